From an optimization exercise on the open Yosys and OpenROAD flow, aimed at small area, a short achievable clock period and few clock cycles per item; shortcuts taken in it are not production practice. At most, simulation tests tie the RTL to the original design; equivalence was not proved. Order is by start time. A run may have started before the one above it ended, and the first run may already hold edits. The series may have gaps, and a smaller design here may also do less where the tests do not look. No functional check of the RTL was part of runs 5 to 8, 13, 15, 16, 19, 20, 23 and 26 to 29. Power figures rest on the tool's default switching activity, not on a simulated workload.

`flow/run.sh`:
```
#!/bin/bash
# synth_recipe.tcl (not shown) runs the flow's synth.tcl, then flattens the netlist and writes it again
# the make line also repeats each setting of config.mk as NAME=value (left out here)
make -C /OpenROAD-flow-scripts/flow DESIGN_CONFIG=/design/flow/config.mk WORK_HOME=/design/flow/orfs CLKGATE_MAP_FILE= SYNTH_SCRIPT=/design/flow/synth_recipe.tcl finish
```
`flow/config.mk`:
```
export PLATFORM = sky130hd
export DESIGN_NAME = uri_component_splitter_top
export DESIGN_NICKNAME = uri_component_splitter_top
export VERILOG_FILES = /design/flow/design.v
export SDC_FILE = /design/flow/constraint.sdc
export NUM_CORES = 4
export LEC_CHECK = 0
export CAP_MARGIN = 20
export CORE_MARGIN = 2
export CORE_UTILIZATION = 40
export SLEW_MARGIN = 20
```
`flow/constraint.sdc`:
```
create_clock -name core_clock -period 5.0 [get_ports {clk}]
set_input_delay 1.0000 -clock core_clock [delete_from_list [all_inputs] [get_ports {clk}]]
set_output_delay 1.0000 -clock core_clock [all_outputs]
set_load 0.01 [all_outputs]
```
`flow/design.v`:
```
`timescale 1ns / 1ps
package ucs_pkg;
  localparam int MAX_LEN_DEF = 4096;
  localparam int CH_W     = 8;
  localparam int OFS_W    = 13;
  localparam int PORT_W   = 16;
  localparam int ACC_W    = 17;
  localparam int DIGIT_W  = 3;
  localparam int NUM_COMP = 7;
  localparam logic [DIGIT_W-1:0] PORT_MAX_DIGITS = 3'd5;
  localparam logic [CH_W-1:0] CH_HASH  = 8'h23;
  localparam logic [CH_W-1:0] CH_QUEST = 8'h3F;
  localparam logic [CH_W-1:0] CH_SLASH = 8'h2F;
  localparam logic [CH_W-1:0] CH_COLON = 8'h3A;
  localparam logic [CH_W-1:0] CH_PLUS  = 8'h2B;
  localparam logic [CH_W-1:0] CH_MINUS = 8'h2D;
  localparam logic [CH_W-1:0] CH_DOT   = 8'h2E;
  localparam logic [CH_W-1:0] CH_ZERO  = 8'h30;
  localparam logic [CH_W-1:0] CH_NINE  = 8'h39;
  typedef enum logic [2:0] {
    COMP_SCHEME   = 3'd0,
    COMP_HOST     = 3'd1,
    COMP_PORT     = 3'd2,
    COMP_PATH     = 3'd3,
    COMP_QUERY    = 3'd4,
    COMP_FRAGMENT = 3'd5,
    COMP_CLOSE    = 3'd6
  } ucs_comp_t;
  typedef struct packed {
    logic [NUM_COMP-1:0] mask;
    logic [OFS_W-1:0]    scheme_len;
    logic [OFS_W-1:0]    host_start;
    logic [OFS_W-1:0]    host_len;
    logic [OFS_W-1:0]    port_start;
    logic [OFS_W-1:0]    port_len;
    logic [PORT_W-1:0]   port_value;
    logic [OFS_W-1:0]    path_start;
    logic [OFS_W-1:0]    path_len;
    logic [OFS_W-1:0]    query_start;
    logic [OFS_W-1:0]    query_len;
    logic [OFS_W-1:0]    frag_start;
    logic [OFS_W-1:0]    frag_len;
    logic [OFS_W-1:0]    total_len;
    logic                abs_flag;
    logic                frag_only_flag;
    logic                overflow;
  } ucs_snap_t;
  function automatic logic is_alpha(input logic [CH_W-1:0] c);
    is_alpha = ((c >= 8'h61 && c <= 8'h7A) || (c >= 8'h41 && c <= 8'h5A));
  endfunction
  function automatic logic is_digit(input logic [CH_W-1:0] c);
    is_digit = ((c >= CH_ZERO) && (c <= CH_NINE));
  endfunction
  function automatic logic is_scheme_char(input logic [CH_W-1:0] c);
    is_scheme_char = (is_alpha(c) || is_digit(c) || c == CH_PLUS || c == CH_MINUS || c == CH_DOT);
  endfunction
endpackage
`timescale 1ns / 1ps
module ucs_parser #(
  parameter int MAX_LEN = ucs_pkg::MAX_LEN_DEF
) (
  input  logic            clk,
  input  logic            rst,
  input  logic            take,
  input  logic [ucs_pkg::CH_W-1:0] ch,
  input  logic            end_of_uri,
  output ucs_pkg::ucs_snap_t       snap
);
  localparam int PW = $clog2(MAX_LEN + 1);
  localparam logic [PW-1:0] MAX_POS = PW'(MAX_LEN);
  typedef enum logic [2:0] {
    M_START, M_SCHEME, M_AT_P, M_SLASH1, M_AUTH, M_PATH, M_QUERY, M_FRAG
  } mode_t;
  mode_t                mode, mode_next;
  logic [PW-1:0]        position, position_next;
  logic [PW-1:0]        scheme_length, scheme_length_next;
  logic                 absolute, absolute_next;
  logic                 frag_only, frag_only_next;
  logic [PW-1:0]        part_start, part_start_next;
  logic [PW-1:0]        host_begin, host_begin_next;
  logic [PW-1:0]        last_colon, last_colon_next;
  logic                 colon_seen, colon_seen_next;
  logic [PW-1:0]        authority_end, authority_end_next;
  logic [PW-1:0]        path_begin, path_begin_next;
  logic [PW-1:0]        path_len, path_len_next;
  logic [PW-1:0]        query_begin, query_begin_next;
  logic [PW-1:0]        query_len, query_len_next;
  logic [PW-1:0]        frag_begin, frag_begin_next;
  logic                 has_host, has_host_next;
  logic                 has_path, has_path_next;
  logic                 has_query, has_query_next;
  logic                 has_frag, has_frag_next;
  logic [ucs_pkg::ACC_W-1:0]     port_accum, port_accum_next;
  logic [ucs_pkg::DIGIT_W-1:0]   port_digits, port_digits_next;
  logic                 port_bad, port_bad_next;
  logic                 overflow, overflow_next;
  logic          do_at_p, do_begin_path, do_path_char;
  logic [PW-1:0] bp_at, pos_p1;
  assign pos_p1 = position + PW'(1);
  always_comb begin
    mode_next          = mode;
    position_next      = position;
    scheme_length_next = scheme_length;
    absolute_next      = absolute;
    frag_only_next     = frag_only;
    part_start_next    = part_start;
    host_begin_next    = host_begin;
    last_colon_next    = last_colon;
    colon_seen_next    = colon_seen;
    authority_end_next = authority_end;
    path_begin_next    = path_begin;
    path_len_next      = path_len;
    query_begin_next   = query_begin;
    query_len_next     = query_len;
    frag_begin_next    = frag_begin;
    has_host_next      = has_host;
    has_path_next      = has_path;
    has_query_next     = has_query;
    has_frag_next      = has_frag;
    port_accum_next    = port_accum;
    port_digits_next   = port_digits;
    port_bad_next      = port_bad;
    overflow_next      = overflow;
    do_at_p            = 1'b0;
    do_begin_path      = 1'b0;
    do_path_char       = 1'b0;
    bp_at              = position;
    if (take && end_of_uri) begin
      mode_next          = M_START;
      position_next      = '0;
      scheme_length_next = '0;
      absolute_next      = 1'b0;
      frag_only_next     = 1'b0;
      part_start_next    = '0;
      host_begin_next    = '0;
      last_colon_next    = '0;
      colon_seen_next    = 1'b0;
      authority_end_next = '0;
      path_begin_next    = '0;
      path_len_next      = '0;
      query_begin_next   = '0;
      query_len_next     = '0;
      frag_begin_next    = '0;
      has_host_next      = 1'b0;
      has_path_next      = 1'b0;
      has_query_next     = 1'b0;
      has_frag_next      = 1'b0;
      port_accum_next    = '0;
      port_digits_next   = '0;
      port_bad_next      = 1'b0;
      overflow_next      = 1'b0;
    end else if (take && position >= MAX_POS) begin
      overflow_next = 1'b1;
    end else if (take) begin
      position_next = pos_p1;
      unique case (mode)
        M_START: begin
          if (ch == ucs_pkg::CH_HASH) begin
            frag_only_next  = 1'b1;
            frag_begin_next = PW'(1);
            has_frag_next   = 1'b1;
            mode_next       = M_FRAG;
          end else if (ucs_pkg::is_alpha(ch)) begin
            mode_next = M_SCHEME;
          end else begin
            do_at_p = 1'b1;
          end
        end
        M_SCHEME: begin
          if (ch == ucs_pkg::CH_COLON) begin
            absolute_next      = 1'b1;
            scheme_length_next = position;
            mode_next          = M_AT_P;
          end else if (!ucs_pkg::is_scheme_char(ch)) begin
            do_begin_path = 1'b1;
            bp_at         = '0;
            do_path_char  = 1'b1;
          end
        end
        M_AT_P: do_at_p = 1'b1;
        M_SLASH1: begin
          if (ch == ucs_pkg::CH_SLASH) begin
            host_begin_next = pos_p1;
            has_host_next   = 1'b1;
            mode_next       = M_AUTH;
          end else begin
            do_begin_path = 1'b1;
            bp_at         = part_start;
            do_path_char  = 1'b1;
          end
        end
        M_AUTH: begin
          if (ch == ucs_pkg::CH_SLASH || ch == ucs_pkg::CH_QUEST || ch == ucs_pkg::CH_HASH) begin
            authority_end_next = position;
            do_at_p            = 1'b1;
            do_begin_path      = (ch == ucs_pkg::CH_SLASH);
          end else if (ch == ucs_pkg::CH_COLON) begin
            colon_seen_next  = 1'b1;
            last_colon_next  = position;
            port_accum_next  = '0;
            port_digits_next = '0;
            port_bad_next    = 1'b0;
          end else if (colon_seen) begin
            if (!ucs_pkg::is_digit(ch) || port_digits >= ucs_pkg::PORT_MAX_DIGITS) begin
              port_bad_next = 1'b1;
            end else begin
              port_accum_next  = ucs_pkg::ACC_W'(port_accum * ucs_pkg::ACC_W'(10))
                                 + {{(ucs_pkg::ACC_W-4){1'b0}}, ch[3:0]};
              port_digits_next = port_digits + ucs_pkg::DIGIT_W'(1);
            end
          end
        end
        M_PATH: do_path_char = 1'b1;
        M_QUERY: begin
          if (ch == ucs_pkg::CH_HASH) begin
            query_len_next  = position - query_begin;
            frag_begin_next = pos_p1;
            has_frag_next   = 1'b1;
            mode_next       = M_FRAG;
          end
        end
        M_FRAG: ;
        default: ;
      endcase
      if (do_at_p) begin
        if (ch == ucs_pkg::CH_SLASH) begin
          part_start_next = position;
          mode_next       = M_SLASH1;
        end else if (ch == ucs_pkg::CH_QUEST) begin
          query_begin_next = pos_p1;
          has_query_next   = 1'b1;
          mode_next        = M_QUERY;
        end else if (ch == ucs_pkg::CH_HASH) begin
          frag_begin_next = pos_p1;
          has_frag_next   = 1'b1;
          mode_next       = M_FRAG;
        end else begin
          path_begin_next = position;
          has_path_next   = 1'b1;
          mode_next       = M_PATH;
        end
      end
      if (do_begin_path) begin
        path_begin_next = bp_at;
        has_path_next   = 1'b1;
        mode_next       = M_PATH;
      end
      if (do_path_char) begin
        if (ch == ucs_pkg::CH_QUEST) begin
          path_len_next    = position - path_begin_next;
          query_begin_next = pos_p1;
          has_query_next   = 1'b1;
          mode_next        = M_QUERY;
        end else if (ch == ucs_pkg::CH_HASH) begin
          path_len_next   = position - path_begin_next;
          frag_begin_next = pos_p1;
          has_frag_next   = 1'b1;
          mode_next       = M_FRAG;
        end
      end
    end
  end
  always_ff @(posedge clk) begin
    if (rst) begin
      mode          <= M_START;
      position      <= '0;
      scheme_length <= '0;
      absolute      <= 1'b0;
      frag_only     <= 1'b0;
      part_start    <= '0;
      host_begin    <= '0;
      last_colon    <= '0;
      colon_seen    <= 1'b0;
      authority_end <= '0;
      path_begin    <= '0;
      path_len      <= '0;
      query_begin   <= '0;
      query_len     <= '0;
      frag_begin    <= '0;
      has_host      <= 1'b0;
      has_path      <= 1'b0;
      has_query     <= 1'b0;
      has_frag      <= 1'b0;
      port_accum    <= '0;
      port_digits   <= '0;
      port_bad      <= 1'b0;
      overflow      <= 1'b0;
    end else begin
      mode          <= mode_next;
      position      <= position_next;
      scheme_length <= scheme_length_next;
      absolute      <= absolute_next;
      frag_only     <= frag_only_next;
      part_start    <= part_start_next;
      host_begin    <= host_begin_next;
      last_colon    <= last_colon_next;
      colon_seen    <= colon_seen_next;
      authority_end <= authority_end_next;
      path_begin    <= path_begin_next;
      path_len      <= path_len_next;
      query_begin   <= query_begin_next;
      query_len     <= query_len_next;
      frag_begin    <= frag_begin_next;
      has_host      <= has_host_next;
      has_path      <= has_path_next;
      has_query     <= has_query_next;
      has_frag      <= has_frag_next;
      port_accum    <= port_accum_next;
      port_digits   <= port_digits_next;
      port_bad      <= port_bad_next;
      overflow      <= overflow_next;
    end
  end
  logic [PW-1:0] auth_stop_f, host_end_f, path_begin_f, path_len_f, query_len_f;
  logic          has_path_f;
  always_comb begin
    auth_stop_f  = (mode == M_AUTH) ? position : authority_end;
    host_end_f   = colon_seen ? last_colon : auth_stop_f;
    path_begin_f = path_begin;
    path_len_f   = path_len;
    has_path_f   = has_path;
    case (mode)
      M_SCHEME: begin
        path_begin_f = '0;
        path_len_f   = position;
        has_path_f   = 1'b1;
      end
      M_SLASH1: begin
        path_begin_f = part_start;
        path_len_f   = position - part_start;
        has_path_f   = 1'b1;
      end
      M_PATH: path_len_f = position - path_begin;
      default: ;
    endcase
    query_len_f = (mode == M_QUERY) ? position - query_begin : query_len;
    snap.mask = {1'b1, has_frag, has_query, has_path_f, has_host & colon_seen,
                 has_host, absolute};
    snap.scheme_len  = ucs_pkg::OFS_W'(scheme_length);
    snap.host_start  = ucs_pkg::OFS_W'(host_begin);
    snap.host_len    = ucs_pkg::OFS_W'(host_end_f - host_begin);
    snap.port_start  = ucs_pkg::OFS_W'(last_colon + PW'(1));
    snap.port_len    = ucs_pkg::OFS_W'(auth_stop_f - last_colon - PW'(1));
    snap.port_value  = (!port_bad && port_digits != '0 && !port_accum[ucs_pkg::ACC_W-1])
                       ? port_accum[ucs_pkg::PORT_W-1:0] : '0;
    snap.path_start  = ucs_pkg::OFS_W'(path_begin_f);
    snap.path_len    = ucs_pkg::OFS_W'(path_len_f);
    snap.query_start = ucs_pkg::OFS_W'(query_begin);
    snap.query_len   = ucs_pkg::OFS_W'(query_len_f);
    snap.frag_start  = ucs_pkg::OFS_W'(frag_begin);
    snap.frag_len    = ucs_pkg::OFS_W'(position - frag_begin);
    snap.total_len   = ucs_pkg::OFS_W'(position);
    snap.abs_flag       = absolute;
    snap.frag_only_flag = frag_only;
    snap.overflow       = overflow;
  end
endmodule
`timescale 1ns / 1ps
module ucs_emit (
  input  logic       clk,
  input  logic       rst,
  input  logic       load,
  input  ucs_pkg::ucs_snap_t  snap_in,
  output logic       free,
  output logic              rec_valid,
  input  logic              rec_ready,
  output logic [2:0]        rec_component,
  output logic [ucs_pkg::OFS_W-1:0]  rec_start_offset,
  output logic [ucs_pkg::OFS_W-1:0]  rec_length,
  output logic [ucs_pkg::PORT_W-1:0] rec_port_value,
  output logic              rec_abs_flag,
  output logic              rec_frag_only_flag,
  output logic              rec_overflow,
  output logic              rec_last
);
  localparam logic [ucs_pkg::NUM_COMP-1:0] CLOSE_ONLY = ucs_pkg::NUM_COMP'(1) << ucs_pkg::COMP_CLOSE;
  ucs_pkg::ucs_snap_t           snap;
  logic [ucs_pkg::NUM_COMP-1:0] pending, pending_next;
  logic [ucs_pkg::NUM_COMP-1:0] sel;
  logic                out_valid;
  logic                advance;
  ucs_pkg::ucs_comp_t           sel_comp;
  always_comb begin
    sel      = '0;
    sel_comp = ucs_pkg::COMP_CLOSE;
    for (int i = ucs_pkg::NUM_COMP - 1; i >= 0; i--) begin
      if (pending[i]) begin
        sel      = ucs_pkg::NUM_COMP'(1) << i;
        sel_comp = ucs_pkg::ucs_comp_t'(3'(i));
      end
    end
  end
  assign advance = (pending != '0) && (!out_valid || rec_ready);
  assign free    = (pending == '0) || (pending == CLOSE_ONLY && advance);
  always_comb begin
    pending_next = advance ? (pending & ~sel) : pending;
    if (load) begin
      pending_next = snap_in.mask;
    end
  end
  always_ff @(posedge clk) begin
    if (rst) begin
      pending   <= '0;
      out_valid <= 1'b0;
    end else begin
      pending <= pending_next;
      if (advance) begin
        out_valid <= 1'b1;
      end else if (rec_ready) begin
        out_valid <= 1'b0;
      end
    end
  end
  always_ff @(posedge clk) begin
    if (load) begin
      snap <= snap_in;
    end
    if (advance) begin
      rec_component      <= sel_comp;
      rec_port_value     <= '0;
      rec_abs_flag       <= snap.abs_flag;
      rec_frag_only_flag <= snap.frag_only_flag;
      rec_overflow       <= snap.overflow;
      rec_last           <= 1'b0;
      case (sel_comp)
        ucs_pkg::COMP_SCHEME: begin
          rec_start_offset <= '0;
          rec_length       <= snap.scheme_len;
        end
        ucs_pkg::COMP_HOST: begin
          rec_start_offset <= snap.host_start;
          rec_length       <= snap.host_len;
        end
        ucs_pkg::COMP_PORT: begin
          rec_start_offset <= snap.port_start;
          rec_length       <= snap.port_len;
          rec_port_value   <= snap.port_value;
        end
        ucs_pkg::COMP_PATH: begin
          rec_start_offset <= snap.path_start;
          rec_length       <= snap.path_len;
        end
        ucs_pkg::COMP_QUERY: begin
          rec_start_offset <= snap.query_start;
          rec_length       <= snap.query_len;
        end
        ucs_pkg::COMP_FRAGMENT: begin
          rec_start_offset <= snap.frag_start;
          rec_length       <= snap.frag_len;
        end
        default: begin
          rec_start_offset <= '0;
          rec_length       <= snap.total_len;
          rec_last         <= 1'b1;
        end
      endcase
    end
  end
  assign rec_valid = out_valid;
endmodule
`timescale 1ns / 1ps
module uri_component_splitter_top #(
  parameter int MAX_LEN = ucs_pkg::MAX_LEN_DEF
) (
  input  logic              clk,
  input  logic              rst,
  input  logic              uri_valid,
  output logic              uri_ready,
  input  logic [ucs_pkg::CH_W-1:0]   uri_ch,
  input  logic              uri_end_of_uri,
  output logic              rec_valid,
  input  logic              rec_ready,
  output logic [2:0]        rec_component,
  output logic [ucs_pkg::OFS_W-1:0]  rec_start_offset,
  output logic [ucs_pkg::OFS_W-1:0]  rec_length,
  output logic [ucs_pkg::PORT_W-1:0] rec_port_value,
  output logic              rec_abs_flag,
  output logic              rec_frag_only_flag,
  output logic              rec_overflow,
  output logic              rec_last
);
  ucs_pkg::ucs_snap_t snap;
  logic      free;
  logic      take;
  assign uri_ready = free || !uri_end_of_uri;
  assign take      = uri_valid && uri_ready;
  ucs_parser #(
    .MAX_LEN (MAX_LEN)
  ) u_parser (
    .clk        (clk),
    .rst        (rst),
    .take       (take),
    .ch         (uri_ch),
    .end_of_uri (uri_end_of_uri),
    .snap       (snap)
  );
  ucs_emit u_emit (
    .clk     (clk),
    .rst     (rst),
    .load    (take && uri_end_of_uri),
    .snap_in (snap),
    .free    (free),
    .rec_valid          (rec_valid),
    .rec_ready          (rec_ready),
    .rec_component      (rec_component),
    .rec_start_offset   (rec_start_offset),
    .rec_length         (rec_length),
    .rec_port_value     (rec_port_value),
    .rec_abs_flag       (rec_abs_flag),
    .rec_frag_only_flag (rec_frag_only_flag),
    .rec_overflow       (rec_overflow),
    .rec_last           (rec_last)
  );
endmodule
```
==> run notes, run 1 <==
- Row count: 84
- P_leak: 8.88 nW
- Nets: 2,344
- YS warnings: 2
- Later-pin clock latency in the skew report: 580 ps
- Worst-path clk slew: 60 ps
- Cell count after synthesis: 2,152
- Hold-fix buffers, CTS: 0
- Syn Area/Cell: 9.84 um^2
- Post-place instance area: 22,800 um^2
- HP Class: flip-flop to flip-flop
- Total setup buffers inserted after CTS: 0
- CP required: 5410 ps
- WL final: 59,500 um
- Drt first pass iters: 7
- Cell mode on critical path: mux2i_1
- Final Hold Viols: 0
- Die Area: 54,800 um^2
- Post-Place Cells: 2,861
- MaxCap Viol Count: 0
- Gr ovfl total: 0
- Final setup viols: 0
- Die extent in x: 234 um
- Predominant post-synthesis flop cell: edfxtp_1
- Post-DR vias/cell: 5.61
- Initial Util: 40.4%
- Core area: 52,400 um^2
- Yosys reg bits: 407
- Area share of the largest cell type after synthesis: 31.8%
- Placer Congestion: 0.911
- R2R depth: 15
- DR DRC count: 0
- Unique masters post-synth: 88
- CTS max path bufs: 3
- Boundary pin count: 64
- Post-synth EDFFs: 224
- Crit path launch type: primary input
- CTS tree: done
- Final HPWL from detailed placement: 42,400 um
- Port bufs: 63
- Share of layout cells above drive strength 1: 8.92%
- Top flop regs: u_emit.snap x175, u_parser.port_accum x17, u_emit.rec_port_value x16
- Critical path cell sequence: clkdlybuf4s50_1, or3_4, o311ai_4, o311a_2, mux2i_1, o21ai_0, ha_1, fa_1, inv_1, a21oi_1, o32ai_1, o211ai_2, a22oi_2, nand4_1, nand4b_1, mux2i_1, a211oi_1
- FILL cells: 4,800
- VDD IR-drop max: 0.000204 V
- Yosys top cell by area: edfxtp_1
- RSZ-0062 raised after global routing: no
- Htree depth: 2
- Critical path type: primary input to flip-flop
- CTS buffer count: 44
- Largest net degree at the start of global routing: 159
- Status: complete, no violations
- Post-synthesis sequential area ratio: 49.1%
- Max transition margin: 26.1%
- CTS sink cnt: 407
- Top Family by Delay on Critical Path: compound AO/OA/AOI/OAI gates
- Antenna fix cells: 0
- Total number of vias: 16,500
- Pwr Density: 310 nW/um^2
- Final Non-Filler Cells: 2,942
- CTS resizes: 0
- Final-report max-slew violation count: 0
- Async set-reset flop share out of synthesis: 0%
- Most common cell after layout, fill and taps aside: nor2_1
- Endpoint class of the critical path: flip-flop
- Final period utilization: 91.3%
- Largest Register: u_emit.snap
- Area growth, synth to finish: 14.4%
- Slowest stage cell, crit path: clkdlybuf4s50_1
- Root buffer cell: clkbuf_16
- Final TNS setup: 0 ps
- Post-Synthesis Cell Area: 21,200 um^2
- CP Depth: 17
- Initial DRC count: 1,697
- ANT nets after route: 0
- Post-Syn Nets: 2,277
- Data arrival, critical path: 4970 ps
- Max reg flops: 175
- Fin Clk Skew: 22.8 ps
- WHS: 426 ps
- Top cells by area, synth: edfxtp_1 32%, dfxtp_1 17%, ha_1 6.1%, nor2_1 4.6%, a21oi_1 3.6%
- Buf+Inv Stages, Crit Path: 2
- Die Y: 234 um
- Total track usage: 21.5%
- Hold depth: 0
- Vias in the first global route: 15,200
- Drt wl/cell: 20.2 um
- Commonest non-fill, non-tap cells in the layout: 260 x nor2_1, 224 x edfxtp_1, 204 x nand2_1, 183 x dfxtp_1, 153 x a21oi_1
- Worst slew pin tran: 1090 ps
- First-pass GRT wire length: 90,400 um
- Initial antenna violation count: 0
- Period minus WS final: 4560 ps
- Crit path max fanout: 7
- Fmax: 219 MHz
- Final Cell Area: 24,200 um^2
- Worst path max stage delay: 520 ps
## synth_stat cells, types with 16 or more instances
cell type	number
a211oi_1	33
a21oi_1	153
a22oi_1	60
a31oi_1	17
and2_1	30
and3_1	30
buf_2	16
clkbuf_1	82
dfxtp_1	183
edfxtp_1	224
ha_1	104
inv_1	125
mux2i_1	71
nand2_1	204
nand3_1	35
nor2_1	262
nor2b_1	34
nor3_1	34
o21ai_0	107
xnor2_1	73
xor2_1	32
## power by group
group          internal [W]  switching (W)
Combinational      0.000225       0.000383
Clock               0.00183        0.00140
Sequential          0.00362      0.0000417
Total               0.00568        0.00182
## worst reg2reg max path: stages, from the launching register on
cell,delay [ps]
dfxtp_1,530
buf_4,400
nor2b_1,110
nand2_1,110
buf_4,250
mux2i_1,170
fa_1,460
a21o_1,180
a21oi_1,220
o21bai_1,120
a211oi_1,410
nor3_1,140
nor3_1,450
nor2_1,180
mux4_2,460
o211ai_1,160
## through the flow
| step | utilization (%) | total power [W] | worst slack (ps) |
|---|---|---|---|
| after floorplan | - | 0.00410 | 34.3 |
| after global placement | 43.5 | 0.00432 | 9.88 |
| after detailed placement | 43.5 | 0.00434 | -126 |
| after CTS | 46.2 | 0.00756 | 474 |
| after global routing | 46.2 | 0.00774 | 116 |
| final | 46.2 | 0.00750 | 436 |
## cell type report
class | instances | area [um^2] | area share, %
Sequential cell | 407 | 10400 | 42.9
Multi-Input combinational cell | 1500 | 9820 | 40.6
Timing Repair Buffer | 140 | 1250 | 5.15
Clock buffer | 58 | 1210 | 5.02
Tap cell | 688 | 861 | 3.55
Inverter | 126 | 478 | 1.97
Clock inverter | 23 | 201 | 0.832
## path summary, 6_finish.rpt
kind,from,endpoint,slack (ps)
max,uri_ch[3],u_parser.path_len[12]$_SDFFE_PP0P_,440
min,u_parser.scheme_length[12]$_SDFFE_PP0P_,u_emit.snap[174]$_DFFE_PP_,430
max reg2reg,u_parser.mode[1]$_SDFFE_PP0P_,u_emit.snap[80]$_DFFE_PP_,440
min reg2reg,u_parser.scheme_length[12]$_SDFFE_PP0P_,u_emit.snap[174]$_DFFE_PP_,430
## metal layers
| layer | vias to the layer above | share of wire (%) | wire length (um) | GRT usage [%] |
|---|---|---|---|---|
| met5 | - | 0 | 0 | 0 |
| met2 | 580 | 44 | 26200 | 32.3 |
| met1 | 8019 | 47 | 27700 | 32.0 |
| met4 | 0 | 2.5 | 1510 | 6.88 |
| met3 | 90 | 6.8 | 4070 | 2.75 |
| li1 | 7814 | - | - | - |
## cell families after synthesis
logic type / share of synthesized area [%]
mux: 3.52
flops: 49.1
xor+xnor: 4.45
buf+inv: 4.74
compound gates: 16.1
simple gates: 15.2
fa+ha+maj: 6.90
Testbench counts, summed over its fixed seeds: cycles 95,171, items 94,275.
==> run 2, diff against run 1 <==
==> flow/design.v (replaced) <==
`timescale 1ns / 1ps
package ucs_pkg;
  localparam int MAX_LEN_DEF = 4096;
  localparam int CH_W     = 8;
  localparam int OFS_W    = 13;
  localparam int PORT_W   = 16;
  localparam int NUM_COMP = 7;
  localparam logic [CH_W-1:0] CH_HASH  = 8'h23;
  localparam logic [CH_W-1:0] CH_QUEST = 8'h3F;
  localparam logic [CH_W-1:0] CH_SLASH = 8'h2F;
  localparam logic [CH_W-1:0] CH_COLON = 8'h3A;
  localparam logic [CH_W-1:0] CH_PLUS  = 8'h2B;
  localparam logic [CH_W-1:0] CH_MINUS = 8'h2D;
  localparam logic [CH_W-1:0] CH_DOT   = 8'h2E;
  localparam logic [CH_W-1:0] CH_ZERO  = 8'h30;
  localparam logic [CH_W-1:0] CH_NINE  = 8'h39;
  typedef struct packed {
    logic [NUM_COMP-1:0] mask;
    logic [OFS_W-1:0]    c;
    logic [OFS_W-1:0]    l;
    logic [OFS_W-1:0]    e;
    logic [OFS_W-1:0]    q;
    logic [OFS_W-1:0]    h;
    logic [OFS_W-1:0]    n;
    logic [PORT_W-1:0]   port_value;
    logic                has_host;
    logic                abs_flag;
    logic                frag_only_flag;
    logic                overflow;
  } ucs_snap_t;
  function automatic logic is_alpha(input logic [CH_W-1:0] c);
    is_alpha = ((c >= 8'h61 && c <= 8'h7A) || (c >= 8'h41 && c <= 8'h5A));
  endfunction
  function automatic logic is_digit(input logic [CH_W-1:0] c);
    is_digit = ((c >= CH_ZERO) && (c <= CH_NINE));
  endfunction
  function automatic logic is_scheme_char(input logic [CH_W-1:0] c);
    is_scheme_char = (is_alpha(c) || is_digit(c) || c == CH_PLUS || c == CH_MINUS || c == CH_DOT);
  endfunction
endpackage
`timescale 1ns / 1ps
module ucs_parser (
  input  logic                     clk,
  input  logic                     rst,
  input  logic                     step,    
  input  logic                     clear,   
  input  logic [ucs_pkg::CH_W-1:0] ch,
  output ucs_pkg::ucs_snap_t       snap
);
  localparam int W = ucs_pkg::OFS_W;
  typedef enum logic [2:0] {
    M_START, M_SCHEME, M_AT_P, M_SLASH1, M_AUTH, M_PATH, M_QUERY, M_FRAG
  } mode_t;
  mode_t         mode, mode_n;
  logic [W-1:0]  pos;
  logic [W-1:0]  c_pos, l_pos, e_pos, q_pos, h_pos;
  logic          absolute, frag_only, has_host, colon_seen;
  logic          has_path, has_query, has_frag, overflow;
  logic [13:0]   acc;       
  logic [3:0]    dig;       
  logic [2:0]    cnt;       
  logic          bad;
  logic [16:0]   port_val;
  assign port_val = 17'(acc) * 17'd10 + 17'(dig);
  logic is_hash, is_quest, is_slash, is_colon, is_al, is_dg, is_sc;
  assign is_hash  = (ch == ucs_pkg::CH_HASH);
  assign is_quest = (ch == ucs_pkg::CH_QUEST);
  assign is_slash = (ch == ucs_pkg::CH_SLASH);
  assign is_colon = (ch == ucs_pkg::CH_COLON);
  assign is_al    = ucs_pkg::is_alpha(ch);
  assign is_dg    = ucs_pkg::is_digit(ch);
  assign is_sc    = ucs_pkg::is_scheme_char(ch);
  logic live;   
  assign live = step && !pos[W-1];
  logic set_c, set_l, set_e, set_q, set_h, set_path, set_host, set_fonly;
  logic port_acc, port_bad;
  always_comb begin
    mode_n    = mode;
    set_c     = 1'b0;
    set_l     = 1'b0;
    set_e     = 1'b0;
    set_q     = 1'b0;
    set_h     = 1'b0;
    set_path  = 1'b0;
    set_host  = 1'b0;
    set_fonly = 1'b0;
    port_acc  = 1'b0;
    port_bad  = 1'b0;
    unique case (mode)
      M_START, M_AT_P: begin
        if (is_hash) begin
          set_h     = 1'b1;
          set_fonly = (mode == M_START);
          mode_n    = M_FRAG;
        end else if (is_quest) begin
          set_q  = 1'b1;
          mode_n = M_QUERY;
        end else if (mode == M_START && is_al) begin
          mode_n = M_SCHEME;
        end else if (is_slash) begin
          mode_n = M_SLASH1;
        end else begin
          set_path = 1'b1;
          mode_n   = M_PATH;
        end
      end
      M_SCHEME: begin
        if (is_colon) begin
          set_c  = 1'b1;
          mode_n = M_AT_P;
        end else if (!is_sc) begin
          set_path = 1'b1;
          mode_n   = M_PATH;
          if (is_quest) begin
            set_q  = 1'b1;
            mode_n = M_QUERY;
          end else if (is_hash) begin
            set_h  = 1'b1;
            mode_n = M_FRAG;
          end
        end
      end
      M_SLASH1: begin
        if (is_slash) begin
          set_host = 1'b1;
          mode_n   = M_AUTH;
        end else begin
          set_path = 1'b1;
          mode_n   = M_PATH;
          if (is_quest) begin
            set_q  = 1'b1;
            mode_n = M_QUERY;
          end else if (is_hash) begin
            set_h  = 1'b1;
            mode_n = M_FRAG;
          end
        end
      end
      M_AUTH: begin
        if (is_slash) begin
          set_e    = 1'b1;
          set_path = 1'b1;
          mode_n   = M_PATH;
        end else if (is_quest) begin
          set_e  = 1'b1;
          set_q  = 1'b1;
          mode_n = M_QUERY;
        end else if (is_hash) begin
          set_e  = 1'b1;
          set_h  = 1'b1;
          mode_n = M_FRAG;
        end else if (is_colon) begin
          set_l = 1'b1;
        end else if (colon_seen) begin
          if (!is_dg || cnt >= 3'd5) port_bad = 1'b1;
          else                       port_acc = 1'b1;
        end
      end
      M_PATH: begin
        if (is_quest) begin
          set_q  = 1'b1;
          mode_n = M_QUERY;
        end else if (is_hash) begin
          set_h  = 1'b1;
          mode_n = M_FRAG;
        end
      end
      M_QUERY: begin
        if (is_hash) begin
          set_h  = 1'b1;
          mode_n = M_FRAG;
        end
      end
      default: ;
    endcase
  end
  always_ff @(posedge clk) begin
    if (rst || clear) begin
      mode       <= M_START;
      pos        <= '0;
      absolute   <= 1'b0;
      frag_only  <= 1'b0;
      has_host   <= 1'b0;
      colon_seen <= 1'b0;
      has_path   <= 1'b0;
      has_query  <= 1'b0;
      has_frag   <= 1'b0;
      overflow   <= 1'b0;
    end else if (step) begin
      if (pos[W-1]) begin
        overflow <= 1'b1;
      end else begin
        pos  <= pos + W'(1);
        mode <= mode_n;
        if (set_c)     absolute   <= 1'b1;
        if (set_fonly) frag_only  <= 1'b1;
        if (set_host)  has_host   <= 1'b1;
        if (set_l)     colon_seen <= 1'b1;
        if (set_path)  has_path   <= 1'b1;
        if (set_q)     has_query  <= 1'b1;
        if (set_h)     has_frag   <= 1'b1;
      end
    end
  end
  always_ff @(posedge clk) begin
    if (live && set_c) c_pos <= pos;
    if (live && set_l) l_pos <= pos;
    if (live && set_e) e_pos <= pos;
    if (live && set_q) q_pos <= pos;
    if (live && set_h) h_pos <= pos;
    if (live && set_l) begin
      acc <= '0;
      dig <= '0;
      cnt <= '0;
      bad <= 1'b0;
    end else if (live && port_bad) begin
      bad <= 1'b1;
    end else if (live && port_acc) begin
      acc <= port_val[13:0];
      dig <= ch[3:0];
      cnt <= cnt + 3'd1;
    end
  end
  always_comb begin
    snap.mask = {1'b1, has_frag, has_query,
                 has_path || mode == M_SCHEME || mode == M_SLASH1,
                 colon_seen, has_host, absolute};
    snap.c          = c_pos;
    snap.l          = l_pos;
    snap.e          = (mode == M_AUTH) ? pos : e_pos;
    snap.q          = q_pos;
    snap.h          = h_pos;
    snap.n          = pos;
    snap.port_value = (!bad && cnt != 3'd0 && !port_val[16]) ? port_val[15:0] : '0;
    snap.has_host   = has_host;
    snap.abs_flag       = absolute;
    snap.frag_only_flag = frag_only;
    snap.overflow       = overflow;
  end
endmodule
`timescale 1ns / 1ps
module ucs_emit (
  input  logic                        clk,
  input  logic                        rst,
  input  logic                        load,
  input  ucs_pkg::ucs_snap_t          snap_in,
  output logic                        free,
  output logic                        rec_valid,
  input  logic                        rec_ready,
  output logic [2:0]                  rec_component,
  output logic [ucs_pkg::OFS_W-1:0]   rec_start_offset,
  output logic [ucs_pkg::OFS_W-1:0]   rec_length,
  output logic [ucs_pkg::PORT_W-1:0]  rec_port_value,
  output logic                        rec_abs_flag,
  output logic                        rec_frag_only_flag,
  output logic                        rec_overflow,
  output logic                        rec_last
);
  localparam int W = ucs_pkg::OFS_W;
  localparam logic [ucs_pkg::NUM_COMP-1:0] CLOSE_ONLY = 7'b1000000;
  ucs_pkg::ucs_snap_t           snap;
  logic [ucs_pkg::NUM_COMP-1:0] pending;
  logic [ucs_pkg::NUM_COMP-1:0] sel;
  logic [2:0]                   sel_comp;
  logic                         out_valid;
  logic                         advance;
  always_comb begin
    sel      = '0;
    sel_comp = 3'd6;
    for (int i = ucs_pkg::NUM_COMP - 1; i >= 0; i--) begin
      if (pending[i]) begin
        sel      = ucs_pkg::NUM_COMP'(1) << i;
        sel_comp = 3'(i);
      end
    end
  end
  assign advance = (pending != '0) && (!out_valid || rec_ready);
  assign free    = (pending == '0) || (pending == CLOSE_ONLY && advance);
  logic [W-1:0] base, stop, start, len;
  logic [1:0]   k;
  always_comb begin
    base = '0;
    k    = 2'd0;
    stop = snap.n;
    unique case (1'b1)
      sel[0]: begin                                    
        stop = snap.c;
      end
      sel[1]: begin                                    
        base = snap.abs_flag ? snap.c : '0;
        k    = snap.abs_flag ? 2'd3 : 2'd2;
        stop = pending[2] ? snap.l : snap.e;
      end
      sel[2]: begin                                    
        base = snap.l;
        k    = 2'd1;
        stop = snap.e;
      end
      sel[3]: begin                                    
        base = snap.has_host ? snap.e : (snap.abs_flag ? snap.c : '0);
        k    = {1'b0, !snap.has_host && snap.abs_flag};
        stop = pending[4] ? snap.q : (pending[5] ? snap.h : snap.n);
      end
      sel[4]: begin                                    
        base = snap.q;
        k    = 2'd1;
        stop = pending[5] ? snap.h : snap.n;
      end
      sel[5]: begin                                    
        base = snap.h;
        k    = 2'd1;
      end
      default: ;                                       
    endcase
  end
  assign start = base + W'(k);
  assign len   = stop - start;
  always_ff @(posedge clk) begin
    if (rst) begin
      pending   <= '0;
      out_valid <= 1'b0;
    end else begin
      if (load)         pending <= snap_in.mask;
      else if (advance) pending <= pending & ~sel;
      if (advance)        out_valid <= 1'b1;
      else if (rec_ready) out_valid <= 1'b0;
    end
  end
  always_ff @(posedge clk) begin
    if (load) snap <= snap_in;
    if (advance) begin
      rec_component      <= sel_comp;
      rec_start_offset   <= start;
      rec_length         <= len;
      rec_abs_flag       <= snap.abs_flag;
      rec_frag_only_flag <= snap.frag_only_flag;
      rec_overflow       <= snap.overflow;
    end
  end
  assign rec_port_value = (rec_component == 3'd2) ? snap.port_value : '0;
  assign rec_last       = (rec_component == 3'd6);
  assign rec_valid      = out_valid;
endmodule
`timescale 1ns / 1ps
module uri_component_splitter_top #(
  parameter int MAX_LEN = ucs_pkg::MAX_LEN_DEF
) (
  input  logic              clk,
  input  logic              rst,
  input  logic              uri_valid,
  output logic              uri_ready,
  input  logic [ucs_pkg::CH_W-1:0]   uri_ch,
  input  logic              uri_end_of_uri,
  output logic              rec_valid,
  input  logic              rec_ready,
  output logic [2:0]        rec_component,
  output logic [ucs_pkg::OFS_W-1:0]  rec_start_offset,
  output logic [ucs_pkg::OFS_W-1:0]  rec_length,
  output logic [ucs_pkg::PORT_W-1:0] rec_port_value,
  output logic              rec_abs_flag,
  output logic              rec_frag_only_flag,
  output logic              rec_overflow,
  output logic              rec_last
);
  ucs_pkg::ucs_snap_t snap;
  logic      free;
  logic      waiting;    
  logic      take, ended, load;
  assign uri_ready = !waiting;
  assign take      = uri_valid && !waiting;
  assign ended     = take && uri_end_of_uri;
  assign load      = free && (ended || waiting);
  always_ff @(posedge clk) begin
    if (rst) waiting <= 1'b0;
    else     waiting <= (ended || waiting) && !free;
  end
  ucs_parser u_parser (
    .clk   (clk),
    .rst   (rst),
    .step  (take && !uri_end_of_uri),
    .clear (load),
    .ch    (uri_ch),
    .snap  (snap)
  );
  ucs_emit u_emit (
    .clk     (clk),
    .rst     (rst),
    .load    (load),
    .snap_in (snap),
    .free    (free),
    .rec_valid          (rec_valid),
    .rec_ready          (rec_ready),
    .rec_component      (rec_component),
    .rec_start_offset   (rec_start_offset),
    .rec_length         (rec_length),
    .rec_port_value     (rec_port_value),
    .rec_abs_flag       (rec_abs_flag),
    .rec_frag_only_flag (rec_frag_only_flag),
    .rec_overflow       (rec_overflow),
    .rec_last           (rec_last)
  );
endmodule
==> run 2 against run 1 <==
Compared with the run above:
- maximum frequency grew 2.1%
- combinational power is 39% lower
- cell count is 48% lower
- still clean
- largest cell class unchanged
- wire length decreased by 55%
- register-to-register slack better by 90 ps
- sequential cell count is 157 lower
==> run notes, run 2 <==
- Status: complete, no violations
- Top cells by area, synth: edfxtp_1 49%, dfxtp_1 9.2%, ha_1 4.7%, nor2_1 4.1%, a21oi_1 3.1%
- Drt wl/cell: 17.6 um
- Final Util: 47.2%
- Gr ovfl total: 0
- First-pass GRT wire length: 42,700 um
- Worst setup margin: 531 ps
- Die extent in x: 177 um
- Initial Util: 40.5%
- Share of layout cells above drive strength 1: 8.31%
- RSZ-0062 raised after global routing: no
- Port bufs: 63
- Register area: 6960 um^2
- YS warnings: 3
- Root buffer cell: clkbuf_16
- Slowest stage cell, crit path: dfxtp_1
- CTS tree: done
- Unique masters post-synth: 75
- WL final: 26,800 um
- Placer Congestion: 0.931
- Antenna fix cells: 0
- Vias in the first global route: 7,666
- Top flop regs: u_emit.snap x98, u_parser.acc x14
- Final-report max-slew violation count: 0
- Die Y: 177 um
- Area growth, synth to finish: 16.4%
- Row count: 63
- Worst slack at placement: 637 ps
- DR DRC count: 0
- Most common cell after layout, fill and taps aside: edfxtp_1
- Die Area: 31,300 um^2
- Post-synth EDFFs: 195
- Cell mode on critical path: ha_1
- Htree depth: 1
- Yosys top cell by area: edfxtp_1
- FILL cells: 2,642
- Post-Syn Nets: 1,107
- Post-place instance area: 13,100 um^2
- Initial antenna violation count: 0
- CP required: 5260 ps
- Predominant post-synthesis flop cell: edfxtp_1
- CTS buffer count: 25
- GRT Max-Usage Layer: met2
- Endpoint class of the critical path: flip-flop
- Synth cell count leaders: 195 x edfxtp_1, 131 x nor2_1, 75 x a21oi_1
- Crit path launch type: flip-flop
- Met1 GRT Util: 25.3%
- Met2 GRT Util: 26.6%
- Total number of vias: 8,175
- Fin Clk Skew: 22.2 ps
- Final HPWL from detailed placement: 19,400 um
- Area of the multi-input gates: 4670 um^2
- Post-DR vias/cell: 5.37
- Drt first pass iters: 5
- Cell count after synthesis: 1,045
- Post-synthesis sequential area ratio: 58.1%
- CTS max path bufs: 3
- Later-pin clock latency in the skew report: 530 ps
- Max transition margin: 40.2%
- Nets: 1,174
- R2R setup slack: 530 ps
- P_leak: 5.03 nW
- CTS sink cnt: 250
- Fmax: 224 MHz
- Area share of the largest cell type after synthesis: 48.9%
- Final setup viols: 0
- Crit path max fanout: 16
- Hold-fix buffers, CTS: 0
- Commonest non-fill, non-tap cells in the layout: 195 x edfxtp_1, 130 x nor2_1, 75 x a21oi_1, 63 x clkdlybuf4s50_1, 60 x nand2_1
- Period minus WS final: 4470 ps
- Worst slew pin tran: 894 ps
- Most common cell in the netlist: edfxtp_1
- Boundary pin count: 64
- Critical path cell sequence: nor3b_1, o211a_1, a221o_1, ha_1, fa_1, inv_1, ha_1, a21o_1, a21oi_1, o21bai_1, a31o_2, a41o_1, o41ai_1, xnor2_1
- Syn Area/Cell: 11.5 um^2
- Core area: 29,600 um^2
- Critical path type: flip-flop to flip-flop
- Post-Synthesis Cell Area: 12,000 um^2
- Max reg flops: 98
- Largest net degree at the start of global routing: 88
- Final Cell Area: 13,900 um^2
- Yosys reg bits: 250
- Async set-reset flop share out of synthesis: 0%
- ANT nets after route: 0
- Met3 usage: 2.56%
- Worst-path clk slew: 60 ps
- HP Class: flip-flop to flip-flop
- MaxCap Viol Count: 0
- Pwr Density: 332 nW/um^2
- Data arrival, critical path: 4730 ps
- Final Hold Viols: 0
- Worst path max stage delay: 680 ps
- Final period utilization: 89.4%
- Final TNS setup: 0 ps
- Largest Register: u_emit.snap
- Total track usage: 17.2%
- Initial DRC count: 646
- VDD IR-drop max: 0.000231 V
- Total setup buffers inserted after CTS: 0
- CTS resizes: 0
## run 2: cell types whose count changed in the layout (fill, tap and decap cells not counted), moves of 44 or more
cell / change
xnor2_1: -44
a22oi_1: -47
ha_1: -59
o21ai_0: -70
dfxtp_1: -128
nor2_1: -130
nand2_1: -144
inv_1: -82
buf_4: -50
mux2i_1: -59
a21oi_1: -78
## run 2: final timing paths
kind                                  startpoint                              end  cells past startpoint
hold / removal       u_parser.l_pos[5]$_DFFE_PP_        u_emit.snap[77]$_DFFE_PP_                      0
setup / recovery  u_emit.pending[2]$_SDFFE_PP0P_  u_emit.rec_length[11]$_DFFE_PP_                     14
setup reg to reg  u_emit.pending[2]$_SDFFE_PP0P_  u_emit.rec_length[11]$_DFFE_PP_                     14
hold reg to reg      u_parser.l_pos[5]$_DFFE_PP_        u_emit.snap[77]$_DFFE_PP_                      0
## run 2: layout make-up
class                           instances  share of cell area (%)
Timing Repair Buffer                   88                    5.96
Tap cell                              390                    3.50
Inverter                               43                    1.16
Sequential cell                       250                    49.9
Multi-Input combinational cell        704                    33.5
Clock buffer                           28                    4.64
Clock inverter                         18                    1.36
## run 2: worst max-delay path: cells and delay by family (launching register included)
kind,cells,cell delay (ps)
flops,1,680
xor+xnor,1,100
simple gates,1,130
buf+inv,1,80
compound gates,8,2200
fa+ha+maj,3,1010
## run 2: logic make-up after synthesis
group,after synthesis,synth area share [%]
simple gates,349,14.6
flops,250,58.1
compound gates,225,12.5
buf+inv,91,3.10
xor+xnor,54,3.95
fa+ha+maj,49,5.37
mux,27,2.43
## run 2: power breakdown
| group | internal, W | leakage [nW] | total [W] | switching, W |
|---|---|---|---|---|
| Sequential | 0.00231 | 2.31 | 0.00235 | 0.0000392 |
| Combinational | 0.000162 | 2.32 | 0.000370 | 0.000208 |
| Clock | 0.00114 | 0.408 | 0.00191 | 0.000772 |
| Total | 0.00361 | 5.03 | 0.00463 | 0.00102 |
## run 2: metrics by stage
| step | hold WS (ps) | cells | total power [W] |
|---|---|---|---|
| 2_1_floorplan | 400 | 1045 | 0.00261 |
| 3_3_place_gp | 400 | 1475 | 0.00276 |
| 3_5_place_dp | 405 | 1475 | 0.00276 |
| 4_1_cts | 416 | 1521 | 0.00466 |
| 5_1_grt | 421 | 1521 | 0.00478 |
| 6_report | 413 | 1521 | 0.00463 |
## run 2: layer usage
layer,part of all wire (%),wire length [um]
met1,48,12900
met2,44,11800
met3,5.7,1520
met4,2.0,544
met5,0,0
Testbench counts for the RTL of run 2, summed over its fixed seeds: cycles 95,171, items 94,275.
==> run 3, diff against run 2 <==
--- a/flow/config.mk
+++ b/flow/config.mk
@@ -5,6 +5,7 @@
 export SDC_FILE = /design/flow/constraint.sdc
 export NUM_CORES = 4
 export LEC_CHECK = 0
+export ABC_CLOCK_PERIOD_IN_PS = 2000
 export CAP_MARGIN = 20
 export CORE_MARGIN = 2
 export CORE_UTILIZATION = 40
==> run 3 against run 2 <==
Compared with the run above:
- highest routed layer unchanged
- synthesized area did not move
- critical path type unchanged
- largest power group unchanged
- clock power barely moved
- core utilization unchanged
- setup slack stayed put
- maximum frequency did not move
- clock skew stayed put
==> run notes, run 3 <==
- Status: complete, no violations
- Nets: 1,174
- Die Y: 177 um
- Critical path origin: u_emit.pending[2]$_SDFFE_PP0P_
- Final HPWL from detailed placement: 19,400 um
- Final setup viols: 0
- Top flop regs: u_emit.snap x98, u_parser.acc x14
- Drt first pass iters: 5
- Synth cell count leaders: 195 x edfxtp_1, 131 x nor2_1, 75 x a21oi_1
- Vias in the first global route: 7,666
- Post-synthesis sequential area ratio: 58.1%
- Area growth, synth to finish: 16.4%
- CTS buffer count: 25
- Worst-path clk slew: 60 ps
- Hold-fix buffers, CTS: 0
- RSZ-0062 raised after global routing: no
- Initial antenna violation count: 0
- Initial DRC count: 646
- Antenna fix cells: 0
- Slowest stage cell, crit path: dfxtp_1
- Top cells by area, synth: edfxtp_1 49%, dfxtp_1 9.2%, ha_1 4.7%, nor2_1 4.1%, a21oi_1 3.1%
- Core area: 29,600 um^2
- Area share of the largest cell type after synthesis: 48.9%
- FILL cells: 2,642
- Crit path max fanout: 16
- Initial Util: 40.5%
- Post-synth EDFFs: 195
- Comb pwr share: 8.0%
- Placer Congestion: 0.931
- Sw Share: 22.0%
- Cell count after synthesis: 1,045
- Post-Synthesis Cell Area: 12,000 um^2
- Register share of total power: 50.8%
- Htree depth: 1
- Die extent in x: 177 um
- Commonest non-fill, non-tap cells in the layout: 195 x edfxtp_1, 130 x nor2_1, 75 x a21oi_1, 63 x clkdlybuf4s50_1, 60 x nand2_1
- Yosys reg bits: 250
- Yosys top cell by area: edfxtp_1
- Unique masters post-synth: 75
- Fmax: 224 MHz
- VDD IR-drop max: 0.000231 V
- Worst path max stage delay: 680 ps
- Share of layout cells above drive strength 1: 8.31%
- P_leak: 5.03 nW
- Final-report max-slew violation count: 0
- Total track usage: 17.2%
- Drt wl/cell: 17.6 um
- Post-DR vias/cell: 5.37
- GRT Max-Usage Layer: met2
- Worst slack at placement: 637 ps
- CP required: 5260 ps
- Fin Clk Skew: 22.2 ps
- DR DRC count: 0
- Cell mode on critical path: ha_1
- Period minus WS final: 4470 ps
- Port bufs: 63
- Total setup buffers inserted after CTS: 0
- MaxCap Viol Count: 0
- WHS: 413 ps
- Later-pin clock latency in the skew report: 530 ps
- Most common cell in the netlist: edfxtp_1
- Syn Area/Cell: 11.5 um^2
- R2R setup slack: 530 ps
- Crit path launch type: flip-flop
- Data arrival, critical path: 4730 ps
- Row count: 63
- Critical path type: flip-flop to flip-flop
- CTS tree: done
- Max reg flops: 98
- ANT nets after route: 0
- YS warnings: 3
- Predominant post-synthesis flop cell: edfxtp_1
- CTS max path bufs: 3
- WL final: 26,800 um
- CTS resizes: 0
- Worst setup margin: 531 ps
- Endpoint class of the critical path: flip-flop
- Post-Syn Nets: 1,107
- Sw Pwr: 0.00102 W
- Pwr Density: 332 nW/um^2
- Largest Register: u_emit.snap
- Met2 GRT Util: 26.6%
- Async set-reset flop share out of synthesis: 0%
- Boundary pin count: 64
- Met1 GRT Util: 25.3%
- Met3 usage: 2.56%
- CTS sink cnt: 250
- Largest net degree at the start of global routing: 88
- Critical path cell sequence: nor3b_1, o211a_1, a221o_1, ha_1, fa_1, inv_1, ha_1, a21o_1, a21oi_1, o21bai_1, a31o_2, a41o_1, o41ai_1, xnor2_1
- Max transition margin: 40.2%
- Clock power frac: 41.2%
- Final period utilization: 89.4%
- Final TNS setup: 0 ps
- Final Hold Viols: 0
- Reg2reg start: u_emit.pending[2]$_SDFFE_PP0P_
- Hold Crit Start: u_parser.l_pos[5]$_DFFE_PP_
- Internal: 0.00361 W
- Root buffer cell: clkbuf_16
- HP Class: flip-flop to flip-flop
- Total number of vias: 8,175
- Die Area: 31,300 um^2
- Most common cell after layout, fill and taps aside: edfxtp_1
- Worst slew pin tran: 894 ps
- Gr ovfl total: 0
- First-pass GRT wire length: 42,700 um
run 3: cell counts in the layout (fill, tap and decap cells not counted):
Identical to the previous run, type by type.
run 3: layout make-up:
cell class	count	area (um^2)	share of cell area [%]
clock buffers	28	647	4.64
clock inverters	18	190	1.36
inverters	43	161	1.16
multi-input cells	704	4670	33.5
flip-flops and latches	250	6960	49.9
well taps	390	488	3.50
repair buffers	88	831	5.96
run 3: path summary, 6_finish.rpt:
path	cells past startpoint	endpoint
min	0	u_emit.snap[77]$_DFFE_PP_
max	14	u_emit.rec_length[11]$_DFFE_PP_
min reg2reg	0	u_emit.snap[77]$_DFFE_PP_
max reg2reg	14	u_emit.rec_length[11]$_DFFE_PP_
run 3: stage by stage:
stage	std cells	util [%]	cell area, um^2	power [W]
2_1_floorplan	1045	-	12000	0.00261
3_3_place_gp	1475	44.4	13100	0.00276
3_5_place_dp	1475	44.4	13100	0.00276
4_1_cts	1521	47.2	13900	0.00466
5_1_grt	1521	47.2	13900	0.00478
6_report	1521	47.2	13900	0.00463
run 3: kinds of logic (layout without fill, tap and decap cells):
| kind of cell | count (synthesis) | in the layout | share of synthesized area [%] |
|---|---|---|---|
| AO/OA/AOI/OAI | 225 | 225 | 12.5 |
| XOR/XNOR | 54 | 54 | 3.95 |
| adder cells (fa/ha/maj) | 49 | 49 | 5.37 |
| buffers and inverters | 91 | 177 | 3.10 |
| flip-flops | 250 | 250 | 58.1 |
| multiplexers | 27 | 27 | 2.43 |
| AND/OR/NAND/NOR | 349 | 349 | 14.6 |
run 3: layer usage:
layer | up-vias | wire length (um)
li1 | 3979 | -
met1 | 3892 | 12900
met2 | 259 | 11800
met3 | 45 | 1520
met4 | 0 | 544
met5 | - | 0
run 3: critical path: cells and delay by family (launching register included):
| family | cells | cell delay [ps] |
|---|---|---|
| AOI/OAI and AO/OA | 8 | 2200 |
| xor gates and xnor gates | 1 | 100 |
| adders and majority gates | 3 | 1010 |
| buffers and inverters | 1 | 80 |
| DFF | 1 | 680 |
| and+or+nand+nor | 1 | 130 |
run 3: power by group through the flow:
stage | clock network [W] | registers [W] | logic [W]
5_1_grt | 0.00202 | 0.00235 | 0.000409
3_5_place_dp | 0 | 0.00239 | 0.000369
3_3_place_gp | 0 | 0.00239 | 0.000367
2_1_floorplan | 0 | 0.00239 | 0.000219
4_1_cts | 0.00194 | 0.00235 | 0.000370
6_report | 0.00191 | 0.00235 | 0.000370
==> run 4, diff against run 3 <==
--- a/flow/config.mk
+++ b/flow/config.mk
@@ -5,8 +5,8 @@
 export SDC_FILE = /design/flow/constraint.sdc
 export NUM_CORES = 4
 export LEC_CHECK = 0
-export ABC_CLOCK_PERIOD_IN_PS = 2000
 export CAP_MARGIN = 20
 export CORE_MARGIN = 2
 export CORE_UTILIZATION = 40
+export SETUP_SLACK_MARGIN = 2.0
 export SLEW_MARGIN = 20
==> run 4 against run 3 <==
Compared with the run above:
- non-clock buffer count grew 53
- wire length grew 6.4%
- sequential cell count is the same
- sequential power is essentially flat
- maximum frequency grew 21%
- critical path type unchanged
- largest cell class unchanged
==> run notes, run 4 <==
- Max transition margin: 49.1%
- Post-Place Cells: 1,472
- CTS tree: done
- Register share of total power: 48.5%
- Initial Util: 40.5%
- Clock power frac: 41.8%
- Mux contribution to synthesized area: 2.43%
- Largest Register: u_emit.snap
- Max reg flops: 98
- Internal: 0.00374 W
- CTS buffer count: 27
- Largest net degree at the start of global routing: 52
- Slowest stage cell, crit path: fa_2
- Worst slew pin tran: 764 ps
- Data arrival, critical path: 3960 ps
- Total number of vias: 8,479
- Port bufs: 63
- Compound-cell area share of the yosys netlist: 12.5%
- VDD IR-drop max: 0.000234 V
- Period minus WS final: 3690 ps
- Vias in the first global route: 8,257
- Worst path max stage delay: 460 ps
- Die extent in x: 177 um
- Reg2reg start: u_emit.pending[2]$_SDFFE_PP0P_
- Hold Path End: u_emit.snap[77]$_DFFE_PP_
- Antenna fix cells: 0
- Status: complete, no violations
- Final Non-Filler Cells: 1,578
- Adder-cell share of the synthesized area: 5.37%
- Post-Synthesis Cell Area: 12,000 um^2
- Post-DR vias/cell: 5.37
- FILL cells: 2,627
- Commonest non-fill, non-tap cells in the layout: 195 x edfxtp_1, 123 x nor2_1, 70 x a21oi_1, 64 x buf_4, 59 x nand2_1
- CTS max path bufs: 3
- Initial antenna violation count: 0
- Largest family of logic cells by synthesized area: simple AND/OR/NAND/NOR gates
- Syn Area/Cell: 11.5 um^2
- Nets: 1,230
- Crit path max fanout: 6
- MaxCap Viol Count: 0
- Hold depth: 0
- Post-synthesis sequential area ratio: 58.1%
- Endpoint class of the critical path: flip-flop
- RSZ-0062 raised after global routing: yes
- Hold Crit Start: u_parser.l_pos[5]$_DFFE_PP_
- Yosys top cell by area: edfxtp_1
- Core area: 29,600 um^2
- Initial DRC count: 532
- Final-report max-slew violation count: 0
- Crit path launch type: flip-flop
- Async set-reset flop share out of synthesis: 0%
- Gr ovfl total: 0
- Share of layout cells above drive strength 1: 19.1%
- Unique masters post-synth: 75
- Fmax: 271 MHz
- Drt first pass iters: 7
- Critical path cell sequence: buf_6, nor4b_4, nand3_1, o21ai_2, a221o_1, ha_2, fa_2, inv_2, ha_4, a21o_1, a21oi_2, o21bai_1, a31o_2, a41o_1, o41ai_2, xnor2_1
- Boundary pin count: 64
- Most common cell after layout, fill and taps aside: edfxtp_1
- Top cells by area, synth: edfxtp_1 49%, dfxtp_1 9.2%, ha_1 4.7%, nor2_1 4.1%, a21oi_1 3.1%
- First-pass GRT wire length: 44,800 um
- Cell count after synthesis: 1,045
- Top flop regs: u_emit.snap x98, u_parser.acc x14
- R2R setup slack: 1310 ps
- Final TNS setup: 0 ps
- YS warnings: 3
- Top Family by Delay on Critical Path: compound AO/OA/AOI/OAI gates
- Final HPWL from detailed placement: 18,900 um
- Most common cell in the netlist: edfxtp_1
- WL final: 28,500 um
- Drt wl/cell: 18.0 um
- Htree depth: 1
- Row count: 63
- DR DRC count: 0
- Synth cell count leaders: 195 x edfxtp_1, 131 x nor2_1, 75 x a21oi_1
- Placer Congestion: 0.888
- Fin Clk Skew: 8.78 ps
- Total track usage: 18.2%
- Later-pin clock latency in the skew report: 530 ps
- CP required: 5270 ps
- P_leak: 5.54 nW
- Die Y: 177 um
- Xor/xnor share of the synthesized area: 3.95%
- Area share of the largest cell type after synthesis: 48.9%
- Post-Syn Nets: 1,107
- Area growth, synth to finish: 25.0%
- Final period utilization: 73.7%
- Comb pwr share: 9.7%
- Reg-to-Reg End: u_emit.rec_length[11]$_DFFE_PP_
- Sw Pwr: 0.00110 W
- Worst-path clk slew: 60 ps
- Yosys reg bits: 250
- Sw Share: 22.6%
- Die Area: 31,300 um^2
- ANT nets after route: 0
- Post-synthesis simple-gate area fraction: 14.6%
- R2R depth: 16
- Final setup viols: 0
- Buf+Inv Stages, Crit Path: 2
- Predominant post-synthesis flop cell: edfxtp_1
- Critical path type: flip-flop to flip-flop
- HP Class: flip-flop to flip-flop
- Root buffer cell: clkbuf_16
- Final Hold Viols: 0
- WHS: 413 ps
- CTS sink cnt: 250
- Pwr Density: 323 nW/um^2
- Post-synth EDFFs: 195
run 4: cell counts after synthesis:
Identical to the previous run, type by type.
run 4: timing repair:
action / CTS / global route
endpoints found under the hold margin: 0 / 0
pin swaps: 30 / 21
hold buffers: 0 / 0
endpoints found under the setup margin: 238 / 130
setup buffers: 42 / 9
gates resized for setup: 78 / 30
gates cloned: 4 / 2
run 4: cell type report:
cell class | count | area (um^2) | share of cell area (%)
Sequential cell | 250 | 6980 | 46.6
Tap cell | 390 | 488 | 3.26
Multi-Input combinational cell | 705 | 5080 | 33.9
Inverter | 43 | 164 | 1.09
Timing Repair Buffer | 141 | 1350 | 9.01
Clock inverter | 20 | 218 | 1.45
Clock buffer | 29 | 693 | 4.63
run 4: logic make-up (layout without fill, tap and decap cells):
kind of cell / Yosys count / in the layout
AND/OR/NAND/NOR: 349 / 350
flip-flops: 250 / 250
AO/OA/AOI/OAI: 225 / 225
buffers and inverters: 91 / 233
XOR/XNOR: 54 / 54
adder cells (fa/ha/maj): 49 / 49
multiplexers: 27 / 27
run 4: how the worst max path moves through the flow:
stage	end	startpoint	depth (start not counted)
final	u_emit.rec_length[11]$_DFFE_PP_	u_emit.pending[2]$_SDFFE_PP0P_	16
after CTS	u_emit.rec_length[12]$_DFFE_PP_	u_emit.pending[2]$_SDFFE_PP0P_	16
after global placement	u_emit.rec_length[12]$_DFFE_PP_	u_emit.pending[2]$_SDFFE_PP0P_	16
after floorplan	u_emit.rec_length[11]$_DFFE_PP_	u_emit.pending[1]$_SDFFE_PP0P_	17
after global routing	u_emit.rec_length[11]$_DFFE_PP_	u_emit.pending[2]$_SDFFE_PP0P_	16
after detailed placement	u_emit.rec_length[12]$_DFFE_PP_	u_emit.pending[2]$_SDFFE_PP0P_	16
run 4: per-layer routing:
layer / part of all wire [%] / global-route usage (%) / vias to the layer above
met2: 48 / 31.2 / 239
met4: 3.0 / 5.34 / 0
met5: 0 / 0 / -
li1: - / - / 4097
met3: 5.0 / 2.62 / 62
met1: 44 / 24.0 / 4081
run 4: per-stage QoR:
| step | utilization (%) | area [um^2] | setup WS (ps) | power (W) |
|---|---|---|---|---|
| floorplan | - | 12100 | 1190 | 0.00262 |
| global placement | 44.6 | 13200 | 782 | 0.00276 |
| detailed placement | 44.7 | 13200 | 699 | 0.00277 |
| CTS | 49.8 | 14700 | 1350 | 0.00485 |
| global route | 50.7 | 15000 | 1110 | 0.00501 |
| finish | 50.7 | 15000 | 1310 | 0.00484 |
run 4: power groups by stage:
stage,logic [W],clock network (W),registers [W]
after floorplan,0.000228,0,0.00239
after global placement,0.000370,0,0.00239
after detailed placement,0.000374,0,0.00240
after CTS,0.000440,0.00207,0.00235
after global routing,0.000509,0.00215,0.00235
final,0.000469,0.00202,0.00235
==> run 5, diff against run 4 <==
--- a/flow/design.v
+++ b/flow/design.v
@@ -257,77 +257,78 @@
   output logic                        rec_last
 );
   localparam int W = ucs_pkg::OFS_W;
-  localparam logic [ucs_pkg::NUM_COMP-1:0] CLOSE_ONLY = 7'b1000000;
   ucs_pkg::ucs_snap_t           snap;
-  logic [ucs_pkg::NUM_COMP-1:0] pending;
-  logic [ucs_pkg::NUM_COMP-1:0] sel;
+  logic [ucs_pkg::NUM_COMP-1:0] pending;    
+  logic [ucs_pkg::NUM_COMP-1:0] sel;        
+  logic [ucs_pkg::NUM_COMP-1:0] after_sel, sel_after, sel_load;
   logic [2:0]                   sel_comp;
   logic                         out_valid;
   logic                         advance;
+  function automatic logic [ucs_pkg::NUM_COMP-1:0] lowest(input logic [ucs_pkg::NUM_COMP-1:0] m);
+    lowest = m & (~m + ucs_pkg::NUM_COMP'(1));
+  endfunction
+  assign after_sel = pending & ~sel;
+  assign sel_after = lowest(after_sel);
+  assign sel_load  = lowest(snap_in.mask);
   always_comb begin
-    sel      = '0;
     sel_comp = 3'd6;
     for (int i = ucs_pkg::NUM_COMP - 1; i >= 0; i--) begin
-      if (pending[i]) begin
-        sel      = ucs_pkg::NUM_COMP'(1) << i;
-        sel_comp = 3'(i);
-      end
+      if (sel[i]) sel_comp = 3'(i);
     end
   end
   assign advance = (pending != '0) && (!out_valid || rec_ready);
-  assign free    = (pending == '0) || (pending == CLOSE_ONLY && advance);
+  assign free    = (pending == '0) || (sel[6] && advance);
   logic [W-1:0] base, stop, start, len;
-  logic [1:0]   k;
+  logic         k;
   always_comb begin
     base = '0;
-    k    = 2'd0;
-    stop = snap.n;
-    unique case (1'b1)
-      sel[0]: begin                                    
-        stop = snap.c;
-      end
-      sel[1]: begin                                    
-        base = snap.abs_flag ? snap.c : '0;
-        k    = snap.abs_flag ? 2'd3 : 2'd2;
-        stop = pending[2] ? snap.l : snap.e;
-      end
-      sel[2]: begin                                    
-        base = snap.l;
-        k    = 2'd1;
-        stop = snap.e;
-      end
-      sel[3]: begin                                    
-        base = snap.has_host ? snap.e : (snap.abs_flag ? snap.c : '0);
-        k    = {1'b0, !snap.has_host && snap.abs_flag};
-        stop = pending[4] ? snap.q : (pending[5] ? snap.h : snap.n);
-      end
-      sel[4]: begin                                    
-        base = snap.q;
-        k    = 2'd1;
-        stop = pending[5] ? snap.h : snap.n;
-      end
-      sel[5]: begin                                    
-        base = snap.h;
-        k    = 2'd1;
-      end
-      default: ;                                       
-    endcase
+    stop = '0;
+    k    = 1'b0;
+    if (sel[0])                 stop = stop | snap.c;
+    if (sel[1])                 base = base | snap.c;
+    if (sel[1] && pending[2])   stop = stop | snap.l;
+    if (sel[1] && !pending[2])  stop = stop | snap.e;
+    if (sel[2])                 base = base | snap.l;
+    if (sel[2])                 stop = stop | snap.e;
+    if (sel[3] && snap.has_host)  base = base | snap.e;
+    if (sel[3] && !snap.has_host) base = base | snap.c;
+    if (sel[3] && pending[4])   stop = stop | snap.q;
+    if (sel[3] && !pending[4] && pending[5]) stop = stop | snap.h;
+    if (sel[4])                 base = base | snap.q;
+    if (sel[4] && pending[5])   stop = stop | snap.h;
+    if (sel[5])                 base = base | snap.h;
+    if ((sel[3] && !pending[4] && !pending[5]) || (sel[4] && !pending[5]) || sel[5] || sel[6])
+      stop = stop | snap.n;
+    k = sel[2] | sel[4] | sel[5];
   end
+  logic [W:0] len_x;
   assign start = base + W'(k);
-  assign len   = stop - start;
+  assign len_x = {stop, 1'b1} + {~base, !k};
+  assign len   = len_x[W:1];
   always_ff @(posedge clk) begin
     if (rst) begin
       pending   <= '0;
+      sel       <= '0;
       out_valid <= 1'b0;
     end else begin
-      if (load)         pending <= snap_in.mask;
-      else if (advance) pending <= pending & ~sel;
+      if (load) begin
+        pending <= snap_in.mask;
+        sel     <= sel_load;
+      end else if (advance) begin
+        pending <= after_sel;
+        sel     <= sel_after;
+      end
       if (advance)        out_valid <= 1'b1;
       else if (rec_ready) out_valid <= 1'b0;
     end
   end
   always_ff @(posedge clk) begin
-    if (load) snap <= snap_in;
+    if (load) begin
+      snap   <= snap_in;
+      snap.c <= snap_in.abs_flag ? snap_in.c : (snap_in.has_host ? W'(2) : W'(0));
+    end else if (advance && sel[0]) begin
+      snap.c <= snap.c + (snap.has_host ? W'(3) : W'(1));
+    end
     if (advance) begin
       rec_component      <= sel_comp;
       rec_start_offset   <= start;
--- a/flow/config.mk
+++ b/flow/config.mk
@@ -8,5 +8,5 @@
 export CAP_MARGIN = 20
 export CORE_MARGIN = 2
 export CORE_UTILIZATION = 40
-export SETUP_SLACK_MARGIN = 2.0
+export SETUP_SLACK_MARGIN = 3.0
 export SLEW_MARGIN = 20
==> run 5 against run 4 <==
Compared with the run above:
- sequential cell count increased by 6
- global-route usage up 2.7 points
- maximum frequency increased by 9.3%
- highest routed layer unchanged
- register-to-register slack improved by 310 ps
- via count increased by 14%
- clock skew barely moved
- total power increased by 14%
- count of clock-buffer cells in the layout is the same
- wire length up 26%
==> run notes, run 5 <==
- Status: complete, no violations
- Async set-reset flop share out of synthesis: 0%
- Largest net degree at the start of global routing: 23
- Sw Pwr: 0.00137 W
- Htree depth: 1
- Cell count after synthesis: 1,078
- Clock power frac: 37.3%
- Total number of vias: 9,691
- Later-pin clock latency in the skew report: 530 ps
- Critical path cell sequence: ha_4, ha_4, inv_2, fa_2, nand2b_4, a21o_1, and4b_4, or3_4, a2111oi_4, nand4_1, buf_6, nand3_4, and2b_2
- Gr ovfl total: 0
- Placer Congestion: 0.843
- Pwr Density: 300 nW/um^2
- Register share of total power: 45.0%
- CTS buffer count: 28
- Most common cell in the netlist: edfxtp_1
- Port bufs: 63
- Endpoint class of the critical path: flip-flop
- Antenna fix cells: 0
- Period minus WS final: 3370 ps
- Critical path type: flip-flop to flip-flop
- Vias in the first global route: 9,458
- Final TNS setup: 0 ps
- Final Hold Viols: 0
- Area growth, synth to finish: 46.9%
- Sw Share: 25.0%
- DR DRC count: 0
- Synth cell count leaders: 195 x edfxtp_1, 101 x nor2_1, 93 x nand2_1
- Drt first pass iters: 7
- Top flop regs: u_emit.snap x98, u_parser.acc x14
- WL final: 36,000 um
- Top cells by area, synth: edfxtp_1 47%, dfxtp_1 9.8%, ha_1 4.6%, mux2_2 3.4%, nor2_1 3.0%
- Crit path launch type: flip-flop
- Commonest non-fill, non-tap cells in the layout: 195 x edfxtp_1, 90 x buf_4, 80 x buf_6, 78 x nor2_1, 77 x nand2_1
- Final setup viols: 0
- Hold-fix buffers, CTS: 0
- Post-DR vias/cell: 5.53
- Initial DRC count: 861
- CTS sink cnt: 256
- YS warnings: 3
- CP required: 5290 ps
- First-pass GRT wire length: 54,000 um
- Post-synthesis sequential area ratio: 56.7%
- Initial Util: 40.7%
- HP Class: flip-flop to flip-flop
- Cell mode on critical path: ha_4
- Max reg flops: 98
- Predominant post-synthesis flop cell: edfxtp_1
- Worst slew pin tran: 1130 ps
- Post-synth EDFFs: 195
- Worst-path clk slew: 60 ps
- Core area: 30,700 um^2
- Nets: 1,398
- Area share of the largest cell type after synthesis: 47.0%
- Row count: 64
- Final-report max-slew violation count: 0
- Root buffer cell: clkbuf_16
- Boundary pin count: 64
- Max transition margin: 24.6%
- Initial antenna violation count: 0
- Fmax: 297 MHz
- MaxCap Viol Count: 0
- Slowest stage cell, crit path: a2111oi_4
- Unique masters post-synth: 72
- Final HPWL from detailed placement: 19,900 um
- ANT nets after route: 0
- Syn Area/Cell: 11.6 um^2
- Worst setup margin: 1630 ps
- Post-Syn Nets: 1,141
- Yosys top cell by area: edfxtp_1
- Post-Synthesis Cell Area: 12,500 um^2
- Largest Register: u_emit.snap
- Most common cell after layout, fill and taps aside: edfxtp_1
- VDD IR-drop max: 0.000253 V
- P_leak: 6.90 nW
- CTS tree: done
- Fin Clk Skew: 8.90 ps
- RSZ-0062 raised after global routing: yes
- Die extent in x: 181 um
- Total track usage: 20.9%
- Drt wl/cell: 20.5 um
- Worst slack at placement: 1070 ps
- Data arrival, critical path: 3660 ps
- Die Y: 181 um
- Crit path max fanout: 6
- CTS max path bufs: 3
- Post-layout total power: 0.00550 W
- Top Family by Delay on Critical Path: simple AND/OR/NAND/NOR gates
- Share of layout cells above drive strength 1: 45.0%
- Internal: 0.00412 W
- Worst path max stage delay: 390 ps
- Yosys reg bits: 256
- Final Util: 59.8%
- Comb pwr share: 17.8%
- Buf+Inv Stages, Crit Path: 2
- Final period utilization: 67.4%
- Die Area: 32,600 um^2
- WHS: 411 ps
run 5: worst paths after layout:
| check | slack, ps | from | end | cells past startpoint |
|---|---|---|---|---|
| worst max-delay path | 1630 | u_parser.acc[1]$_SDFFE_PP0P_ | u_emit.snap[7]$_SDFFCE_PN0P_ | 13 |
| worst min-delay path | 410 | u_parser.h_pos[2]$_DFFE_PP_ | u_emit.snap[35]$_DFFE_PP_ | 0 |
| worst max register to register | 1630 | u_parser.acc[1]$_SDFFE_PP0P_ | u_emit.snap[7]$_SDFFCE_PN0P_ | 13 |
| worst min register to register | 410 | u_parser.h_pos[2]$_DFFE_PP_ | u_emit.snap[35]$_DFFE_PP_ | 0 |
run 5: kinds of logic (layout without fill, tap and decap cells):
logic type      Yosys count  count (layout)  synth area share [%]
simple gates            366             372                  14.6
mux                      51              51                  4.47
xor+xnor                 67              67                  4.71
compound gates          200             200                  11.3
flops                   256             256                  56.7
buf+inv                  88             361                  2.85
fa+ha+maj                50              50                  5.26
run 5: layout make-up:
class | instances | area (um^2)
inverters | 35 | 148
clock inverters | 23 | 200
well taps | 396 | 495
clock buffers | 29 | 726
repair buffers | 267 | 3060
flip-flops and latches | 256 | 7120
multi-input cells | 740 | 6460
fillers | 2334 | 12300
repair inverters | 7 | 119
run 5: routing by layer:
layer / vias to the layer above / GRT usage (%) / share of wire [%]
met4: 0 / 6.16 / 2.7
met1: 4765 / 29.7 / 44
met3: 61 / 2.00 / 5.1
met2: 338 / 34.3 / 48
met5: - / 0 / 0
li1: 4527 / - / -
run 5: through the flow:
step	std cells	cell area, um^2
finish	1753	18300
global route	1753	18300
CTS	1705	17300
detailed placement	1499	14100
global placement	1499	14100
floorplan	1078	13300
run 5: power groups by stage:
stage               registers [W]  logic (W)  clock network (W)
CTS                       0.00247   0.000843            0.00208
global placement          0.00252   0.000627                  0
global route              0.00248    0.00104            0.00217
floorplan                 0.00250   0.000460                  0
detailed placement        0.00252   0.000630                  0
finish                    0.00247   0.000977            0.00205
run 5: repair_timing:
| action | CTS | global route |
|---|---|---|
| cloned | 26 | 5 |
| setup buffers | 128 | 43 |
| setup endpoints to repair | 359 | 359 |
| pin swaps | 74 | 49 |
| resized for setup | 472 | 126 |
==> run 6, diff against run 5 <==
--- a/flow/config.mk
+++ b/flow/config.mk
@@ -8,5 +8,5 @@
 export CAP_MARGIN = 20
 export CORE_MARGIN = 2
 export CORE_UTILIZATION = 40
-export SETUP_SLACK_MARGIN = 3.0
+export SETUP_SLACK_MARGIN = 2.0
 export SLEW_MARGIN = 20
==> run 6 against run 5 <==
Compared with the run above:
- still clean on timing, DRC and antenna
- total power is 5.0% lower
- combinational power is 26% lower
- design area is 16% lower
- sequential share of layout area is 7.6 points higher
- via count is 8.6% lower
- global-route usage is 3.2 points lower
- cell count is 8.2% lower
- critical path depth is 1 lower
- critical path type unchanged
- largest cell class unchanged
==> run notes, run 6 <==
- Largest net degree at the start of global routing: 74
- Initial antenna violation count: 0
- Final HPWL from detailed placement: 19,400 um
- Sw Pwr: 0.00124 W
- RSZ-0062 raised after global routing: yes
- Crit path max fanout: 9
- Syn Area/Cell: 11.6 um^2
- Critical path type: flip-flop to flip-flop
- Top cells by area, synth: edfxtp_1 47%, dfxtp_1 9.8%, ha_1 4.6%, mux2_2 3.4%, nor2_1 3.0%
- Post-synth EDFFs: 195
- Final-report max-slew violation count: 0
- Total track usage: 17.7%
- Nets: 1,254
- FILL cells: 2,726
- Worst path max stage delay: 420 ps
- Crit path launch type: flip-flop
- Sw Share: 23.7%
- Final Util: 49.9%
- Post-synthesis simple-gate area fraction: 14.6%
- Yosys reg bits: 256
- Final period utilization: 66.7%
- Largest family of logic cells by synthesized area: simple AND/OR/NAND/NOR gates
- Htree depth: 1
- Root buffer cell: clkbuf_16
- Later-pin clock latency in the skew report: 530 ps
- Post-synthesis sequential area ratio: 56.7%
- Row count: 64
- Drt first pass iters: 6
- CTS tree: done
- Worst slack at placement: 1220 ps
- Period minus WS final: 3340 ps
- Top flop regs: u_emit.snap x98, u_parser.acc x14
- MaxCap Viol Count: 0
- CTS sink cnt: 256
- Post-DR vias/cell: 5.50
- Data arrival, critical path: 3620 ps
- Placer Congestion: 0.850
- Worst setup margin: 1660 ps
- Area growth, synth to finish: 22.7%
- Worst-path clk slew: 60 ps
- Worst slew pin tran: 820 ps
- Status: complete, no violations
- Final setup viols: 0
- Async set-reset flop share out of synthesis: 0%
- Share of layout cells above drive strength 1: 21.2%
- Vias in the first global route: 8,444
- First-pass GRT wire length: 46,900 um
- Fin Clk Skew: 11.7 ps
- Cell count after synthesis: 1,078
- DR DRC count: 0
- Die Y: 181 um
- Synth cell count leaders: 195 x edfxtp_1, 101 x nor2_1, 93 x nand2_1
- Final Hold Viols: 0
- Compound-cell area share of the yosys netlist: 11.3%
- Initial Util: 40.7%
- Xor/xnor share of the synthesized area: 4.71%
- Unique masters post-synth: 72
- Critical path cell sequence: ha_4, ha_4, inv_2, fa_2, nand2b_4, a21o_1, and4b_4, or4_4, a311oi_2, nand4_1, nand3_4, and2b_2
- P_leak: 5.47 nW
- VDD IR-drop max: 0.000266 V
- Comb pwr share: 13.9%
- Predominant post-synthesis flop cell: edfxtp_1
- Max transition margin: 45.2%
- Die extent in x: 181 um
- Internal: 0.00399 W
- Boundary pin count: 64
- Yosys top cell by area: edfxtp_1
- Fmax: 300 MHz
- Max reg flops: 98
- Cell mode on critical path: ha_4
- Post-Synthesis Cell Area: 12,500 um^2
- YS warnings: 3
- Pwr Density: 341 nW/um^2
- Endpoint class of the critical path: flip-flop
- Commonest non-fill, non-tap cells in the layout: 195 x edfxtp_1, 99 x nor2_1, 92 x nand2_1, 63 x buf_4, 50 x dfxtp_1
- Largest Register: u_emit.snap
- HP Class: flip-flop to flip-flop
- Drt wl/cell: 18.2 um
- Most common cell in the netlist: edfxtp_1
- ANT nets after route: 0
- Clock power frac: 38.9%
- Register share of total power: 47.2%
- CTS max path bufs: 3
- Post-Syn Nets: 1,141
- Die Area: 32,600 um^2
- Area share of the largest cell type after synthesis: 47.0%
- CP required: 5290 ps
- Mux contribution to synthesized area: 4.47%
- CTS buffer count: 28
- Adder-cell share of the synthesized area: 5.26%
- Gr ovfl total: 0
- Core area: 30,700 um^2
- Initial DRC count: 714
- Antenna fix cells: 0
- Most common cell after layout, fill and taps aside: edfxtp_1
- Slowest stage cell, crit path: or4_4
- WL final: 29,400 um
- Hold-fix buffers, CTS: 0
- Total number of vias: 8,856
- Port bufs: 63
- Final TNS setup: 0 ps
==> run 6: logic make-up (layout without fill, tap and decap cells) <==
logic type | count (synthesis) | after routing
xor gates and xnor gates | 67 | 67
AOI/OAI and AO/OA | 200 | 200
and+or+nand+nor | 366 | 366
DFF | 256 | 256
buffers and inverters | 88 | 223
muxes | 51 | 51
adders and majority gates | 50 | 50
==> run 6: layout make-up <==
cell class	count	area (um^2)	share of cell area, %
Tap cell	396	495	3.24
Timing Repair Buffer	136	1200	7.87
Inverter	35	144	0.940
Clock buffer	45	900	5.88
Sequential cell	256	7110	46.5
Clock inverter	7	42.5	0.278
Multi-Input combinational cell	734	5410	35.3
==> run 6: power groups by stage <==
stage | Sequential (W) | Combinational [W] | Clock, W
after floorplan | 0.00250 | 0.000380 | 0
after global routing | 0.00248 | 0.000783 | 0.00217
final | 0.00247 | 0.000724 | 0.00203
after global placement | 0.00251 | 0.000580 | 0
after detailed placement | 0.00251 | 0.000584 | 0
after CTS | 0.00247 | 0.000630 | 0.00208
==> run 6: worst paths after layout <==
path                                              startpoint                      endpoint  slack (ps)  cells after the start
worst max register to register  u_parser.acc[1]$_SDFFE_PP0P_  u_emit.snap[8]$_SDFFCE_PN0P_        1660                     12
worst min register to register   u_parser.h_pos[1]$_DFFE_PP_     u_emit.snap[34]$_DFFE_PP_         410                      0
worst max-delay path            u_parser.acc[1]$_SDFFE_PP0P_  u_emit.snap[8]$_SDFFCE_PN0P_        1660                     12
worst min-delay path             u_parser.h_pos[1]$_DFFE_PP_     u_emit.snap[34]$_DFFE_PP_         410                      0
==> run 6: critical path: cells and delay by family, from the launching register on <==
| kind | cells | cell delay [ps] |
|---|---|---|
| DFF | 1 | 350 |
| AOI/OAI and AO/OA | 2 | 510 |
| buffers and inverters | 1 | 40 |
| and+or+nand+nor | 6 | 1420 |
| adders and majority gates | 3 | 770 |
==> run 6: repair_timing <==
| item | 4_1_cts | 5_1_grt |
|---|---|---|
| gates resized for setup | 60 | 65 |
| gates cloned | 2 | 1 |
| setup buffers | 28 | 20 |
| endpoints found under the setup margin | 96 | 115 |
| pin swaps | 7 | 25 |
==> run 6: per-layer routing <==
metal	routed length, um	GRT usage, %	part of all wire, %
met1	13900	26.4	47
met3	1610	2.47	5.5
met2	13000	26.8	44
met4	778	5.39	2.7
met5	0	0	0
==> run 6: metrics by stage <==
stage | total power [W] | cells | cell area (um^2) | hold slack, ps
global route | 0.00543 | 1609 | 15300 | 421
detailed placement | 0.00310 | 1506 | 13600 | 405
global placement | 0.00309 | 1506 | 13600 | 401
finish | 0.00522 | 1609 | 15300 | 414
CTS | 0.00518 | 1588 | 14900 | 415
floorplan | 0.00288 | 1078 | 12600 | 400
==> run 7, diff against run 6 <==
--- a/flow/design.v
+++ b/flow/design.v
@@ -17,12 +17,9 @@
   typedef struct packed {
     logic [NUM_COMP-1:0] mask;
     logic [OFS_W-1:0]    c;
-    logic [OFS_W-1:0]    l;
-    logic [OFS_W-1:0]    e;
     logic [OFS_W-1:0]    q;
     logic [OFS_W-1:0]    h;
     logic [OFS_W-1:0]    n;
-    logic [PORT_W-1:0]   port_value;
     logic                has_host;
     logic                abs_flag;
     logic                frag_only_flag;
@@ -45,7 +42,11 @@
   input  logic                     step,    
   input  logic                     clear,   
   input  logic [ucs_pkg::CH_W-1:0] ch,
-  output ucs_pkg::ucs_snap_t       snap
+  output ucs_pkg::ucs_snap_t       snap,
+  output logic [ucs_pkg::OFS_W-1:0]  l_out,
+  output logic [ucs_pkg::OFS_W-1:0]  e_out,
+  output logic [ucs_pkg::PORT_W-1:0] port_out,
+  output logic                     in_auth
 );
   localparam int W = ucs_pkg::OFS_W;
   typedef enum logic [2:0] {
@@ -56,12 +57,11 @@
   logic [W-1:0]  c_pos, l_pos, e_pos, q_pos, h_pos;
   logic          absolute, frag_only, has_host, colon_seen;
   logic          has_path, has_query, has_frag, overflow;
-  logic [13:0]   acc;       
+  logic [16:0]   acc;       
   logic [3:0]    dig;       
+  logic          fold;
   logic [2:0]    cnt;       
   logic          bad;
-  logic [16:0]   port_val;
-  assign port_val = 17'(acc) * 17'd10 + 17'(dig);
   logic is_hash, is_quest, is_slash, is_colon, is_al, is_dg, is_sc;
   assign is_hash  = (ch == ucs_pkg::CH_HASH);
   assign is_quest = (ch == ucs_pkg::CH_QUEST);
@@ -205,38 +205,44 @@
   always_ff @(posedge clk) begin
     if (live && set_c) c_pos <= pos;
     if (live && set_l) l_pos <= pos;
-    if (live && set_e) e_pos <= pos;
+    if ((live && set_e) || (clear && mode == M_AUTH)) e_pos <= pos;
     if (live && set_q) q_pos <= pos;
     if (live && set_h) h_pos <= pos;
     if (live && set_l) begin
-      acc <= '0;
-      dig <= '0;
-      cnt <= '0;
-      bad <= 1'b0;
-    end else if (live && port_bad) begin
-      bad <= 1'b1;
-    end else if (live && port_acc) begin
-      acc <= port_val[13:0];
-      dig <= ch[3:0];
-      cnt <= cnt + 3'd1;
+      acc  <= '0;
+      cnt  <= '0;
+      bad  <= 1'b0;
+    end else begin
+      if (fold) acc <= 17'(acc[13:0]) * 17'd10 + 17'(dig);
+      if (live && port_bad) begin
+        bad <= 1'b1;
+      end else if (live && port_acc) begin
+        dig <= ch[3:0];
+        cnt <= cnt + 3'd1;
+      end
     end
   end
+  always_ff @(posedge clk) begin
+    if (rst) fold <= 1'b0;
+    else     fold <= live && port_acc && !set_l;
+  end
   always_comb begin
     snap.mask = {1'b1, has_frag, has_query,
                  has_path || mode == M_SCHEME || mode == M_SLASH1,
                  colon_seen, has_host, absolute};
     snap.c          = c_pos;
-    snap.l          = l_pos;
-    snap.e          = (mode == M_AUTH) ? pos : e_pos;
     snap.q          = q_pos;
     snap.h          = h_pos;
     snap.n          = pos;
-    snap.port_value = (!bad && cnt != 3'd0 && !port_val[16]) ? port_val[15:0] : '0;
     snap.has_host   = has_host;
     snap.abs_flag       = absolute;
     snap.frag_only_flag = frag_only;
     snap.overflow       = overflow;
   end
+  assign l_out    = l_pos;
+  assign e_out    = e_pos;
+  assign port_out = (!bad && cnt != 3'd0 && !acc[16]) ? acc[15:0] : '0;
+  assign in_auth  = (mode == M_AUTH);
 endmodule
 `timescale 1ns / 1ps
 module ucs_emit (
@@ -244,7 +250,11 @@
   input  logic                        rst,
   input  logic                        load,
   input  ucs_pkg::ucs_snap_t          snap_in,
+  input  logic [ucs_pkg::OFS_W-1:0]   l_in,
+  input  logic [ucs_pkg::OFS_W-1:0]   e_in,
+  input  logic [ucs_pkg::PORT_W-1:0]  port_in,
   output logic                        free,
+  output logic                        le_busy,
   output logic                        rec_valid,
   input  logic                        rec_ready,
   output logic [2:0]                  rec_component,
@@ -286,11 +296,11 @@
     k    = 1'b0;
     if (sel[0])                 stop = stop | snap.c;
     if (sel[1])                 base = base | snap.c;
-    if (sel[1] && pending[2])   stop = stop | snap.l;
-    if (sel[1] && !pending[2])  stop = stop | snap.e;
-    if (sel[2])                 base = base | snap.l;
-    if (sel[2])                 stop = stop | snap.e;
-    if (sel[3] && snap.has_host)  base = base | snap.e;
+    if (sel[1] && pending[2])   stop = stop | l_in;
+    if (sel[1] && !pending[2])  stop = stop | e_in;
+    if (sel[2])                 base = base | l_in;
+    if (sel[2])                 stop = stop | e_in;
+    if (sel[3] && snap.has_host)  base = base | e_in;
     if (sel[3] && !snap.has_host) base = base | snap.c;
     if (sel[3] && pending[4])   stop = stop | snap.q;
     if (sel[3] && !pending[4] && pending[5]) stop = stop | snap.h;
@@ -338,7 +348,9 @@
       rec_overflow       <= snap.overflow;
     end
   end
-  assign rec_port_value = (rec_component == 3'd2) ? snap.port_value : '0;
+  assign le_busy = pending[1] || pending[2] || (pending[3] && snap.has_host) ||
+                   (out_valid && rec_component == 3'd2);
+  assign rec_port_value = (rec_component == 3'd2) ? port_in : '0;
   assign rec_last       = (rec_component == 3'd6);
   assign rec_valid      = out_valid;
 endmodule
@@ -364,11 +376,14 @@
   output logic              rec_last
 );
   ucs_pkg::ucs_snap_t snap;
+  logic [ucs_pkg::OFS_W-1:0]  l_pos, e_pos;
+  logic [ucs_pkg::PORT_W-1:0] port_value;
+  logic      in_auth, le_busy;
   logic      free;
   logic      waiting;    
   logic      take, ended, load;
-  assign uri_ready = !waiting;
-  assign take      = uri_valid && !waiting;
+  assign uri_ready = !waiting && !(in_auth && le_busy);
+  assign take      = uri_valid && uri_ready;
   assign ended     = take && uri_end_of_uri;
   assign load      = free && (ended || waiting);
   always_ff @(posedge clk) begin
@@ -381,14 +396,22 @@
     .step  (take && !uri_end_of_uri),
     .clear (load),
     .ch    (uri_ch),
-    .snap  (snap)
+    .snap  (snap),
+    .l_out    (l_pos),
+    .e_out    (e_pos),
+    .port_out (port_value),
+    .in_auth  (in_auth)
   );
   ucs_emit u_emit (
     .clk     (clk),
     .rst     (rst),
     .load    (load),
     .snap_in (snap),
+    .l_in    (l_pos),
+    .e_in    (e_pos),
+    .port_in (port_value),
     .free    (free),
+    .le_busy (le_busy),
     .rec_valid          (rec_valid),
     .rec_ready          (rec_ready),
     .rec_component      (rec_component),
--- a/flow/config.mk
+++ b/flow/config.mk
@@ -8,5 +8,5 @@
 export CAP_MARGIN = 20
 export CORE_MARGIN = 2
 export CORE_UTILIZATION = 40
-export SETUP_SLACK_MARGIN = 2.0
+export SETUP_SLACK_MARGIN = 2.5
 export SLEW_MARGIN = 20
==> run 7 against run 6 <==
Compared with the run above:
- sequential power shrank 15%
- design area shrank 0.76%
- cell count shrank 4.3%
- wire length grew 5.8%
- highest routed layer unchanged
==> run notes, run 7 <==
- Status: complete, no violations
- Fin Clk Skew: 14.0 ps
- Die Y: 170 um
- Post-synth EDFFs: 157
- Max reg flops: 56
- Htree depth: 1
- Worst-path clk slew: 60 ps
- Hold Path End: u_emit.snap[22]$_DFFE_PP_
- Clock power frac: 38.6%
- Final setup viols: 0
- Sw Share: 25.4%
- Post-DR vias/cell: 5.66
- Unique masters post-synth: 71
- Commonest non-fill, non-tap cells in the layout: 157 x edfxtp_1, 93 x nand2_1, 89 x nor2_1, 65 x buf_4, 44 x buf_6
- Post-Synthesis Cell Area: 11,000 um^2
- Cell mode on critical path: buf_6
- CTS sink cnt: 218
- Crit path launch type: flip-flop
- Crit path max fanout: 4
- Final period utilization: 66.3%
- Final Hold Viols: 0
- Hold depth: 0
- CTS max path bufs: 3
- Post-synthesis sequential area ratio: 53.7%
- Top flop regs: u_emit.snap x56, u_parser.acc x17
- Post-layout total power: 0.00495 W
- Vias in the first global route: 8,129
- Sw Pwr: 0.00126 W
- Largest Register: u_emit.snap
- CTS tree: done
- P_leak: 5.61 nW
- Pwr Density: 326 nW/um^2
- R2R setup slack: 1830 ps
- Register share of total power: 42.2%
- Port bufs: 63
- Initial antenna violation count: 0
- Register area: 5980 um^2
- CP required: 4000 ps
- Hold Crit Start: u_parser.h_pos[5]$_DFFE_PP_
- Async set-reset flop share out of synthesis: 0%
- Worst slew pin tran: 834 ps
- Max transition margin: 44.2%
- Comb pwr share: 19.2%
- DR DRC count: 0
- Buf+Inv Stages, Crit Path: 5
- VDD IR-drop max: 0.000218 V
- Die extent in x: 170 um
- Total number of vias: 8,720
- Slowest stage cell, crit path: edfxtp_1
- CP Depth: 8
- Nets: 1,244
- Area growth, synth to finish: 37.4%
- Core area: 27,000 um^2
- Top Family by Delay on Critical Path: buffers and inverters
- Boundary pin count: 64
- Total track usage: 20.1%
- Post-place instance area: 12,300 um^2
- Syn Area/Cell: 10.9 um^2
- Most common cell in the netlist: edfxtp_1
- Internal: 0.00369 W
- Post-Syn Nets: 1,081
- Final-report max-slew violation count: 0
- Initial Util: 40.9%
- HP Class: flip-flop to flip-flop
- MaxCap Viol Count: 0
- Period minus WS final: 3310 ps
- Hold-fix buffers, CTS: 0
- Final Cell Area: 15,200 um^2
- Reg-to-Reg End: u_emit.rec_length[12]$_DFFE_PP_
- Data arrival, critical path: 2310 ps
- FILL cells: 2,206
- Die Area: 29,000 um^2
- RSZ-0062 raised after global routing: yes
- Area of the multi-input gates: 5790 um^2
- Endpoint class of the critical path: primary output
- Cell count after synthesis: 1,018
- Critical path origin: u_emit.rec_component[1]$_SDFFCE_PP0P_
- Post-Place Cells: 1,384
- YS warnings: 3
- Critical path cell sequence: or3b_4, a2111oi_4, buf_4, clkbuf_16, buf_6, buf_6, and2_4, buf_6
- Top cells by area, synth: edfxtp_1 43%, dfxtp_1 11%, ha_1 5.2%, nand2_1 3.4%, nor2_1 3.4%
- Root buffer cell: clkbuf_16
- Final TNS setup: 0 ps
- Yosys reg bits: 218
- Drt wl/cell: 20.2 um
- Gr ovfl total: 0
- Antenna fix cells: 0
- WHS: 415 ps
- ANT nets after route: 0
- First-pass GRT wire length: 45,500 um
- Later-pin clock latency in the skew report: 520 ps
- Fmax: 302 MHz
- Drt first pass iters: 7
- Final Non-Filler Cells: 1,540
- Final HPWL from detailed placement: 18,500 um
- Yosys top cell by area: edfxtp_1
- WL final: 31,100 um
- Row count: 60
- Placer Congestion: 0.812
- R2R depth: 12
- CTS buffer count: 24
- Worst path max stage delay: 450 ps
- Share of layout cells above drive strength 1: 31.5%
- Initial DRC count: 962
- Largest net degree at the start of global routing: 35
- Reg2reg start: u_emit.pending[4]$_SDFFE_PP0P_
- Area share of the largest cell type after synthesis: 42.7%
- Most common cell after layout, fill and taps aside: edfxtp_1
- Synth cell count leaders: 157 x edfxtp_1, 100 x nand2_1, 99 x nor2_1
- Predominant post-synthesis flop cell: edfxtp_1
- Critical path type: flip-flop to primary output
[run 7: power groups by stage]
stage          registers (W)  clock network [W]  logic, W
5_1_grt              0.00210            0.00201   0.00102
3_3_place_gp         0.00214                  0  0.000638
4_1_cts              0.00209            0.00193  0.000812
2_1_floorplan        0.00212                  0  0.000455
3_5_place_dp         0.00214                  0  0.000644
6_report             0.00209            0.00191  0.000952
[run 7: cell families after synthesis]
logic type                 after synthesis  synth area share [%]
AOI/OAI and AO/OA                      210                  12.9
xor gates and xnor gates                64                  5.07
DFF                                    218                  53.7
muxes                                   33                  3.26
adders and majority gates               50                  5.93
and+or+nand+nor                        357                  16.1
buffers and inverters                   86                  2.99
[run 7: worst max path at each step]
stage / to / slack (ps)
after floorplan: u_emit.rec_length[12]$_DFFE_PP_ / 2060
after global placement: u_emit.snap[52]$_DFFE_PP_ / 1460
after detailed placement: u_emit.rec_length[12]$_DFFE_PP_ / 1390
after CTS: rec_port_value[10] / 1500
after global routing: rec_port_value[10] / 1610
final: rec_port_value[11] / 1690
[run 7: final cells by class]
cell class,count,share of cell area [%]
repair buffers,180,12.7
inverters,38,1.15
multi-input cells,717,38.1
well taps,341,2.81
flip-flops and latches,218,39.4
clock inverters,10,0.873
clock buffers,34,4.82
repair inverters,2,0.124
[run 7: what timing repair did]
| action | 4_1_cts | 5_1_grt |
|---|---|---|
| gates resized for setup | 186 | 130 |
| setup buffers | 65 | 34 |
| gates cloned | 4 | 9 |
| endpoints found under the setup margin | 260 | 183 |
| pin swaps | 55 | 54 |
[run 7: worst reg2reg max path, stage by stage, from the launching register on]
cell and delay (ps):
dfxtp_4 360, and2_4 180, buf_4 150, a222oi_1 310
nand2_1 90, a221o_1 300, ha_1 350, and2_1 180
o21ai_1 320, a31oi_2 180, a211o_1 300, a21oi_2 130
xnor2_1 70
[run 7: metrics by stage]
step	worst slack [ps]	utilization, %
after floorplan	2060	-
after detailed placement	1390	45.6
after CTS	1500	52.6
after global placement	1460	45.6
final	1690	56.2
after global routing	1610	56.2
[run 7: routing by layer]
metal / part of all wire [%] / GRT usage, % / vias up
met5: 0 / 0 / -
met4: 2.3 / 5.20 / 0
met3: 7.3 / 2.58 / 55
met2: 45 / 30.9 / 403
met1: 46 / 30.0 / 4173
li1: - / - / 4089
==> run 8, diff against run 7 <==
--- a/flow/config.mk
+++ b/flow/config.mk
@@ -8,5 +8,5 @@
 export CAP_MARGIN = 20
 export CORE_MARGIN = 2
 export CORE_UTILIZATION = 40
-export SETUP_SLACK_MARGIN = 2.5
+export SETUP_SLACK_MARGIN = 2.0
 export SLEW_MARGIN = 20
==> run 8 against run 7 <==
Compared with the run above:
- still clean on timing, DRC and antenna
- maximum frequency rose by 0.66%
- sequential cell count stayed put
- critical path depth shrank 1
- non-clock buffer count down 51
- sequential power hardly changed
- count of clock-buffer cells in the layout rose by 1
- setup slack better by 22 ps
- first-iteration DRC count fell by 34%
- wire length shrank 13%
- core utilization is 5.2 points lower
- critical endpoint unchanged
- highest routed layer unchanged
==> run notes, run 8 <==
- Max reg flops: 56
- Vias in the first global route: 7,876
- Fmax: 304 MHz
- Area share of the largest cell type after synthesis: 42.7%
- Post-synth EDFFs: 157
- Mux contribution to synthesized area: 3.26%
- Post-Place Cells: 1,389
- Register area: 5970 um^2
- Hold Crit Start: u_parser.h_pos[7]$_DFFE_PP_
- Antenna fix cells: 0
- WHS: 413 ps
- Final Non-Filler Cells: 1,485
- MaxCap Viol Count: 0
- Yosys reg bits: 218
- Total number of vias: 8,162
- Syn Area/Cell: 10.9 um^2
- Die Area: 29,000 um^2
- Largest net degree at the start of global routing: 76
- Worst-path clk slew: 60 ps
- Endpoint class of the critical path: primary output
- Area growth, synth to finish: 24.8%
- Initial DRC count: 633
- Boundary pin count: 64
- Drt wl/cell: 18.2 um
- P_leak: 5.05 nW
- CTS buffer count: 25
- Yosys top cell by area: edfxtp_1
- Root buffer cell: clkbuf_16
- Post-layout total power: 0.00456 W
- Largest family of logic cells by synthesized area: simple AND/OR/NAND/NOR gates
- Worst slew pin tran: 779 ps
- RSZ-0062 raised after global routing: yes
- ANT nets after route: 0
- Async set-reset flop share out of synthesis: 0%
- Pwr Density: 331 nW/um^2
- Final Hold Viols: 0
- Final-report max-slew violation count: 0
- Area of the multi-input gates: 5270 um^2
- Die extent in x: 170 um
- Crit path max fanout: 3
- Htree depth: 1
- Period minus WS final: 3290 ps
- Placer Congestion: 0.843
- Later-pin clock latency in the skew report: 520 ps
- CP required: 4000 ps
- FILL cells: 2,380
- Top flop regs: u_emit.snap x56, u_parser.acc x17
- Post-synthesis sequential area ratio: 53.7%
- Compound-cell area share of the yosys netlist: 12.9%
- Nets: 1,189
- Xor/xnor share of the synthesized area: 5.07%
- Final period utilization: 65.9%
- Predominant post-synthesis flop cell: edfxtp_1
- Gr ovfl total: 0
- WL final: 27,100 um
- Clock power frac: 36.7%
- Data arrival, critical path: 2290 ps
- Most common cell in the netlist: edfxtp_1
- Unique masters post-synth: 71
- Total track usage: 18.7%
- Sw Pwr: 0.00114 W
- Comb pwr share: 17.5%
- Sw Share: 24.9%
- Die Y: 170 um
- Fin Clk Skew: 13.0 ps
- Max transition margin: 47.9%
- Crit path launch type: flip-flop
- Row count: 60
- Register share of total power: 45.8%
- Reg2reg start: u_emit.sel[3]$_SDFFE_PP0P_
- Final TNS setup: 0 ps
- YS warnings: 3
- Final setup viols: 0
- CTS sink cnt: 218
- Initial Util: 40.9%
- CTS tree: done
- Cell count after synthesis: 1,018
- First-pass GRT wire length: 42,700 um
- Critical path origin: u_emit.rec_component[0]$_SDFFCE_PP0P_
- Initial antenna violation count: 0
- Status: complete, no violations
- VDD IR-drop max: 0.000230 V
- HP Class: flip-flop to flip-flop
- Most common cell after layout, fill and taps aside: edfxtp_1
- DR DRC count: 0
- Share of layout cells above drive strength 1: 21.3%
- CTS max path bufs: 3
- Port bufs: 63
- Commonest non-fill, non-tap cells in the layout: 157 x edfxtp_1, 99 x nand2_1, 97 x nor2_1, 49 x a21oi_1, 47 x buf_4
- Top cells by area, synth: edfxtp_1 43%, dfxtp_1 11%, ha_1 5.2%, nand2_1 3.4%, nor2_1 3.4%
- Core area: 27,000 um^2
- Internal: 0.00342 W
- Post-DR vias/cell: 5.50
- Synth cell count leaders: 157 x edfxtp_1, 100 x nand2_1, 99 x nor2_1
- Final HPWL from detailed placement: 17,900 um
- Largest Register: u_emit.snap
- Post-Synthesis Cell Area: 11,000 um^2
- Drt first pass iters: 5
- Post-Syn Nets: 1,081
- Critical path type: flip-flop to primary output
- Post-synthesis simple-gate area fraction: 16.1%
- Adder-cell share of the synthesized area: 5.93%
run 8: area by class of cell:
type                    count  area share [%]
repair buffers            129            9.02
inverters                  38            1.03
multi-input cells         714            38.2
flip-flops and latches    218            43.3
well taps                 341            3.09
clock inverters            10           0.526
clock buffers              35            4.88
run 8: power by group through the flow:
stage / clock network, W / registers (W) / logic [W]
final: 0.00167 / 0.00209 / 0.000796
after global placement: 0 / 0.00213 / 0.000615
after detailed placement: 0 / 0.00213 / 0.000619
after global routing: 0.00178 / 0.00210 / 0.000870
after floorplan: 0 / 0.00213 / 0.000428
after CTS: 0.00171 / 0.00209 / 0.000719
run 8: cell families (layout without fill, tap and decap cells):
group,Yosys count,after routing
DFF,218,218
adders and majority gates,50,50
buffers and inverters,86,212
xor gates and xnor gates,64,64
and+or+nand+nor,357,357
AOI/OAI and AO/OA,210,210
muxes,33,33
run 8: worst max-delay path, stage by stage, from the launching register on:
cell	delay [ps]
edfxtp_1	390
or3b_4	450
a2111oi_4	300
buf_4	210
buf_6	100
buf_6	90
and2_4	130
buf_6	90
run 8: worst paths after layout:
check                           slack (ps)  cells past startpoint                              end
worst max register to register        1800                     13  u_emit.rec_length[12]$_DFFE_PP_
worst min-delay path                   410                      0        u_emit.snap[24]$_DFFE_PP_
worst max-delay path                  1710                      7               rec_port_value[11]
worst min register to register         410                      0        u_emit.snap[24]$_DFFE_PP_
run 8: what timing repair did:
| action | 4_1_cts | 5_1_grt |
|---|---|---|
| pin swaps | 40 | 34 |
| gates cloned | 2 | 0 |
| hold buffers | 0 | 0 |
| setup buffers | 36 | 13 |
| setup endpoints to repair | 81 | 180 |
| resized for setup | 155 | 52 |
run 8: stage by stage:
stage               worst slack (ps)  area (um^2)  util (%)
finish                          1710        13800      51.0
global route                    1600        13800      51.0
CTS                             1710        13500      49.9
detailed placement              1380        12100      44.8
global placement                1440        12100      44.8
floorplan                       1990        11100         -
run 8: layer usage:
metal / part of all wire, % / GRT usage (%)
met1: 47 / 26.4
met2: 46 / 30.1
met3: 6.1 / 3.00
met4: 1.4 / 4.42
met5: 0 / 0
==> run 9, diff against run 8 <==
--- a/flow/design.v
+++ b/flow/design.v
@@ -46,6 +46,7 @@
   output logic [ucs_pkg::OFS_W-1:0]  l_out,
   output logic [ucs_pkg::OFS_W-1:0]  e_out,
   output logic [ucs_pkg::PORT_W-1:0] port_out,
+  output logic                     port_ok,
   output logic                     in_auth
 );
   localparam int W = ucs_pkg::OFS_W;
@@ -241,7 +242,8 @@
   end
   assign l_out    = l_pos;
   assign e_out    = e_pos;
-  assign port_out = (!bad && cnt != 3'd0 && !acc[16]) ? acc[15:0] : '0;
+  assign port_out = acc[15:0];
+  assign port_ok  = !bad && cnt != 3'd0 && !acc[16];
   assign in_auth  = (mode == M_AUTH);
 endmodule
 `timescale 1ns / 1ps
@@ -253,6 +255,7 @@
   input  logic [ucs_pkg::OFS_W-1:0]   l_in,
   input  logic [ucs_pkg::OFS_W-1:0]   e_in,
   input  logic [ucs_pkg::PORT_W-1:0]  port_in,
+  input  logic                        port_valid,
   output logic                        free,
   output logic                        le_busy,
   output logic                        rec_valid,
@@ -271,9 +274,11 @@
   logic [ucs_pkg::NUM_COMP-1:0] pending;    
   logic [ucs_pkg::NUM_COMP-1:0] sel;        
   logic [ucs_pkg::NUM_COMP-1:0] after_sel, sel_after, sel_load;
+  logic                         busy;       
   logic [2:0]                   sel_comp;
   logic                         out_valid;
   logic                         advance;
+  logic                         port_ok;    
   function automatic logic [ucs_pkg::NUM_COMP-1:0] lowest(input logic [ucs_pkg::NUM_COMP-1:0] m);
     lowest = m & (~m + ucs_pkg::NUM_COMP'(1));
   endfunction
@@ -286,47 +291,59 @@
       if (sel[i]) sel_comp = 3'(i);
     end
   end
-  assign advance = (pending != '0) && (!out_valid || rec_ready);
-  assign free    = (pending == '0) || (sel[6] && advance);
+  assign advance = busy && (!out_valid || rec_ready);
+  assign free    = !busy || (sel[6] && advance);
+  typedef struct packed {
+    logic b_c, b_l, b_e, b_q, b_h;
+    logic s_c, s_l, s_e, s_q, s_h, s_n;
+    logic k;
+  } pick_t;
+  function automatic pick_t pick_of(input logic [ucs_pkg::NUM_COMP-1:0] r,
+                                    input logic [ucs_pkg::NUM_COMP-1:0] p,
+                                    input logic hh);
+    pick_t x;
+    x.b_c = r[1] | (r[3] & !hh);
+    x.b_l = r[2];
+    x.b_e = r[3] & hh;
+    x.b_q = r[4];
+    x.b_h = r[5];
+    x.s_c = r[0];
+    x.s_l = r[1] & p[2];
+    x.s_e = (r[1] & !p[2]) | r[2];
+    x.s_q = r[3] & p[4];
+    x.s_h = (r[3] & !p[4] & p[5]) | (r[4] & p[5]);
+    x.s_n = (r[3] & !p[4] & !p[5]) | (r[4] & !p[5]) | r[5] | r[6];
+    x.k   = r[2] | r[4] | r[5];
+    pick_of = x;
+  endfunction
+  pick_t pick;
   logic [W-1:0] base, stop, start, len;
-  logic         k;
-  always_comb begin
-    base = '0;
-    stop = '0;
-    k    = 1'b0;
-    if (sel[0])                 stop = stop | snap.c;
-    if (sel[1])                 base = base | snap.c;
-    if (sel[1] && pending[2])   stop = stop | l_in;
-    if (sel[1] && !pending[2])  stop = stop | e_in;
-    if (sel[2])                 base = base | l_in;
-    if (sel[2])                 stop = stop | e_in;
-    if (sel[3] && snap.has_host)  base = base | e_in;
-    if (sel[3] && !snap.has_host) base = base | snap.c;
-    if (sel[3] && pending[4])   stop = stop | snap.q;
-    if (sel[3] && !pending[4] && pending[5]) stop = stop | snap.h;
-    if (sel[4])                 base = base | snap.q;
-    if (sel[4] && pending[5])   stop = stop | snap.h;
-    if (sel[5])                 base = base | snap.h;
-    if ((sel[3] && !pending[4] && !pending[5]) || (sel[4] && !pending[5]) || sel[5] || sel[6])
-      stop = stop | snap.n;
-    k = sel[2] | sel[4] | sel[5];
-  end
+  assign base = ({W{pick.b_c}} & snap.c) | ({W{pick.b_l}} & l_in) | ({W{pick.b_e}} & e_in) |
+                ({W{pick.b_q}} & snap.q) | ({W{pick.b_h}} & snap.h);
+  assign stop = ({W{pick.s_c}} & snap.c) | ({W{pick.s_l}} & l_in) | ({W{pick.s_e}} & e_in) |
+                ({W{pick.s_q}} & snap.q) | ({W{pick.s_h}} & snap.h) | ({W{pick.s_n}} & snap.n);
   logic [W:0] len_x;
-  assign start = base + W'(k);
-  assign len_x = {stop, 1'b1} + {~base, !k};
+  assign start = base + W'(pick.k);
+  assign len_x = {stop, 1'b1} + {~base, !pick.k};
   assign len   = len_x[W:1];
   always_ff @(posedge clk) begin
     if (rst) begin
       pending   <= '0;
       sel       <= '0;
+      busy      <= 1'b0;
+      pick      <= '0;
       out_valid <= 1'b0;
     end else begin
       if (load) begin
         pending <= snap_in.mask;
         sel     <= sel_load;
+        busy    <= 1'b1;
+        pick    <= pick_of(sel_load, snap_in.mask, snap_in.has_host);
       end else if (advance) begin
         pending <= after_sel;
         sel     <= sel_after;
+        busy    <= !sel[6];
+        pick    <= pick_of(sel_after, after_sel, snap.has_host);
       end
       if (advance)        out_valid <= 1'b1;
       else if (rec_ready) out_valid <= 1'b0;
@@ -346,12 +363,13 @@
       rec_abs_flag       <= snap.abs_flag;
       rec_frag_only_flag <= snap.frag_only_flag;
       rec_overflow       <= snap.overflow;
+      rec_last           <= sel[6];
+      port_ok            <= sel[2] && port_valid;
     end
   end
   assign le_busy = pending[1] || pending[2] || (pending[3] && snap.has_host) ||
-                   (out_valid && rec_component == 3'd2);
-  assign rec_port_value = (rec_component == 3'd2) ? port_in : '0;
-  assign rec_last       = (rec_component == 3'd6);
+                   (out_valid && port_ok);
+  assign rec_port_value = port_ok ? port_in : '0;
   assign rec_valid      = out_valid;
 endmodule
 `timescale 1ns / 1ps
@@ -378,40 +396,56 @@
   ucs_pkg::ucs_snap_t snap;
   logic [ucs_pkg::OFS_W-1:0]  l_pos, e_pos;
   logic [ucs_pkg::PORT_W-1:0] port_value;
+  logic      port_ok;
   logic      in_auth, le_busy;
   logic      free;
   logic      waiting;    
-  logic      take, ended, load;
-  assign uri_ready = !waiting && !(in_auth && le_busy);
-  assign take      = uri_valid && uri_ready;
-  assign ended     = take && uri_end_of_uri;
+  logic      consume, ended, load;
+  logic                      in_v, in_eou;
+  logic [ucs_pkg::CH_W-1:0]  in_ch;
+  assign consume   = in_v && !waiting && !(in_auth && le_busy);
+  assign uri_ready = !in_v || consume;
+  assign ended     = consume && in_eou;
   assign load      = free && (ended || waiting);
   always_ff @(posedge clk) begin
-    if (rst) waiting <= 1'b0;
-    else     waiting <= (ended || waiting) && !free;
+    if (rst) begin
+      in_v    <= 1'b0;
+      waiting <= 1'b0;
+    end else begin
+      if (uri_ready) in_v <= uri_valid;
+      waiting <= (ended || waiting) && !free;
+    end
+  end
+  always_ff @(posedge clk) begin
+    if (uri_ready) begin
+      in_ch  <= uri_ch;
+      in_eou <= uri_end_of_uri;
+    end
   end
   ucs_parser u_parser (
-    .clk   (clk),
-    .rst   (rst),
-    .step  (take && !uri_end_of_uri),
-    .clear (load),
-    .ch    (uri_ch),
-    .snap  (snap),
+    .clk      (clk),
+    .rst      (rst),
+    .step     (consume && !in_eou),
+    .clear    (load),
+    .ch       (in_ch),
+    .snap     (snap),
     .l_out    (l_pos),
     .e_out    (e_pos),
     .port_out (port_value),
+    .port_ok  (port_ok),
     .in_auth  (in_auth)
   );
   ucs_emit u_emit (
-    .clk     (clk),
-    .rst     (rst),
-    .load    (load),
-    .snap_in (snap),
-    .l_in    (l_pos),
-    .e_in    (e_pos),
-    .port_in (port_value),
-    .free    (free),
-    .le_busy (le_busy),
+    .clk        (clk),
+    .rst        (rst),
+    .load       (load),
+    .snap_in    (snap),
+    .l_in       (l_pos),
+    .e_in       (e_pos),
+    .port_in    (port_value),
+    .port_valid (port_ok),
+    .free       (free),
+    .le_busy    (le_busy),
     .rec_valid          (rec_valid),
     .rec_ready          (rec_ready),
     .rec_component      (rec_component),
--- a/flow/config.mk
+++ b/flow/config.mk
@@ -8,5 +8,5 @@
 export CAP_MARGIN = 20
 export CORE_MARGIN = 2
 export CORE_UTILIZATION = 40
-export SETUP_SLACK_MARGIN = 2.0
+export SETUP_SLACK_MARGIN = 2.5
 export SLEW_MARGIN = 20
==> run 9 against run 8 <==
Compared with the run above:
- critical endpoint is now u_emit.rec_length[12]$_DFFE_PP_
- synthesized cell count up 4.8%
- still clean
- maximum frequency up 14%
- sequential power up 6%
- sequential cell count up 21
- core utilization up 0.28 points
- clock skew up 18 ps
- largest cell class unchanged
- clock power up 13%
- setup slack better by 400 ps
- first-iteration DRC count up 27%
- synthesized area up 6.0%
- critical path type is now flip-flop to flip-flop
==> run notes, run 9 <==
- DR DRC count: 0
- Commonest non-fill, non-tap cells in the layout: 168 x edfxtp_1, 99 x nor2_1, 76 x nand2_1, 52 x nand3_1
- Share of layout cells above drive strength 1: 22.1%
- Period minus WS final: 2900 ps
- Initial Util: 40.7%
- Area growth, synth to finish: 26.1%
- Worst-path clk slew: 60 ps
- VDD IR-drop max: 0.000271 V
- Synth cell count leaders: 168 x edfxtp_1, 106 x nor2_1, 80 x nand2_1
- CTS tree: done
- Root buffer cell: clkbuf_16
- WL final: 28,000 um
- Syn Area/Cell: 11.0 um^2
- CTS sink cnt: 239
- Setup crit end: u_emit.rec_length[12]$_DFFE_PP_
- Gr ovfl total: 0
- Reg-to-Reg End: u_emit.rec_length[12]$_DFFE_PP_
- Final Hold Viols: 0
- Most common cell in the netlist: edfxtp_1
- Nets: 1,240
- Yosys top cell by area: edfxtp_1
- Status: complete, no violations
- Critical path origin: u_emit.snap[43]$_DFFE_PP_
- Htree depth: 1
- Most common cell after layout, fill and taps aside: edfxtp_1
- Post-DR vias/cell: 5.47
- RSZ-0062 raised after global routing: yes
- CTS max path bufs: 3
- Initial DRC count: 807
- Total number of vias: 8,645
- Antenna fix cells: 0
- Vias in the first global route: 8,044
- R2R depth: 11
- Fmax: 345 MHz
- Die extent in x: 175 um
- ANT nets after route: 0
- Post-Synthesis Cell Area: 11,700 um^2
- Final period utilization: 57.9%
- Async set-reset flop share out of synthesis: 0%
- Reg2reg start: u_emit.snap[43]$_DFFE_PP_
- Final HPWL from detailed placement: 18,400 um
- Post-synth EDFFs: 168
- Final TNS setup: 0 ps
- Crit path max fanout: 2
- CTS buffer count: 27
- WHS: 400 ps
- Max reg flops: 56
- Post-Syn Nets: 1,133
- Drt first pass iters: 8
- Pwr Density: 317 nW/um^2
- Predominant post-synthesis flop cell: edfxtp_1
- Final setup viols: 0
- Largest Register: u_emit.snap
- Post-layout total power: 0.00469 W
- YS warnings: 3
- Fin Clk Skew: 31.2 ps
- P_leak: 5.35 nW
- Port bufs: 63
- Drt wl/cell: 17.7 um
- First-pass GRT wire length: 44,300 um
- Die Y: 175 um
- Row count: 62
- Worst slew pin tran: 912 ps
- Final-report max-slew violation count: 0
- Core area: 28,800 um^2
- Post-synthesis sequential area ratio: 55.2%
- MaxCap Viol Count: 0
- R2R setup slack: 2100 ps
- Top flop regs: u_emit.snap x56, u_parser.acc x17
- HP Class: flip-flop to flip-flop
- Top cells by area, synth: edfxtp_1 43%, dfxtp_1 12%, ha_1 5.2%, nor2_1 3.4%, a22oi_1 3.3%
- Area share of the largest cell type after synthesis: 43.1%
- Die Area: 30,700 um^2
- FILL cells: 2,506
- Yosys reg bits: 239
- Cell count after synthesis: 1,067
- Later-pin clock latency in the skew report: 540 ps
- Critical path type: flip-flop to flip-flop
- Boundary pin count: 64
- CP required: 5380 ps
- Unique masters post-synth: 82
- Data arrival, critical path: 3280 ps
- Placer Congestion: 0.837
- Total track usage: 18.0%
- Endpoint class of the critical path: flip-flop
- Crit path launch type: flip-flop
- Largest net degree at the start of global routing: 46
- Initial antenna violation count: 0
- Max transition margin: 39.1%
## run 9: cell types whose count changed after synthesis, moves of 12 or more
cell     delta
a22oi_1    +24
nand3_1    +15
nor3_1     +12
mux2_2     -24
nand2_1    -20
## run 9: area by class of cell
cell class	count	area (um^2)	area share (%)
Clock buffer	36	774	5.24
Clock inverter	14	92.6	0.627
Inverter	43	164	1.11
Multi-Input combinational cell	731	5500	37.2
Sequential cell	239	6540	44.3
Tap cell	384	480	3.25
Timing Repair Buffer	132	1220	8.29
## run 9: worst max-delay path, cell delays in order, from the launching register on
cell and delay (ps):
edfxtp_1 430, a22oi_1 200, nand3_1 150, ha_1 310, nor2b_4 130, o21ai_4 140
a21boi_2 90, o41ai_2 300, nor2_1 100, or3_4 400, a2111o_1 380, o211ai_1 100
## run 9: what timing repair did
item                       4_1_cts  5_1_grt
setup endpoints to repair      260      164
pin swaps                       35       38
hold buffers                     0        0
gates resized for setup         93      115
setup buffers                   36       23
cloned                           0        1
## run 9: logic make-up (layout without fill, tap and decap cells)
| kind of cell | Yosys count | count (layout) | share of synthesized area (%) |
|---|---|---|---|
| AND/OR/NAND/NOR | 366 | 366 | 15.6 |
| flip-flops | 239 | 239 | 55.2 |
| multiplexers | 9 | 9 | 0.769 |
| XOR/XNOR | 68 | 68 | 5.28 |
| AO/OA/AOI/OAI | 235 | 235 | 13.9 |
| buffers and inverters | 97 | 225 | 3.28 |
| adder cells (fa/ha/maj) | 53 | 53 | 5.92 |
## run 9: metal layers
layer	routed length, um	vias up	GRT usage [%]	share of wire, %
met5	0	-	0	0
met3	1690	41	2.22	6.1
met2	12600	296	27.6	45
met1	13000	4144	26.8	47
met4	638	0	4.86	2.3
li1	-	4164	-	-
## run 9: how the worst min path moves through the flow
stage	startpoint	to	slack, ps	depth (start not counted)
final	u_parser.h_pos[10]$_DFFE_PP_	u_emit.snap[27]$_DFFE_PP_	400	0
after global routing	u_parser.h_pos[8]$_DFFE_PP_	u_emit.snap[25]$_DFFE_PP_	410	0
after CTS	u_parser.h_pos[10]$_DFFE_PP_	u_emit.snap[27]$_DFFE_PP_	400	0
after detailed placement	u_parser.h_pos[10]$_DFFE_PP_	u_emit.snap[27]$_DFFE_PP_	400	0
after global placement	u_parser.q_pos[5]$_DFFE_PP_	u_emit.snap[35]$_DFFE_PP_	400	0
after floorplan	u_emit.snap[2]$_DFFE_PP_	u_emit.rec_abs_flag$_DFFE_PP_	400	0
## run 9: metrics by stage
stage / util, % / std cells / worst slack, ps / cell area [um^2]
finish: 51.3 / 1579 / 2100 / 14800
CTS: 49.5 / 1555 / 2150 / 14300
global route: 51.3 / 1579 / 2010 / 14800
global placement: 44.4 / 1469 / 1670 / 12800
detailed placement: 44.4 / 1469 / 1610 / 12800
floorplan: - / 1067 / 2160 / 11900
## run 9: report_power, final
group / switching [W] / internal, W / total [W] / leakage [nW]
Combinational: 0.000294 / 0.000288 / 0.000582 / 2.76
Sequential: 0.0000521 / 0.00217 / 0.00222 / 2.16
Clock: 0.000784 / 0.00109 / 0.00188 / 0.431
Testbench counts for the RTL of run 9, summed over its fixed seeds: cycles 95,490, items 94,275.
==> run 10, diff against run 9 <==
--- a/flow/config.mk
+++ b/flow/config.mk
@@ -8,5 +8,5 @@
 export CAP_MARGIN = 20
 export CORE_MARGIN = 2
 export CORE_UTILIZATION = 40
-export SETUP_SLACK_MARGIN = 2.5
+export SETUP_SLACK_MARGIN = 2.0
 export SLEW_MARGIN = 20
==> run 10 against run 9 <==
Compared with the run above:
- non-clock buffer count down 33
- worst hold slack better by 12 ps
- die area stayed put
- core utilization decreased by 2.6 points
- clock skew is 21 ps lower
- register-to-register slack about the same
- design area fell by 5.1%
- sequential share of layout area increased by 2.2 points
- sequential power about the same
- cell count down 2.4%
- setup slack improved by 7.8 ps
- global-route usage rose by 0.11 points
- critical endpoint is now u_parser.acc[16]$_SDFFE_PP0P_
==> run notes, run 10 <==
- Area share of the largest cell type after synthesis: 43.1%
- R2R setup slack: 2110 ps
- Final period utilization: 57.8%
- Total track usage: 18.1%
- Pwr Density: 338 nW/um^2
- Predominant post-synthesis flop cell: edfxtp_1
- VDD IR-drop max: 0.000251 V
- Final Hold Viols: 0
- Critical path cell sequence: ha_1, ha_1, or4_1, o22a_2, buf_4, buf_4, a221o_1, xor2_1, xnor2_1, a211oi_2
- Post-DR vias/cell: 5.47
- Comb pwr share: 10.0%
- Nets: 1,205
- Final HPWL from detailed placement: 19,200 um
- Drt wl/cell: 18.1 um
- Sw Share: 22.3%
- Cell count after synthesis: 1,067
- Most common cell after layout, fill and taps aside: edfxtp_1
- RSZ-0062 raised after global routing: yes
- Commonest non-fill, non-tap cells in the layout: 168 x edfxtp_1, 105 x nor2_1, 80 x nand2_1, 62 x clkdlybuf4s50_1, 54 x nand3_1
- Later-pin clock latency in the skew report: 520 ps
- CP required: 5440 ps
- Final setup viols: 0
- Core area: 28,800 um^2
- Syn Area/Cell: 11.0 um^2
- ANT nets after route: 0
- CTS sink cnt: 239
- Fmax: 346 MHz
- Die extent in x: 175 um
- Clock power frac: 43.1%
- Crit path max fanout: 4
- Row count: 62
- MaxCap Viol Count: 0
- Worst path max stage delay: 550 ps
- Period minus WS final: 2890 ps
- Async set-reset flop share out of synthesis: 0%
- Yosys top cell by area: edfxtp_1
- Drt first pass iters: 6
- Placer Congestion: 0.868
- Post-Synthesis Cell Area: 11,700 um^2
- Initial antenna violation count: 0
- Synth cell count leaders: 168 x edfxtp_1, 106 x nor2_1, 80 x nand2_1
- Post-place instance area: 12,700 um^2
- FILL cells: 2,612
- Largest net degree at the start of global routing: 52
- Sw Pwr: 0.00105 W
- Area growth, synth to finish: 19.6%
- DR DRC count: 0
- Crit path launch type: flip-flop
- Initial Util: 40.7%
- Worst-path clk slew: 60 ps
- Most common cell in the netlist: edfxtp_1
- Endpoint class of the critical path: flip-flop
- Register share of total power: 47.0%
- Htree depth: 1
- Largest Register: u_emit.snap
- Data arrival, critical path: 3330 ps
- Worst slew pin tran: 1020 ps
- Max reg flops: 56
- Slowest stage cell, crit path: or4_1
- Boundary pin count: 64
- Share of layout cells above drive strength 1: 12.9%
- Die Y: 175 um
- Die Area: 30,700 um^2
- YS warnings: 3
- Port bufs: 63
- Antenna fix cells: 0
- Yosys reg bits: 239
- Top flop regs: u_emit.snap x56, u_parser.acc x17
- CTS max path bufs: 3
- Unique masters post-synth: 82
- Final TNS setup: 0 ps
- Initial DRC count: 879
- Top Family by Delay on Critical Path: compound AO/OA/AOI/OAI gates
- Post-Syn Nets: 1,133
- Gr ovfl total: 0
- Buf+Inv Stages, Crit Path: 2
- Critical path type: flip-flop to flip-flop
- First-pass GRT wire length: 44,200 um
- Internal: 0.00368 W
- Fin Clk Skew: 10.5 ps
- Status: complete, no violations
- Total number of vias: 8,428
- Final-report max-slew violation count: 0
- P_leak: 4.97 nW
- CTS tree: done
- WL final: 28,000 um
- Max transition margin: 32.2%
- Vias in the first global route: 7,847
- Top cells by area, synth: edfxtp_1 43%, dfxtp_1 12%, ha_1 5.2%, nor2_1 3.4%, a22oi_1 3.3%
- Post-synth EDFFs: 168
- Hold-fix buffers, CTS: 0
- Root buffer cell: clkbuf_16
- HP Class: flip-flop to flip-flop
- Final Cell Area: 14,000 um^2
- CTS buffer count: 25
- Post-synthesis sequential area ratio: 55.2%
## run 10: cell types whose count changed in the layout (fill, tap and decap cells not counted), moves of 7 or more
cell,change
buf_4,-17
buf_6,-12
bufinv_16,+7
clkdlybuf4s50_1,+18
dfxtp_4,-7
ha_1,+9
ha_4,-8
## run 10: stage by stage
stage | setup slack, ps | power, W | util, % | cells | hold WS [ps]
6_report | 2110 | 0.00474 | 48.7 | 1541 | 412
5_1_grt | 1910 | 0.00492 | 48.7 | 1541 | 425
4_1_cts | 1980 | 0.00476 | 48.0 | 1527 | 417
3_5_place_dp | 1470 | 0.00271 | 44.0 | 1468 | 405
3_3_place_gp | 1530 | 0.00270 | 44.0 | 1468 | 402
2_1_floorplan | 2020 | 0.00257 | - | 1067 | 400
## run 10: repair_timing
item | CTS | global route
setup endpoints to repair | 80 | 77
setup buffers | 14 | 13
gates resized for setup | 39 | 29
pin swaps | 12 | 8
hold endpoints to repair | 0 | 0
## run 10: cells by family (layout without fill, tap and decap cells)
family	after synthesis	in the layout	share of synthesized area [%]
xor+xnor	68	68	5.28
fa+ha+maj	53	53	5.92
mux	9	9	0.769
compound gates	235	235	13.9
flops	239	239	55.2
buf+inv	97	187	3.28
simple gates	366	366	15.6
## run 10: worst paths after layout
| path | start | end | cells past startpoint |
|---|---|---|---|
| hold reg to reg | u_parser.q_pos[12]$_DFFE_PP_ | u_emit.snap[42]$_DFFE_PP_ | 0 |
| hold / removal | u_parser.q_pos[12]$_DFFE_PP_ | u_emit.snap[42]$_DFFE_PP_ | 0 |
| setup reg to reg | u_parser.acc[9]$_SDFFE_PP0P_ | u_parser.acc[16]$_SDFFE_PP0P_ | 10 |
| setup / recovery | u_parser.acc[9]$_SDFFE_PP0P_ | u_parser.acc[16]$_SDFFE_PP0P_ | 10 |
## run 10: final cells by class
class	count	area (um^2)	share of cell area, %
Multi-Input combinational cell	731	5020	35.8
Clock buffer	28	647	4.62
Tap cell	384	480	3.43
Clock inverter	17	270	1.93
Timing Repair Buffer	99	916	6.54
Inverter	43	164	1.17
Sequential cell	239	6510	46.5
## run 10: power groups by stage
stage	registers (W)	clock network (W)	logic, W
after floorplan	0.00225	0	0.000323
after global placement	0.00227	0	0.000430
after detailed placement	0.00227	0	0.000434
after CTS	0.00222	0.00208	0.000454
after global routing	0.00223	0.00217	0.000523
final	0.00222	0.00204	0.000472
## run 10: routing by layer
| layer | global-route usage, % | share of wire [%] | vias up |
|---|---|---|---|
| li1 | - | - | 4080 |
| met1 | 28.5 | 48 | 3946 |
| met2 | 25.5 | 41 | 356 |
| met3 | 3.02 | 8.9 | 46 |
| met4 | 4.65 | 2.2 | 0 |
| met5 | 0 | 0 | - |
==> run 11, diff against run 10 <==
--- a/flow/config.mk
+++ b/flow/config.mk
@@ -7,6 +7,6 @@
 export LEC_CHECK = 0
 export CAP_MARGIN = 20
 export CORE_MARGIN = 2
-export CORE_UTILIZATION = 40
+export CORE_UTILIZATION = 65
 export SETUP_SLACK_MARGIN = 2.0
 export SLEW_MARGIN = 20
==> run 11 against run 10 <==
Compared with the run above:
- sequential share of layout area grew 1.5 points
- count of clock-buffer cells in the layout up 5
- synthesized area stayed put
- critical path depth increased by 1
- worst hold slack better by 0.54 ps
- combinational power increased by 1%
- largest cell class unchanged
==> run notes, run 11 <==
- Status: complete, no violations
- Post-Place Cells: 1,315
- Post-Synthesis Cell Area: 11,700 um^2
- First-pass GRT wire length: 41,600 um
- DR DRC count: 0
- Synth cell count leaders: 168 x edfxtp_1, 106 x nor2_1, 80 x nand2_1
- MaxCap Viol Count: 0
- CTS sink cnt: 239
- Post-synthesis sequential area ratio: 55.2%
- Met1 GRT Util: 39.9%
- Endpoint class of the critical path: flip-flop
- Commonest non-fill, non-tap cells in the layout: 168 x edfxtp_1, 105 x nor2_1, 80 x nand2_1, 62 x clkdlybuf4s50_1
- Final Non-Filler Cells: 1,378
- Root buffer cell: clkbuf_16
- Max transition margin: 38.9%
- Htree depth: 1
- Critical path cell sequence: a222oi_1, and3_4, ha_1, o21a_1, o21ai_0, inv_1, o41ai_4, nor2_1, or3_1, a2111o_1, o211ai_1
- Pwr Density: 321 nW/um^2
- Final TNS setup: 0 ps
- Die Y: 138 um
- Largest net degree at the start of global routing: 52
- CTS tree: done
- Predominant post-synthesis flop cell: edfxtp_1
- YS warnings: 3
- Area share of the largest cell type after synthesis: 43.1%
- Largest Register: u_emit.snap
- CTS buffer count: 24
- Met2 GRT Util: 41.1%
- WL final: 25,900 um
- CTS max path bufs: 3
- Placer Congestion: 0.899
- Final setup viols: 0
- WHS: 412 ps
- Final Hold Viols: 0
- Later-pin clock latency in the skew report: 530 ps
- Crit path max fanout: 4
- VDD IR-drop max: 0.000350 V
- Top flop regs: u_emit.snap x56, u_parser.acc x17
- Fin Clk Skew: 27.3 ps
- Vias in the first global route: 7,844
- Fmax: 333 MHz
- Antenna fix cells: 0
- Initial antenna violation count: 0
- Drt wl/cell: 18.8 um
- Final-report max-slew violation count: 0
- Post-layout total power: 0.00436 W
- Initial DRC count: 798
- Die extent in x: 138 um
- Drt first pass iters: 6
- CP required: 5380 ps
- Total track usage: 26.8%
- Initial Util: 65.6%
- Met3 usage: 5.96%
- Yosys top cell by area: edfxtp_1
- Top cells by area, synth: edfxtp_1 43%, dfxtp_1 12%, ha_1 5.2%, nor2_1 3.4%, a22oi_1 3.3%
- Worst path max stage delay: 430 ps
- Final HPWL from detailed placement: 17,400 um
- Cell count after synthesis: 1,067
- Final period utilization: 60.1%
- Syn Area/Cell: 11.0 um^2
- Post-Syn Nets: 1,133
- P_leak: 4.85 nW
- Gr ovfl total: 0
- Final Util: 76.1%
- Total number of vias: 8,389
- Row count: 49
- Data arrival, critical path: 3380 ps
- RSZ-0062 raised after global routing: yes
- FILL cells: 1,225
- Share of layout cells above drive strength 1: 11.4%
- Worst slew pin tran: 917 ps
- Boundary pin count: 64
- Period minus WS final: 3010 ps
- Nets: 1,199
- Die Area: 19,100 um^2
- Core area: 17,800 um^2
- Yosys reg bits: 239
- Max reg flops: 56
- Port bufs: 63
- Async set-reset flop share out of synthesis: 0%
- Most common cell after layout, fill and taps aside: edfxtp_1
- Most common cell in the netlist: edfxtp_1
- ANT nets after route: 0
- Unique masters post-synth: 82
- Crit path launch type: flip-flop
- Post-synth EDFFs: 168
- Critical path type: flip-flop to flip-flop
- Area growth, synth to finish: 15.9%
- HP Class: flip-flop to flip-flop
- Worst-path clk slew: 70 ps
- Post-DR vias/cell: 6.09
- Slowest stage cell, crit path: a222oi_1
- GRT Max-Usage Layer: met2
- Hold-fix buffers, CTS: 0
==> run 11: worst paths after layout <==
| kind | end | start | depth (start not counted) | slack (ps) |
|---|---|---|---|---|
| worst max register to register | u_emit.rec_length[12]$_DFFE_PP_ | u_parser.e_pos[3]$_DFFE_PP_ | 11 | 1990 |
| worst min register to register | u_emit.snap[31]$_DFFE_PP_ | u_parser.q_pos[1]$_DFFE_PP_ | 0 | 410 |
| worst min-delay path | u_emit.snap[31]$_DFFE_PP_ | u_parser.q_pos[1]$_DFFE_PP_ | 0 | 410 |
| worst max-delay path | u_emit.rec_length[12]$_DFFE_PP_ | u_parser.e_pos[3]$_DFFE_PP_ | 11 | 1990 |
==> run 11: logic make-up after synthesis <==
family	Yosys count	share of synthesized area [%]
and+or+nand+nor	366	15.6
DFF	239	55.2
AOI/OAI and AO/OA	235	13.9
buffers and inverters	97	3.28
xor gates and xnor gates	68	5.28
adders and majority gates	53	5.92
muxes	9	0.769
==> run 11: timing repair <==
| action | in CTS | in global routing |
|---|---|---|
| resized for setup | 34 | 26 |
| pin swaps | 11 | 12 |
| setup buffers | 12 | 9 |
| endpoints found under the setup margin | 25 | 17 |
==> run 11: critical path, delay by kind of cell (launching register included) <==
family	cells	cell delay, ps
flops	1	400
buf+inv	1	100
compound gates	6	1310
simple gates	3	760
fa+ha+maj	1	290
==> run 11: routing by layer <==
layer / vias up / wire length [um] / share of wire [%]
met5: - / 0 / 0
met4: 0 / 427 / 1.6
met3: 50 / 2450 / 9.5
met2: 355 / 11500 / 44
met1: 3907 / 11600 / 45
li1: 4077 / - / -
==> run 11: final cells by class <==
cell class	count	area [um^2]	area share (%)
clock buffers	33	664	4.90
clock inverters	9	60.1	0.443
inverters	43	161	1.19
multi-input cells	731	5020	37.0
flip-flops and latches	239	6510	48.0
well taps	229	287	2.11
repair buffers	94	866	6.38
==> run 11: through the flow <==
stage | instance area, um^2 | worst slack [ps]
floorplan | 11700 | 2020
global placement | 12500 | 1570
detailed placement | 12500 | 1400
CTS | 13400 | 1980
global route | 13600 | 1900
finish | 13600 | 1990
==> run 11: power breakdown <==
group          leakage, nW  switching [W]  total (W)  internal (W)
clock                0.353       0.000724    0.00165      0.000930
sequential            2.16      0.0000507    0.00222       0.00217
combinational         2.34       0.000257   0.000478      0.000221
==> run 12, diff against run 11 <==
--- a/flow/config.mk
+++ b/flow/config.mk
@@ -7,6 +7,8 @@
 export LEC_CHECK = 0
 export CAP_MARGIN = 20
 export CORE_MARGIN = 2
-export CORE_UTILIZATION = 65
+export CORE_UTILIZATION = 40
+export CTS_CLUSTER_DIAMETER = 100
+export CTS_CLUSTER_SIZE = 28
 export SETUP_SLACK_MARGIN = 2.0
 export SLEW_MARGIN = 20
==> run 12 against run 11 <==
Compared with the run above:
- critical path type unchanged
- clock power is 35% lower
- die area rose by 60%
- still clean
- sequential cell count did not move
- critical endpoint is now u_parser.acc[16]$_SDFFE_PP0P_
==> run notes, run 12 <==
- Status: complete, no violations
- Total number of vias: 8,441
- Max transition margin: 38.7%
- Die Area: 30,700 um^2
- Synth cell count leaders: 168 x edfxtp_1, 106 x nor2_1, 80 x nand2_1
- Row count: 62
- Post-Synthesis Cell Area: 11,700 um^2
- Largest net degree at the start of global routing: 52
- Drt first pass iters: 5
- Final Util: 46.9%
- Initial DRC count: 799
- Boundary pin count: 64
- P_leak: 4.73 nW
- Adder-cell share of the synthesized area: 5.92%
- Final period utilization: 57.7%
- Top flop regs: u_emit.snap x56, u_parser.acc x17
- Syn Area/Cell: 11.0 um^2
- Compound-cell area share of the yosys netlist: 13.9%
- Worst-path clk slew: 100 ps
- CTS buffer count: 12
- YS warnings: 3
- DR DRC count: 0
- Worst setup margin: 2120 ps
- First-pass GRT wire length: 43,600 um
- Xor/xnor share of the synthesized area: 5.28%
- WHS: 426 ps
- Fin Clk Skew: 18.8 ps
- Drt wl/cell: 18.1 um
- Total track usage: 17.8%
- CP required: 5400 ps
- Antenna fix cells: 0
- Async set-reset flop share out of synthesis: 0%
- Data arrival, critical path: 3280 ps
- Fmax: 347 MHz
- Port bufs: 63
- Crit path max fanout: 6
- Most common cell after layout, fill and taps aside: edfxtp_1
- CTS max path bufs: 3
- WL final: 27,500 um
- Final-report max-slew violation count: 0
- Die Y: 175 um
- Hold-fix buffers, CTS: 0
- Vias in the first global route: 7,752
- Period minus WS final: 2880 ps
- Crit path launch type: flip-flop
- Yosys top cell by area: edfxtp_1
- Final Hold Viols: 0
- Commonest non-fill, non-tap cells in the layout: 168 x edfxtp_1, 105 x nor2_1, 80 x nand2_1, 62 x clkdlybuf4s50_1, 53 x nand3_1
- Cell count after synthesis: 1,067
- Post-DR vias/cell: 5.55
- Gr ovfl total: 0
- Share of layout cells above drive strength 1: 11.4%
- Area growth, synth to finish: 15.3%
- Htree depth: 1
- Predominant post-synthesis flop cell: edfxtp_1
- Pwr Density: 279 nW/um^2
- Final HPWL from detailed placement: 19,200 um
- Later-pin clock latency in the skew report: 480 ps
- Worst slack at placement: 1470 ps
- MaxCap Viol Count: 0
- Final setup viols: 0
- Worst slew pin tran: 919 ps
- Placer Congestion: 0.868
- Mux contribution to synthesized area: 0.769%
- Final TNS setup: 0 ps
- Endpoint class of the critical path: flip-flop
- Post-Syn Nets: 1,133
- Critical path type: flip-flop to flip-flop
- Root buffer cell: clkbuf_16
- Largest family of logic cells by synthesized area: simple AND/OR/NAND/NOR gates
- R2R setup slack: 2120 ps
- Core area: 28,800 um^2
- CTS sink cnt: 239
- Post-synthesis simple-gate area fraction: 15.6%
- Unique masters post-synth: 82
- RSZ-0062 raised after global routing: no
- Max reg flops: 56
- Die extent in x: 175 um
- Top cells by area, synth: edfxtp_1 43%, dfxtp_1 12%, ha_1 5.2%, nor2_1 3.4%, a22oi_1 3.3%
- Post-synth EDFFs: 168
- Largest Register: u_emit.snap
- ANT nets after route: 0
- VDD IR-drop max: 0.000162 V
- Initial antenna violation count: 0
- Nets: 1,196
- FILL cells: 2,653
- Yosys reg bits: 239
- CTS tree: done
- Most common cell in the netlist: edfxtp_1
- HP Class: flip-flop to flip-flop
- Initial Util: 40.7%
- Area share of the largest cell type after synthesis: 43.1%
- Post-synthesis sequential area ratio: 55.2%
## run 12: cell counts after synthesis
Identical to the previous run, type by type.
## run 12: timing repair
action,CTS,global route
pin swaps,12,10
setup buffers,15,16
gates resized for setup,43,30
endpoints found under the setup margin,81,39
## run 12: area by class of cell
type	count	area [um^2]	share of cell area [%]
Clock buffer	19	348	2.58
Clock inverter	1	16.3	0.120
Inverter	43	164	1.21
Multi-Input combinational cell	731	5030	37.3
Sequential cell	239	6520	48.3
Tap cell	384	480	3.56
Timing Repair Buffer	103	943	6.99
## run 12: through the flow
| stage | power (W) | area [um^2] | instances |
|---|---|---|---|
| after floorplan | 0.00257 | 11700 | 1067 |
| after detailed placement | 0.00271 | 12700 | 1468 |
| after global routing | 0.00394 | 13500 | 1520 |
| final | 0.00377 | 13500 | 1520 |
| after global placement | 0.00270 | 12700 | 1468 |
| after CTS | 0.00379 | 13300 | 1503 |
## run 12: final timing paths
kind / start / endpoint / cells after the start
worst max-delay path: u_parser.acc[8]$_SDFFE_PP0P_ / u_parser.acc[16]$_SDFFE_PP0P_ / 10
worst max register to register: u_parser.acc[8]$_SDFFE_PP0P_ / u_parser.acc[16]$_SDFFE_PP0P_ / 10
worst min-delay path: u_parser.h_pos[1]$_DFFE_PP_ / u_emit.snap[18]$_DFFE_PP_ / 0
worst min register to register: u_parser.h_pos[1]$_DFFE_PP_ / u_emit.snap[18]$_DFFE_PP_ / 0
## run 12: routing by layer
metal	GRT usage (%)	wire length (um)
met1	28.2	13300
met2	25.2	11600
met3	2.83	2090
met4	3.89	477
met5	0	0
## run 12: cell families after synthesis
family                   Yosys count
flip-flops                       239
AO/OA/AOI/OAI                    235
XOR/XNOR                          68
adder cells (fa/ha/maj)           53
buffers and inverters             97
AND/OR/NAND/NOR                  366
multiplexers                       9
## run 12: power by group
part	switching (W)	leakage [nW]	internal [W]	total (W)
Combinational	0.000253	2.40	0.000217	0.000470
Sequential	0.0000512	2.16	0.00217	0.00222
Clock	0.000586	0.174	0.000492	0.00108
Total	0.000890	4.73	0.00288	0.00377
## run 12: worst max-delay path, cell delays in order, from the launching register on
cell	delay (ps)
dfxtp_2	360
ha_1	290
ha_1	270
or4_1	520
o22a_2	280
buf_4	140
buf_4	120
a221o_1	320
xor2_1	160
xnor2_1	150
a211oi_2	210
==> run 13, diff against run 12 <==
--- a/flow/design.v
+++ b/flow/design.v
@@ -34,6 +34,28 @@
   function automatic logic is_scheme_char(input logic [CH_W-1:0] c);
     is_scheme_char = (is_alpha(c) || is_digit(c) || c == CH_PLUS || c == CH_MINUS || c == CH_DOT);
   endfunction
+  function automatic logic [OFS_W-1:0] add_ofs(input logic [OFS_W-1:0] a,
+                                               input logic [OFS_W-1:0] b,
+                                               input logic             cin);
+    logic [OFS_W:0] g, p, gn, pn;
+    logic [OFS_W-1:0] s;
+    g = {a & b, cin};
+    p = {a ^ b, 1'b0};
+    for (int d = 1; d <= OFS_W; d = d * 2) begin
+      gn = g;
+      pn = p;
+      for (int i = 0; i <= OFS_W; i++) begin
+        if ((i & d) != 0) begin
+          gn[i] = g[i] | (p[i] & g[(i & ~(d - 1)) - 1]);
+          pn[i] = p[i] & p[(i & ~(d - 1)) - 1];
+        end
+      end
+      g = gn;
+      p = pn;
+    end
+    for (int i = 0; i < OFS_W; i++) s[i] = a[i] ^ b[i] ^ g[i];
+    add_ofs = s;
+  endfunction
 endpackage
 `timescale 1ns / 1ps
 module ucs_parser (
@@ -322,10 +344,8 @@
                 ({W{pick.b_q}} & snap.q) | ({W{pick.b_h}} & snap.h);
   assign stop = ({W{pick.s_c}} & snap.c) | ({W{pick.s_l}} & l_in) | ({W{pick.s_e}} & e_in) |
                 ({W{pick.s_q}} & snap.q) | ({W{pick.s_h}} & snap.h) | ({W{pick.s_n}} & snap.n);
-  logic [W:0] len_x;
-  assign start = base + W'(pick.k);
-  assign len_x = {stop, 1'b1} + {~base, !pick.k};
-  assign len   = len_x[W:1];
+  assign start = ucs_pkg::add_ofs(base, '0, pick.k);
+  assign len   = ucs_pkg::add_ofs(stop, ~base, !pick.k);
   always_ff @(posedge clk) begin
     if (rst) begin
       pending   <= '0;
==> run 13 against run 12 <==
Compared with the run above:
- still clean on timing, DRC and antenna
- clock power is 4% higher
- sequential share of layout area is 0.32 points higher
- sequential cell count stayed put
- via count is 5.3% lower
- synthesized cell count is 5.6% lower
- setup slack worse by 130 ps
- first-iteration DRC count is 3.6% higher
- critical path depth is 2 higher
- clock skew is 3.4 ps higher
- largest power group unchanged
==> run notes, run 13 <==
- Fin Clk Skew: 22.2 ps
- Slowest stage cell, crit path: edfxtp_1
- Port bufs: 63
- Max transition margin: 43.3%
- Worst-path clk slew: 110 ps
- Met2 GRT Util: 27.1%
- Hold-fix buffers, CTS: 0
- Yosys top cell by area: edfxtp_1
- Core area: 27,900 um^2
- Initial antenna violation count: 0
- R2R setup slack: 1980 ps
- Synth cell count leaders: 168 x edfxtp_1, 99 x nor2_1, 76 x nand2_1
- VDD IR-drop max: 0.000165 V
- Drt wl/cell: 17.8 um
- Nets: 1,171
- Initial DRC count: 828
- CTS max path bufs: 3
- Cell mode on critical path: a21o_1
- GRT Max-Usage Layer: met2
- Antenna fix cells: 0
- Drt first pass iters: 6
- Final setup viols: 0
- Unique masters post-synth: 74
- Top cells by area, synth: edfxtp_1 44%, dfxtp_1 12%, ha_1 5.5%, a22oi_1 3.4%, nor2_1 3.3%
- Buf+Inv Stages, Crit Path: 1
- RSZ-0062 raised after global routing: yes
- Die Y: 173 um
- Top flop regs: u_emit.snap x56, u_parser.acc x17
- Met1 GRT Util: 25.6%
- Post-Syn Nets: 1,077
- Placer Congestion: 0.836
- First-pass GRT wire length: 41,600 um
- Commonest non-fill, non-tap cells in the layout: 168 x edfxtp_1, 97 x nor2_1, 73 x nand2_1, 62 x clkdlybuf4s50_1, 56 x buf_4
- Largest net degree at the start of global routing: 50
- Critical path cell sequence: a222oi_1, nand2_1, inv_2, ha_4, a21o_1, a21o_1, a21oi_2, nor2b_2, o41a_1, a41o_1, o41ai_2, xnor2_1
- CP Depth: 12
- Pwr Density: 288 nW/um^2
- Final TNS setup: 0 ps
- CTS sink cnt: 239
- Later-pin clock latency in the skew report: 490 ps
- Fmax: 332 MHz
- CTS buffer count: 12
- Most common cell after layout, fill and taps aside: edfxtp_1
- FILL cells: 2,544
- Total track usage: 17.2%
- Max reg flops: 56
- DR DRC count: 0
- Crit path max fanout: 4
- Most common cell in the netlist: edfxtp_1
- Final-report max-slew violation count: 0
- Yosys reg bits: 239
- Async set-reset flop share out of synthesis: 0%
- Root buffer cell: clkbuf_16
- Worst slew pin tran: 849 ps
- Post-synth EDFFs: 168
- Hold depth: 0
- Boundary pin count: 64
- Cell count after synthesis: 1,007
- Status: complete, no violations
- Worst path max stage delay: 480 ps
- Post-layout total power: 0.00387 W
- HP Class: flip-flop to flip-flop
- Top Family by Delay on Critical Path: compound AO/OA/AOI/OAI gates
- Total number of vias: 7,992
- Die extent in x: 173 um
- Post-DR vias/cell: 5.38
- Syn Area/Cell: 11.3 um^2
- P_leak: 4.77 nW
- Gr ovfl total: 0
- Row count: 61
- R2R depth: 12
- Post-synthesis sequential area ratio: 56.7%
- Htree depth: 1
- MaxCap Viol Count: 0
- Data arrival, critical path: 3240 ps
- Met3 usage: 2.09%
- Largest Register: u_emit.snap
- WL final: 26,400 um
- Final HPWL from detailed placement: 17,600 um
- Vias in the first global route: 7,568
- Die Area: 29,900 um^2
- YS warnings: 3
- Period minus WS final: 3020 ps
- Final Hold Viols: 0
- Final period utilization: 60.3%
- CTS tree: done
- Post-Synthesis Cell Area: 11,400 um^2
- Area share of the largest cell type after synthesis: 44.2%
- ANT nets after route: 0
- Critical path type: flip-flop to flip-flop
- Initial Util: 40.8%
- Predominant post-synthesis flop cell: edfxtp_1
- CP required: 5220 ps
- Final Util: 48.0%
- Share of layout cells above drive strength 1: 13.3%
- Endpoint class of the critical path: flip-flop
- Crit path launch type: flip-flop
- Area growth, synth to finish: 17.6%
run 13: cell types whose count changed after synthesis, moves of 4 or more:
| cell | change |
|---|---|
| a21o_1 | +7 |
| a21oi_1 | +6 |
| a311oi_1 | +4 |
| and2_1 | -5 |
| and3_1 | -4 |
| clkbuf_1 | -5 |
| nand2_1 | -4 |
| nor2_1 | -7 |
| o21ai_0 | -32 |
| o21ai_1 | +9 |
| xnor2_1 | -6 |
run 13: worst reg2reg max path: stages, from the launching register on:
cell and delay (ps):
edfxtp_1 480, a222oi_1 340, nand2_1 150, inv_2 100
ha_4 190, a21o_1 170, a21o_1 180, a21oi_2 140
nor2b_2 60, o41a_1 340, a41o_1 250, o41ai_2 240
xnor2_1 120
run 13: kinds of logic (layout without fill, tap and decap cells):
family                     count (synthesis)  count (layout)  share of synthesized area [%]
and+or+nand+nor                          333             333                           14.1
DFF                                      239             239                           56.7
AOI/OAI and AO/OA                        212             212                           13.5
buffers and inverters                     93             193                           3.19
xor gates and xnor gates                  65              65                           5.19
adders and majority gates                 57              57                           6.71
muxes                                      8               8                          0.702
run 13: final timing paths:
path	startpoint	to
max	u_emit.snap[31]$_DFFE_PP_	u_emit.rec_length[12]$_DFFE_PP_
min	u_parser.q_pos[1]$_DFFE_PP_	u_emit.snap[31]$_DFFE_PP_
max reg2reg	u_emit.snap[31]$_DFFE_PP_	u_emit.rec_length[12]$_DFFE_PP_
min reg2reg	u_parser.q_pos[1]$_DFFE_PP_	u_emit.snap[31]$_DFFE_PP_
run 13: area by class of cell:
class	instances	area [um^2]	area share [%]
Inverter	47	179	1.33
Multi-Input combinational cell	675	4730	35.3
Tap cell	378	473	3.52
Sequential cell	239	6520	48.6
Clock inverter	1	16.3	0.121
Timing Repair Buffer	126	1140	8.49
Clock buffer	19	358	2.67
run 13: power by group:
part           internal [W]  switching, W
sequential          0.00217     0.0000513
combinational      0.000252      0.000273
clock              0.000507      0.000612
total               0.00293      0.000936
run 13: per-layer routing:
metal | share of wire [%] | vias up
li1 | - | 3885
met1 | 47 | 3809
met2 | 45 | 274
met3 | 6.9 | 24
met4 | 1.0 | 0
met5 | 0 | -
run 13: what timing repair did:
action | in CTS | in global routing
setup buffers | 32 | 16
setup endpoints to repair | 71 | 126
resized for setup | 46 | 21
pin swaps | 22 | 18
run 13: through the flow:
step	std cells	setup WS, ps	hold WS (ps)	area, um^2
final	1485	1980	417	13400
after global routing	1485	1820	423	13400
after CTS	1469	1910	413	13200
after detailed placement	1417	1380	405	12500
after global placement	1417	1430	401	12500
after floorplan	1007	2010	400	11500
==> run 14, diff against run 13 <==
--- a/flow/design.v
+++ b/flow/design.v
@@ -34,28 +34,6 @@
   function automatic logic is_scheme_char(input logic [CH_W-1:0] c);
     is_scheme_char = (is_alpha(c) || is_digit(c) || c == CH_PLUS || c == CH_MINUS || c == CH_DOT);
   endfunction
-  function automatic logic [OFS_W-1:0] add_ofs(input logic [OFS_W-1:0] a,
-                                               input logic [OFS_W-1:0] b,
-                                               input logic             cin);
-    logic [OFS_W:0] g, p, gn, pn;
-    logic [OFS_W-1:0] s;
-    g = {a & b, cin};
-    p = {a ^ b, 1'b0};
-    for (int d = 1; d <= OFS_W; d = d * 2) begin
-      gn = g;
-      pn = p;
-      for (int i = 0; i <= OFS_W; i++) begin
-        if ((i & d) != 0) begin
-          gn[i] = g[i] | (p[i] & g[(i & ~(d - 1)) - 1]);
-          pn[i] = p[i] & p[(i & ~(d - 1)) - 1];
-        end
-      end
-      g = gn;
-      p = pn;
-    end
-    for (int i = 0; i < OFS_W; i++) s[i] = a[i] ^ b[i] ^ g[i];
-    add_ofs = s;
-  endfunction
 endpackage
 `timescale 1ns / 1ps
 module ucs_parser (
@@ -344,8 +322,10 @@
                 ({W{pick.b_q}} & snap.q) | ({W{pick.b_h}} & snap.h);
   assign stop = ({W{pick.s_c}} & snap.c) | ({W{pick.s_l}} & l_in) | ({W{pick.s_e}} & e_in) |
                 ({W{pick.s_q}} & snap.q) | ({W{pick.s_h}} & snap.h) | ({W{pick.s_n}} & snap.n);
-  assign start = ucs_pkg::add_ofs(base, '0, pick.k);
-  assign len   = ucs_pkg::add_ofs(stop, ~base, !pick.k);
+  logic [W:0] len_x;
+  assign start = base + W'(pick.k);
+  assign len_x = {stop, 1'b1} + {~base, !pick.k};
+  assign len   = len_x[W:1];
   always_ff @(posedge clk) begin
     if (rst) begin
       pending   <= '0;
==> flow/flow/run.sh (new file) <==
#!/bin/bash
# The standard layout, with the port buffers made from buf_2 cells instead of
# the delay buffers buffer_ports picks by default.
set -e
export BUFFER_PORTS_ARGS="-buffer_cell sky130_fd_sc_hd__buf_2"
bash standard.sh > standard.log 2>&1
==> flow/standard.sh (new file) <==
#!/bin/bash
# synth_recipe.tcl (not shown) runs the flow's synth.tcl, then flattens the netlist and writes it again
# the make line also repeats each setting of config.mk as NAME=value (left out here)
make -C /OpenROAD-flow-scripts/flow DESIGN_CONFIG=/design/flow/config.mk WORK_HOME=/design/flow/orfs CLKGATE_MAP_FILE= SYNTH_SCRIPT=/design/flow/synth_recipe.tcl "${@:-finish}"
removed: flow/run.sh
==> run 14 against run 13 <==
Compared with the run above:
- clock skew up 2.7 ps
- register-to-register slack better by 70 ps
- combinational power fell by 15%
- design area shrank 2.1%
- count of clock-buffer cells in the layout is 3 lower
- cell count grew 2.4%
- sequential cell count unchanged
- die area rose by 2.6%
- setup slack improved by 74 ps
- core utilization fell by 2.4 points
==> run notes, run 14 <==
- Status: complete, no violations
- Initial antenna violation count: 0
- ANT nets after route: 0
- Most common cell after layout, fill and taps aside: edfxtp_1
- Cell count after synthesis: 1,067
- Share of layout cells above drive strength 1: 16.1%
- Total number of vias: 8,294
- Final setup viols: 0
- Post-place instance area: 12,400 um^2
- CTS max path bufs: 3
- Largest net degree at the start of global routing: 41
- Critical path type: flip-flop to flip-flop
- CTS buffer count: 13
- Critical path origin: u_emit.pick[8]$_SDFFE_PP0P_
- Crit path launch type: flip-flop
- Pwr Density: 290 nW/um^2
- Fmax: 340 MHz
- Reg2reg start: u_emit.pick[8]$_SDFFE_PP0P_
- Root buffer cell: clkbuf_16
- YS warnings: 3
- Max reg flops: 56
- Area share of the largest cell type after synthesis: 43.1%
- Die Area: 30,700 um^2
- Data arrival, critical path: 3270 ps
- Max transition margin: 26.9%
- First-pass GRT wire length: 43,200 um
- MaxCap Viol Count: 0
- DR DRC count: 0
- Vias in the first global route: 7,702
- Core area: 28,800 um^2
- Hold Crit Start: u_parser.h_pos[12]$_DFFE_PP_
- Final HPWL from detailed placement: 19,400 um
- Endpoint class of the critical path: flip-flop
- R2R setup slack: 2060 ps
- Initial Util: 40.7%
- CP required: 5320 ps
- Post-Synthesis Cell Area: 11,700 um^2
- Worst setup margin: 2060 ps
- Crit path max fanout: 17
- Post-DR vias/cell: 5.46
- Die Y: 175 um
- Unique masters post-synth: 82
- Row count: 62
- Final TNS setup: 0 ps
- Commonest non-fill, non-tap cells in the layout: 168 x edfxtp_1, 105 x nor2_1, 80 x nand2_1, 63 x buf_2, 55 x dfxtp_1
- Synth cell count leaders: 168 x edfxtp_1, 106 x nor2_1, 80 x nand2_1
- Top flop regs: u_emit.snap x56, u_parser.acc x17
- Drt first pass iters: 6
- Syn Area/Cell: 11.0 um^2
- P_leak: 4.75 nW
- FILL cells: 2,635
- RSZ-0062 raised after global routing: yes
- Nets: 1,196
- Placer Congestion: 0.887
- Period minus WS final: 2940 ps
- Final Hold Viols: 0
- Worst slack at placement: 1500 ps
- Final-report max-slew violation count: 0
- Port bufs: 63
- Async set-reset flop share out of synthesis: 0%
- Post-synthesis sequential area ratio: 55.2%
- Top cells by area, synth: edfxtp_1 43%, dfxtp_1 12%, ha_1 5.2%, nor2_1 3.4%, a22oi_1 3.3%
- Post-synth EDFFs: 168
- Final Cell Area: 13,100 um^2
- Die extent in x: 175 um
- Predominant post-synthesis flop cell: edfxtp_1
- Largest Register: u_emit.snap
- Htree depth: 1
- Most common cell in the netlist: edfxtp_1
- CTS sink cnt: 239
- Gr ovfl total: 0
- Post-Syn Nets: 1,133
- Area growth, synth to finish: 12.2%
- Final period utilization: 58.8%
- Fin Clk Skew: 24.9 ps
- Worst-path clk slew: 100 ps
- WL final: 27,300 um
- HP Class: flip-flop to flip-flop
- Drt wl/cell: 17.9 um
- Final Util: 45.7%
- VDD IR-drop max: 0.000224 V
- Worst slew pin tran: 1100 ps
- Yosys reg bits: 239
- Yosys top cell by area: edfxtp_1
- Antenna fix cells: 0
- Later-pin clock latency in the skew report: 490 ps
- Initial DRC count: 885
- Boundary pin count: 64
- Total track usage: 17.7%
- CTS tree: done
## run 14: cell type report
type	count	area, um^2	share of cell area [%]
clock buffer	16	337	2.56
clock inverter	5	53.8	0.409
inverter	43	161	1.23
multi-input combinational	731	4990	38.0
sequential	239	6510	49.5
tap	384	480	3.66
timing repair buffer	102	608	4.63
## run 14: what timing repair did
action / CTS / global route
hold buffers: 0 / 0
pin swaps: 3 / 15
setup buffers: 8 / 20
gates resized for setup: 35 / 19
setup endpoints to repair: 76 / 16
## run 14: critical path, stage by stage (launching register included)
cell and delay [ps]:
dfxtp_4 430, a222oi_1 380, and3_2 300, ha_1 290
o21a_1 200, o21ai_0 140, inv_1 60, o41ai_2 60
nor2_1 100, or3_1 340, a2111o_1 370, o211ai_1 90
## run 14: where the power goes
| part | leakage (nW) | total [W] | internal [W] | switching [W] |
|---|---|---|---|---|
| Combinational | 2.40 | 0.000445 | 0.000192 | 0.000254 |
| Clock | 0.191 | 0.00115 | 0.000503 | 0.000645 |
| Sequential | 2.16 | 0.00222 | 0.00217 | 0.0000499 |
## run 14: per-layer routing
metal | part of all wire (%) | GRT usage [%] | vias to the layer above
li1 | - | - | 4053
met2 | 43 | 26.5 | 257
met4 | 1.9 | 4.20 | 0
met5 | 0 | 0 | -
met3 | 5.7 | 2.15 | 33
met1 | 49 | 27.3 | 3951
## run 14: through the flow
step,hold WS (ps),instances,total power [W]
detailed placement,405,1471,0.00269
CTS,419,1500,0.00383
global placement,401,1471,0.00268
floorplan,400,1067,0.00257
finish,421,1520,0.00381
global route,423,1520,0.00398
## run 14: cells by family (layout without fill, tap and decap cells)
logic type      Yosys count  count (layout)  share of synthesized area (%)
compound gates          235             235                           13.9
simple gates            366             366                           15.6
xor+xnor                 68              68                           5.28
mux                       9               9                          0.769
buf+inv                  97             166                           3.28
flops                   239             239                           55.2
fa+ha+maj                53              53                           5.92
## run 14: path summary, 6_finish.rpt
kind,to,cells past startpoint
min reg2reg,u_emit.snap[29]$_DFFE_PP_,0
min,u_emit.snap[29]$_DFFE_PP_,0
max reg2reg,u_emit.rec_length[12]$_DFFE_PP_,11
max,u_emit.rec_length[12]$_DFFE_PP_,11
Testbench counts for the RTL of run 14, summed over its fixed seeds: cycles 95,490, items 94,275.
==> run 15, diff against run 14 <==
--- a/flow/design.v
+++ b/flow/design.v
@@ -16,7 +16,7 @@
   localparam logic [CH_W-1:0] CH_NINE  = 8'h39;
   typedef struct packed {
     logic [NUM_COMP-1:0] mask;
-    logic [OFS_W-1:0]    c;
+    logic [OFS_W-1:0]    s;
     logic [OFS_W-1:0]    q;
     logic [OFS_W-1:0]    h;
     logic [OFS_W-1:0]    n;
@@ -55,7 +55,7 @@
   } mode_t;
   mode_t         mode, mode_n;
   logic [W-1:0]  pos;
-  logic [W-1:0]  c_pos, l_pos, e_pos, q_pos, h_pos;
+  logic [W-1:0]  s_pos, l_pos, e_pos, q_pos, h_pos, p1;
   logic          absolute, frag_only, has_host, colon_seen;
   logic          has_path, has_query, has_frag, overflow;
   logic [16:0]   acc;       
@@ -71,6 +71,7 @@
   assign is_al    = ucs_pkg::is_alpha(ch);
   assign is_dg    = ucs_pkg::is_digit(ch);
   assign is_sc    = ucs_pkg::is_scheme_char(ch);
+  assign p1 = pos + W'(1);
   logic live;   
   assign live = step && !pos[W-1];
   logic set_c, set_l, set_e, set_q, set_h, set_path, set_host, set_fonly;
@@ -191,7 +192,7 @@
       if (pos[W-1]) begin
         overflow <= 1'b1;
       end else begin
-        pos  <= pos + W'(1);
+        pos  <= p1;
         mode <= mode_n;
         if (set_c)     absolute   <= 1'b1;
         if (set_fonly) frag_only  <= 1'b1;
@@ -204,11 +205,11 @@
     end
   end
   always_ff @(posedge clk) begin
-    if (live && set_c) c_pos <= pos;
-    if (live && set_l) l_pos <= pos;
+    if (live && (set_c || set_host)) s_pos <= p1;
+    if (live && set_l) l_pos <= p1;
     if ((live && set_e) || (clear && mode == M_AUTH)) e_pos <= pos;
-    if (live && set_q) q_pos <= pos;
-    if (live && set_h) h_pos <= pos;
+    if (live && set_q) q_pos <= p1;
+    if (live && set_h) h_pos <= p1;
     if (live && set_l) begin
       acc  <= '0;
       cnt  <= '0;
@@ -231,7 +232,7 @@
     snap.mask = {1'b1, has_frag, has_query,
                  has_path || mode == M_SCHEME || mode == M_SLASH1,
                  colon_seen, has_host, absolute};
-    snap.c          = c_pos;
+    snap.s          = (absolute || has_host) ? s_pos : '0;
     snap.q          = q_pos;
     snap.h          = h_pos;
     snap.n          = pos;
@@ -282,6 +283,7 @@
   function automatic logic [ucs_pkg::NUM_COMP-1:0] lowest(input logic [ucs_pkg::NUM_COMP-1:0] m);
     lowest = m & (~m + ucs_pkg::NUM_COMP'(1));
   endfunction
+  assign sel       = lowest(pending);
   assign after_sel = pending & ~sel;
   assign sel_after = lowest(after_sel);
   assign sel_load  = lowest(snap_in.mask);
@@ -294,54 +296,51 @@
   assign advance = busy && (!out_valid || rec_ready);
   assign free    = !busy || (sel[6] && advance);
   typedef struct packed {
-    logic b_c, b_l, b_e, b_q, b_h;
-    logic s_c, s_l, s_e, s_q, s_h, s_n;
-    logic k;
+    logic b_s, b_l, b_e, b_q, b_h;
+    logic s_s, s_l, s_e, s_q, s_h, s_n;
+    logic two, ci;
   } pick_t;
   function automatic pick_t pick_of(input logic [ucs_pkg::NUM_COMP-1:0] r,
                                     input logic [ucs_pkg::NUM_COMP-1:0] p,
                                     input logic hh);
     pick_t x;
-    x.b_c = r[1] | (r[3] & !hh);
+    x.b_s = r[1] | (r[3] & !hh);
     x.b_l = r[2];
     x.b_e = r[3] & hh;
     x.b_q = r[4];
     x.b_h = r[5];
-    x.s_c = r[0];
+    x.s_s = r[0];
     x.s_l = r[1] & p[2];
     x.s_e = (r[1] & !p[2]) | r[2];
     x.s_q = r[3] & p[4];
     x.s_h = (r[3] & !p[4] & p[5]) | (r[4] & p[5]);
     x.s_n = (r[3] & !p[4] & !p[5]) | (r[4] & !p[5]) | r[5] | r[6];
-    x.k   = r[2] | r[4] | r[5];
+    x.two = r[0] & hh;
+    x.ci  = x.s_e | x.s_n;
     pick_of = x;
   endfunction
   pick_t pick;
-  logic [W-1:0] base, stop, start, len;
-  assign base = ({W{pick.b_c}} & snap.c) | ({W{pick.b_l}} & l_in) | ({W{pick.b_e}} & e_in) |
+  logic [W-1:0] base, stop, len;
+  assign base = ({W{pick.b_s}} & snap.s) | ({W{pick.b_l}} & l_in) | ({W{pick.b_e}} & e_in) |
                 ({W{pick.b_q}} & snap.q) | ({W{pick.b_h}} & snap.h);
-  assign stop = ({W{pick.s_c}} & snap.c) | ({W{pick.s_l}} & l_in) | ({W{pick.s_e}} & e_in) |
+  assign stop = ({W{pick.s_s}} & snap.s) | ({W{pick.s_l}} & l_in) | ({W{pick.s_e}} & e_in) |
                 ({W{pick.s_q}} & snap.q) | ({W{pick.s_h}} & snap.h) | ({W{pick.s_n}} & snap.n);
   logic [W:0] len_x;
-  assign start = base + W'(pick.k);
-  assign len_x = {stop, 1'b1} + {~base, !pick.k};
+  assign len_x = {stop, 1'b1} + {~(base | {{(W-2){1'b0}}, pick.two, 1'b0}), pick.ci};
   assign len   = len_x[W:1];
   always_ff @(posedge clk) begin
     if (rst) begin
       pending   <= '0;
-      sel       <= '0;
       busy      <= 1'b0;
       pick      <= '0;
       out_valid <= 1'b0;
     end else begin
       if (load) begin
         pending <= snap_in.mask;
-        sel     <= sel_load;
         busy    <= 1'b1;
         pick    <= pick_of(sel_load, snap_in.mask, snap_in.has_host);
       end else if (advance) begin
         pending <= after_sel;
-        sel     <= sel_after;
         busy    <= !sel[6];
         pick    <= pick_of(sel_after, after_sel, snap.has_host);
       end
@@ -350,15 +349,10 @@
     end
   end
   always_ff @(posedge clk) begin
-    if (load) begin
-      snap   <= snap_in;
-      snap.c <= snap_in.abs_flag ? snap_in.c : (snap_in.has_host ? W'(2) : W'(0));
-    end else if (advance && sel[0]) begin
-      snap.c <= snap.c + (snap.has_host ? W'(3) : W'(1));
-    end
+    if (load) snap <= snap_in;
     if (advance) begin
       rec_component      <= sel_comp;
-      rec_start_offset   <= start;
+      rec_start_offset   <= base;
       rec_length         <= len;
       rec_abs_flag       <= snap.abs_flag;
       rec_frag_only_flag <= snap.frag_only_flag;
==> flow/run.sh (new file) <==
#!/bin/bash
# synth_recipe.tcl (not shown) runs the flow's synth.tcl, then flattens the netlist and writes it again
# the make line also repeats each setting of config.mk as NAME=value (left out here)
make -C /OpenROAD-flow-scripts/flow DESIGN_CONFIG=/design/flow/config.mk WORK_HOME=/design/flow/orfs CLKGATE_MAP_FILE= SYNTH_SCRIPT=/design/flow/synth_recipe.tcl finish
removed: flow/flow/run.sh
removed: flow/standard.sh
==> run 15 against run 14 <==
Compared with the run above:
- still clean
- critical path depth shrank 6
- setup slack got worse by 140 ps
- non-clock buffer count shrank 6
- synthesized cell count decreased by 2.6%
- clock power is 5% lower
- register-to-register slack lost 20 ps
- first-iteration DRC count decreased by 42%
==> run notes, run 15 <==
- Drt first pass iters: 5
- Commonest non-fill, non-tap cells in the layout: 168 x edfxtp_1, 95 x nand2_1, 91 x nor2_1, 62 x clkdlybuf4s50_1, 58 x a21oi_1
- RSZ-0062 raised after global routing: yes
- Gr ovfl total: 0
- First-pass GRT wire length: 39,700 um
- Slowest stage cell, crit path: or3b_4
- Max reg flops: 56
- YS warnings: 3
- DR DRC count: 0
- Port bufs: 63
- Nets: 1,156
- Placer Congestion: 0.810
- Row count: 62
- Hold-fix buffers, CTS: 0
- MaxCap Viol Count: 0
- ANT nets after route: 0
- GRT Max-Usage Layer: met2
- Htree depth: 1
- Top cells by area, synth: edfxtp_1 44%, dfxtp_1 12%, ha_1 5.1%, a22oi_1 3.5%, nand2_1 3.1%
- Pwr Density: 273 nW/um^2
- Share of layout cells above drive strength 1: 11.1%
- Initial DRC count: 513
- Most common cell after layout, fill and taps aside: edfxtp_1
- Yosys top cell by area: edfxtp_1
- VDD IR-drop max: 0.000162 V
- Area growth, synth to finish: 15.3%
- Endpoint class of the critical path: primary output
- FILL cells: 2,658
- Largest Register: u_emit.snap
- Initial antenna violation count: 0
- Cell count after synthesis: 1,039
- Antenna fix cells: 0
- Critical path cell sequence: or3b_4, a31oi_4, o21ai_1, buf_4, dlygate4sd2_1
- Post-Synthesis Cell Area: 11,500 um^2
- Vias in the first global route: 7,411
- Period minus WS final: 3080 ps
- HP Class: flip-flop to flip-flop
- Critical path type: flip-flop to primary output
- Async set-reset flop share out of synthesis: 0%
- Met3 usage: 2.11%
- Initial Util: 40.3%
- Post-DR vias/cell: 5.34
- Die extent in x: 173 um
- Later-pin clock latency in the skew report: 480 ps
- Worst slack at placement: 1260 ps
- Data arrival, critical path: 2080 ps
- Post-Place Cells: 1,442
- CTS sink cnt: 237
- Worst setup margin: 1920 ps
- Synth cell count leaders: 168 x edfxtp_1, 95 x nand2_1, 92 x nor2_1
- Fin Clk Skew: 27.5 ps
- Met1 GRT Util: 23.4%
- Post-synthesis sequential area ratio: 56.0%
- Final period utilization: 61.7%
- Top flop regs: u_emit.snap x56, u_parser.acc x17
- Total number of vias: 7,926
- Final Non-Filler Cells: 1,483
- Worst slew pin tran: 1060 ps
- Core area: 28,500 um^2
- Met2 GRT Util: 26.5%
- Die Area: 30,100 um^2
- Unique masters post-synth: 81
- CTS tree: done
- Buf+Inv Stages, Crit Path: 2
- Crit path launch type: flip-flop
- CTS buffer count: 12
- Post-Syn Nets: 1,102
- Post-synth EDFFs: 168
- Boundary pin count: 64
- WL final: 25,100 um
- CTS max path bufs: 3
- Worst-path clk slew: 110 ps
- Area share of the largest cell type after synthesis: 43.9%
- Fmax: 324 MHz
- Status: complete, no violations
- Final-report max-slew violation count: 0
- Die Y: 173 um
- Root buffer cell: clkbuf_16
- Final Hold Viols: 0
- Top Family by Delay on Critical Path: buffers and inverters
- Final TNS setup: 0 ps
- Max transition margin: 29.5%
- Drt wl/cell: 16.9 um
- CP required: 4000 ps
- P_leak: 4.77 nW
- Predominant post-synthesis flop cell: edfxtp_1
- Syn Area/Cell: 11.1 um^2
- Final HPWL from detailed placement: 17,100 um
- Most common cell in the netlist: edfxtp_1
- Yosys reg bits: 237
- Worst path max stage delay: 450 ps
- Largest net degree at the start of global routing: 46
- Post-layout total power: 0.00361 W
- Total track usage: 16.3%
- Crit path max fanout: 11
- Final setup viols: 0
[run 15: cell type report]
type	count	area [um^2]	area share, %
inverters	44	180	1.36
well taps	384	480	3.63
flip-flops and latches	237	6480	49.0
clock inverters	2	17.5	0.132
clock buffers	18	344	2.60
repair buffers	96	922	6.97
multi-input cells	702	4810	36.3
[run 15: cell families (layout without fill, tap and decap cells)]
group           count (synthesis)  in the layout  share of synthesized area, %
simple gates                  351            351                          15.5
flops                         237            237                          56.0
compound gates                228            228                          13.6
buf+inv                       100            160                          3.64
xor+xnor                       64             64                          4.88
fa+ha+maj                      51             51                          5.73
mux                             8              8                         0.697
[run 15: per-stage QoR]
stage / instance area, um^2 / util [%] / hold slack [ps]
after global placement: 12500 / 43.8 / 402
after CTS: 13100 / 45.9 / 426
final: 13200 / 46.5 / 421
after detailed placement: 12500 / 43.8 / 405
after floorplan: 11500 / - / 400
after global routing: 13200 / 46.5 / 433
[run 15: what timing repair did]
item / CTS / global route
pin swaps: 16 / 21
setup buffers: 11 / 10
resized for setup: 48 / 24
endpoints found under the setup margin: 158 / 95
[run 15: per-layer routing]
layer	share of wire, %	up-vias
li1	-	3892
met1	47	3789
met2	46	216
met3	5.3	29
met4	1.6	0
met5	0	-
[run 15: final timing paths]
check	depth (start not counted)	endpoint	slack, ps	from
min	0	u_emit.snap[40]$_DFFE_PP_	420	u_parser.q_pos[10]$_DFFE_PP_
max reg2reg	12	u_emit.rec_length[12]$_DFFE_PP_	2040	u_emit.pick[8]$_SDFFE_PP0P_
min reg2reg	0	u_emit.snap[40]$_DFFE_PP_	420	u_parser.q_pos[10]$_DFFE_PP_
max	5	uri_ready	1920	u_parser.mode[1]$_SDFFE_PP0P_
[run 15: report_power, final]
part | total [W] | internal [W] | switching (W) | leakage, nW
sequential | 0.00217 | 0.00213 | 0.0000366 | 2.26
combinational | 0.000354 | 0.000165 | 0.000189 | 2.34
clock | 0.00109 | 0.000492 | 0.000597 | 0.175
total | 0.00361 | 0.00279 | 0.000823 | 4.77
==> run 16, diff against run 15 <==
--- a/flow/config.mk
+++ b/flow/config.mk
@@ -10,5 +10,5 @@
 export CORE_UTILIZATION = 40
 export CTS_CLUSTER_DIAMETER = 100
 export CTS_CLUSTER_SIZE = 28
-export SETUP_SLACK_MARGIN = 2.0
+export SETUP_SLACK_MARGIN = 2.3
 export SLEW_MARGIN = 20
==> run 16 against run 15 <==
Compared with the run above:
- wire length up 6.9%
- critical endpoint unchanged
- worst hold slack worse by 24 ps
- combinational power grew 23%
- synthesized area did not move
- highest routed layer unchanged
- largest cell class unchanged
- maximum frequency increased by 3.1%
- clock skew increased by 16 ps
- first-iteration DRC count is 12% lower
- setup slack gained 94 ps
- critical path type unchanged
==> run notes, run 16 <==
- Core area: 28,500 um^2
- Reg2reg start: u_parser.acc[3]$_SDFFE_PP0P_
- Critical path type: flip-flop to primary output
- Total number of vias: 8,142
- DR DRC count: 0
- Die extent in x: 173 um
- Worst-path clk slew: 110 ps
- Max transition margin: 61.1%
- Crit path max fanout: 8
- Most common cell in the netlist: edfxtp_1
- Pwr Density: 275 nW/um^2
- Final period utilization: 59.8%
- Largest Register: u_emit.snap
- R2R depth: 12
- First-pass GRT wire length: 42,200 um
- Final Hold Viols: 0
- Most common cell after layout, fill and taps aside: edfxtp_1
- Area growth, synth to finish: 19.6%
- Worst slew pin tran: 583 ps
- Hold-fix buffers, CTS: 0
- ANT nets after route: 0
- CTS sink cnt: 237
- CTS buffer count: 13
- Root buffer cell: clkbuf_16
- Data arrival, critical path: 1990 ps
- Final Util: 48.2%
- Die Area: 30,100 um^2
- Commonest non-fill, non-tap cells in the layout: 168 x edfxtp_1, 92 x nand2_1, 91 x nor2_1, 53 x a21oi_1, 51 x a22oi_1
- Initial DRC count: 449
- Gr ovfl total: 0
- CTS max path bufs: 3
- Area share of the largest cell type after synthesis: 43.9%
- Fin Clk Skew: 44.0 ps
- Post-Syn Nets: 1,102
- Post-Place Cells: 1,441
- P_leak: 5.08 nW
- Unique masters post-synth: 81
- Area of the multi-input gates: 4940 um^2
- Hold Path End: u_emit.rec_frag_only_flag$_DFFE_PP_
- Period minus WS final: 2990 ps
- Crit path launch type: flip-flop
- Async set-reset flop share out of synthesis: 0%
- Yosys reg bits: 237
- Reg-to-Reg End: u_parser.acc[16]$_SDFFE_PP0P_
- Top cells by area, synth: edfxtp_1 44%, dfxtp_1 12%, ha_1 5.1%, a22oi_1 3.5%, nand2_1 3.1%
- Total track usage: 17.4%
- FILL cells: 2,618
- Register area: 6490 um^2
- Drt wl/cell: 17.7 um
- RSZ-0062 raised after global routing: yes
- Vias in the first global route: 7,718
- Final-report max-slew violation count: 0
- Drt first pass iters: 5
- Yosys top cell by area: edfxtp_1
- Critical path cell sequence: or3b_4, a31oi_4, o21ai_1, buf_6, clkdlybuf4s15_1
- CP required: 4000 ps
- R2R setup slack: 2090 ps
- Cell count after synthesis: 1,039
- VDD IR-drop max: 0.000190 V
- Die Y: 173 um
- Slowest stage cell, crit path: or3b_4
- Initial Util: 40.3%
- Post-DR vias/cell: 5.37
- Share of layout cells above drive strength 1: 15.6%
- YS warnings: 3
- WHS: 396 ps
- CTS tree: done
- Fmax: 334 MHz
- Max reg flops: 56
- Placer Congestion: 0.827
- MaxCap Viol Count: 0
- Final TNS setup: 0 ps
- Boundary pin count: 64
- Top flop regs: u_emit.snap x56, u_parser.acc x17
- Hold Crit Start: u_emit.snap[1]$_DFFE_PP_
- Later-pin clock latency in the skew report: 510 ps
- Antenna fix cells: 0
- Worst path max stage delay: 430 ps
- Post-Synthesis Cell Area: 11,500 um^2
- Largest net degree at the start of global routing: 46
- Final Non-Filler Cells: 1,515
- Predominant post-synthesis flop cell: edfxtp_1
- Status: complete, no violations
- Synth cell count leaders: 168 x edfxtp_1, 95 x nand2_1, 92 x nor2_1
- HP Class: flip-flop to flip-flop
- Post-synth EDFFs: 168
- Syn Area/Cell: 11.1 um^2
- Final HPWL from detailed placement: 17,400 um
- Row count: 62
- Final setup viols: 0
- WL final: 26,800 um
- Hold depth: 0
- Initial antenna violation count: 0
- Post-synthesis sequential area ratio: 56.0%
- Htree depth: 1
- Nets: 1,187
- Port bufs: 63
- Endpoint class of the critical path: primary output
[run 16: cell counts after synthesis]
No cell type changed its count.
[run 16: routing by layer]
metal | track usage [%] | vias to the layer above | part of all wire [%]
met5 | 0 | - | 0
met3 | 2.11 | 41 | 5.1
li1 | - | 3950 | -
met4 | 4.13 | 0 | 1.7
met2 | 28.0 | 210 | 46
met1 | 25.0 | 3941 | 47
[run 16: worst max-delay path by stage]
stage,start,to,cells past startpoint
floorplan,u_parser.acc[10]$_SDFFE_PP0P_,u_parser.acc[15]$_SDFFE_PP0P_,10
finish,u_parser.mode[0]$_SDFFE_PP0P_,uri_ready,5
global placement,rec_ready,u_emit.snap[52]$_SDFFCE_PP0P_,7
detailed placement,rec_ready,u_emit.snap[44]$_SDFFCE_PP0P_,7
global route,u_parser.mode[0]$_SDFFE_PP0P_,uri_ready,5
CTS,u_emit.pending[2]$_SDFFE_PP0P_,uri_ready,5
[run 16: cell families after synthesis]
group | synth area share, %
AO/OA/AOI/OAI | 13.6
flip-flops | 56.0
XOR/XNOR | 4.88
buffers and inverters | 3.64
multiplexers | 0.697
AND/OR/NAND/NOR | 15.5
adder cells (fa/ha/maj) | 5.73
[run 16: worst max-delay path: cells and delay by family, from the launching register on]
family                 cells  cell delay (ps)
buffers and inverters      2              380
AOI/OAI and AO/OA          2              300
DFF                        1              360
and+or+nand+nor            1              430
[run 16: metrics by stage]
| step | total power (W) | setup slack [ps] | instance area (um^2) |
|---|---|---|---|
| 2_1_floorplan | 0.00245 | 2280 | 11600 |
| 3_3_place_gp | 0.00255 | 1330 | 12500 |
| 6_report | 0.00378 | 2010 | 13700 |
| 4_1_cts | 0.00376 | 1880 | 13400 |
| 3_5_place_dp | 0.00255 | 1280 | 12500 |
| 5_1_grt | 0.00391 | 1940 | 13700 |
[run 16: what timing repair did]
item / in CTS / in global routing
setup buffers: 29 / 20
cloned: 2 / 1
resized for setup: 82 / 33
pin swaps: 25 / 26
setup endpoints to repair: 242 / 148
[run 16: cell type report]
cell class	count	area share, %
Sequential cell	237	47.3
Timing Repair Buffer	125	8.81
Inverter	44	1.38
Multi-Input combinational cell	702	36.0
Timing Repair inverter	1	0.0456
Clock inverter	5	0.501
Tap cell	384	3.50
Clock buffer	17	2.48
[run 16: power by group]
part / switching [W] / internal [W] / leakage [nW]
combinational: 0.000218 / 0.000219 / 2.63
sequential: 0.0000370 / 0.00213 / 2.26
clock: 0.000665 / 0.000511 / 0.192
total: 0.000920 / 0.00286 / 5.08
==> run 17, diff against run 16 <==
--- a/flow/design.v
+++ b/flow/design.v
@@ -47,7 +47,8 @@
   output logic [ucs_pkg::OFS_W-1:0]  e_out,
   output logic [ucs_pkg::PORT_W-1:0] port_out,
   output logic                     port_ok,
-  output logic                     in_auth
+  output logic                     in_auth,
+  output logic                     in_auth_next   
 );
   localparam int W = ucs_pkg::OFS_W;
   typedef enum logic [2:0] {
@@ -246,6 +247,7 @@
   assign port_out = acc[15:0];
   assign port_ok  = !bad && cnt != 3'd0 && !acc[16];
   assign in_auth  = (mode == M_AUTH);
+  assign in_auth_next = !(rst || clear) && (live ? (mode_n == M_AUTH) : in_auth);
 endmodule
 `timescale 1ns / 1ps
 module ucs_emit (
@@ -259,6 +261,7 @@
   input  logic                        port_valid,
   output logic                        free,
   output logic                        le_busy,
+  output logic                        le_busy_next,   
   output logic                        rec_valid,
   input  logic                        rec_ready,
   output logic [2:0]                  rec_component,
@@ -358,9 +361,17 @@
       rec_frag_only_flag <= snap.frag_only_flag;
       rec_overflow       <= snap.overflow;
       rec_last           <= sel[6];
-      port_ok            <= sel[2] && port_valid;
     end
   end
+  logic port_ok_next, out_valid_next, hh_next;
+  logic [ucs_pkg::NUM_COMP-1:0] pending_next;
+  assign port_ok_next   = (advance & sel[2] & port_valid) | (!advance & port_ok);
+  assign out_valid_next = !rst && (advance || (out_valid && !rec_ready));
+  assign pending_next   = rst ? '0 : load ? snap_in.mask : advance ? after_sel : pending;
+  assign hh_next        = load ? snap_in.has_host : snap.has_host;
+  assign le_busy_next   = pending_next[1] || pending_next[2] || (pending_next[3] && hh_next) ||
+                          (out_valid_next && port_ok_next);
+  always_ff @(posedge clk) port_ok <= port_ok_next;
   assign le_busy = pending[1] || pending[2] || (pending[3] && snap.has_host) ||
                    (out_valid && port_ok);
   assign rec_port_value = port_ok ? port_in : '0;
@@ -391,24 +402,24 @@
   logic [ucs_pkg::OFS_W-1:0]  l_pos, e_pos;
   logic [ucs_pkg::PORT_W-1:0] port_value;
   logic      port_ok;
-  logic      in_auth, le_busy;
+  logic      in_auth, le_busy, in_auth_next, le_busy_next;
+  logic      ready;      
   logic      free;
   logic      waiting;    
   logic      consume, ended, load;
   logic                      in_v, in_eou;
   logic [ucs_pkg::CH_W-1:0]  in_ch;
-  assign consume   = in_v && !waiting && !(in_auth && le_busy);
-  assign uri_ready = !in_v || consume;
+  logic in_v_next, waiting_next;
+  assign consume   = in_v && ready;
+  assign uri_ready = ready;
   assign ended     = consume && in_eou;
   assign load      = free && (ended || waiting);
+  assign in_v_next    = !rst && (ready ? uri_valid : in_v);
+  assign waiting_next = !rst && (ended || waiting) && !free;
   always_ff @(posedge clk) begin
-    if (rst) begin
-      in_v    <= 1'b0;
-      waiting <= 1'b0;
-    end else begin
-      if (uri_ready) in_v <= uri_valid;
-      waiting <= (ended || waiting) && !free;
-    end
+    in_v    <= in_v_next;
+    waiting <= waiting_next;
+    ready   <= !in_v_next || (!waiting_next && !(in_auth_next && le_busy_next));
   end
   always_ff @(posedge clk) begin
     if (uri_ready) begin
@@ -427,7 +438,8 @@
     .e_out    (e_pos),
     .port_out (port_value),
     .port_ok  (port_ok),
-    .in_auth  (in_auth)
+    .in_auth  (in_auth),
+    .in_auth_next (in_auth_next)
   );
   ucs_emit u_emit (
     .clk        (clk),
@@ -440,6 +452,7 @@
     .port_valid (port_ok),
     .free       (free),
     .le_busy    (le_busy),
+    .le_busy_next (le_busy_next),
     .rec_valid          (rec_valid),
     .rec_ready          (rec_ready),
     .rec_component      (rec_component),
==> run 17 against run 16 <==
Compared with the run above:
- still clean
- combinational power shrank 13%
- global-route usage grew 0.44 points
- critical path depth grew 8
- synthesized area shrank 2.6%
- sequential share of layout area grew 0.35 points
- non-clock buffer count grew 8
- cell count shrank 0.92%
- setup slack lost 14 ps
- maximum frequency shrank 0.46%
- sequential cell count grew 1
- wire length shrank 0.70%
- worst hold slack gained 27 ps
- critical path type is now flip-flop to flip-flop
==> run notes, run 17 <==
- Initial Util: 40.5%
- DR DRC count: 0
- Final period utilization: 60.1%
- WL final: 26,700 um
- CTS max path bufs: 3
- Port bufs: 63
- Row count: 61
- Unique masters post-synth: 65
- Crit path max fanout: 4
- Area growth, synth to finish: 21.7%
- Worst slew pin tran: 1020 ps
- Most common cell in the netlist: edfxtp_1
- Top cells by area, synth: edfxtp_1 45%, dfxtp_1 13%, ha_1 5.3%, a22oi_1 3.5%, nand2_1 3.5%
- Initial antenna violation count: 0
- Slowest stage cell, crit path: dfxtp_4
- Post-synth EDFFs: 167
- Post-Synthesis Cell Area: 11,200 um^2
- Die extent in x: 171 um
- Largest net degree at the start of global routing: 42
- P_leak: 5.02 nW
- Htree depth: 1
- Nets: 1,179
- Cell mode on critical path: ha_4
- Final-report max-slew violation count: 0
- Post-layout total power: 0.00375 W
- Async set-reset flop share out of synthesis: 0%
- Crit path launch type: flip-flop
- Worst path max stage delay: 380 ps
- Synth cell count leaders: 167 x edfxtp_1, 104 x nand2_1, 87 x nor2_1
- First-pass GRT wire length: 41,100 um
- CP required: 5400 ps
- Yosys top cell by area: edfxtp_1
- Die Y: 171 um
- Top flop regs: u_emit.snap x56, u_parser.acc x17
- Gr ovfl total: 0
- Commonest non-fill, non-tap cells in the layout: 167 x edfxtp_1, 103 x nand2_1, 83 x nor2_1, 57 x clkdlybuf4s50_1, 57 x buf_4
- VDD IR-drop max: 0.000267 V
- Endpoint class of the critical path: flip-flop
- Yosys reg bits: 238
- Placer Congestion: 0.801
- RSZ-0062 raised after global routing: yes
- Core area: 27,600 um^2
- Final Util: 49.3%
- Antenna fix cells: 0
- Initial DRC count: 706
- Hold-fix buffers, CTS: 0
- Period minus WS final: 3000 ps
- Status: complete, no violations
- Data arrival, critical path: 3400 ps
- Share of layout cells above drive strength 1: 15.2%
- Boundary pin count: 64
- CTS buffer count: 13
- Predominant post-synthesis flop cell: edfxtp_1
- Drt wl/cell: 17.8 um
- Post-DR vias/cell: 5.38
- Cell count after synthesis: 1,013
- Final TNS setup: 0 ps
- Worst-path clk slew: 110 ps
- Later-pin clock latency in the skew report: 500 ps
- Vias in the first global route: 7,620
- HP Class: flip-flop to flip-flop
- CTS sink cnt: 238
- Worst slack at placement: 1230 ps
- YS warnings: 3
- Area share of the largest cell type after synthesis: 44.8%
- Post-synthesis sequential area ratio: 57.5%
- Pwr Density: 275 nW/um^2
- CTS tree: done
- Buf+Inv Stages, Crit Path: 1
- Drt first pass iters: 6
- Fmax: 333 MHz
- Die Area: 29,300 um^2
- Largest Register: u_emit.snap
- Final HPWL from detailed placement: 16,800 um
- Total track usage: 17.8%
- MaxCap Viol Count: 0
- Top Family by Delay on Critical Path: simple AND/OR/NAND/NOR gates
- Critical path type: flip-flop to flip-flop
- Max reg flops: 56
- Final Hold Viols: 0
- Post-Syn Nets: 1,076
- Critical path cell sequence: ha_4, ha_4, inv_2, fa_2, nand2b_4, a21oi_4, xor2_2, nand4_1, or3_4, nor4b_4, nand3_1, xnor2_1, a211oi_1
- Total number of vias: 8,077
- Fin Clk Skew: 41.3 ps
- ANT nets after route: 0
- Root buffer cell: clkbuf_16
- Most common cell after layout, fill and taps aside: edfxtp_1
- Worst setup margin: 2000 ps
- Syn Area/Cell: 11.0 um^2
- Final setup viols: 0
- Max transition margin: 32.0%
[run 17: changes by cell type after synthesis, sizes merged, moves of 6 or more]
cell	change
nand4	-8
or3	+6
o31ai	+6
nand2	+9
nand3	+7
and4	+6
buf	-7
[run 17: layout make-up]
| class | count | area (um^2) |
|---|---|---|
| Clock buffer | 17 | 340 |
| Clock inverter | 5 | 81.3 |
| Fill cell | 2526 | 14000 |
| Inverter | 45 | 188 |
| Multi-Input combinational cell | 684 | 4730 |
| Sequential cell | 238 | 6490 |
| Tap cell | 378 | 473 |
| Timing Repair Buffer | 133 | 1300 |
| Timing Repair inverter | 1 | 16.3 |
[run 17: cells by family (layout without fill, tap and decap cells)]
kind of cell	Yosys count	in the layout	synth area share [%]
fa+ha+maj	53	53	6.06
flops	238	238	57.5
compound gates	216	216	12.5
xor+xnor	56	56	4.38
simple gates	351	352	15.5
mux	7	7	0.626
buf+inv	92	201	3.33
[run 17: path summary, 6_finish.rpt]
check	slack, ps	startpoint	depth (start not counted)	to
hold reg to reg	420	u_parser.q_pos[5]$_DFFE_PP_	0	u_emit.snap[35]$_DFFE_PP_
hold / removal	420	u_parser.q_pos[5]$_DFFE_PP_	0	u_emit.snap[35]$_DFFE_PP_
setup reg to reg	2000	u_parser.acc[3]$_SDFFE_PP0P_	13	u_parser.acc[16]$_SDFFE_PP0P_
setup / recovery	2000	u_parser.acc[3]$_SDFFE_PP0P_	13	u_parser.acc[16]$_SDFFE_PP0P_
[run 17: metrics by stage]
stage | instance area (um^2) | std cells | hold WS, ps
3_3_place_gp | 12300 | 1419 | 401
3_5_place_dp | 12300 | 1419 | 405
5_1_grt | 13600 | 1501 | 434
2_1_floorplan | 11300 | 1013 | 400
4_1_cts | 13300 | 1483 | 425
6_report | 13600 | 1501 | 423
[run 17: power breakdown]
group | internal (W) | total (W) | switching (W)
Clock | 0.000537 | 0.00120 | 0.000661
Combinational | 0.000185 | 0.000378 | 0.000193
Sequential | 0.00214 | 0.00217 | 0.0000313
Total | 0.00287 | 0.00375 | 0.000886
[run 17: what timing repair did]
item / 4_1_cts / 5_1_grt
cloned: 2 / 2
endpoints found under the setup margin: 158 / 107
setup buffers: 40 / 16
pin swaps: 21 / 24
resized for setup: 70 / 45
endpoints found under the hold margin: 0 / 0
[run 17: layer usage]
layer	vias to the layer above	global-route usage, %	share of wire, %
met4	0	5.01	2.4
met1	3893	24.1	44
met2	250	30.4	48
met3	41	1.96	5.1
met5	-	0	0
li1	3893	-	-
Testbench counts for the RTL of run 17, summed over its fixed seeds: cycles 95,490, items 94,275.
==> run 18, diff against run 17 <==
--- a/flow/config.mk
+++ b/flow/config.mk
@@ -10,5 +10,5 @@
 export CORE_UTILIZATION = 40
 export CTS_CLUSTER_DIAMETER = 100
 export CTS_CLUSTER_SIZE = 28
-export SETUP_SLACK_MARGIN = 2.3
+export SETUP_SLACK_MARGIN = 2.0
 export SLEW_MARGIN = 20
==> run 18 against run 17 <==
Compared with the run above:
- synthesized area stayed put
- critical path depth stayed put
- clock skew is 11 ps higher
- wire length is 7.0% lower
- register-to-register slack better by 50 ps
- clock power is 3% lower
- sequential cell count stayed put
- total power is 2.5% lower
- setup slack better by 52 ps
==> run notes, run 18 <==
- DR DRC count: 0
- Area growth, synth to finish: 15.8%
- Final TNS setup: 0 ps
- Die Y: 171 um
- Yosys top cell by area: edfxtp_1
- Final HPWL from detailed placement: 16,900 um
- Unique masters post-synth: 65
- VDD IR-drop max: 0.000265 V
- Boundary pin count: 64
- Post-DR vias/cell: 5.32
- Hold depth: 0
- Largest Register: u_emit.snap
- Port bufs: 63
- CTS sink cnt: 238
- P_leak: 4.59 nW
- Area of the multi-input gates: 4580 um^2
- Antenna fix cells: 0
- Synth cell count leaders: 167 x edfxtp_1, 104 x nand2_1, 87 x nor2_1
- Met3 wire len: 1530 um
- Critical path type: flip-flop to flip-flop
- Commonest non-fill, non-tap cells in the layout: 167 x edfxtp_1, 103 x nand2_1, 84 x nor2_1, 63 x clkdlybuf4s50_1, 57 x a21oi_1
- Syn Area/Cell: 11.0 um^2
- Htree depth: 1
- Max transition margin: 34.1%
- Status: complete, no violations
- Fin Clk Skew: 52.0 ps
- Die extent in x: 171 um
- Final-report max-slew violation count: 0
- RSZ-0062 raised after global routing: yes
- Placer Congestion: 0.837
- HP Class: flip-flop to flip-flop
- WL met2: 11,600 um
- Total track usage: 16.9%
- WHS: 423 ps
- Max layer used: met4
- Post-synth EDFFs: 167
- Met1 WL: 11,400 um
- MaxCap Viol Count: 0
- Nets: 1,134
- Core area: 27,600 um^2
- Row count: 61
- R2R setup slack: 2050 ps
- YS warnings: 3
- Final period utilization: 59.0%
- Share of layout cells above drive strength 1: 9.75%
- Max reg flops: 56
- FILL cells: 2,615
- Root buffer cell: clkbuf_16
- Register area: 6470 um^2
- Final setup viols: 0
- Later-pin clock latency in the skew report: 500 ps
- Endpoint class of the critical path: flip-flop
- Vias in the first global route: 7,227
- Total number of vias: 7,736
- CP required: 5420 ps
- Pwr Density: 282 nW/um^2
- Yosys reg bits: 238
- Die Area: 29,300 um^2
- WL final: 24,800 um
- Worst-path clk slew: 110 ps
- CTS buffer count: 13
- Largest net degree at the start of global routing: 49
- Top flop regs: u_emit.snap x56, u_parser.acc x17
- Predominant post-synthesis flop cell: edfxtp_1
- Post-Synthesis Cell Area: 11,200 um^2
- ANT nets after route: 0
- CTS max path bufs: 3
- Cell count after synthesis: 1,013
- Worst slew pin tran: 987 ps
- Data arrival, critical path: 3370 ps
- Async set-reset flop share out of synthesis: 0%
- Fmax: 339 MHz
- Drt first pass iters: 5
- Post-Syn Nets: 1,076
- Final Hold Viols: 0
- Initial DRC count: 598
- Crit path max fanout: 4
- Initial antenna violation count: 0
- Top cells by area, synth: edfxtp_1 45%, dfxtp_1 13%, ha_1 5.3%, a22oi_1 3.5%, nand2_1 3.5%
- Drt wl/cell: 17.0 um
- Initial Util: 40.5%
- Post-synthesis sequential area ratio: 57.5%
- Most common cell after layout, fill and taps aside: edfxtp_1
- Period minus WS final: 2950 ps
- Area share of the largest cell type after synthesis: 44.8%
- R2R depth: 13
- Crit path launch type: flip-flop
- First-pass GRT wire length: 39,100 um
- CTS tree: done
- Gr ovfl total: 0
- Most common cell in the netlist: edfxtp_1
[run 18: cells by family after synthesis]
group                      Yosys count  synth area share (%)
and+or+nand+nor                    351                  15.5
DFF                                238                  57.5
AOI/OAI and AO/OA                  216                  12.5
buffers and inverters               92                  3.33
xor gates and xnor gates            56                  4.38
adders and majority gates           53                  6.06
muxes                                7                 0.626
[run 18: layout make-up]
cell class,count,area share [%]
timing repair buffer,90,6.59
tap,378,3.65
sequential,238,50.0
inverter,45,1.36
multi-input combinational,683,35.4
clock inverter,2,0.386
clock buffer,19,2.69
[run 18: worst paths after layout]
| check | from | end |
|---|---|---|
| max | u_parser.acc[1]$_SDFFE_PP0P_ | u_parser.acc[16]$_SDFFE_PP0P_ |
| min | u_parser.q_pos[8]$_DFFE_PP_ | u_emit.snap[38]$_DFFE_PP_ |
| max reg2reg | u_parser.acc[1]$_SDFFE_PP0P_ | u_parser.acc[16]$_SDFFE_PP0P_ |
| min reg2reg | u_parser.q_pos[8]$_DFFE_PP_ | u_emit.snap[38]$_DFFE_PP_ |
[run 18: repair_timing]
| action | in CTS | in global routing |
|---|---|---|
| setup buffers | 2 | 8 |
| hold buffers | 0 | 0 |
| setup endpoints to repair | 95 | 87 |
| pin swaps | 3 | 11 |
| gates resized for setup | 30 | 37 |
[run 18: per-layer routing]
layer,vias up,GRT usage [%]
li1,3781,-
met1,3693,24.5
met2,239,27.2
met3,23,2.05
met4,0,3.61
met5,-,0
[run 18: through the flow]
stage	instance area, um^2	cells	util (%)	setup slack, ps	total power (W)
finish	13000	1455	46.9	2050	0.00366
global route	13000	1455	46.9	1890	0.00380
CTS	12800	1447	46.2	1960	0.00368
detailed placement	12200	1424	44.3	1650	0.00251
global placement	12200	1424	44.3	1670	0.00251
floorplan	11200	1013	-	2000	0.00242
[run 18: worst max-delay path: stages (launching register included)]
cell	delay, ps
dfxtp_4	370
ha_4	270
ha_4	130
inv_2	30
fa_2	330
nand2b_4	170
a21oi_4	180
o21a_1	150
o31ai_2	100
or3_4	410
nor4b_4	250
nand3_1	120
xnor2_1	140
a211oi_1	210
[run 18: power breakdown]
group / total (W) / switching [W] / internal [W]
logic: 0.000316 / 0.000171 / 0.000145
clock network: 0.00116 / 0.000651 / 0.000513
registers: 0.00218 / 0.0000305 / 0.00215
==> run 19, diff against run 18 <==
--- a/flow/design.v
+++ b/flow/design.v
@@ -34,6 +34,27 @@
   function automatic logic is_scheme_char(input logic [CH_W-1:0] c);
     is_scheme_char = (is_alpha(c) || is_digit(c) || c == CH_PLUS || c == CH_MINUS || c == CH_DOT);
   endfunction
+  function automatic logic [16:0] times10_plus(input logic [13:0] a, input logic [3:0] d);
+    logic [16:0] x, y, z, sv, cv, g, p, gn, pn;
+    x  = {a, 3'b000};
+    y  = {2'b00, a, 1'b0};
+    z  = {13'd0, d};
+    sv = x ^ y ^ z;
+    cv = {((x & y) | (x & z) | (y & z)), 1'b0};
+    g  = sv & cv;
+    p  = sv ^ cv;
+    for (int dd = 1; dd < 17; dd = dd * 2) begin
+      gn = g;
+      pn = p;
+      for (int i = dd; i < 17; i++) begin
+        gn[i] = g[i] | (p[i] & g[i - dd]);
+        pn[i] = p[i] & p[i - dd];
+      end
+      g = gn;
+      p = pn;
+    end
+    times10_plus = (sv ^ cv) ^ {g[15:0], 1'b0};
+  endfunction
 endpackage
 `timescale 1ns / 1ps
 module ucs_parser (
@@ -216,7 +237,7 @@
       cnt  <= '0;
       bad  <= 1'b0;
     end else begin
-      if (fold) acc <= 17'(acc[13:0]) * 17'd10 + 17'(dig);
+      if (fold) acc <= ucs_pkg::times10_plus(acc[13:0], dig);
       if (live && port_bad) begin
         bad <= 1'b1;
       end else if (live && port_acc) begin
==> run 19 against run 18 <==
Compared with the run above:
- first-iteration DRC count is 19% higher
- design area is 1.8% lower
- wire length is 2.4% higher
==> run notes, run 19 <==
- MaxCap Viol Count: 0
- CP required: 5250 ps
- Reg-to-Reg End: u_emit.rec_length[12]$_DFFE_PP_
- Reg2reg start: u_emit.pick[10]$_SDFFE_PP0P_
- Syn Area/Cell: 11.2 um^2
- Sw Share: 23.5%
- Largest Register: u_emit.snap
- Final setup viols: 0
- Final period utilization: 57.5%
- CTS sink cnt: 238
- Post-DR vias/cell: 5.41
- Total number of vias: 7,754
- Area share of the largest cell type after synthesis: 44.5%
- Async set-reset flop share out of synthesis: 0%
- Commonest non-fill, non-tap cells in the layout: 167 x edfxtp_1, 96 x nand2_1, 88 x nor2_1, 63 x clkdlybuf4s50_1, 59 x dfxtp_1
- First-pass GRT wire length: 39,900 um
- Port bufs: 63
- Total track usage: 17.3%
- Critical path type: flip-flop to flip-flop
- Area growth, synth to finish: 13.0%
- Max transition margin: 30.8%
- Internal: 0.00281 W
- Endpoint class of the critical path: flip-flop
- Gr ovfl total: 0
- Comb pwr share: 8.5%
- Crit path max fanout: 14
- Top cells by area, synth: edfxtp_1 45%, dfxtp_1 13%, ha_1 5.2%, a22oi_1 3.5%, nand2_1 3.2%
- Vias in the first global route: 7,374
- CTS max path bufs: 3
- Post-synth EDFFs: 167
- Final-report max-slew violation count: 0
- Hold depth: 0
- Final HPWL from detailed placement: 16,700 um
- GRT Max-Usage Layer: met2
- Synth cell count leaders: 167 x edfxtp_1, 96 x nand2_1, 89 x nor2_1
- CTS tree: done
- Antenna fix cells: 0
- Initial antenna violation count: 0
- DR DRC count: 0
- R2R depth: 8
- CTS buffer count: 13
- Post-Syn Nets: 1,068
- Later-pin clock latency in the skew report: 500 ps
- Post-synthesis sequential area ratio: 57.2%
- Clock power frac: 32.0%
- Placer Congestion: 0.842
- Fin Clk Skew: 32.3 ps
- Met3 usage: 1.82%
- WL final: 25,400 um
- Worst-path clk slew: 110 ps
- Top flop regs: u_emit.snap x56, u_parser.acc x17
- Unique masters post-synth: 78
- Hold-fix buffers, CTS: 0
- WHS: 402 ps
- Initial Util: 40.5%
- Fmax: 348 MHz
- FILL cells: 2,600
- Sw Pwr: 0.000867 W
- Drt first pass iters: 5
- Drt wl/cell: 17.7 um
- VDD IR-drop max: 0.000192 V
- Post-Place Cells: 1,405
- Final TNS setup: 0 ps
- Data arrival, critical path: 3130 ps
- Die Y: 172 um
- Met1 GRT Util: 23.3%
- Pwr Density: 289 nW/um^2
- HP Class: flip-flop to flip-flop
- Met2 GRT Util: 29.3%
- Root buffer cell: clkbuf_16
- Period minus WS final: 2870 ps
- Initial DRC count: 711
- Final Non-Filler Cells: 1,433
- Share of layout cells above drive strength 1: 6.26%
- Most common cell in the netlist: edfxtp_1
- Crit path launch type: flip-flop
- R2R setup slack: 2130 ps
- Die extent in x: 172 um
- Hold Crit Start: u_parser.q_pos[7]$_DFFE_PP_
- Yosys reg bits: 238
- Predominant post-synthesis flop cell: edfxtp_1
- P_leak: 4.51 nW
- Final Hold Viols: 0
- Row count: 61
- Max reg flops: 56
- Yosys top cell by area: edfxtp_1
- ANT nets after route: 0
- Status: complete, no violations
- Boundary pin count: 64
- RSZ-0062 raised after global routing: yes
- Largest net degree at the start of global routing: 73
- Nets: 1,111
- Hold Path End: u_emit.snap[37]$_DFFE_PP_
- Die Area: 29,500 um^2
- YS warnings: 3
- Post-Synthesis Cell Area: 11,300 um^2
- Core area: 27,800 um^2
- Register share of total power: 59.5%
- Htree depth: 1
- Most common cell after layout, fill and taps aside: edfxtp_1
- Worst slack at placement: 1200 ps
- Cell count after synthesis: 1,005
- Worst setup margin: 2130 ps
- Worst slew pin tran: 1030 ps
run 19: changes by cell type after synthesis, moves of 8 or more:
cell | previous run | this run
inv_1 | 42 | 32
a211oi_1 | 13 | 5
buf_2 | 3 | 12
nand2_1 | 104 | 96
xor2_1 | 30 | 19
a21oi_1 | 61 | 50
clkbuf_1 | 39 | 29
run 19: critical path, stage by stage (launching register included):
cell and delay, ps:
dfxtp_2 590, a22oi_1 130, and4_1 250, ha_1 350
a21o_1 180, a21o_1 190, a211o_1 340, o2111a_1 240
or3_1 360
run 19: area by class of cell:
type | instances | area, um^2 | area share [%]
Tap cell | 378 | 473 | 3.72
Multi-Input combinational cell | 682 | 4480 | 35.2
Clock inverter | 5 | 57.6 | 0.452
Sequential cell | 238 | 6460 | 50.8
Timing Repair Buffer | 78 | 759 | 5.97
Inverter | 35 | 140 | 1.10
Clock buffer | 17 | 350 | 2.75
run 19: cells by family after synthesis:
| kind of cell | synth area share, % |
|---|---|
| buffers and inverters | 3.30 |
| adders and majority gates | 5.84 |
| muxes | 1.16 |
| AOI/OAI and AO/OA | 13.5 |
| xor gates and xnor gates | 3.50 |
| DFF | 57.2 |
| and+or+nand+nor | 15.5 |
run 19: worst max path at each step:
stage                                             start                         endpoint  slack (ps)  depth (start not counted)
final                      u_emit.pick[10]$_SDFFE_PP0P_  u_emit.rec_length[12]$_DFFE_PP_        2130                          8
after floorplan                               rec_ready      u_parser.e_pos[0]$_DFFE_PP_        2010                          9
after global routing      u_emit.snap[44]$_SDFFCE_PP0P_   u_emit.rec_length[9]$_DFFE_PP_        1970                         10
after global placement                        rec_ready      u_emit.pick[2]$_SDFFE_PP0P_        1300                          9
after CTS                  u_emit.pick[11]$_SDFFE_PP0P_  u_emit.rec_length[12]$_DFFE_PP_        1910                          9
after detailed placement                      rec_ready      u_emit.pick[2]$_SDFFE_PP0P_        1200                          9
run 19: routing by layer:
layer,vias up,wire length [um]
met5,-,0
met2,195,12000
met3,37,1200
li1,3782,-
met1,3740,11500
met4,0,697
run 19: what timing repair did:
| item | CTS | global route |
|---|---|---|
| setup buffers | 0 | 6 |
| endpoints found under the hold margin | 0 | 0 |
| resized for setup | 14 | 11 |
| pin swaps | 0 | 4 |
| endpoints found under the setup margin | 115 | 88 |
run 19: power groups by stage:
stage / Combinational (W) / Clock (W) / Sequential (W)
after CTS: 0.000303 / 0.00122 / 0.00219
after global routing: 0.000344 / 0.00127 / 0.00219
final: 0.000314 / 0.00118 / 0.00219
after detailed placement: 0.000301 / 0 / 0.00224
after global placement: 0.000297 / 0 / 0.00224
after floorplan: 0.000219 / 0 / 0.00222
run 19: stage by stage:
| stage | instance area (um^2) | utilization [%] | power [W] |
|---|---|---|---|
| final | 12700 | 45.8 | 0.00368 |
| after global routing | 12700 | 45.8 | 0.00381 |
| after CTS | 12600 | 45.5 | 0.00371 |
| after detailed placement | 12200 | 44.0 | 0.00254 |
| after global placement | 12200 | 44.0 | 0.00253 |
| after floorplan | 11300 | - | 0.00244 |
==> run 20, diff against run 19 <==
--- a/flow/config.mk
+++ b/flow/config.mk
@@ -10,5 +10,5 @@
 export CORE_UTILIZATION = 40
 export CTS_CLUSTER_DIAMETER = 100
 export CTS_CLUSTER_SIZE = 28
-export SETUP_SLACK_MARGIN = 2.0
+export SETUP_SLACK_MARGIN = 2.3
 export SLEW_MARGIN = 20
==> run 20 against run 19 <==
Compared with the run above:
- design area up 3.1%
- synthesized area unchanged
- wire length up 4.8%
- critical path depth up 2
- sequential cell count unchanged
- total power up 1.1%
- largest power group unchanged
- combinational power up 16%
- maximum frequency up 6.0%
- setup slack better by 160 ps
- cell count up 1.8%
==> run notes, run 20 <==
- Status: complete, no violations
- Drt first pass iters: 5
- Period minus WS final: 2710 ps
- Internal: 0.00284 W
- Register area: 6490 um^2
- Hold Path End: u_emit.snap[42]$_DFFE_PP_
- HP Class: flip-flop to flip-flop
- WL final: 26,600 um
- RSZ-0062 raised after global routing: yes
- R2R setup slack: 2290 ps
- Core area: 27,800 um^2
- Placer Congestion: 0.845
- Htree depth: 1
- Total number of vias: 7,928
- Cell count after synthesis: 1,005
- Crit path launch type: flip-flop
- Worst setup margin: 2290 ps
- Clock power frac: 31.5%
- Max transition margin: 38.0%
- Total track usage: 18.4%
- Reg-to-Reg End: u_emit.rec_length[12]$_DFFE_PP_
- Final Cell Area: 13,100 um^2
- Sw Pwr: 0.000885 W
- Largest net degree at the start of global routing: 41
- Post-synth EDFFs: 167
- Yosys reg bits: 238
- Share of layout cells above drive strength 1: 11.2%
- CTS sink cnt: 238
- Fmax: 369 MHz
- ANT nets after route: 0
- Async set-reset flop share out of synthesis: 0%
- Reg2reg start: u_emit.pick[12]$_SDFFE_PP0P_
- First-pass GRT wire length: 42,700 um
- Worst-path clk slew: 110 ps
- Crit path max fanout: 6
- Post-DR vias/cell: 5.43
- Final HPWL from detailed placement: 17,200 um
- P_leak: 4.70 nW
- Unique masters post-synth: 78
- Boundary pin count: 64
- MaxCap Viol Count: 0
- Port bufs: 63
- Top cells by area, synth: edfxtp_1 45%, dfxtp_1 13%, ha_1 5.2%, a22oi_1 3.5%, nand2_1 3.2%
- CTS buffer count: 13
- Syn Area/Cell: 11.2 um^2
- CTS max path bufs: 3
- Die Y: 172 um
- Drt wl/cell: 18.2 um
- Later-pin clock latency in the skew report: 490 ps
- R2R depth: 10
- Pwr Density: 284 nW/um^2
- Final Hold Viols: 0
- YS warnings: 3
- DR DRC count: 0
- Post-synthesis sequential area ratio: 57.2%
- Most common cell in the netlist: edfxtp_1
- CP required: 5230 ps
- Yosys top cell by area: edfxtp_1
- Row count: 61
- Endpoint class of the critical path: flip-flop
- Post-Synthesis Cell Area: 11,300 um^2
- Post-place instance area: 12,200 um^2
- Initial DRC count: 714
- Largest Register: u_emit.snap
- Worst slack at placement: 1150 ps
- Hold Crit Start: u_parser.q_pos[12]$_DFFE_PP_
- Register share of total power: 58.7%
- Final period utilization: 54.2%
- Gr ovfl total: 0
- Most common cell after layout, fill and taps aside: edfxtp_1
- Critical path type: flip-flop to flip-flop
- VDD IR-drop max: 0.000184 V
- Antenna fix cells: 0
- Vias in the first global route: 7,717
- Comb pwr share: 9.8%
- Initial antenna violation count: 0
- CTS tree: done
- Final TNS setup: 0 ps
- Root buffer cell: clkbuf_16
- Predominant post-synthesis flop cell: edfxtp_1
- FILL cells: 2,589
- Commonest non-fill, non-tap cells in the layout: 167 x edfxtp_1, 94 x nand2_1, 86 x nor2_1, 62 x clkdlybuf4s50_1, 55 x dfxtp_1
- Sw Share: 23.8%
- Hold depth: 0
- Final-report max-slew violation count: 0
- Die Area: 29,500 um^2
- Nets: 1,138
- Area of the multi-input gates: 4620 um^2
- Area growth, synth to finish: 16.5%
- Area share of the largest cell type after synthesis: 44.5%
- Fin Clk Skew: 21.4 ps
- Initial Util: 40.5%
- Final setup viols: 0
- Data arrival, critical path: 2940 ps
- Top flop regs: u_emit.snap x56, u_parser.acc x17
- Die extent in x: 172 um
- Synth cell count leaders: 167 x edfxtp_1, 96 x nand2_1, 89 x nor2_1
- Worst slew pin tran: 928 ps
- Max reg flops: 56
- WHS: 408 ps
- Post-Syn Nets: 1,068
[run 20: power groups by stage]
stage	clock network [W]	registers (W)	logic [W]
6_report	0.00117	0.00219	0.000363
5_1_grt	0.00127	0.00219	0.000399
4_1_cts	0.00121	0.00219	0.000331
3_5_place_dp	0	0.00224	0.000302
3_3_place_gp	0	0.00224	0.000297
2_1_floorplan	0	0.00222	0.000222
[run 20: cell type report]
type,count,area share (%)
timing repair inverter,1,0.0477
multi-input combinational,682,35.2
tap,378,3.60
inverter,35,1.11
timing repair buffer,104,7.57
clock buffer,17,2.67
clock inverter,4,0.343
sequential,238,49.4
[run 20: worst max-delay path by stage]
stage	from	endpoint	slack (ps)	cells after the start
finish	u_emit.pick[12]$_SDFFE_PP0P_	u_emit.rec_length[12]$_DFFE_PP_	2290	10
global route	u_emit.snap[44]$_SDFFCE_PP0P_	u_emit.rec_length[9]$_DFFE_PP_	2190	10
CTS	u_emit.port_ok$_DFF_P_	rec_port_value[1]	2270	2
detailed placement	rec_ready	u_emit.pick[8]$_SDFFE_PP0P_	1150	9
global placement	rec_ready	u_emit.pick[8]$_SDFFE_PP0P_	1240	9
floorplan	rec_ready	u_emit.pick[0]$_SDFFE_PP0P_	2290	6
[run 20: what timing repair did]
item                       4_1_cts  5_1_grt
setup buffers                   22       11
gates resized for setup         44       29
gates cloned                     1        0
hold buffers                     0        0
pin swaps                       17       23
setup endpoints to repair      157       82
[run 20: kinds of logic (layout without fill, tap and decap cells)]
family                     Yosys count  after routing  synth area share (%)
and+or+nand+nor                    350            350                  15.5
buffers and inverters               85            161                  3.30
adders and majority gates           51             51                  5.84
AOI/OAI and AO/OA                  223            223                  13.5
DFF                                238            238                  57.2
xor gates and xnor gates            45             45                  3.50
muxes                               13             13                  1.16
[run 20: stage by stage]
stage,util (%),cells,power (W)
CTS,46.5,1448,0.00372
global placement,44.0,1404,0.00253
detailed placement,44.0,1404,0.00254
global route,47.2,1459,0.00386
floorplan,-,1005,0.00244
finish,47.2,1459,0.00372
[run 20: critical path, stage by stage (launching register included)]
cell and delay (ps):
dfxtp_4 370, buf_6 140, buf_6 130, nand2_1 50, and4_4 260, ha_4 220
a21o_1 160, a21o_1 180, a211o_1 330, o2111a_1 250, or3_1 360
[run 20: routing by layer]
| layer | wire [um] | global-route usage, % |
|---|---|---|
| met3 | 1170 | 1.68 |
| met4 | 649 | 5.37 |
| met1 | 12100 | 25.1 |
| met2 | 12700 | 31.3 |
| met5 | 0 | 0 |
==> run 21, diff against run 20 <==
--- a/flow/design.v
+++ b/flow/design.v
@@ -69,7 +69,9 @@
   output logic [ucs_pkg::PORT_W-1:0] port_out,
   output logic                     port_ok,
   output logic                     in_auth,
-  output logic                     in_auth_next   
+  output logic                     in_auth_next,  
+  input  logic [ucs_pkg::CH_W-1:0] ch_next,
+  output logic                     auth_write_next
 );
   localparam int W = ucs_pkg::OFS_W;
   typedef enum logic [2:0] {
@@ -269,6 +271,9 @@
   assign port_ok  = !bad && cnt != 3'd0 && !acc[16];
   assign in_auth  = (mode == M_AUTH);
   assign in_auth_next = !(rst || clear) && (live ? (mode_n == M_AUTH) : in_auth);
+  assign auth_write_next = (ch_next == ucs_pkg::CH_SLASH) || (ch_next == ucs_pkg::CH_QUEST) ||
+                           (ch_next == ucs_pkg::CH_HASH)  || (ch_next == ucs_pkg::CH_COLON) ||
+                           (colon_seen || (live && set_l));
 endmodule
 `timescale 1ns / 1ps
 module ucs_emit (
@@ -430,7 +435,8 @@
   logic      consume, ended, load;
   logic                      in_v, in_eou;
   logic [ucs_pkg::CH_W-1:0]  in_ch;
-  logic in_v_next, waiting_next;
+  logic in_v_next, waiting_next, in_eou_next, auth_write_next;
+  logic [ucs_pkg::CH_W-1:0] in_ch_next;
   assign consume   = in_v && ready;
   assign uri_ready = ready;
   assign ended     = consume && in_eou;
@@ -440,13 +446,14 @@
   always_ff @(posedge clk) begin
     in_v    <= in_v_next;
     waiting <= waiting_next;
-    ready   <= !in_v_next || (!waiting_next && !(in_auth_next && le_busy_next));
+    ready   <= !in_v_next ||
+               (!waiting_next && !(in_auth_next && le_busy_next && !in_eou_next && auth_write_next));
   end
+  assign in_ch_next  = ready ? uri_ch : in_ch;
+  assign in_eou_next = ready ? uri_end_of_uri : in_eou;
   always_ff @(posedge clk) begin
-    if (uri_ready) begin
-      in_ch  <= uri_ch;
-      in_eou <= uri_end_of_uri;
-    end
+    in_ch  <= in_ch_next;
+    in_eou <= in_eou_next;
   end
   ucs_parser u_parser (
     .clk      (clk),
@@ -460,7 +467,9 @@
     .port_out (port_value),
     .port_ok  (port_ok),
     .in_auth  (in_auth),
-    .in_auth_next (in_auth_next)
+    .in_auth_next (in_auth_next),
+    .ch_next         (in_ch_next),
+    .auth_write_next (auth_write_next)
   );
   ucs_emit u_emit (
     .clk        (clk),
--- a/flow/config.mk
+++ b/flow/config.mk
@@ -10,5 +10,5 @@
 export CORE_UTILIZATION = 40
 export CTS_CLUSTER_DIAMETER = 100
 export CTS_CLUSTER_SIZE = 28
-export SETUP_SLACK_MARGIN = 2.3
+export SETUP_SLACK_MARGIN = 2.6
 export SLEW_MARGIN = 20
==> run 21 against run 20 <==
Compared with the run above:
- wire length is 0.30% higher
- worst hold slack better by 16 ps
- setup slack better by 86 ps
- count of clock-buffer cells in the layout stayed put
- total power hardly changed
- design area is 2.9% higher
- via count is 0.23% higher
- clock skew is 1.1 ps lower
- sequential cell count stayed put
- critical path depth is 1 lower
- synthesized cell count is 0.40% lower
- largest power group unchanged
==> run notes, run 21 <==
- Worst slew pin tran: 1060 ps
- Antenna fix cells: 0
- Status: complete, no violations
- Core area: 27,600 um^2
- First-pass GRT wire length: 42,000 um
- ANT nets after route: 0
- VDD IR-drop max: 0.000171 V
- Crit path launch type: flip-flop
- Fmax: 381 MHz
- Total track usage: 18.2%
- CTS buffer count: 12
- Final setup viols: 0
- Post-synthesis simple-gate area fraction: 15.7%
- Yosys reg bits: 238
- Largest net degree at the start of global routing: 34
- Worst slack at placement: 1390 ps
- Final Hold Viols: 0
- CTS sink cnt: 238
- Post-synthesis sequential area ratio: 56.9%
- Later-pin clock latency in the skew report: 490 ps
- Vias in the first global route: 7,688
- Predominant post-synthesis flop cell: edfxtp_1
- CP required: 5370 ps
- Comb pwr share: 11.7%
- Worst setup margin: 2370 ps
- Initial antenna violation count: 0
- Initial DRC count: 679
- Xor/xnor share of the synthesized area: 3.77%
- Share of layout cells above drive strength 1: 17.9%
- Final Util: 48.9%
- Placer Congestion: 0.797
- Hold-fix buffers, CTS: 0
- Die extent in x: 171 um
- Internal: 0.00284 W
- Post-DR vias/cell: 5.40
- Fin Clk Skew: 20.3 ps
- Total number of vias: 7,946
- Most common cell after layout, fill and taps aside: edfxtp_1
- Final Cell Area: 13,500 um^2
- Clock power frac: 29.6%
- RSZ-0062 raised after global routing: yes
- Final period utilization: 52.5%
- Worst-path clk slew: 110 ps
- Nets: 1,150
- Sw Share: 23.6%
- Slowest stage cell, crit path: fa_1
- Drt wl/cell: 18.2 um
- Commonest non-fill, non-tap cells in the layout: 158 x edfxtp_1, 95 x nand2_1, 80 x nor2_1, 57 x dfxtp_1, 51 x buf_4
- Unique masters post-synth: 71
- Syn Area/Cell: 11.1 um^2
- YS warnings: 3
- WL final: 26,700 um
- Async set-reset flop share out of synthesis: 0%
- Worst path max stage delay: 500 ps
- Final HPWL from detailed placement: 16,900 um
- Root buffer cell: clkbuf_16
- Post-place instance area: 12,200 um^2
- Largest Register: u_emit.snap
- Largest family of logic cells by synthesized area: simple AND/OR/NAND/NOR gates
- Compound-cell area share of the yosys netlist: 12.3%
- Synth cell count leaders: 158 x edfxtp_1, 97 x nand2_1, 85 x nor2_1
- Max reg flops: 56
- WHS: 424 ps
- Yosys top cell by area: edfxtp_1
- Top cells by area, synth: edfxtp_1 43%, dfxtp_1 14%, ha_1 5.3%, a22oi_1 3.5%, nand2_1 3.3%
- Adder-cell share of the synthesized area: 6.08%
- Die Area: 29,200 um^2
- Critical path cell sequence: fa_1, fa_2, a211oi_2, o21a_1, o31ai_2, o41a_1, xor2_1, mux2i_1, nor2_1
- Boundary pin count: 64
- Die Y: 171 um
- Data arrival, critical path: 3000 ps
- Gr ovfl total: 0
- Max transition margin: 29.2%
- Final-report max-slew violation count: 0
- Post-Syn Nets: 1,064
- Critical path type: flip-flop to flip-flop
- Cell count after synthesis: 1,001
- Area growth, synth to finish: 21.0%
- Area share of the largest cell type after synthesis: 42.5%
- Most common cell in the netlist: edfxtp_1
- Post-Synthesis Cell Area: 11,200 um^2
- Top Family by Delay on Critical Path: adder cells
- Buf+Inv Stages, Crit Path: 0
- Sw Pwr: 0.000879 W
- CTS tree: done
- Top flop regs: u_emit.snap x56, u_parser.acc x17
- Hold Crit Start: u_parser.h_pos[10]$_DFFE_PP_
- Pwr Density: 276 nW/um^2
- DR DRC count: 0
- CTS max path bufs: 3
- P_leak: 4.97 nW
- Register share of total power: 58.6%
- Final TNS setup: 0 ps
- Critical path origin: u_parser.dig[3]$_DFFE_PP_
- Endpoint class of the critical path: flip-flop
- Mux contribution to synthesized area: 2.24%
- Reg2reg start: u_parser.dig[3]$_DFFE_PP_
- Initial Util: 40.4%
- Crit path max fanout: 2
- MaxCap Viol Count: 0
- Period minus WS final: 2630 ps
- Htree depth: 1
- Row count: 61
- Port bufs: 63
- Drt first pass iters: 5
- Post-synth EDFFs: 158
- HP Class: flip-flop to flip-flop
run 21: worst register-to-register path: cells and delay by family (launching register included):
| family | cells | cell delay, ps |
|---|---|---|
| adders and majority gates | 2 | 880 |
| muxes | 1 | 130 |
| and+or+nand+nor | 1 | 50 |
| xor gates and xnor gates | 1 | 160 |
| DFF | 1 | 430 |
| AOI/OAI and AO/OA | 4 | 860 |
run 21: per-stage QoR:
| stage | std cells | power [W] |
|---|---|---|
| floorplan | 1001 | 0.00248 |
| global placement | 1398 | 0.00259 |
| detailed placement | 1398 | 0.00259 |
| CTS | 1456 | 0.00375 |
| global route | 1471 | 0.00386 |
| finish | 1471 | 0.00372 |
run 21: worst paths after layout:
| check | to | slack (ps) | cells after the start |
|---|---|---|---|
| hold reg to reg | u_emit.snap[27]$_DFFE_PP_ | 420 | 0 |
| setup / recovery | u_parser.acc[14]$_SDFFE_PP0P_ | 2370 | 9 |
| setup reg to reg | u_parser.acc[14]$_SDFFE_PP0P_ | 2370 | 9 |
| hold / removal | u_emit.snap[27]$_DFFE_PP_ | 420 | 0 |
run 21: layer usage:
metal	vias up	GRT usage [%]	share of wire (%)
li1	3852	-	-
met1	3816	24.8	44
met2	233	30.1	47
met3	45	1.94	5.6
met4	0	6.56	2.9
met5	-	0	0
run 21: layout make-up:
cell class,count,area (um^2)
Clock buffer,17,340
Inverter,29,128
Multi-Input combinational cell,681,4920
Timing Repair Buffer,124,1210
Timing Repair inverter,1,8.76
Sequential cell,238,6410
Fill cell,2509,14100
Tap cell,378,473
Clock inverter,3,21.3
run 21: power by group through the flow:
| stage | combinational, W | sequential [W] | clock [W] |
|---|---|---|---|
| after global routing | 0.000479 | 0.00219 | 0.00120 |
| after CTS | 0.000420 | 0.00219 | 0.00114 |
| after detailed placement | 0.000351 | 0.00224 | 0 |
| final | 0.000437 | 0.00218 | 0.00110 |
| after floorplan | 0.000263 | 0.00222 | 0 |
| after global placement | 0.000346 | 0.00224 | 0 |
run 21: repair_timing:
action	CTS	global route
endpoints found under the setup margin	249	73
pin swaps	41	25
setup buffers	34	15
gates cloned	4	0
gates resized for setup	123	52
run 21: logic make-up after synthesis:
| logic type | Yosys count |
|---|---|
| DFF | 238 |
| buffers and inverters | 83 |
| adders and majority gates | 53 |
| and+or+nand+nor | 349 |
| xor gates and xnor gates | 48 |
| muxes | 24 |
| AOI/OAI and AO/OA | 206 |
Testbench counts for the RTL of run 21, summed over its fixed seeds: cycles 95,248, items 94,275.
==> run 22, diff against run 21 <==
--- a/flow/config.mk
+++ b/flow/config.mk
@@ -10,5 +10,5 @@
 export CORE_UTILIZATION = 40
 export CTS_CLUSTER_DIAMETER = 100
 export CTS_CLUSTER_SIZE = 28
-export SETUP_SLACK_MARGIN = 2.6
+export SETUP_SLACK_MARGIN = 2.3
 export SLEW_MARGIN = 20
==> run 22 against run 21 <==
Compared with the run above:
- critical path depth grew 1
- maximum frequency shrank 1.2%
- global-route usage shrank 1.1 points
- via count shrank 2.6%
- sequential power is essentially flat
- synthesized area is the same
- register-to-register slack lost 30 ps
- die area is the same
- sequential share of layout area grew 2.2 points
- clock power grew 5%
- critical endpoint is now u_parser.acc[16]$_SDFFE_PP0P_
- sequential cell count is the same
- first-iteration DRC count shrank 14%
==> run notes, run 22 <==
- CP required: 5370 ps
- Largest Register: u_emit.snap
- Final period utilization: 53.2%
- ANT nets after route: 0
- VDD IR-drop max: 0.000173 V
- Area growth, synth to finish: 15.2%
- Boundary pin count: 64
- Data arrival, critical path: 3030 ps
- Final TNS setup: 0 ps
- Die extent in x: 171 um
- Top cells by area, synth: edfxtp_1 43%, dfxtp_1 14%, ha_1 5.3%, a22oi_1 3.5%, nand2_1 3.3%
- Yosys top cell by area: edfxtp_1
- R2R depth: 10
- Cell count after synthesis: 1,001
- Critical path type: flip-flop to flip-flop
- Post-DR vias/cell: 5.39
- Synth cell count leaders: 158 x edfxtp_1, 97 x nand2_1, 85 x nor2_1
- WL final: 25,600 um
- P_leak: 4.61 nW
- CTS max path bufs: 3
- Sw Pwr: 0.000890 W
- Final-report max-slew violation count: 0
- Reg2reg start: u_parser.dig[2]$_DFFE_PP_
- Fin Clk Skew: 19.5 ps
- Critical path origin: u_parser.dig[2]$_DFFE_PP_
- CTS sink cnt: 238
- Antenna fix cells: 0
- Internal: 0.00282 W
- Most common cell after layout, fill and taps aside: edfxtp_1
- Total track usage: 17.1%
- Vias in the first global route: 7,313
- Period minus WS final: 2660 ps
- Status: complete, no violations
- Htree depth: 1
- Initial antenna violation count: 0
- Post-Place Cells: 1,400
- Crit path max fanout: 3
- Later-pin clock latency in the skew report: 480 ps
- Fmax: 376 MHz
- Max reg flops: 56
- HP Class: flip-flop to flip-flop
- Final setup viols: 0
- Die Area: 29,200 um^2
- Most common cell in the netlist: edfxtp_1
- Drt first pass iters: 7
- Top flop regs: u_emit.snap x56, u_parser.acc x17
- Clock power frac: 31.2%
- Hold depth: 0
- Area share of the largest cell type after synthesis: 42.5%
- Hold Crit Start: u_parser.h_pos[12]$_DFFE_PP_
- Max transition margin: 29.5%
- Pwr Density: 289 nW/um^2
- Total number of vias: 7,741
- Final Non-Filler Cells: 1,437
- Drt wl/cell: 17.8 um
- Core area: 27,600 um^2
- Register share of total power: 58.9%
- Initial DRC count: 582
- Port bufs: 63
- First-pass GRT wire length: 39,200 um
- Post-Synthesis Cell Area: 11,200 um^2
- Final Util: 46.5%
- Syn Area/Cell: 11.1 um^2
- DR DRC count: 0
- YS warnings: 3
- Sw Share: 24.0%
- Comb pwr share: 9.9%
- Die Y: 171 um
- MaxCap Viol Count: 0
- Largest net degree at the start of global routing: 38
- Post-synth EDFFs: 158
- Commonest non-fill, non-tap cells in the layout: 158 x edfxtp_1, 97 x nand2_1, 83 x nor2_1, 64 x dfxtp_1, 63 x clkdlybuf4s50_1
- Worst slew pin tran: 1060 ps
- Predominant post-synthesis flop cell: edfxtp_1
- Crit path launch type: flip-flop
- Gr ovfl total: 0
- Unique masters post-synth: 71
- Hold-fix buffers, CTS: 0
- Share of layout cells above drive strength 1: 10.0%
- Root buffer cell: clkbuf_16
- Final HPWL from detailed placement: 16,700 um
- Post-Syn Nets: 1,064
- Placer Congestion: 0.782
- RSZ-0062 raised after global routing: yes
- Worst-path clk slew: 110 ps
- Async set-reset flop share out of synthesis: 0%
- Yosys reg bits: 238
- Initial Util: 40.4%
- CTS tree: done
- Endpoint class of the critical path: flip-flop
- Final Hold Viols: 0
- Row count: 61
- Nets: 1,116
- CTS buffer count: 13
- Post-synthesis sequential area ratio: 56.9%
==> run 22: worst max-delay path: stages, from the launching register on <==
cell and delay [ps]:
edfxtp_1 410, ha_1 300, ha_2 220, fa_2 400, a211oi_4 240, o21a_1 160
o31ai_1 100, o41a_1 360, nand3_1 120, and4b_1 190, nor3_1 50
==> run 22: layout make-up <==
| type | instances | area (um^2) |
|---|---|---|
| timing repair buffer | 91 | 891 |
| multi-input combinational | 680 | 4600 |
| inverter | 29 | 116 |
| clock inverter | 4 | 50.0 |
| tap | 378 | 473 |
| sequential | 238 | 6390 |
| fill | 2585 | 14800 |
| clock buffer | 17 | 340 |
==> run 22: power by group through the flow <==
| stage | sequential, W | clock (W) | combinational [W] |
|---|---|---|---|
| 6_report | 0.00219 | 0.00116 | 0.000367 |
| 5_1_grt | 0.00219 | 0.00125 | 0.000402 |
| 4_1_cts | 0.00219 | 0.00119 | 0.000341 |
| 3_5_place_dp | 0.00224 | 0 | 0.000334 |
| 3_3_place_gp | 0.00224 | 0 | 0.000330 |
| 2_1_floorplan | 0.00222 | 0 | 0.000243 |
==> run 22: timing repair <==
| action | 4_1_cts | 5_1_grt |
|---|---|---|
| setup buffers | 2 | 13 |
| resized for setup | 34 | 25 |
| setup endpoints to repair | 176 | 56 |
| pin swaps | 4 | 13 |
| gates cloned | 0 | 1 |
==> run 22: kinds of logic (layout without fill, tap and decap cells) <==
group	count (synthesis)	after routing	share of synthesized area, %
and+or+nand+nor	349	349	15.7
xor gates and xnor gates	48	48	3.77
AOI/OAI and AO/OA	206	206	12.3
adders and majority gates	53	53	6.08
DFF	238	238	56.9
buffers and inverters	83	141	2.98
muxes	24	24	2.24
==> run 22: routing by layer <==
layer	track usage (%)	routed length, um	part of all wire [%]
met1	23.1	11800	46
met2	29.5	12200	48
met3	1.94	1220	4.7
met4	4.02	382	1.5
met5	0	0	0
==> run 22: worst paths after layout <==
path,to,slack [ps]
worst min register to register,u_emit.snap[29]$_DFFE_PP_,410
worst min-delay path,u_emit.snap[29]$_DFFE_PP_,410
worst max register to register,u_parser.acc[16]$_SDFFE_PP0P_,2340
worst max-delay path,u_parser.acc[16]$_SDFFE_PP0P_,2340
==> run 22: stage by stage <==
step | area (um^2) | worst slack, ps | total power, W | hold WS [ps]
after floorplan | 11200 | 2160 | 0.00246 | 400
after global placement | 12200 | 1460 | 0.00257 | 400
after detailed placement | 12200 | 1430 | 0.00257 | 405
after CTS | 12600 | 2200 | 0.00372 | 419
after global routing | 12900 | 2200 | 0.00385 | 418
final | 12900 | 2340 | 0.00371 | 415
==> run 23, diff against run 22 <==
--- a/flow/design.v
+++ b/flow/design.v
@@ -55,6 +55,24 @@
     end
     times10_plus = (sv ^ cv) ^ {g[15:0], 1'b0};
   endfunction
+  function automatic logic [OFS_W-1:0] add_ofs(input logic [OFS_W-1:0] a,
+                                               input logic [OFS_W-1:0] b,
+                                               input logic             cin);
+    logic [OFS_W:0] g, p, gn, pn;
+    g = {a & b, cin};
+    p = {a ^ b, 1'b0};
+    for (int dd = 1; dd <= OFS_W; dd = dd * 2) begin
+      gn = g;
+      pn = p;
+      for (int i = dd; i <= OFS_W; i++) begin
+        gn[i] = g[i] | (p[i] & g[i - dd]);
+        pn[i] = p[i] & p[i - dd];
+      end
+      g = gn;
+      p = pn;
+    end
+    add_ofs = (a ^ b) ^ g[OFS_W-1:0];
+  endfunction
 endpackage
 `timescale 1ns / 1ps
 module ucs_parser (
@@ -354,9 +372,7 @@
                 ({W{pick.b_q}} & snap.q) | ({W{pick.b_h}} & snap.h);
   assign stop = ({W{pick.s_s}} & snap.s) | ({W{pick.s_l}} & l_in) | ({W{pick.s_e}} & e_in) |
                 ({W{pick.s_q}} & snap.q) | ({W{pick.s_h}} & snap.h) | ({W{pick.s_n}} & snap.n);
-  logic [W:0] len_x;
-  assign len_x = {stop, 1'b1} + {~(base | {{(W-2){1'b0}}, pick.two, 1'b0}), pick.ci};
-  assign len   = len_x[W:1];
+  assign len = ucs_pkg::add_ofs(stop, ~(base | {{(W-2){1'b0}}, pick.two, 1'b0}), pick.ci);
   always_ff @(posedge clk) begin
     if (rst) begin
       pending   <= '0;
==> run 23 against run 22 <==
Compared with the run above:
- global-route usage is 0.78 points higher
- highest routed layer unchanged
- register-to-register slack worse by 50 ps
- non-clock buffer count stayed put
- clock skew is 2.0 ps lower
- setup slack worse by 54 ps
- still clean
- sequential share of layout area is 0.072 points lower
==> run notes, run 23 <==
- Hold depth: 0
- Final-report max-slew violation count: 0
- CTS sink cnt: 238
- Status: complete, no violations
- Die Area: 29,100 um^2
- Fin Clk Skew: 17.5 ps
- Hold Crit Start: u_parser.h_pos[8]$_DFFE_PP_
- Period minus WS final: 2710 ps
- HP Class: flip-flop to flip-flop
- Yosys top cell by area: edfxtp_1
- Share of layout cells above drive strength 1: 11.0%
- Die Y: 171 um
- Crit path launch type: flip-flop
- CTS max path bufs: 3
- Row count: 60
- Initial DRC count: 682
- Placer Congestion: 0.804
- DR DRC count: 0
- Commonest non-fill, non-tap cells in the layout: 158 x edfxtp_1, 88 x nand2_1, 82 x nor2_1, 64 x dfxtp_1, 63 x clkdlybuf4s50_1
- R2R setup slack: 2290 ps
- Core area: 27,100 um^2
- Boundary pin count: 64
- Yosys reg bits: 238
- CTS tree: done
- Mux contribution to synthesized area: 2.24%
- WHS: 423 ps
- Pwr Density: 278 nW/um^2
- Syn Area/Cell: 11.2 um^2
- Post-synthesis sequential area ratio: 57.2%
- Final HPWL from detailed placement: 17,000 um
- Area growth, synth to finish: 16.1%
- Endpoint class of the critical path: flip-flop
- Crit path max fanout: 3
- CP required: 5360 ps
- Compound-cell area share of the yosys netlist: 12.7%
- Worst-path clk slew: 100 ps
- Vias in the first global route: 7,231
- Most common cell after layout, fill and taps aside: edfxtp_1
- ANT nets after route: 0
- RSZ-0062 raised after global routing: yes
- Worst slew pin tran: 1030 ps
- Top flop regs: u_emit.snap x56, u_parser.acc x17
- Initial antenna violation count: 0
- Total number of vias: 7,791
- Unique masters post-synth: 67
- P_leak: 4.56 nW
- WL final: 25,900 um
- Later-pin clock latency in the skew report: 490 ps
- R2R depth: 9
- Largest family of logic cells by synthesized area: simple AND/OR/NAND/NOR gates
- Xor/xnor share of the synthesized area: 3.71%
- Reg2reg start: u_parser.dig[3]$_DFFE_PP_
- Predominant post-synthesis flop cell: edfxtp_1
- Max reg flops: 56
- Antenna fix cells: 0
- Adder-cell share of the synthesized area: 6.02%
- YS warnings: 3
- Cell count after synthesis: 991
- Total track usage: 17.9%
- Reg-to-Reg End: u_parser.acc[16]$_SDFFE_PP0P_
- Post-layout total power: 0.00358 W
- Critical path type: flip-flop to flip-flop
- Final Hold Viols: 0
- Synth cell count leaders: 158 x edfxtp_1, 89 x nand2_1, 86 x nor2_1
- Die extent in x: 171 um
- Final period utilization: 54.3%
- Post-Syn Nets: 1,054
- Most common cell in the netlist: edfxtp_1
- MaxCap Viol Count: 0
- Largest net degree at the start of global routing: 45
- Post-synthesis simple-gate area fraction: 15.0%
- Max transition margin: 31.0%
- Gr ovfl total: 0
- Post-Synthesis Cell Area: 11,100 um^2
- Nets: 1,109
- Area share of the largest cell type after synthesis: 42.8%
- Async set-reset flop share out of synthesis: 0%
- Top cells by area, synth: edfxtp_1 43%, dfxtp_1 14%, ha_1 5.3%, a22oi_1 3.5%, nand2_1 3.0%
- First-pass GRT wire length: 41,100 um
- Hold Path End: u_emit.snap[25]$_DFFE_PP_
- Data arrival, critical path: 3080 ps
- FILL cells: 2,463
- Largest Register: u_emit.snap
- Initial Util: 41.0%
- Final setup viols: 0
- Post-DR vias/cell: 5.47
- Root buffer cell: clkbuf_16
- Drt first pass iters: 5
- CTS buffer count: 12
- Post-synth EDFFs: 158
- Fmax: 369 MHz
- VDD IR-drop max: 0.000155 V
- Drt wl/cell: 18.2 um
- Port bufs: 63
- Final TNS setup: 0 ps
- Htree depth: 1
[run 23: changes by cell type after synthesis, sizes merged, moves of 3 or more]
| cell | change |
|---|---|
| a211oi | -5 |
| a31oi | +4 |
| a41oi | +3 |
| inv | +5 |
| nor4b | -4 |
| o21ai | +10 |
| buf | +3 |
| o211ai | +3 |
| clkbuf | -6 |
| or3 | -3 |
| and2 | -3 |
| nand2 | -8 |
[run 23: kinds of logic (layout without fill, tap and decap cells)]
logic type | count (synthesis) | count (layout)
adders and majority gates | 52 | 52
buffers and inverters | 85 | 145
and+or+nand+nor | 331 | 332
xor gates and xnor gates | 47 | 47
DFF | 238 | 238
muxes | 24 | 24
AOI/OAI and AO/OA | 214 | 214
[run 23: per-layer routing]
layer | GRT usage (%) | routed length (um) | share of wire [%]
met1 | 26.8 | 12300 | 47
met4 | 3.60 | 441 | 1.7
met3 | 2.08 | 1480 | 5.7
met2 | 27.9 | 11700 | 45
met5 | 0 | 0 | 0
[run 23: final cells by class]
| type | instances | area (um^2) | area share [%] |
|---|---|---|---|
| Clock buffer | 18 | 344 | 2.67 |
| Sequential cell | 238 | 6390 | 49.6 |
| Timing Repair Buffer | 91 | 890 | 6.90 |
| Multi-Input combinational cell | 669 | 4640 | 36.0 |
| Tap cell | 372 | 465 | 3.61 |
| Clock inverter | 2 | 17.5 | 0.136 |
| Inverter | 34 | 138 | 1.07 |
[run 23: timing repair]
action,in CTS,in global routing
cloned,1,0
setup buffers,10,10
endpoints found under the setup margin,156,116
pin swaps,9,15
resized for setup,33,34
hold buffers,0,0
[run 23: report_power, final]
group	internal, W	leakage [nW]	switching, W
registers	0.00213	2.12	0.0000379
clock network	0.000492	0.175	0.000607
logic	0.000143	2.27	0.000170
[run 23: worst max-delay path by stage]
| stage | from | to | slack (ps) | cells after the start |
|---|---|---|---|---|
| after detailed placement | rec_ready | u_emit.pick[11]$_SDFFE_PP0P_ | 1410 | 9 |
| after global routing | u_parser.dig[3]$_DFFE_PP_ | u_parser.acc[15]$_SDFFE_PP0P_ | 2160 | 10 |
| after CTS | u_parser.dig[3]$_DFFE_PP_ | u_parser.acc[16]$_SDFFE_PP0P_ | 2200 | 9 |
| after floorplan | rec_ready | u_parser.e_pos[0]$_DFFE_PP_ | 2310 | 7 |
| after global placement | rec_ready | u_emit.pick[11]$_SDFFE_PP0P_ | 1430 | 9 |
| final | u_parser.dig[3]$_DFFE_PP_ | u_parser.acc[16]$_SDFFE_PP0P_ | 2290 | 9 |
[run 23: worst max-delay path, stage by stage (launching register included)]
cell and delay [ps]:
edfxtp_1 430, fa_1 500, fa_2 400, a211oi_4 250
o21a_1 190, o31ai_2 90, o41a_1 370, nand3_2 110
and4b_1 200, nor4_2 50
[run 23: stage by stage]
stage / std cells / setup WS, ps / utilization, % / area (um^2)
3_3_place_gp: 1383 / 1430 / 44.6 / 12100
5_1_grt: 1424 / 2160 / 47.5 / 12900
4_1_cts: 1414 / 2200 / 46.6 / 12600
2_1_floorplan: 991 / 2310 / - / 11200
6_report: 1424 / 2290 / 47.5 / 12900
3_5_place_dp: 1383 / 1410 / 44.6 / 12100
==> run 24, diff against run 23 <==
--- a/flow/design.v
+++ b/flow/design.v
@@ -55,24 +55,6 @@
     end
     times10_plus = (sv ^ cv) ^ {g[15:0], 1'b0};
   endfunction
-  function automatic logic [OFS_W-1:0] add_ofs(input logic [OFS_W-1:0] a,
-                                               input logic [OFS_W-1:0] b,
-                                               input logic             cin);
-    logic [OFS_W:0] g, p, gn, pn;
-    g = {a & b, cin};
-    p = {a ^ b, 1'b0};
-    for (int dd = 1; dd <= OFS_W; dd = dd * 2) begin
-      gn = g;
-      pn = p;
-      for (int i = dd; i <= OFS_W; i++) begin
-        gn[i] = g[i] | (p[i] & g[i - dd]);
-        pn[i] = p[i] & p[i - dd];
-      end
-      g = gn;
-      p = pn;
-    end
-    add_ofs = (a ^ b) ^ g[OFS_W-1:0];
-  endfunction
 endpackage
 `timescale 1ns / 1ps
 module ucs_parser (
@@ -372,7 +354,9 @@
                 ({W{pick.b_q}} & snap.q) | ({W{pick.b_h}} & snap.h);
   assign stop = ({W{pick.s_s}} & snap.s) | ({W{pick.s_l}} & l_in) | ({W{pick.s_e}} & e_in) |
                 ({W{pick.s_q}} & snap.q) | ({W{pick.s_h}} & snap.h) | ({W{pick.s_n}} & snap.n);
-  assign len = ucs_pkg::add_ofs(stop, ~(base | {{(W-2){1'b0}}, pick.two, 1'b0}), pick.ci);
+  logic [W:0] len_x;
+  assign len_x = {stop, 1'b1} + {~(base | {{(W-2){1'b0}}, pick.two, 1'b0}), pick.ci};
+  assign len   = len_x[W:1];
   always_ff @(posedge clk) begin
     if (rst) begin
       pending   <= '0;
==> flow/flow/run.sh (new file) <==
#!/bin/bash
# The standard layout, with the port buffers made from buf_2 cells instead of
# the delay buffers buffer_ports picks by default.
set -e
export BUFFER_PORTS_ARGS="-buffer_cell sky130_fd_sc_hd__buf_2"
bash standard.sh > standard.log 2>&1
==> flow/standard.sh (new file) <==
#!/bin/bash
# synth_recipe.tcl (not shown) runs the flow's synth.tcl, then flattens the netlist and writes it again
# the make line also repeats each setting of config.mk as NAME=value (left out here)
make -C /OpenROAD-flow-scripts/flow DESIGN_CONFIG=/design/flow/config.mk WORK_HOME=/design/flow/orfs CLKGATE_MAP_FILE= SYNTH_SCRIPT=/design/flow/synth_recipe.tcl "${@:-finish}"
--- a/flow/config.mk
+++ b/flow/config.mk
@@ -10,5 +10,5 @@
 export CORE_UTILIZATION = 40
 export CTS_CLUSTER_DIAMETER = 100
 export CTS_CLUSTER_SIZE = 28
-export SETUP_SLACK_MARGIN = 2.3
+export SETUP_SLACK_MARGIN = 2.5
 export SLEW_MARGIN = 20
removed: flow/run.sh
==> run 24 against run 23 <==
Compared with the run above:
- core utilization fell by 0.71 points
- synthesized cell count up 1.0%
- critical path depth stayed put
- clock power barely moved
- critical path type unchanged
- global-route usage fell by 0.53 points
- count of clock-buffer cells in the layout up 1
- critical endpoint is now u_parser.acc[14]$_SDFFE_PP0P_
- still clean on timing, DRC and antenna
==> run notes, run 24 <==
- CTS sink cnt: 238
- Status: complete, no violations
- Unique masters post-synth: 71
- Period minus WS final: 2690 ps
- Critical path cell sequence: fa_1, fa_2, a211oi_2, o21a_1, o31ai_2, o41a_1, xor2_1, mux2i_1, nor2_1
- Total number of vias: 7,882
- Post-DR vias/cell: 5.40
- Hold Crit Start: u_parser.h_pos[10]$_DFFE_PP_
- Hold-fix buffers, CTS: 0
- Endpoint class of the critical path: flip-flop
- Post-Synthesis Cell Area: 11,200 um^2
- Predominant post-synthesis flop cell: edfxtp_1
- Post-layout total power: 0.00370 W
- CTS buffer count: 12
- Slowest stage cell, crit path: fa_1
- Initial Util: 40.4%
- ANT nets after route: 0
- Boundary pin count: 64
- Final setup viols: 0
- Yosys top cell by area: edfxtp_1
- Initial DRC count: 609
- Critical path type: flip-flop to flip-flop
- Top flop regs: u_emit.snap x56, u_parser.acc x17
- Nets: 1,139
- Cell count after synthesis: 1,001
- Internal: 0.00282 W
- Largest net degree at the start of global routing: 64
- R2R depth: 9
- Htree depth: 1
- Comb pwr share: 11.0%
- DR DRC count: 0
- Critical path origin: u_parser.dig[3]$_DFFE_PP_
- Sw Pwr: 0.000876 W
- Pwr Density: 286 nW/um^2
- WL final: 25,800 um
- Later-pin clock latency in the skew report: 490 ps
- Post-Place Cells: 1,396
- Worst path max stage delay: 490 ps
- Clock power frac: 30.0%
- Vias in the first global route: 7,326
- Synth cell count leaders: 158 x edfxtp_1, 97 x nand2_1, 85 x nor2_1
- Sw Share: 23.7%
- Yosys reg bits: 238
- Most common cell after layout, fill and taps aside: edfxtp_1
- Post-synthesis sequential area ratio: 56.9%
- Async set-reset flop share out of synthesis: 0%
- Core area: 27,600 um^2
- CTS max path bufs: 3
- Fin Clk Skew: 25.1 ps
- Max transition margin: 26.9%
- Final HPWL from detailed placement: 16,700 um
- Worst-path clk slew: 110 ps
- Final Hold Viols: 0
- Antenna fix cells: 0
- Final period utilization: 53.8%
- Gr ovfl total: 0
- Share of layout cells above drive strength 1: 20.5%
- RSZ-0062 raised after global routing: yes
- Post-synth EDFFs: 158
- Fmax: 372 MHz
- P_leak: 4.79 nW
- Data arrival, critical path: 3070 ps
- Die Y: 171 um
- Drt first pass iters: 6
- Drt wl/cell: 17.6 um
- Final Non-Filler Cells: 1,460
- CP required: 5380 ps
- Max reg flops: 56
- Initial antenna violation count: 0
- Root buffer cell: clkbuf_16
- Post-Syn Nets: 1,064
- Hold depth: 0
- Largest Register: u_emit.snap
- Worst slew pin tran: 1100 ps
- Commonest non-fill, non-tap cells in the layout: 158 x edfxtp_1, 96 x nand2_1, 83 x nor2_1, 63 x buf_2, 59 x dfxtp_1
- Final-report max-slew violation count: 0
- Placer Congestion: 0.783
- Total track usage: 17.3%
- VDD IR-drop max: 0.000185 V
- CTS tree: done
- Top cells by area, synth: edfxtp_1 43%, dfxtp_1 14%, ha_1 5.3%, a22oi_1 3.5%, nand2_1 3.3%
- Reg2reg start: u_parser.dig[3]$_DFFE_PP_
- HP Class: flip-flop to flip-flop
- YS warnings: 3
- First-pass GRT wire length: 40,200 um
- Port bufs: 63
- Crit path max fanout: 2
- Row count: 61
- Area growth, synth to finish: 16.0%
- Register share of total power: 59.0%
- Syn Area/Cell: 11.1 um^2
- Most common cell in the netlist: edfxtp_1
- Crit path launch type: flip-flop
- Die Area: 29,200 um^2
- Final TNS setup: 0 ps
- Die extent in x: 171 um
- MaxCap Viol Count: 0
- Area share of the largest cell type after synthesis: 42.5%
run 24: worst max-delay path, delay by kind of cell, from the launching register on:
| kind | cells | cell delay, ps |
|---|---|---|
| and+or+nand+nor | 1 | 50 |
| DFF | 1 | 420 |
| xor gates and xnor gates | 1 | 160 |
| adders and majority gates | 2 | 860 |
| AOI/OAI and AO/OA | 4 | 950 |
| muxes | 1 | 140 |
run 24: logic make-up after synthesis:
logic type | after synthesis | share of synthesized area, %
flops | 238 | 56.9
compound gates | 206 | 12.3
simple gates | 349 | 15.7
xor+xnor | 48 | 3.77
fa+ha+maj | 53 | 6.08
mux | 24 | 2.24
buf+inv | 83 | 2.98
run 24: power by group through the flow:
stage / clock (W) / combinational [W] / sequential [W]
final: 0.00111 / 0.000406 / 0.00219
after detailed placement: 0 / 0.000320 / 0.00224
after global placement: 0 / 0.000314 / 0.00224
after CTS: 0.00114 / 0.000368 / 0.00218
after global routing: 0.00120 / 0.000442 / 0.00219
after floorplan: 0 / 0.000251 / 0.00222
run 24: path summary, 6_finish.rpt:
kind | end | slack (ps)
worst min-delay path | u_emit.snap[27]$_DFFE_PP_ | 420
worst max register to register | u_parser.acc[14]$_SDFFE_PP0P_ | 2310
worst max-delay path | u_parser.acc[14]$_SDFFE_PP0P_ | 2310
worst min register to register | u_emit.snap[27]$_DFFE_PP_ | 420
run 24: stage by stage:
step | util, % | hold slack (ps) | instance area [um^2] | setup WS [ps]
2_1_floorplan | - | 400 | 11200 | 2160
3_3_place_gp | 42.9 | 402 | 11800 | 1800
3_5_place_dp | 42.9 | 405 | 11900 | 1760
4_1_cts | 45.7 | 424 | 12600 | 2280
5_1_grt | 46.8 | 439 | 12900 | 2210
6_report | 46.8 | 421 | 12900 | 2310
run 24: area by class of cell:
cell class,count,area (um^2)
clock buffer,19,348
clock inverter,1,16.3
fill,2577,14700
inverter,29,109
multi-input combinational,680,4800
sequential,238,6400
tap,378,473
timing repair buffer,115,795
run 24: layer usage:
metal / global-route usage [%] / part of all wire [%] / up-vias
met4: 4.24 / 1.4 / 0
met3: 1.92 / 4.8 / 27
li1: - / - / 3834
met1: 24.1 / 47 / 3804
met2: 29.0 / 47 / 217
met5: 0 / 0 / -
run 24: repair_timing:
item	4_1_cts	5_1_grt
endpoints found under the setup margin	200	114
gates resized for setup	46	52
pin swaps	19	28
setup buffers	32	12
Testbench counts for the RTL of run 24, summed over its fixed seeds: cycles 95,248, items 94,275.
==> run 25, diff against run 24 <==
--- a/flow/config.mk
+++ b/flow/config.mk
@@ -10,5 +10,5 @@
 export CORE_UTILIZATION = 40
 export CTS_CLUSTER_DIAMETER = 100
 export CTS_CLUSTER_SIZE = 28
-export SETUP_SLACK_MARGIN = 2.5
+export SETUP_SLACK_MARGIN = 2.3
 export SLEW_MARGIN = 20
==> run 25 against run 24 <==
Compared with the run above:
- setup slack worse by 93 ps
- count of clock-buffer cells in the layout down 2
- sequential power about the same
- clock skew up 1.6 ps
- synthesized cell count unchanged
==> run notes, run 25 <==
- Reg2reg start: u_parser.dig[2]$_DFFE_PP_
- First-pass GRT wire length: 38,700 um
- Pwr Density: 294 nW/um^2
- Largest net degree at the start of global routing: 44
- Vias in the first global route: 7,102
- Final period utilization: 55.6%
- Reg-to-Reg End: u_parser.acc[14]$_SDFFE_PP0P_
- Total track usage: 16.7%
- Status: complete, no violations
- Sw Pwr: 0.000888 W
- Crit path max fanout: 3
- Total number of vias: 7,690
- Final Hold Viols: 0
- Comb pwr share: 9.2%
- Async set-reset flop share out of synthesis: 0%
- Yosys reg bits: 238
- HP Class: flip-flop to flip-flop
- Final HPWL from detailed placement: 16,400 um
- Yosys top cell by area: edfxtp_1
- Post-Synthesis Cell Area: 11,200 um^2
- WL final: 24,700 um
- Predominant post-synthesis flop cell: edfxtp_1
- Initial Util: 40.4%
- Final-report max-slew violation count: 0
- Post-synthesis sequential area ratio: 56.9%
- FILL cells: 2,599
- Share of layout cells above drive strength 1: 16.4%
- Worst setup margin: 2220 ps
- R2R depth: 10
- Synth cell count leaders: 158 x edfxtp_1, 97 x nand2_1, 85 x nor2_1
- VDD IR-drop max: 0.000242 V
- Post-synth EDFFs: 158
- Worst slack at placement: 1760 ps
- Drt wl/cell: 17.2 um
- Worst slew pin tran: 1050 ps
- Crit path launch type: flip-flop
- Commonest non-fill, non-tap cells in the layout: 158 x edfxtp_1, 96 x nand2_1, 83 x nor2_1, 63 x dfxtp_1, 63 x buf_2
- Area growth, synth to finish: 12.5%
- Sw Share: 24.1%
- Area of the multi-input gates: 4660 um^2
- Hold Crit Start: u_parser.q_pos[7]$_DFFE_PP_
- Htree depth: 1
- P_leak: 4.62 nW
- Top cells by area, synth: edfxtp_1 43%, dfxtp_1 14%, ha_1 5.3%, a22oi_1 3.5%, nand2_1 3.3%
- Die Area: 29,200 um^2
- Fmax: 359 MHz
- CP required: 5370 ps
- Area share of the largest cell type after synthesis: 42.5%
- Placer Congestion: 0.817
- Register area: 6390 um^2
- Max transition margin: 29.7%
- DR DRC count: 0
- Root buffer cell: clkbuf_16
- Post-DR vias/cell: 5.36
- Top flop regs: u_emit.snap x56, u_parser.acc x17
- Initial antenna violation count: 0
- Die extent in x: 171 um
- Endpoint class of the critical path: flip-flop
- Largest Register: u_emit.snap
- Hold depth: 0
- ANT nets after route: 0
- R2R setup slack: 2220 ps
- Clock power frac: 31.5%
- Register share of total power: 59.3%
- Gr ovfl total: 0
- Port bufs: 63
- Drt first pass iters: 8
- Data arrival, critical path: 3150 ps
- Max reg flops: 56
- Worst-path clk slew: 110 ps
- Fin Clk Skew: 26.7 ps
- MaxCap Viol Count: 0
- Later-pin clock latency in the skew report: 500 ps
- Hold-fix buffers, CTS: 0
- Final setup viols: 0
- Cell count after synthesis: 1,001
- CTS max path bufs: 3
- RSZ-0062 raised after global routing: yes
- Internal: 0.00280 W
- Most common cell in the netlist: edfxtp_1
- Syn Area/Cell: 11.1 um^2
- Core area: 27,600 um^2
- Nets: 1,112
- Initial DRC count: 591
- Final TNS setup: 0 ps
- Period minus WS final: 2780 ps
- Antenna fix cells: 0
- Post-Syn Nets: 1,064
- CTS sink cnt: 238
- Hold Path End: u_emit.snap[37]$_DFFE_PP_
- Boundary pin count: 64
- Row count: 61
- Most common cell after layout, fill and taps aside: edfxtp_1
- CTS buffer count: 13
- YS warnings: 3
- Die Y: 171 um
- CTS tree: done
- Unique masters post-synth: 71
- Critical path type: flip-flop to flip-flop
run 25: cell counts after synthesis:
No cell type changed its count.
run 25: cell type report:
| type | instances | share of cell area, % |
|---|---|---|
| Clock buffer | 17 | 2.71 |
| Multi-Input combinational cell | 680 | 37.1 |
| Sequential cell | 238 | 50.9 |
| Tap cell | 378 | 3.77 |
| Clock inverter | 5 | 0.488 |
| Inverter | 29 | 0.927 |
| Timing Repair Buffer | 87 | 4.11 |
run 25: critical path, cell delays in order, from the launching register on:
cell and delay (ps):
edfxtp_1 480, ha_4 260, ha_4 170, fa_2 420, a211oi_4 260, o21a_1 210
o31ai_4 70, o41a_1 420, xor2_1 170, mux2i_1 140, nor2_1 70
run 25: metal layers:
metal | vias to the layer above | part of all wire (%) | wire length (um) | GRT usage (%)
met5 | - | 0 | 0 | 0
met4 | 0 | 2.0 | 482 | 3.43
met3 | 32 | 4.8 | 1190 | 1.73
met2 | 202 | 47 | 11600 | 28.2
met1 | 3661 | 46 | 11400 | 23.4
li1 | 3795 | - | - | -
run 25: timing repair:
action                                 CTS  global route
pin swaps                                5            19
resized for setup                       34            33
setup endpoints to repair              161            51
cloned                                   0             0
setup buffers                            3            12
endpoints found under the hold margin    0             0
run 25: worst max-delay path by stage:
stage | start | to | cells after the start
floorplan | rec_ready | ready$_DFF_P_ | 9
global placement | rec_ready | ready$_DFF_P_ | 10
detailed placement | rec_ready | ready$_DFF_P_ | 8
CTS | u_parser.dig[3]$_DFFE_PP_ | u_parser.acc[15]$_SDFFE_PP0P_ | 10
global route | u_parser.dig[2]$_DFFE_PP_ | u_parser.acc[14]$_SDFFE_PP0P_ | 10
finish | u_parser.dig[2]$_DFFE_PP_ | u_parser.acc[14]$_SDFFE_PP0P_ | 10
run 25: per-stage QoR:
| stage | instance area [um^2] | utilization, % | cells | hold slack, ps | total power, W |
|---|---|---|---|---|---|
| 2_1_floorplan | 11200 | - | 1001 | 400 | 0.00246 |
| 3_3_place_gp | 11800 | 42.7 | 1397 | 402 | 0.00254 |
| 3_5_place_dp | 11800 | 42.7 | 1397 | 405 | 0.00255 |
| 4_1_cts | 12300 | 44.6 | 1422 | 425 | 0.00370 |
| 5_1_grt | 12600 | 45.4 | 1434 | 429 | 0.00383 |
| 6_report | 12600 | 45.4 | 1434 | 420 | 0.00369 |
run 25: cell families (layout without fill, tap and decap cells):
family / after synthesis / after routing / synth area share, %
compound gates: 206 / 206 / 12.3
xor+xnor: 48 / 48 / 3.77
fa+ha+maj: 53 / 53 / 6.08
buf+inv: 83 / 138 / 2.98
flops: 238 / 238 / 56.9
mux: 24 / 24 / 2.24
simple gates: 349 / 349 / 15.7
run 25: power by group through the flow:
stage | clock, W | combinational, W | sequential [W]
floorplan | 0 | 0.000243 | 0.00222
global placement | 0 | 0.000306 | 0.00224
detailed placement | 0 | 0.000307 | 0.00224
CTS | 0.00119 | 0.000315 | 0.00219
global route | 0.00125 | 0.000377 | 0.00220
finish | 0.00116 | 0.000341 | 0.00219
==> run 26, diff against run 25 <==
--- a/flow/design.v
+++ b/flow/design.v
@@ -83,8 +83,6 @@
   logic          absolute, frag_only, has_host, colon_seen;
   logic          has_path, has_query, has_frag, overflow;
   logic [16:0]   acc;       
-  logic [3:0]    dig;       
-  logic          fold;
   logic [2:0]    cnt;       
   logic          bad;
   logic is_hash, is_quest, is_slash, is_colon, is_al, is_dg, is_sc;
@@ -238,20 +236,13 @@
       acc  <= '0;
       cnt  <= '0;
       bad  <= 1'b0;
-    end else begin
-      if (fold) acc <= ucs_pkg::times10_plus(acc[13:0], dig);
-      if (live && port_bad) begin
-        bad <= 1'b1;
-      end else if (live && port_acc) begin
-        dig <= ch[3:0];
-        cnt <= cnt + 3'd1;
-      end
+    end else if (live && port_bad) begin
+      bad <= 1'b1;
+    end else if (live && port_acc) begin
+      acc <= ucs_pkg::times10_plus(acc[13:0], ch[3:0]);
+      cnt <= cnt + 3'd1;
     end
   end
-  always_ff @(posedge clk) begin
-    if (rst) fold <= 1'b0;
-    else     fold <= live && port_acc && !set_l;
-  end
   always_comb begin
     snap.mask = {1'b1, has_frag, has_query,
                  has_path || mode == M_SCHEME || mode == M_SLASH1,
==> flow/run.sh (new file) <==
#!/bin/bash
# synth_recipe.tcl (not shown) runs the flow's synth.tcl, then flattens the netlist and writes it again
# the make line also repeats each setting of config.mk as NAME=value (left out here)
make -C /OpenROAD-flow-scripts/flow DESIGN_CONFIG=/design/flow/config.mk WORK_HOME=/design/flow/orfs CLKGATE_MAP_FILE= SYNTH_SCRIPT=/design/flow/synth_recipe.tcl finish
removed: flow/flow/run.sh
removed: flow/standard.sh
==> run 26 against run 25 <==
Compared with the run above:
- global-route usage hardly changed
- design area is 2.1% higher
- synthesized cell count is 0.80% higher
- clock skew is 3.2 ps lower
- synthesized area is 1.5% lower
- setup slack worse by 190 ps
- critical endpoint is now u_emit.rec_length[12]$_DFFE_PP_
- core utilization is 2.1 points higher
- cell count is 1.4% lower
- sequential power is 3% lower
- count of clock-buffer cells in the layout is 1 lower
- still clean
- first-iteration DRC count is 16% lower
==> run notes, run 26 <==
- Hold-fix buffers, CTS: 0
- Nets: 1,130
- P_leak: 4.58 nW
- Boundary pin count: 64
- Row count: 60
- Root buffer cell: clkbuf_16
- Async set-reset flop share out of synthesis: 0%
- Initial antenna violation count: 0
- CTS buffer count: 13
- Largest Register: u_emit.snap
- Critical path type: flip-flop to flip-flop
- Vias in the first global route: 7,301
- Cell count after synthesis: 1,009
- Crit path launch type: flip-flop
- Data arrival, critical path: 3310 ps
- Post-synth EDFFs: 154
- Htree depth: 1
- Endpoint class of the critical path: flip-flop
- Synth cell count leaders: 154 x edfxtp_1, 130 x nand2_1, 79 x dfxtp_1
- VDD IR-drop max: 0.000197 V
- Largest net degree at the start of global routing: 38
- Crit path max fanout: 3
- Most common cell in the netlist: edfxtp_1
- Post-Place Cells: 1,373
- Antenna fix cells: 0
- Top cells by area, synth: edfxtp_1 42%, dfxtp_1 14%, ha_1 5.3%, nand2_1 4.4%, a22oi_1 3.6%
- Top flop regs: u_emit.snap x56, u_parser.acc x17
- CP required: 5350 ps
- Area share of the largest cell type after synthesis: 42.1%
- Most common cell after layout, fill and taps aside: edfxtp_1
- Gr ovfl total: 0
- Yosys reg bits: 233
- Die Area: 28,800 um^2
- Core area: 27,000 um^2
- WL final: 24,900 um
- Pwr Density: 285 nW/um^2
- Die extent in x: 170 um
- Predominant post-synthesis flop cell: edfxtp_1
- Final setup viols: 0
- CTS tree: done
- Final TNS setup: 0 ps
- Final Non-Filler Cells: 1,414
- RSZ-0062 raised after global routing: yes
- MaxCap Viol Count: 0
- Later-pin clock latency in the skew report: 480 ps
- Yosys top cell by area: edfxtp_1
- Max reg flops: 56
- Post-DR vias/cell: 5.52
- HP Class: flip-flop to flip-flop
- Total number of vias: 7,803
- Post-Synthesis Cell Area: 11,000 um^2
- Final HPWL from detailed placement: 16,800 um
- Commonest non-fill, non-tap cells in the layout: 154 x edfxtp_1, 128 x nand2_1, 77 x nor2_1, 62 x clkdlybuf4s50_1
- Status: complete, no violations
- Fmax: 337 MHz
- YS warnings: 3
- Initial DRC count: 494
- Drt first pass iters: 5
- Period minus WS final: 2970 ps
- Unique masters post-synth: 67
- CTS max path bufs: 3
- Post-Syn Nets: 1,072
- Post-synthesis sequential area ratio: 56.4%
- Port bufs: 63
- Worst slew pin tran: 1030 ps
- Final-report max-slew violation count: 0
- ANT nets after route: 0
- Placer Congestion: 0.854
- Syn Area/Cell: 10.9 um^2
- Initial Util: 40.8%
- Final Hold Viols: 0
- Die Y: 170 um
- Worst-path clk slew: 100 ps
- CTS sink cnt: 233
- Fin Clk Skew: 23.5 ps
- Drt wl/cell: 17.6 um
- Post-layout total power: 0.00365 W
- Max transition margin: 31.5%
- Total track usage: 16.8%
- First-pass GRT wire length: 38,800 um
- Share of layout cells above drive strength 1: 12.4%
- Area growth, synth to finish: 16.6%
- DR DRC count: 0
- Final period utilization: 59.3%
run 26: critical path, stage by stage, from the launching register on:
cell and delay, ps:
edfxtp_1 420, a222oi_1 350, nand2_1 160, nor2_1 110, ha_1 260, a21o_1 210, a2111oi_4 420, o31ai_2 140
o211a_1 270, or4_1 400, nand4_1 90
run 26: kinds of logic (layout without fill, tap and decap cells):
| kind of cell | count (synthesis) | count (layout) | synth area share (%) |
|---|---|---|---|
| adders and majority gates | 51 | 51 | 5.99 |
| and+or+nand+nor | 368 | 368 | 16.4 |
| xor gates and xnor gates | 47 | 47 | 3.74 |
| muxes | 12 | 12 | 1.19 |
| AOI/OAI and AO/OA | 216 | 216 | 13.1 |
| DFF | 233 | 233 | 56.4 |
| buffers and inverters | 82 | 146 | 3.08 |
run 26: path summary, 6_finish.rpt:
kind	from	endpoint	slack (ps)	cells after the start
hold reg to reg	u_parser.h_pos[9]$_DFFE_PP_	u_emit.snap[26]$_DFFE_PP_	410	0
setup reg to reg	u_emit.snap[44]$_SDFFCE_PP0P_	u_emit.rec_length[12]$_DFFE_PP_	2030	10
hold / removal	u_parser.h_pos[9]$_DFFE_PP_	u_emit.snap[26]$_DFFE_PP_	410	0
setup / recovery	u_emit.snap[44]$_SDFFCE_PP0P_	u_emit.rec_length[12]$_DFFE_PP_	2030	10
run 26: final cells by class:
type,count,area [um^2]
tap,341,427
sequential,233,6260
multi-input combinational,694,4700
timing repair buffer,95,916
fill,2430,14100
clock inverter,5,57.6
inverter,30,130
clock buffer,16,337
run 26: timing repair:
action                                  CTS  global route
setup buffers                             3            17
pin swaps                                 3            23
endpoints found under the setup margin  185           114
gates resized for setup                  38            53
run 26: power by group:
group / internal, W / leakage [nW] / total, W / switching, W
clock: 0.000508 / 0.189 / 0.00115 / 0.000645
sequential: 0.00210 / 2.08 / 0.00213 / 0.0000343
combinational: 0.000171 / 2.32 / 0.000371 / 0.000200
run 26: per-stage QoR:
step | setup slack [ps] | hold slack, ps | cell area [um^2] | util, %
floorplan | 2100 | 400 | 11000 | -
global placement | 1550 | 401 | 12000 | 44.4
detailed placement | 1480 | 405 | 12000 | 44.4
CTS | 2060 | 412 | 12500 | 46.2
global route | 1950 | 405 | 12800 | 47.6
finish | 2030 | 407 | 12800 | 47.6
run 26: per-layer routing:
metal  track usage (%)  vias to the layer above  wire length (um)
met5                 0                        -                 0
met4              3.01                        0               318
met3              1.96                       21              1430
met2              27.8                      237             11500
met1              24.0                     3731             11600
li1                  -                     3814                 -
==> run 27, diff against run 26 <==
--- a/flow/design.v
+++ b/flow/design.v
@@ -16,7 +16,6 @@
   localparam logic [CH_W-1:0] CH_NINE  = 8'h39;
   typedef struct packed {
     logic [NUM_COMP-1:0] mask;
-    logic [OFS_W-1:0]    s;
     logic [OFS_W-1:0]    q;
     logic [OFS_W-1:0]    h;
     logic [OFS_W-1:0]    n;
@@ -64,6 +63,7 @@
   input  logic                     clear,   
   input  logic [ucs_pkg::CH_W-1:0] ch,
   output ucs_pkg::ucs_snap_t       snap,
+  output logic [ucs_pkg::OFS_W-1:0]  s_out,
   output logic [ucs_pkg::OFS_W-1:0]  l_out,
   output logic [ucs_pkg::OFS_W-1:0]  e_out,
   output logic [ucs_pkg::PORT_W-1:0] port_out,
@@ -71,7 +71,8 @@
   output logic                     in_auth,
   output logic                     in_auth_next,  
   input  logic [ucs_pkg::CH_W-1:0] ch_next,
-  output logic                     auth_write_next
+  output logic                     auth_write_next,
+  output logic                     s_write_next
 );
   localparam int W = ucs_pkg::OFS_W;
   typedef enum logic [2:0] {
@@ -247,7 +248,6 @@
     snap.mask = {1'b1, has_frag, has_query,
                  has_path || mode == M_SCHEME || mode == M_SLASH1,
                  colon_seen, has_host, absolute};
-    snap.s          = (absolute || has_host) ? s_pos : '0;
     snap.q          = q_pos;
     snap.h          = h_pos;
     snap.n          = pos;
@@ -256,12 +256,17 @@
     snap.frag_only_flag = frag_only;
     snap.overflow       = overflow;
   end
+  assign s_out    = s_pos;
   assign l_out    = l_pos;
   assign e_out    = e_pos;
   assign port_out = acc[15:0];
   assign port_ok  = !bad && cnt != 3'd0 && !acc[16];
   assign in_auth  = (mode == M_AUTH);
   assign in_auth_next = !(rst || clear) && (live ? (mode_n == M_AUTH) : in_auth);
+  mode_t mode_next;
+  assign mode_next = (rst || clear) ? M_START : (live ? mode_n : mode);
+  assign s_write_next = ((mode_next == M_SCHEME) && (ch_next == ucs_pkg::CH_COLON)) ||
+                        ((mode_next == M_SLASH1) && (ch_next == ucs_pkg::CH_SLASH));
   assign auth_write_next = (ch_next == ucs_pkg::CH_SLASH) || (ch_next == ucs_pkg::CH_QUEST) ||
                            (ch_next == ucs_pkg::CH_HASH)  || (ch_next == ucs_pkg::CH_COLON) ||
                            (colon_seen || (live && set_l));
@@ -272,6 +277,7 @@
   input  logic                        rst,
   input  logic                        load,
   input  ucs_pkg::ucs_snap_t          snap_in,
+  input  logic [ucs_pkg::OFS_W-1:0]   s_in,
   input  logic [ucs_pkg::OFS_W-1:0]   l_in,
   input  logic [ucs_pkg::OFS_W-1:0]   e_in,
   input  logic [ucs_pkg::PORT_W-1:0]  port_in,
@@ -279,6 +285,7 @@
   output logic                        free,
   output logic                        le_busy,
   output logic                        le_busy_next,   
+  output logic                        s_busy_next,    
   output logic                        rec_valid,
   input  logic                        rec_ready,
   output logic [2:0]                  rec_component,
@@ -322,9 +329,9 @@
   } pick_t;
   function automatic pick_t pick_of(input logic [ucs_pkg::NUM_COMP-1:0] r,
                                     input logic [ucs_pkg::NUM_COMP-1:0] p,
-                                    input logic hh);
+                                    input logic hh, input logic ab);
     pick_t x;
-    x.b_s = r[1] | (r[3] & !hh);
+    x.b_s = r[1] | (r[3] & !hh & ab);
     x.b_l = r[2];
     x.b_e = r[3] & hh;
     x.b_q = r[4];
@@ -341,9 +348,9 @@
   endfunction
   pick_t pick;
   logic [W-1:0] base, stop, len;
-  assign base = ({W{pick.b_s}} & snap.s) | ({W{pick.b_l}} & l_in) | ({W{pick.b_e}} & e_in) |
+  assign base = ({W{pick.b_s}} & s_in) | ({W{pick.b_l}} & l_in) | ({W{pick.b_e}} & e_in) |
                 ({W{pick.b_q}} & snap.q) | ({W{pick.b_h}} & snap.h);
-  assign stop = ({W{pick.s_s}} & snap.s) | ({W{pick.s_l}} & l_in) | ({W{pick.s_e}} & e_in) |
+  assign stop = ({W{pick.s_s}} & s_in) | ({W{pick.s_l}} & l_in) | ({W{pick.s_e}} & e_in) |
                 ({W{pick.s_q}} & snap.q) | ({W{pick.s_h}} & snap.h) | ({W{pick.s_n}} & snap.n);
   logic [W:0] len_x;
   assign len_x = {stop, 1'b1} + {~(base | {{(W-2){1'b0}}, pick.two, 1'b0}), pick.ci};
@@ -358,11 +365,11 @@
       if (load) begin
         pending <= snap_in.mask;
         busy    <= 1'b1;
-        pick    <= pick_of(sel_load, snap_in.mask, snap_in.has_host);
+        pick    <= pick_of(sel_load, snap_in.mask, snap_in.has_host, snap_in.abs_flag);
       end else if (advance) begin
         pending <= after_sel;
         busy    <= !sel[6];
-        pick    <= pick_of(sel_after, after_sel, snap.has_host);
+        pick    <= pick_of(sel_after, after_sel, snap.has_host, snap.abs_flag);
       end
       if (advance)        out_valid <= 1'b1;
       else if (rec_ready) out_valid <= 1'b0;
@@ -377,7 +384,6 @@
       rec_abs_flag       <= snap.abs_flag;
       rec_frag_only_flag <= snap.frag_only_flag;
       rec_overflow       <= snap.overflow;
-      rec_last           <= sel[6];
     end
   end
   logic port_ok_next, out_valid_next, hh_next;
@@ -386,12 +392,14 @@
   assign out_valid_next = !rst && (advance || (out_valid && !rec_ready));
   assign pending_next   = rst ? '0 : load ? snap_in.mask : advance ? after_sel : pending;
   assign hh_next        = load ? snap_in.has_host : snap.has_host;
+  assign s_busy_next    = pending_next[0] || pending_next[1] || (pending_next[3] && !hh_next);
   assign le_busy_next   = pending_next[1] || pending_next[2] || (pending_next[3] && hh_next) ||
                           (out_valid_next && port_ok_next);
   always_ff @(posedge clk) port_ok <= port_ok_next;
   assign le_busy = pending[1] || pending[2] || (pending[3] && snap.has_host) ||
                    (out_valid && port_ok);
   assign rec_port_value = port_ok ? port_in : '0;
+  assign rec_last       = rec_component[2] && rec_component[1];    
   assign rec_valid      = out_valid;
 endmodule
 `timescale 1ns / 1ps
@@ -416,7 +424,8 @@
   output logic              rec_last
 );
   ucs_pkg::ucs_snap_t snap;
-  logic [ucs_pkg::OFS_W-1:0]  l_pos, e_pos;
+  logic [ucs_pkg::OFS_W-1:0]  s_pos, l_pos, e_pos;
+  logic      s_write_next, s_busy_next;
   logic [ucs_pkg::PORT_W-1:0] port_value;
   logic      port_ok;
   logic      in_auth, le_busy, in_auth_next, le_busy_next;
@@ -438,7 +447,9 @@
     in_v    <= in_v_next;
     waiting <= waiting_next;
     ready   <= !in_v_next ||
-               (!waiting_next && !(in_auth_next && le_busy_next && !in_eou_next && auth_write_next));
+               (!waiting_next && !(!in_eou_next &&
+                                   ((in_auth_next && le_busy_next && auth_write_next) ||
+                                    (s_write_next && s_busy_next))));
   end
   assign in_ch_next  = ready ? uri_ch : in_ch;
   assign in_eou_next = ready ? uri_end_of_uri : in_eou;
@@ -460,13 +471,16 @@
     .in_auth  (in_auth),
     .in_auth_next (in_auth_next),
     .ch_next         (in_ch_next),
-    .auth_write_next (auth_write_next)
+    .auth_write_next (auth_write_next),
+    .s_write_next    (s_write_next),
+    .s_out    (s_pos)
   );
   ucs_emit u_emit (
     .clk        (clk),
     .rst        (rst),
     .load       (load),
     .snap_in    (snap),
+    .s_in       (s_pos),
     .l_in       (l_pos),
     .e_in       (e_pos),
     .port_in    (port_value),
@@ -474,6 +488,7 @@
     .free       (free),
     .le_busy    (le_busy),
     .le_busy_next (le_busy_next),
+    .s_busy_next  (s_busy_next),
     .rec_valid          (rec_valid),
     .rec_ready          (rec_ready),
     .rec_component      (rec_component),
==> flow/flow/run.sh (new file) <==
#!/bin/bash
# The standard layout, with the port buffers made from buf_2 cells instead of
# the delay buffers buffer_ports picks by default.
set -e
export BUFFER_PORTS_ARGS="-buffer_cell sky130_fd_sc_hd__buf_2"
bash standard.sh > standard.log 2>&1
==> flow/standard.sh (new file) <==
#!/bin/bash
# synth_recipe.tcl (not shown) runs the flow's synth.tcl, then flattens the netlist and writes it again
# the make line also repeats each setting of config.mk as NAME=value (left out here)
make -C /OpenROAD-flow-scripts/flow DESIGN_CONFIG=/design/flow/config.mk WORK_HOME=/design/flow/orfs CLKGATE_MAP_FILE= SYNTH_SCRIPT=/design/flow/synth_recipe.tcl "${@:-finish}"
--- a/flow/config.mk
+++ b/flow/config.mk
@@ -10,5 +10,5 @@
 export CORE_UTILIZATION = 40
 export CTS_CLUSTER_DIAMETER = 100
 export CTS_CLUSTER_SIZE = 28
-export SETUP_SLACK_MARGIN = 2.3
+export SETUP_SLACK_MARGIN = 2.5
 export SLEW_MARGIN = 20
removed: flow/run.sh
==> run 27 against run 26 <==
Compared with the run above:
- design area increased by 0.15%
- via count up 4.8%
- critical path depth grew 1
- cell count rose by 3.2%
- clock skew fell by 6.9 ps
- non-clock buffer count is 57 higher
- sequential power decreased by 6%
- still clean on timing, DRC and antenna
- wire length grew 8.8%
- combinational power is 17% higher
- core utilization grew 1.7 points
==> run notes, run 27 <==
- Fin Clk Skew: 16.6 ps
- Fmax: 316 MHz
- First-pass GRT wire length: 42,600 um
- Port bufs: 63
- Async set-reset flop share out of synthesis: 0%
- WL final: 27,100 um
- Die extent in x: 167 um
- Post-synth EDFFs: 140
- Root buffer cell: clkbuf_16
- Top cells by area, synth: edfxtp_1 40%, dfxtp_1 15%, ha_1 5.5%, nand2_1 4.2%, a22oi_1 3.7%
- Comb pwr share: 12.2%
- Most common cell in the netlist: edfxtp_1
- Most common cell after layout, fill and taps aside: edfxtp_1
- Register share of total power: 56.4%
- Cell count after synthesis: 1,001
- Initial antenna violation count: 0
- Hold depth: 0
- Critical path type: flip-flop to flip-flop
- Synth cell count leaders: 140 x edfxtp_1, 120 x nand2_1, 83 x nor2_1
- Share of layout cells above drive strength 1: 24.6%
- Slowest stage cell, crit path: or4_4
- P_leak: 4.95 nW
- Later-pin clock latency in the skew report: 480 ps
- Area share of the largest cell type after synthesis: 39.6%
- Crit path max fanout: 3
- CTS sink cnt: 220
- Reg2reg start: u_parser.s_pos[1]$_DFFE_PP_
- Final Hold Viols: 0
- R2R setup slack: 1840 ps
- Hold-fix buffers, CTS: 0
- FILL cells: 2,341
- Buf+Inv Stages, Crit Path: 1
- WHS: 416 ps
- Largest Register: u_emit.snap
- R2R depth: 11
- Status: complete, no violations
- Predominant post-synthesis flop cell: edfxtp_1
- Htree depth: 1
- Unique masters post-synth: 74
- Area of the multi-input gates: 4760 um^2
- Vias in the first global route: 7,817
- Syn Area/Cell: 10.6 um^2
- Max reg flops: 43
- Crit path launch type: flip-flop
- Row count: 59
- Nets: 1,181
- ANT nets after route: 0
- Top flop regs: u_emit.snap x43, u_parser.acc x17
- Final setup viols: 0
- DR DRC count: 0
- Antenna fix cells: 0
- Register area: 5890 um^2
- Top Family by Delay on Critical Path: compound AO/OA/AOI/OAI gates
- Clock power frac: 31.4%
- Post-Synthesis Cell Area: 10,600 um^2
- Total track usage: 19.0%
- Hold Path End: u_emit.snap[22]$_DFFE_PP_
- VDD IR-drop max: 0.000211 V
- Final Cell Area: 12,800 um^2
- Pwr Density: 276 nW/um^2
- Largest net degree at the start of global routing: 34
- Hold Crit Start: u_parser.h_pos[5]$_DFFE_PP_
- CP required: 5240 ps
- Reg-to-Reg End: u_emit.rec_length[12]$_DFFE_PP_
- Placer Congestion: 0.823
- Commonest non-fill, non-tap cells in the layout: 140 x edfxtp_1, 118 x nand2_1, 76 x nor2_1, 63 x buf_2, 62 x a21oi_1
- Sw Pwr: 0.000872 W
- Total number of vias: 8,176
- Data arrival, critical path: 3400 ps
- Internal: 0.00268 W
- Worst path max stage delay: 430 ps
- Worst-path clk slew: 110 ps
- Final period utilization: 63.3%
- Yosys top cell by area: edfxtp_1
- Critical path cell sequence: buf_4, a22oi_1, nand3_1, ha_1, a21o_1, a2111oi_4, o31ai_2, or4_4, a31o_2, a21oi_2, xnor2_1
- Final TNS setup: 0 ps
- Post-place instance area: 11,300 um^2
- CTS tree: done
- Core area: 26,100 um^2
- Period minus WS final: 3160 ps
- YS warnings: 3
- Final HPWL from detailed placement: 16,800 um
- Area growth, synth to finish: 21.0%
- Drt first pass iters: 5
- Sw Share: 24.6%
- Post-synthesis sequential area ratio: 54.7%
- Post-DR vias/cell: 5.60
- Die Area: 27,900 um^2
- Yosys reg bits: 220
- Worst slew pin tran: 973 ps
- Final-report max-slew violation count: 0
- Endpoint class of the critical path: flip-flop
- RSZ-0062 raised after global routing: yes
- Gr ovfl total: 0
- Initial Util: 40.7%
- MaxCap Viol Count: 0
- Post-Syn Nets: 1,064
- HP Class: flip-flop to flip-flop
- CTS max path bufs: 3
- Max transition margin: 33.3%
- Die Y: 167 um
- CTS buffer count: 12
- Boundary pin count: 64
- Initial DRC count: 757
- Drt wl/cell: 18.6 um
[run 27: cell count changes after synthesis, moves of 6 or more]
cell      delta
nand2_1     -10
xor2_1       -7
edfxtp_1    -14
xnor2_1      +7
a21oi_1      +8
inv_1       +13
and4_1       -8
nor2_1       +6
clkbuf_1     +6
nor2b_1     -12
buf_2        -9
[run 27: worst max-delay path by stage]
stage	startpoint	end	slack, ps	cells past startpoint
final	u_parser.s_pos[1]$_DFFE_PP_	u_emit.rec_length[12]$_DFFE_PP_	1840	11
after global routing	u_parser.s_pos[1]$_DFFE_PP_	u_emit.rec_length[12]$_DFFE_PP_	1710	11
after CTS	u_parser.s_pos[0]$_DFFE_PP_	u_emit.rec_length[12]$_DFFE_PP_	1860	11
after detailed placement	u_emit.pick[11]$_SDFFE_PP0P_	u_emit.rec_length[12]$_DFFE_PP_	1600	11
after global placement	u_emit.pick[11]$_SDFFE_PP0P_	u_emit.rec_length[12]$_DFFE_PP_	1640	11
after floorplan	u_parser.s_pos[1]$_DFFE_PP_	u_emit.rec_length[12]$_DFFE_PP_	2140	11
[run 27: layout make-up]
| cell class | count | area share (%) |
|---|---|---|
| Multi-Input combinational cell | 686 | 37.0 |
| Tap cell | 335 | 3.26 |
| Clock buffer | 17 | 2.73 |
| Clock inverter | 3 | 0.322 |
| Sequential cell | 220 | 45.9 |
| Timing Repair Buffer | 152 | 8.99 |
| Inverter | 43 | 1.49 |
| Timing Repair inverter | 3 | 0.312 |
[run 27: metal layers]
layer	up-vias	track usage, %	wire length, um
li1	3893	-	-
met4	0	5.21	578
met1	3965	25.7	11900
met3	48	2.64	1600
met2	270	32.0	13100
met5	-	0	0
[run 27: cells by family (layout without fill, tap and decap cells)]
group	after synthesis	after routing	synth area share, %
simple gates	347	347	15.5
compound gates	228	228	14.6
flops	220	220	54.7
buf+inv	95	218	3.77
fa+ha+maj	51	51	6.20
xor+xnor	47	47	3.88
mux	13	13	1.34
[run 27: what timing repair did]
item                                    in CTS  in global routing
resized for setup                           65                 59
gates cloned                                 4                  1
setup buffers                               56                 24
endpoints found under the setup margin     161                 65
pin swaps                                   30                 36
[run 27: per-stage QoR]
| stage | setup WS (ps) | instances | total power, W | util, % |
|---|---|---|---|---|
| after floorplan | 2140 | 1001 | 0.00231 | - |
| after global placement | 1640 | 1354 | 0.00239 | 43.4 |
| after detailed placement | 1600 | 1354 | 0.00239 | 43.4 |
| after CTS | 1860 | 1434 | 0.00353 | 47.6 |
| after global routing | 1710 | 1459 | 0.00369 | 49.3 |
| final | 1840 | 1459 | 0.00355 | 49.3 |
[run 27: power by group through the flow]
| stage | sequential [W] | combinational, W | clock [W] |
|---|---|---|---|
| 6_report | 0.00200 | 0.000435 | 0.00111 |
| 3_5_place_dp | 0.00206 | 0.000332 | 0 |
| 4_1_cts | 0.00200 | 0.000388 | 0.00115 |
| 3_3_place_gp | 0.00206 | 0.000328 | 0 |
| 2_1_floorplan | 0.00204 | 0.000269 | 0 |
| 5_1_grt | 0.00201 | 0.000475 | 0.00121 |
==> run 28, diff against run 27 <==
==> flow/run.sh (new file) <==
#!/bin/bash
# synth_recipe.tcl (not shown) runs the flow's synth.tcl, then flattens the netlist and writes it again
# the make line also repeats each setting of config.mk as NAME=value (left out here)
make -C /OpenROAD-flow-scripts/flow DESIGN_CONFIG=/design/flow/config.mk WORK_HOME=/design/flow/orfs CLKGATE_MAP_FILE= SYNTH_SCRIPT=/design/flow/synth_recipe.tcl finish
--- a/flow/config.mk
+++ b/flow/config.mk
@@ -10,5 +10,5 @@
 export CORE_UTILIZATION = 40
 export CTS_CLUSTER_DIAMETER = 100
 export CTS_CLUSTER_SIZE = 28
-export SETUP_SLACK_MARGIN = 2.5
+export SETUP_SLACK_MARGIN = 2.3
 export SLEW_MARGIN = 20
removed: flow/flow/run.sh
removed: flow/standard.sh
==> run 28 against run 27 <==
Compared with the run above:
- largest power group unchanged
- clock power barely moved
- clock skew is 4.5 ps lower
- critical path type unchanged
- via count shrank 3.9%
- sequential share of layout area shrank 0.056 points
- design area decreased by 0.41%
- still clean on timing, DRC and antenna
- global-route usage fell by 0.54 points
- maximum frequency up 2.8%
==> run notes, run 28 <==
- Status: complete, no violations
- P_leak: 4.86 nW
- Yosys reg bits: 220
- CP required: 5220 ps
- Max transition margin: 40.7%
- CTS buffer count: 12
- Final TNS setup: 0 ps
- Reg2reg start: u_parser.e_pos[0]$_DFFE_PP_
- CTS max path bufs: 3
- Post-synthesis sequential area ratio: 54.7%
- Register share of total power: 57.0%
- Die Y: 167 um
- Drt wl/cell: 18.2 um
- Post-synth EDFFs: 140
- Final Hold Viols: 0
- Die Area: 27,900 um^2
- Die extent in x: 167 um
- WL final: 26,000 um
- Boundary pin count: 64
- Htree depth: 1
- Hold Crit Start: u_parser.h_pos[10]$_DFFE_PP_
- Initial DRC count: 537
- Endpoint class of the critical path: flip-flop
- Crit path launch type: flip-flop
- ANT nets after route: 0
- Max reg flops: 43
- Drt first pass iters: 5
- Pwr Density: 276 nW/um^2
- Placer Congestion: 0.886
- Row count: 59
- WHS: 420 ps
- Nets: 1,152
- Share of layout cells above drive strength 1: 16.1%
- CTS sink cnt: 220
- Total number of vias: 7,855
- Slowest stage cell, crit path: edfxtp_1
- Worst path max stage delay: 440 ps
- Most common cell in the netlist: edfxtp_1
- Largest net degree at the start of global routing: 33
- Syn Area/Cell: 10.6 um^2
- Area share of the largest cell type after synthesis: 39.6%
- Total track usage: 18.5%
- Synth cell count leaders: 140 x edfxtp_1, 120 x nand2_1, 83 x nor2_1
- Port bufs: 63
- YS warnings: 3
- Final Non-Filler Cells: 1,430
- Critical path type: flip-flop to flip-flop
- CTS tree: done
- Worst-path clk slew: 110 ps
- DR DRC count: 0
- Post-Syn Nets: 1,064
- Top flop regs: u_emit.snap x43, u_parser.acc x17
- Comb pwr share: 12.3%
- Area growth, synth to finish: 20.5%
- Data arrival, critical path: 3300 ps
- Initial antenna violation count: 0
- Unique masters post-synth: 74
- Antenna fix cells: 0
- Post-Synthesis Cell Area: 10,600 um^2
- Root buffer cell: clkbuf_16
- Clock power frac: 30.7%
- Top cells by area, synth: edfxtp_1 40%, dfxtp_1 15%, ha_1 5.5%, nand2_1 4.2%, a22oi_1 3.7%
- FILL cells: 2,378
- Post-DR vias/cell: 5.49
- Crit path max fanout: 2
- VDD IR-drop max: 0.000234 V
- Yosys top cell by area: edfxtp_1
- Initial Util: 40.7%
- Later-pin clock latency in the skew report: 470 ps
- Core area: 26,100 um^2
- Sw Share: 24.1%
- Final HPWL from detailed placement: 17,700 um
- Cell mode on critical path: a21o_1
- Fin Clk Skew: 12.1 ps
- Cell count after synthesis: 1,001
- MaxCap Viol Count: 0
- Commonest non-fill, non-tap cells in the layout: 140 x edfxtp_1, 120 x nand2_1, 77 x nor2_1, 63 x a21oi_1, 58 x dfxtp_1
- Final period utilization: 61.5%
- Critical path origin: u_parser.e_pos[0]$_DFFE_PP_
- Largest Register: u_emit.snap
- Most common cell after layout, fill and taps aside: edfxtp_1
- Final-report max-slew violation count: 0
- Predominant post-synthesis flop cell: edfxtp_1
- Worst slew pin tran: 865 ps
- Sw Pwr: 0.000850 W
- Period minus WS final: 3080 ps
- Vias in the first global route: 7,771
- RSZ-0062 raised after global routing: yes
- Post-Place Cells: 1,366
- Final setup viols: 0
- Async set-reset flop share out of synthesis: 0%
- First-pass GRT wire length: 41,700 um
- Internal: 0.00267 W
- Gr ovfl total: 0
- Critical path cell sequence: a22oi_1, nand3_2, ha_1, a21o_1, a21o_1, a2111oi_4, o31ai_2, or4_4, a31o_2, a21oi_2, xnor2_1
- Fmax: 325 MHz
- HP Class: flip-flop to flip-flop
==> run 28: cell counts after synthesis <==
No cell type changed its count.
==> run 28: repair_timing <==
action | in CTS | in global routing
hold buffers | 0 | 0
setup buffers | 28 | 14
hold endpoints to repair | 0 | 0
gates cloned | 2 | 0
resized for setup | 61 | 45
pin swaps | 22 | 34
setup endpoints to repair | 107 | 24
==> run 28: cell families (layout without fill, tap and decap cells) <==
logic type | after synthesis | in the layout | share of synthesized area (%)
AOI/OAI and AO/OA | 228 | 228 | 14.6
xor gates and xnor gates | 47 | 47 | 3.88
adders and majority gates | 51 | 51 | 6.20
buffers and inverters | 95 | 189 | 3.77
DFF | 220 | 220 | 54.7
muxes | 13 | 13 | 1.34
and+or+nand+nor | 347 | 347 | 15.5
==> run 28: layer usage <==
layer / global-route usage (%) / up-vias / share of wire, %
met4: 4.80 / 0 / 2.2
met2: 31.7 / 221 / 49
li1: - / 3829 / -
met3: 2.12 / 44 / 3.9
met1: 24.8 / 3761 / 45
met5: 0 / - / 0
==> run 28: power groups by stage <==
stage / registers [W] / clock network [W] / logic (W)
finish: 0.00201 / 0.00108 / 0.000433
detailed placement: 0.00206 / 0 / 0.000363
floorplan: 0.00204 / 0 / 0.000265
global route: 0.00201 / 0.00118 / 0.000475
global placement: 0.00206 / 0 / 0.000356
CTS: 0.00201 / 0.00112 / 0.000409
==> run 28: final cells by class <==
| class | count | area [um^2] | area share (%) |
|---|---|---|---|
| flip-flops and latches | 220 | 5860 | 45.8 |
| multi-input cells | 686 | 4710 | 36.9 |
| repair buffers | 125 | 1220 | 9.55 |
| well taps | 335 | 419 | 3.28 |
| clock buffers | 15 | 333 | 2.60 |
| inverters | 43 | 191 | 1.50 |
| clock inverters | 5 | 45.0 | 0.352 |
| repair inverters | 1 | 8.76 | 0.0685 |
==> run 28: stage by stage <==
step / total power [W] / instance area, um^2 / utilization [%] / setup WS [ps]
2_1_floorplan: 0.00230 / 10700 / - / 2140
3_3_place_gp: 0.00241 / 11700 / 44.8 / 1350
3_5_place_dp: 0.00242 / 11700 / 44.8 / 1280
4_1_cts: 0.00354 / 12500 / 48.0 / 1860
5_1_grt: 0.00367 / 12800 / 49.1 / 1770
6_report: 0.00352 / 12800 / 49.1 / 1920
==> run 28: worst paths after layout <==
kind,end,slack (ps),cells after the start
worst max-delay path,u_emit.rec_length[12]$_DFFE_PP_,1920,11
worst min-delay path,u_emit.snap[27]$_DFFE_PP_,420,0
worst max register to register,u_emit.rec_length[12]$_DFFE_PP_,1920,11
worst min register to register,u_emit.snap[27]$_DFFE_PP_,420,0
==> run 28: critical path, delay by kind of cell, from the launching register on <==
kind,cells,cell delay [ps]
AOI/OAI and AO/OA,7,1490
xor gates and xnor gates,1,70
adders and majority gates,1,300
DFF,1,440
and+or+nand+nor,2,540
==> run 29, diff against run 28 <==
--- a/flow/design.v
+++ b/flow/design.v
@@ -54,6 +54,24 @@
     end
     times10_plus = (sv ^ cv) ^ {g[15:0], 1'b0};
   endfunction
+  function automatic logic [OFS_W-1:0] add_ofs(input logic [OFS_W-1:0] a,
+                                               input logic [OFS_W-1:0] b,
+                                               input logic             cin);
+    logic [OFS_W:0] g, p, gn, pn;
+    g = {a & b, cin};
+    p = {a ^ b, 1'b0};
+    for (int dd = 1; dd <= OFS_W; dd = dd * 2) begin
+      gn = g;
+      pn = p;
+      for (int i = dd; i <= OFS_W; i++) begin
+        gn[i] = g[i] | (p[i] & g[i - dd]);
+        pn[i] = p[i] & p[i - dd];
+      end
+      g = gn;
+      p = pn;
+    end
+    add_ofs = (a ^ b) ^ g[OFS_W-1:0];
+  endfunction
 endpackage
 `timescale 1ns / 1ps
 module ucs_parser (
@@ -72,7 +90,8 @@
   output logic                     in_auth_next,  
   input  logic [ucs_pkg::CH_W-1:0] ch_next,
   output logic                     auth_write_next,
-  output logic                     s_write_next
+  output logic                     s_write_next,
+  input  logic                     s_busy
 );
   localparam int W = ucs_pkg::OFS_W;
   typedef enum logic [2:0] {
@@ -81,6 +100,8 @@
   mode_t         mode, mode_n;
   logic [W-1:0]  pos;
   logic [W-1:0]  s_pos, l_pos, e_pos, q_pos, h_pos, p1;
+  logic          s_two;     
+  logic          at0, at1;  
   logic          absolute, frag_only, has_host, colon_seen;
   logic          has_path, has_query, has_frag, overflow;
   logic [16:0]   acc;       
@@ -200,6 +221,11 @@
     endcase
   end
   always_ff @(posedge clk) begin
+    if (rst)                                 s_two <= 1'b0;
+    else if (live && (set_c || set_host))    s_two <= s_busy && at1;
+    else if (!s_busy)                        s_two <= 1'b0;
+  end
+  always_ff @(posedge clk) begin
     if (rst || clear) begin
       mode       <= M_START;
       pos        <= '0;
@@ -228,7 +254,8 @@
     end
   end
   always_ff @(posedge clk) begin
-    if (live && (set_c || set_host)) s_pos <= p1;
+    if (live && (set_c || set_host) && !(s_busy && at1)) s_pos <= p1;
+    else if (s_two && !s_busy)                                   s_pos <= W'(2);
     if (live && set_l) l_pos <= p1;
     if ((live && set_e) || (clear && mode == M_AUTH)) e_pos <= pos;
     if (live && set_q) q_pos <= p1;
@@ -265,8 +292,16 @@
   assign in_auth_next = !(rst || clear) && (live ? (mode_n == M_AUTH) : in_auth);
   mode_t mode_next;
   assign mode_next = (rst || clear) ? M_START : (live ? mode_n : mode);
-  assign s_write_next = ((mode_next == M_SCHEME) && (ch_next == ucs_pkg::CH_COLON)) ||
-                        ((mode_next == M_SLASH1) && (ch_next == ucs_pkg::CH_SLASH));
+  logic at0_next, at1_next;
+  assign at0_next = (rst || clear) || (!live && at0);
+  assign at1_next = !(rst || clear) && (live ? at0 : at1);
+  always_ff @(posedge clk) begin
+    at0 <= at0_next;
+    at1 <= at1_next;
+  end
+  assign s_write_next = (((mode_next == M_SCHEME) && (ch_next == ucs_pkg::CH_COLON)) ||
+                         ((mode_next == M_SLASH1) && (ch_next == ucs_pkg::CH_SLASH))) &&
+                        !at1_next;
   assign auth_write_next = (ch_next == ucs_pkg::CH_SLASH) || (ch_next == ucs_pkg::CH_QUEST) ||
                            (ch_next == ucs_pkg::CH_HASH)  || (ch_next == ucs_pkg::CH_COLON) ||
                            (colon_seen || (live && set_l));
@@ -286,6 +321,7 @@
   output logic                        le_busy,
   output logic                        le_busy_next,   
   output logic                        s_busy_next,    
+  output logic                        s_busy,
   output logic                        rec_valid,
   input  logic                        rec_ready,
   output logic [2:0]                  rec_component,
@@ -352,9 +388,7 @@
                 ({W{pick.b_q}} & snap.q) | ({W{pick.b_h}} & snap.h);
   assign stop = ({W{pick.s_s}} & s_in) | ({W{pick.s_l}} & l_in) | ({W{pick.s_e}} & e_in) |
                 ({W{pick.s_q}} & snap.q) | ({W{pick.s_h}} & snap.h) | ({W{pick.s_n}} & snap.n);
-  logic [W:0] len_x;
-  assign len_x = {stop, 1'b1} + {~(base | {{(W-2){1'b0}}, pick.two, 1'b0}), pick.ci};
-  assign len   = len_x[W:1];
+  assign len = ucs_pkg::add_ofs(stop, ~(base | {{(W-2){1'b0}}, pick.two, 1'b0}), pick.ci);
   always_ff @(posedge clk) begin
     if (rst) begin
       pending   <= '0;
@@ -392,6 +426,7 @@
   assign out_valid_next = !rst && (advance || (out_valid && !rec_ready));
   assign pending_next   = rst ? '0 : load ? snap_in.mask : advance ? after_sel : pending;
   assign hh_next        = load ? snap_in.has_host : snap.has_host;
+  assign s_busy         = pending[0] || pending[1] || (pending[3] && !snap.has_host);
   assign s_busy_next    = pending_next[0] || pending_next[1] || (pending_next[3] && !hh_next);
   assign le_busy_next   = pending_next[1] || pending_next[2] || (pending_next[3] && hh_next) ||
                           (out_valid_next && port_ok_next);
@@ -425,7 +460,7 @@
 );
   ucs_pkg::ucs_snap_t snap;
   logic [ucs_pkg::OFS_W-1:0]  s_pos, l_pos, e_pos;
-  logic      s_write_next, s_busy_next;
+  logic      s_write_next, s_busy_next, s_busy;
   logic [ucs_pkg::PORT_W-1:0] port_value;
   logic      port_ok;
   logic      in_auth, le_busy, in_auth_next, le_busy_next;
@@ -473,6 +508,7 @@
     .ch_next         (in_ch_next),
     .auth_write_next (auth_write_next),
     .s_write_next    (s_write_next),
+    .s_busy          (s_busy),
     .s_out    (s_pos)
   );
   ucs_emit u_emit (
@@ -489,6 +525,7 @@
     .le_busy    (le_busy),
     .le_busy_next (le_busy_next),
     .s_busy_next  (s_busy_next),
+    .s_busy       (s_busy),
     .rec_valid          (rec_valid),
     .rec_ready          (rec_ready),
     .rec_component      (rec_component),
==> run 29 against run 28 <==
Compared with the run above:
- sequential share of layout area is 0.97 points higher
- largest power group unchanged
- die area is 1.8% higher
- design area is 1.1% lower
- critical path type unchanged
- highest routed layer unchanged
- synthesized area is 1.8% higher
==> run notes, run 29 <==
- Max transition margin: 38.6%
- Clock power frac: 29.5%
- Worst slew pin tran: 895 ps
- Htree depth: 1
- Post-Synthesis Cell Area: 10,800 um^2
- Top flop regs: u_emit.snap x43, u_parser.acc x17
- Total track usage: 18.2%
- Period minus WS final: 2730 ps
- Unique masters post-synth: 67
- Sw Pwr: 0.000923 W
- Critical path type: flip-flop to flip-flop
- Row count: 60
- Post-synthesis sequential area ratio: 54.3%
- Hold depth: 0
- Final HPWL from detailed placement: 17,400 um
- FILL cells: 2,451
- Die extent in x: 168 um
- Final Cell Area: 12,600 um^2
- Largest net degree at the start of global routing: 43
- Die Area: 28,300 um^2
- R2R depth: 8
- Predominant post-synthesis flop cell: edfxtp_1
- Antenna fix cells: 0
- Worst-path clk slew: 100 ps
- Post-DR vias/cell: 5.51
- Hold-fix buffers, CTS: 0
- Area share of the largest cell type after synthesis: 38.9%
- Sw Share: 25.1%
- Internal: 0.00276 W
- Drt wl/cell: 18.3 um
- Final setup viols: 0
- Post-synth EDFFs: 140
- Final Hold Viols: 0
- Final-report max-slew violation count: 0
- Fin Clk Skew: 30.6 ps
- Initial antenna violation count: 0
- Data arrival, critical path: 3080 ps
- Later-pin clock latency in the skew report: 490 ps
- First-pass GRT wire length: 41,200 um
- Final period utilization: 54.6%
- Final Util: 47.3%
- Status: complete, no violations
- Port bufs: 63
- VDD IR-drop max: 0.000178 V
- Top cells by area, synth: edfxtp_1 39%, dfxtp_1 15%, ha_1 5.4%, nand2_1 4.2%, a22oi_1 3.8%
- Endpoint class of the critical path: flip-flop
- CP required: 5350 ps
- Register share of total power: 55.9%
- Pwr Density: 291 nW/um^2
- CTS tree: done
- Post-layout total power: 0.00368 W
- CTS buffer count: 12
- Nets: 1,159
- Most common cell after layout, fill and taps aside: edfxtp_1
- Total number of vias: 7,951
- Share of layout cells above drive strength 1: 12.2%
- Comb pwr share: 14.6%
- Largest Register: u_emit.snap
- Yosys reg bits: 223
- Boundary pin count: 64
- WL final: 26,500 um
- Core area: 26,700 um^2
- Crit path max fanout: 23
- Initial Util: 40.4%
- Commonest non-fill, non-tap cells in the layout: 140 x edfxtp_1, 118 x nand2_1, 78 x nor2_1, 66 x dfxtp_1, 57 x a21oi_1
- Gr ovfl total: 0
- Post-Syn Nets: 1,090
- Synth cell count leaders: 140 x edfxtp_1, 122 x nand2_1, 83 x dfxtp_1
- Area growth, synth to finish: 17.0%
- Root buffer cell: clkbuf_16
- Die Y: 168 um
- Fmax: 366 MHz
- Syn Area/Cell: 10.5 um^2
- RSZ-0062 raised after global routing: yes
- WHS: 404 ps
- MaxCap Viol Count: 0
- Final TNS setup: 0 ps
- P_leak: 4.77 nW
- HP Class: flip-flop to flip-flop
- Vias in the first global route: 7,616
- Most common cell in the netlist: edfxtp_1
- Crit path launch type: flip-flop
- YS warnings: 3
- DR DRC count: 0
- Max reg flops: 43
- Async set-reset flop share out of synthesis: 0%
- Yosys top cell by area: edfxtp_1
- Placer Congestion: 0.842
- Initial DRC count: 688
- CTS sink cnt: 223
- ANT nets after route: 0
- Cell count after synthesis: 1,027
- Post-place instance area: 11,800 um^2
- Drt first pass iters: 5
- CTS max path bufs: 3
==> run 29: changes by cell type after synthesis, moves of 8 or more <==
cell / change
o21ai_0: +11
a211oi_1: +10
and4_1: +8
and3_1: +14
nand4_1: -10
a21oi_1: -9
==> run 29: power by group through the flow <==
stage	clock [W]	sequential (W)	combinational, W
after floorplan	0	0.00208	0.000334
after global placement	0	0.00210	0.000442
after detailed placement	0	0.00210	0.000452
after CTS	0.00112	0.00206	0.000504
after global routing	0.00118	0.00206	0.000591
final	0.00109	0.00205	0.000536
==> run 29: critical path: stages (launching register included) <==
cell      delay (ps)
dfxtp_1          460
or4_4            650
o41ai_4          430
nand2b_4         180
nand2b_1         110
buf_4            280
a211oi_1         110
mux2i_1          250
a41oi_1          130
==> run 29: cell families (layout without fill, tap and decap cells) <==
logic type | Yosys count | count (layout) | share of synthesized area [%]
AO/OA/AOI/OAI | 230 | 230 | 14.3
AND/OR/NAND/NOR | 371 | 372 | 16.6
XOR/XNOR | 47 | 47 | 3.81
flip-flops | 223 | 223 | 54.3
buffers and inverters | 88 | 162 | 3.35
adder cells (fa/ha/maj) | 52 | 52 | 6.18
multiplexers | 16 | 16 | 1.55
==> run 29: routing by layer <==
metal	part of all wire, %	GRT usage [%]	vias up
li1	-	-	3902
met1	47	25.7	3796
met2	47	30.2	217
met3	3.8	1.72	36
met4	1.8	4.80	0
met5	0	0	-
==> run 29: layout make-up <==
class                      instances  area (um^2)  share of cell area (%)
sequential                       223         5910                    46.8
timing repair buffer             104          976                    7.72
clock buffer                      16          337                    2.66
inverter                          38          168                    1.33
tap                              341          427                    3.38
clock inverter                     4         33.8                   0.267
multi-input combinational        717         4790                    37.9
==> run 29: timing repair <==
item	in CTS	in global routing
setup buffers	16	13
cloned	1	0
hold endpoints to repair	0	0
pin swaps	23	15
resized for setup	48	34
setup endpoints to repair	185	96
==> run 29: metrics by stage <==
stage                     setup slack [ps]  instances
after floorplan                       2300       1027
after global placement                1180       1393
after detailed placement               996       1393
after CTS                             2150       1430
after global routing                  2100       1443
final                                 2270       1443
==> run 29: worst paths after layout <==
kind	startpoint	to	slack (ps)
worst max-delay path	u_emit.pending[2]$_DFF_P_	ready$_DFF_P_	2270
worst max register to register	u_emit.pending[2]$_DFF_P_	ready$_DFF_P_	2270
worst min-delay path	u_parser.q_pos[6]$_DFFE_PP_	u_emit.snap[36]$_DFFE_PP_	400
worst min register to register	u_parser.q_pos[6]$_DFFE_PP_	u_emit.snap[36]$_DFFE_PP_	400
==> run 30, diff against run 29 <==
--- a/flow/design.v
+++ b/flow/design.v
@@ -54,24 +54,6 @@
     end
     times10_plus = (sv ^ cv) ^ {g[15:0], 1'b0};
   endfunction
-  function automatic logic [OFS_W-1:0] add_ofs(input logic [OFS_W-1:0] a,
-                                               input logic [OFS_W-1:0] b,
-                                               input logic             cin);
-    logic [OFS_W:0] g, p, gn, pn;
-    g = {a & b, cin};
-    p = {a ^ b, 1'b0};
-    for (int dd = 1; dd <= OFS_W; dd = dd * 2) begin
-      gn = g;
-      pn = p;
-      for (int i = dd; i <= OFS_W; i++) begin
-        gn[i] = g[i] | (p[i] & g[i - dd]);
-        pn[i] = p[i] & p[i - dd];
-      end
-      g = gn;
-      p = pn;
-    end
-    add_ofs = (a ^ b) ^ g[OFS_W-1:0];
-  endfunction
 endpackage
 `timescale 1ns / 1ps
 module ucs_parser (
@@ -388,7 +370,9 @@
                 ({W{pick.b_q}} & snap.q) | ({W{pick.b_h}} & snap.h);
   assign stop = ({W{pick.s_s}} & s_in) | ({W{pick.s_l}} & l_in) | ({W{pick.s_e}} & e_in) |
                 ({W{pick.s_q}} & snap.q) | ({W{pick.s_h}} & snap.h) | ({W{pick.s_n}} & snap.n);
-  assign len = ucs_pkg::add_ofs(stop, ~(base | {{(W-2){1'b0}}, pick.two, 1'b0}), pick.ci);
+  logic [W:0] len_x;
+  assign len_x = {stop, 1'b1} + {~(base | {{(W-2){1'b0}}, pick.two, 1'b0}), pick.ci};
+  assign len   = len_x[W:1];
   always_ff @(posedge clk) begin
     if (rst) begin
       pending   <= '0;
--- a/flow/config.mk
+++ b/flow/config.mk
@@ -7,7 +7,7 @@
 export LEC_CHECK = 0
 export CAP_MARGIN = 20
 export CORE_MARGIN = 2
-export CORE_UTILIZATION = 40
+export CORE_UTILIZATION = 55
 export CTS_CLUSTER_DIAMETER = 100
 export CTS_CLUSTER_SIZE = 28
 export SETUP_SLACK_MARGIN = 2.3
==> run 30 against run 29 <==
Compared with the run above:
- total power is 0.98% higher
- combinational power is 4.7% higher
- die area down 25%
- highest routed layer unchanged
- worst hold slack better by 17 ps
- clock skew shrank 11 ps
- sequential cell count did not move
- still clean on timing, DRC and antenna
- core utilization grew 18 points
- critical path depth increased by 4
- wire length rose by 3.8%
- setup slack worse by 61 ps
- register-to-register slack got worse by 60 ps
- critical endpoint is now u_emit.rec_length[12]$_DFFE_PP_
==> run notes, run 30 <==
- Cell count after synthesis: 1,052
- Worst path max stage delay: 470 ps
- Later-pin clock latency in the skew report: 480 ps
- Hold-fix buffers, CTS: 0
- YS warnings: 3
- Hold Path End: u_emit.snap[23]$_DFFE_PP_
- GRT Max-Usage Layer: met2
- CTS sink cnt: 223
- HP Class: flip-flop to flip-flop
- Post-place instance area: 11,900 um^2
- P_leak: 4.70 nW
- Final Hold Viols: 0
- Sw Pwr: 0.000949 W
- Post-layout total power: 0.00371 W
- Largest Register: u_emit.snap
- Yosys reg bits: 223
- Compound-cell area share of the yosys netlist: 15.1%
- Most common cell in the netlist: edfxtp_1
- Met3 usage: 3.51%
- Port bufs: 63
- Root buffer cell: clkbuf_16
- Crit path launch type: flip-flop
- Status: complete, no violations
- Syn Area/Cell: 10.5 um^2
- R2R setup slack: 2210 ps
- Hold Crit Start: u_parser.h_pos[6]$_DFFE_PP_
- Fmax: 358 MHz
- Reg-to-Reg End: u_emit.rec_length[12]$_DFFE_PP_
- Clock power frac: 29.4%
- Unique masters post-synth: 79
- CP required: 5230 ps
- Row count: 51
- R2R depth: 12
- CTS buffer count: 12
- Commonest non-fill, non-tap cells in the layout: 140 x edfxtp_1, 122 x nand2_1, 72 x nor2_1, 65 x a21oi_1, 65 x dfxtp_1
- Max transition margin: 52.1%
- Total number of vias: 8,404
- Largest net degree at the start of global routing: 45
- Total track usage: 24.9%
- Critical path type: flip-flop to flip-flop
- Die Area: 21,200 um^2
- Final TNS setup: 0 ps
- Final setup viols: 0
- Reg2reg start: u_emit.pick[8]$_SDFFE_PP0P_
- Endpoint class of the critical path: flip-flop
- Buf+Inv Stages, Crit Path: 2
- Predominant post-synthesis flop cell: edfxtp_1
- Hold depth: 0
- Pwr Density: 291 nW/um^2
- Post-Place Cells: 1,338
- Mux contribution to synthesized area: 1.34%
- Critical path cell sequence: a222oi_1, nand2_1, nor2_1, ha_1, buf_4, buf_6, a21oi_4, nand2b_4, a211oi_4, o31ai_2, nand4b_1, nand4_1
- Die Y: 146 um
- CTS max path bufs: 3
- Internal: 0.00276 W
- Nets: 1,177
- Final Non-Filler Cells: 1,385
- Boundary pin count: 64
- Die extent in x: 146 um
- Sw Share: 25.6%
- Worst slew pin tran: 700 ps
- Top cells by area, synth: edfxtp_1 38%, dfxtp_1 15%, ha_1 5.3%, nand2_1 4.3%, a22oi_1 3.5%
- RSZ-0062 raised after global routing: yes
- Post-Syn Nets: 1,115
- Vias in the first global route: 7,905
- VDD IR-drop max: 0.000316 V
- Largest family of logic cells by synthesized area: simple AND/OR/NAND/NOR gates
- Htree depth: 1
- Top Family by Delay on Critical Path: compound AO/OA/AOI/OAI gates
- Area growth, synth to finish: 15.8%
- Yosys top cell by area: edfxtp_1
- Synth cell count leaders: 140 x edfxtp_1, 125 x nand2_1, 83 x dfxtp_1
- ANT nets after route: 0
- Final Cell Area: 12,800 um^2
- Top flop regs: u_emit.snap x43, u_parser.acc x17
- Met1 GRT Util: 35.8%
- DR DRC count: 0
- Antenna fix cells: 0
- First-pass GRT wire length: 42,500 um
- Adder-cell share of the synthesized area: 5.98%
- Final-report max-slew violation count: 0
- Async set-reset flop share out of synthesis: 0%
- Fin Clk Skew: 20.1 ps
- Post-synthesis sequential area ratio: 53.3%
- Area share of the largest cell type after synthesis: 38.2%
- MaxCap Viol Count: 0
- Share of layout cells above drive strength 1: 12.7%
- Post-DR vias/cell: 6.07
- Met2 GRT Util: 40.2%
- Comb pwr share: 15.1%
- Post-synthesis simple-gate area fraction: 17.3%
- Post-Synthesis Cell Area: 11,000 um^2
- Placer Congestion: 0.878
- Data arrival, critical path: 3020 ps
- Initial Util: 56.4%
- Worst setup margin: 2210 ps
- Register share of total power: 55.5%
- WL final: 27,500 um
- Most common cell after layout, fill and taps aside: edfxtp_1
- Crit path max fanout: 14
- Period minus WS final: 2790 ps
- Drt first pass iters: 5
- Initial DRC count: 697
- Worst slack at placement: 1260 ps
- CTS tree: done
- Worst-path clk slew: 110 ps
- Core area: 19,500 um^2
- Gr ovfl total: 0
- Final period utilization: 55.9%
- Slowest stage cell, crit path: dfxtp_2
- Drt wl/cell: 19.8 um
- Xor/xnor share of the synthesized area: 3.58%
- Final HPWL from detailed placement: 17,800 um
- Initial antenna violation count: 0
- Post-synth EDFFs: 140
- Max reg flops: 43
-- run 30: changes by cell type in the layout (fill, tap and decap cells not counted), sizes merged, moves of 5 or more --
| cell | change |
|---|---|
| or2 | +6 |
| o21ai | -12 |
| a211o | +5 |
| nor2 | -7 |
| a21oi | +10 |
| and3 | -11 |
| nor2b | +10 |
| nand4 | +5 |
| o211ai | +6 |
| a211oi | -7 |
-- run 30: kinds of logic (layout without fill, tap and decap cells) --
| kind of cell | after synthesis | count (layout) |
|---|---|---|
| multiplexers | 14 | 14 |
| AND/OR/NAND/NOR | 385 | 385 |
| buffers and inverters | 92 | 160 |
| XOR/XNOR | 45 | 45 |
| AO/OA/AOI/OAI | 242 | 242 |
| flip-flops | 223 | 223 |
| adder cells (fa/ha/maj) | 51 | 51 |
-- run 30: power groups by stage --
stage               sequential (W)  combinational (W)  clock (W)
floorplan                  0.00208           0.000339          0
global placement           0.00211           0.000456          0
detailed placement         0.00211           0.000463          0
CTS                        0.00206           0.000493    0.00112
global route               0.00207           0.000615    0.00117
finish                     0.00206           0.000561    0.00109
-- run 30: routing by layer --
metal  part of all wire (%)  wire length (um)
met3                    7.5              2050
met4                    2.3               638
met5                      0                 0
met1                     44             12200
met2                     46             12600
-- run 30: how the worst max path moves through the flow --
stage                     slack [ps]                             from  depth (start not counted)                               to
after floorplan                 2330                 in_ch[7]$_DFF_P_                          4      u_parser.h_pos[0]$_DFFE_PP_
after global placement          1350                        rec_ready                          9      u_emit.pick[8]$_SDFFE_PP0P_
after detailed placement        1260                        rec_ready                          9      u_emit.pick[8]$_SDFFE_PP0P_
after CTS                       2210                 in_ch[3]$_DFF_P_                          9    u_parser.acc[15]$_SDFFE_PP0P_
after global routing            2090  u_parser.s_pos[1]$_SDFFCE_PN1P_                         11  u_emit.rec_length[11]$_DFFE_PP_
final                           2210      u_emit.pick[8]$_SDFFE_PP0P_                         12  u_emit.rec_length[12]$_DFFE_PP_
-- run 30: worst reg2reg max path: cells and delay by family (launching register included) --
family	cells	cell delay [ps]
flip-flops	1	470
adder cells (fa/ha/maj)	1	270
buffers and inverters	2	260
AND/OR/NAND/NOR	5	720
AO/OA/AOI/OAI	4	820
-- run 30: final cells by class --
cell class	instances	area, um^2
fill	1594	6770
timing repair buffer	101	991
multi-input combinational	737	4990
inverter	39	150
clock buffer	17	340
tap	265	332
sequential	223	5920
clock inverter	3	35.0
-- run 30: stage by stage --
step	util [%]	hold slack (ps)
after floorplan	-	400
after global placement	60.7	401
after detailed placement	60.7	405
after CTS	63.6	424
after global routing	65.3	434
final	65.3	421
-- run 30: timing repair --
item	in CTS	in global routing
gates resized for setup	43	48
pin swaps	15	30
gates cloned	0	0
setup buffers	11	16
setup endpoints to repair	124	104
Testbench counts for the RTL of run 30, summed over its fixed seeds: cycles 95,248, items 94,275.
==> run 31, diff against run 30 <==
--- a/flow/config.mk
+++ b/flow/config.mk
@@ -7,7 +7,7 @@
 export LEC_CHECK = 0
 export CAP_MARGIN = 20
 export CORE_MARGIN = 2
-export CORE_UTILIZATION = 55
+export CORE_UTILIZATION = 40
 export CTS_CLUSTER_DIAMETER = 100
 export CTS_CLUSTER_SIZE = 28
 export SETUP_SLACK_MARGIN = 2.3
==> run 31 against run 30 <==
Compared with the run above:
- clock power grew 6%
- total power grew 0.30%
- cell count increased by 5.2%
- design area grew 0.26%
- non-clock buffer count is 4 lower
- die area grew 36%
==> run notes, run 31 <==
- Post-Syn Nets: 1,115
- Crit path max fanout: 3
- VDD IR-drop max: 0.000175 V
- Slowest stage cell, crit path: edfxtp_1
- Area growth, synth to finish: 16.1%
- CTS max path bufs: 3
- Post-Synthesis Cell Area: 11,000 um^2
- Antenna fix cells: 0
- CTS tree: done
- Yosys top cell by area: edfxtp_1
- DR DRC count: 0
- CTS buffer count: 12
- Clock power frac: 31.0%
- Port bufs: 63
- CTS sink cnt: 223
- Critical path cell sequence: a22oi_1, and4_1, inv_1, fa_2, nor2b_4, o21ai_4, a21boi_2, o211ai_1, a21oi_2, nor3_2, xnor2_1
- YS warnings: 3
- Top flop regs: u_emit.snap x43, u_parser.acc x17
- Gr ovfl total: 0
- Post-DR vias/cell: 5.58
- P_leak: 4.90 nW
- RSZ-0062 raised after global routing: yes
- Initial antenna violation count: 0
- Buf+Inv Stages, Crit Path: 1
- ANT nets after route: 0
- Data arrival, critical path: 2880 ps
- Commonest non-fill, non-tap cells in the layout: 140 x edfxtp_1, 123 x nand2_1, 73 x nor2_1, 67 x a21oi_1, 62 x dfxtp_1
- Yosys reg bits: 223
- Initial DRC count: 644
- Final setup viols: 0
- Die extent in x: 170 um
- Post-synthesis sequential area ratio: 53.3%
- Placer Congestion: 0.849
- Core area: 27,000 um^2
- Internal: 0.00280 W
- Hold-fix buffers, CTS: 0
- Fin Clk Skew: 29.1 ps
- Fmax: 376 MHz
- Async set-reset flop share out of synthesis: 0%
- Nets: 1,173
- Cell count after synthesis: 1,052
- Endpoint class of the critical path: flip-flop
- Largest net degree at the start of global routing: 40
- Later-pin clock latency in the skew report: 490 ps
- Initial Util: 40.7%
- Period minus WS final: 2660 ps
- Die Area: 28,900 um^2
- Sw Pwr: 0.000921 W
- Total number of vias: 8,133
- Top Family by Delay on Critical Path: compound AO/OA/AOI/OAI gates
- Synth cell count leaders: 140 x edfxtp_1, 125 x nand2_1, 83 x dfxtp_1
- Vias in the first global route: 7,735
- Crit path launch type: flip-flop
- Syn Area/Cell: 10.5 um^2
- CP required: 5220 ps
- Comb pwr share: 13.6%
- Register share of total power: 55.4%
- Unique masters post-synth: 79
- Boundary pin count: 64
- Row count: 60
- Post-synth EDFFs: 140
- Drt first pass iters: 5
- Predominant post-synthesis flop cell: edfxtp_1
- Pwr Density: 291 nW/um^2
- WHS: 428 ps
- Most common cell after layout, fill and taps aside: edfxtp_1
- Drt wl/cell: 18.1 um
- WL final: 26,400 um
- Htree depth: 1
- Final TNS setup: 0 ps
- Die Y: 170 um
- Most common cell in the netlist: edfxtp_1
- Max reg flops: 43
- Final HPWL from detailed placement: 18,000 um
- Top cells by area, synth: edfxtp_1 38%, dfxtp_1 15%, ha_1 5.3%, nand2_1 4.3%, a22oi_1 3.5%
- Worst-path clk slew: 100 ps
- Sw Share: 24.7%
- Final Hold Viols: 0
- First-pass GRT wire length: 42,100 um
- HP Class: flip-flop to flip-flop
- Largest Register: u_emit.snap
- FILL cells: 2,510
- Share of layout cells above drive strength 1: 12.1%
- Final period utilization: 53.2%
- Critical path type: flip-flop to flip-flop
- Total track usage: 18.1%
- Root buffer cell: clkbuf_16
- Final-report max-slew violation count: 0
- MaxCap Viol Count: 0
- Status: complete, no violations
- Worst slew pin tran: 707 ps
- Area share of the largest cell type after synthesis: 38.2%
- Worst path max stage delay: 480 ps
- Max transition margin: 52.9%
## run 31: what timing repair did
item,in CTS,in global routing
endpoints found under the setup margin,115,79
setup buffers,3,21
gates resized for setup,43,46
pin swaps,4,19
## run 31: through the flow
stage               cells  setup WS (ps)  total power, W  utilization, %  instance area (um^2)
finish               1457           2340         0.00373            47.3                 12800
global route         1457           2180         0.00389            47.3                 12800
CTS                  1436           2240         0.00372            46.2                 12500
detailed placement   1413           1220         0.00256            44.2                 11900
global placement     1413           1300         0.00255            44.2                 11900
floorplan            1052           2330         0.00242               -                 11000
## run 31: cell type report
type | count | area (um^2) | area share, %
multi-input cells | 737 | 4940 | 38.6
repair buffers | 97 | 953 | 7.45
clock buffers | 18 | 387 | 3.02
well taps | 341 | 427 | 3.34
clock inverters | 2 | 25.0 | 0.196
inverters | 39 | 153 | 1.19
flip-flops and latches | 223 | 5910 | 46.2
## run 31: final timing paths
path,startpoint,endpoint,slack (ps),cells after the start
setup / recovery,u_parser.l_pos[0]$_DFFE_PP_,u_emit.rec_length[9]$_DFFE_PP_,2340,11
hold / removal,u_parser.h_pos[2]$_DFFE_PP_,u_emit.snap[19]$_DFFE_PP_,430,0
setup reg to reg,u_parser.l_pos[0]$_DFFE_PP_,u_emit.rec_length[9]$_DFFE_PP_,2340,11
hold reg to reg,u_parser.h_pos[2]$_DFFE_PP_,u_emit.snap[19]$_DFFE_PP_,430,0
## run 31: power by group through the flow
stage	sequential, W	clock [W]	combinational [W]
3_3_place_gp	0.00211	0	0.000446
5_1_grt	0.00207	0.00126	0.000563
3_5_place_dp	0.00211	0	0.000454
6_report	0.00206	0.00116	0.000506
2_1_floorplan	0.00208	0	0.000339
4_1_cts	0.00206	0.00119	0.000470
## run 31: metal layers
layer / GRT usage, % / vias to the layer above / part of all wire, % / wire (um)
met1: 25.6 / 3864 / 46 / 12200
met4: 4.16 / 0 / 1.5 / 403
met3: 2.51 / 31 / 6.4 / 1680
li1: - / 3970 / - / -
met2: 29.6 / 268 / 46 / 12100
met5: 0 / - / 0 / 0
## run 31: kinds of logic (layout without fill, tap and decap cells)
logic type / count (synthesis) / after routing / share of synthesized area (%)
multiplexers: 14 / 14 / 1.34
flip-flops: 223 / 223 / 53.3
AO/OA/AOI/OAI: 242 / 242 / 15.1
XOR/XNOR: 45 / 45 / 3.58
buffers and inverters: 92 / 156 / 3.41
AND/OR/NAND/NOR: 385 / 385 / 17.3
adder cells (fa/ha/maj): 51 / 51 / 5.98
==> run 32, diff against run 31 <==
--- a/flow/config.mk
+++ b/flow/config.mk
@@ -7,7 +7,7 @@
 export LEC_CHECK = 0
 export CAP_MARGIN = 20
 export CORE_MARGIN = 2
-export CORE_UTILIZATION = 40
+export CORE_UTILIZATION = 70
 export CTS_CLUSTER_DIAMETER = 100
 export CTS_CLUSTER_SIZE = 28
 export SETUP_SLACK_MARGIN = 2.3
==> run 32 against run 31 <==
Compared with the run above:
- non-clock buffer count shrank 1
- largest cell class unchanged
- first-iteration DRC count increased by 44%
- synthesized cell count unchanged
- still clean on timing, DRC and antenna
- design area decreased by 2.6%
- wire length is 1.2% lower
- cell count is 9.2% lower
- combinational power increased by 4.5%
- clock skew is 5.0 ps lower
==> run notes, run 32 <==
- Fin Clk Skew: 24.0 ps
- Synth cell count leaders: 140 x edfxtp_1, 125 x nand2_1, 83 x dfxtp_1
- Sw Share: 24.9%
- Max reg flops: 43
- CTS tree: done
- Internal: 0.00266 W
- Antenna fix cells: 0
- Largest Register: u_emit.snap
- R2R depth: 11
- Final-report max-slew violation count: 0
- Drt wl/cell: 19.7 um
- Post-synth EDFFs: 140
- Top cells by area, synth: edfxtp_1 38%, dfxtp_1 15%, ha_1 5.3%, nand2_1 4.3%, a22oi_1 3.5%
- Worst slew pin tran: 691 ps
- HP Class: flip-flop to flip-flop
- Final TNS setup: 0 ps
- MaxCap Viol Count: 0
- Row count: 45
- Initial antenna violation count: 0
- Crit path launch type: flip-flop
- CTS max path bufs: 3
- Critical path cell sequence: and2_1, clkdlybuf4s50_1
- Initial Util: 71.9%
- Root buffer cell: clkbuf_16
- Largest net degree at the start of global routing: 42
- Max transition margin: 53.9%
- Comb pwr share: 14.9%
- Clock power frac: 27.0%
- Pwr Density: 285 nW/um^2
- Syn Area/Cell: 10.5 um^2
- YS warnings: 3
- Sw Pwr: 0.000885 W
- Critical path type: flip-flop to primary output
- Area growth, synth to finish: 13.1%
- Total track usage: 30.8%
- VDD IR-drop max: 0.000338 V
- Gr ovfl total: 0
- Die Area: 16,800 um^2
- Unique masters post-synth: 79
- Post-place instance area: 11,800 um^2
- Register share of total power: 58.1%
- P_leak: 4.53 nW
- Nets: 1,171
- CTS sink cnt: 223
- Initial DRC count: 930
- Crit path max fanout: 18
- Slowest stage cell, crit path: clkdlybuf4s50_1
- Cell count after synthesis: 1,052
- Core area: 15,300 um^2
- Die Y: 129 um
- Placer Congestion: 0.918
- Worst path max stage delay: 540 ps
- First-pass GRT wire length: 40,600 um
- Data arrival, critical path: 1640 ps
- Final Cell Area: 12,500 um^2
- Later-pin clock latency in the skew report: 470 ps
- Predominant post-synthesis flop cell: edfxtp_1
- Status: complete, no violations
- Vias in the first global route: 7,977
- Post-DR vias/cell: 6.38
- Top flop regs: u_emit.snap x43, u_parser.acc x17
- Post-Syn Nets: 1,115
- FILL cells: 965
- Port bufs: 63
- Async set-reset flop share out of synthesis: 0%
- CP required: 4000 ps
- Total number of vias: 8,446
- Area share of the largest cell type after synthesis: 38.2%
- Hold depth: 0
- WL final: 26,100 um
- R2R setup slack: 2370 ps
- Final Hold Viols: 0
- Final setup viols: 0
- CTS buffer count: 11
- Commonest non-fill, non-tap cells in the layout: 140 x edfxtp_1, 123 x nand2_1, 73 x nor2_1, 67 x a21oi_1, 66 x dfxtp_1
- Yosys top cell by area: edfxtp_1
- Share of layout cells above drive strength 1: 11.1%
- Most common cell in the netlist: edfxtp_1
- Drt first pass iters: 6
- Worst-path clk slew: 110 ps
- Most common cell after layout, fill and taps aside: edfxtp_1
- Period minus WS final: 2640 ps
- Post-synthesis sequential area ratio: 53.3%
- Die extent in x: 129 um
- Fmax: 379 MHz
- RSZ-0062 raised after global routing: yes
- Yosys reg bits: 223
- DR DRC count: 0
- Reg2reg start: u_emit.pick[9]$_SDFFE_PP0P_
- ANT nets after route: 0
- Post-Synthesis Cell Area: 11,000 um^2
- Reg-to-Reg End: u_emit.rec_length[11]$_DFFE_PP_
- Hold Crit Start: u_parser.q_pos[5]$_DFFE_PP_
- Final HPWL from detailed placement: 17,200 um
- Boundary pin count: 64
- Htree depth: 1
- Hold Path End: u_emit.snap[35]$_DFFE_PP_
- Final period utilization: 52.7%
- WHS: 419 ps
- Endpoint class of the critical path: primary output
run 32: cell counts after synthesis:
Identical to the previous run, type by type.
run 32: area by class of cell:
cell class	count	area, um^2	area share, %
sequential	223	5920	47.5
timing repair buffer	96	890	7.14
tap	211	264	2.12
clock buffer	17	298	2.39
multi-input combinational	737	4930	39.6
inverter	39	153	1.23
run 32: repair_timing:
item / in CTS / in global routing
pin swaps: 8 / 14
endpoints found under the setup margin: 107 / 31
resized for setup: 42 / 28
hold endpoints to repair: 0 / 0
hold buffers: 0 / 0
setup buffers: 4 / 19
run 32: worst max-delay path by stage:
stage                                    start                               to  slack [ps]  cells after the start
3_3_place_gp                         rec_ready        u_emit.snap[35]$_DFFE_PP_        1350                      6
5_1_grt        u_parser.s_pos[1]$_SDFFCE_PN1P_  u_emit.rec_length[11]$_DFFE_PP_        2230                     11
4_1_cts           u_emit.pick[10]$_SDFFE_PP0P_  u_emit.rec_length[11]$_DFFE_PP_        2280                     11
2_1_floorplan                 in_ch[7]$_DFF_P_      u_parser.h_pos[0]$_DFFE_PP_        2330                      4
6_report                u_emit.port_ok$_DFF_P_               rec_port_value[15]        2360                      2
3_5_place_dp                         rec_ready        u_emit.snap[23]$_DFFE_PP_        1280                      6
run 32: kinds of logic (layout without fill, tap and decap cells):
group	after synthesis	count (layout)	share of synthesized area (%)
AND/OR/NAND/NOR	385	385	17.3
XOR/XNOR	45	45	3.58
multiplexers	14	14	1.34
AO/OA/AOI/OAI	242	242	15.1
adder cells (fa/ha/maj)	51	51	5.98
buffers and inverters	92	152	3.41
flip-flops	223	223	53.3
run 32: routing by layer:
metal	global-route usage, %	up-vias	part of all wire (%)
met1	44.6	3987	42
met4	8.86	0	2.4
met5	0	-	0
li1	-	3960	-
met2	50.0	433	47
met3	3.43	66	9.4
run 32: through the flow:
step | worst slack (ps) | utilization [%] | std cells | power (W)
floorplan | 2330 | - | 1052 | 0.00242
CTS | 2280 | 79.8 | 1304 | 0.00352
detailed placement | 1280 | 76.9 | 1283 | 0.00257
global route | 2230 | 81.4 | 1323 | 0.00367
global placement | 1350 | 76.9 | 1283 | 0.00256
finish | 2360 | 81.4 | 1323 | 0.00355
run 32: power by group through the flow:
stage	registers, W	clock network, W	logic, W
2_1_floorplan	0.00208	0	0.000339
3_3_place_gp	0.00210	0	0.000451
3_5_place_dp	0.00211	0	0.000464
4_1_cts	0.00207	0.000965	0.000485
5_1_grt	0.00207	0.00103	0.000574
6_report	0.00206	0.000959	0.000529
run 32: critical path, delay by kind of cell, from the launching register on:
kind | cells | cell delay (ps)
buf+inv | 1 | 540
flops | 1 | 460
simple gates | 1 | 160
==> run 33, diff against run 32 <==
==> flow/flow/run.sh (new file) <==
#!/bin/bash
# The standard layout, with the port buffers made from buf_2 cells instead of
# the delay buffers buffer_ports picks by default.
set -e
export BUFFER_PORTS_ARGS="-buffer_cell sky130_fd_sc_hd__buf_2"
bash standard.sh > standard.log 2>&1
==> flow/standard.sh (new file) <==
#!/bin/bash
# synth_recipe.tcl (not shown) runs the flow's synth.tcl, then flattens the netlist and writes it again
# the make line also repeats each setting of config.mk as NAME=value (left out here)
make -C /OpenROAD-flow-scripts/flow DESIGN_CONFIG=/design/flow/config.mk WORK_HOME=/design/flow/orfs CLKGATE_MAP_FILE= SYNTH_SCRIPT=/design/flow/synth_recipe.tcl "${@:-finish}"
--- a/flow/config.mk
+++ b/flow/config.mk
@@ -10,5 +10,5 @@
 export CORE_UTILIZATION = 70
 export CTS_CLUSTER_DIAMETER = 100
 export CTS_CLUSTER_SIZE = 28
-export SETUP_SLACK_MARGIN = 2.3
+export SETUP_SLACK_MARGIN = 2.5
 export SLEW_MARGIN = 20
removed: flow/run.sh
==> run 33 against run 32 <==
Compared with the run above:
- largest cell class unchanged
- non-clock buffer count increased by 33
- largest power group unchanged
- critical path depth increased by 9
- clock power increased by 0.5%
- critical endpoint is now u_emit.rec_length[11]$_DFFE_PP_
- register-to-register slack got worse by 230 ps
- still clean on timing, DRC and antenna
- worst hold slack improved by 2.9 ps
==> run notes, run 33 <==
- Critical path cell sequence: a222oi_1, nand2_1, nor2_1, ha_1, nor2b_4, o21ai_4, a21boi_2, o211ai_1, a21oi_2, o31ai_2, xnor2_1
- R2R setup slack: 2140 ps
- Drt first pass iters: 8
- Period minus WS final: 2860 ps
- Initial Util: 71.9%
- Largest net degree at the start of global routing: 36
- CTS buffer count: 11
- Die extent in x: 129 um
- Antenna fix cells: 0
- CTS max path bufs: 3
- Async set-reset flop share out of synthesis: 0%
- Data arrival, critical path: 3080 ps
- P_leak: 4.81 nW
- Area share of the largest cell type after synthesis: 38.2%
- Final Non-Filler Cells: 1,356
- Syn Area/Cell: 10.5 um^2
- Most common cell in the netlist: edfxtp_1
- Max reg flops: 43
- First-pass GRT wire length: 43,100 um
- Post-Place Cells: 1,285
- Final period utilization: 57.2%
- Final-report max-slew violation count: 0
- Die Y: 129 um
- HP Class: flip-flop to flip-flop
- Fmax: 350 MHz
- WL final: 28,200 um
- Drt wl/cell: 20.8 um
- Status: complete, no violations
- Placer Congestion: 0.869
- Total number of vias: 8,894
- Later-pin clock latency in the skew report: 470 ps
- Crit path launch type: flip-flop
- Gr ovfl total: 0
- Nets: 1,205
- CTS tree: done
- Hold-fix buffers, CTS: 0
- MaxCap Viol Count: 0
- Fin Clk Skew: 10.3 ps
- Largest Register: u_emit.snap
- Post-synth EDFFs: 140
- Synth cell count leaders: 140 x edfxtp_1, 125 x nand2_1, 83 x dfxtp_1
- Share of layout cells above drive strength 1: 21.7%
- Vias in the first global route: 8,149
- Worst-path clk slew: 110 ps
- RSZ-0062 raised after global routing: yes
- ANT nets after route: 0
- Top cells by area, synth: edfxtp_1 38%, dfxtp_1 15%, ha_1 5.3%, nand2_1 4.3%, a22oi_1 3.5%
- Core area: 15,300 um^2
- Top flop regs: u_emit.snap x43, u_parser.acc x17
- CTS sink cnt: 223
- Worst path max stage delay: 430 ps
- Initial DRC count: 1,237
- Worst slew pin tran: 824 ps
- Root buffer cell: clkbuf_16
- Initial antenna violation count: 0
- Critical path type: flip-flop to flip-flop
- Row count: 45
- Final HPWL from detailed placement: 17,400 um
- Predominant post-synthesis flop cell: edfxtp_1
- VDD IR-drop max: 0.000314 V
- Post-DR vias/cell: 6.56
- Yosys top cell by area: edfxtp_1
- Unique masters post-synth: 79
- Post-synthesis sequential area ratio: 53.3%
- Boundary pin count: 64
- DR DRC count: 0
- Yosys reg bits: 223
- Crit path max fanout: 14
- Final TNS setup: 0 ps
- Slowest stage cell, crit path: dfxtp_4
- YS warnings: 3
- Post-Synthesis Cell Area: 11,000 um^2
- Most common cell after layout, fill and taps aside: edfxtp_1
- Commonest non-fill, non-tap cells in the layout: 140 x edfxtp_1, 123 x nand2_1, 71 x nor2_1, 63 x buf_2, 61 x a21oi_1
- CP required: 5230 ps
- Post-Syn Nets: 1,115
- Cell count after synthesis: 1,052
- Final Hold Viols: 0
- Die Area: 16,800 um^2
- Total track usage: 32.9%
- Max transition margin: 43.5%
- Pwr Density: 288 nW/um^2
- Htree depth: 1
- Final setup viols: 0
- Port bufs: 63
- Endpoint class of the critical path: flip-flop
- Area growth, synth to finish: 15.3%
-- run 33: cell counts after synthesis --
No cell type changed its count.
-- run 33: area by class of cell --
type                            instances  area, um^2
Fill cell                             917        2620
Timing Repair inverter                  1        5.00
Sequential cell                       223        5920
Timing Repair Buffer                  129         945
Inverter                               39         158
Clock buffer                           16         294
Multi-Input combinational cell        737        5110
Tap cell                              211         264
-- run 33: through the flow --
step	hold slack (ps)	total power [W]	util, %	worst slack [ps]	instance area (um^2)
final	422	0.00365	82.9	2140	12700
after global routing	433	0.00376	82.9	2060	12700
after CTS	421	0.00357	80.6	2280	12400
after detailed placement	405	0.00256	75.1	1700	11500
after global placement	401	0.00254	75.1	1780	11500
after floorplan	400	0.00242	-	2480	11100
-- run 33: path summary, 6_finish.rpt --
| check | startpoint | to | depth (start not counted) |
|---|---|---|---|
| setup reg to reg | u_emit.pick[12]$_SDFFE_PP0P_ | u_emit.rec_length[11]$_DFFE_PP_ | 11 |
| hold / removal | u_parser.q_pos[1]$_DFFE_PP_ | u_emit.snap[31]$_DFFE_PP_ | 0 |
| setup / recovery | u_emit.pick[12]$_SDFFE_PP0P_ | u_emit.rec_length[11]$_DFFE_PP_ | 11 |
| hold reg to reg | u_parser.q_pos[1]$_DFFE_PP_ | u_emit.snap[31]$_DFFE_PP_ | 0 |
-- run 33: timing repair --
action,in CTS,in global routing
setup buffers,39,14
setup endpoints to repair,131,36
gates cloned,1,0
resized for setup,65,54
pin swaps,30,42
-- run 33: critical path: cells and delay by family, from the launching register on --
family / cells / cell delay [ps]
compound gates: 6 / 1350
xor+xnor: 1 / 100
simple gates: 3 / 450
flops: 1 / 430
fa+ha+maj: 1 / 270
-- run 33: layer usage --
| metal | vias to the layer above | routed length, um | global-route usage, % | part of all wire (%) |
|---|---|---|---|---|
| li1 | 4028 | - | - | - |
| met1 | 4196 | 11300 | 46.8 | 40 |
| met2 | 576 | 13300 | 53.7 | 47 |
| met3 | 94 | 2680 | 4.09 | 9.5 |
| met4 | 0 | 871 | 10.1 | 3.1 |
| met5 | - | 0 | 0 | 0 |
-- run 33: report_power, final --
group	internal, W	leakage (nW)	switching, W
Combinational	0.000283	2.71	0.000353
Sequential	0.00201	1.96	0.0000473
Clock	0.000415	0.141	0.000550
Total	0.00270	4.81	0.000950
-- run 33: cells by family (layout without fill, tap and decap cells) --
kind of cell	after synthesis	after routing	synth area share (%)
adders and majority gates	51	51	5.98
xor gates and xnor gates	45	45	3.58
DFF	223	223	53.3
buffers and inverters	92	185	3.41
AOI/OAI and AO/OA	242	242	15.1
muxes	14	14	1.34
and+or+nand+nor	385	385	17.3
==> run 34, diff against run 33 <==
==> flow/run.sh (new file) <==
#!/bin/bash
# synth_recipe.tcl (not shown) runs the flow's synth.tcl, then flattens the netlist and writes it again
# the make line also repeats each setting of config.mk as NAME=value (left out here)
make -C /OpenROAD-flow-scripts/flow DESIGN_CONFIG=/design/flow/config.mk WORK_HOME=/design/flow/orfs CLKGATE_MAP_FILE= SYNTH_SCRIPT=/design/flow/synth_recipe.tcl finish
--- a/flow/config.mk
+++ b/flow/config.mk
@@ -10,5 +10,5 @@
 export CORE_UTILIZATION = 70
 export CTS_CLUSTER_DIAMETER = 100
 export CTS_CLUSTER_SIZE = 28
-export SETUP_SLACK_MARGIN = 2.5
+export SETUP_SLACK_MARGIN = 2.4
 export SLEW_MARGIN = 20
removed: flow/flow/run.sh
removed: flow/standard.sh
==> run 34 against run 33 <==
Compared with the run above:
- synthesized cell count stayed put
- die area stayed put
- global-route usage down 0.21 points
- via count fell by 1.1%
- register-to-register slack gained 98 ps
- count of clock-buffer cells in the layout rose by 1
- maximum frequency is 3.6% higher
- setup slack improved by 98 ps
- wire length shrank 0.80%
- combinational power is 7.1% lower
- critical path type unchanged
==> run notes, run 34 <==
- Final TNS setup: 0 ps
- Initial Util: 71.9%
- Cell count after synthesis: 1,052
- Initial DRC count: 1,090
- Worst slew pin tran: 688 ps
- Port bufs: 63
- Post-Synthesis Cell Area: 11,000 um^2
- Final HPWL from detailed placement: 17,600 um
- Initial antenna violation count: 1
- Hold-fix buffers, CTS: 0
- Die Y: 129 um
- Hold Path End: u_emit.snap[32]$_DFFE_PP_
- HP Class: flip-flop to flip-flop
- Post-place instance area: 11,800 um^2
- Placer Congestion: 0.903
- Synth cell count leaders: 140 x edfxtp_1, 125 x nand2_1, 83 x dfxtp_1
- CP required: 5220 ps
- ANT nets after route: 0
- Hold Crit Start: u_parser.q_pos[2]$_DFFE_PP_
- CTS tree: done
- R2R depth: 10
- Core area: 15,300 um^2
- Vias in the first global route: 8,249
- Largest Register: u_emit.snap
- Max reg flops: 43
- Post-synthesis sequential area ratio: 53.3%
- P_leak: 4.79 nW
- Crit path max fanout: 14
- Die extent in x: 129 um
- Gr ovfl total: 0
- Post-Syn Nets: 1,115
- Most common cell after layout, fill and taps aside: edfxtp_1
- Unique masters post-synth: 79
- Worst-path clk slew: 110 ps
- CTS max path bufs: 3
- Drt first pass iters: 8
- Top flop regs: u_emit.snap x43, u_parser.acc x17
- Commonest non-fill, non-tap cells in the layout: 140 x edfxtp_1, 122 x nand2_1, 72 x nor2_1, 63 x a21oi_1, 62 x dfxtp_1
- Fmax: 362 MHz
- Final-report max-slew violation count: 0
- Largest net degree at the start of global routing: 43
- CTS buffer count: 11
- Boundary pin count: 64
- R2R setup slack: 2240 ps
- Nets: 1,190
- Predominant post-synthesis flop cell: edfxtp_1
- Die Area: 16,800 um^2
- Total track usage: 32.7%
- Yosys reg bits: 223
- First-pass GRT wire length: 42,600 um
- Period minus WS final: 2760 ps
- Later-pin clock latency in the skew report: 470 ps
- Pwr Density: 282 nW/um^2
- YS warnings: 3
- Post-layout total power: 0.00361 W
- Hold depth: 0
- DR DRC count: 0
- WL final: 28,000 um
- Total number of vias: 8,797
- Final setup viols: 0
- Final Cell Area: 12,800 um^2
- Async set-reset flop share out of synthesis: 0%
- Syn Area/Cell: 10.5 um^2
- Root buffer cell: clkbuf_16
- Area share of the largest cell type after synthesis: 38.2%
- Htree depth: 1
- Reg2reg start: u_emit.pick[10]$_SDFFE_PP0P_
- FILL cells: 881
- RSZ-0062 raised after global routing: yes
- Register area: 5930 um^2
- Area growth, synth to finish: 16.0%
- Fin Clk Skew: 14.1 ps
- Most common cell in the netlist: edfxtp_1
- Crit path launch type: flip-flop
- Drt wl/cell: 20.9 um
- Share of layout cells above drive strength 1: 14.2%
- Final Hold Viols: 0
- MaxCap Viol Count: 0
- Data arrival, critical path: 2980 ps
- Final period utilization: 55.2%
- Reg-to-Reg End: u_emit.rec_length[12]$_DFFE_PP_
- Post-synth EDFFs: 140
- Area of the multi-input gates: 5050 um^2
- VDD IR-drop max: 0.000280 V
- Max transition margin: 54.1%
- Row count: 45
- CTS sink cnt: 223
- Endpoint class of the critical path: flip-flop
- Antenna fix cells: 0
- Yosys top cell by area: edfxtp_1
- Status: complete, no violations
- Top cells by area, synth: edfxtp_1 38%, dfxtp_1 15%, ha_1 5.3%, nand2_1 4.3%, a22oi_1 3.5%
- Critical path type: flip-flop to flip-flop
- Post-DR vias/cell: 6.56
-- run 34: layer usage --
metal	track usage (%)	vias to the layer above	wire (um)
met2	54.9	554	13400
met1	44.0	4150	10800
met5	0	-	13
met4	9.61	2	859
met3	5.90	90	2910
li1	-	4001	-
-- run 34: per-stage QoR --
step                hold slack, ps  worst slack, ps  std cells  util (%)
floorplan                      400             2410       1052         -
global placement               401             1480       1282      76.9
detailed placement             405             1380       1282      76.9
CTS                            420             2260       1332      81.7
global route                   432             2080       1342      83.4
finish                         416             2240       1342      83.4
-- run 34: critical path, cell delays in order (launching register included) --
cell      delay, ps
dfxtp_4         440
a22oi_1         240
nand4_1         270
inv_1           150
ha_1            280
or2_2           290
a21oi_1         250
a211oi_2        100
o31ai_2         270
nand4b_1        150
nand4_1          70
-- run 34: cell families (layout without fill, tap and decap cells) --
logic type | count (synthesis) | after routing | synth area share [%]
XOR/XNOR | 45 | 45 | 3.58
buffers and inverters | 92 | 171 | 3.41
AO/OA/AOI/OAI | 242 | 242 | 15.1
flip-flops | 223 | 223 | 53.3
multiplexers | 14 | 14 | 1.34
AND/OR/NAND/NOR | 385 | 385 | 17.3
adder cells (fa/ha/maj) | 51 | 51 | 5.98
-- run 34: timing repair --
item	in CTS	in global routing
setup buffers	31	10
endpoints found under the hold margin	0	0
gates resized for setup	75	45
endpoints found under the setup margin	144	52
gates cloned	2	0
pin swaps	19	24
-- run 34: cell type report --
cell class	count	area share, %
timing repair buffer	114	8.43
clock buffer	17	2.33
timing repair inverter	1	0.0588
tap	211	2.07
sequential	223	46.4
multi-input combinational	737	39.5
inverter	39	1.21
-- run 34: worst max-delay path by stage --
stage                                    startpoint                              end  depth (start not counted)
global route        u_parser.s_pos[1]$_SDFFCE_PN1P_  u_emit.rec_length[11]$_DFFE_PP_                         11
detailed placement                        rec_ready      u_emit.pick[8]$_SDFFE_PP0P_                          9
finish                 u_emit.pick[10]$_SDFFE_PP0P_  u_emit.rec_length[12]$_DFFE_PP_                         10
floorplan               u_emit.pick[8]$_SDFFE_PP0P_  u_emit.rec_length[12]$_DFFE_PP_                         11
global placement                          rec_ready      u_emit.pick[8]$_SDFFE_PP0P_                          9
CTS                                in_ch[3]$_DFF_P_    u_parser.acc[15]$_SDFFE_PP0P_                          9
-- run 34: report_power, final --
part / total [W] / switching [W] / internal (W)
Clock: 0.000957 / 0.000540 / 0.000417
Combinational: 0.000591 / 0.000318 / 0.000273
Sequential: 0.00206 / 0.0000533 / 0.00201
Total: 0.00361 / 0.000912 / 0.00270
==> run 35, diff against run 34 <==
--- a/flow/config.mk
+++ b/flow/config.mk
@@ -10,5 +10,6 @@
 export CORE_UTILIZATION = 70
 export CTS_CLUSTER_DIAMETER = 100
 export CTS_CLUSTER_SIZE = 28
-export SETUP_SLACK_MARGIN = 2.4
+export PLACE_DENSITY = 0.8
+export SETUP_SLACK_MARGIN = 2.3
 export SLEW_MARGIN = 20
==> run 35 against run 34 <==
Compared with the run above:
- synthesized cell count unchanged
- combinational power down about 10%
- setup slack better by 120 ps
- critical path depth down 8
- highest routed layer is now met4
- largest cell class unchanged
- maximum frequency up 4.7%
- critical endpoint is now rec_port_value[15]
==> run notes, run 35 <==
- Critical path origin: u_emit.port_ok$_DFF_P_
- Largest net degree at the start of global routing: 42
- GRT Max-Usage Layer: met2
- Met1 GRT Util: 44.6%
- Critical path cell sequence: and2_1, clkdlybuf4s50_1
- MaxCap Viol Count: 0
- HP Class: flip-flop to flip-flop
- R2R setup slack: 2370 ps
- Initial antenna violation count: 0
- Predominant post-synthesis flop cell: edfxtp_1
- Later-pin clock latency in the skew report: 470 ps
- Boundary pin count: 64
- Cell count after synthesis: 1,052
- Reg2reg start: u_emit.pick[9]$_SDFFE_PP0P_
- Gr ovfl total: 0
- Area growth, synth to finish: 13.1%
- ANT nets after route: 0
- Setup crit end: rec_port_value[15]
- Final-report max-slew violation count: 0
- Port bufs: 63
- Root buffer cell: clkbuf_16
- Status: complete, no violations
- Met2 GRT Util: 50.0%
- Comb pwr share: 14.9%
- Area share of the largest cell type after synthesis: 38.2%
- Total track usage: 30.8%
- Worst path max stage delay: 540 ps
- Internal: 0.00266 W
- Post-DR vias/cell: 6.38
- Drt first pass iters: 6
- Post-synthesis sequential area ratio: 53.3%
- WL final: 26,100 um
- Hold-fix buffers, CTS: 0
- Placer Congestion: 0.918
- Crit path max fanout: 18
- Yosys reg bits: 223
- Unique masters post-synth: 79
- Endpoint class of the critical path: primary output
- Total number of vias: 8,446
- CTS sink cnt: 223
- Drt wl/cell: 19.7 um
- Sw Pwr: 0.000885 W
- Most common cell after layout, fill and taps aside: edfxtp_1
- CTS max path bufs: 3
- Critical path type: flip-flop to primary output
- First-pass GRT wire length: 40,600 um
- Period minus WS final: 2640 ps
- Max transition margin: 53.9%
- Share of layout cells above drive strength 1: 11.1%
- Die Y: 129 um
- Commonest non-fill, non-tap cells in the layout: 140 x edfxtp_1, 123 x nand2_1, 73 x nor2_1, 67 x a21oi_1, 66 x dfxtp_1
- Slowest stage cell, crit path: clkdlybuf4s50_1
- VDD IR-drop max: 0.000338 V
- Final TNS setup: 0 ps
- Crit path launch type: flip-flop
- CTS buffer count: 11
- Die Area: 16,800 um^2
- Die extent in x: 129 um
- Data arrival, critical path: 1640 ps
- Async set-reset flop share out of synthesis: 0%
- YS warnings: 3
- Fmax: 379 MHz
- Fin Clk Skew: 24.0 ps
- Initial Util: 71.9%
- Register share of total power: 58.1%
- Synth cell count leaders: 140 x edfxtp_1, 125 x nand2_1, 83 x dfxtp_1
- WHS: 419 ps
- Max reg flops: 43
- Worst-path clk slew: 110 ps
- Final Hold Viols: 0
- Core area: 15,300 um^2
- Post-synth EDFFs: 140
- Htree depth: 1
- Clock power frac: 27.0%
- CP required: 4000 ps
- Final period utilization: 52.7%
- Post-Place Cells: 1,283
- Worst slew pin tran: 691 ps
- Initial DRC count: 930
- Post-Syn Nets: 1,115
- Final setup viols: 0
- Reg-to-Reg End: u_emit.rec_length[11]$_DFFE_PP_
- Pwr Density: 285 nW/um^2
- P_leak: 4.53 nW
- Most common cell in the netlist: edfxtp_1
- Final HPWL from detailed placement: 17,200 um
- Final Non-Filler Cells: 1,323
- R2R depth: 11
- Largest Register: u_emit.snap
- Row count: 45
- Antenna fix cells: 0
- Post-Synthesis Cell Area: 11,000 um^2
- Yosys top cell by area: edfxtp_1
- Nets: 1,171
- Sw Share: 24.9%
- Top cells by area, synth: edfxtp_1 38%, dfxtp_1 15%, ha_1 5.3%, nand2_1 4.3%, a22oi_1 3.5%
- Syn Area/Cell: 10.5 um^2
- Top flop regs: u_emit.snap x43, u_parser.acc x17
- Hold Crit Start: u_parser.q_pos[5]$_DFFE_PP_
- DR DRC count: 0
- CTS tree: done
- Met3 usage: 3.43%
- RSZ-0062 raised after global routing: yes
- Vias in the first global route: 7,977
run 35: cell counts after synthesis:
Identical to the previous run, type by type.
run 35: timing repair:
action,4_1_cts,5_1_grt
resized for setup,42,28
pin swaps,8,14
setup endpoints to repair,107,31
gates cloned,0,0
setup buffers,4,19
run 35: through the flow:
stage	util [%]	total power [W]	setup WS, ps	instance area [um^2]
2_1_floorplan	-	0.00242	2330	11000
3_3_place_gp	76.9	0.00256	1350	11800
3_5_place_dp	76.9	0.00257	1280	11800
4_1_cts	79.8	0.00352	2280	12200
5_1_grt	81.4	0.00367	2230	12500
6_report	81.4	0.00355	2360	12500
run 35: logic make-up after synthesis:
kind of cell,after synthesis,share of synthesized area (%)
mux,14,1.34
xor+xnor,45,3.58
simple gates,385,17.3
buf+inv,92,3.41
compound gates,242,15.1
fa+ha+maj,51,5.98
flops,223,53.3
run 35: area by class of cell:
cell class              instances  area, um^2
clock buffers                  17         298
fillers                       965        2850
inverters                      39         153
multi-input cells             737        4930
flip-flops and latches        223        5920
well taps                     211         264
repair buffers                 96         890
run 35: worst min path at each step:
stage | endpoint | slack (ps) | cells after the start
2_1_floorplan | u_emit.rec_frag_only_flag$_DFFE_PP_ | 400 | 0
3_3_place_gp | u_emit.snap[24]$_DFFE_PP_ | 400 | 0
3_5_place_dp | u_emit.snap[30]$_DFFE_PP_ | 400 | 0
4_1_cts | u_emit.snap[35]$_DFFE_PP_ | 420 | 0
5_1_grt | u_emit.snap[35]$_DFFE_PP_ | 430 | 0
6_report | u_emit.snap[35]$_DFFE_PP_ | 420 | 0
run 35: worst max-delay path, delay by kind of cell (launching register included):
| family | cells | cell delay, ps |
|---|---|---|
| buffers and inverters | 1 | 540 |
| DFF | 1 | 460 |
| and+or+nand+nor | 1 | 160 |
run 35: routing by layer:
metal | up-vias | part of all wire, % | routed length (um)
li1 | 3960 | - | -
met1 | 3987 | 42 | 10900
met2 | 433 | 47 | 12200
met3 | 66 | 9.4 | 2440
met4 | 0 | 2.4 | 615
met5 | - | 0 | 0
run 35: power groups by stage:
stage / registers, W / clock network, W / logic (W)
global route: 0.00207 / 0.00103 / 0.000574
CTS: 0.00207 / 0.000965 / 0.000485
global placement: 0.00210 / 0 / 0.000451
detailed placement: 0.00211 / 0 / 0.000464
finish: 0.00206 / 0.000959 / 0.000529
floorplan: 0.00208 / 0 / 0.000339

port drivers added, routing unchanged:
The results above use ideal ports. As a check the final layouts listed here were re-extracted and re-timed, cells and wires unchanged. Step 1, drivers: a clkbuf_16 drives clk and a buf_2 each remaining input, both assumed. Step 2, shift: input delay + t, output delay - t, t = (earliest + latest rising clock arrival at the registers) / 2. This alone moves slack from input paths to output paths. a / b / c = ideal ports / drivers / drivers and shift; a / b = the first two.
run	t, ns	setup WS [ns]	hold WS [ns]	worst data-port slew with drivers (ns)	cell pins on the clock port's net
run 1	0.629	0.436 / 0.444 / -0.155	0.426 / 0.426 / 0.426	0.05	1
run 2	0.566	0.531 / 0.531 / 0.531	0.413 / 0.413 / 0.413	0.03	1
run 3	0.566	0.531 / 0.531 / 0.531	0.413 / 0.413 / 0.413	0.03	1
run 4	0.575	1.314 / 1.314 / 1.314	0.413 / 0.413 / 0.413	0.03	1
run 5	0.577	1.628 / 1.628 / 1.628	0.411 / 0.411 / 0.411	0.05	1
run 6	0.575	1.665 / 1.665 / 1.609	0.414 / 0.414 / 0.414	0.04	1
run 7	0.562	1.685 / 1.634 / 1.832	0.415 / 0.415 / 0.415	0.05	1
run 8	0.556	1.707 / 1.662 / 1.603	0.413 / 0.413 / 0.413	0.06	1
run 9	0.572	2.104 / 2.104 / 2.065	0.400 / 0.400 / 0.400	0.04	1
run 10	0.556	2.111 / 2.100 / 1.710	0.412 / 0.412 / 0.412	0.05	1
run 11	0.560	1.994 / 1.994 / 1.696	0.412 / 0.412 / 0.412	0.04	1
run 12	0.512	2.116 / 2.113 / 1.714	0.426 / 0.426 / 0.426	0.05	1
run 13	0.527	1.984 / 1.984 / 1.691	0.417 / 0.417 / 0.417	0.03	1
run 14	0.528	2.058 / 2.020 / 1.792	0.421 / 0.421 / 0.421	0.04	1
run 15	0.517	1.917 / 1.869 / 1.751	0.421 / 0.421 / 0.421	0.03	1
run 16	0.531	2.010 / 1.965 / 2.091	0.396 / 0.396 / 0.396	0.03	1
run 17	0.526	1.997 / 1.997 / 1.997	0.423 / 0.423 / 0.423	0.04	1
run 18	0.519	2.049 / 2.049 / 1.918	0.423 / 0.423 / 0.423	0.03	1
run 19	0.526	2.125 / 2.125 / 1.723	0.402 / 0.402 / 0.402	0.03	1
run 20	0.524	2.289 / 2.289 / 1.980	0.408 / 0.408 / 0.408	0.03	1
run 21	0.521	2.374 / 2.374 / 2.170	0.424 / 0.424 / 0.424	0.03	1
run 22	0.522	2.341 / 2.306 / 1.896	0.415 / 0.415 / 0.415	0.03	1
run 23	0.522	2.287 / 2.287 / 1.822	0.423 / 0.423 / 0.423	0.03	1
run 24	0.520	2.311 / 2.311 / 2.187	0.421 / 0.421 / 0.421	0.03	1
run 25	0.528	2.218 / 2.218 / 2.042	0.420 / 0.420 / 0.420	0.03	1
run 26	0.521	2.033 / 2.033 / 1.954	0.407 / 0.407 / 0.407	0.03	1
run 27	0.518	1.837 / 1.837 / 1.837	0.416 / 0.416 / 0.416	0.03	1
run 28	0.514	1.925 / 1.925 / 1.923	0.420 / 0.420 / 0.420	0.04	1
run 29	0.522	2.268 / 2.268 / 1.776	0.404 / 0.404 / 0.404	0.03	1
run 30	0.516	2.207 / 2.207 / 1.867	0.421 / 0.421 / 0.421	0.03	1
run 31	0.518	2.338 / 2.338 / 1.890	0.428 / 0.428 / 0.428	0.03	1
run 32	0.498	2.363 / 2.323 / 1.882	0.419 / 0.419 / 0.419	0.04	1
run 33	0.504	2.141 / 2.141 / 2.141	0.422 / 0.422 / 0.422	0.03	1
run 34	0.503	2.240 / 2.240 / 2.082	0.416 / 0.416 / 0.416	0.04	1
run 35	0.498	2.363 / 2.323 / 1.882	0.419 / 0.419 / 0.419	0.04	1
Met with ideal ports but missed after step 2: setup timing in run 1. The setup slack of run 1, which loses most, moves by +0.008 ns with the drivers and by -0.591 ns with both steps.
